This design comes from an exercise in tuning for small area, a short achievable clock period and few clock cycles on the open sky130 flow, not from production work. RTL that was checked went through simulation tests only; none was proved equivalent to the original. Runs are listed by start time; runs that overlapped did not see each other's results, and the first one shown may already differ from the original design. The series may have gaps, and a smaller design here may also do less where the tests do not look. For runs 3, 4, 6 to 9 and 14 to 20, only the layout was checked, not whether the RTL still works. Power figures rest on the tool's default switching activity, not on a simulated workload.

<file path="run.sh">
#!/bin/bash
# synth_recipe.tcl (not shown) runs the flow's synth.tcl, then flattens the netlist and writes it again
# the make line also repeats each setting of config.mk as NAME=value (left out here)
make -C /OpenROAD-flow-scripts/flow DESIGN_CONFIG=/design/flow/config.mk WORK_HOME=/design/flow/orfs CLKGATE_MAP_FILE= SYNTH_SCRIPT=/design/flow/synth_recipe.tcl finish
</file>
<file path="config.mk">
export PLATFORM = sky130hd
export DESIGN_NAME = cnn_layer_top
export DESIGN_NICKNAME = cnn_layer_top
export VERILOG_FILES = /design/flow/design.v
export SDC_FILE = /design/flow/constraint.sdc
export NUM_CORES = 4
export LEC_CHECK = 0
export CAP_MARGIN = 20
export CORE_MARGIN = 2
export CORE_UTILIZATION = 40
export SLEW_MARGIN = 20
</file>
<file path="constraint.sdc">
create_clock -name core_clock -period 11.0 [get_ports {CLK}]
set_input_delay 2.2000 -clock core_clock [delete_from_list [all_inputs] [get_ports {CLK}]]
set_output_delay 2.2000 -clock core_clock [all_outputs]
set_load 0.01 [all_outputs]
</file>
<file path="design.v">
`default_nettype none
package cnn_pkg;
    typedef logic signed [16-1:0] pixel_t;
    typedef logic [16-1:0] addr_t;
    typedef logic [9*16-1:0] taps_t;
    typedef enum logic [3:0] {
        IDLE,
        LOAD_KERNEL,
        LOAD_PATCH,
        CONV_CALC,
        CONV_WRITE,
        LOAD_POOL,
        POOL_CALC,
        POOL_WRITE,
        FINISH
    } seq_state_t;
endpackage
`default_nettype wire
`default_nettype none
module wb_master (
    input  wire                   CLK,
    input  wire                   reset_i,
    input  wire                   mem_req_i,
    input  wire                   mem_we_i,
    input  wire cnn_pkg::addr_t   mem_addr_i,
    input  wire cnn_pkg::pixel_t  mem_wdata_i,
    output cnn_pkg::pixel_t       mem_rdata_o,
    output logic                  mem_ack_o,
    output logic                  wb_cyc_o,
    output logic                  wb_stb_o,
    output logic                  wb_we_o,
    output cnn_pkg::addr_t        wb_adr_o,
    output cnn_pkg::pixel_t       wb_dat_o,
    input  wire cnn_pkg::pixel_t  wb_dat_i,
    input  wire                   wb_ack_i
);
    logic cyc_q;
    logic we_q;
    logic ack_q;
    logic launch;
    cnn_pkg::addr_t adr_q;
    cnn_pkg::pixel_t dat_q;
    cnn_pkg::pixel_t rdata_q;
    assign launch = mem_req_i && !cyc_q && !ack_q;
    always_ff @(posedge CLK) begin
        if (reset_i) begin
            cyc_q <= 1'b0;
            we_q  <= 1'b0;
            ack_q <= 1'b0;
        end else begin
            ack_q <= 1'b0;
            if (cyc_q) begin
                if (wb_ack_i) begin
                    cyc_q <= 1'b0;
                    we_q  <= 1'b0;
                    ack_q <= 1'b1;
                end
            end else if (launch) begin
                cyc_q <= 1'b1;
                we_q  <= mem_we_i;
            end
        end
    end
    always_ff @(posedge CLK) begin
        if (launch) begin
            adr_q <= mem_addr_i;
            dat_q <= mem_wdata_i;
        end
        if (cyc_q && wb_ack_i) begin
            rdata_q <= wb_dat_i;
        end
    end
    assign wb_cyc_o  = cyc_q;
    assign wb_stb_o  = cyc_q;
    assign wb_we_o   = we_q;
    assign wb_adr_o  = adr_q;
    assign wb_dat_o  = dat_q;
    assign mem_ack_o   = ack_q;
    assign mem_rdata_o = rdata_q;
endmodule
`default_nettype wire
`default_nettype none
module conv_mac (
    input  wire                  CLK,
    input  wire                  reset_i,
    input  wire                  calc_i,
    input  wire cnn_pkg::taps_t  kern_i,
    input  wire cnn_pkg::taps_t  taps_i,
    output cnn_pkg::pixel_t      result_o
);
    localparam int ACC_W = 2 * 16;
    logic signed [ACC_W-1:0] acc_w;
    always_comb begin
        acc_w = '0;
        for (int i = 0; i < 9; i++) begin
            acc_w = acc_w + ACC_W'($signed(kern_i[i*16 +: 16]))
                          * ACC_W'($signed(taps_i[i*16 +: 16]));
        end
    end
    always_ff @(posedge CLK) begin
        if (reset_i) begin
            result_o <= '0;
        end else if (calc_i) begin
            result_o <= acc_w[16-1:0];
        end
    end
endmodule
`default_nettype wire
`default_nettype none
module max_pool4 (
    input  wire                  CLK,
    input  wire                  reset_i,
    input  wire                  calc_i,
    input  wire cnn_pkg::taps_t  taps_i,
    output cnn_pkg::pixel_t      result_o
);
    cnn_pkg::pixel_t t0, t1, t2, t3;
    cnn_pkg::pixel_t top_max;
    cnn_pkg::pixel_t bot_max;
    cnn_pkg::pixel_t win_max;
    always_comb begin
        t0 = taps_i[0*16 +: 16];
        t1 = taps_i[1*16 +: 16];
        t2 = taps_i[2*16 +: 16];
        t3 = taps_i[3*16 +: 16];
        top_max = (t0 > t1) ? t0 : t1;
        bot_max = (t2 > t3) ? t2 : t3;
        win_max = (top_max > bot_max) ? top_max : bot_max;
    end
    always_ff @(posedge CLK) begin
        if (reset_i) begin
            result_o <= '0;
        end else if (calc_i) begin
            result_o <= win_max;
        end
    end
endmodule
`default_nettype wire
`default_nettype none
module layer_sequencer (
    input  wire                   CLK,
    input  wire                   reset_i,
    input  wire                   start_i,
    input  wire cnn_pkg::pixel_t  conv_res_i,
    input  wire cnn_pkg::pixel_t  pool_res_i,
    output logic                  done_o,
    output cnn_pkg::taps_t        taps_o,
    output cnn_pkg::taps_t        kern_o,
    output logic                  conv_calc_o,
    output logic                  pool_calc_o,
    output logic                  mem_req_o,
    output logic                  mem_we_o,
    output cnn_pkg::addr_t        mem_addr_o,
    output cnn_pkg::pixel_t       mem_wdata_o,
    input  wire cnn_pkg::pixel_t  mem_rdata_i,
    input  wire                   mem_ack_i
);
    localparam int TAP_W = $clog2(9);
    localparam int POS_W = $clog2(8);
    localparam logic [TAP_W-1:0] LAST_TAP  = TAP_W'(9 - 1);
    localparam logic [TAP_W-1:0] LAST_POOL = TAP_W'(3);
    localparam logic [POS_W-1:0] LAST_CONV_POS = POS_W'(8 - 1);
    localparam logic [POS_W-1:0] LAST_POOL_POS = POS_W'(4 - 1);
    cnn_pkg::seq_state_t state_q;
    logic [TAP_W-1:0] tap_q;
    logic [POS_W-1:0] row_q;
    logic [POS_W-1:0] col_q;
    logic req_q;
    logic we_q;
    logic conv_calc_q;
    logic pool_calc_q;
    cnn_pkg::taps_t kern_q;
    cnn_pkg::taps_t win_q;
    logic [1:0] tap_r;
    logic [1:0] tap_c;
    logic [POS_W:0] r_eff;
    logic [POS_W:0] c_eff;
    cnn_pkg::addr_t addr_w;
    always_comb begin
        if (state_q == cnn_pkg::LOAD_POOL) begin
            tap_r = {1'b0, tap_q[1]};
            tap_c = {1'b0, tap_q[0]};
        end else begin
            case (tap_q)
                4'd0, 4'd1, 4'd2: tap_r = 2'd0;
                4'd3, 4'd4, 4'd5: tap_r = 2'd1;
                default:          tap_r = 2'd2;
            endcase
            case (tap_q)
                4'd0, 4'd3, 4'd6: tap_c = 2'd0;
                4'd1, 4'd4, 4'd7: tap_c = 2'd1;
                default:          tap_c = 2'd2;
            endcase
        end
    end
    always_comb begin
        r_eff = {1'b0, row_q};
        c_eff = {1'b0, col_q};
        case (state_q)
            cnn_pkg::LOAD_PATCH: begin
                r_eff = {1'b0, row_q} + {2'b00, tap_r};
                c_eff = {1'b0, col_q} + {2'b00, tap_c};
            end
            cnn_pkg::LOAD_POOL: begin
                r_eff = {row_q, 1'b0} + {2'b00, tap_r};
                c_eff = {col_q, 1'b0} + {2'b00, tap_c};
            end
            default: begin
            end
        endcase
        if (state_q == cnn_pkg::LOAD_KERNEL) begin
            addr_w = cnn_pkg::addr_t'(0) + cnn_pkg::addr_t'(tap_q);
        end else begin
            addr_w = cnn_pkg::addr_t'(18)
                   + cnn_pkg::addr_t'(r_eff) * cnn_pkg::addr_t'(10)
                   + cnn_pkg::addr_t'(c_eff);
        end
    end
    always_ff @(posedge CLK) begin
        if (reset_i) begin
            state_q     <= cnn_pkg::IDLE;
            tap_q       <= '0;
            row_q       <= '0;
            col_q       <= '0;
            req_q       <= 1'b0;
            we_q        <= 1'b0;
            conv_calc_q <= 1'b0;
            pool_calc_q <= 1'b0;
        end else begin
            conv_calc_q <= 1'b0;
            pool_calc_q <= 1'b0;
            case (state_q)
                cnn_pkg::IDLE: begin
                    if (start_i) begin
                        state_q <= cnn_pkg::LOAD_KERNEL;
                        tap_q   <= '0;
                        row_q   <= '0;
                        col_q   <= '0;
                        req_q   <= 1'b1;
                        we_q    <= 1'b0;
                    end
                end
                cnn_pkg::LOAD_KERNEL: begin
                    if (mem_ack_i) begin
                        if (tap_q == LAST_TAP) begin
                            tap_q   <= '0;
                            state_q <= cnn_pkg::LOAD_PATCH;
                        end else begin
                            tap_q <= tap_q + 1'b1;
                        end
                    end
                end
                cnn_pkg::LOAD_PATCH: begin
                    if (mem_ack_i) begin
                        if (tap_q == LAST_TAP) begin
                            tap_q       <= '0;
                            req_q       <= 1'b0;
                            conv_calc_q <= 1'b1;
                            state_q     <= cnn_pkg::CONV_CALC;
                        end else begin
                            tap_q <= tap_q + 1'b1;
                        end
                    end
                end
                cnn_pkg::CONV_CALC: begin
                    req_q   <= 1'b1;
                    we_q    <= 1'b1;
                    state_q <= cnn_pkg::CONV_WRITE;
                end
                cnn_pkg::CONV_WRITE: begin
                    if (mem_ack_i) begin
                        we_q    <= 1'b0;
                        state_q <= cnn_pkg::LOAD_PATCH;
                        if (col_q == LAST_CONV_POS) begin
                            col_q <= '0;
                            if (row_q == LAST_CONV_POS) begin
                                row_q   <= '0;
                                state_q <= cnn_pkg::LOAD_POOL;
                            end else begin
                                row_q <= row_q + 1'b1;
                            end
                        end else begin
                            col_q <= col_q + 1'b1;
                        end
                    end
                end
                cnn_pkg::LOAD_POOL: begin
                    if (mem_ack_i) begin
                        if (tap_q == LAST_POOL) begin
                            tap_q       <= '0;
                            req_q       <= 1'b0;
                            pool_calc_q <= 1'b1;
                            state_q     <= cnn_pkg::POOL_CALC;
                        end else begin
                            tap_q <= tap_q + 1'b1;
                        end
                    end
                end
                cnn_pkg::POOL_CALC: begin
                    req_q   <= 1'b1;
                    we_q    <= 1'b1;
                    state_q <= cnn_pkg::POOL_WRITE;
                end
                cnn_pkg::POOL_WRITE: begin
                    if (mem_ack_i) begin
                        we_q    <= 1'b0;
                        state_q <= cnn_pkg::LOAD_POOL;
                        if (col_q == LAST_POOL_POS) begin
                            col_q <= '0;
                            if (row_q == LAST_POOL_POS) begin
                                row_q   <= '0;
                                req_q   <= 1'b0;
                                state_q <= cnn_pkg::FINISH;
                            end else begin
                                row_q <= row_q + 1'b1;
                            end
                        end else begin
                            col_q <= col_q + 1'b1;
                        end
                    end
                end
                default: begin
                    state_q <= cnn_pkg::IDLE;
                end
            endcase
        end
    end
    always_ff @(posedge CLK) begin
        if (mem_ack_i) begin
            if (state_q == cnn_pkg::LOAD_KERNEL) begin
                kern_q[tap_q*16 +: 16] <= mem_rdata_i;
            end else if (state_q == cnn_pkg::LOAD_PATCH || state_q == cnn_pkg::LOAD_POOL) begin
                win_q[tap_q*16 +: 16] <= mem_rdata_i;
            end
        end
    end
    assign mem_req_o   = req_q;
    assign mem_we_o    = we_q;
    assign mem_addr_o  = addr_w;
    assign mem_wdata_o = (state_q == cnn_pkg::POOL_WRITE) ? pool_res_i : conv_res_i;
    assign taps_o      = win_q;
    assign kern_o      = kern_q;
    assign conv_calc_o = conv_calc_q;
    assign pool_calc_o = pool_calc_q;
    assign done_o      = (state_q == cnn_pkg::FINISH);
endmodule
`default_nettype wire
`default_nettype none
module cnn_layer_top (
    input  wire                   CLK,
    input  wire                   reset_i,
    input  wire                   start_i,
    output logic                  done_o,
    output logic                  wb_cyc_o,
    output logic                  wb_stb_o,
    output logic                  wb_we_o,
    output cnn_pkg::addr_t        wb_adr_o,
    output cnn_pkg::pixel_t       wb_dat_o,
    input  wire cnn_pkg::pixel_t  wb_dat_i,
    input  wire                   wb_ack_i
);
    logic            mem_req;
    logic            mem_we;
    cnn_pkg::addr_t  mem_addr;
    cnn_pkg::pixel_t mem_wdata;
    cnn_pkg::pixel_t mem_rdata;
    logic            mem_ack;
    cnn_pkg::taps_t taps;
    cnn_pkg::taps_t kern;
    cnn_pkg::pixel_t conv_res;
    cnn_pkg::pixel_t pool_res;
    logic conv_calc;
    logic pool_calc;
    layer_sequencer layer_sequencer_inst (
        .CLK         (CLK),
        .reset_i     (reset_i),
        .start_i     (start_i),
        .conv_res_i  (conv_res),
        .pool_res_i  (pool_res),
        .done_o      (done_o),
        .taps_o      (taps),
        .kern_o      (kern),
        .conv_calc_o (conv_calc),
        .pool_calc_o (pool_calc),
        .mem_req_o   (mem_req),
        .mem_we_o    (mem_we),
        .mem_addr_o  (mem_addr),
        .mem_wdata_o (mem_wdata),
        .mem_rdata_i (mem_rdata),
        .mem_ack_i   (mem_ack)
    );
    wb_master wb_master_inst (
        .CLK      (CLK),
        .reset_i  (reset_i),
        .mem_req_i   (mem_req),
        .mem_we_i    (mem_we),
        .mem_addr_i  (mem_addr),
        .mem_wdata_i (mem_wdata),
        .mem_rdata_o (mem_rdata),
        .mem_ack_o   (mem_ack),
        .wb_cyc_o (wb_cyc_o),
        .wb_stb_o (wb_stb_o),
        .wb_we_o  (wb_we_o),
        .wb_adr_o (wb_adr_o),
        .wb_dat_o (wb_dat_o),
        .wb_dat_i (wb_dat_i),
        .wb_ack_i (wb_ack_i)
    );
    conv_mac conv_mac_inst (
        .CLK      (CLK),
        .reset_i  (reset_i),
        .calc_i   (conv_calc),
        .kern_i   (kern),
        .taps_i   (taps),
        .result_o (conv_res)
    );
    max_pool4 max_pool4_inst (
        .CLK      (CLK),
        .reset_i  (reset_i),
        .calc_i   (pool_calc),
        .taps_i   (taps),
        .result_o (pool_res)
    );
endmodule
`default_nettype wire
</file>
==> results.yml, run 1 <==
status:
  outcome: "finished clean"
drt:
  drtAntennaViolNets: 0
  drt_pass1_iterations: 5
  routed_wl_um: 167000
  drtIter0Drc: 3173
  wl_per_cell_um: 22.6
  via_count: 38144
  route.detailed.drc: 0
  via_per_inst: 5.16
setup_path:
  critPathMostFrequentCell: "fa_1"
  r2r_cells: 32
  worstReg2RegEnd: "conv_mac_inst.result_o[15]"
  crit_arrival_ns: 10.28
  path_class: "flip-flop to flip-flop"
  cp.required_ns: 11.54
  rrSetupSlack_ns: 1.26
  worst_path_max_delay_cell: "edfxtp_1"
  reg2reg_from: "layer_sequencer_inst.win_q[17]"
  critPathLaunchType: "flip-flop"
  path_max_fanout: 19
  endpoint_kind: "flip-flop"
  max_stage_delay_ns: 0.90
cells_and_area:
  syn2layout_area_growth_pct: 6.81
  nets: 6916
  drive_gt1_share_pct: 4.61
yosys:
  syn_avg_cell_area_sq_um: 10.0
  synthSimpleGateAreaFrac_pct: 13.2
  ys.flop_type: "edfxtp_1"
  synth_edf_count: 329
  ys_types: 63
  async_flop_share_pct: 0
  synth_top_area_share_pct: 32.6
  synthAdderAreaFrac_pct: 43.9
  syn_inst: 5606
  synth_compound_area_share_pct: 5.46
  synth_seq_cells: 382
  yosysSeqAreaShare_pct: 19.5
  syn_area_sq_mm: 0.0562
  synth_area_leaders: "fa_1 33%, edfxtp_1 18%, ha_1 11%"
  synth_mux_area_share_pct: 2.89
  ys.warnings.count: 4
  synth_comb_area_leader: "adder cells"
  ys_top_cells_by_count: "1,205 x inv_1, 914 x fa_1, 677 x and2_1"
  synth.most_common_cell: "inv_1"
  yosysTopAreaCell: "fa_1"
  synthXorXnorAreaFrac_pct: 4.94
placement:
  port_buffers: 48
  finalWeightedCongestion: 0.918
  dpl.hpwl_um: 128000
hold_path:
  hp-class: "flip-flop to flip-flop"
  hold_depth: 2
  hold_path_end: "wb_master_inst.we_q"
  min_from: "layer_sequencer_inst.we_q"
floorplan:
  die_x_um: 379
  rows: 137
  pin_count: 56
  dieHeight_um: 379
  initial_utilization_pct: 40.3
  core_sq_mm: 0.139
  fp.dieArea_sq_mm: 0.143
clocking:
  cts_resized: 0
  clock_sinks: 382
  clockBufferDepth: 3
  cts_tree: "built"
  ctsHoldBuffers: 0
  post_cts_buffers: 0
  htreeDepth: 2
  clk_pin_slew_worst_paths_ns: 0.07
  cts_buffers: 49
  insertion_delay_ns: 0.67
  cts_root_buffer: "clkbuf_16"
sta:
  setup_viol: 0
  max_freq_mhz: 103
  timing.setup.tns_ns: 0
  relSlewSlack_pct: 33.0
  skew_ns: 0.0278
  hold_viol: 0
  period_share_pct: 88.5
  min_period_ns: 9.74
  rsz0062_at_grt: "no"
  tightest_slew_ns: 1.01
  slew_violations: 0
global_route:
  grt_max_degree: 53
  grt_pass1_vias: 39905
  antenna_found_initial: 11
  grt_usage_pct: 24.0
  overflow: 0
  grt_pass1_wl_um: 256000
run:
  maxCapViolations: 0
[how the worst max path moves through the flow]
stage                                         startpoint                          to  slack, ns  cells after the start
after CTS                 layer_sequencer_inst.win_q[48]  conv_mac_inst.result_o[15]       1.30                     32
after global routing      layer_sequencer_inst.win_q[17]  conv_mac_inst.result_o[15]       0.88                     32
after detailed placement  layer_sequencer_inst.win_q[48]  conv_mac_inst.result_o[15]       1.34                     32
final                     layer_sequencer_inst.win_q[17]  conv_mac_inst.result_o[15]       1.26                     32
after floorplan           layer_sequencer_inst.win_q[48]  conv_mac_inst.result_o[15]       1.98                     34
after global placement    layer_sequencer_inst.win_q[48]  conv_mac_inst.result_o[15]       1.33                     32
[state kept, by name, summed over array words and instances, names as in the netlist, 3 cells and up]
register and flops:
layer_sequencer_inst.kern_q 144, layer_sequencer_inst.win_q 144, conv_mac_inst.result_o 16, max_pool4_inst.result_o 16, wb_master_inst.dat_q 16, wb_master_inst.rdata_q 16, wb_master_inst.adr_q 9, layer_sequencer_inst.state_q 4
layer_sequencer_inst.tap_q 4, layer_sequencer_inst.col_q 3, layer_sequencer_inst.row_q 3
[metrics by stage]
stage          util, %  worst slack, ns  hold slack [ns]  std cells  instance area (sq um)
2_1_floorplan        -             1.98            0.432       5612                  56200
3_3_place_gp      41.8             1.33            0.454       7296                  58300
3_5_place_dp      41.8             1.34            0.456       7296                  58300
4_1_cts           43.0             1.30            0.466       7385                  60000
5_1_grt           43.0            0.884            0.489       7386                  60000
6_report          43.0             1.26            0.464       7389                  60000
[metal layers]
metal | vias to the layer above | part of all wire, % | wire length, um | GRT usage [%]
li1 | 16900 | - | - | -
met3 | 178 | 6.5 | 10800 | 2.95
met2 | 1243 | 46 | 77000 | 38.4
met4 | 0 | 3.2 | 5330 | 6.98
met1 | 19823 | 44 | 73700 | 34.0
met5 | - | 0 | 0 | 0
[worst max-delay path: cells and delay by family, from the launching register on]
| kind | cells | cell delay, ns |
|---|---|---|
| xor+xnor | 9 | 1.84 |
| flops | 1 | 0.90 |
| fa+ha+maj | 12 | 5.97 |
| buf+inv | 8 | 0.48 |
| simple gates | 2 | 0.23 |
| mux | 1 | 0.14 |
[cells in the final DEF (no fill, tap or decap), types with 27 or more instances in the layout]
cell             Yosys  routed
inv_1             1205    1204
fa_1               914     914
and2_1             677     676
nand2_1            596     594
ha_1               510     510
edfxtp_1           329     329
xnor2_1            255     255
a22o_1             192     192
mux2_2             113     113
nor2_1              81      78
dfxtp_1             53      53
xor2_1              49      49
clkbuf_16            0      49
a21oi_1             48      48
clkdlybuf4s50_1      0      47
buf_4                8      47
mux2i_1             35      35
nand2b_1            28      28
a21o_1              27      27
[cell families (layout without fill, tap and decap cells)]
| group | Yosys count | count (layout) |
|---|---|---|
| adder cells (fa/ha/maj) | 1424 | 1424 |
| AND/OR/NAND/NOR | 1459 | 1459 |
| other | 1 | 10 |
| flip-flops | 382 | 382 |
| multiplexers | 148 | 148 |
| XOR/XNOR | 309 | 309 |
| buffers and inverters | 1492 | 1390 |
| AO/OA/AOI/OAI | 391 | 391 |
[final cells by class]
| class | count | area (sq um) |
|---|---|---|
| inverters | 1205 | 4520 |
| fillers | 13538 | 79400 |
| repair buffers | 96 | 843 |
| diodes | 3 | 7.51 |
| multi-input cells | 3738 | 39600 |
| flip-flops and latches | 382 | 10900 |
| clock inverters | 35 | 429 |
| well taps | 1876 | 2350 |
| clock buffers | 54 | 1240 |
Testbench counts, summed over its fixed seeds: cycles 95,936.
Power of run 1 is not shown: the default activity estimate is doubtful for this run.
==> run 2: changes to the inputs <==
==> design.v (replaced) <==
`default_nettype none
package cnn_pkg;
    typedef logic signed [16-1:0] pixel_t;
    typedef logic [16-1:0] addr_t;
    typedef logic [9*16-1:0] taps_t;
    typedef enum logic [3:0] {
        IDLE,
        LOAD_KERNEL,
        LOAD_PATCH,
        CONV_CALC,
        CONV_WRITE,
        LOAD_POOL,
        POOL_CALC,
        POOL_WRITE,
        FINISH
    } seq_state_t;
endpackage
`default_nettype wire
`default_nettype none
module kenc (
    input  wire [15:0] k,
    output wire [7:0] one, two, neg
);
    assign one[0] = k[0] ^ 1'b0;
    assign two[0] = (k[1] & ~k[0] & ~1'b0) | (~k[1] & k[0] & 1'b0);
    assign neg[0] = k[1];
    assign one[1] = k[2] ^ k[1];
    assign two[1] = (k[3] & ~k[2] & ~k[1]) | (~k[3] & k[2] & k[1]);
    assign neg[1] = k[3];
    assign one[2] = k[4] ^ k[3];
    assign two[2] = (k[5] & ~k[4] & ~k[3]) | (~k[5] & k[4] & k[3]);
    assign neg[2] = k[5];
    assign one[3] = k[6] ^ k[5];
    assign two[3] = (k[7] & ~k[6] & ~k[5]) | (~k[7] & k[6] & k[5]);
    assign neg[3] = k[7];
    assign one[4] = k[8] ^ k[7];
    assign two[4] = (k[9] & ~k[8] & ~k[7]) | (~k[9] & k[8] & k[7]);
    assign neg[4] = k[9];
    assign one[5] = k[10] ^ k[9];
    assign two[5] = (k[11] & ~k[10] & ~k[9]) | (~k[11] & k[10] & k[9]);
    assign neg[5] = k[11];
    assign one[6] = k[12] ^ k[11];
    assign two[6] = (k[13] & ~k[12] & ~k[11]) | (~k[13] & k[12] & k[11]);
    assign neg[6] = k[13];
    assign one[7] = k[14] ^ k[13];
    assign two[7] = (k[15] & ~k[14] & ~k[13]) | (~k[15] & k[14] & k[13]);
    assign neg[7] = k[15];
endmodule
module mac_pp_rows (
    input  wire [7:0] one0, two0, neg0, one1, two1, neg1, one2, two2, neg2,
    input  wire [15:0] p0, p1, p2,
    output wire [63:0] rows
);
    wire pp0_0_0, pp0_0_1, pp0_0_2, pp0_0_3, pp0_0_4, pp0_0_5, pp0_0_6, pp0_0_7, pp0_0_8, pp0_0_9, pp0_0_10, pp0_0_11, pp0_0_12, pp0_0_13, pp0_0_14, pp0_0_15, pp0_1_0, pp0_1_1, pp0_1_2, pp0_1_3, pp0_1_4, pp0_1_5, pp0_1_6, pp0_1_7, pp0_1_8, pp0_1_9, pp0_1_10, pp0_1_11, pp0_1_12, pp0_1_13, pp0_2_0, pp0_2_1, pp0_2_2, pp0_2_3, pp0_2_4, pp0_2_5, pp0_2_6, pp0_2_7, pp0_2_8, pp0_2_9, pp0_2_10, pp0_2_11, pp0_3_0, pp0_3_1, pp0_3_2, pp0_3_3, pp0_3_4, pp0_3_5, pp0_3_6, pp0_3_7, pp0_3_8, pp0_3_9, pp0_4_0, pp0_4_1, pp0_4_2, pp0_4_3, pp0_4_4, pp0_4_5, pp0_4_6, pp0_4_7, pp0_5_0, pp0_5_1, pp0_5_2, pp0_5_3, pp0_5_4, pp0_5_5, pp0_6_0, pp0_6_1, pp0_6_2, pp0_6_3, pp0_7_0, pp0_7_1, pp1_0_0, pp1_0_1, pp1_0_2, pp1_0_3, pp1_0_4, pp1_0_5, pp1_0_6, pp1_0_7, pp1_0_8, pp1_0_9, pp1_0_10, pp1_0_11, pp1_0_12, pp1_0_13, pp1_0_14, pp1_0_15, pp1_1_0, pp1_1_1, pp1_1_2, pp1_1_3, pp1_1_4, pp1_1_5, pp1_1_6, pp1_1_7, pp1_1_8, pp1_1_9, pp1_1_10, pp1_1_11, pp1_1_12, pp1_1_13, pp1_2_0, pp1_2_1, pp1_2_2, pp1_2_3, pp1_2_4, pp1_2_5, pp1_2_6, pp1_2_7, pp1_2_8, pp1_2_9, pp1_2_10, pp1_2_11, pp1_3_0, pp1_3_1, pp1_3_2, pp1_3_3, pp1_3_4, pp1_3_5, pp1_3_6, pp1_3_7, pp1_3_8, pp1_3_9, pp1_4_0, pp1_4_1, pp1_4_2, pp1_4_3, pp1_4_4, pp1_4_5, pp1_4_6, pp1_4_7, pp1_5_0, pp1_5_1, pp1_5_2, pp1_5_3, pp1_5_4, pp1_5_5, pp1_6_0, pp1_6_1, pp1_6_2, pp1_6_3, pp1_7_0, pp1_7_1, pp2_0_0, pp2_0_1, pp2_0_2, pp2_0_3, pp2_0_4, pp2_0_5, pp2_0_6, pp2_0_7, pp2_0_8, pp2_0_9, pp2_0_10, pp2_0_11, pp2_0_12, pp2_0_13, pp2_0_14, pp2_0_15, pp2_1_0, pp2_1_1, pp2_1_2, pp2_1_3, pp2_1_4, pp2_1_5, pp2_1_6, pp2_1_7, pp2_1_8, pp2_1_9, pp2_1_10, pp2_1_11, pp2_1_12, pp2_1_13, pp2_2_0, pp2_2_1, pp2_2_2, pp2_2_3, pp2_2_4, pp2_2_5, pp2_2_6, pp2_2_7, pp2_2_8, pp2_2_9, pp2_2_10, pp2_2_11, pp2_3_0, pp2_3_1, pp2_3_2, pp2_3_3, pp2_3_4, pp2_3_5, pp2_3_6, pp2_3_7, pp2_3_8, pp2_3_9, pp2_4_0, pp2_4_1, pp2_4_2, pp2_4_3, pp2_4_4, pp2_4_5, pp2_4_6, pp2_4_7, pp2_5_0, pp2_5_1, pp2_5_2, pp2_5_3, pp2_5_4, pp2_5_5, pp2_6_0, pp2_6_1, pp2_6_2, pp2_6_3, pp2_7_0, pp2_7_1;
    assign pp0_0_0 = ((one0[0] & p0[0]) | (two0[0] & 1'b0)) ^ neg0[0];
    assign pp0_0_1 = ((one0[0] & p0[1]) | (two0[0] & p0[0])) ^ neg0[0];
    assign pp0_0_2 = ((one0[0] & p0[2]) | (two0[0] & p0[1])) ^ neg0[0];
    assign pp0_0_3 = ((one0[0] & p0[3]) | (two0[0] & p0[2])) ^ neg0[0];
    assign pp0_0_4 = ((one0[0] & p0[4]) | (two0[0] & p0[3])) ^ neg0[0];
    assign pp0_0_5 = ((one0[0] & p0[5]) | (two0[0] & p0[4])) ^ neg0[0];
    assign pp0_0_6 = ((one0[0] & p0[6]) | (two0[0] & p0[5])) ^ neg0[0];
    assign pp0_0_7 = ((one0[0] & p0[7]) | (two0[0] & p0[6])) ^ neg0[0];
    assign pp0_0_8 = ((one0[0] & p0[8]) | (two0[0] & p0[7])) ^ neg0[0];
    assign pp0_0_9 = ((one0[0] & p0[9]) | (two0[0] & p0[8])) ^ neg0[0];
    assign pp0_0_10 = ((one0[0] & p0[10]) | (two0[0] & p0[9])) ^ neg0[0];
    assign pp0_0_11 = ((one0[0] & p0[11]) | (two0[0] & p0[10])) ^ neg0[0];
    assign pp0_0_12 = ((one0[0] & p0[12]) | (two0[0] & p0[11])) ^ neg0[0];
    assign pp0_0_13 = ((one0[0] & p0[13]) | (two0[0] & p0[12])) ^ neg0[0];
    assign pp0_0_14 = ((one0[0] & p0[14]) | (two0[0] & p0[13])) ^ neg0[0];
    assign pp0_0_15 = ((one0[0] & p0[15]) | (two0[0] & p0[14])) ^ neg0[0];
    assign pp0_1_0 = ((one0[1] & p0[0]) | (two0[1] & 1'b0)) ^ neg0[1];
    assign pp0_1_1 = ((one0[1] & p0[1]) | (two0[1] & p0[0])) ^ neg0[1];
    assign pp0_1_2 = ((one0[1] & p0[2]) | (two0[1] & p0[1])) ^ neg0[1];
    assign pp0_1_3 = ((one0[1] & p0[3]) | (two0[1] & p0[2])) ^ neg0[1];
    assign pp0_1_4 = ((one0[1] & p0[4]) | (two0[1] & p0[3])) ^ neg0[1];
    assign pp0_1_5 = ((one0[1] & p0[5]) | (two0[1] & p0[4])) ^ neg0[1];
    assign pp0_1_6 = ((one0[1] & p0[6]) | (two0[1] & p0[5])) ^ neg0[1];
    assign pp0_1_7 = ((one0[1] & p0[7]) | (two0[1] & p0[6])) ^ neg0[1];
    assign pp0_1_8 = ((one0[1] & p0[8]) | (two0[1] & p0[7])) ^ neg0[1];
    assign pp0_1_9 = ((one0[1] & p0[9]) | (two0[1] & p0[8])) ^ neg0[1];
    assign pp0_1_10 = ((one0[1] & p0[10]) | (two0[1] & p0[9])) ^ neg0[1];
    assign pp0_1_11 = ((one0[1] & p0[11]) | (two0[1] & p0[10])) ^ neg0[1];
    assign pp0_1_12 = ((one0[1] & p0[12]) | (two0[1] & p0[11])) ^ neg0[1];
    assign pp0_1_13 = ((one0[1] & p0[13]) | (two0[1] & p0[12])) ^ neg0[1];
    assign pp0_2_0 = ((one0[2] & p0[0]) | (two0[2] & 1'b0)) ^ neg0[2];
    assign pp0_2_1 = ((one0[2] & p0[1]) | (two0[2] & p0[0])) ^ neg0[2];
    assign pp0_2_2 = ((one0[2] & p0[2]) | (two0[2] & p0[1])) ^ neg0[2];
    assign pp0_2_3 = ((one0[2] & p0[3]) | (two0[2] & p0[2])) ^ neg0[2];
    assign pp0_2_4 = ((one0[2] & p0[4]) | (two0[2] & p0[3])) ^ neg0[2];
    assign pp0_2_5 = ((one0[2] & p0[5]) | (two0[2] & p0[4])) ^ neg0[2];
    assign pp0_2_6 = ((one0[2] & p0[6]) | (two0[2] & p0[5])) ^ neg0[2];
    assign pp0_2_7 = ((one0[2] & p0[7]) | (two0[2] & p0[6])) ^ neg0[2];
    assign pp0_2_8 = ((one0[2] & p0[8]) | (two0[2] & p0[7])) ^ neg0[2];
    assign pp0_2_9 = ((one0[2] & p0[9]) | (two0[2] & p0[8])) ^ neg0[2];
    assign pp0_2_10 = ((one0[2] & p0[10]) | (two0[2] & p0[9])) ^ neg0[2];
    assign pp0_2_11 = ((one0[2] & p0[11]) | (two0[2] & p0[10])) ^ neg0[2];
    assign pp0_3_0 = ((one0[3] & p0[0]) | (two0[3] & 1'b0)) ^ neg0[3];
    assign pp0_3_1 = ((one0[3] & p0[1]) | (two0[3] & p0[0])) ^ neg0[3];
    assign pp0_3_2 = ((one0[3] & p0[2]) | (two0[3] & p0[1])) ^ neg0[3];
    assign pp0_3_3 = ((one0[3] & p0[3]) | (two0[3] & p0[2])) ^ neg0[3];
    assign pp0_3_4 = ((one0[3] & p0[4]) | (two0[3] & p0[3])) ^ neg0[3];
    assign pp0_3_5 = ((one0[3] & p0[5]) | (two0[3] & p0[4])) ^ neg0[3];
    assign pp0_3_6 = ((one0[3] & p0[6]) | (two0[3] & p0[5])) ^ neg0[3];
    assign pp0_3_7 = ((one0[3] & p0[7]) | (two0[3] & p0[6])) ^ neg0[3];
    assign pp0_3_8 = ((one0[3] & p0[8]) | (two0[3] & p0[7])) ^ neg0[3];
    assign pp0_3_9 = ((one0[3] & p0[9]) | (two0[3] & p0[8])) ^ neg0[3];
    assign pp0_4_0 = ((one0[4] & p0[0]) | (two0[4] & 1'b0)) ^ neg0[4];
    assign pp0_4_1 = ((one0[4] & p0[1]) | (two0[4] & p0[0])) ^ neg0[4];
    assign pp0_4_2 = ((one0[4] & p0[2]) | (two0[4] & p0[1])) ^ neg0[4];
    assign pp0_4_3 = ((one0[4] & p0[3]) | (two0[4] & p0[2])) ^ neg0[4];
    assign pp0_4_4 = ((one0[4] & p0[4]) | (two0[4] & p0[3])) ^ neg0[4];
    assign pp0_4_5 = ((one0[4] & p0[5]) | (two0[4] & p0[4])) ^ neg0[4];
    assign pp0_4_6 = ((one0[4] & p0[6]) | (two0[4] & p0[5])) ^ neg0[4];
    assign pp0_4_7 = ((one0[4] & p0[7]) | (two0[4] & p0[6])) ^ neg0[4];
    assign pp0_5_0 = ((one0[5] & p0[0]) | (two0[5] & 1'b0)) ^ neg0[5];
    assign pp0_5_1 = ((one0[5] & p0[1]) | (two0[5] & p0[0])) ^ neg0[5];
    assign pp0_5_2 = ((one0[5] & p0[2]) | (two0[5] & p0[1])) ^ neg0[5];
    assign pp0_5_3 = ((one0[5] & p0[3]) | (two0[5] & p0[2])) ^ neg0[5];
    assign pp0_5_4 = ((one0[5] & p0[4]) | (two0[5] & p0[3])) ^ neg0[5];
    assign pp0_5_5 = ((one0[5] & p0[5]) | (two0[5] & p0[4])) ^ neg0[5];
    assign pp0_6_0 = ((one0[6] & p0[0]) | (two0[6] & 1'b0)) ^ neg0[6];
    assign pp0_6_1 = ((one0[6] & p0[1]) | (two0[6] & p0[0])) ^ neg0[6];
    assign pp0_6_2 = ((one0[6] & p0[2]) | (two0[6] & p0[1])) ^ neg0[6];
    assign pp0_6_3 = ((one0[6] & p0[3]) | (two0[6] & p0[2])) ^ neg0[6];
    assign pp0_7_0 = ((one0[7] & p0[0]) | (two0[7] & 1'b0)) ^ neg0[7];
    assign pp0_7_1 = ((one0[7] & p0[1]) | (two0[7] & p0[0])) ^ neg0[7];
    assign pp1_0_0 = ((one1[0] & p1[0]) | (two1[0] & 1'b0)) ^ neg1[0];
    assign pp1_0_1 = ((one1[0] & p1[1]) | (two1[0] & p1[0])) ^ neg1[0];
    assign pp1_0_2 = ((one1[0] & p1[2]) | (two1[0] & p1[1])) ^ neg1[0];
    assign pp1_0_3 = ((one1[0] & p1[3]) | (two1[0] & p1[2])) ^ neg1[0];
    assign pp1_0_4 = ((one1[0] & p1[4]) | (two1[0] & p1[3])) ^ neg1[0];
    assign pp1_0_5 = ((one1[0] & p1[5]) | (two1[0] & p1[4])) ^ neg1[0];
    assign pp1_0_6 = ((one1[0] & p1[6]) | (two1[0] & p1[5])) ^ neg1[0];
    assign pp1_0_7 = ((one1[0] & p1[7]) | (two1[0] & p1[6])) ^ neg1[0];
    assign pp1_0_8 = ((one1[0] & p1[8]) | (two1[0] & p1[7])) ^ neg1[0];
    assign pp1_0_9 = ((one1[0] & p1[9]) | (two1[0] & p1[8])) ^ neg1[0];
    assign pp1_0_10 = ((one1[0] & p1[10]) | (two1[0] & p1[9])) ^ neg1[0];
    assign pp1_0_11 = ((one1[0] & p1[11]) | (two1[0] & p1[10])) ^ neg1[0];
    assign pp1_0_12 = ((one1[0] & p1[12]) | (two1[0] & p1[11])) ^ neg1[0];
    assign pp1_0_13 = ((one1[0] & p1[13]) | (two1[0] & p1[12])) ^ neg1[0];
    assign pp1_0_14 = ((one1[0] & p1[14]) | (two1[0] & p1[13])) ^ neg1[0];
    assign pp1_0_15 = ((one1[0] & p1[15]) | (two1[0] & p1[14])) ^ neg1[0];
    assign pp1_1_0 = ((one1[1] & p1[0]) | (two1[1] & 1'b0)) ^ neg1[1];
    assign pp1_1_1 = ((one1[1] & p1[1]) | (two1[1] & p1[0])) ^ neg1[1];
    assign pp1_1_2 = ((one1[1] & p1[2]) | (two1[1] & p1[1])) ^ neg1[1];
    assign pp1_1_3 = ((one1[1] & p1[3]) | (two1[1] & p1[2])) ^ neg1[1];
    assign pp1_1_4 = ((one1[1] & p1[4]) | (two1[1] & p1[3])) ^ neg1[1];
    assign pp1_1_5 = ((one1[1] & p1[5]) | (two1[1] & p1[4])) ^ neg1[1];
    assign pp1_1_6 = ((one1[1] & p1[6]) | (two1[1] & p1[5])) ^ neg1[1];
    assign pp1_1_7 = ((one1[1] & p1[7]) | (two1[1] & p1[6])) ^ neg1[1];
    assign pp1_1_8 = ((one1[1] & p1[8]) | (two1[1] & p1[7])) ^ neg1[1];
    assign pp1_1_9 = ((one1[1] & p1[9]) | (two1[1] & p1[8])) ^ neg1[1];
    assign pp1_1_10 = ((one1[1] & p1[10]) | (two1[1] & p1[9])) ^ neg1[1];
    assign pp1_1_11 = ((one1[1] & p1[11]) | (two1[1] & p1[10])) ^ neg1[1];
    assign pp1_1_12 = ((one1[1] & p1[12]) | (two1[1] & p1[11])) ^ neg1[1];
    assign pp1_1_13 = ((one1[1] & p1[13]) | (two1[1] & p1[12])) ^ neg1[1];
    assign pp1_2_0 = ((one1[2] & p1[0]) | (two1[2] & 1'b0)) ^ neg1[2];
    assign pp1_2_1 = ((one1[2] & p1[1]) | (two1[2] & p1[0])) ^ neg1[2];
    assign pp1_2_2 = ((one1[2] & p1[2]) | (two1[2] & p1[1])) ^ neg1[2];
    assign pp1_2_3 = ((one1[2] & p1[3]) | (two1[2] & p1[2])) ^ neg1[2];
    assign pp1_2_4 = ((one1[2] & p1[4]) | (two1[2] & p1[3])) ^ neg1[2];
    assign pp1_2_5 = ((one1[2] & p1[5]) | (two1[2] & p1[4])) ^ neg1[2];
    assign pp1_2_6 = ((one1[2] & p1[6]) | (two1[2] & p1[5])) ^ neg1[2];
    assign pp1_2_7 = ((one1[2] & p1[7]) | (two1[2] & p1[6])) ^ neg1[2];
    assign pp1_2_8 = ((one1[2] & p1[8]) | (two1[2] & p1[7])) ^ neg1[2];
    assign pp1_2_9 = ((one1[2] & p1[9]) | (two1[2] & p1[8])) ^ neg1[2];
    assign pp1_2_10 = ((one1[2] & p1[10]) | (two1[2] & p1[9])) ^ neg1[2];
    assign pp1_2_11 = ((one1[2] & p1[11]) | (two1[2] & p1[10])) ^ neg1[2];
    assign pp1_3_0 = ((one1[3] & p1[0]) | (two1[3] & 1'b0)) ^ neg1[3];
    assign pp1_3_1 = ((one1[3] & p1[1]) | (two1[3] & p1[0])) ^ neg1[3];
    assign pp1_3_2 = ((one1[3] & p1[2]) | (two1[3] & p1[1])) ^ neg1[3];
    assign pp1_3_3 = ((one1[3] & p1[3]) | (two1[3] & p1[2])) ^ neg1[3];
    assign pp1_3_4 = ((one1[3] & p1[4]) | (two1[3] & p1[3])) ^ neg1[3];
    assign pp1_3_5 = ((one1[3] & p1[5]) | (two1[3] & p1[4])) ^ neg1[3];
    assign pp1_3_6 = ((one1[3] & p1[6]) | (two1[3] & p1[5])) ^ neg1[3];
    assign pp1_3_7 = ((one1[3] & p1[7]) | (two1[3] & p1[6])) ^ neg1[3];
    assign pp1_3_8 = ((one1[3] & p1[8]) | (two1[3] & p1[7])) ^ neg1[3];
    assign pp1_3_9 = ((one1[3] & p1[9]) | (two1[3] & p1[8])) ^ neg1[3];
    assign pp1_4_0 = ((one1[4] & p1[0]) | (two1[4] & 1'b0)) ^ neg1[4];
    assign pp1_4_1 = ((one1[4] & p1[1]) | (two1[4] & p1[0])) ^ neg1[4];
    assign pp1_4_2 = ((one1[4] & p1[2]) | (two1[4] & p1[1])) ^ neg1[4];
    assign pp1_4_3 = ((one1[4] & p1[3]) | (two1[4] & p1[2])) ^ neg1[4];
    assign pp1_4_4 = ((one1[4] & p1[4]) | (two1[4] & p1[3])) ^ neg1[4];
    assign pp1_4_5 = ((one1[4] & p1[5]) | (two1[4] & p1[4])) ^ neg1[4];
    assign pp1_4_6 = ((one1[4] & p1[6]) | (two1[4] & p1[5])) ^ neg1[4];
    assign pp1_4_7 = ((one1[4] & p1[7]) | (two1[4] & p1[6])) ^ neg1[4];
    assign pp1_5_0 = ((one1[5] & p1[0]) | (two1[5] & 1'b0)) ^ neg1[5];
    assign pp1_5_1 = ((one1[5] & p1[1]) | (two1[5] & p1[0])) ^ neg1[5];
    assign pp1_5_2 = ((one1[5] & p1[2]) | (two1[5] & p1[1])) ^ neg1[5];
    assign pp1_5_3 = ((one1[5] & p1[3]) | (two1[5] & p1[2])) ^ neg1[5];
    assign pp1_5_4 = ((one1[5] & p1[4]) | (two1[5] & p1[3])) ^ neg1[5];
    assign pp1_5_5 = ((one1[5] & p1[5]) | (two1[5] & p1[4])) ^ neg1[5];
    assign pp1_6_0 = ((one1[6] & p1[0]) | (two1[6] & 1'b0)) ^ neg1[6];
    assign pp1_6_1 = ((one1[6] & p1[1]) | (two1[6] & p1[0])) ^ neg1[6];
    assign pp1_6_2 = ((one1[6] & p1[2]) | (two1[6] & p1[1])) ^ neg1[6];
    assign pp1_6_3 = ((one1[6] & p1[3]) | (two1[6] & p1[2])) ^ neg1[6];
    assign pp1_7_0 = ((one1[7] & p1[0]) | (two1[7] & 1'b0)) ^ neg1[7];
    assign pp1_7_1 = ((one1[7] & p1[1]) | (two1[7] & p1[0])) ^ neg1[7];
    assign pp2_0_0 = ((one2[0] & p2[0]) | (two2[0] & 1'b0)) ^ neg2[0];
    assign pp2_0_1 = ((one2[0] & p2[1]) | (two2[0] & p2[0])) ^ neg2[0];
    assign pp2_0_2 = ((one2[0] & p2[2]) | (two2[0] & p2[1])) ^ neg2[0];
    assign pp2_0_3 = ((one2[0] & p2[3]) | (two2[0] & p2[2])) ^ neg2[0];
    assign pp2_0_4 = ((one2[0] & p2[4]) | (two2[0] & p2[3])) ^ neg2[0];
    assign pp2_0_5 = ((one2[0] & p2[5]) | (two2[0] & p2[4])) ^ neg2[0];
    assign pp2_0_6 = ((one2[0] & p2[6]) | (two2[0] & p2[5])) ^ neg2[0];
    assign pp2_0_7 = ((one2[0] & p2[7]) | (two2[0] & p2[6])) ^ neg2[0];
    assign pp2_0_8 = ((one2[0] & p2[8]) | (two2[0] & p2[7])) ^ neg2[0];
    assign pp2_0_9 = ((one2[0] & p2[9]) | (two2[0] & p2[8])) ^ neg2[0];
    assign pp2_0_10 = ((one2[0] & p2[10]) | (two2[0] & p2[9])) ^ neg2[0];
    assign pp2_0_11 = ((one2[0] & p2[11]) | (two2[0] & p2[10])) ^ neg2[0];
    assign pp2_0_12 = ((one2[0] & p2[12]) | (two2[0] & p2[11])) ^ neg2[0];
    assign pp2_0_13 = ((one2[0] & p2[13]) | (two2[0] & p2[12])) ^ neg2[0];
    assign pp2_0_14 = ((one2[0] & p2[14]) | (two2[0] & p2[13])) ^ neg2[0];
    assign pp2_0_15 = ((one2[0] & p2[15]) | (two2[0] & p2[14])) ^ neg2[0];
    assign pp2_1_0 = ((one2[1] & p2[0]) | (two2[1] & 1'b0)) ^ neg2[1];
    assign pp2_1_1 = ((one2[1] & p2[1]) | (two2[1] & p2[0])) ^ neg2[1];
    assign pp2_1_2 = ((one2[1] & p2[2]) | (two2[1] & p2[1])) ^ neg2[1];
    assign pp2_1_3 = ((one2[1] & p2[3]) | (two2[1] & p2[2])) ^ neg2[1];
    assign pp2_1_4 = ((one2[1] & p2[4]) | (two2[1] & p2[3])) ^ neg2[1];
    assign pp2_1_5 = ((one2[1] & p2[5]) | (two2[1] & p2[4])) ^ neg2[1];
    assign pp2_1_6 = ((one2[1] & p2[6]) | (two2[1] & p2[5])) ^ neg2[1];
    assign pp2_1_7 = ((one2[1] & p2[7]) | (two2[1] & p2[6])) ^ neg2[1];
    assign pp2_1_8 = ((one2[1] & p2[8]) | (two2[1] & p2[7])) ^ neg2[1];
    assign pp2_1_9 = ((one2[1] & p2[9]) | (two2[1] & p2[8])) ^ neg2[1];
    assign pp2_1_10 = ((one2[1] & p2[10]) | (two2[1] & p2[9])) ^ neg2[1];
    assign pp2_1_11 = ((one2[1] & p2[11]) | (two2[1] & p2[10])) ^ neg2[1];
    assign pp2_1_12 = ((one2[1] & p2[12]) | (two2[1] & p2[11])) ^ neg2[1];
    assign pp2_1_13 = ((one2[1] & p2[13]) | (two2[1] & p2[12])) ^ neg2[1];
    assign pp2_2_0 = ((one2[2] & p2[0]) | (two2[2] & 1'b0)) ^ neg2[2];
    assign pp2_2_1 = ((one2[2] & p2[1]) | (two2[2] & p2[0])) ^ neg2[2];
    assign pp2_2_2 = ((one2[2] & p2[2]) | (two2[2] & p2[1])) ^ neg2[2];
    assign pp2_2_3 = ((one2[2] & p2[3]) | (two2[2] & p2[2])) ^ neg2[2];
    assign pp2_2_4 = ((one2[2] & p2[4]) | (two2[2] & p2[3])) ^ neg2[2];
    assign pp2_2_5 = ((one2[2] & p2[5]) | (two2[2] & p2[4])) ^ neg2[2];
    assign pp2_2_6 = ((one2[2] & p2[6]) | (two2[2] & p2[5])) ^ neg2[2];
    assign pp2_2_7 = ((one2[2] & p2[7]) | (two2[2] & p2[6])) ^ neg2[2];
    assign pp2_2_8 = ((one2[2] & p2[8]) | (two2[2] & p2[7])) ^ neg2[2];
    assign pp2_2_9 = ((one2[2] & p2[9]) | (two2[2] & p2[8])) ^ neg2[2];
    assign pp2_2_10 = ((one2[2] & p2[10]) | (two2[2] & p2[9])) ^ neg2[2];
    assign pp2_2_11 = ((one2[2] & p2[11]) | (two2[2] & p2[10])) ^ neg2[2];
    assign pp2_3_0 = ((one2[3] & p2[0]) | (two2[3] & 1'b0)) ^ neg2[3];
    assign pp2_3_1 = ((one2[3] & p2[1]) | (two2[3] & p2[0])) ^ neg2[3];
    assign pp2_3_2 = ((one2[3] & p2[2]) | (two2[3] & p2[1])) ^ neg2[3];
    assign pp2_3_3 = ((one2[3] & p2[3]) | (two2[3] & p2[2])) ^ neg2[3];
    assign pp2_3_4 = ((one2[3] & p2[4]) | (two2[3] & p2[3])) ^ neg2[3];
    assign pp2_3_5 = ((one2[3] & p2[5]) | (two2[3] & p2[4])) ^ neg2[3];
    assign pp2_3_6 = ((one2[3] & p2[6]) | (two2[3] & p2[5])) ^ neg2[3];
    assign pp2_3_7 = ((one2[3] & p2[7]) | (two2[3] & p2[6])) ^ neg2[3];
    assign pp2_3_8 = ((one2[3] & p2[8]) | (two2[3] & p2[7])) ^ neg2[3];
    assign pp2_3_9 = ((one2[3] & p2[9]) | (two2[3] & p2[8])) ^ neg2[3];
    assign pp2_4_0 = ((one2[4] & p2[0]) | (two2[4] & 1'b0)) ^ neg2[4];
    assign pp2_4_1 = ((one2[4] & p2[1]) | (two2[4] & p2[0])) ^ neg2[4];
    assign pp2_4_2 = ((one2[4] & p2[2]) | (two2[4] & p2[1])) ^ neg2[4];
    assign pp2_4_3 = ((one2[4] & p2[3]) | (two2[4] & p2[2])) ^ neg2[4];
    assign pp2_4_4 = ((one2[4] & p2[4]) | (two2[4] & p2[3])) ^ neg2[4];
    assign pp2_4_5 = ((one2[4] & p2[5]) | (two2[4] & p2[4])) ^ neg2[4];
    assign pp2_4_6 = ((one2[4] & p2[6]) | (two2[4] & p2[5])) ^ neg2[4];
    assign pp2_4_7 = ((one2[4] & p2[7]) | (two2[4] & p2[6])) ^ neg2[4];
    assign pp2_5_0 = ((one2[5] & p2[0]) | (two2[5] & 1'b0)) ^ neg2[5];
    assign pp2_5_1 = ((one2[5] & p2[1]) | (two2[5] & p2[0])) ^ neg2[5];
    assign pp2_5_2 = ((one2[5] & p2[2]) | (two2[5] & p2[1])) ^ neg2[5];
    assign pp2_5_3 = ((one2[5] & p2[3]) | (two2[5] & p2[2])) ^ neg2[5];
    assign pp2_5_4 = ((one2[5] & p2[4]) | (two2[5] & p2[3])) ^ neg2[5];
    assign pp2_5_5 = ((one2[5] & p2[5]) | (two2[5] & p2[4])) ^ neg2[5];
    assign pp2_6_0 = ((one2[6] & p2[0]) | (two2[6] & 1'b0)) ^ neg2[6];
    assign pp2_6_1 = ((one2[6] & p2[1]) | (two2[6] & p2[0])) ^ neg2[6];
    assign pp2_6_2 = ((one2[6] & p2[2]) | (two2[6] & p2[1])) ^ neg2[6];
    assign pp2_6_3 = ((one2[6] & p2[3]) | (two2[6] & p2[2])) ^ neg2[6];
    assign pp2_7_0 = ((one2[7] & p2[0]) | (two2[7] & 1'b0)) ^ neg2[7];
    assign pp2_7_1 = ((one2[7] & p2[1]) | (two2[7] & p2[0])) ^ neg2[7];
    wire s1_1, s1_2, s1_3, s1_4, s1_5, s1_6, s1_7, s1_8, s1_9, s1_10, s1_11, s1_12, s1_13, s1_14, s1_15, s1_16, s1_17, s1_18, s1_19, s1_20, s1_21, s1_22, s1_23, s1_24, s1_25, s1_26, s1_27, s1_28, s1_29, s1_30, s1_31, s1_32, s1_33, s1_34, s1_35, s1_36, s1_37, s1_38, s1_39, s1_40, s1_41, s1_42, s1_43, s1_44, s1_45, s1_46, s1_47, s1_48, s1_49, s1_50, s1_51, s1_52, s1_53, s1_54, s1_55, s1_56, s1_57, s1_58, s1_59, s1_60, s1_61, s1_62, s1_63, s1_64, s1_65, s1_66, s1_67, s1_68, s1_69, s1_70, s1_71, s1_72, s1_73, s1_74, s1_75, s1_76, s1_77, s1_78, s1_79, s1_80, s1_81, s1_82, s1_83, s1_84, s1_85, s1_86, s1_87, s1_88, s1_89, s1_90, s1_91, s1_92, s1_93, s1_94, s1_95, s1_96, s1_97, s1_98, s1_99, s1_100, s1_101, s1_102, s1_103, s1_104, s1_105, s1_106, s1_107, s1_108, s1_109, s1_110, s1_111, s1_112, s1_113, s1_114, s1_115, s1_116, s1_117, s1_118, s1_119, s1_120, s1_121, s1_122, s1_123, s1_124, s1_125, s1_126, s1_127, s1_128, s1_129, s1_130, s1_131, s1_132, s1_133, s1_134, s1_135, s1_136, s1_137, s1_138, s1_139, s1_140, s1_141, s1_142, s1_143, s1_144, s1_145, s1_146, s1_147, s1_148, s1_149, s1_150, s1_151, s1_152, s1_153, s1_154, s1_155, s1_156, s1_157, s1_158, s1_159, s1_160, s1_161, s1_162, s1_163, s1_164, s1_165, s1_166, s1_167, s1_168, s1_169, s1_170, s1_171, s1_172, s1_173, s1_174, s1_175, s1_176, s1_177, s1_178, s1_179, s1_180, s1_181, s1_182, s1_183, s1_184, s1_185, s1_186, s1_187, s1_188, s1_189, s1_190, s1_191, s1_192, s1_193, s1_194, s1_195, s1_196, s1_197, s1_198, s1_199, s1_200, s1_201, s1_202, s1_203, s1_204, s1_205, s1_206, s1_207, s1_208, s1_209, s1_210, s1_211, s1_212, s1_213, s1_214, s1_215, s1_216, s1_217, s1_218, s1_219, s1_220, s1_221, s1_222, s1_223, s1_224, s1_225, s1_226, s1_227, s1_228, s1_229, s1_230, s1_231, s1_232, s1_233, s1_234, s1_235, s1_236, s1_237, s1_238, s1_239, s1_240, s1_241, s1_242, s1_243, s1_244, s1_245, s1_246, s1_247, s1_248, s1_249, s1_250, s1_251, s1_252, s1_253, s1_254, s1_255, s1_256, s1_257, s1_258, s1_259, s1_260, s1_261, s1_262, s1_263, s1_264, s1_265, s1_266, s1_267, s1_268, s1_269, s1_270, s1_271, s1_272, s1_273, s1_274, s1_275, s1_276, s1_277, s1_278, s1_279, s1_280, s1_281, s1_282, s1_283, s1_284, s1_285, s1_286, s1_287, s1_288, s1_289, s1_290, s1_291, s1_292, s1_293, s1_294, s1_295, s1_296, s1_297, s1_298, s1_299, s1_300, s1_301, s1_302, s1_303, s1_304, s1_305, s1_306, s1_307, s1_308, s1_309, s1_310, s1_311, s1_312, s1_313, s1_314, s1_315, s1_316, s1_317, s1_318, s1_319, s1_320, s1_321, s1_322, s1_323, s1_324, s1_325, s1_326, s1_327, s1_328, s1_329, s1_330, s1_331, s1_332, s1_333, s1_334, s1_335, s1_336, s1_337, s1_338;
    assign s1_1 = pp0_0_10 ^ pp0_1_8 ^ pp0_2_6;
    assign s1_2 = (pp0_0_10 & pp0_1_8) | (pp0_0_10 & pp0_2_6) | (pp0_1_8 & pp0_2_6);
    assign s1_3 = pp0_0_12 ^ pp0_1_10 ^ pp0_2_8;
    assign s1_4 = (pp0_0_12 & pp0_1_10) | (pp0_0_12 & pp0_2_8) | (pp0_1_10 & pp0_2_8);
    assign s1_5 = pp0_3_6 ^ pp0_4_4 ^ pp0_5_2;
    assign s1_6 = (pp0_3_6 & pp0_4_4) | (pp0_3_6 & pp0_5_2) | (pp0_4_4 & pp0_5_2);
    assign s1_7 = pp0_6_0 ^ neg0[6];
    assign s1_8 = pp0_6_0 & neg0[6];
    assign s1_9 = pp0_0_13 ^ pp0_1_11 ^ pp0_2_9;
    assign s1_10 = (pp0_0_13 & pp0_1_11) | (pp0_0_13 & pp0_2_9) | (pp0_1_11 & pp0_2_9);
    assign s1_11 = pp0_3_7 ^ pp0_4_5 ^ pp0_5_3;
    assign s1_12 = (pp0_3_7 & pp0_4_5) | (pp0_3_7 & pp0_5_3) | (pp0_4_5 & pp0_5_3);
    assign s1_13 = pp0_6_1 ^ pp1_0_13;
    assign s1_14 = pp0_6_1 & pp1_0_13;
    assign s1_15 = pp0_0_14 ^ pp0_1_12 ^ pp0_2_10;
    assign s1_16 = (pp0_0_14 & pp0_1_12) | (pp0_0_14 & pp0_2_10) | (pp0_1_12 & pp0_2_10);
    assign s1_17 = pp0_3_8 ^ pp0_4_6 ^ pp0_5_4;
    assign s1_18 = (pp0_3_8 & pp0_4_6) | (pp0_3_8 & pp0_5_4) | (pp0_4_6 & pp0_5_4);
    assign s1_19 = pp0_6_2 ^ pp0_7_0 ^ neg0[7];
    assign s1_20 = (pp0_6_2 & pp0_7_0) | (pp0_6_2 & neg0[7]) | (pp0_7_0 & neg0[7]);
    assign s1_21 = pp1_0_14 ^ pp1_1_12 ^ pp1_2_10;
    assign s1_22 = (pp1_0_14 & pp1_1_12) | (pp1_0_14 & pp1_2_10) | (pp1_1_12 & pp1_2_10);
    assign s1_23 = pp1_3_8 ^ pp1_4_6 ^ pp1_5_4;
    assign s1_24 = (pp1_3_8 & pp1_4_6) | (pp1_3_8 & pp1_5_4) | (pp1_4_6 & pp1_5_4);
    assign s1_25 = pp1_6_2 ^ pp1_7_0;
    assign s1_26 = pp1_6_2 & pp1_7_0;
    assign s1_27 = pp0_0_15 ^ pp0_1_13 ^ pp0_2_11;
    assign s1_28 = (pp0_0_15 & pp0_1_13) | (pp0_0_15 & pp0_2_11) | (pp0_1_13 & pp0_2_11);
    assign s1_29 = pp0_3_9 ^ pp0_4_7 ^ pp0_5_5;
    assign s1_30 = (pp0_3_9 & pp0_4_7) | (pp0_3_9 & pp0_5_5) | (pp0_4_7 & pp0_5_5);
    assign s1_31 = pp0_6_3 ^ pp0_7_1 ^ pp1_0_15;
    assign s1_32 = (pp0_6_3 & pp0_7_1) | (pp0_6_3 & pp1_0_15) | (pp0_7_1 & pp1_0_15);
    assign s1_33 = pp1_1_13 ^ pp1_2_11 ^ pp1_3_9;
    assign s1_34 = (pp1_1_13 & pp1_2_11) | (pp1_1_13 & pp1_3_9) | (pp1_2_11 & pp1_3_9);
    assign s1_35 = pp1_4_7 ^ pp1_5_5 ^ pp1_6_3;
    assign s1_36 = (pp1_4_7 & pp1_5_5) | (pp1_4_7 & pp1_6_3) | (pp1_5_5 & pp1_6_3);
    assign s1_37 = pp1_7_1 ^ pp2_0_15;
    assign s1_38 = pp1_7_1 & pp2_0_15;
    assign s1_39 = pp0_0_6 ^ pp0_1_4 ^ pp0_2_2;
    assign s1_40 = (pp0_0_6 & pp0_1_4) | (pp0_0_6 & pp0_2_2) | (pp0_1_4 & pp0_2_2);
    assign s1_41 = pp0_0_8 ^ pp0_1_6 ^ pp0_2_4;
    assign s1_42 = (pp0_0_8 & pp0_1_6) | (pp0_0_8 & pp0_2_4) | (pp0_1_6 & pp0_2_4);
    assign s1_43 = pp0_3_2 ^ pp0_4_0 ^ neg0[4];
    assign s1_44 = (pp0_3_2 & pp0_4_0) | (pp0_3_2 & neg0[4]) | (pp0_4_0 & neg0[4]);
    assign s1_45 = pp1_0_8 ^ pp1_1_6;
    assign s1_46 = pp1_0_8 & pp1_1_6;
    assign s1_47 = pp0_0_9 ^ pp0_1_7 ^ pp0_2_5;
    assign s1_48 = (pp0_0_9 & pp0_1_7) | (pp0_0_9 & pp0_2_5) | (pp0_1_7 & pp0_2_5);
    assign s1_49 = pp0_3_3 ^ pp0_4_1 ^ pp1_0_9;
    assign s1_50 = (pp0_3_3 & pp0_4_1) | (pp0_3_3 & pp1_0_9) | (pp0_4_1 & pp1_0_9);
    assign s1_51 = pp1_1_7 ^ pp1_2_5;
    assign s1_52 = pp1_1_7 & pp1_2_5;
    assign s1_53 = pp0_3_4 ^ pp0_4_2 ^ pp0_5_0;
    assign s1_54 = (pp0_3_4 & pp0_4_2) | (pp0_3_4 & pp0_5_0) | (pp0_4_2 & pp0_5_0);
    assign s1_55 = neg0[5] ^ pp1_0_10 ^ pp1_1_8;
    assign s1_56 = (neg0[5] & pp1_0_10) | (neg0[5] & pp1_1_8) | (pp1_0_10 & pp1_1_8);
    assign s1_57 = pp1_2_6 ^ pp1_3_4 ^ pp1_4_2;
    assign s1_58 = (pp1_2_6 & pp1_3_4) | (pp1_2_6 & pp1_4_2) | (pp1_3_4 & pp1_4_2);
    assign s1_59 = pp1_5_0 ^ neg1[5] ^ pp2_0_10;
    assign s1_60 = (pp1_5_0 & neg1[5]) | (pp1_5_0 & pp2_0_10) | (neg1[5] & pp2_0_10);
    assign s1_61 = pp2_1_8 ^ pp2_2_6;
    assign s1_62 = pp2_1_8 & pp2_2_6;
    assign s1_63 = pp0_0_11 ^ pp0_1_9 ^ pp0_2_7;
    assign s1_64 = (pp0_0_11 & pp0_1_9) | (pp0_0_11 & pp0_2_7) | (pp0_1_9 & pp0_2_7);
    assign s1_65 = pp0_3_5 ^ pp0_4_3 ^ pp0_5_1;
    assign s1_66 = (pp0_3_5 & pp0_4_3) | (pp0_3_5 & pp0_5_1) | (pp0_4_3 & pp0_5_1);
    assign s1_67 = pp1_0_11 ^ pp1_1_9 ^ pp1_2_7;
    assign s1_68 = (pp1_0_11 & pp1_1_9) | (pp1_0_11 & pp1_2_7) | (pp1_1_9 & pp1_2_7);
    assign s1_69 = pp1_3_5 ^ pp1_4_3 ^ pp1_5_1;
    assign s1_70 = (pp1_3_5 & pp1_4_3) | (pp1_3_5 & pp1_5_1) | (pp1_4_3 & pp1_5_1);
    assign s1_71 = pp2_0_11 ^ pp2_1_9 ^ pp2_2_7;
    assign s1_72 = (pp2_0_11 & pp2_1_9) | (pp2_0_11 & pp2_2_7) | (pp2_1_9 & pp2_2_7);
    assign s1_73 = pp2_3_5 ^ pp2_4_3;
    assign s1_74 = pp2_3_5 & pp2_4_3;
    assign s1_75 = pp1_0_12 ^ pp1_1_10 ^ pp1_2_8;
    assign s1_76 = (pp1_0_12 & pp1_1_10) | (pp1_0_12 & pp1_2_8) | (pp1_1_10 & pp1_2_8);
    assign s1_77 = pp1_3_6 ^ pp1_4_4 ^ pp1_5_2;
    assign s1_78 = (pp1_3_6 & pp1_4_4) | (pp1_3_6 & pp1_5_2) | (pp1_4_4 & pp1_5_2);
    assign s1_79 = pp1_6_0 ^ neg1[6] ^ pp2_0_12;
    assign s1_80 = (pp1_6_0 & neg1[6]) | (pp1_6_0 & pp2_0_12) | (neg1[6] & pp2_0_12);
    assign s1_81 = pp2_1_10 ^ pp2_2_8 ^ pp2_3_6;
    assign s1_82 = (pp2_1_10 & pp2_2_8) | (pp2_1_10 & pp2_3_6) | (pp2_2_8 & pp2_3_6);
    assign s1_83 = pp2_4_4 ^ pp2_5_2 ^ pp2_6_0;
    assign s1_84 = (pp2_4_4 & pp2_5_2) | (pp2_4_4 & pp2_6_0) | (pp2_5_2 & pp2_6_0);
    assign s1_85 = neg2[6] ^ s1_3 ^ s1_5;
    assign s1_86 = (neg2[6] & s1_3) | (neg2[6] & s1_5) | (s1_3 & s1_5);
    assign s1_87 = pp1_1_11 ^ pp1_2_9 ^ pp1_3_7;
    assign s1_88 = (pp1_1_11 & pp1_2_9) | (pp1_1_11 & pp1_3_7) | (pp1_2_9 & pp1_3_7);
    assign s1_89 = pp1_4_5 ^ pp1_5_3 ^ pp1_6_1;
    assign s1_90 = (pp1_4_5 & pp1_5_3) | (pp1_4_5 & pp1_6_1) | (pp1_5_3 & pp1_6_1);
    assign s1_91 = pp2_0_13 ^ pp2_1_11 ^ pp2_2_9;
    assign s1_92 = (pp2_0_13 & pp2_1_11) | (pp2_0_13 & pp2_2_9) | (pp2_1_11 & pp2_2_9);
    assign s1_93 = pp2_3_7 ^ pp2_4_5 ^ pp2_5_3;
    assign s1_94 = (pp2_3_7 & pp2_4_5) | (pp2_3_7 & pp2_5_3) | (pp2_4_5 & pp2_5_3);
    assign s1_95 = pp2_6_1 ^ s1_9 ^ s1_11;
    assign s1_96 = (pp2_6_1 & s1_9) | (pp2_6_1 & s1_11) | (s1_9 & s1_11);
    assign s1_97 = s1_13 ^ s1_4 ^ s1_6;
    assign s1_98 = (s1_13 & s1_4) | (s1_13 & s1_6) | (s1_4 & s1_6);
    assign s1_99 = neg1[7] ^ pp2_0_14 ^ pp2_1_12;
    assign s1_100 = (neg1[7] & pp2_0_14) | (neg1[7] & pp2_1_12) | (pp2_0_14 & pp2_1_12);
    assign s1_101 = pp2_2_10 ^ pp2_3_8 ^ pp2_4_6;
    assign s1_102 = (pp2_2_10 & pp2_3_8) | (pp2_2_10 & pp2_4_6) | (pp2_3_8 & pp2_4_6);
    assign s1_103 = pp2_5_4 ^ pp2_6_2 ^ pp2_7_0;
    assign s1_104 = (pp2_5_4 & pp2_6_2) | (pp2_5_4 & pp2_7_0) | (pp2_6_2 & pp2_7_0);
    assign s1_105 = neg2[7] ^ s1_15 ^ s1_17;
    assign s1_106 = (neg2[7] & s1_15) | (neg2[7] & s1_17) | (s1_15 & s1_17);
    assign s1_107 = s1_19 ^ s1_21 ^ s1_23;
    assign s1_108 = (s1_19 & s1_21) | (s1_19 & s1_23) | (s1_21 & s1_23);
    assign s1_109 = s1_25 ^ s1_10 ^ s1_12;
    assign s1_110 = (s1_25 & s1_10) | (s1_25 & s1_12) | (s1_10 & s1_12);
    assign s1_111 = pp2_1_13 ^ pp2_2_11 ^ pp2_3_9;
    assign s1_112 = (pp2_1_13 & pp2_2_11) | (pp2_1_13 & pp2_3_9) | (pp2_2_11 & pp2_3_9);
    assign s1_113 = pp2_4_7 ^ pp2_5_5 ^ pp2_6_3;
    assign s1_114 = (pp2_4_7 & pp2_5_5) | (pp2_4_7 & pp2_6_3) | (pp2_5_5 & pp2_6_3);
    assign s1_115 = pp2_7_1 ^ s1_27 ^ s1_29;
    assign s1_116 = (pp2_7_1 & s1_27) | (pp2_7_1 & s1_29) | (s1_27 & s1_29);
    assign s1_117 = s1_31 ^ s1_33 ^ s1_35;
    assign s1_118 = (s1_31 & s1_33) | (s1_31 & s1_35) | (s1_33 & s1_35);
    assign s1_119 = s1_37 ^ s1_16 ^ s1_18;
    assign s1_120 = (s1_37 & s1_16) | (s1_37 & s1_18) | (s1_16 & s1_18);
    assign s1_121 = s1_20 ^ s1_22 ^ s1_24;
    assign s1_122 = (s1_20 & s1_22) | (s1_20 & s1_24) | (s1_22 & s1_24);
    assign s1_123 = pp0_0_4 ^ pp0_1_2 ^ pp0_2_0;
    assign s1_124 = (pp0_0_4 & pp0_1_2) | (pp0_0_4 & pp0_2_0) | (pp0_1_2 & pp0_2_0);
    assign s1_125 = neg0[2] ^ pp1_0_4;
    assign s1_126 = neg0[2] & pp1_0_4;
    assign s1_127 = pp0_0_5 ^ pp0_1_3 ^ pp0_2_1;
    assign s1_128 = (pp0_0_5 & pp0_1_3) | (pp0_0_5 & pp0_2_1) | (pp0_1_3 & pp0_2_1);
    assign s1_129 = pp0_3_0 ^ neg0[3] ^ pp1_0_6;
    assign s1_130 = (pp0_3_0 & neg0[3]) | (pp0_3_0 & pp1_0_6) | (neg0[3] & pp1_0_6);
    assign s1_131 = pp1_1_4 ^ pp1_2_2 ^ pp1_3_0;
    assign s1_132 = (pp1_1_4 & pp1_2_2) | (pp1_1_4 & pp1_3_0) | (pp1_2_2 & pp1_3_0);
    assign s1_133 = neg1[3] ^ pp2_0_6;
    assign s1_134 = neg1[3] & pp2_0_6;
    assign s1_135 = pp0_0_7 ^ pp0_1_5 ^ pp0_2_3;
    assign s1_136 = (pp0_0_7 & pp0_1_5) | (pp0_0_7 & pp0_2_3) | (pp0_1_5 & pp0_2_3);
    assign s1_137 = pp0_3_1 ^ pp1_0_7 ^ pp1_1_5;
    assign s1_138 = (pp0_3_1 & pp1_0_7) | (pp0_3_1 & pp1_1_5) | (pp1_0_7 & pp1_1_5);
    assign s1_139 = pp1_2_3 ^ pp1_3_1 ^ pp2_0_7;
    assign s1_140 = (pp1_2_3 & pp1_3_1) | (pp1_2_3 & pp2_0_7) | (pp1_3_1 & pp2_0_7);
    assign s1_141 = pp2_1_5 ^ pp2_2_3;
    assign s1_142 = pp2_1_5 & pp2_2_3;
    assign s1_143 = pp1_2_4 ^ pp1_3_2 ^ pp1_4_0;
    assign s1_144 = (pp1_2_4 & pp1_3_2) | (pp1_2_4 & pp1_4_0) | (pp1_3_2 & pp1_4_0);
    assign s1_145 = neg1[4] ^ pp2_0_8 ^ pp2_1_6;
    assign s1_146 = (neg1[4] & pp2_0_8) | (neg1[4] & pp2_1_6) | (pp2_0_8 & pp2_1_6);
    assign s1_147 = pp2_2_4 ^ pp2_3_2 ^ pp2_4_0;
    assign s1_148 = (pp2_2_4 & pp2_3_2) | (pp2_2_4 & pp2_4_0) | (pp2_3_2 & pp2_4_0);
    assign s1_149 = neg2[4] ^ s1_41 ^ s1_43;
    assign s1_150 = (neg2[4] & s1_41) | (neg2[4] & s1_43) | (s1_41 & s1_43);
    assign s1_151 = pp1_3_3 ^ pp1_4_1 ^ pp2_0_9;
    assign s1_152 = (pp1_3_3 & pp1_4_1) | (pp1_3_3 & pp2_0_9) | (pp1_4_1 & pp2_0_9);
    assign s1_153 = pp2_1_7 ^ pp2_2_5 ^ pp2_3_3;
    assign s1_154 = (pp2_1_7 & pp2_2_5) | (pp2_1_7 & pp2_3_3) | (pp2_2_5 & pp2_3_3);
    assign s1_155 = pp2_4_1 ^ s1_47 ^ s1_49;
    assign s1_156 = (pp2_4_1 & s1_47) | (pp2_4_1 & s1_49) | (s1_47 & s1_49);
    assign s1_157 = s1_51 ^ s1_42 ^ s1_44;
    assign s1_158 = (s1_51 & s1_42) | (s1_51 & s1_44) | (s1_42 & s1_44);
    assign s1_159 = pp2_3_4 ^ pp2_4_2 ^ pp2_5_0;
    assign s1_160 = (pp2_3_4 & pp2_4_2) | (pp2_3_4 & pp2_5_0) | (pp2_4_2 & pp2_5_0);
    assign s1_161 = neg2[5] ^ s1_1 ^ s1_53;
    assign s1_162 = (neg2[5] & s1_1) | (neg2[5] & s1_53) | (s1_1 & s1_53);
    assign s1_163 = s1_55 ^ s1_57 ^ s1_59;
    assign s1_164 = (s1_55 & s1_57) | (s1_55 & s1_59) | (s1_57 & s1_59);
    assign s1_165 = s1_61 ^ s1_48 ^ s1_50;
    assign s1_166 = (s1_61 & s1_48) | (s1_61 & s1_50) | (s1_48 & s1_50);
    assign s1_167 = pp2_5_1 ^ s1_2 ^ s1_63;
    assign s1_168 = (pp2_5_1 & s1_2) | (pp2_5_1 & s1_63) | (s1_2 & s1_63);
    assign s1_169 = s1_65 ^ s1_67 ^ s1_69;
    assign s1_170 = (s1_65 & s1_67) | (s1_65 & s1_69) | (s1_67 & s1_69);
    assign s1_171 = s1_71 ^ s1_73 ^ s1_54;
    assign s1_172 = (s1_71 & s1_73) | (s1_71 & s1_54) | (s1_73 & s1_54);
    assign s1_173 = s1_56 ^ s1_58 ^ s1_60;
    assign s1_174 = (s1_56 & s1_58) | (s1_56 & s1_60) | (s1_58 & s1_60);
    assign s1_175 = s1_7 ^ s1_75 ^ s1_77;
    assign s1_176 = (s1_7 & s1_75) | (s1_7 & s1_77) | (s1_75 & s1_77);
    assign s1_177 = s1_79 ^ s1_81 ^ s1_83;
    assign s1_178 = (s1_79 & s1_81) | (s1_79 & s1_83) | (s1_81 & s1_83);
    assign s1_179 = s1_85 ^ s1_64 ^ s1_66;
    assign s1_180 = (s1_85 & s1_64) | (s1_85 & s1_66) | (s1_64 & s1_66);
    assign s1_181 = s1_68 ^ s1_70 ^ s1_72;
    assign s1_182 = (s1_68 & s1_70) | (s1_68 & s1_72) | (s1_70 & s1_72);
    assign s1_183 = s1_8 ^ s1_87 ^ s1_89;
    assign s1_184 = (s1_8 & s1_87) | (s1_8 & s1_89) | (s1_87 & s1_89);
    assign s1_185 = s1_91 ^ s1_93 ^ s1_95;
    assign s1_186 = (s1_91 & s1_93) | (s1_91 & s1_95) | (s1_93 & s1_95);
    assign s1_187 = s1_97 ^ s1_76 ^ s1_78;
    assign s1_188 = (s1_97 & s1_76) | (s1_97 & s1_78) | (s1_76 & s1_78);
    assign s1_189 = s1_80 ^ s1_82 ^ s1_84;
    assign s1_190 = (s1_80 & s1_82) | (s1_80 & s1_84) | (s1_82 & s1_84);
    assign s1_191 = s1_14 ^ s1_99 ^ s1_101;
    assign s1_192 = (s1_14 & s1_99) | (s1_14 & s1_101) | (s1_99 & s1_101);
    assign s1_193 = s1_103 ^ s1_105 ^ s1_107;
    assign s1_194 = (s1_103 & s1_105) | (s1_103 & s1_107) | (s1_105 & s1_107);
    assign s1_195 = s1_109 ^ s1_88 ^ s1_90;
    assign s1_196 = (s1_109 & s1_88) | (s1_109 & s1_90) | (s1_88 & s1_90);
    assign s1_197 = s1_92 ^ s1_94 ^ s1_96;
    assign s1_198 = (s1_92 & s1_94) | (s1_92 & s1_96) | (s1_94 & s1_96);
    assign s1_199 = s1_26 ^ s1_111 ^ s1_113;
    assign s1_200 = (s1_26 & s1_111) | (s1_26 & s1_113) | (s1_111 & s1_113);
    assign s1_201 = s1_115 ^ s1_117 ^ s1_119;
    assign s1_202 = (s1_115 & s1_117) | (s1_115 & s1_119) | (s1_117 & s1_119);
    assign s1_203 = s1_121 ^ s1_100 ^ s1_102;
    assign s1_204 = (s1_121 & s1_100) | (s1_121 & s1_102) | (s1_100 & s1_102);
    assign s1_205 = s1_104 ^ s1_106 ^ s1_108;
    assign s1_206 = (s1_104 & s1_106) | (s1_104 & s1_108) | (s1_106 & s1_108);
    assign s1_207 = pp0_0_2 ^ pp0_1_0 ^ neg0[1];
    assign s1_208 = (pp0_0_2 & pp0_1_0) | (pp0_0_2 & neg0[1]) | (pp0_1_0 & neg0[1]);
    assign s1_209 = pp1_0_2 ^ pp1_1_0;
    assign s1_210 = pp1_0_2 & pp1_1_0;
    assign s1_211 = pp0_0_3 ^ pp0_1_1 ^ pp1_0_3;
    assign s1_212 = (pp0_0_3 & pp0_1_1) | (pp0_0_3 & pp1_0_3) | (pp0_1_1 & pp1_0_3);
    assign s1_213 = pp1_1_2 ^ pp1_2_0 ^ neg1[2];
    assign s1_214 = (pp1_1_2 & pp1_2_0) | (pp1_1_2 & neg1[2]) | (pp1_2_0 & neg1[2]);
    assign s1_215 = pp2_0_4 ^ pp2_1_2 ^ pp2_2_0;
    assign s1_216 = (pp2_0_4 & pp2_1_2) | (pp2_0_4 & pp2_2_0) | (pp2_1_2 & pp2_2_0);
    assign s1_217 = pp1_0_5 ^ pp1_1_3 ^ pp1_2_1;
    assign s1_218 = (pp1_0_5 & pp1_1_3) | (pp1_0_5 & pp1_2_1) | (pp1_1_3 & pp1_2_1);
    assign s1_219 = pp2_0_5 ^ pp2_1_3 ^ pp2_2_1;
    assign s1_220 = (pp2_0_5 & pp2_1_3) | (pp2_0_5 & pp2_2_1) | (pp2_1_3 & pp2_2_1);
    assign s1_221 = s1_127 ^ s1_124;
    assign s1_222 = s1_127 & s1_124;
    assign s1_223 = pp2_1_4 ^ pp2_2_2 ^ pp2_3_0;
    assign s1_224 = (pp2_1_4 & pp2_2_2) | (pp2_1_4 & pp2_3_0) | (pp2_2_2 & pp2_3_0);
    assign s1_225 = neg2[3] ^ s1_39 ^ s1_129;
    assign s1_226 = (neg2[3] & s1_39) | (neg2[3] & s1_129) | (s1_39 & s1_129);
    assign s1_227 = s1_131 ^ s1_133 ^ s1_128;
    assign s1_228 = (s1_131 & s1_133) | (s1_131 & s1_128) | (s1_133 & s1_128);
    assign s1_229 = pp2_3_1 ^ s1_40 ^ s1_135;
    assign s1_230 = (pp2_3_1 & s1_40) | (pp2_3_1 & s1_135) | (s1_40 & s1_135);
    assign s1_231 = s1_137 ^ s1_139 ^ s1_141;
    assign s1_232 = (s1_137 & s1_139) | (s1_137 & s1_141) | (s1_139 & s1_141);
    assign s1_233 = s1_130 ^ s1_132 ^ s1_134;
    assign s1_234 = (s1_130 & s1_132) | (s1_130 & s1_134) | (s1_132 & s1_134);
    assign s1_235 = s1_45 ^ s1_143 ^ s1_145;
    assign s1_236 = (s1_45 & s1_143) | (s1_45 & s1_145) | (s1_143 & s1_145);
    assign s1_237 = s1_147 ^ s1_149 ^ s1_136;
    assign s1_238 = (s1_147 & s1_149) | (s1_147 & s1_136) | (s1_149 & s1_136);
    assign s1_239 = s1_138 ^ s1_140 ^ s1_142;
    assign s1_240 = (s1_138 & s1_140) | (s1_138 & s1_142) | (s1_140 & s1_142);
    assign s1_241 = s1_46 ^ s1_151 ^ s1_153;
    assign s1_242 = (s1_46 & s1_151) | (s1_46 & s1_153) | (s1_151 & s1_153);
    assign s1_243 = s1_155 ^ s1_157 ^ s1_144;
    assign s1_244 = (s1_155 & s1_157) | (s1_155 & s1_144) | (s1_157 & s1_144);
    assign s1_245 = s1_146 ^ s1_148 ^ s1_150;
    assign s1_246 = (s1_146 & s1_148) | (s1_146 & s1_150) | (s1_148 & s1_150);
    assign s1_247 = s1_52 ^ s1_159 ^ s1_161;
    assign s1_248 = (s1_52 & s1_159) | (s1_52 & s1_161) | (s1_159 & s1_161);
    assign s1_249 = s1_163 ^ s1_165 ^ s1_152;
    assign s1_250 = (s1_163 & s1_165) | (s1_163 & s1_152) | (s1_165 & s1_152);
    assign s1_251 = s1_154 ^ s1_156 ^ s1_158;
    assign s1_252 = (s1_154 & s1_156) | (s1_154 & s1_158) | (s1_156 & s1_158);
    assign s1_253 = s1_62 ^ s1_167 ^ s1_169;
    assign s1_254 = (s1_62 & s1_167) | (s1_62 & s1_169) | (s1_167 & s1_169);
    assign s1_255 = s1_171 ^ s1_173 ^ s1_160;
    assign s1_256 = (s1_171 & s1_173) | (s1_171 & s1_160) | (s1_173 & s1_160);
    assign s1_257 = s1_162 ^ s1_164 ^ s1_166;
    assign s1_258 = (s1_162 & s1_164) | (s1_162 & s1_166) | (s1_164 & s1_166);
    assign s1_259 = s1_74 ^ s1_175 ^ s1_177;
    assign s1_260 = (s1_74 & s1_175) | (s1_74 & s1_177) | (s1_175 & s1_177);
    assign s1_261 = s1_179 ^ s1_181 ^ s1_168;
    assign s1_262 = (s1_179 & s1_181) | (s1_179 & s1_168) | (s1_181 & s1_168);
    assign s1_263 = s1_170 ^ s1_172 ^ s1_174;
    assign s1_264 = (s1_170 & s1_172) | (s1_170 & s1_174) | (s1_172 & s1_174);
    assign s1_265 = s1_86 ^ s1_183 ^ s1_185;
    assign s1_266 = (s1_86 & s1_183) | (s1_86 & s1_185) | (s1_183 & s1_185);
    assign s1_267 = s1_187 ^ s1_189 ^ s1_176;
    assign s1_268 = (s1_187 & s1_189) | (s1_187 & s1_176) | (s1_189 & s1_176);
    assign s1_269 = s1_178 ^ s1_180 ^ s1_182;
    assign s1_270 = (s1_178 & s1_180) | (s1_178 & s1_182) | (s1_180 & s1_182);
    assign s1_271 = s1_98 ^ s1_191 ^ s1_193;
    assign s1_272 = (s1_98 & s1_191) | (s1_98 & s1_193) | (s1_191 & s1_193);
    assign s1_273 = s1_195 ^ s1_197 ^ s1_184;
    assign s1_274 = (s1_195 & s1_197) | (s1_195 & s1_184) | (s1_197 & s1_184);
    assign s1_275 = s1_186 ^ s1_188 ^ s1_190;
    assign s1_276 = (s1_186 & s1_188) | (s1_186 & s1_190) | (s1_188 & s1_190);
    assign s1_277 = s1_110 ^ s1_199 ^ s1_201;
    assign s1_278 = (s1_110 & s1_199) | (s1_110 & s1_201) | (s1_199 & s1_201);
    assign s1_279 = s1_203 ^ s1_205 ^ s1_192;
    assign s1_280 = (s1_203 & s1_205) | (s1_203 & s1_192) | (s1_205 & s1_192);
    assign s1_281 = s1_194 ^ s1_196 ^ s1_198;
    assign s1_282 = (s1_194 & s1_196) | (s1_194 & s1_198) | (s1_196 & s1_198);
    assign s1_283 = pp0_0_0 ^ neg0[0] ^ pp1_0_0;
    assign s1_284 = (pp0_0_0 & neg0[0]) | (pp0_0_0 & pp1_0_0) | (neg0[0] & pp1_0_0);
    assign s1_285 = neg1[1] ^ pp2_0_2 ^ pp2_1_0;
    assign s1_286 = (neg1[1] & pp2_0_2) | (neg1[1] & pp2_1_0) | (pp2_0_2 & pp2_1_0);
    assign s1_287 = pp1_1_1 ^ pp2_0_3 ^ pp2_1_1;
    assign s1_288 = (pp1_1_1 & pp2_0_3) | (pp1_1_1 & pp2_1_1) | (pp2_0_3 & pp2_1_1);
    assign s1_289 = s1_211 ^ s1_208;
    assign s1_290 = s1_211 & s1_208;
    assign s1_291 = neg2[2] ^ s1_123 ^ s1_125;
    assign s1_292 = (neg2[2] & s1_123) | (neg2[2] & s1_125) | (s1_123 & s1_125);
    assign s1_293 = s1_213 ^ s1_215 ^ s1_212;
    assign s1_294 = (s1_213 & s1_215) | (s1_213 & s1_212) | (s1_215 & s1_212);
    assign s1_295 = s1_126 ^ s1_217 ^ s1_219;
    assign s1_296 = (s1_126 & s1_217) | (s1_126 & s1_219) | (s1_217 & s1_219);
    assign s1_297 = s1_221 ^ s1_214 ^ s1_216;
    assign s1_298 = (s1_221 & s1_214) | (s1_221 & s1_216) | (s1_214 & s1_216);
    assign s1_299 = s1_223 ^ s1_225 ^ s1_227;
    assign s1_300 = (s1_223 & s1_225) | (s1_223 & s1_227) | (s1_225 & s1_227);
    assign s1_301 = s1_218 ^ s1_220 ^ s1_222;
    assign s1_302 = (s1_218 & s1_220) | (s1_218 & s1_222) | (s1_220 & s1_222);
    assign s1_303 = s1_229 ^ s1_231 ^ s1_233;
    assign s1_304 = (s1_229 & s1_231) | (s1_229 & s1_233) | (s1_231 & s1_233);
    assign s1_305 = s1_224 ^ s1_226 ^ s1_228;
    assign s1_306 = (s1_224 & s1_226) | (s1_224 & s1_228) | (s1_226 & s1_228);
    assign s1_307 = s1_235 ^ s1_237 ^ s1_239;
    assign s1_308 = (s1_235 & s1_237) | (s1_235 & s1_239) | (s1_237 & s1_239);
    assign s1_309 = s1_230 ^ s1_232 ^ s1_234;
    assign s1_310 = (s1_230 & s1_232) | (s1_230 & s1_234) | (s1_232 & s1_234);
    assign s1_311 = s1_241 ^ s1_243 ^ s1_245;
    assign s1_312 = (s1_241 & s1_243) | (s1_241 & s1_245) | (s1_243 & s1_245);
    assign s1_313 = s1_236 ^ s1_238 ^ s1_240;
    assign s1_314 = (s1_236 & s1_238) | (s1_236 & s1_240) | (s1_238 & s1_240);
    assign s1_315 = s1_247 ^ s1_249 ^ s1_251;
    assign s1_316 = (s1_247 & s1_249) | (s1_247 & s1_251) | (s1_249 & s1_251);
    assign s1_317 = s1_242 ^ s1_244 ^ s1_246;
    assign s1_318 = (s1_242 & s1_244) | (s1_242 & s1_246) | (s1_244 & s1_246);
    assign s1_319 = s1_253 ^ s1_255 ^ s1_257;
    assign s1_320 = (s1_253 & s1_255) | (s1_253 & s1_257) | (s1_255 & s1_257);
    assign s1_321 = s1_248 ^ s1_250 ^ s1_252;
    assign s1_322 = (s1_248 & s1_250) | (s1_248 & s1_252) | (s1_250 & s1_252);
    assign s1_323 = s1_259 ^ s1_261 ^ s1_263;
    assign s1_324 = (s1_259 & s1_261) | (s1_259 & s1_263) | (s1_261 & s1_263);
    assign s1_325 = s1_254 ^ s1_256 ^ s1_258;
    assign s1_326 = (s1_254 & s1_256) | (s1_254 & s1_258) | (s1_256 & s1_258);
    assign s1_327 = s1_265 ^ s1_267 ^ s1_269;
    assign s1_328 = (s1_265 & s1_267) | (s1_265 & s1_269) | (s1_267 & s1_269);
    assign s1_329 = s1_260 ^ s1_262 ^ s1_264;
    assign s1_330 = (s1_260 & s1_262) | (s1_260 & s1_264) | (s1_262 & s1_264);
    assign s1_331 = s1_271 ^ s1_273 ^ s1_275;
    assign s1_332 = (s1_271 & s1_273) | (s1_271 & s1_275) | (s1_273 & s1_275);
    assign s1_333 = s1_266 ^ s1_268 ^ s1_270;
    assign s1_334 = (s1_266 & s1_268) | (s1_266 & s1_270) | (s1_268 & s1_270);
    assign s1_335 = s1_277 ^ s1_279 ^ s1_281;
    assign s1_336 = (s1_277 & s1_279) | (s1_277 & s1_281) | (s1_279 & s1_281);
    assign s1_337 = s1_272 ^ s1_274 ^ s1_276;
    assign s1_338 = (s1_272 & s1_274) | (s1_272 & s1_276) | (s1_274 & s1_276);
    assign rows[0] = neg1[0];
    assign rows[1] = pp2_0_0;
    assign rows[2] = neg2[0];
    assign rows[3] = s1_283;
    assign rows[4] = pp0_0_1;
    assign rows[5] = pp1_0_1;
    assign rows[6] = pp2_0_1;
    assign rows[7] = s1_284;
    assign rows[8] = neg2[1];
    assign rows[9] = s1_207;
    assign rows[10] = s1_209;
    assign rows[11] = s1_285;
    assign rows[12] = s1_210;
    assign rows[13] = s1_287;
    assign rows[14] = s1_289;
    assign rows[15] = s1_286;
    assign rows[16] = s1_291;
    assign rows[17] = s1_293;
    assign rows[18] = s1_288;
    assign rows[19] = s1_290;
    assign rows[20] = s1_295;
    assign rows[21] = s1_297;
    assign rows[22] = s1_292;
    assign rows[23] = s1_294;
    assign rows[24] = s1_299;
    assign rows[25] = s1_301;
    assign rows[26] = s1_296;
    assign rows[27] = s1_298;
    assign rows[28] = s1_303;
    assign rows[29] = s1_305;
    assign rows[30] = s1_300;
    assign rows[31] = s1_302;
    assign rows[32] = s1_307;
    assign rows[33] = s1_309;
    assign rows[34] = s1_304;
    assign rows[35] = s1_306;
    assign rows[36] = s1_311;
    assign rows[37] = s1_313;
    assign rows[38] = s1_308;
    assign rows[39] = s1_310;
    assign rows[40] = s1_315;
    assign rows[41] = s1_317;
    assign rows[42] = s1_312;
    assign rows[43] = s1_314;
    assign rows[44] = s1_319;
    assign rows[45] = s1_321;
    assign rows[46] = s1_316;
    assign rows[47] = s1_318;
    assign rows[48] = s1_323;
    assign rows[49] = s1_325;
    assign rows[50] = s1_320;
    assign rows[51] = s1_322;
    assign rows[52] = s1_327;
    assign rows[53] = s1_329;
    assign rows[54] = s1_324;
    assign rows[55] = s1_326;
    assign rows[56] = s1_331;
    assign rows[57] = s1_333;
    assign rows[58] = s1_328;
    assign rows[59] = s1_330;
    assign rows[60] = s1_335;
    assign rows[61] = s1_337;
    assign rows[62] = s1_332;
    assign rows[63] = s1_334;
endmodule
module mac_rows2 (
    input  wire [63:0] rows,
    input  wire [15:0] ad,
    output wire [15:0] sa, sb
);
    wire s2_1, s2_2, s2_3, s2_4, s2_5, s2_6, s2_7, s2_8, s2_9, s2_10, s2_11, s2_12, s2_13, s2_14, s2_15, s2_16, s2_17, s2_18, s2_19, s2_20, s2_21, s2_22, s2_23, s2_24, s2_25, s2_26, s2_27, s2_28, s2_29, s2_30, s2_31, s2_32, s2_33, s2_34, s2_35, s2_36, s2_37, s2_38, s2_39, s2_40, s2_41, s2_42, s2_43, s2_44, s2_45, s2_46, s2_47, s2_48, s2_49, s2_50, s2_51, s2_52, s2_53, s2_54, s2_55, s2_56, s2_57, s2_58, s2_59, s2_60, s2_61, s2_62, s2_63, s2_64, s2_65, s2_66, s2_67, s2_68, s2_69, s2_70, s2_71, s2_72, s2_73, s2_74, s2_75, s2_76, s2_77, s2_78, s2_79, s2_80, s2_81, s2_82, s2_83, s2_84, s2_85, s2_86, s2_87, s2_88, s2_89, s2_90, s2_91, s2_92, s2_93, s2_94, s2_95, s2_96;
    assign s2_1 = rows[0] ^ rows[1];
    assign s2_2 = rows[0] & rows[1];
    assign s2_3 = rows[4] ^ rows[5] ^ rows[6];
    assign s2_4 = (rows[4] & rows[5]) | (rows[4] & rows[6]) | (rows[5] & rows[6]);
    assign s2_5 = rows[8] ^ rows[9] ^ rows[10];
    assign s2_6 = (rows[8] & rows[9]) | (rows[8] & rows[10]) | (rows[9] & rows[10]);
    assign s2_7 = rows[12] ^ rows[13] ^ rows[14];
    assign s2_8 = (rows[12] & rows[13]) | (rows[12] & rows[14]) | (rows[13] & rows[14]);
    assign s2_9 = rows[16] ^ rows[17] ^ rows[18];
    assign s2_10 = (rows[16] & rows[17]) | (rows[16] & rows[18]) | (rows[17] & rows[18]);
    assign s2_11 = rows[20] ^ rows[21] ^ rows[22];
    assign s2_12 = (rows[20] & rows[21]) | (rows[20] & rows[22]) | (rows[21] & rows[22]);
    assign s2_13 = rows[24] ^ rows[25] ^ rows[26];
    assign s2_14 = (rows[24] & rows[25]) | (rows[24] & rows[26]) | (rows[25] & rows[26]);
    assign s2_15 = rows[28] ^ rows[29] ^ rows[30];
    assign s2_16 = (rows[28] & rows[29]) | (rows[28] & rows[30]) | (rows[29] & rows[30]);
    assign s2_17 = rows[32] ^ rows[33] ^ rows[34];
    assign s2_18 = (rows[32] & rows[33]) | (rows[32] & rows[34]) | (rows[33] & rows[34]);
    assign s2_19 = rows[36] ^ rows[37] ^ rows[38];
    assign s2_20 = (rows[36] & rows[37]) | (rows[36] & rows[38]) | (rows[37] & rows[38]);
    assign s2_21 = rows[40] ^ rows[41] ^ rows[42];
    assign s2_22 = (rows[40] & rows[41]) | (rows[40] & rows[42]) | (rows[41] & rows[42]);
    assign s2_23 = rows[44] ^ rows[45] ^ rows[46];
    assign s2_24 = (rows[44] & rows[45]) | (rows[44] & rows[46]) | (rows[45] & rows[46]);
    assign s2_25 = rows[48] ^ rows[49] ^ rows[50];
    assign s2_26 = (rows[48] & rows[49]) | (rows[48] & rows[50]) | (rows[49] & rows[50]);
    assign s2_27 = rows[52] ^ rows[53] ^ rows[54];
    assign s2_28 = (rows[52] & rows[53]) | (rows[52] & rows[54]) | (rows[53] & rows[54]);
    assign s2_29 = rows[56] ^ rows[57] ^ rows[58];
    assign s2_30 = (rows[56] & rows[57]) | (rows[56] & rows[58]) | (rows[57] & rows[58]);
    assign s2_31 = rows[60] ^ rows[61] ^ rows[62];
    assign s2_32 = (rows[60] & rows[61]) | (rows[60] & rows[62]) | (rows[61] & rows[62]);
    assign s2_33 = rows[2] ^ rows[3];
    assign s2_34 = rows[2] & rows[3];
    assign s2_35 = rows[7] ^ ad[1] ^ s2_3;
    assign s2_36 = (rows[7] & ad[1]) | (rows[7] & s2_3) | (ad[1] & s2_3);
    assign s2_37 = rows[11] ^ ad[2] ^ s2_5;
    assign s2_38 = (rows[11] & ad[2]) | (rows[11] & s2_5) | (ad[2] & s2_5);
    assign s2_39 = rows[15] ^ ad[3] ^ s2_7;
    assign s2_40 = (rows[15] & ad[3]) | (rows[15] & s2_7) | (ad[3] & s2_7);
    assign s2_41 = rows[19] ^ ad[4] ^ s2_9;
    assign s2_42 = (rows[19] & ad[4]) | (rows[19] & s2_9) | (ad[4] & s2_9);
    assign s2_43 = rows[23] ^ ad[5] ^ s2_11;
    assign s2_44 = (rows[23] & ad[5]) | (rows[23] & s2_11) | (ad[5] & s2_11);
    assign s2_45 = rows[27] ^ ad[6] ^ s2_13;
    assign s2_46 = (rows[27] & ad[6]) | (rows[27] & s2_13) | (ad[6] & s2_13);
    assign s2_47 = rows[31] ^ ad[7] ^ s2_15;
    assign s2_48 = (rows[31] & ad[7]) | (rows[31] & s2_15) | (ad[7] & s2_15);
    assign s2_49 = rows[35] ^ ad[8] ^ s2_17;
    assign s2_50 = (rows[35] & ad[8]) | (rows[35] & s2_17) | (ad[8] & s2_17);
    assign s2_51 = rows[39] ^ ad[9] ^ s2_19;
    assign s2_52 = (rows[39] & ad[9]) | (rows[39] & s2_19) | (ad[9] & s2_19);
    assign s2_53 = rows[43] ^ ad[10] ^ s2_21;
    assign s2_54 = (rows[43] & ad[10]) | (rows[43] & s2_21) | (ad[10] & s2_21);
    assign s2_55 = rows[47] ^ ad[11] ^ s2_23;
    assign s2_56 = (rows[47] & ad[11]) | (rows[47] & s2_23) | (ad[11] & s2_23);
    assign s2_57 = rows[51] ^ ad[12] ^ s2_25;
    assign s2_58 = (rows[51] & ad[12]) | (rows[51] & s2_25) | (ad[12] & s2_25);
    assign s2_59 = rows[55] ^ ad[13] ^ s2_27;
    assign s2_60 = (rows[55] & ad[13]) | (rows[55] & s2_27) | (ad[13] & s2_27);
    assign s2_61 = rows[59] ^ ad[14] ^ s2_29;
    assign s2_62 = (rows[59] & ad[14]) | (rows[59] & s2_29) | (ad[14] & s2_29);
    assign s2_63 = rows[63] ^ ad[15] ^ s2_31;
    assign s2_64 = (rows[63] & ad[15]) | (rows[63] & s2_31) | (ad[15] & s2_31);
    assign s2_65 = ad[0] ^ s2_1;
    assign s2_66 = ad[0] & s2_1;
    assign s2_67 = s2_2 ^ s2_35 ^ s2_34;
    assign s2_68 = (s2_2 & s2_35) | (s2_2 & s2_34) | (s2_35 & s2_34);
    assign s2_69 = s2_4 ^ s2_37 ^ s2_36;
    assign s2_70 = (s2_4 & s2_37) | (s2_4 & s2_36) | (s2_37 & s2_36);
    assign s2_71 = s2_6 ^ s2_39 ^ s2_38;
    assign s2_72 = (s2_6 & s2_39) | (s2_6 & s2_38) | (s2_39 & s2_38);
    assign s2_73 = s2_8 ^ s2_41 ^ s2_40;
    assign s2_74 = (s2_8 & s2_41) | (s2_8 & s2_40) | (s2_41 & s2_40);
    assign s2_75 = s2_10 ^ s2_43 ^ s2_42;
    assign s2_76 = (s2_10 & s2_43) | (s2_10 & s2_42) | (s2_43 & s2_42);
    assign s2_77 = s2_12 ^ s2_45 ^ s2_44;
    assign s2_78 = (s2_12 & s2_45) | (s2_12 & s2_44) | (s2_45 & s2_44);
    assign s2_79 = s2_14 ^ s2_47 ^ s2_46;
    assign s2_80 = (s2_14 & s2_47) | (s2_14 & s2_46) | (s2_47 & s2_46);
    assign s2_81 = s2_16 ^ s2_49 ^ s2_48;
    assign s2_82 = (s2_16 & s2_49) | (s2_16 & s2_48) | (s2_49 & s2_48);
    assign s2_83 = s2_18 ^ s2_51 ^ s2_50;
    assign s2_84 = (s2_18 & s2_51) | (s2_18 & s2_50) | (s2_51 & s2_50);
    assign s2_85 = s2_20 ^ s2_53 ^ s2_52;
    assign s2_86 = (s2_20 & s2_53) | (s2_20 & s2_52) | (s2_53 & s2_52);
    assign s2_87 = s2_22 ^ s2_55 ^ s2_54;
    assign s2_88 = (s2_22 & s2_55) | (s2_22 & s2_54) | (s2_55 & s2_54);
    assign s2_89 = s2_24 ^ s2_57 ^ s2_56;
    assign s2_90 = (s2_24 & s2_57) | (s2_24 & s2_56) | (s2_57 & s2_56);
    assign s2_91 = s2_26 ^ s2_59 ^ s2_58;
    assign s2_92 = (s2_26 & s2_59) | (s2_26 & s2_58) | (s2_59 & s2_58);
    assign s2_93 = s2_28 ^ s2_61 ^ s2_60;
    assign s2_94 = (s2_28 & s2_61) | (s2_28 & s2_60) | (s2_61 & s2_60);
    assign s2_95 = s2_30 ^ s2_63 ^ s2_62;
    assign s2_96 = (s2_30 & s2_63) | (s2_30 & s2_62) | (s2_63 & s2_62);
    assign sa[0] = s2_33;
    assign sb[0] = s2_65;
    assign sa[1] = s2_67;
    assign sb[1] = s2_66;
    assign sa[2] = s2_69;
    assign sb[2] = s2_68;
    assign sa[3] = s2_71;
    assign sb[3] = s2_70;
    assign sa[4] = s2_73;
    assign sb[4] = s2_72;
    assign sa[5] = s2_75;
    assign sb[5] = s2_74;
    assign sa[6] = s2_77;
    assign sb[6] = s2_76;
    assign sa[7] = s2_79;
    assign sb[7] = s2_78;
    assign sa[8] = s2_81;
    assign sb[8] = s2_80;
    assign sa[9] = s2_83;
    assign sb[9] = s2_82;
    assign sa[10] = s2_85;
    assign sb[10] = s2_84;
    assign sa[11] = s2_87;
    assign sb[11] = s2_86;
    assign sa[12] = s2_89;
    assign sb[12] = s2_88;
    assign sa[13] = s2_91;
    assign sb[13] = s2_90;
    assign sa[14] = s2_93;
    assign sb[14] = s2_92;
    assign sa[15] = s2_95;
    assign sb[15] = s2_94;
endmodule
`default_nettype wire
`default_nettype none
module cnn_layer_top (
    input  wire                   CLK,
    input  wire                   reset_i,
    input  wire                   start_i,
    output logic                  done_o,
    output logic                  wb_cyc_o,
    output logic                  wb_stb_o,
    output logic                  wb_we_o,
    output cnn_pkg::addr_t        wb_adr_o,
    output cnn_pkg::pixel_t       wb_dat_o,
    input  wire cnn_pkg::pixel_t  wb_dat_i,
    input  wire                   wb_ack_i
);
    typedef logic [15:0] w16_t;
    function automatic w16_t smax(input w16_t a, input w16_t b);
        smax = ($signed(a) > $signed(b)) ? a : b;
    endfunction
    function automatic w16_t add16(input w16_t a, input w16_t b);
        logic [15:0] g, p, gn, pn;
        g = a & b;
        p = a ^ b;
        for (int d = 1; d < 16; d = d * 2) begin
            gn = g;
            pn = p;
            for (int i = d; i < 16; i++) begin
                gn[i] = g[i] | (p[i] & g[i-d]);
                pn[i] = p[i] & p[i-d];
            end
            g = gn;
            p = pn;
        end
        add16 = (a ^ b) ^ {g[14:0], 1'b0};
    endfunction
    logic        busy_q;
    logic        done_q;
    logic        cyc_q;
    logic        we_q;
    logic [6:0]  adr_q;
    w16_t        dat_q;
    logic        kst_q;
    logic [3:0]  lr_q;
    logic [3:0]  lc_q;
    logic        rd_done_q;
    logic        cur_k_q;      
    logic        cur_st_q;     
    logic        cur_s3_q;     
    logic        cur_w_q;      
    logic [1:0]  cur_row_q;    
    logic        rd_ack_w;     
    w16_t        kq [0:8];
    w16_t        p0_q, p1_q, p2_q;
    logic [2:0]  seq_q;        
    logic [7:0]  ko_q [0:2], kw_q [0:2], kn_q [0:2];
    logic [63:0] r1_q;        
    logic [2:0]  a2_q;         
    w16_t        f1_q [0:7];
    w16_t        f2_q [0:7];
    w16_t        out_q;
    logic [2:0]  or_q, oc_q;   
    logic        ov_q, pv_q;
    w16_t        hm_q;
    w16_t        pm_q [0:3];
    w16_t        pr_q;
    logic [1:0]  pa_r_q, pa_c_q;
    logic        c_pend_q, p_pend_q;
    logic [4:0]  sh_q;
    logic free_w;
    logic launch_c, launch_p, launch_r, launch_any;
    logic rd_ok;
    logic [2:0] sh_cnt;
    assign free_w = !cyc_q || wb_ack_i;
    assign rd_ack_w = cyc_q && wb_ack_i && !we_q;
    w16_t pr_w;
    assign pr_w = smax(pm_q[0], hm_q);
    logic [2:0] or_n, oc_n;
    assign oc_n = oc_q + 3'd1;
    assign or_n = (oc_q == 3'd7) ? or_q + 3'd1 : or_q;
    always_comb begin
        sh_cnt = 3'(sh_q[0]) + 3'(sh_q[1]) + 3'(sh_q[2]);
    end
    logic c_now_w, p_now_w, c_avail_w, p_avail_w;
    assign c_now_w   = a2_q[2] && (or_n[2] || oc_n[2]);
    assign p_now_w   = pv_q && or_q[0];
    assign c_avail_w = c_pend_q || c_now_w;
    assign p_avail_w = p_pend_q || p_now_w;
    logic rd_base_w, nxt_s3_w, defer_w;
    assign rd_base_w = busy_q && !rd_done_q && !(cyc_q && cur_s3_q) && (sh_cnt <= 3'd1);
    assign nxt_s3_w  = !kst_q && (lc_q >= 4'd2) && (lr_q >= 4'd2);
    always_comb begin
        defer_w = 1'b0;
        if (rd_base_w && nxt_s3_w && !seq_q[2]) begin
            if (c_now_w && !c_pend_q && !p_avail_w)                  defer_w = 1'b1;
            if (c_pend_q && !c_now_w && !a2_q[2] && !p_avail_w)      defer_w = 1'b1;
            if (p_avail_w && !(p_pend_q && p_now_w) && !c_avail_w &&
                !a2_q[2] && !ov_q)                                   defer_w = 1'b1;
        end
    end
    assign rd_ok    = rd_base_w && ((!c_avail_w && !p_avail_w) || defer_w);
    assign launch_c = busy_q && c_avail_w && !defer_w;
    assign launch_p = busy_q && !c_avail_w && p_avail_w && !defer_w;
    assign launch_r = rd_ok;
    assign launch_any = launch_c || launch_p || launch_r;
    logic [3:0] ar_w, ac_w;
    logic [6:0] img_adr_w, nxt_adr_w;
    always_comb begin
        if (launch_c) begin
            ar_w = c_pend_q ? {1'b0, or_q} : {1'b0, or_n};
            ac_w = c_pend_q ? {1'b0, oc_q} : {1'b0, oc_n};
        end else if (launch_p) begin
            ar_w = p_pend_q ? {2'b00, pa_r_q} : {2'b00, or_q[2:1]};
            ac_w = p_pend_q ? {2'b00, pa_c_q} : {2'b00, oc_q[2:1]};
        end else begin
            ar_w = lr_q;
            ac_w = lc_q;
        end
        img_adr_w = 7'(18) + {ar_w, 3'b000} + {2'b00, ar_w, 1'b0} + {3'b000, ac_w};
        nxt_adr_w = (!launch_c && !launch_p && kst_q) ? {3'b000, lc_q} : img_adr_w;
    end
    logic h2_w, h1_w, h0_w;
    assign h2_w = seq_q[2];
    assign h1_w = seq_q[1] && !seq_q[2];
    assign h0_w = seq_q[0] && !seq_q[1];
    logic [2:0] seq_d;
    always_comb begin
        if (rd_ack_w && !cur_k_q && cur_st_q)
            seq_d = (cur_row_q == 2'd0) ? 3'b001 : (cur_row_q == 2'd1) ? 3'b011 : 3'b111;
        else
            seq_d = {1'b0, seq_q[2:1]};
    end
    w16_t kn_w [0:2];
    logic [7:0] ko_w [0:2], kw_w [0:2], kg_w [0:2];
    logic [2:0] ksel_w;
    always_comb begin
        if (seq_q[2:1] != 2'b00)
            ksel_w = {1'b0, seq_q[2:1]};
        else
            ksel_w = (cur_row_q == 2'd0) ? 3'b001 : (cur_row_q == 2'd1) ? 3'b011 : 3'b111;
        if (ksel_w[2]) begin
            kn_w[0] = kq[2]; kn_w[1] = kq[1]; kn_w[2] = kq[0];
        end else if (ksel_w[1]) begin
            kn_w[0] = kq[5]; kn_w[1] = kq[4]; kn_w[2] = kq[3];
        end else begin
            kn_w[0] = kq[8]; kn_w[1] = kq[7]; kn_w[2] = kq[6];
        end
    end
    kenc kenc0 (.k(kn_w[0]), .one(ko_w[0]), .two(kw_w[0]), .neg(kg_w[0]));
    kenc kenc1 (.k(kn_w[1]), .one(ko_w[1]), .two(kw_w[1]), .neg(kg_w[1]));
    kenc kenc2 (.k(kn_w[2]), .one(ko_w[2]), .two(kw_w[2]), .neg(kg_w[2]));
    logic [63:0] r1_w;
    mac_pp_rows mac_pp_rows_inst (
        .one0(ko_q[0]), .two0(kw_q[0]), .neg0(kn_q[0]),
        .one1(ko_q[1]), .two1(kw_q[1]), .neg1(kn_q[1]),
        .one2(ko_q[2]), .two2(kw_q[2]), .neg2(kn_q[2]),
        .p0(p2_q), .p1(p1_q), .p2(p0_q),
        .rows(r1_w)
    );
    w16_t addend_w, sum_w, sa_w, sb_w;
    always_comb begin
        if (a2_q[2])      addend_w = f2_q[0];
        else if (a2_q[1]) addend_w = f1_q[0];
        else              addend_w = '0;
    end
    mac_rows2 mac_rows2_inst (
        .rows(r1_q), .ad(addend_w),
        .sa(sa_w), .sb(sb_w)
    );
    assign sum_w = add16(sa_w, sb_w);
    logic fin_w;
    assign fin_w = busy_q && rd_done_q && cyc_q && we_q && wb_ack_i && !launch_any &&
                   (seq_q == 3'b000) && (a2_q == 3'b000) &&
                   !ov_q && !pv_q &&
                   !c_pend_q && !p_pend_q;
    always_ff @(posedge CLK) begin
        if (reset_i) begin
            busy_q    <= 1'b0;
            done_q    <= 1'b0;
            cyc_q     <= 1'b0;
            we_q      <= 1'b0;
            cur_s3_q  <= 1'b0;
            cur_w_q   <= 1'b0;
            seq_q     <= 3'b000;
            a2_q      <= 3'b000;
            ov_q      <= 1'b0;
            pv_q      <= 1'b0;
            c_pend_q  <= 1'b0;
            p_pend_q  <= 1'b0;
            sh_q      <= '0;
            rd_done_q <= 1'b0;
        end else begin
            done_q <= fin_w;
            if (fin_w) busy_q <= 1'b0;
            if (!busy_q && !done_q && start_i) begin
                busy_q    <= 1'b1;
                cyc_q     <= 1'b1;
                we_q      <= 1'b0;
                kst_q     <= 1'b1;
                lr_q      <= 4'd0;
                lc_q      <= 4'd1;
                rd_done_q <= 1'b0;
                cur_k_q   <= 1'b1;
                cur_st_q  <= 1'b0;
                cur_s3_q  <= 1'b0;
                cur_w_q   <= 1'b0;
                cur_row_q <= 2'd0;
                or_q      <= 3'd7;
                oc_q      <= 3'd7;
                sh_q      <= '0;
            end else if (busy_q) begin
                sh_q <= {sh_q[3:0], cyc_q && wb_ack_i && cur_w_q};
                if (free_w) begin
                    cyc_q <= launch_any;
                    we_q  <= launch_c || launch_p;
                    if (launch_r) begin
                        cur_k_q   <= kst_q;
                        cur_st_q  <= !kst_q && (lc_q >= 4'd2);
                        cur_s3_q  <= !kst_q && (lc_q >= 4'd2) && (lr_q >= 4'd2);
                        cur_w_q   <= !kst_q && (lc_q >= 4'd2) && (lr_q >= 4'd2) &&
                                     ((lr_q >= 4'd6) || (lc_q >= 4'd6) || (lr_q[0] && lc_q[0]));
                        cur_row_q <= (lr_q == 4'd0) ? 2'd0 : (lr_q == 4'd1) ? 2'd1 : 2'd2;
                        if (kst_q) begin
                            if (lc_q == 4'd8) begin
                                kst_q <= 1'b0;
                                lc_q  <= 4'd0;
                            end else begin
                                lc_q <= lc_q + 4'd1;
                            end
                        end else if (lc_q == 4'd9) begin
                            lc_q <= 4'd0;
                            lr_q <= lr_q + 4'd1;
                            if (lr_q == 4'd9) rd_done_q <= 1'b1;
                        end else begin
                            lc_q <= lc_q + 4'd1;
                        end
                    end else begin
                        cur_s3_q <= 1'b0;
                        cur_w_q  <= 1'b0;
                    end
                end
            end
            seq_q <= seq_d;
            a2_q  <= {h2_w, h1_w, h0_w};
            ov_q <= a2_q[2];
            if (a2_q[2]) begin
                or_q <= or_n;
                oc_q <= oc_n;
            end
            if (free_w && launch_c) c_pend_q <= c_pend_q && c_now_w;
            else if (c_now_w)       c_pend_q <= 1'b1;
            pv_q <= ov_q && oc_q[0];
            if (free_w && launch_p) p_pend_q <= p_pend_q && p_now_w;
            else if (p_now_w)       p_pend_q <= 1'b1;
        end
    end
    always_ff @(posedge CLK) begin
        if (free_w && launch_any) begin
            adr_q <= nxt_adr_w;
            if (launch_c) dat_q <= c_pend_q ? out_q : sum_w;
            else          dat_q <= p_pend_q ? pr_q : pr_w;
        end
        if (!busy_q && !done_q && start_i) begin
            adr_q <= 7'd0;
        end
        if (rd_ack_w) begin
            if (cur_k_q) begin
                kq[0] <= wb_dat_i;
                for (int i = 1; i < 9; i++) kq[i] <= kq[i-1];
            end else begin
                p0_q <= wb_dat_i;
                p1_q <= p0_q;
                p2_q <= p1_q;
            end
        end
        for (int j = 0; j < 3; j++) begin
            ko_q[j] <= ko_w[j];
            kw_q[j] <= kw_w[j];
            kn_q[j] <= kg_w[j];
        end
        r1_q <= r1_w;
        if (a2_q[2]) out_q <= sum_w;
        if (a2_q[1]) begin
            for (int i = 0; i < 7; i++) f2_q[i] <= f2_q[i+1];
            f2_q[7] <= sum_w;
        end
        if (a2_q[0]) begin
            for (int i = 0; i < 7; i++) f1_q[i] <= f1_q[i+1];
            f1_q[7] <= sum_w;
        end
        if (ov_q) hm_q <= oc_q[0] ? smax(hm_q, out_q) : out_q;
        if (pv_q) begin
            for (int i = 0; i < 3; i++) pm_q[i] <= pm_q[i+1];
            pm_q[3] <= hm_q;
            if (or_q[0]) begin
                pr_q   <= pr_w;
                pa_r_q <= or_q[2:1];
                pa_c_q <= oc_q[2:1];
            end
        end
    end
    assign done_o   = done_q;
    assign wb_cyc_o = cyc_q;
    assign wb_stb_o = cyc_q;
    assign wb_we_o  = we_q;
    assign wb_adr_o = {9'd0, adr_q};
    assign wb_dat_o = dat_q;
endmodule
`default_nettype wire
==> flow/run.sh (new file) <==
#!/bin/bash
# Layout flow: the standard ORFS flow, with timing repair aimed at a
# setup slack of 7.5 ns (the clock period and constraints are unchanged).
set -euo pipefail
bash standard.sh SETUP_SLACK_MARGIN=7.5 finish > standard.log 2>&1
==> standard.sh (new file) <==
#!/bin/bash
# synth_recipe.tcl (not shown) runs the flow's synth.tcl, then flattens the netlist and writes it again
# the make line also repeats each setting of config.mk as NAME=value (left out here)
make -C /OpenROAD-flow-scripts/flow DESIGN_CONFIG=/design/flow/config.mk WORK_HOME=/design/flow/orfs CLKGATE_MAP_FILE= SYNTH_SCRIPT=/design/flow/synth_recipe.tcl "${@:-finish}"
removed: run.sh
==> results.yml, run 2 <==
clocking:
  ctsHoldBuffers: 0
  insertion_delay_ns: 0.63
  clockBufferDepth: 3
  cts_tree: "built"
  cts_buffers: 77
  htreeDepth: 3
  clk_pin_slew_worst_paths_ns: 0.07
  cts_root_buffer: "clkbuf_16"
  clock_sinks: 762
placement:
  dpl.hpwl_um: 55700
  finalWeightedCongestion: 0.892
  dp_slack_ns: 5.86
  dp_cells: 3620
  port_buffers: 46
drt:
  drtIter0Drc: 1988
  route.detailed.drc: 0
  drt_pass1_iterations: 5
  via_count: 20589
  drtAntennaViolNets: 0
  via_per_inst: 5.29
  routed_wl_um: 84100
  wl_per_cell_um: 21.6
cells_and_area:
  top_register: "kq"
  diodes: 0
  nets: 2947
  stdcell_count: 3891
  syn2layout_area_growth_pct: 18.0
  final_common_cell: "edfxtp_1"
  nFillCells: 7539
  mostFrequentLayoutCells: "599 x edfxtp_1, 193 x inv_1, 170 x xor2_1"
  largest_reg_flops: 144
  drive_gt1_share_pct: 18.2
  top_regs: "kq x144, f1_q x128, f2_q x128"
global_route:
  overflow: 0
  antenna_found_initial: 0
  grt_pass1_wl_um: 128000
  grt_pass1_vias: 21122
  grt_usage_pct: 18.6
  grt_max_degree: 97
hold_path:
  hold_depth: 0
  hp-class: "flip-flop to flip-flop"
  min_from: "f2_q[4][14]"
  hold_path_end: "f2_q[3][14]"
yosys:
  yosysTopAreaCell: "edfxtp_1"
  syn_avg_cell_area_sq_um: 13.9
  synth.most_common_cell: "edfxtp_1"
  async_flop_share_pct: 0
  syn_area_sq_mm: 0.0353
  synth_area_leaders: "edfxtp_1 51%, fa_1 9.7%, dfxtp_1 9.3%"
  synth_edf_count: 599
  ys_types: 68
  ys.warnings.count: 20
  syn_inst: 2532
  synth_top_area_share_pct: 51.0
  synth_seq_cells: 762
  ys_top_cells_by_count: "599 x edfxtp_1, 220 x inv_1, 203 x a22oi_1"
  ys.flop_type: "edfxtp_1"
  yosysSeqAreaShare_pct: 60.2
setup_path:
  r2r_cells: 17
  reg2reg_from: "a2_q[2]"
  worst_path_max_delay_cell: "fa_1"
  endpoint_kind: "flip-flop"
  path_class: "flip-flop to flip-flop"
  worstReg2RegEnd: "dat_q[12]"
  rrSetupSlack_ns: 6.98
  crit_chain: "buf_4 -> buf_12 -> buf_16 -> a22o_1 -> fa_1 -> inv_1 -> fa_1 -> inv_2 -> ha_4 -> o21ai_2 -> o21a_1 -> or3_4 -> a31oi_4 -> buf_6 -> xor2_4 -> a211oi_2 -> a211oi_2"
  max_stage_delay_ns: 0.50
  cp_top_family: "adder cells"
  path_buf_inv: 6
  crit_arrival_ns: 4.38
  path_max_fanout: 7
  critPathLaunchType: "flip-flop"
  cp.required_ns: 11.37
sta:
  max_freq_mhz: 249
  period_share_pct: 36.5
  worst_slack_ns: 6.98
  slew_violations: 0
  rsz0062_at_grt: "yes"
  tightest_slew_ns: 1.07
  whs_ns: 0.411
  timing.setup.tns_ns: 0
  relSlewSlack_pct: 28.3
  skew_ns: 0.0303
  min_period_ns: 4.02
  hold_viol: 0
  setup_viol: 0
floorplan:
  rows: 108
  core_sq_mm: 0.0870
  dieHeight_um: 301
  pin_count: 56
  fp.dieArea_sq_mm: 0.0906
  die_x_um: 301
  initial_utilization_pct: 40.5
status:
  outcome: "finished clean"
run:
  maxCapViolations: 0
[run 2: cell type report]
cell class | instances | area [sq um] | area share [%]
Sequential cell | 762 | 21300 | 51.2
Multi-Input combinational cell | 1422 | 13700 | 32.9
Clock buffer | 104 | 2110 | 5.07
Timing Repair Buffer | 185 | 1720 | 4.13
Tap cell | 1155 | 1450 | 3.47
Inverter | 222 | 850 | 2.04
Clock inverter | 38 | 460 | 1.11
Timing Repair inverter | 3 | 17.5 | 0.0421
[run 2: logic make-up after synthesis]
group	Yosys count	share of synthesized area (%)
AO/OA/AOI/OAI	462	8.92
XOR/XNOR	311	7.72
adder cells (fa/ha/maj)	255	12.7
buffers and inverters	358	4.00
flip-flops	762	60.2
multiplexers	77	2.21
other	1	0.0106
AND/OR/NAND/NOR	306	4.21
[run 2: stage by stage]
| step | instance area, sq um | utilization, % |
|---|---|---|
| floorplan | 35700 | - |
| global placement | 37100 | 42.6 |
| detailed placement | 37100 | 42.6 |
| CTS | 41100 | 47.3 |
| global route | 41600 | 47.8 |
| finish | 41600 | 47.8 |
[run 2: layer usage]
metal  vias to the layer above  global-route usage, %  share of wire (%)
li1                       9242                      -                  -
met1                     10487                   26.2                 44
met2                       711                   29.1                 46
met3                       149                   2.78                6.5
met4                         0                   7.01                3.1
met5                         -                      0                  0
[run 2: worst max-delay path by stage]
stage | depth (start not counted) | slack (ns) | startpoint | to
floorplan | 2 | 4.65 | wb_ack_i | kq[0][0]
global placement | 5 | 5.99 | wb_ack_i | kq[8][15]
detailed placement | 5 | 5.86 | wb_ack_i | kq[6][15]
CTS | 17 | 7.07 | a2_q[2] | f1_q[7][14]
global route | 17 | 6.88 | a2_q[2] | dat_q[14]
finish | 17 | 6.98 | a2_q[2] | dat_q[12]
[run 2: repair_timing]
action,in CTS,in global routing
pin swaps,82,56
gates resized for setup,231,64
setup buffers,94,26
gates cloned,8,1
setup endpoints to repair,228,95
Testbench counts for the RTL of run 2, summed over its fixed seeds: cycles 11,904.
Power of run 2 is not shown: the default activity estimate is doubtful for this run.
==> run 3: changes to the inputs <==
--- a/design.v
+++ b/design.v
@@ -872,7 +872,11 @@
     w16_t        hm_q;
     w16_t        pm_q [0:3];
     w16_t        pr_q;
-    logic [1:0]  pa_r_q, pa_c_q;
+    logic [6:0]  pa_q;         
+    logic [6:0]  pn_q;         
+    logic [6:0]  ca_q, cn_q;   
+    logic [6:0]  ra_q;         
+    w16_t        ad_q;         
     logic        c_pend_q, p_pend_q;
     logic [4:0]  sh_q;
     logic free_w;
@@ -911,21 +915,11 @@
     assign launch_p = busy_q && !c_avail_w && p_avail_w && !defer_w;
     assign launch_r = rd_ok;
     assign launch_any = launch_c || launch_p || launch_r;
-    logic [3:0] ar_w, ac_w;
-    logic [6:0] img_adr_w, nxt_adr_w;
+    logic [6:0] nxt_adr_w;
     always_comb begin
-        if (launch_c) begin
-            ar_w = c_pend_q ? {1'b0, or_q} : {1'b0, or_n};
-            ac_w = c_pend_q ? {1'b0, oc_q} : {1'b0, oc_n};
-        end else if (launch_p) begin
-            ar_w = p_pend_q ? {2'b00, pa_r_q} : {2'b00, or_q[2:1]};
-            ac_w = p_pend_q ? {2'b00, pa_c_q} : {2'b00, oc_q[2:1]};
-        end else begin
-            ar_w = lr_q;
-            ac_w = lc_q;
-        end
-        img_adr_w = 7'(18) + {ar_w, 3'b000} + {2'b00, ar_w, 1'b0} + {3'b000, ac_w};
-        nxt_adr_w = (!launch_c && !launch_p && kst_q) ? {3'b000, lc_q} : img_adr_w;
+        if (launch_c)      nxt_adr_w = c_pend_q ? ca_q : cn_q;
+        else if (launch_p) nxt_adr_w = p_pend_q ? pa_q : pn_q;
+        else               nxt_adr_w = ra_q;
     end
     logic h2_w, h1_w, h0_w;
     assign h2_w = seq_q[2];
@@ -967,9 +961,7 @@
     );
     w16_t addend_w, sum_w, sa_w, sb_w;
     always_comb begin
-        if (a2_q[2])      addend_w = f2_q[0];
-        else if (a2_q[1]) addend_w = f1_q[0];
-        else              addend_w = '0;
+        addend_w = ad_q;
     end
     mac_rows2 mac_rows2_inst (
         .rows(r1_q), .ad(addend_w),
@@ -1015,6 +1007,8 @@
                 cur_row_q <= 2'd0;
                 or_q      <= 3'd7;
                 oc_q      <= 3'd7;
+                cn_q      <= 7'(18);
+                ra_q      <= 7'd1;
                 sh_q      <= '0;
             end else if (busy_q) begin
                 sh_q <= {sh_q[3:0], cyc_q && wb_ack_i && cur_w_q};
@@ -1022,6 +1016,7 @@
                     cyc_q <= launch_any;
                     we_q  <= launch_c || launch_p;
                     if (launch_r) begin
+                        ra_q      <= (ra_q == 7'd8) ? 7'(18) : ra_q + 7'd1;
                         cur_k_q   <= kst_q;
                         cur_st_q  <= !kst_q && (lc_q >= 4'd2);
                         cur_s3_q  <= !kst_q && (lc_q >= 4'd2) && (lr_q >= 4'd2);
@@ -1054,6 +1049,9 @@
             if (a2_q[2]) begin
                 or_q <= or_n;
                 oc_q <= oc_n;
+                ca_q <= cn_q;
+                cn_q <= (oc_n == 3'd7) ? cn_q + 7'd3 : cn_q + 7'd1;
+                pn_q <= 7'(18) + {1'b0, or_n[2:1], 3'b000} + {3'b000, or_n[2:1], 1'b0} + {5'b0, oc_n[2:1]};
             end
             if (free_w && launch_c) c_pend_q <= c_pend_q && c_now_w;
             else if (c_now_w)       c_pend_q <= 1'b1;
@@ -1087,6 +1085,9 @@
             kn_q[j] <= kg_w[j];
         end
         r1_q <= r1_w;
+        if (h2_w)      ad_q <= a2_q[1] ? f2_q[1] : f2_q[0];
+        else if (h1_w) ad_q <= a2_q[0] ? f1_q[1] : f1_q[0];
+        else           ad_q <= '0;
         if (a2_q[2]) out_q <= sum_w;
         if (a2_q[1]) begin
             for (int i = 0; i < 7; i++) f2_q[i] <= f2_q[i+1];
@@ -1102,8 +1103,7 @@
             pm_q[3] <= hm_q;
             if (or_q[0]) begin
                 pr_q   <= pr_w;
-                pa_r_q <= or_q[2:1];
-                pa_c_q <= oc_q[2:1];
+                pa_q   <= pn_q;
             end
         end
     end
==> flow/run.sh (replaced) <==
#!/bin/bash
# Layout flow: the standard ORFS flow, with timing repair aimed at a
# setup slack of 7.2 ns (the clock period and constraints are unchanged).
set -euo pipefail
bash standard.sh SETUP_SLACK_MARGIN=7.2 finish > standard.log 2>&1
==> results.yml, run 3 <==
drt:
  drtAntennaViolNets: 0
  met1_length_um: 38200
  routed_wl_um: 82300
  wl_per_cell_um: 20.6
  drt_pass1_iterations: 5
  routed-wl-met3_um: 5580
  via_count: 20826
  top_layer_used: "met4"
  via_per_inst: 5.21
  drtIter0Drc: 2110
  route.detailed.drc: 0
  wl_met2_um: 37000
yosys:
  ys.flop_type: "edfxtp_1"
  synth_area_leaders: "edfxtp_1 49%, dfxtp_1 11%, fa_1 9.3%"
  ys.warnings.count: 20
  ys_top_cells_by_count: "596 x edfxtp_1, 234 x inv_1, 211 x dfxtp_1"
  syn_avg_cell_area_sq_um: 13.9
  yosysSeqAreaShare_pct: 60.1
  async_flop_share_pct: 0
  yosysTopAreaCell: "edfxtp_1"
  synth_seq_cells: 807
  syn_inst: 2659
  synth.most_common_cell: "edfxtp_1"
  syn_area_sq_mm: 0.0368
  synth_top_area_share_pct: 48.6
  ys_types: 73
  synth_edf_count: 596
hold_path:
  hp-class: "flip-flop to flip-flop"
  min_from: "f2_q[3][2]"
  hold_depth: 0
setup_path:
  path_class: "flip-flop to flip-flop"
  path_max_fanout: 2
  worst_path_max_delay_cell: "fa_1"
  crit_start: "r1_q[6]"
  cp.depth: 15
  cp_top_family: "adder cells"
  crit_arrival_ns: 4.45
  critPathMostFrequentCell: "fa_1"
  max_stage_delay_ns: 0.53
  endpoint_kind: "flip-flop"
  reg2reg_from: "r1_q[6]"
  path_buf_inv: 3
  crit_chain: "fa_1 -> inv_1 -> fa_1 -> fa_1 -> inv_2 -> buf_4 -> fa_2 -> a211oi_4 -> o21ai_2 -> a31oi_2 -> a21oi_2 -> a21o_1 -> a21o_1 -> xnor2_2 -> o221ai_1"
  cp.required_ns: 11.37
  r2r_cells: 15
  critPathLaunchType: "flip-flop"
global_route:
  grt_pass1_vias: 21113
  grt_max_degree: 109
  overflow: 0
  antenna_found_initial: 0
  grt_pass1_wl_um: 127000
  grt_usage_pct: 17.5
sta:
  timing.setup.tns_ns: 0
  slew_violations: 0
  min_period_ns: 4.08
  period_share_pct: 37.1
  whs_ns: 0.405
  max_freq_mhz: 245
  tightest_slew_ns: 1.01
  hold_viol: 0
  rsz0062_at_grt: "yes"
  skew_ns: 0.0428
  relSlewSlack_pct: 32.5
  setup_viol: 0
cells_and_area:
  design_area_sq_mm: 0.0423
  syn2layout_area_growth_pct: 14.8
  diodes: 0
  nFillCells: 7991
  final_common_cell: "edfxtp_1"
  mostFrequentLayoutCells: "596 x edfxtp_1, 228 x inv_1, 186 x a22oi_1"
  largest_reg_flops: 144
  nets: 3014
  top_regs: "kq x144, f1_q x128, f2_q x128"
  seq_area_sq_mm: 0.0222
  drive_gt1_share_pct: 13.7
  top_register: "kq"
  multi_input_area_sq_mm: 0.0137
clocking:
  clock_sinks: 807
  cts_root_buffer: "clkbuf_16"
  htreeDepth: 3
  insertion_delay_ns: 0.66
  clk_pin_slew_worst_paths_ns: 0.07
  cts_buffers: 85
  cts_tree: "built"
  ctsHoldBuffers: 0
  clockBufferDepth: 3
floorplan:
  rows: 111
  core_sq_mm: 0.0914
  initial_utilization_pct: 40.3
  pin_count: 56
  fp.dieArea_sq_mm: 0.0945
  die_x_um: 307
  dieHeight_um: 307
placement:
  finalWeightedCongestion: 0.882
  port_buffers: 46
  dpl.hpwl_um: 56500
  placed_cell_area_sq_mm: 0.0385
status:
  outcome: "finished clean"
run:
  maxCapViolations: 0
-- run 3: final timing paths --
path | slack, ns | endpoint
setup / recovery | 6.92 | dat_q[14]
hold / removal | 0.40 | f2_q[2][2]
setup reg to reg | 6.92 | dat_q[14]
hold reg to reg | 0.40 | f2_q[2][2]
-- run 3: logic make-up (layout without fill, tap and decap cells) --
logic type,Yosys count,count (layout),share of synthesized area (%)
compound gates,417,417,7.80
buf+inv,378,525,4.13
other cells,1,9,0.0102
flops,807,807,60.1
xor+xnor,312,312,7.42
mux,128,128,3.66
fa+ha+maj,254,254,12.1
simple gates,362,362,4.80
-- run 3: final cells by class --
| cell class | instances | share of cell area (%) |
|---|---|---|
| Sequential cell | 807 | 52.5 |
| Multi-Input combinational cell | 1482 | 32.4 |
| Clock buffer | 113 | 5.70 |
| Tap cell | 1186 | 3.51 |
| Timing Repair Buffer | 128 | 2.70 |
| Inverter | 237 | 2.11 |
| Clock inverter | 47 | 1.08 |
-- run 3: worst reg2reg max path, stage by stage (launching register included) --
cell      delay (ns)
dfxtp_2         0.32
fa_1            0.52
inv_1           0.05
fa_1            0.48
fa_1            0.53
inv_2           0.06
buf_4           0.13
fa_2            0.38
a211oi_4        0.26
o21ai_2         0.13
a31oi_2         0.19
a21oi_2         0.09
a21o_1          0.17
a21o_1          0.18
xnor2_2         0.20
o221ai_1        0.13
-- run 3: layer usage --
layer  vias to the layer above  track usage (%)
li1                       9491                -
met1                     10477             25.9
met2                       725             26.4
met3                       133             3.29
met4                         0             4.66
met5                         -                0
-- run 3: stage by stage --
step	utilization [%]	worst slack [ns]	instances
6_report	46.3	6.92	4000
3_5_place_dp	42.1	5.84	3784
4_1_cts	45.7	6.82	3963
5_1_grt	46.3	6.82	4000
3_3_place_gp	42.1	5.92	3783
2_1_floorplan	-	4.65	2667
-- run 3: repair_timing --
action                     in CTS  in global routing
setup endpoints to repair     164                155
resized for setup              70                 62
pin swaps                      23                 39
setup buffers                  19                 37
Power of run 3 is not shown: the default activity estimate is doubtful for this run.
==> run 4: changes to the inputs <==
--- a/config.mk
+++ b/config.mk
@@ -7,5 +7,5 @@
 export LEC_CHECK = 0
 export CAP_MARGIN = 20
 export CORE_MARGIN = 2
-export CORE_UTILIZATION = 40
+export CORE_UTILIZATION = 55
 export SLEW_MARGIN = 20
==> results.yml, run 4 <==
setup_path:
  path_buf_inv: 2
  path_max_fanout: 3
  crit_arrival_ns: 4.53
  crit_chain: "fa_1 -> inv_2 -> fa_1 -> fa_1 -> inv_2 -> ha_4 -> a211oi_2 -> o21bai_1 -> o31a_1 -> a41oi_2 -> a21oi_2 -> a221oi_2 -> xnor2_2 -> o221ai_1"
  critPathMostFrequentCell: "fa_1"
  cp.required_ns: 11.35
  endpoint_kind: "flip-flop"
  max_stage_delay_ns: 0.55
  critPathLaunchType: "flip-flop"
  worst_path_max_delay_cell: "fa_1"
  cp_top_family: "adder cells"
  path_class: "flip-flop to flip-flop"
yosys:
  synth_top_area_share_pct: 48.6
  syn_avg_cell_area_sq_um: 13.9
  yosysTopAreaCell: "edfxtp_1"
  ys_types: 73
  ys.warnings.count: 20
  synthAdderAreaFrac_pct: 12.1
  yosysSeqAreaShare_pct: 60.1
  ys.flop_type: "edfxtp_1"
  async_flop_share_pct: 0
  synth_area_leaders: "edfxtp_1 49%, dfxtp_1 11%, fa_1 9.3%"
  synth_compound_area_share_pct: 7.80
  synth.most_common_cell: "edfxtp_1"
  synth_comb_area_leader: "adder cells"
  syn_inst: 2659
  synth_mux_area_share_pct: 3.66
  synthSimpleGateAreaFrac_pct: 4.80
  synthXorXnorAreaFrac_pct: 7.42
  syn_area_sq_mm: 0.0368
  ys_top_cells_by_count: "596 x edfxtp_1, 234 x inv_1, 211 x dfxtp_1"
  synth_seq_cells: 807
  synth_edf_count: 596
placement:
  dp_cells: 3470
  dpl.hpwl_um: 57300
  finalWeightedCongestion: 0.869
  port_buffers: 46
drt:
  via_count: 20746
  via_per_inst: 5.64
  drtIter0Drc: 1943
  drtAntennaViolNets: 0
  routed_wl_um: 84600
  wl_per_cell_um: 23.0
  drt_pass1_iterations: 6
  route.detailed.drc: 0
run:
  maxCapViolations: 0
floorplan:
  initial_utilization_pct: 55.8
  dieHeight_um: 263
  core_sq_mm: 0.0660
  fp.dieArea_sq_mm: 0.0690
  pin_count: 56
  die_x_um: 263
  rows: 94
sta:
  hold_viol: 0
  skew_ns: 0.0457
  relSlewSlack_pct: 21.9
  setup_viol: 0
  min_period_ns: 4.18
  tightest_slew_ns: 1.16
  slew_violations: 0
  rsz0062_at_grt: "yes"
  timing.setup.tns_ns: 0
  max_freq_mhz: 239
  period_share_pct: 38.0
global_route:
  grt_pass1_wl_um: 129000
  grt_usage_pct: 24.6
  antenna_found_initial: 0
  grt_pass1_vias: 21023
  overflow: 0
  grt_max_degree: 97
clocking:
  clk_pin_slew_worst_paths_ns: 0.06
  insertion_delay_ns: 0.65
  clock_sinks: 807
  cts_root_buffer: "clkbuf_16"
  cts_buffers: 84
  cts_tree: "built"
  ctsHoldBuffers: 0
  clockBufferDepth: 3
  htreeDepth: 3
status:
  outcome: "finished clean"
cells_and_area:
  top_register: "kq"
  diodes: 0
  drive_gt1_share_pct: 13.2
  top_regs: "kq x144, f1_q x128, f2_q x128"
  mostFrequentLayoutCells: "596 x edfxtp_1, 226 x inv_1, 189 x dfxtp_1"
  stdcell_count: 3678
  nets: 3015
  final_core_utilization_pct: 63.4
  syn2layout_area_growth_pct: 13.5
  final_common_cell: "edfxtp_1"
  largest_reg_flops: 144
hold_path:
  hp-class: "flip-flop to flip-flop"
run 4: cell counts after synthesis:
No cell type changed its count.
run 4: worst register-to-register path: cells and delay by family (launching register included):
kind | cells | cell delay, ns
flops | 1 | 0.32
buf+inv | 2 | 0.10
fa+ha+maj | 4 | 1.75
xor+xnor | 1 | 0.21
compound gates | 7 | 1.54
run 4: path summary, 6_finish.rpt:
kind,endpoint,slack [ns],from,cells past startpoint
worst max-delay path,dat_q[15],6.82,r1_q[4],14
worst min-delay path,f2_q[2][0],0.40,f2_q[3][0],0
worst max register to register,dat_q[15],6.82,r1_q[4],14
worst min register to register,f2_q[2][0],0.40,f2_q[3][0],0
run 4: cell families (layout without fill, tap and decap cells):
kind of cell,Yosys count,in the layout
DFF,807,807
AOI/OAI and AO/OA,417,417
buffers and inverters,378,525
and+or+nand+nor,362,362
xor gates and xnor gates,312,312
adders and majority gates,254,254
muxes,128,128
other,1,9
run 4: stage by stage:
stage          setup slack [ns]  area (sq um)  hold slack (ns)
2_1_floorplan              4.65         36900            0.329
3_3_place_gp               5.96         38100            0.400
3_5_place_dp               5.89         38100            0.405
4_1_cts                    6.82         41200            0.404
5_1_grt                    6.65         41800            0.406
6_report                   6.82         41800            0.399
run 4: routing by layer:
layer  wire, um  vias up  part of all wire, %  GRT usage [%]
met3       5100      128                  6.0           3.94
met2      37200      673                   44           36.2
met4       2110        0                  2.5           7.41
met1      40100    10460                   47           37.9
li1           -     9485                    -              -
met5          0        -                    0              0
run 4: layout make-up:
| cell class | instances | area (sq um) |
|---|---|---|
| fill | 4930 | 24200 |
| sequential | 807 | 22200 |
| multi-input combinational | 1482 | 13700 |
| clock buffer | 124 | 2460 |
| timing repair buffer | 129 | 1140 |
| tap | 864 | 1080 |
| inverter | 237 | 897 |
| clock inverter | 34 | 374 |
| timing repair inverter | 1 | 5.00 |
run 4: what timing repair did:
action	in CTS	in global routing
cloned	0	2
pin swaps	12	46
gates resized for setup	47	66
endpoints found under the setup margin	160	157
setup buffers	17	31
Power of run 4 is not shown: the default activity estimate is doubtful for this run.
==> run 5: changes to the inputs <==
==> design.v: back to that of run 2 <==
==> flow/run.sh (replaced) <==
#!/bin/bash
# Layout flow: the standard ORFS flow, with timing repair aimed at a
# setup slack of 7.0 ns (the clock period and constraints are unchanged).
set -euo pipefail
bash standard.sh SETUP_SLACK_MARGIN=7.0 finish > standard.log 2>&1
--- a/config.mk
+++ b/config.mk
@@ -7,5 +7,5 @@
 export LEC_CHECK = 0
 export CAP_MARGIN = 20
 export CORE_MARGIN = 2
-export CORE_UTILIZATION = 55
+export CORE_UTILIZATION = 40
 export SLEW_MARGIN = 20
==> results.yml, run 5 <==
hold_path:
  hold_depth: 0
  hold_path_end: "f2_q[2][3]"
  min_from: "f2_q[3][3]"
  hp-class: "flip-flop to flip-flop"
floorplan:
  rows: 108
  dieHeight_um: 301
  pin_count: 56
  fp.dieArea_sq_mm: 0.0906
  core_sq_mm: 0.0870
  initial_utilization_pct: 40.5
  die_x_um: 301
drt:
  wl_per_cell_um: 21.1
  drt_pass1_iterations: 6
  route.detailed.drc: 0
  drtIter0Drc: 2045
  routed_wl_um: 80800
  drtAntennaViolNets: 0
  via_count: 20035
  via_per_inst: 5.24
setup_path:
  crit_arrival_ns: 4.35
  cp.required_ns: 11.37
  worst_path_max_delay_cell: "fa_1"
  worstReg2RegEnd: "dat_q[14]"
  rrSetupSlack_ns: 7.02
  path_buf_inv: 2
  reg2reg_from: "r1_q[8]"
  max_stage_delay_ns: 0.54
  r2r_cells: 14
  path_max_fanout: 5
  cp.depth: 14
  path_class: "flip-flop to flip-flop"
  endpoint_kind: "flip-flop"
  cp_top_family: "adder cells"
  crit_chain: "fa_1 -> fa_1 -> inv_1 -> fa_1 -> inv_1 -> ha_4 -> a211oi_2 -> o21a_1 -> or3_4 -> a31oi_4 -> a21o_1 -> a21oi_2 -> xor2_2 -> a221oi_2"
  critPathMostFrequentCell: "fa_1"
  critPathLaunchType: "flip-flop"
clocking:
  cts_root_buffer: "clkbuf_16"
  cts_tree: "built"
  clock_sinks: 762
  insertion_delay_ns: 0.63
  clk_pin_slew_worst_paths_ns: 0.06
  clockBufferDepth: 3
  cts_buffers: 76
  htreeDepth: 3
cells_and_area:
  nFillCells: 7677
  top_regs: "kq x144, f1_q x128, f2_q x128"
  drive_gt1_share_pct: 11.6
  final_common_cell: "edfxtp_1"
  top_register: "kq"
  diodes: 0
  syn2layout_area_growth_pct: 14.6
  nets: 2879
  largest_reg_flops: 144
  mostFrequentLayoutCells: "599 x edfxtp_1, 211 x inv_1, 196 x a22oi_1"
sta:
  hold_viol: 0
  tightest_slew_ns: 1.03
  rsz0062_at_grt: "yes"
  timing.setup.tns_ns: 0
  max_freq_mhz: 251
  min_period_ns: 3.98
  slew_violations: 0
  setup_viol: 0
  skew_ns: 0.0289
  period_share_pct: 36.2
  relSlewSlack_pct: 30.4
placement:
  dpl.hpwl_um: 55600
  port_buffers: 46
  finalWeightedCongestion: 0.897
yosys:
  synth_area_leaders: "edfxtp_1 51%, fa_1 9.7%, dfxtp_1 9.3%"
  synth_mux_area_share_pct: 2.21
  ys_top_cells_by_count: "599 x edfxtp_1, 220 x inv_1, 203 x a22oi_1"
  synth_top_area_share_pct: 51.0
  async_flop_share_pct: 0
  ys_types: 68
  syn_area_sq_mm: 0.0353
  synthSimpleGateAreaFrac_pct: 4.21
  ys.flop_type: "edfxtp_1"
  synth_comb_area_leader: "adder cells"
  syn_inst: 2532
  synthAdderAreaFrac_pct: 12.7
  ys.warnings.count: 20
  yosysTopAreaCell: "edfxtp_1"
  synth_seq_cells: 762
  syn_avg_cell_area_sq_um: 13.9
  synth_edf_count: 599
  synthXorXnorAreaFrac_pct: 7.72
  synth.most_common_cell: "edfxtp_1"
  yosysSeqAreaShare_pct: 60.2
  synth_compound_area_share_pct: 8.92
global_route:
  overflow: 0
  grt_max_degree: 97
  antenna_found_initial: 0
  grt_pass1_wl_um: 125000
  grt_pass1_vias: 20404
  grt_usage_pct: 18.1
status:
  outcome: "finished clean"
run:
  maxCapViolations: 0
run 5: changes by cell type after synthesis, sizes merged, moves of 11 or more:
cell    before  now
nand2      154  128
inv        236  221
a211oi      13   24
dfxtp      211  163
mux2        51    6
nor2        66   52
a21oi       29   51
clkbuf      91  103
buf         50   33
run 5: repair_timing:
action	in CTS	in global routing
setup buffers	30	28
gates cloned	4	0
hold buffers	0	0
endpoints found under the setup margin	135	100
pin swaps	15	27
gates resized for setup	40	43
run 5: final cells by class:
type                    instances  area, sq um  area share (%)
flip-flops and latches        762        21300            52.7
multi-input cells            1421        13200            32.6
clock buffers                 103         2130            5.26
well taps                    1155         1450            3.57
repair buffers                121         1170            2.88
inverters                     222          838            2.07
clock inverters                36          382           0.944
repair inverters                1         5.00          0.0124
run 5: how the worst max path moves through the flow:
stage,start,to
2_1_floorplan,wb_ack_i,kq[0][0]
6_report,r1_q[8],dat_q[14]
3_5_place_dp,wb_ack_i,kq[8][0]
4_1_cts,a2_q[2],dat_q[14]
5_1_grt,r1_q[4],dat_q[14]
3_3_place_gp,wb_ack_i,kq[5][0]
run 5: metrics by stage:
| stage | hold slack, ns | instances | worst slack [ns] | area (sq um) | util [%] |
|---|---|---|---|---|---|
| 6_report | 0.412 | 3821 | 7.02 | 40400 | 46.5 |
| 3_5_place_dp | 0.405 | 3620 | 5.87 | 37000 | 42.5 |
| 4_1_cts | 0.409 | 3793 | 6.96 | 40100 | 46.0 |
| 2_1_floorplan | 0.329 | 2540 | 4.65 | 35600 | - |
| 3_3_place_gp | 0.400 | 3620 | 5.98 | 37000 | 42.5 |
| 5_1_grt | 0.413 | 3821 | 6.88 | 40400 | 46.5 |
run 5: layer usage:
layer / track usage [%] / share of wire [%]
met5: 0 / 0
met3: 2.30 / 5.4
met4: 6.14 / 2.7
met1: 25.9 / 46
met2: 28.4 / 46
run 5: cells by family after synthesis:
group                      Yosys count
DFF                                762
AOI/OAI and AO/OA                  462
buffers and inverters              358
xor gates and xnor gates           311
and+or+nand+nor                    306
adders and majority gates          255
muxes                               77
other                                1
Testbench counts for the RTL of run 5, summed over its fixed seeds: cycles 11,904.
Power of run 5 is not shown: the default activity estimate is doubtful for this run.
==> run 6: changes to the inputs <==
==> design.v (replaced) <==
`default_nettype none
package cnn_pkg;
    typedef logic signed [16-1:0] pixel_t;
    typedef logic [16-1:0] addr_t;
    typedef logic [9*16-1:0] taps_t;
    typedef enum logic [3:0] {
        IDLE,
        LOAD_KERNEL,
        LOAD_PATCH,
        CONV_CALC,
        CONV_WRITE,
        LOAD_POOL,
        POOL_CALC,
        POOL_WRITE,
        FINISH
    } seq_state_t;
endpackage
`default_nettype wire
`default_nettype none
module kenc (
    input  wire [15:0] k,
    output wire [7:0] one, two, neg
);
    assign one[0] = k[0] ^ 1'b0;
    assign two[0] = (k[1] & ~k[0] & ~1'b0) | (~k[1] & k[0] & 1'b0);
    assign neg[0] = k[1];
    assign one[1] = k[2] ^ k[1];
    assign two[1] = (k[3] & ~k[2] & ~k[1]) | (~k[3] & k[2] & k[1]);
    assign neg[1] = k[3];
    assign one[2] = k[4] ^ k[3];
    assign two[2] = (k[5] & ~k[4] & ~k[3]) | (~k[5] & k[4] & k[3]);
    assign neg[2] = k[5];
    assign one[3] = k[6] ^ k[5];
    assign two[3] = (k[7] & ~k[6] & ~k[5]) | (~k[7] & k[6] & k[5]);
    assign neg[3] = k[7];
    assign one[4] = k[8] ^ k[7];
    assign two[4] = (k[9] & ~k[8] & ~k[7]) | (~k[9] & k[8] & k[7]);
    assign neg[4] = k[9];
    assign one[5] = k[10] ^ k[9];
    assign two[5] = (k[11] & ~k[10] & ~k[9]) | (~k[11] & k[10] & k[9]);
    assign neg[5] = k[11];
    assign one[6] = k[12] ^ k[11];
    assign two[6] = (k[13] & ~k[12] & ~k[11]) | (~k[13] & k[12] & k[11]);
    assign neg[6] = k[13];
    assign one[7] = k[14] ^ k[13];
    assign two[7] = (k[15] & ~k[14] & ~k[13]) | (~k[15] & k[14] & k[13]);
    assign neg[7] = k[15];
endmodule
module mac_pp_rows (
    input  wire [7:0] one0, two0, neg0, one1, two1, neg1, one2, two2, neg2,
    input  wire [15:0] p0, p1, p2,
    input  wire [15:0] ad,
    output wire [63:0] rows
);
    wire pp0_0_0, pp0_0_1, pp0_0_2, pp0_0_3, pp0_0_4, pp0_0_5, pp0_0_6, pp0_0_7, pp0_0_8, pp0_0_9, pp0_0_10, pp0_0_11, pp0_0_12, pp0_0_13, pp0_0_14, pp0_0_15, pp0_1_0, pp0_1_1, pp0_1_2, pp0_1_3, pp0_1_4, pp0_1_5, pp0_1_6, pp0_1_7, pp0_1_8, pp0_1_9, pp0_1_10, pp0_1_11, pp0_1_12, pp0_1_13, pp0_2_0, pp0_2_1, pp0_2_2, pp0_2_3, pp0_2_4, pp0_2_5, pp0_2_6, pp0_2_7, pp0_2_8, pp0_2_9, pp0_2_10, pp0_2_11, pp0_3_0, pp0_3_1, pp0_3_2, pp0_3_3, pp0_3_4, pp0_3_5, pp0_3_6, pp0_3_7, pp0_3_8, pp0_3_9, pp0_4_0, pp0_4_1, pp0_4_2, pp0_4_3, pp0_4_4, pp0_4_5, pp0_4_6, pp0_4_7, pp0_5_0, pp0_5_1, pp0_5_2, pp0_5_3, pp0_5_4, pp0_5_5, pp0_6_0, pp0_6_1, pp0_6_2, pp0_6_3, pp0_7_0, pp0_7_1, pp1_0_0, pp1_0_1, pp1_0_2, pp1_0_3, pp1_0_4, pp1_0_5, pp1_0_6, pp1_0_7, pp1_0_8, pp1_0_9, pp1_0_10, pp1_0_11, pp1_0_12, pp1_0_13, pp1_0_14, pp1_0_15, pp1_1_0, pp1_1_1, pp1_1_2, pp1_1_3, pp1_1_4, pp1_1_5, pp1_1_6, pp1_1_7, pp1_1_8, pp1_1_9, pp1_1_10, pp1_1_11, pp1_1_12, pp1_1_13, pp1_2_0, pp1_2_1, pp1_2_2, pp1_2_3, pp1_2_4, pp1_2_5, pp1_2_6, pp1_2_7, pp1_2_8, pp1_2_9, pp1_2_10, pp1_2_11, pp1_3_0, pp1_3_1, pp1_3_2, pp1_3_3, pp1_3_4, pp1_3_5, pp1_3_6, pp1_3_7, pp1_3_8, pp1_3_9, pp1_4_0, pp1_4_1, pp1_4_2, pp1_4_3, pp1_4_4, pp1_4_5, pp1_4_6, pp1_4_7, pp1_5_0, pp1_5_1, pp1_5_2, pp1_5_3, pp1_5_4, pp1_5_5, pp1_6_0, pp1_6_1, pp1_6_2, pp1_6_3, pp1_7_0, pp1_7_1, pp2_0_0, pp2_0_1, pp2_0_2, pp2_0_3, pp2_0_4, pp2_0_5, pp2_0_6, pp2_0_7, pp2_0_8, pp2_0_9, pp2_0_10, pp2_0_11, pp2_0_12, pp2_0_13, pp2_0_14, pp2_0_15, pp2_1_0, pp2_1_1, pp2_1_2, pp2_1_3, pp2_1_4, pp2_1_5, pp2_1_6, pp2_1_7, pp2_1_8, pp2_1_9, pp2_1_10, pp2_1_11, pp2_1_12, pp2_1_13, pp2_2_0, pp2_2_1, pp2_2_2, pp2_2_3, pp2_2_4, pp2_2_5, pp2_2_6, pp2_2_7, pp2_2_8, pp2_2_9, pp2_2_10, pp2_2_11, pp2_3_0, pp2_3_1, pp2_3_2, pp2_3_3, pp2_3_4, pp2_3_5, pp2_3_6, pp2_3_7, pp2_3_8, pp2_3_9, pp2_4_0, pp2_4_1, pp2_4_2, pp2_4_3, pp2_4_4, pp2_4_5, pp2_4_6, pp2_4_7, pp2_5_0, pp2_5_1, pp2_5_2, pp2_5_3, pp2_5_4, pp2_5_5, pp2_6_0, pp2_6_1, pp2_6_2, pp2_6_3, pp2_7_0, pp2_7_1;
    assign pp0_0_0 = ((one0[0] & p0[0]) | (two0[0] & 1'b0)) ^ neg0[0];
    assign pp0_0_1 = ((one0[0] & p0[1]) | (two0[0] & p0[0])) ^ neg0[0];
    assign pp0_0_2 = ((one0[0] & p0[2]) | (two0[0] & p0[1])) ^ neg0[0];
    assign pp0_0_3 = ((one0[0] & p0[3]) | (two0[0] & p0[2])) ^ neg0[0];
    assign pp0_0_4 = ((one0[0] & p0[4]) | (two0[0] & p0[3])) ^ neg0[0];
    assign pp0_0_5 = ((one0[0] & p0[5]) | (two0[0] & p0[4])) ^ neg0[0];
    assign pp0_0_6 = ((one0[0] & p0[6]) | (two0[0] & p0[5])) ^ neg0[0];
    assign pp0_0_7 = ((one0[0] & p0[7]) | (two0[0] & p0[6])) ^ neg0[0];
    assign pp0_0_8 = ((one0[0] & p0[8]) | (two0[0] & p0[7])) ^ neg0[0];
    assign pp0_0_9 = ((one0[0] & p0[9]) | (two0[0] & p0[8])) ^ neg0[0];
    assign pp0_0_10 = ((one0[0] & p0[10]) | (two0[0] & p0[9])) ^ neg0[0];
    assign pp0_0_11 = ((one0[0] & p0[11]) | (two0[0] & p0[10])) ^ neg0[0];
    assign pp0_0_12 = ((one0[0] & p0[12]) | (two0[0] & p0[11])) ^ neg0[0];
    assign pp0_0_13 = ((one0[0] & p0[13]) | (two0[0] & p0[12])) ^ neg0[0];
    assign pp0_0_14 = ((one0[0] & p0[14]) | (two0[0] & p0[13])) ^ neg0[0];
    assign pp0_0_15 = ((one0[0] & p0[15]) | (two0[0] & p0[14])) ^ neg0[0];
    assign pp0_1_0 = ((one0[1] & p0[0]) | (two0[1] & 1'b0)) ^ neg0[1];
    assign pp0_1_1 = ((one0[1] & p0[1]) | (two0[1] & p0[0])) ^ neg0[1];
    assign pp0_1_2 = ((one0[1] & p0[2]) | (two0[1] & p0[1])) ^ neg0[1];
    assign pp0_1_3 = ((one0[1] & p0[3]) | (two0[1] & p0[2])) ^ neg0[1];
    assign pp0_1_4 = ((one0[1] & p0[4]) | (two0[1] & p0[3])) ^ neg0[1];
    assign pp0_1_5 = ((one0[1] & p0[5]) | (two0[1] & p0[4])) ^ neg0[1];
    assign pp0_1_6 = ((one0[1] & p0[6]) | (two0[1] & p0[5])) ^ neg0[1];
    assign pp0_1_7 = ((one0[1] & p0[7]) | (two0[1] & p0[6])) ^ neg0[1];
    assign pp0_1_8 = ((one0[1] & p0[8]) | (two0[1] & p0[7])) ^ neg0[1];
    assign pp0_1_9 = ((one0[1] & p0[9]) | (two0[1] & p0[8])) ^ neg0[1];
    assign pp0_1_10 = ((one0[1] & p0[10]) | (two0[1] & p0[9])) ^ neg0[1];
    assign pp0_1_11 = ((one0[1] & p0[11]) | (two0[1] & p0[10])) ^ neg0[1];
    assign pp0_1_12 = ((one0[1] & p0[12]) | (two0[1] & p0[11])) ^ neg0[1];
    assign pp0_1_13 = ((one0[1] & p0[13]) | (two0[1] & p0[12])) ^ neg0[1];
    assign pp0_2_0 = ((one0[2] & p0[0]) | (two0[2] & 1'b0)) ^ neg0[2];
    assign pp0_2_1 = ((one0[2] & p0[1]) | (two0[2] & p0[0])) ^ neg0[2];
    assign pp0_2_2 = ((one0[2] & p0[2]) | (two0[2] & p0[1])) ^ neg0[2];
    assign pp0_2_3 = ((one0[2] & p0[3]) | (two0[2] & p0[2])) ^ neg0[2];
    assign pp0_2_4 = ((one0[2] & p0[4]) | (two0[2] & p0[3])) ^ neg0[2];
    assign pp0_2_5 = ((one0[2] & p0[5]) | (two0[2] & p0[4])) ^ neg0[2];
    assign pp0_2_6 = ((one0[2] & p0[6]) | (two0[2] & p0[5])) ^ neg0[2];
    assign pp0_2_7 = ((one0[2] & p0[7]) | (two0[2] & p0[6])) ^ neg0[2];
    assign pp0_2_8 = ((one0[2] & p0[8]) | (two0[2] & p0[7])) ^ neg0[2];
    assign pp0_2_9 = ((one0[2] & p0[9]) | (two0[2] & p0[8])) ^ neg0[2];
    assign pp0_2_10 = ((one0[2] & p0[10]) | (two0[2] & p0[9])) ^ neg0[2];
    assign pp0_2_11 = ((one0[2] & p0[11]) | (two0[2] & p0[10])) ^ neg0[2];
    assign pp0_3_0 = ((one0[3] & p0[0]) | (two0[3] & 1'b0)) ^ neg0[3];
    assign pp0_3_1 = ((one0[3] & p0[1]) | (two0[3] & p0[0])) ^ neg0[3];
    assign pp0_3_2 = ((one0[3] & p0[2]) | (two0[3] & p0[1])) ^ neg0[3];
    assign pp0_3_3 = ((one0[3] & p0[3]) | (two0[3] & p0[2])) ^ neg0[3];
    assign pp0_3_4 = ((one0[3] & p0[4]) | (two0[3] & p0[3])) ^ neg0[3];
    assign pp0_3_5 = ((one0[3] & p0[5]) | (two0[3] & p0[4])) ^ neg0[3];
    assign pp0_3_6 = ((one0[3] & p0[6]) | (two0[3] & p0[5])) ^ neg0[3];
    assign pp0_3_7 = ((one0[3] & p0[7]) | (two0[3] & p0[6])) ^ neg0[3];
    assign pp0_3_8 = ((one0[3] & p0[8]) | (two0[3] & p0[7])) ^ neg0[3];
    assign pp0_3_9 = ((one0[3] & p0[9]) | (two0[3] & p0[8])) ^ neg0[3];
    assign pp0_4_0 = ((one0[4] & p0[0]) | (two0[4] & 1'b0)) ^ neg0[4];
    assign pp0_4_1 = ((one0[4] & p0[1]) | (two0[4] & p0[0])) ^ neg0[4];
    assign pp0_4_2 = ((one0[4] & p0[2]) | (two0[4] & p0[1])) ^ neg0[4];
    assign pp0_4_3 = ((one0[4] & p0[3]) | (two0[4] & p0[2])) ^ neg0[4];
    assign pp0_4_4 = ((one0[4] & p0[4]) | (two0[4] & p0[3])) ^ neg0[4];
    assign pp0_4_5 = ((one0[4] & p0[5]) | (two0[4] & p0[4])) ^ neg0[4];
    assign pp0_4_6 = ((one0[4] & p0[6]) | (two0[4] & p0[5])) ^ neg0[4];
    assign pp0_4_7 = ((one0[4] & p0[7]) | (two0[4] & p0[6])) ^ neg0[4];
    assign pp0_5_0 = ((one0[5] & p0[0]) | (two0[5] & 1'b0)) ^ neg0[5];
    assign pp0_5_1 = ((one0[5] & p0[1]) | (two0[5] & p0[0])) ^ neg0[5];
    assign pp0_5_2 = ((one0[5] & p0[2]) | (two0[5] & p0[1])) ^ neg0[5];
    assign pp0_5_3 = ((one0[5] & p0[3]) | (two0[5] & p0[2])) ^ neg0[5];
    assign pp0_5_4 = ((one0[5] & p0[4]) | (two0[5] & p0[3])) ^ neg0[5];
    assign pp0_5_5 = ((one0[5] & p0[5]) | (two0[5] & p0[4])) ^ neg0[5];
    assign pp0_6_0 = ((one0[6] & p0[0]) | (two0[6] & 1'b0)) ^ neg0[6];
    assign pp0_6_1 = ((one0[6] & p0[1]) | (two0[6] & p0[0])) ^ neg0[6];
    assign pp0_6_2 = ((one0[6] & p0[2]) | (two0[6] & p0[1])) ^ neg0[6];
    assign pp0_6_3 = ((one0[6] & p0[3]) | (two0[6] & p0[2])) ^ neg0[6];
    assign pp0_7_0 = ((one0[7] & p0[0]) | (two0[7] & 1'b0)) ^ neg0[7];
    assign pp0_7_1 = ((one0[7] & p0[1]) | (two0[7] & p0[0])) ^ neg0[7];
    assign pp1_0_0 = ((one1[0] & p1[0]) | (two1[0] & 1'b0)) ^ neg1[0];
    assign pp1_0_1 = ((one1[0] & p1[1]) | (two1[0] & p1[0])) ^ neg1[0];
    assign pp1_0_2 = ((one1[0] & p1[2]) | (two1[0] & p1[1])) ^ neg1[0];
    assign pp1_0_3 = ((one1[0] & p1[3]) | (two1[0] & p1[2])) ^ neg1[0];
    assign pp1_0_4 = ((one1[0] & p1[4]) | (two1[0] & p1[3])) ^ neg1[0];
    assign pp1_0_5 = ((one1[0] & p1[5]) | (two1[0] & p1[4])) ^ neg1[0];
    assign pp1_0_6 = ((one1[0] & p1[6]) | (two1[0] & p1[5])) ^ neg1[0];
    assign pp1_0_7 = ((one1[0] & p1[7]) | (two1[0] & p1[6])) ^ neg1[0];
    assign pp1_0_8 = ((one1[0] & p1[8]) | (two1[0] & p1[7])) ^ neg1[0];
    assign pp1_0_9 = ((one1[0] & p1[9]) | (two1[0] & p1[8])) ^ neg1[0];
    assign pp1_0_10 = ((one1[0] & p1[10]) | (two1[0] & p1[9])) ^ neg1[0];
    assign pp1_0_11 = ((one1[0] & p1[11]) | (two1[0] & p1[10])) ^ neg1[0];
    assign pp1_0_12 = ((one1[0] & p1[12]) | (two1[0] & p1[11])) ^ neg1[0];
    assign pp1_0_13 = ((one1[0] & p1[13]) | (two1[0] & p1[12])) ^ neg1[0];
    assign pp1_0_14 = ((one1[0] & p1[14]) | (two1[0] & p1[13])) ^ neg1[0];
    assign pp1_0_15 = ((one1[0] & p1[15]) | (two1[0] & p1[14])) ^ neg1[0];
    assign pp1_1_0 = ((one1[1] & p1[0]) | (two1[1] & 1'b0)) ^ neg1[1];
    assign pp1_1_1 = ((one1[1] & p1[1]) | (two1[1] & p1[0])) ^ neg1[1];
    assign pp1_1_2 = ((one1[1] & p1[2]) | (two1[1] & p1[1])) ^ neg1[1];
    assign pp1_1_3 = ((one1[1] & p1[3]) | (two1[1] & p1[2])) ^ neg1[1];
    assign pp1_1_4 = ((one1[1] & p1[4]) | (two1[1] & p1[3])) ^ neg1[1];
    assign pp1_1_5 = ((one1[1] & p1[5]) | (two1[1] & p1[4])) ^ neg1[1];
    assign pp1_1_6 = ((one1[1] & p1[6]) | (two1[1] & p1[5])) ^ neg1[1];
    assign pp1_1_7 = ((one1[1] & p1[7]) | (two1[1] & p1[6])) ^ neg1[1];
    assign pp1_1_8 = ((one1[1] & p1[8]) | (two1[1] & p1[7])) ^ neg1[1];
    assign pp1_1_9 = ((one1[1] & p1[9]) | (two1[1] & p1[8])) ^ neg1[1];
    assign pp1_1_10 = ((one1[1] & p1[10]) | (two1[1] & p1[9])) ^ neg1[1];
    assign pp1_1_11 = ((one1[1] & p1[11]) | (two1[1] & p1[10])) ^ neg1[1];
    assign pp1_1_12 = ((one1[1] & p1[12]) | (two1[1] & p1[11])) ^ neg1[1];
    assign pp1_1_13 = ((one1[1] & p1[13]) | (two1[1] & p1[12])) ^ neg1[1];
    assign pp1_2_0 = ((one1[2] & p1[0]) | (two1[2] & 1'b0)) ^ neg1[2];
    assign pp1_2_1 = ((one1[2] & p1[1]) | (two1[2] & p1[0])) ^ neg1[2];
    assign pp1_2_2 = ((one1[2] & p1[2]) | (two1[2] & p1[1])) ^ neg1[2];
    assign pp1_2_3 = ((one1[2] & p1[3]) | (two1[2] & p1[2])) ^ neg1[2];
    assign pp1_2_4 = ((one1[2] & p1[4]) | (two1[2] & p1[3])) ^ neg1[2];
    assign pp1_2_5 = ((one1[2] & p1[5]) | (two1[2] & p1[4])) ^ neg1[2];
    assign pp1_2_6 = ((one1[2] & p1[6]) | (two1[2] & p1[5])) ^ neg1[2];
    assign pp1_2_7 = ((one1[2] & p1[7]) | (two1[2] & p1[6])) ^ neg1[2];
    assign pp1_2_8 = ((one1[2] & p1[8]) | (two1[2] & p1[7])) ^ neg1[2];
    assign pp1_2_9 = ((one1[2] & p1[9]) | (two1[2] & p1[8])) ^ neg1[2];
    assign pp1_2_10 = ((one1[2] & p1[10]) | (two1[2] & p1[9])) ^ neg1[2];
    assign pp1_2_11 = ((one1[2] & p1[11]) | (two1[2] & p1[10])) ^ neg1[2];
    assign pp1_3_0 = ((one1[3] & p1[0]) | (two1[3] & 1'b0)) ^ neg1[3];
    assign pp1_3_1 = ((one1[3] & p1[1]) | (two1[3] & p1[0])) ^ neg1[3];
    assign pp1_3_2 = ((one1[3] & p1[2]) | (two1[3] & p1[1])) ^ neg1[3];
    assign pp1_3_3 = ((one1[3] & p1[3]) | (two1[3] & p1[2])) ^ neg1[3];
    assign pp1_3_4 = ((one1[3] & p1[4]) | (two1[3] & p1[3])) ^ neg1[3];
    assign pp1_3_5 = ((one1[3] & p1[5]) | (two1[3] & p1[4])) ^ neg1[3];
    assign pp1_3_6 = ((one1[3] & p1[6]) | (two1[3] & p1[5])) ^ neg1[3];
    assign pp1_3_7 = ((one1[3] & p1[7]) | (two1[3] & p1[6])) ^ neg1[3];
    assign pp1_3_8 = ((one1[3] & p1[8]) | (two1[3] & p1[7])) ^ neg1[3];
    assign pp1_3_9 = ((one1[3] & p1[9]) | (two1[3] & p1[8])) ^ neg1[3];
    assign pp1_4_0 = ((one1[4] & p1[0]) | (two1[4] & 1'b0)) ^ neg1[4];
    assign pp1_4_1 = ((one1[4] & p1[1]) | (two1[4] & p1[0])) ^ neg1[4];
    assign pp1_4_2 = ((one1[4] & p1[2]) | (two1[4] & p1[1])) ^ neg1[4];
    assign pp1_4_3 = ((one1[4] & p1[3]) | (two1[4] & p1[2])) ^ neg1[4];
    assign pp1_4_4 = ((one1[4] & p1[4]) | (two1[4] & p1[3])) ^ neg1[4];
    assign pp1_4_5 = ((one1[4] & p1[5]) | (two1[4] & p1[4])) ^ neg1[4];
    assign pp1_4_6 = ((one1[4] & p1[6]) | (two1[4] & p1[5])) ^ neg1[4];
    assign pp1_4_7 = ((one1[4] & p1[7]) | (two1[4] & p1[6])) ^ neg1[4];
    assign pp1_5_0 = ((one1[5] & p1[0]) | (two1[5] & 1'b0)) ^ neg1[5];
    assign pp1_5_1 = ((one1[5] & p1[1]) | (two1[5] & p1[0])) ^ neg1[5];
    assign pp1_5_2 = ((one1[5] & p1[2]) | (two1[5] & p1[1])) ^ neg1[5];
    assign pp1_5_3 = ((one1[5] & p1[3]) | (two1[5] & p1[2])) ^ neg1[5];
    assign pp1_5_4 = ((one1[5] & p1[4]) | (two1[5] & p1[3])) ^ neg1[5];
    assign pp1_5_5 = ((one1[5] & p1[5]) | (two1[5] & p1[4])) ^ neg1[5];
    assign pp1_6_0 = ((one1[6] & p1[0]) | (two1[6] & 1'b0)) ^ neg1[6];
    assign pp1_6_1 = ((one1[6] & p1[1]) | (two1[6] & p1[0])) ^ neg1[6];
    assign pp1_6_2 = ((one1[6] & p1[2]) | (two1[6] & p1[1])) ^ neg1[6];
    assign pp1_6_3 = ((one1[6] & p1[3]) | (two1[6] & p1[2])) ^ neg1[6];
    assign pp1_7_0 = ((one1[7] & p1[0]) | (two1[7] & 1'b0)) ^ neg1[7];
    assign pp1_7_1 = ((one1[7] & p1[1]) | (two1[7] & p1[0])) ^ neg1[7];
    assign pp2_0_0 = ((one2[0] & p2[0]) | (two2[0] & 1'b0)) ^ neg2[0];
    assign pp2_0_1 = ((one2[0] & p2[1]) | (two2[0] & p2[0])) ^ neg2[0];
    assign pp2_0_2 = ((one2[0] & p2[2]) | (two2[0] & p2[1])) ^ neg2[0];
    assign pp2_0_3 = ((one2[0] & p2[3]) | (two2[0] & p2[2])) ^ neg2[0];
    assign pp2_0_4 = ((one2[0] & p2[4]) | (two2[0] & p2[3])) ^ neg2[0];
    assign pp2_0_5 = ((one2[0] & p2[5]) | (two2[0] & p2[4])) ^ neg2[0];
    assign pp2_0_6 = ((one2[0] & p2[6]) | (two2[0] & p2[5])) ^ neg2[0];
    assign pp2_0_7 = ((one2[0] & p2[7]) | (two2[0] & p2[6])) ^ neg2[0];
    assign pp2_0_8 = ((one2[0] & p2[8]) | (two2[0] & p2[7])) ^ neg2[0];
    assign pp2_0_9 = ((one2[0] & p2[9]) | (two2[0] & p2[8])) ^ neg2[0];
    assign pp2_0_10 = ((one2[0] & p2[10]) | (two2[0] & p2[9])) ^ neg2[0];
    assign pp2_0_11 = ((one2[0] & p2[11]) | (two2[0] & p2[10])) ^ neg2[0];
    assign pp2_0_12 = ((one2[0] & p2[12]) | (two2[0] & p2[11])) ^ neg2[0];
    assign pp2_0_13 = ((one2[0] & p2[13]) | (two2[0] & p2[12])) ^ neg2[0];
    assign pp2_0_14 = ((one2[0] & p2[14]) | (two2[0] & p2[13])) ^ neg2[0];
    assign pp2_0_15 = ((one2[0] & p2[15]) | (two2[0] & p2[14])) ^ neg2[0];
    assign pp2_1_0 = ((one2[1] & p2[0]) | (two2[1] & 1'b0)) ^ neg2[1];
    assign pp2_1_1 = ((one2[1] & p2[1]) | (two2[1] & p2[0])) ^ neg2[1];
    assign pp2_1_2 = ((one2[1] & p2[2]) | (two2[1] & p2[1])) ^ neg2[1];
    assign pp2_1_3 = ((one2[1] & p2[3]) | (two2[1] & p2[2])) ^ neg2[1];
    assign pp2_1_4 = ((one2[1] & p2[4]) | (two2[1] & p2[3])) ^ neg2[1];
    assign pp2_1_5 = ((one2[1] & p2[5]) | (two2[1] & p2[4])) ^ neg2[1];
    assign pp2_1_6 = ((one2[1] & p2[6]) | (two2[1] & p2[5])) ^ neg2[1];
    assign pp2_1_7 = ((one2[1] & p2[7]) | (two2[1] & p2[6])) ^ neg2[1];
    assign pp2_1_8 = ((one2[1] & p2[8]) | (two2[1] & p2[7])) ^ neg2[1];
    assign pp2_1_9 = ((one2[1] & p2[9]) | (two2[1] & p2[8])) ^ neg2[1];
    assign pp2_1_10 = ((one2[1] & p2[10]) | (two2[1] & p2[9])) ^ neg2[1];
    assign pp2_1_11 = ((one2[1] & p2[11]) | (two2[1] & p2[10])) ^ neg2[1];
    assign pp2_1_12 = ((one2[1] & p2[12]) | (two2[1] & p2[11])) ^ neg2[1];
    assign pp2_1_13 = ((one2[1] & p2[13]) | (two2[1] & p2[12])) ^ neg2[1];
    assign pp2_2_0 = ((one2[2] & p2[0]) | (two2[2] & 1'b0)) ^ neg2[2];
    assign pp2_2_1 = ((one2[2] & p2[1]) | (two2[2] & p2[0])) ^ neg2[2];
    assign pp2_2_2 = ((one2[2] & p2[2]) | (two2[2] & p2[1])) ^ neg2[2];
    assign pp2_2_3 = ((one2[2] & p2[3]) | (two2[2] & p2[2])) ^ neg2[2];
    assign pp2_2_4 = ((one2[2] & p2[4]) | (two2[2] & p2[3])) ^ neg2[2];
    assign pp2_2_5 = ((one2[2] & p2[5]) | (two2[2] & p2[4])) ^ neg2[2];
    assign pp2_2_6 = ((one2[2] & p2[6]) | (two2[2] & p2[5])) ^ neg2[2];
    assign pp2_2_7 = ((one2[2] & p2[7]) | (two2[2] & p2[6])) ^ neg2[2];
    assign pp2_2_8 = ((one2[2] & p2[8]) | (two2[2] & p2[7])) ^ neg2[2];
    assign pp2_2_9 = ((one2[2] & p2[9]) | (two2[2] & p2[8])) ^ neg2[2];
    assign pp2_2_10 = ((one2[2] & p2[10]) | (two2[2] & p2[9])) ^ neg2[2];
    assign pp2_2_11 = ((one2[2] & p2[11]) | (two2[2] & p2[10])) ^ neg2[2];
    assign pp2_3_0 = ((one2[3] & p2[0]) | (two2[3] & 1'b0)) ^ neg2[3];
    assign pp2_3_1 = ((one2[3] & p2[1]) | (two2[3] & p2[0])) ^ neg2[3];
    assign pp2_3_2 = ((one2[3] & p2[2]) | (two2[3] & p2[1])) ^ neg2[3];
    assign pp2_3_3 = ((one2[3] & p2[3]) | (two2[3] & p2[2])) ^ neg2[3];
    assign pp2_3_4 = ((one2[3] & p2[4]) | (two2[3] & p2[3])) ^ neg2[3];
    assign pp2_3_5 = ((one2[3] & p2[5]) | (two2[3] & p2[4])) ^ neg2[3];
    assign pp2_3_6 = ((one2[3] & p2[6]) | (two2[3] & p2[5])) ^ neg2[3];
    assign pp2_3_7 = ((one2[3] & p2[7]) | (two2[3] & p2[6])) ^ neg2[3];
    assign pp2_3_8 = ((one2[3] & p2[8]) | (two2[3] & p2[7])) ^ neg2[3];
    assign pp2_3_9 = ((one2[3] & p2[9]) | (two2[3] & p2[8])) ^ neg2[3];
    assign pp2_4_0 = ((one2[4] & p2[0]) | (two2[4] & 1'b0)) ^ neg2[4];
    assign pp2_4_1 = ((one2[4] & p2[1]) | (two2[4] & p2[0])) ^ neg2[4];
    assign pp2_4_2 = ((one2[4] & p2[2]) | (two2[4] & p2[1])) ^ neg2[4];
    assign pp2_4_3 = ((one2[4] & p2[3]) | (two2[4] & p2[2])) ^ neg2[4];
    assign pp2_4_4 = ((one2[4] & p2[4]) | (two2[4] & p2[3])) ^ neg2[4];
    assign pp2_4_5 = ((one2[4] & p2[5]) | (two2[4] & p2[4])) ^ neg2[4];
    assign pp2_4_6 = ((one2[4] & p2[6]) | (two2[4] & p2[5])) ^ neg2[4];
    assign pp2_4_7 = ((one2[4] & p2[7]) | (two2[4] & p2[6])) ^ neg2[4];
    assign pp2_5_0 = ((one2[5] & p2[0]) | (two2[5] & 1'b0)) ^ neg2[5];
    assign pp2_5_1 = ((one2[5] & p2[1]) | (two2[5] & p2[0])) ^ neg2[5];
    assign pp2_5_2 = ((one2[5] & p2[2]) | (two2[5] & p2[1])) ^ neg2[5];
    assign pp2_5_3 = ((one2[5] & p2[3]) | (two2[5] & p2[2])) ^ neg2[5];
    assign pp2_5_4 = ((one2[5] & p2[4]) | (two2[5] & p2[3])) ^ neg2[5];
    assign pp2_5_5 = ((one2[5] & p2[5]) | (two2[5] & p2[4])) ^ neg2[5];
    assign pp2_6_0 = ((one2[6] & p2[0]) | (two2[6] & 1'b0)) ^ neg2[6];
    assign pp2_6_1 = ((one2[6] & p2[1]) | (two2[6] & p2[0])) ^ neg2[6];
    assign pp2_6_2 = ((one2[6] & p2[2]) | (two2[6] & p2[1])) ^ neg2[6];
    assign pp2_6_3 = ((one2[6] & p2[3]) | (two2[6] & p2[2])) ^ neg2[6];
    assign pp2_7_0 = ((one2[7] & p2[0]) | (two2[7] & 1'b0)) ^ neg2[7];
    assign pp2_7_1 = ((one2[7] & p2[1]) | (two2[7] & p2[0])) ^ neg2[7];
    wire s1_1, s1_2, s1_3, s1_4, s1_5, s1_6, s1_7, s1_8, s1_9, s1_10, s1_11, s1_12, s1_13, s1_14, s1_15, s1_16, s1_17, s1_18, s1_19, s1_20, s1_21, s1_22, s1_23, s1_24, s1_25, s1_26, s1_27, s1_28, s1_29, s1_30, s1_31, s1_32, s1_33, s1_34, s1_35, s1_36, s1_37, s1_38, s1_39, s1_40, s1_41, s1_42, s1_43, s1_44, s1_45, s1_46, s1_47, s1_48, s1_49, s1_50, s1_51, s1_52, s1_53, s1_54, s1_55, s1_56, s1_57, s1_58, s1_59, s1_60, s1_61, s1_62, s1_63, s1_64, s1_65, s1_66, s1_67, s1_68, s1_69, s1_70, s1_71, s1_72, s1_73, s1_74, s1_75, s1_76, s1_77, s1_78, s1_79, s1_80, s1_81, s1_82, s1_83, s1_84, s1_85, s1_86, s1_87, s1_88, s1_89, s1_90, s1_91, s1_92, s1_93, s1_94, s1_95, s1_96, s1_97, s1_98, s1_99, s1_100, s1_101, s1_102, s1_103, s1_104, s1_105, s1_106, s1_107, s1_108, s1_109, s1_110, s1_111, s1_112, s1_113, s1_114, s1_115, s1_116, s1_117, s1_118, s1_119, s1_120, s1_121, s1_122, s1_123, s1_124, s1_125, s1_126, s1_127, s1_128, s1_129, s1_130, s1_131, s1_132, s1_133, s1_134, s1_135, s1_136, s1_137, s1_138, s1_139, s1_140, s1_141, s1_142, s1_143, s1_144, s1_145, s1_146, s1_147, s1_148, s1_149, s1_150, s1_151, s1_152, s1_153, s1_154, s1_155, s1_156, s1_157, s1_158, s1_159, s1_160, s1_161, s1_162, s1_163, s1_164, s1_165, s1_166, s1_167, s1_168, s1_169, s1_170, s1_171, s1_172, s1_173, s1_174, s1_175, s1_176, s1_177, s1_178, s1_179, s1_180, s1_181, s1_182, s1_183, s1_184, s1_185, s1_186, s1_187, s1_188, s1_189, s1_190, s1_191, s1_192, s1_193, s1_194, s1_195, s1_196, s1_197, s1_198, s1_199, s1_200, s1_201, s1_202, s1_203, s1_204, s1_205, s1_206, s1_207, s1_208, s1_209, s1_210, s1_211, s1_212, s1_213, s1_214, s1_215, s1_216, s1_217, s1_218, s1_219, s1_220, s1_221, s1_222, s1_223, s1_224, s1_225, s1_226, s1_227, s1_228, s1_229, s1_230, s1_231, s1_232, s1_233, s1_234, s1_235, s1_236, s1_237, s1_238, s1_239, s1_240, s1_241, s1_242, s1_243, s1_244, s1_245, s1_246, s1_247, s1_248, s1_249, s1_250, s1_251, s1_252, s1_253, s1_254, s1_255, s1_256, s1_257, s1_258, s1_259, s1_260, s1_261, s1_262, s1_263, s1_264, s1_265, s1_266, s1_267, s1_268, s1_269, s1_270, s1_271, s1_272, s1_273, s1_274, s1_275, s1_276, s1_277, s1_278, s1_279, s1_280, s1_281, s1_282, s1_283, s1_284, s1_285, s1_286, s1_287, s1_288, s1_289, s1_290, s1_291, s1_292, s1_293, s1_294, s1_295, s1_296, s1_297, s1_298, s1_299, s1_300, s1_301, s1_302, s1_303, s1_304, s1_305, s1_306, s1_307, s1_308, s1_309, s1_310, s1_311, s1_312, s1_313, s1_314, s1_315, s1_316, s1_317, s1_318, s1_319, s1_320, s1_321, s1_322, s1_323, s1_324, s1_325, s1_326, s1_327, s1_328, s1_329, s1_330, s1_331, s1_332, s1_333, s1_334, s1_335, s1_336, s1_337, s1_338, s1_339, s1_340, s1_341, s1_342, s1_343, s1_344, s1_345, s1_346, s1_347, s1_348, s1_349, s1_350, s1_351, s1_352, s1_353, s1_354, s1_355, s1_356, s1_357, s1_358, s1_359, s1_360, s1_361, s1_362, s1_363, s1_364, s1_365, s1_366, s1_367, s1_368, s1_369, s1_370, s1_371, s1_372;
    assign s1_1 = pp0_0_10 ^ pp0_1_8 ^ pp0_2_6;
    assign s1_2 = (pp0_0_10 & pp0_1_8) | (pp0_0_10 & pp0_2_6) | (pp0_1_8 & pp0_2_6);
    assign s1_3 = pp0_3_4 ^ pp0_4_2;
    assign s1_4 = pp0_3_4 & pp0_4_2;
    assign s1_5 = pp0_0_11 ^ pp0_1_9 ^ pp0_2_7;
    assign s1_6 = (pp0_0_11 & pp0_1_9) | (pp0_0_11 & pp0_2_7) | (pp0_1_9 & pp0_2_7);
    assign s1_7 = pp0_0_12 ^ pp0_1_10 ^ pp0_2_8;
    assign s1_8 = (pp0_0_12 & pp0_1_10) | (pp0_0_12 & pp0_2_8) | (pp0_1_10 & pp0_2_8);
    assign s1_9 = pp0_3_6 ^ pp0_4_4 ^ pp0_5_2;
    assign s1_10 = (pp0_3_6 & pp0_4_4) | (pp0_3_6 & pp0_5_2) | (pp0_4_4 & pp0_5_2);
    assign s1_11 = pp0_6_0 ^ neg0[6] ^ pp1_0_12;
    assign s1_12 = (pp0_6_0 & neg0[6]) | (pp0_6_0 & pp1_0_12) | (neg0[6] & pp1_0_12);
    assign s1_13 = pp1_1_10 ^ pp1_2_8;
    assign s1_14 = pp1_1_10 & pp1_2_8;
    assign s1_15 = pp0_0_13 ^ pp0_1_11 ^ pp0_2_9;
    assign s1_16 = (pp0_0_13 & pp0_1_11) | (pp0_0_13 & pp0_2_9) | (pp0_1_11 & pp0_2_9);
    assign s1_17 = pp0_3_7 ^ pp0_4_5 ^ pp0_5_3;
    assign s1_18 = (pp0_3_7 & pp0_4_5) | (pp0_3_7 & pp0_5_3) | (pp0_4_5 & pp0_5_3);
    assign s1_19 = pp0_6_1 ^ pp1_0_13 ^ pp1_1_11;
    assign s1_20 = (pp0_6_1 & pp1_0_13) | (pp0_6_1 & pp1_1_11) | (pp1_0_13 & pp1_1_11);
    assign s1_21 = pp1_2_9 ^ pp1_3_7;
    assign s1_22 = pp1_2_9 & pp1_3_7;
    assign s1_23 = pp0_0_14 ^ pp0_1_12 ^ pp0_2_10;
    assign s1_24 = (pp0_0_14 & pp0_1_12) | (pp0_0_14 & pp0_2_10) | (pp0_1_12 & pp0_2_10);
    assign s1_25 = pp0_3_8 ^ pp0_4_6 ^ pp0_5_4;
    assign s1_26 = (pp0_3_8 & pp0_4_6) | (pp0_3_8 & pp0_5_4) | (pp0_4_6 & pp0_5_4);
    assign s1_27 = pp0_6_2 ^ pp0_7_0 ^ neg0[7];
    assign s1_28 = (pp0_6_2 & pp0_7_0) | (pp0_6_2 & neg0[7]) | (pp0_7_0 & neg0[7]);
    assign s1_29 = pp1_0_14 ^ pp1_1_12 ^ pp1_2_10;
    assign s1_30 = (pp1_0_14 & pp1_1_12) | (pp1_0_14 & pp1_2_10) | (pp1_1_12 & pp1_2_10);
    assign s1_31 = pp1_3_8 ^ pp1_4_6 ^ pp1_5_4;
    assign s1_32 = (pp1_3_8 & pp1_4_6) | (pp1_3_8 & pp1_5_4) | (pp1_4_6 & pp1_5_4);
    assign s1_33 = pp1_6_2 ^ pp1_7_0 ^ neg1[7];
    assign s1_34 = (pp1_6_2 & pp1_7_0) | (pp1_6_2 & neg1[7]) | (pp1_7_0 & neg1[7]);
    assign s1_35 = pp2_0_14 ^ pp2_1_12;
    assign s1_36 = pp2_0_14 & pp2_1_12;
    assign s1_37 = pp0_0_15 ^ pp0_1_13 ^ pp0_2_11;
    assign s1_38 = (pp0_0_15 & pp0_1_13) | (pp0_0_15 & pp0_2_11) | (pp0_1_13 & pp0_2_11);
    assign s1_39 = pp0_3_9 ^ pp0_4_7 ^ pp0_5_5;
    assign s1_40 = (pp0_3_9 & pp0_4_7) | (pp0_3_9 & pp0_5_5) | (pp0_4_7 & pp0_5_5);
    assign s1_41 = pp0_6_3 ^ pp0_7_1 ^ pp1_0_15;
    assign s1_42 = (pp0_6_3 & pp0_7_1) | (pp0_6_3 & pp1_0_15) | (pp0_7_1 & pp1_0_15);
    assign s1_43 = pp1_1_13 ^ pp1_2_11 ^ pp1_3_9;
    assign s1_44 = (pp1_1_13 & pp1_2_11) | (pp1_1_13 & pp1_3_9) | (pp1_2_11 & pp1_3_9);
    assign s1_45 = pp1_4_7 ^ pp1_5_5 ^ pp1_6_3;
    assign s1_46 = (pp1_4_7 & pp1_5_5) | (pp1_4_7 & pp1_6_3) | (pp1_5_5 & pp1_6_3);
    assign s1_47 = pp1_7_1 ^ pp2_0_15 ^ pp2_1_13;
    assign s1_48 = (pp1_7_1 & pp2_0_15) | (pp1_7_1 & pp2_1_13) | (pp2_0_15 & pp2_1_13);
    assign s1_49 = pp2_2_11 ^ pp2_3_9;
    assign s1_50 = pp2_2_11 & pp2_3_9;
    assign s1_51 = pp0_0_6 ^ pp0_1_4 ^ pp0_2_2;
    assign s1_52 = (pp0_0_6 & pp0_1_4) | (pp0_0_6 & pp0_2_2) | (pp0_1_4 & pp0_2_2);
    assign s1_53 = pp0_3_0 ^ neg0[3];
    assign s1_54 = pp0_3_0 & neg0[3];
    assign s1_55 = pp0_0_7 ^ pp0_1_5 ^ pp0_2_3;
    assign s1_56 = (pp0_0_7 & pp0_1_5) | (pp0_0_7 & pp0_2_3) | (pp0_1_5 & pp0_2_3);
    assign s1_57 = pp0_0_8 ^ pp0_1_6 ^ pp0_2_4;
    assign s1_58 = (pp0_0_8 & pp0_1_6) | (pp0_0_8 & pp0_2_4) | (pp0_1_6 & pp0_2_4);
    assign s1_59 = pp0_3_2 ^ pp0_4_0 ^ neg0[4];
    assign s1_60 = (pp0_3_2 & pp0_4_0) | (pp0_3_2 & neg0[4]) | (pp0_4_0 & neg0[4]);
    assign s1_61 = pp1_0_8 ^ pp1_1_6 ^ pp1_2_4;
    assign s1_62 = (pp1_0_8 & pp1_1_6) | (pp1_0_8 & pp1_2_4) | (pp1_1_6 & pp1_2_4);
    assign s1_63 = pp1_3_2 ^ pp1_4_0;
    assign s1_64 = pp1_3_2 & pp1_4_0;
    assign s1_65 = pp0_0_9 ^ pp0_1_7 ^ pp0_2_5;
    assign s1_66 = (pp0_0_9 & pp0_1_7) | (pp0_0_9 & pp0_2_5) | (pp0_1_7 & pp0_2_5);
    assign s1_67 = pp0_3_3 ^ pp0_4_1 ^ pp1_0_9;
    assign s1_68 = (pp0_3_3 & pp0_4_1) | (pp0_3_3 & pp1_0_9) | (pp0_4_1 & pp1_0_9);
    assign s1_69 = pp1_1_7 ^ pp1_2_5 ^ pp1_3_3;
    assign s1_70 = (pp1_1_7 & pp1_2_5) | (pp1_1_7 & pp1_3_3) | (pp1_2_5 & pp1_3_3);
    assign s1_71 = pp1_4_1 ^ pp2_0_9;
    assign s1_72 = pp1_4_1 & pp2_0_9;
    assign s1_73 = pp0_5_0 ^ neg0[5] ^ pp1_0_10;
    assign s1_74 = (pp0_5_0 & neg0[5]) | (pp0_5_0 & pp1_0_10) | (neg0[5] & pp1_0_10);
    assign s1_75 = pp1_1_8 ^ pp1_2_6 ^ pp1_3_4;
    assign s1_76 = (pp1_1_8 & pp1_2_6) | (pp1_1_8 & pp1_3_4) | (pp1_2_6 & pp1_3_4);
    assign s1_77 = pp1_4_2 ^ pp1_5_0 ^ neg1[5];
    assign s1_78 = (pp1_4_2 & pp1_5_0) | (pp1_4_2 & neg1[5]) | (pp1_5_0 & neg1[5]);
    assign s1_79 = pp2_0_10 ^ pp2_1_8 ^ pp2_2_6;
    assign s1_80 = (pp2_0_10 & pp2_1_8) | (pp2_0_10 & pp2_2_6) | (pp2_1_8 & pp2_2_6);
    assign s1_81 = pp2_3_4 ^ pp2_4_2 ^ pp2_5_0;
    assign s1_82 = (pp2_3_4 & pp2_4_2) | (pp2_3_4 & pp2_5_0) | (pp2_4_2 & pp2_5_0);
    assign s1_83 = pp0_3_5 ^ pp0_4_3 ^ pp0_5_1;
    assign s1_84 = (pp0_3_5 & pp0_4_3) | (pp0_3_5 & pp0_5_1) | (pp0_4_3 & pp0_5_1);
    assign s1_85 = pp1_0_11 ^ pp1_1_9 ^ pp1_2_7;
    assign s1_86 = (pp1_0_11 & pp1_1_9) | (pp1_0_11 & pp1_2_7) | (pp1_1_9 & pp1_2_7);
    assign s1_87 = pp1_3_5 ^ pp1_4_3 ^ pp1_5_1;
    assign s1_88 = (pp1_3_5 & pp1_4_3) | (pp1_3_5 & pp1_5_1) | (pp1_4_3 & pp1_5_1);
    assign s1_89 = pp2_0_11 ^ pp2_1_9 ^ pp2_2_7;
    assign s1_90 = (pp2_0_11 & pp2_1_9) | (pp2_0_11 & pp2_2_7) | (pp2_1_9 & pp2_2_7);
    assign s1_91 = pp2_3_5 ^ pp2_4_3 ^ pp2_5_1;
    assign s1_92 = (pp2_3_5 & pp2_4_3) | (pp2_3_5 & pp2_5_1) | (pp2_4_3 & pp2_5_1);
    assign s1_93 = ad[11] ^ s1_5;
    assign s1_94 = ad[11] & s1_5;
    assign s1_95 = pp1_3_6 ^ pp1_4_4 ^ pp1_5_2;
    assign s1_96 = (pp1_3_6 & pp1_4_4) | (pp1_3_6 & pp1_5_2) | (pp1_4_4 & pp1_5_2);
    assign s1_97 = pp1_6_0 ^ neg1[6] ^ pp2_0_12;
    assign s1_98 = (pp1_6_0 & neg1[6]) | (pp1_6_0 & pp2_0_12) | (neg1[6] & pp2_0_12);
    assign s1_99 = pp2_1_10 ^ pp2_2_8 ^ pp2_3_6;
    assign s1_100 = (pp2_1_10 & pp2_2_8) | (pp2_1_10 & pp2_3_6) | (pp2_2_8 & pp2_3_6);
    assign s1_101 = pp2_4_4 ^ pp2_5_2 ^ pp2_6_0;
    assign s1_102 = (pp2_4_4 & pp2_5_2) | (pp2_4_4 & pp2_6_0) | (pp2_5_2 & pp2_6_0);
    assign s1_103 = neg2[6] ^ ad[12] ^ s1_7;
    assign s1_104 = (neg2[6] & ad[12]) | (neg2[6] & s1_7) | (ad[12] & s1_7);
    assign s1_105 = s1_9 ^ s1_11 ^ s1_13;
    assign s1_106 = (s1_9 & s1_11) | (s1_9 & s1_13) | (s1_11 & s1_13);
    assign s1_107 = pp1_4_5 ^ pp1_5_3 ^ pp1_6_1;
    assign s1_108 = (pp1_4_5 & pp1_5_3) | (pp1_4_5 & pp1_6_1) | (pp1_5_3 & pp1_6_1);
    assign s1_109 = pp2_0_13 ^ pp2_1_11 ^ pp2_2_9;
    assign s1_110 = (pp2_0_13 & pp2_1_11) | (pp2_0_13 & pp2_2_9) | (pp2_1_11 & pp2_2_9);
    assign s1_111 = pp2_3_7 ^ pp2_4_5 ^ pp2_5_3;
    assign s1_112 = (pp2_3_7 & pp2_4_5) | (pp2_3_7 & pp2_5_3) | (pp2_4_5 & pp2_5_3);
    assign s1_113 = pp2_6_1 ^ ad[13] ^ s1_15;
    assign s1_114 = (pp2_6_1 & ad[13]) | (pp2_6_1 & s1_15) | (ad[13] & s1_15);
    assign s1_115 = s1_17 ^ s1_19 ^ s1_21;
    assign s1_116 = (s1_17 & s1_19) | (s1_17 & s1_21) | (s1_19 & s1_21);
    assign s1_117 = s1_8 ^ s1_10 ^ s1_12;
    assign s1_118 = (s1_8 & s1_10) | (s1_8 & s1_12) | (s1_10 & s1_12);
    assign s1_119 = pp2_2_10 ^ pp2_3_8 ^ pp2_4_6;
    assign s1_120 = (pp2_2_10 & pp2_3_8) | (pp2_2_10 & pp2_4_6) | (pp2_3_8 & pp2_4_6);
    assign s1_121 = pp2_5_4 ^ pp2_6_2 ^ pp2_7_0;
    assign s1_122 = (pp2_5_4 & pp2_6_2) | (pp2_5_4 & pp2_7_0) | (pp2_6_2 & pp2_7_0);
    assign s1_123 = neg2[7] ^ ad[14] ^ s1_23;
    assign s1_124 = (neg2[7] & ad[14]) | (neg2[7] & s1_23) | (ad[14] & s1_23);
    assign s1_125 = s1_25 ^ s1_27 ^ s1_29;
    assign s1_126 = (s1_25 & s1_27) | (s1_25 & s1_29) | (s1_27 & s1_29);
    assign s1_127 = s1_31 ^ s1_33 ^ s1_35;
    assign s1_128 = (s1_31 & s1_33) | (s1_31 & s1_35) | (s1_33 & s1_35);
    assign s1_129 = s1_16 ^ s1_18 ^ s1_20;
    assign s1_130 = (s1_16 & s1_18) | (s1_16 & s1_20) | (s1_18 & s1_20);
    assign s1_131 = pp2_4_7 ^ pp2_5_5 ^ pp2_6_3;
    assign s1_132 = (pp2_4_7 & pp2_5_5) | (pp2_4_7 & pp2_6_3) | (pp2_5_5 & pp2_6_3);
    assign s1_133 = pp2_7_1 ^ ad[15] ^ s1_37;
    assign s1_134 = (pp2_7_1 & ad[15]) | (pp2_7_1 & s1_37) | (ad[15] & s1_37);
    assign s1_135 = s1_39 ^ s1_41 ^ s1_43;
    assign s1_136 = (s1_39 & s1_41) | (s1_39 & s1_43) | (s1_41 & s1_43);
    assign s1_137 = s1_45 ^ s1_47 ^ s1_49;
    assign s1_138 = (s1_45 & s1_47) | (s1_45 & s1_49) | (s1_47 & s1_49);
    assign s1_139 = s1_24 ^ s1_26 ^ s1_28;
    assign s1_140 = (s1_24 & s1_26) | (s1_24 & s1_28) | (s1_26 & s1_28);
    assign s1_141 = s1_30 ^ s1_32 ^ s1_34;
    assign s1_142 = (s1_30 & s1_32) | (s1_30 & s1_34) | (s1_32 & s1_34);
    assign s1_143 = pp0_0_2 ^ pp0_1_0;
    assign s1_144 = pp0_0_2 & pp0_1_0;
    assign s1_145 = pp0_0_4 ^ pp0_1_2 ^ pp0_2_0;
    assign s1_146 = (pp0_0_4 & pp0_1_2) | (pp0_0_4 & pp0_2_0) | (pp0_1_2 & pp0_2_0);
    assign s1_147 = neg0[2] ^ pp1_0_4 ^ pp1_1_2;
    assign s1_148 = (neg0[2] & pp1_0_4) | (neg0[2] & pp1_1_2) | (pp1_0_4 & pp1_1_2);
    assign s1_149 = pp0_0_5 ^ pp0_1_3 ^ pp0_2_1;
    assign s1_150 = (pp0_0_5 & pp0_1_3) | (pp0_0_5 & pp0_2_1) | (pp0_1_3 & pp0_2_1);
    assign s1_151 = pp1_0_5 ^ pp1_1_3;
    assign s1_152 = pp1_0_5 & pp1_1_3;
    assign s1_153 = pp1_0_6 ^ pp1_1_4 ^ pp1_2_2;
    assign s1_154 = (pp1_0_6 & pp1_1_4) | (pp1_0_6 & pp1_2_2) | (pp1_1_4 & pp1_2_2);
    assign s1_155 = pp1_3_0 ^ neg1[3] ^ pp2_0_6;
    assign s1_156 = (pp1_3_0 & neg1[3]) | (pp1_3_0 & pp2_0_6) | (neg1[3] & pp2_0_6);
    assign s1_157 = pp2_1_4 ^ pp2_2_2 ^ pp2_3_0;
    assign s1_158 = (pp2_1_4 & pp2_2_2) | (pp2_1_4 & pp2_3_0) | (pp2_2_2 & pp2_3_0);
    assign s1_159 = pp0_3_1 ^ pp1_0_7 ^ pp1_1_5;
    assign s1_160 = (pp0_3_1 & pp1_0_7) | (pp0_3_1 & pp1_1_5) | (pp1_0_7 & pp1_1_5);
    assign s1_161 = pp1_2_3 ^ pp1_3_1 ^ pp2_0_7;
    assign s1_162 = (pp1_2_3 & pp1_3_1) | (pp1_2_3 & pp2_0_7) | (pp1_3_1 & pp2_0_7);
    assign s1_163 = pp2_1_5 ^ pp2_2_3 ^ pp2_3_1;
    assign s1_164 = (pp2_1_5 & pp2_2_3) | (pp2_1_5 & pp2_3_1) | (pp2_2_3 & pp2_3_1);
    assign s1_165 = ad[7] ^ s1_55;
    assign s1_166 = ad[7] & s1_55;
    assign s1_167 = neg1[4] ^ pp2_0_8 ^ pp2_1_6;
    assign s1_168 = (neg1[4] & pp2_0_8) | (neg1[4] & pp2_1_6) | (pp2_0_8 & pp2_1_6);
    assign s1_169 = pp2_2_4 ^ pp2_3_2 ^ pp2_4_0;
    assign s1_170 = (pp2_2_4 & pp2_3_2) | (pp2_2_4 & pp2_4_0) | (pp2_3_2 & pp2_4_0);
    assign s1_171 = neg2[4] ^ ad[8] ^ s1_57;
    assign s1_172 = (neg2[4] & ad[8]) | (neg2[4] & s1_57) | (ad[8] & s1_57);
    assign s1_173 = s1_59 ^ s1_61 ^ s1_63;
    assign s1_174 = (s1_59 & s1_61) | (s1_59 & s1_63) | (s1_61 & s1_63);
    assign s1_175 = pp2_1_7 ^ pp2_2_5 ^ pp2_3_3;
    assign s1_176 = (pp2_1_7 & pp2_2_5) | (pp2_1_7 & pp2_3_3) | (pp2_2_5 & pp2_3_3);
    assign s1_177 = pp2_4_1 ^ ad[9] ^ s1_65;
    assign s1_178 = (pp2_4_1 & ad[9]) | (pp2_4_1 & s1_65) | (ad[9] & s1_65);
    assign s1_179 = s1_67 ^ s1_69 ^ s1_71;
    assign s1_180 = (s1_67 & s1_69) | (s1_67 & s1_71) | (s1_69 & s1_71);
    assign s1_181 = s1_58 ^ s1_60 ^ s1_62;
    assign s1_182 = (s1_58 & s1_60) | (s1_58 & s1_62) | (s1_60 & s1_62);
    assign s1_183 = neg2[5] ^ ad[10] ^ s1_1;
    assign s1_184 = (neg2[5] & ad[10]) | (neg2[5] & s1_1) | (ad[10] & s1_1);
    assign s1_185 = s1_3 ^ s1_73 ^ s1_75;
    assign s1_186 = (s1_3 & s1_73) | (s1_3 & s1_75) | (s1_73 & s1_75);
    assign s1_187 = s1_77 ^ s1_79 ^ s1_81;
    assign s1_188 = (s1_77 & s1_79) | (s1_77 & s1_81) | (s1_79 & s1_81);
    assign s1_189 = s1_66 ^ s1_68 ^ s1_70;
    assign s1_190 = (s1_66 & s1_68) | (s1_66 & s1_70) | (s1_68 & s1_70);
    assign s1_191 = s1_2 ^ s1_4 ^ s1_83;
    assign s1_192 = (s1_2 & s1_4) | (s1_2 & s1_83) | (s1_4 & s1_83);
    assign s1_193 = s1_85 ^ s1_87 ^ s1_89;
    assign s1_194 = (s1_85 & s1_87) | (s1_85 & s1_89) | (s1_87 & s1_89);
    assign s1_195 = s1_91 ^ s1_93 ^ s1_74;
    assign s1_196 = (s1_91 & s1_93) | (s1_91 & s1_74) | (s1_93 & s1_74);
    assign s1_197 = s1_76 ^ s1_78 ^ s1_80;
    assign s1_198 = (s1_76 & s1_78) | (s1_76 & s1_80) | (s1_78 & s1_80);
    assign s1_199 = s1_6 ^ s1_95 ^ s1_97;
    assign s1_200 = (s1_6 & s1_95) | (s1_6 & s1_97) | (s1_95 & s1_97);
    assign s1_201 = s1_99 ^ s1_101 ^ s1_103;
    assign s1_202 = (s1_99 & s1_101) | (s1_99 & s1_103) | (s1_101 & s1_103);
    assign s1_203 = s1_105 ^ s1_84 ^ s1_86;
    assign s1_204 = (s1_105 & s1_84) | (s1_105 & s1_86) | (s1_84 & s1_86);
    assign s1_205 = s1_88 ^ s1_90 ^ s1_92;
    assign s1_206 = (s1_88 & s1_90) | (s1_88 & s1_92) | (s1_90 & s1_92);
    assign s1_207 = s1_14 ^ s1_107 ^ s1_109;
    assign s1_208 = (s1_14 & s1_107) | (s1_14 & s1_109) | (s1_107 & s1_109);
    assign s1_209 = s1_111 ^ s1_113 ^ s1_115;
    assign s1_210 = (s1_111 & s1_113) | (s1_111 & s1_115) | (s1_113 & s1_115);
    assign s1_211 = s1_117 ^ s1_96 ^ s1_98;
    assign s1_212 = (s1_117 & s1_96) | (s1_117 & s1_98) | (s1_96 & s1_98);
    assign s1_213 = s1_100 ^ s1_102 ^ s1_104;
    assign s1_214 = (s1_100 & s1_102) | (s1_100 & s1_104) | (s1_102 & s1_104);
    assign s1_215 = s1_22 ^ s1_119 ^ s1_121;
    assign s1_216 = (s1_22 & s1_119) | (s1_22 & s1_121) | (s1_119 & s1_121);
    assign s1_217 = s1_123 ^ s1_125 ^ s1_127;
    assign s1_218 = (s1_123 & s1_125) | (s1_123 & s1_127) | (s1_125 & s1_127);
    assign s1_219 = s1_129 ^ s1_108 ^ s1_110;
    assign s1_220 = (s1_129 & s1_108) | (s1_129 & s1_110) | (s1_108 & s1_110);
    assign s1_221 = s1_112 ^ s1_114 ^ s1_116;
    assign s1_222 = (s1_112 & s1_114) | (s1_112 & s1_116) | (s1_114 & s1_116);
    assign s1_223 = s1_36 ^ s1_131 ^ s1_133;
    assign s1_224 = (s1_36 & s1_131) | (s1_36 & s1_133) | (s1_131 & s1_133);
    assign s1_225 = s1_135 ^ s1_137 ^ s1_139;
    assign s1_226 = (s1_135 & s1_137) | (s1_135 & s1_139) | (s1_137 & s1_139);
    assign s1_227 = s1_141 ^ s1_120 ^ s1_122;
    assign s1_228 = (s1_141 & s1_120) | (s1_141 & s1_122) | (s1_120 & s1_122);
    assign s1_229 = s1_124 ^ s1_126 ^ s1_128;
    assign s1_230 = (s1_124 & s1_126) | (s1_124 & s1_128) | (s1_126 & s1_128);
    assign s1_231 = pp0_0_0 ^ neg0[0];
    assign s1_232 = pp0_0_0 & neg0[0];
    assign s1_233 = neg0[1] ^ pp1_0_2 ^ pp1_1_0;
    assign s1_234 = (neg0[1] & pp1_0_2) | (neg0[1] & pp1_1_0) | (pp1_0_2 & pp1_1_0);
    assign s1_235 = neg1[1] ^ pp2_0_2;
    assign s1_236 = neg1[1] & pp2_0_2;
    assign s1_237 = pp0_0_3 ^ pp0_1_1 ^ pp1_0_3;
    assign s1_238 = (pp0_0_3 & pp0_1_1) | (pp0_0_3 & pp1_0_3) | (pp0_1_1 & pp1_0_3);
    assign s1_239 = pp1_1_1 ^ pp2_0_3 ^ pp2_1_1;
    assign s1_240 = (pp1_1_1 & pp2_0_3) | (pp1_1_1 & pp2_1_1) | (pp2_0_3 & pp2_1_1);
    assign s1_241 = pp1_2_0 ^ neg1[2] ^ pp2_0_4;
    assign s1_242 = (pp1_2_0 & neg1[2]) | (pp1_2_0 & pp2_0_4) | (neg1[2] & pp2_0_4);
    assign s1_243 = pp2_1_2 ^ pp2_2_0 ^ neg2[2];
    assign s1_244 = (pp2_1_2 & pp2_2_0) | (pp2_1_2 & neg2[2]) | (pp2_2_0 & neg2[2]);
    assign s1_245 = ad[4] ^ s1_145;
    assign s1_246 = ad[4] & s1_145;
    assign s1_247 = pp1_2_1 ^ pp2_0_5 ^ pp2_1_3;
    assign s1_248 = (pp1_2_1 & pp2_0_5) | (pp1_2_1 & pp2_1_3) | (pp2_0_5 & pp2_1_3);
    assign s1_249 = pp2_2_1 ^ ad[5] ^ s1_149;
    assign s1_250 = (pp2_2_1 & ad[5]) | (pp2_2_1 & s1_149) | (ad[5] & s1_149);
    assign s1_251 = s1_151 ^ s1_146 ^ s1_148;
    assign s1_252 = (s1_151 & s1_146) | (s1_151 & s1_148) | (s1_146 & s1_148);
    assign s1_253 = neg2[3] ^ ad[6] ^ s1_51;
    assign s1_254 = (neg2[3] & ad[6]) | (neg2[3] & s1_51) | (ad[6] & s1_51);
    assign s1_255 = s1_53 ^ s1_153 ^ s1_155;
    assign s1_256 = (s1_53 & s1_153) | (s1_53 & s1_155) | (s1_153 & s1_155);
    assign s1_257 = s1_157 ^ s1_150 ^ s1_152;
    assign s1_258 = (s1_157 & s1_150) | (s1_157 & s1_152) | (s1_150 & s1_152);
    assign s1_259 = s1_52 ^ s1_54 ^ s1_159;
    assign s1_260 = (s1_52 & s1_54) | (s1_52 & s1_159) | (s1_54 & s1_159);
    assign s1_261 = s1_161 ^ s1_163 ^ s1_165;
    assign s1_262 = (s1_161 & s1_163) | (s1_161 & s1_165) | (s1_163 & s1_165);
    assign s1_263 = s1_154 ^ s1_156 ^ s1_158;
    assign s1_264 = (s1_154 & s1_156) | (s1_154 & s1_158) | (s1_156 & s1_158);
    assign s1_265 = s1_56 ^ s1_167 ^ s1_169;
    assign s1_266 = (s1_56 & s1_167) | (s1_56 & s1_169) | (s1_167 & s1_169);
    assign s1_267 = s1_171 ^ s1_173 ^ s1_160;
    assign s1_268 = (s1_171 & s1_173) | (s1_171 & s1_160) | (s1_173 & s1_160);
    assign s1_269 = s1_162 ^ s1_164 ^ s1_166;
    assign s1_270 = (s1_162 & s1_164) | (s1_162 & s1_166) | (s1_164 & s1_166);
    assign s1_271 = s1_64 ^ s1_175 ^ s1_177;
    assign s1_272 = (s1_64 & s1_175) | (s1_64 & s1_177) | (s1_175 & s1_177);
    assign s1_273 = s1_179 ^ s1_181 ^ s1_168;
    assign s1_274 = (s1_179 & s1_181) | (s1_179 & s1_168) | (s1_181 & s1_168);
    assign s1_275 = s1_170 ^ s1_172 ^ s1_174;
    assign s1_276 = (s1_170 & s1_172) | (s1_170 & s1_174) | (s1_172 & s1_174);
    assign s1_277 = s1_72 ^ s1_183 ^ s1_185;
    assign s1_278 = (s1_72 & s1_183) | (s1_72 & s1_185) | (s1_183 & s1_185);
    assign s1_279 = s1_187 ^ s1_189 ^ s1_176;
    assign s1_280 = (s1_187 & s1_189) | (s1_187 & s1_176) | (s1_189 & s1_176);
    assign s1_281 = s1_178 ^ s1_180 ^ s1_182;
    assign s1_282 = (s1_178 & s1_180) | (s1_178 & s1_182) | (s1_180 & s1_182);
    assign s1_283 = s1_82 ^ s1_191 ^ s1_193;
    assign s1_284 = (s1_82 & s1_191) | (s1_82 & s1_193) | (s1_191 & s1_193);
    assign s1_285 = s1_195 ^ s1_197 ^ s1_184;
    assign s1_286 = (s1_195 & s1_197) | (s1_195 & s1_184) | (s1_197 & s1_184);
    assign s1_287 = s1_186 ^ s1_188 ^ s1_190;
    assign s1_288 = (s1_186 & s1_188) | (s1_186 & s1_190) | (s1_188 & s1_190);
    assign s1_289 = s1_94 ^ s1_199 ^ s1_201;
    assign s1_290 = (s1_94 & s1_199) | (s1_94 & s1_201) | (s1_199 & s1_201);
    assign s1_291 = s1_203 ^ s1_205 ^ s1_192;
    assign s1_292 = (s1_203 & s1_205) | (s1_203 & s1_192) | (s1_205 & s1_192);
    assign s1_293 = s1_194 ^ s1_196 ^ s1_198;
    assign s1_294 = (s1_194 & s1_196) | (s1_194 & s1_198) | (s1_196 & s1_198);
    assign s1_295 = s1_106 ^ s1_207 ^ s1_209;
    assign s1_296 = (s1_106 & s1_207) | (s1_106 & s1_209) | (s1_207 & s1_209);
    assign s1_297 = s1_211 ^ s1_213 ^ s1_200;
    assign s1_298 = (s1_211 & s1_213) | (s1_211 & s1_200) | (s1_213 & s1_200);
    assign s1_299 = s1_202 ^ s1_204 ^ s1_206;
    assign s1_300 = (s1_202 & s1_204) | (s1_202 & s1_206) | (s1_204 & s1_206);
    assign s1_301 = s1_118 ^ s1_215 ^ s1_217;
    assign s1_302 = (s1_118 & s1_215) | (s1_118 & s1_217) | (s1_215 & s1_217);
    assign s1_303 = s1_219 ^ s1_221 ^ s1_208;
    assign s1_304 = (s1_219 & s1_221) | (s1_219 & s1_208) | (s1_221 & s1_208);
    assign s1_305 = s1_210 ^ s1_212 ^ s1_214;
    assign s1_306 = (s1_210 & s1_212) | (s1_210 & s1_214) | (s1_212 & s1_214);
    assign s1_307 = s1_130 ^ s1_223 ^ s1_225;
    assign s1_308 = (s1_130 & s1_223) | (s1_130 & s1_225) | (s1_223 & s1_225);
    assign s1_309 = s1_227 ^ s1_229 ^ s1_216;
    assign s1_310 = (s1_227 & s1_229) | (s1_227 & s1_216) | (s1_229 & s1_216);
    assign s1_311 = s1_218 ^ s1_220 ^ s1_222;
    assign s1_312 = (s1_218 & s1_220) | (s1_218 & s1_222) | (s1_220 & s1_222);
    assign s1_313 = pp1_0_0 ^ neg1[0] ^ pp2_0_0;
    assign s1_314 = (pp1_0_0 & neg1[0]) | (pp1_0_0 & pp2_0_0) | (neg1[0] & pp2_0_0);
    assign s1_315 = pp0_0_1 ^ pp1_0_1 ^ pp2_0_1;
    assign s1_316 = (pp0_0_1 & pp1_0_1) | (pp0_0_1 & pp2_0_1) | (pp1_0_1 & pp2_0_1);
    assign s1_317 = pp2_1_0 ^ neg2[1] ^ ad[2];
    assign s1_318 = (pp2_1_0 & neg2[1]) | (pp2_1_0 & ad[2]) | (neg2[1] & ad[2]);
    assign s1_319 = s1_143 ^ s1_233;
    assign s1_320 = s1_143 & s1_233;
    assign s1_321 = ad[3] ^ s1_144 ^ s1_237;
    assign s1_322 = (ad[3] & s1_144) | (ad[3] & s1_237) | (s1_144 & s1_237);
    assign s1_323 = s1_239 ^ s1_234 ^ s1_236;
    assign s1_324 = (s1_239 & s1_234) | (s1_239 & s1_236) | (s1_234 & s1_236);
    assign s1_325 = s1_147 ^ s1_241 ^ s1_243;
    assign s1_326 = (s1_147 & s1_241) | (s1_147 & s1_243) | (s1_241 & s1_243);
    assign s1_327 = s1_245 ^ s1_238 ^ s1_240;
    assign s1_328 = (s1_245 & s1_238) | (s1_245 & s1_240) | (s1_238 & s1_240);
    assign s1_329 = s1_247 ^ s1_249 ^ s1_251;
    assign s1_330 = (s1_247 & s1_249) | (s1_247 & s1_251) | (s1_249 & s1_251);
    assign s1_331 = s1_242 ^ s1_244 ^ s1_246;
    assign s1_332 = (s1_242 & s1_244) | (s1_242 & s1_246) | (s1_244 & s1_246);
    assign s1_333 = s1_253 ^ s1_255 ^ s1_257;
    assign s1_334 = (s1_253 & s1_255) | (s1_253 & s1_257) | (s1_255 & s1_257);
    assign s1_335 = s1_248 ^ s1_250 ^ s1_252;
    assign s1_336 = (s1_248 & s1_250) | (s1_248 & s1_252) | (s1_250 & s1_252);
    assign s1_337 = s1_259 ^ s1_261 ^ s1_263;
    assign s1_338 = (s1_259 & s1_261) | (s1_259 & s1_263) | (s1_261 & s1_263);
    assign s1_339 = s1_254 ^ s1_256 ^ s1_258;
    assign s1_340 = (s1_254 & s1_256) | (s1_254 & s1_258) | (s1_256 & s1_258);
    assign s1_341 = s1_265 ^ s1_267 ^ s1_269;
    assign s1_342 = (s1_265 & s1_267) | (s1_265 & s1_269) | (s1_267 & s1_269);
    assign s1_343 = s1_260 ^ s1_262 ^ s1_264;
    assign s1_344 = (s1_260 & s1_262) | (s1_260 & s1_264) | (s1_262 & s1_264);
    assign s1_345 = s1_271 ^ s1_273 ^ s1_275;
    assign s1_346 = (s1_271 & s1_273) | (s1_271 & s1_275) | (s1_273 & s1_275);
    assign s1_347 = s1_266 ^ s1_268 ^ s1_270;
    assign s1_348 = (s1_266 & s1_268) | (s1_266 & s1_270) | (s1_268 & s1_270);
    assign s1_349 = s1_277 ^ s1_279 ^ s1_281;
    assign s1_350 = (s1_277 & s1_279) | (s1_277 & s1_281) | (s1_279 & s1_281);
    assign s1_351 = s1_272 ^ s1_274 ^ s1_276;
    assign s1_352 = (s1_272 & s1_274) | (s1_272 & s1_276) | (s1_274 & s1_276);
    assign s1_353 = s1_283 ^ s1_285 ^ s1_287;
    assign s1_354 = (s1_283 & s1_285) | (s1_283 & s1_287) | (s1_285 & s1_287);
    assign s1_355 = s1_278 ^ s1_280 ^ s1_282;
    assign s1_356 = (s1_278 & s1_280) | (s1_278 & s1_282) | (s1_280 & s1_282);
    assign s1_357 = s1_289 ^ s1_291 ^ s1_293;
    assign s1_358 = (s1_289 & s1_291) | (s1_289 & s1_293) | (s1_291 & s1_293);
    assign s1_359 = s1_284 ^ s1_286 ^ s1_288;
    assign s1_360 = (s1_284 & s1_286) | (s1_284 & s1_288) | (s1_286 & s1_288);
    assign s1_361 = s1_295 ^ s1_297 ^ s1_299;
    assign s1_362 = (s1_295 & s1_297) | (s1_295 & s1_299) | (s1_297 & s1_299);
    assign s1_363 = s1_290 ^ s1_292 ^ s1_294;
    assign s1_364 = (s1_290 & s1_292) | (s1_290 & s1_294) | (s1_292 & s1_294);
    assign s1_365 = s1_301 ^ s1_303 ^ s1_305;
    assign s1_366 = (s1_301 & s1_303) | (s1_301 & s1_305) | (s1_303 & s1_305);
    assign s1_367 = s1_296 ^ s1_298 ^ s1_300;
    assign s1_368 = (s1_296 & s1_298) | (s1_296 & s1_300) | (s1_298 & s1_300);
    assign s1_369 = s1_307 ^ s1_309 ^ s1_311;
    assign s1_370 = (s1_307 & s1_309) | (s1_307 & s1_311) | (s1_309 & s1_311);
    assign s1_371 = s1_302 ^ s1_304 ^ s1_306;
    assign s1_372 = (s1_302 & s1_304) | (s1_302 & s1_306) | (s1_304 & s1_306);
    assign rows[0] = neg2[0];
    assign rows[1] = ad[0];
    assign rows[2] = s1_231;
    assign rows[3] = s1_313;
    assign rows[4] = ad[1];
    assign rows[5] = s1_232;
    assign rows[6] = s1_315;
    assign rows[7] = s1_314;
    assign rows[8] = s1_235;
    assign rows[9] = s1_317;
    assign rows[10] = s1_319;
    assign rows[11] = s1_316;
    assign rows[12] = s1_321;
    assign rows[13] = s1_323;
    assign rows[14] = s1_318;
    assign rows[15] = s1_320;
    assign rows[16] = s1_325;
    assign rows[17] = s1_327;
    assign rows[18] = s1_322;
    assign rows[19] = s1_324;
    assign rows[20] = s1_329;
    assign rows[21] = s1_331;
    assign rows[22] = s1_326;
    assign rows[23] = s1_328;
    assign rows[24] = s1_333;
    assign rows[25] = s1_335;
    assign rows[26] = s1_330;
    assign rows[27] = s1_332;
    assign rows[28] = s1_337;
    assign rows[29] = s1_339;
    assign rows[30] = s1_334;
    assign rows[31] = s1_336;
    assign rows[32] = s1_341;
    assign rows[33] = s1_343;
    assign rows[34] = s1_338;
    assign rows[35] = s1_340;
    assign rows[36] = s1_345;
    assign rows[37] = s1_347;
    assign rows[38] = s1_342;
    assign rows[39] = s1_344;
    assign rows[40] = s1_349;
    assign rows[41] = s1_351;
    assign rows[42] = s1_346;
    assign rows[43] = s1_348;
    assign rows[44] = s1_353;
    assign rows[45] = s1_355;
    assign rows[46] = s1_350;
    assign rows[47] = s1_352;
    assign rows[48] = s1_357;
    assign rows[49] = s1_359;
    assign rows[50] = s1_354;
    assign rows[51] = s1_356;
    assign rows[52] = s1_361;
    assign rows[53] = s1_363;
    assign rows[54] = s1_358;
    assign rows[55] = s1_360;
    assign rows[56] = s1_365;
    assign rows[57] = s1_367;
    assign rows[58] = s1_362;
    assign rows[59] = s1_364;
    assign rows[60] = s1_369;
    assign rows[61] = s1_371;
    assign rows[62] = s1_366;
    assign rows[63] = s1_368;
endmodule
module mac_rows2 (
    input  wire [63:0] rows,
    output wire [15:0] sa, sb
);
    wire s2_1, s2_2, s2_3, s2_4, s2_5, s2_6, s2_7, s2_8, s2_9, s2_10, s2_11, s2_12, s2_13, s2_14, s2_15, s2_16, s2_17, s2_18, s2_19, s2_20, s2_21, s2_22, s2_23, s2_24, s2_25, s2_26, s2_27, s2_28, s2_29, s2_30, s2_31, s2_32, s2_33, s2_34, s2_35, s2_36, s2_37, s2_38, s2_39, s2_40, s2_41, s2_42, s2_43, s2_44, s2_45, s2_46, s2_47, s2_48, s2_49, s2_50, s2_51, s2_52, s2_53, s2_54, s2_55, s2_56, s2_57, s2_58, s2_59, s2_60, s2_61, s2_62, s2_63, s2_64;
    assign s2_1 = rows[0] ^ rows[1];
    assign s2_2 = rows[0] & rows[1];
    assign s2_3 = rows[4] ^ rows[5] ^ rows[6];
    assign s2_4 = (rows[4] & rows[5]) | (rows[4] & rows[6]) | (rows[5] & rows[6]);
    assign s2_5 = rows[8] ^ rows[9] ^ rows[10];
    assign s2_6 = (rows[8] & rows[9]) | (rows[8] & rows[10]) | (rows[9] & rows[10]);
    assign s2_7 = rows[12] ^ rows[13] ^ rows[14];
    assign s2_8 = (rows[12] & rows[13]) | (rows[12] & rows[14]) | (rows[13] & rows[14]);
    assign s2_9 = rows[16] ^ rows[17] ^ rows[18];
    assign s2_10 = (rows[16] & rows[17]) | (rows[16] & rows[18]) | (rows[17] & rows[18]);
    assign s2_11 = rows[20] ^ rows[21] ^ rows[22];
    assign s2_12 = (rows[20] & rows[21]) | (rows[20] & rows[22]) | (rows[21] & rows[22]);
    assign s2_13 = rows[24] ^ rows[25] ^ rows[26];
    assign s2_14 = (rows[24] & rows[25]) | (rows[24] & rows[26]) | (rows[25] & rows[26]);
    assign s2_15 = rows[28] ^ rows[29] ^ rows[30];
    assign s2_16 = (rows[28] & rows[29]) | (rows[28] & rows[30]) | (rows[29] & rows[30]);
    assign s2_17 = rows[32] ^ rows[33] ^ rows[34];
    assign s2_18 = (rows[32] & rows[33]) | (rows[32] & rows[34]) | (rows[33] & rows[34]);
    assign s2_19 = rows[36] ^ rows[37] ^ rows[38];
    assign s2_20 = (rows[36] & rows[37]) | (rows[36] & rows[38]) | (rows[37] & rows[38]);
    assign s2_21 = rows[40] ^ rows[41] ^ rows[42];
    assign s2_22 = (rows[40] & rows[41]) | (rows[40] & rows[42]) | (rows[41] & rows[42]);
    assign s2_23 = rows[44] ^ rows[45] ^ rows[46];
    assign s2_24 = (rows[44] & rows[45]) | (rows[44] & rows[46]) | (rows[45] & rows[46]);
    assign s2_25 = rows[48] ^ rows[49] ^ rows[50];
    assign s2_26 = (rows[48] & rows[49]) | (rows[48] & rows[50]) | (rows[49] & rows[50]);
    assign s2_27 = rows[52] ^ rows[53] ^ rows[54];
    assign s2_28 = (rows[52] & rows[53]) | (rows[52] & rows[54]) | (rows[53] & rows[54]);
    assign s2_29 = rows[56] ^ rows[57] ^ rows[58];
    assign s2_30 = (rows[56] & rows[57]) | (rows[56] & rows[58]) | (rows[57] & rows[58]);
    assign s2_31 = rows[60] ^ rows[61] ^ rows[62];
    assign s2_32 = (rows[60] & rows[61]) | (rows[60] & rows[62]) | (rows[61] & rows[62]);
    assign s2_33 = rows[2] ^ rows[3];
    assign s2_34 = rows[2] & rows[3];
    assign s2_35 = rows[7] ^ s2_3 ^ s2_2;
    assign s2_36 = (rows[7] & s2_3) | (rows[7] & s2_2) | (s2_3 & s2_2);
    assign s2_37 = rows[11] ^ s2_5 ^ s2_4;
    assign s2_38 = (rows[11] & s2_5) | (rows[11] & s2_4) | (s2_5 & s2_4);
    assign s2_39 = rows[15] ^ s2_7 ^ s2_6;
    assign s2_40 = (rows[15] & s2_7) | (rows[15] & s2_6) | (s2_7 & s2_6);
    assign s2_41 = rows[19] ^ s2_9 ^ s2_8;
    assign s2_42 = (rows[19] & s2_9) | (rows[19] & s2_8) | (s2_9 & s2_8);
    assign s2_43 = rows[23] ^ s2_11 ^ s2_10;
    assign s2_44 = (rows[23] & s2_11) | (rows[23] & s2_10) | (s2_11 & s2_10);
    assign s2_45 = rows[27] ^ s2_13 ^ s2_12;
    assign s2_46 = (rows[27] & s2_13) | (rows[27] & s2_12) | (s2_13 & s2_12);
    assign s2_47 = rows[31] ^ s2_15 ^ s2_14;
    assign s2_48 = (rows[31] & s2_15) | (rows[31] & s2_14) | (s2_15 & s2_14);
    assign s2_49 = rows[35] ^ s2_17 ^ s2_16;
    assign s2_50 = (rows[35] & s2_17) | (rows[35] & s2_16) | (s2_17 & s2_16);
    assign s2_51 = rows[39] ^ s2_19 ^ s2_18;
    assign s2_52 = (rows[39] & s2_19) | (rows[39] & s2_18) | (s2_19 & s2_18);
    assign s2_53 = rows[43] ^ s2_21 ^ s2_20;
    assign s2_54 = (rows[43] & s2_21) | (rows[43] & s2_20) | (s2_21 & s2_20);
    assign s2_55 = rows[47] ^ s2_23 ^ s2_22;
    assign s2_56 = (rows[47] & s2_23) | (rows[47] & s2_22) | (s2_23 & s2_22);
    assign s2_57 = rows[51] ^ s2_25 ^ s2_24;
    assign s2_58 = (rows[51] & s2_25) | (rows[51] & s2_24) | (s2_25 & s2_24);
    assign s2_59 = rows[55] ^ s2_27 ^ s2_26;
    assign s2_60 = (rows[55] & s2_27) | (rows[55] & s2_26) | (s2_27 & s2_26);
    assign s2_61 = rows[59] ^ s2_29 ^ s2_28;
    assign s2_62 = (rows[59] & s2_29) | (rows[59] & s2_28) | (s2_29 & s2_28);
    assign s2_63 = rows[63] ^ s2_31 ^ s2_30;
    assign s2_64 = (rows[63] & s2_31) | (rows[63] & s2_30) | (s2_31 & s2_30);
    assign sa[0] = s2_1;
    assign sb[0] = s2_33;
    assign sa[1] = s2_35;
    assign sb[1] = s2_34;
    assign sa[2] = s2_37;
    assign sb[2] = s2_36;
    assign sa[3] = s2_39;
    assign sb[3] = s2_38;
    assign sa[4] = s2_41;
    assign sb[4] = s2_40;
    assign sa[5] = s2_43;
    assign sb[5] = s2_42;
    assign sa[6] = s2_45;
    assign sb[6] = s2_44;
    assign sa[7] = s2_47;
    assign sb[7] = s2_46;
    assign sa[8] = s2_49;
    assign sb[8] = s2_48;
    assign sa[9] = s2_51;
    assign sb[9] = s2_50;
    assign sa[10] = s2_53;
    assign sb[10] = s2_52;
    assign sa[11] = s2_55;
    assign sb[11] = s2_54;
    assign sa[12] = s2_57;
    assign sb[12] = s2_56;
    assign sa[13] = s2_59;
    assign sb[13] = s2_58;
    assign sa[14] = s2_61;
    assign sb[14] = s2_60;
    assign sa[15] = s2_63;
    assign sb[15] = s2_62;
endmodule
`default_nettype wire
`default_nettype none
module cnn_layer_top (
    input  wire                   CLK,
    input  wire                   reset_i,
    input  wire                   start_i,
    output logic                  done_o,
    output logic                  wb_cyc_o,
    output logic                  wb_stb_o,
    output logic                  wb_we_o,
    output cnn_pkg::addr_t        wb_adr_o,
    output cnn_pkg::pixel_t       wb_dat_o,
    input  wire cnn_pkg::pixel_t  wb_dat_i,
    input  wire                   wb_ack_i
);
    typedef logic [15:0] w16_t;
    function automatic w16_t smax(input w16_t a, input w16_t b);
        smax = ($signed(a) > $signed(b)) ? a : b;
    endfunction
    function automatic w16_t add16(input w16_t a, input w16_t b);
        logic [15:0] g, p, gn, pn;
        g = a & b;
        p = a ^ b;
        for (int d = 1; d < 16; d = d * 2) begin
            gn = g;
            pn = p;
            for (int i = d; i < 16; i++) begin
                gn[i] = g[i] | (p[i] & g[i-d]);
                pn[i] = p[i] & p[i-d];
            end
            g = gn;
            p = pn;
        end
        add16 = (a ^ b) ^ {g[14:0], 1'b0};
    endfunction
    logic        busy_q;
    logic        done_q;
    logic        cyc_q;
    logic        we_q;
    logic [6:0]  adr_q;
    w16_t        dat_q;
    logic        kst_q;
    logic [3:0]  lr_q;
    logic [3:0]  lc_q;
    logic        rd_done_q;
    logic        cur_k_q;      
    logic        cur_st_q;     
    logic        cur_s3_q;     
    logic        cur_w_q;      
    logic [1:0]  cur_row_q;    
    logic        rd_ack_w;     
    w16_t        kq [0:8];
    w16_t        p0_q, p1_q, p2_q;
    logic [2:0]  seq_q;        
    logic [7:0]  ko_q [0:2], kw_q [0:2], kn_q [0:2];
    logic [63:0] r1_q;        
    logic [2:0]  a2_q;         
    w16_t        f1_q [0:7];
    w16_t        f2_q [0:7];
    w16_t        out_q;
    logic [2:0]  or_q, oc_q;   
    logic        ov_q, pv_q;
    w16_t        hm_q;
    w16_t        pm_q [0:3];
    logic [6:0]  pa_q;         
    logic [6:0]  pn_q;         
    logic [6:0]  ca_q, cn_q;   
    logic [6:0]  ra_q;         
    w16_t        ad_q;         
    logic        c_pend_q, p_pend_q;
    logic [4:0]  sh_q;
    logic free_w;
    logic launch_c, launch_p, launch_r, launch_any;
    logic rd_ok;
    logic [2:0] sh_cnt;
    assign free_w = !cyc_q || wb_ack_i;
    assign rd_ack_w = cyc_q && wb_ack_i && !we_q;
    w16_t pr_w;
    assign pr_w = smax(pm_q[0], hm_q);
    logic [2:0] or_n, oc_n;
    assign oc_n = oc_q + 3'd1;
    assign or_n = (oc_q == 3'd7) ? or_q + 3'd1 : or_q;
    always_comb begin
        sh_cnt = 3'(sh_q[0]) + 3'(sh_q[1]) + 3'(sh_q[2]);
    end
    logic c_now_w, p_now_w, c_avail_w, p_avail_w;
    assign c_now_w   = a2_q[2] && (or_n[2] || oc_n[2]);
    assign p_now_w   = pv_q && or_q[0];
    assign c_avail_w = c_pend_q || c_now_w;
    assign p_avail_w = p_pend_q || p_now_w;
    logic rd_base_w, nxt_s3_w, defer_w;
    assign rd_base_w = busy_q && !rd_done_q && !(cyc_q && cur_s3_q) && (sh_cnt <= 3'd1);
    assign nxt_s3_w  = !kst_q && (lc_q >= 4'd2) && (lr_q >= 4'd2);
    always_comb begin
        defer_w = 1'b0;
        if (rd_base_w && nxt_s3_w && !seq_q[2]) begin
            if (c_now_w && !c_pend_q && !p_avail_w)                  defer_w = 1'b1;
            if (c_pend_q && !c_now_w && !a2_q[2] && !p_avail_w)      defer_w = 1'b1;
            if (p_avail_w && !(p_pend_q && p_now_w) && !c_avail_w &&
                !a2_q[2] && !ov_q)                                   defer_w = 1'b1;
        end
    end
    assign rd_ok    = rd_base_w && ((!c_avail_w && !p_avail_w) || defer_w);
    assign launch_c = busy_q && c_avail_w && !defer_w;
    assign launch_p = busy_q && !c_avail_w && p_avail_w && !defer_w;
    assign launch_r = rd_ok;
    assign launch_any = launch_c || launch_p || launch_r;
    logic [6:0] nxt_adr_w;
    always_comb begin
        if (launch_c)      nxt_adr_w = c_pend_q ? ca_q : cn_q;
        else if (launch_p) nxt_adr_w = p_pend_q ? pa_q : pn_q;
        else               nxt_adr_w = ra_q;
    end
    logic h2_w, h1_w, h0_w;
    assign h2_w = seq_q[2];
    assign h1_w = seq_q[1] && !seq_q[2];
    assign h0_w = seq_q[0] && !seq_q[1];
    logic [2:0] seq_d;
    always_comb begin
        if (rd_ack_w && !cur_k_q && cur_st_q)
            seq_d = (cur_row_q == 2'd0) ? 3'b001 : (cur_row_q == 2'd1) ? 3'b011 : 3'b111;
        else
            seq_d = {1'b0, seq_q[2:1]};
    end
    w16_t kn_w [0:2];
    logic [7:0] ko_w [0:2], kw_w [0:2], kg_w [0:2];
    logic [2:0] ksel_w;
    always_comb begin
        if (seq_q[2:1] != 2'b00)
            ksel_w = {1'b0, seq_q[2:1]};
        else
            ksel_w = (cur_row_q == 2'd0) ? 3'b001 : (cur_row_q == 2'd1) ? 3'b011 : 3'b111;
        if (ksel_w[2]) begin
            kn_w[0] = kq[2]; kn_w[1] = kq[1]; kn_w[2] = kq[0];
        end else if (ksel_w[1]) begin
            kn_w[0] = kq[5]; kn_w[1] = kq[4]; kn_w[2] = kq[3];
        end else begin
            kn_w[0] = kq[8]; kn_w[1] = kq[7]; kn_w[2] = kq[6];
        end
    end
    kenc kenc0 (.k(kn_w[0]), .one(ko_w[0]), .two(kw_w[0]), .neg(kg_w[0]));
    kenc kenc1 (.k(kn_w[1]), .one(ko_w[1]), .two(kw_w[1]), .neg(kg_w[1]));
    kenc kenc2 (.k(kn_w[2]), .one(ko_w[2]), .two(kw_w[2]), .neg(kg_w[2]));
    logic [63:0] r1_w;
    mac_pp_rows mac_pp_rows_inst (
        .one0(ko_q[0]), .two0(kw_q[0]), .neg0(kn_q[0]),
        .one1(ko_q[1]), .two1(kw_q[1]), .neg1(kn_q[1]),
        .one2(ko_q[2]), .two2(kw_q[2]), .neg2(kn_q[2]),
        .p0(p2_q), .p1(p1_q), .p2(p0_q),
        .ad(ad_q),
        .rows(r1_w)
    );
    w16_t sum_w, sa_w, sb_w;
    always_comb begin
    end
    mac_rows2 mac_rows2_inst (
        .rows(r1_q),
        .sa(sa_w), .sb(sb_w)
    );
    assign sum_w = add16(sa_w, sb_w);
    logic fin_w;
    assign fin_w = busy_q && rd_done_q && cyc_q && we_q && wb_ack_i && !launch_any &&
                   (seq_q == 3'b000) && (a2_q == 3'b000) &&
                   !ov_q && !pv_q &&
                   !c_pend_q && !p_pend_q;
    always_ff @(posedge CLK) begin
        if (reset_i) begin
            busy_q    <= 1'b0;
            done_q    <= 1'b0;
            cyc_q     <= 1'b0;
            we_q      <= 1'b0;
            cur_s3_q  <= 1'b0;
            cur_w_q   <= 1'b0;
            seq_q     <= 3'b000;
            a2_q      <= 3'b000;
            ov_q      <= 1'b0;
            pv_q      <= 1'b0;
            c_pend_q  <= 1'b0;
            p_pend_q  <= 1'b0;
            sh_q      <= '0;
            rd_done_q <= 1'b0;
        end else begin
            done_q <= fin_w;
            if (fin_w) busy_q <= 1'b0;
            if (!busy_q && !done_q && start_i) begin
                busy_q    <= 1'b1;
                cyc_q     <= 1'b1;
                we_q      <= 1'b0;
                kst_q     <= 1'b1;
                lr_q      <= 4'd0;
                lc_q      <= 4'd1;
                rd_done_q <= 1'b0;
                cur_k_q   <= 1'b1;
                cur_st_q  <= 1'b0;
                cur_s3_q  <= 1'b0;
                cur_w_q   <= 1'b0;
                cur_row_q <= 2'd0;
                or_q      <= 3'd7;
                oc_q      <= 3'd7;
                cn_q      <= 7'(18);
                ra_q      <= 7'd1;
                sh_q      <= '0;
            end else if (busy_q) begin
                sh_q <= {sh_q[3:0], cyc_q && wb_ack_i && cur_w_q};
                if (free_w) begin
                    cyc_q <= launch_any;
                    we_q  <= launch_c || launch_p;
                    if (launch_r) begin
                        ra_q      <= (ra_q == 7'd8) ? 7'(18) : ra_q + 7'd1;
                        cur_k_q   <= kst_q;
                        cur_st_q  <= !kst_q && (lc_q >= 4'd2);
                        cur_s3_q  <= !kst_q && (lc_q >= 4'd2) && (lr_q >= 4'd2);
                        cur_w_q   <= !kst_q && (lc_q >= 4'd2) && (lr_q >= 4'd2) &&
                                     ((lr_q >= 4'd6) || (lc_q >= 4'd6) || (lr_q[0] && lc_q[0]));
                        cur_row_q <= (lr_q == 4'd0) ? 2'd0 : (lr_q == 4'd1) ? 2'd1 : 2'd2;
                        if (kst_q) begin
                            if (lc_q == 4'd8) begin
                                kst_q <= 1'b0;
                                lc_q  <= 4'd0;
                            end else begin
                                lc_q <= lc_q + 4'd1;
                            end
                        end else if (lc_q == 4'd9) begin
                            lc_q <= 4'd0;
                            lr_q <= lr_q + 4'd1;
                            if (lr_q == 4'd9) rd_done_q <= 1'b1;
                        end else begin
                            lc_q <= lc_q + 4'd1;
                        end
                    end else begin
                        cur_s3_q <= 1'b0;
                        cur_w_q  <= 1'b0;
                    end
                end
            end
            seq_q <= seq_d;
            a2_q  <= {h2_w, h1_w, h0_w};
            ov_q <= a2_q[2];
            if (a2_q[2]) begin
                or_q <= or_n;
                oc_q <= oc_n;
                ca_q <= cn_q;
                cn_q <= (oc_n == 3'd7) ? cn_q + 7'd3 : cn_q + 7'd1;
                pn_q <= 7'(18) + {1'b0, or_n[2:1], 3'b000} + {3'b000, or_n[2:1], 1'b0} + {5'b0, oc_n[2:1]};
            end
            if (free_w && launch_c) c_pend_q <= c_pend_q && c_now_w;
            else if (c_now_w)       c_pend_q <= 1'b1;
            pv_q <= ov_q && oc_q[0];
            if (free_w && launch_p) p_pend_q <= p_pend_q && p_now_w;
            else if (p_now_w)       p_pend_q <= 1'b1;
        end
    end
    always_ff @(posedge CLK) begin
        if (free_w && launch_any) begin
            adr_q <= nxt_adr_w;
            if (launch_c) dat_q <= c_pend_q ? out_q : sum_w;
            else          dat_q <= p_pend_q ? pm_q[3] : pr_w;
        end
        if (!busy_q && !done_q && start_i) begin
            adr_q <= 7'd0;
        end
        if (rd_ack_w) begin
            if (cur_k_q) begin
                kq[0] <= wb_dat_i;
                for (int i = 1; i < 9; i++) kq[i] <= kq[i-1];
            end else begin
                p0_q <= wb_dat_i;
                p1_q <= p0_q;
                p2_q <= p1_q;
            end
        end
        for (int j = 0; j < 3; j++) begin
            ko_q[j] <= ko_w[j];
            kw_q[j] <= kw_w[j];
            kn_q[j] <= kg_w[j];
        end
        r1_q <= r1_w;
        if (ksel_w[2])      ad_q <= f2_q[2'(a2_q[1]) + 2'(h1_w)];
        else if (ksel_w[1]) ad_q <= f1_q[2'(a2_q[0]) + 2'(h0_w)];
        else                ad_q <= '0;
        if (a2_q[2]) out_q <= sum_w;
        if (a2_q[1]) begin
            for (int i = 0; i < 7; i++) f2_q[i] <= f2_q[i+1];
            f2_q[7] <= sum_w;
        end
        if (a2_q[0]) begin
            for (int i = 0; i < 7; i++) f1_q[i] <= f1_q[i+1];
            f1_q[7] <= sum_w;
        end
        if (ov_q) hm_q <= oc_q[0] ? smax(hm_q, out_q) : out_q;
        if (pv_q) begin
            for (int i = 0; i < 3; i++) pm_q[i] <= pm_q[i+1];
            pm_q[3] <= or_q[0] ? pr_w : hm_q;
            if (or_q[0]) begin
                pa_q   <= pn_q;
            end
        end
    end
    assign done_o   = done_q;
    assign wb_cyc_o = cyc_q;
    assign wb_stb_o = cyc_q;
    assign wb_we_o  = we_q;
    assign wb_adr_o = {9'd0, adr_q};
    assign wb_dat_o = dat_q;
endmodule
`default_nettype wire
==> results.yml, run 6 <==
drt:
  route.detailed.drc: 0
  via_per_inst: 5.34
  drt_pass1_iterations: 6
  via_count: 21187
  routed_wl_um: 87600
  drtAntennaViolNets: 0
  wl_per_cell_um: 22.1
  drtIter0Drc: 2034
clocking:
  clockBufferDepth: 3
  htreeDepth: 3
  cts_tree: "built"
  cts_buffers: 80
  clk_pin_slew_worst_paths_ns: 0.06
  clock_sinks: 791
  insertion_delay_ns: 0.66
  cts_root_buffer: "clkbuf_16"
  ctsHoldBuffers: 0
setup_path:
  critPathCapture: "wb_stb_o"
  endpoint_kind: "primary output"
  max_stage_delay_ns: 0.59
  crit_chain: "clkdlybuf4s50_1"
  reg2reg_from: "p2_q[4]"
  cp.required_ns: 8.80
  crit_arrival_ns: 1.73
  path_buf_inv: 1
  worstReg2RegEnd: "r1_q[48]"
  worst_path_max_delay_cell: "clkdlybuf4s50_1"
  crit_start: "cyc_q"
  critPathLaunchType: "flip-flop"
  r2r_cells: 9
  rrSetupSlack_ns: 7.11
  cp.depth: 1
  cp_top_family: "buffers and inverters"
  path_class: "flip-flop to primary output"
  path_max_fanout: 8
cells_and_area:
  syn2layout_area_growth_pct: 12.1
  drive_gt1_share_pct: 7.83
  diodes: 0
  nets: 2995
  final_common_cell: "edfxtp_1"
  design_area_sq_mm: 0.0414
  largest_reg_flops: 144
  mostFrequentLayoutCells: "612 x edfxtp_1, 227 x a22oi_1, 174 x xnor2_1"
  top_register: "kq"
  top_regs: "kq x144, f1_q x128, f2_q x128"
yosys:
  syn_inst: 2695
  synth_area_leaders: "edfxtp_1 50%, dfxtp_1 9.7%, fa_1 9.1%"
  ys.warnings.count: 20
  synth.most_common_cell: "edfxtp_1"
  yosysSeqAreaShare_pct: 59.5
  async_flop_share_pct: 0
  ys.flop_type: "edfxtp_1"
  synth_edf_count: 612
  ys_types: 68
  synth_top_area_share_pct: 49.8
  ys_top_cells_by_count: "612 x edfxtp_1, 227 x a22oi_1, 179 x dfxtp_1"
  syn_avg_cell_area_sq_um: 13.7
  synth_seq_cells: 791
  yosysTopAreaCell: "edfxtp_1"
  syn_area_sq_mm: 0.0369
sta:
  relSlewSlack_pct: 23.4
  tightest_slew_ns: 1.15
  period_share_pct: 35.7
  rsz0062_at_grt: "yes"
  timing.setup.tns_ns: 0
  min_period_ns: 3.93
  worst_slack_ns: 7.07
  setup_viol: 0
  skew_ns: 0.0267
  max_freq_mhz: 254
  hold_viol: 0
  slew_violations: 0
global_route:
  grt_pass1_vias: 21579
  overflow: 0
  grt_max_degree: 75
  grt_usage_pct: 18.5
  grt_pass1_wl_um: 133000
  antenna_found_initial: 1
hold_path:
  hold_depth: 0
  hp-class: "flip-flop to flip-flop"
floorplan:
  fp.dieArea_sq_mm: 0.0947
  dieHeight_um: 308
  pin_count: 56
  initial_utilization_pct: 40.3
  die_x_um: 308
  core_sq_mm: 0.0915
  rows: 111
pwr:
  p_leak_nw: 14.8
  irDropWorstVdd_mv: 0.644
  p_per_area_mw_per_mm2: 291
status:
  outcome: "finished clean"
placement:
  finalWeightedCongestion: 0.904
  port_buffers: 46
  dp_slack_ns: 5.82
  placed_cell_area_sq_mm: 0.0385
  dpl.hpwl_um: 60100
run:
  maxCapViolations: 0
-- run 6: changes by cell type in the layout (fill, tap and decap cells not counted), sizes merged, moves of 16 or more --
cell,change
a21o,+26
a21oi,+60
a22oi,+24
buf,-37
dfxtp,+16
inv,-42
nand2,-48
nor2,+95
o21ai,-41
o22ai,+16
xnor2,+48
xor2,-46
-- run 6: worst reg2reg max path, cell delays in order (launching register included) --
cell and delay [ns]:
edfxtp_1 0.74, a22oi_1 0.22, xnor2_1 0.23, fa_1 0.47
fa_1 0.51, fa_1 0.55, inv_1 0.05, fa_1 0.52
inv_1 0.05, fa_1 0.44
-- run 6: stage by stage --
stage	total power, W	hold WS, ns	instances	utilization [%]
2_1_floorplan	0.00734	0.310	2703	-
3_3_place_gp	0.00925	0.319	3811	42.1
3_5_place_dp	0.00937	0.320	3811	42.1
4_1_cts	0.0122	0.332	3963	45.1
5_1_grt	0.0129	0.338	3970	45.2
6_report	0.0120	0.327	3970	45.2
-- run 6: logic make-up (layout without fill, tap and decap cells) --
kind of cell	Yosys count	count (layout)	synth area share (%)
adder cells (fa/ha/maj)	256	256	12.1
AO/OA/AOI/OAI	538	538	9.86
XOR/XNOR	313	313	7.43
multiplexers	107	107	2.97
AND/OR/NAND/NOR	361	361	4.61
other	1	9	0.0102
buffers and inverters	328	409	3.56
flip-flops	791	791	59.5
-- run 6: worst min-delay path by stage --
stage | from | to | slack (ns)
final | ad_q[0] | r1_q[1] | 0.33
after floorplan | ad_q[0] | r1_q[1] | 0.31
after detailed placement | ad_q[0] | r1_q[1] | 0.32
after CTS | ad_q[0] | r1_q[1] | 0.33
after global routing | ad_q[0] | r1_q[1] | 0.34
after global placement | ad_q[0] | r1_q[1] | 0.32
-- run 6: what timing repair did --
item | 4_1_cts | 5_1_grt
pin swaps | 0 | 3
setup buffers | 5 | 7
resized for setup | 8 | 17
setup endpoints to repair | 98 | 109
-- run 6: layout make-up --
| cell class | count | area [sq um] |
|---|---|---|
| fillers | 8014 | 50100 |
| flip-flops and latches | 791 | 22000 |
| multi-input cells | 1584 | 13800 |
| clock buffers | 113 | 2210 |
| well taps | 1186 | 1480 |
| repair buffers | 83 | 796 |
| inverters | 179 | 676 |
| clock inverters | 34 | 462 |
-- run 6: per-layer routing --
layer / part of all wire [%] / global-route usage (%)
met1: 43 / 25.5
met2: 47 / 29.6
met5: 0 / 0
met3: 6.7 / 3.08
met4: 2.7 / 6.63
-- run 6: where the power goes --
group / internal (W) / switching [W]
sequential: 0.00386 / 0.000199
clock: 0.00160 / 0.00115
combinational: 0.00196 / 0.00326
total: 0.00742 / 0.00461
==> run 7: changes to the inputs <==
==> flow/run.sh (replaced) <==
#!/bin/bash
# Layout flow: the standard ORFS flow, with timing repair aimed at a
# setup slack of 7.4 ns (the clock period and constraints are unchanged).
set -euo pipefail
bash standard.sh SETUP_SLACK_MARGIN=7.4 finish > standard.log 2>&1
==> results.yml, run 7 <==
status:
  outcome: "finished clean"
yosys:
  ys.flop_type: "edfxtp_1"
  ys_top_cells_by_count: "612 x edfxtp_1, 227 x a22oi_1, 179 x dfxtp_1"
  syn_inst: 2695
  synth.most_common_cell: "edfxtp_1"
  synth_area_leaders: "edfxtp_1 50%, dfxtp_1 9.7%, fa_1 9.1%"
  syn_area_sq_mm: 0.0369
  synth_seq_cells: 791
  syn_avg_cell_area_sq_um: 13.7
  yosysTopAreaCell: "edfxtp_1"
  synth_edf_count: 612
  async_flop_share_pct: 0
  ys.warnings.count: 20
  yosysSeqAreaShare_pct: 59.5
  synth_top_area_share_pct: 49.8
  ys_types: 68
drt:
  via_count: 21712
  drtAntennaViolNets: 0
  route.detailed.drc: 0
  via_per_inst: 5.38
  wl_per_cell_um: 22.4
  routed_wl_um: 90400
  drtIter0Drc: 2116
  drt_pass1_iterations: 6
setup_path:
  worst_path_max_delay_cell: "dfxtp_2"
  r2r_cells: 7
  path_class: "flip-flop to flip-flop"
  critPathLaunchType: "flip-flop"
  cp.required_ns: 11.59
  path_buf_inv: 1
  critPathMostFrequentCell: "fa_1"
  path_max_fanout: 12
  cp_top_family: "adder cells"
  max_stage_delay_ns: 0.64
  endpoint_kind: "flip-flop"
  crit_arrival_ns: 4.21
  crit_chain: "xor2_1 -> fa_2 -> fa_1 -> fa_1 -> inv_1 -> fa_1 -> fa_2"
  cp.depth: 7
clocking:
  htreeDepth: 3
  cts_tree: "built"
  cts_buffers: 82
  clk_pin_slew_worst_paths_ns: 0.06
  insertion_delay_ns: 0.67
  clockBufferDepth: 3
  cts_root_buffer: "clkbuf_16"
  clock_sinks: 791
pwr:
  p_leak_nw: 15.4
  irDropWorstVdd_mv: 0.527
  report.power.total_w: 0.0131
  switchingPower_w: 0.00508
  pwr-share-seq_pct: 31.0
  power_frac_comb_pct: 47.3
  intPower_w: 0.00801
  p_clk_share_pct: 21.7
  swShare_pct: 38.8
  p_per_area_mw_per_mm2: 308
cells_and_area:
  final_core_utilization_pct: 46.4
  syn2layout_area_growth_pct: 15.1
  top_regs: "kq x144, f1_q x128, f2_q x128"
  final_common_cell: "edfxtp_1"
  largest_reg_flops: 144
  mostFrequentLayoutCells: "612 x edfxtp_1, 206 x a22oi_1, 169 x inv_1"
  stdcell_count: 4034
  top_register: "kq"
  nets: 3056
  nFillCells: 7925
  diodes: 0
  drive_gt1_share_pct: 13.3
sta:
  worst_slack_ns: 7.38
  relSlewSlack_pct: 22.9
  timing.setup.tns_ns: 0
  period_share_pct: 32.9
  hold_viol: 0
  setup_viol: 0
  max_freq_mhz: 276
  rsz0062_at_grt: "yes"
  skew_ns: 0.0442
  min_period_ns: 3.62
  tightest_slew_ns: 1.16
  slew_violations: 0
global_route:
  grt_usage_pct: 19.0
  grt_max_degree: 91
  grt_pass1_wl_um: 137000
  grt_pass1_vias: 22234
  antenna_found_initial: 5
  overflow: 0
hold_path:
  hp-class: "flip-flop to flip-flop"
  hold_depth: 0
floorplan:
  fp.dieArea_sq_mm: 0.0947
  dieHeight_um: 308
  rows: 111
  die_x_um: 308
  core_sq_mm: 0.0915
  pin_count: 56
  initial_utilization_pct: 40.3
run:
  maxCapViolations: 0
placement:
  dpl.hpwl_um: 60200
  port_buffers: 46
  dp_cells: 3809
  dp_slack_ns: 5.83
  finalWeightedCongestion: 0.913
[run 7: changes by cell type in the layout (fill, tap and decap cells not counted), moves of 7 or more]
cell,previous run,this run
xnor2_2,2,10
xnor2_1,174,164
a21oi_1,110,101
dfxtp_4,2,17
a21oi_2,0,9
dlygate4sd2_1,0,20
a22oi_2,0,21
a22oi_1,227,206
clkdlybuf4s50_1,46,18
clkbuf_1,25,18
buf_6,0,10
dfxtp_1,166,144
dfxtp_2,11,18
buf_4,32,75
[run 7: metal layers]
layer  part of all wire, %  GRT usage, %  up-vias
met5                     0             0        -
met4                   2.7          5.80        0
met3                   6.8          3.83      158
met2                    47          30.3      754
met1                    44          26.3    11001
li1                      -             -     9799
[run 7: what timing repair did]
item,CTS,global route
setup endpoints to repair,223,119
gates cloned,2,0
setup buffers,52,19
pin swaps,27,30
hold buffers,0,0
gates resized for setup,116,65
[run 7: area by class of cell]
cell class	instances	area [sq um]	share of cell area, %
multi-input combinational	1584	14100	33.3
sequential	791	22000	51.9
timing repair buffer	142	1360	3.19
tap	1186	1480	3.49
clock inverter	38	454	1.07
clock buffer	114	2340	5.51
inverter	179	678	1.60
[run 7: worst paths after layout]
path | slack (ns) | from | endpoint
setup / recovery | 7.38 | kn_q[1][2] | r1_q[56]
hold / removal | 0.36 | ad_q[0] | r1_q[1]
hold reg to reg | 0.36 | ad_q[0] | r1_q[1]
setup reg to reg | 7.38 | kn_q[1][2] | r1_q[56]
[run 7: stage by stage]
step	hold WS (ns)	area, sq um
6_report	0.356	42500
5_1_grt	0.364	42500
3_3_place_gp	0.318	38500
3_5_place_dp	0.318	38500
4_1_cts	0.349	42000
2_1_floorplan	0.310	37000
[run 7: worst register-to-register path: cells and delay by family (launching register included)]
family                     cells  cell delay, ns
buffers and inverters          1            0.05
DFF                            1            0.64
xor gates and xnor gates       1            0.26
adders and majority gates      5            2.61
[run 7: kinds of logic (layout without fill, tap and decap cells)]
kind of cell | after synthesis | in the layout | share of synthesized area, %
flops | 791 | 791 | 59.5
compound gates | 538 | 538 | 9.86
simple gates | 361 | 361 | 4.61
buf+inv | 328 | 473 | 3.56
xor+xnor | 313 | 313 | 7.43
fa+ha+maj | 256 | 256 | 12.1
mux | 107 | 107 | 2.97
other cells | 1 | 9 | 0.0102
[run 7: power groups by stage]
stage          Clock (W)  Combinational (W)  Sequential, W
5_1_grt          0.00301            0.00682        0.00408
4_1_cts          0.00289            0.00576        0.00406
6_report         0.00284            0.00620        0.00406
3_5_place_dp           0            0.00528        0.00412
3_3_place_gp           0            0.00513        0.00412
2_1_floorplan          0            0.00334        0.00400
==> run 8: changes to the inputs <==
==> flow/run.sh (replaced) <==
#!/bin/bash
# Layout flow: the standard ORFS flow, with two changes that leave the
# clock period and constraints as they are: timing repair aims at a setup
# slack of 7.2 ns, and the port buffers are buf_4 cells.
set -euo pipefail
bash standard.sh SETUP_SLACK_MARGIN=7.2 "BUFFER_PORTS_ARGS=-buffer_cell sky130_fd_sc_hd__buf_4" finish > standard.log 2>&1
==> results.yml, run 8 <==
setup_path:
  endpoint_kind: "flip-flop"
  r2r_cells: 8
  worstReg2RegEnd: "r1_q[56]"
  path_class: "flip-flop to flip-flop"
  path_max_fanout: 6
  cp.required_ns: 11.51
  critPathLaunchType: "flip-flop"
  reg2reg_from: "p2_q[7]"
  crit_arrival_ns: 4.25
  rrSetupSlack_ns: 7.27
  crit_start: "p2_q[7]"
floorplan:
  die_x_um: 308
  initial_utilization_pct: 40.3
  rows: 111
  dieHeight_um: 308
  core_sq_mm: 0.0915
  pin_count: 56
  fp.dieArea_sq_mm: 0.0947
yosys:
  synth_edf_count: 612
  synth_seq_cells: 791
  ys.warnings.count: 20
  synth_area_leaders: "edfxtp_1 50%, dfxtp_1 9.7%, fa_1 9.1%"
  async_flop_share_pct: 0
  ys.flop_type: "edfxtp_1"
  syn_inst: 2695
  ys_types: 68
  synth_top_area_share_pct: 49.8
  ys_top_cells_by_count: "612 x edfxtp_1, 227 x a22oi_1, 179 x dfxtp_1"
  yosysTopAreaCell: "edfxtp_1"
  yosysSeqAreaShare_pct: 59.5
  syn_avg_cell_area_sq_um: 13.7
  synth.most_common_cell: "edfxtp_1"
  syn_area_sq_mm: 0.0369
cells_and_area:
  largest_reg_flops: 144
  drive_gt1_share_pct: 11.7
  nFillCells: 8068
  mostFrequentLayoutCells: "612 x edfxtp_1, 222 x a22oi_1, 172 x inv_1"
  syn2layout_area_growth_pct: 12.9
  nets: 3030
  design_area_sq_mm: 0.0417
  diodes: 0
  final_common_cell: "edfxtp_1"
  final_core_utilization_pct: 45.5
  top_regs: "kq x144, f1_q x128, f2_q x128"
  top_register: "kq"
run:
  maxCapViolations: 0
sta:
  max_freq_mhz: 268
  relSlewSlack_pct: 30.4
  slew_violations: 0
  hold_viol: 0
  setup_viol: 0
  min_period_ns: 3.73
  tightest_slew_ns: 1.04
  timing.setup.tns_ns: 0
  period_share_pct: 34.0
  skew_ns: 0.0301
  whs_ns: 0.337
  rsz0062_at_grt: "yes"
global_route:
  antenna_found_initial: 2
  grt_usage_pct: 18.6
  grt_pass1_wl_um: 134000
  grt_pass1_vias: 21738
  grt_max_degree: 91
  overflow: 0
clocking:
  clk_pin_slew_worst_paths_ns: 0.06
  cts_buffers: 82
  clock_sinks: 791
  clockBufferDepth: 3
  insertion_delay_ns: 0.65
  htreeDepth: 3
  cts_tree: "built"
  cts_root_buffer: "clkbuf_16"
pwr:
  swShare_pct: 39.0
  p_per_area_mw_per_mm2: 299
  p_leak_nw: 15.1
  intPower_w: 0.00761
  switchingPower_w: 0.00486
  power_frac_comb_pct: 45.3
  p_clk_share_pct: 22.2
  report.power.total_w: 0.0125
  irDropWorstVdd_mv: 0.530
  pwr-share-seq_pct: 32.5
drt:
  route.detailed.drc: 0
  drtAntennaViolNets: 0
  via_count: 21469
  drtIter0Drc: 2360
  drt_pass1_iterations: 5
  routed_wl_um: 88500
  via_per_inst: 5.36
  wl_per_cell_um: 22.1
placement:
  finalWeightedCongestion: 0.908
  dpl.hpwl_um: 61500
  port_buffers: 46
  placed_cell_area_sq_mm: 0.0384
status:
  outcome: "finished clean"
hold_path:
  min_from: "ad_q[1]"
  hp-class: "flip-flop to flip-flop"
  hold_path_end: "r1_q[4]"
  hold_depth: 0
[run 8: changes by cell type in the layout (fill, tap and decap cells not counted), moves of 9 or more]
| cell | change |
|---|---|
| dfxtp_4 | -15 |
| dlygate4sd2_1 | -20 |
| a22oi_1 | +16 |
| clkbuf_8 | -9 |
| buf_4 | +34 |
| a22oi_2 | -16 |
| clkdlybuf4s50_1 | -18 |
[run 8: through the flow]
step | instances | setup slack (ns)
after floorplan | 2703 | 4.65
after global placement | 3808 | 6.46
after detailed placement | 3808 | 6.36
after CTS | 3970 | 7.16
after global routing | 4008 | 7.19
final | 4008 | 7.27
[run 8: logic make-up (layout without fill, tap and decap cells)]
kind of cell    count (synthesis)  in the layout  synth area share (%)
compound gates                538            538                  9.86
xor+xnor                      313            313                  7.43
other cells                     1              9                0.0102
mux                           107            107                  2.97
buf+inv                       328            447                  3.56
flops                         791            791                  59.5
fa+ha+maj                     256            256                  12.1
simple gates                  361            361                  4.61
[run 8: how the worst max path moves through the flow]
stage / end / cells past startpoint / slack, ns
2_1_floorplan: kq[0][0] / 2 / 4.65
3_5_place_dp: kq[6][15] / 5 / 6.36
5_1_grt: r1_q[56] / 8 / 7.19
3_3_place_gp: kq[5][15] / 5 / 6.46
6_report: r1_q[56] / 8 / 7.27
4_1_cts: dat_q[14] / 13 / 7.16
[run 8: critical path, stage by stage (launching register included)]
cell	delay, ns
edfxtp_1	0.52
a22oi_1	0.29
xor2_1	0.23
fa_2	0.52
fa_1	0.51
fa_1	0.53
inv_1	0.05
fa_1	0.46
fa_1	0.49
[run 8: what timing repair did]
action                                  in CTS  in global routing
pin swaps                                    0                 10
endpoints found under the setup margin     104                121
gates resized for setup                     15                 38
setup buffers                               10                 38
hold buffers                                 0                  0
[run 8: layout make-up]
cell class              count  area, sq um  share of cell area, %
clock buffers             105         2210                   5.31
flip-flops and latches    791        22000                   52.8
inverters                 179          672                   1.61
well taps                1186         1480                   3.56
multi-input cells        1584        13900                   33.3
repair buffers            116          911                   2.19
clock inverters            47          524                   1.26
[run 8: layer usage]
| layer | vias up | routed length [um] | GRT usage (%) |
|---|---|---|---|
| li1 | 9740 | - | - |
| met1 | 10812 | 39600 | 26.9 |
| met2 | 789 | 40800 | 28.7 |
| met3 | 128 | 5910 | 3.34 |
| met4 | 0 | 2210 | 5.59 |
| met5 | - | 0 | 0 |
[run 8: power by group through the flow]
stage | Clock, W | Sequential, W | Combinational [W]
4_1_cts | 0.00284 | 0.00406 | 0.00545
3_5_place_dp | 0 | 0.00412 | 0.00531
2_1_floorplan | 0 | 0.00400 | 0.00334
3_3_place_gp | 0 | 0.00411 | 0.00516
6_report | 0.00277 | 0.00406 | 0.00565
5_1_grt | 0.00295 | 0.00408 | 0.00623
==> run 9: changes to the inputs <==
==> flow/run.sh (replaced) <==
#!/bin/bash
# Layout flow: the standard ORFS flow, with two changes that leave the
# clock period and constraints as they are: timing repair aims at a setup
# slack of 7.5 ns, and the port buffers are buf_4 cells.
set -euo pipefail
bash standard.sh SETUP_SLACK_MARGIN=7.5 "BUFFER_PORTS_ARGS=-buffer_cell sky130_fd_sc_hd__buf_4" finish > standard.log 2>&1
==> results.yml, run 9 <==
status:
  outcome: "finished clean"
clocking:
  cts_root_buffer: "clkbuf_16"
  clock_sinks: 791
  cts_buffers: 82
  ctsHoldBuffers: 0
  clockBufferDepth: 3
  insertion_delay_ns: 0.65
  htreeDepth: 3
  clk_pin_slew_worst_paths_ns: 0.06
  cts_tree: "built"
pwr:
  p_leak_nw: 15.4
  pwr-share-seq_pct: 30.4
  intPower_w: 0.00824
  p_per_area_mw_per_mm2: 313
  p_clk_share_pct: 22.1
  irDropWorstVdd_mv: 0.564
  switchingPower_w: 0.00508
  swShare_pct: 38.1
  power_frac_comb_pct: 47.5
sta:
  skew_ns: 0.0255
  whs_ns: 0.337
  relSlewSlack_pct: 32.8
  timing.setup.tns_ns: 0
  period_share_pct: 33.1
  min_period_ns: 3.64
  tightest_slew_ns: 1.01
  slew_violations: 0
  hold_viol: 0
  setup_viol: 0
  max_freq_mhz: 275
  rsz0062_at_grt: "yes"
cells_and_area:
  final_common_cell: "edfxtp_1"
  diodes: 0
  nFillCells: 7988
  multi_input_area_sq_mm: 0.0142
  nets: 3060
  seq_area_sq_mm: 0.0220
  largest_reg_flops: 144
  top_register: "kq"
  mostFrequentLayoutCells: "612 x edfxtp_1, 200 x a22oi_1, 166 x xnor2_1"
  syn2layout_area_growth_pct: 15.2
  stdcell_count: 4040
  drive_gt1_share_pct: 15.6
  top_regs: "kq x144, f1_q x128, f2_q x128"
yosys:
  synth_compound_area_share_pct: 9.86
  synthAdderAreaFrac_pct: 12.1
  synthXorXnorAreaFrac_pct: 7.43
  synth_mux_area_share_pct: 2.97
  syn_area_sq_mm: 0.0369
  ys_types: 68
  synth.most_common_cell: "edfxtp_1"
  synth_comb_area_leader: "adder cells"
  synthSimpleGateAreaFrac_pct: 4.61
  syn_avg_cell_area_sq_um: 13.7
  yosysSeqAreaShare_pct: 59.5
  ys_top_cells_by_count: "612 x edfxtp_1, 227 x a22oi_1, 179 x dfxtp_1"
  synth_top_area_share_pct: 49.8
  synth_seq_cells: 791
  async_flop_share_pct: 0
  ys.flop_type: "edfxtp_1"
  ys.warnings.count: 20
  syn_inst: 2695
  yosysTopAreaCell: "edfxtp_1"
  synth_area_leaders: "edfxtp_1 50%, dfxtp_1 9.7%, fa_1 9.1%"
  synth_edf_count: 612
placement:
  dp_cells: 3811
  dpl.hpwl_um: 62600
  port_buffers: 46
  finalWeightedCongestion: 0.907
global_route:
  overflow: 0
  grt_usage_pct: 19.0
  antenna_found_initial: 2
  grt_pass1_wl_um: 136000
  grt_pass1_vias: 21973
  grt_max_degree: 97
hold_path:
  hp-class: "flip-flop to flip-flop"
floorplan:
  fp.dieArea_sq_mm: 0.0947
  initial_utilization_pct: 40.3
  dieHeight_um: 308
  die_x_um: 308
  pin_count: 56
  core_sq_mm: 0.0915
  rows: 111
setup_path:
  cp.required_ns: 11.51
  critPathLaunchType: "flip-flop"
  path_class: "flip-flop to flip-flop"
  crit_arrival_ns: 4.16
  endpoint_kind: "flip-flop"
  path_max_fanout: 3
drt:
  drtIter0Drc: 2170
  routed_wl_um: 90300
  drt_pass1_iterations: 5
  drtAntennaViolNets: 0
  route.detailed.drc: 0
  via_count: 21779
  via_per_inst: 5.39
  wl_per_cell_um: 22.4
run:
  maxCapViolations: 0
run 9: cell counts after synthesis:
No cell type changed its count.
run 9: through the flow:
| step | setup WS (ns) | cell area, sq um | utilization [%] | total power, W |
|---|---|---|---|---|
| after global placement | 6.46 | 38400 | 42.0 | 0.00936 |
| final | 7.36 | 42500 | 46.5 | 0.0133 |
| after global routing | 7.28 | 42500 | 46.5 | 0.0141 |
| after CTS | 7.39 | 42100 | 46.0 | 0.0130 |
| after floorplan | 4.65 | 37100 | - | 0.00735 |
| after detailed placement | 6.36 | 38400 | 42.0 | 0.00947 |
run 9: repair_timing:
action / in CTS / in global routing
gates cloned: 0 / 0
setup endpoints to repair: 151 / 133
setup buffers: 58 / 16
gates resized for setup: 88 / 70
pin swaps: 26 / 56
run 9: final timing paths:
check / start / to / slack [ns] / cells after the start
worst max register to register: p2_q[8] / r1_q[56] / 7.36 / 9
worst max-delay path: p2_q[8] / r1_q[56] / 7.36 / 9
worst min-delay path: ad_q[1] / r1_q[4] / 0.34 / 0
worst min register to register: ad_q[1] / r1_q[4] / 0.34 / 0
run 9: routing by layer:
layer	GRT usage [%]	up-vias	wire length, um
met2	29.3	729	41400
met4	4.83	4	1890
met5	0	-	29
met1	27.6	11075	41000
met3	3.43	146	5980
li1	-	9825	-
run 9: layout make-up:
cell class,count,area share (%)
clock buffers,110,5.22
well taps,1186,3.49
inverters,179,1.60
clock inverters,44,1.60
multi-input cells,1584,33.4
flip-flops and latches,791,51.8
repair buffers,146,2.87
run 9: worst max-delay path, stage by stage (launching register included):
cell,delay [ns]
edfxtp_1,0.44
buf_4,0.19
a22oi_2,0.12
xor2_1,0.22
fa_1,0.48
fa_1,0.50
fa_1,0.54
inv_2,0.05
fa_1,0.56
fa_1,0.42
run 9: power groups by stage:
stage          logic (W)  clock network [W]  registers [W]
6_report         0.00632            0.00295        0.00405
5_1_grt          0.00691            0.00313        0.00407
4_1_cts          0.00589            0.00301        0.00405
3_5_place_dp     0.00536                  0        0.00411
3_3_place_gp     0.00525                  0        0.00411
2_1_floorplan    0.00335                  0        0.00400
run 9: cells by family (layout without fill, tap and decap cells):
logic type	Yosys count	in the layout
other	1	9
multiplexers	107	107
AND/OR/NAND/NOR	361	361
adder cells (fa/ha/maj)	256	256
XOR/XNOR	313	313
AO/OA/AOI/OAI	538	538
buffers and inverters	328	479
flip-flops	791	791
==> run 10: changes to the inputs <==
--- a/design.v
+++ b/design.v
@@ -860,6 +860,7 @@
     logic        cur_w_q;      
     logic [1:0]  cur_row_q;    
     logic        rd_ack_w;     
+    logic        kv_q;         
     w16_t        kq [0:8];
     w16_t        p0_q, p1_q, p2_q;
     logic [2:0]  seq_q;        
@@ -1071,14 +1072,14 @@
             adr_q <= 7'd0;
         end
         if (rd_ack_w) begin
-            if (cur_k_q) begin
-                kq[0] <= wb_dat_i;
-                for (int i = 1; i < 9; i++) kq[i] <= kq[i-1];
-            end else begin
-                p0_q <= wb_dat_i;
-                p1_q <= p0_q;
-                p2_q <= p1_q;
-            end
+            p0_q <= wb_dat_i;
+            p1_q <= p0_q;
+            p2_q <= p1_q;
+        end
+        kv_q <= rd_ack_w && cur_k_q;
+        if (kv_q) begin
+            kq[0] <= p0_q;
+            for (int i = 1; i < 9; i++) kq[i] <= kq[i-1];
         end
         for (int j = 0; j < 3; j++) begin
             ko_q[j] <= ko_w[j];
==> flow/run.sh (replaced) <==
#!/bin/bash
# Layout flow: the standard ORFS flow, with two changes that leave the
# clock period and constraints as they are: timing repair aims at a setup
# slack of 7.3 ns, and the port buffers are buf_4 cells.
set -euo pipefail
bash standard.sh SETUP_SLACK_MARGIN=7.3 "BUFFER_PORTS_ARGS=-buffer_cell sky130_fd_sc_hd__buf_4" finish > standard.log 2>&1
==> results.yml, run 10 <==
sta:
  relSlewSlack_pct: 29.5
  period_share_pct: 34.0
  slew_violations: 0
  skew_ns: 0.0196
  max_freq_mhz: 267
  worst_slack_ns: 7.26
  hold_viol: 0
  timing.setup.tns_ns: 0
  setup_viol: 0
  tightest_slew_ns: 1.06
  rsz0062_at_grt: "yes"
  min_period_ns: 3.74
yosys:
  syn_avg_cell_area_sq_um: 13.6
  ys.flop_type: "edfxtp_1"
  ys_types: 71
  yosysTopAreaCell: "edfxtp_1"
  synth_comb_area_leader: "adder cells"
  synthXorXnorAreaFrac_pct: 7.42
  yosysSeqAreaShare_pct: 59.5
  synth.most_common_cell: "edfxtp_1"
  synth_seq_cells: 792
  syn_area_sq_mm: 0.0370
  ys.warnings.count: 20
  synth_area_leaders: "edfxtp_1 50%, dfxtp_1 9.8%, fa_1 9.0%"
  synthAdderAreaFrac_pct: 12.1
  ys_top_cells_by_count: "612 x edfxtp_1, 231 x a22oi_1, 180 x dfxtp_1"
  async_flop_share_pct: 0
  synthSimpleGateAreaFrac_pct: 5.04
  synth_compound_area_share_pct: 9.76
  syn_inst: 2719
  synth_edf_count: 612
  synth_top_area_share_pct: 49.7
  synth_mux_area_share_pct: 2.62
run:
  maxCapViolations: 0
drt:
  drtAntennaViolNets: 0
  drt_pass1_iterations: 6
  wl_per_cell_um: 21.9
  routed_wl_um: 88800
  via_per_inst: 5.33
  drtIter0Drc: 2310
  route.detailed.drc: 0
  via_count: 21585
pwr:
  report.power.total_w: 0.0128
  p_per_area_mw_per_mm2: 303
  p_leak_nw: 15.4
  irDropWorstVdd_mv: 0.479
placement:
  dpl.hpwl_um: 61800
  dp_slack_ns: 6.89
  finalWeightedCongestion: 0.897
  port_buffers: 46
floorplan:
  die_x_um: 308
  rows: 111
  pin_count: 56
  fp.dieArea_sq_mm: 0.0948
  dieHeight_um: 308
  initial_utilization_pct: 40.3
  core_sq_mm: 0.0917
global_route:
  grt_pass1_wl_um: 134000
  grt_usage_pct: 18.7
  grt_pass1_vias: 21715
  overflow: 0
  grt_max_degree: 81
  antenna_found_initial: 2
cells_and_area:
  nFillCells: 8092
  seq_area_sq_mm: 0.0220
  top_register: "kq"
  multi_input_area_sq_mm: 0.0140
  drive_gt1_share_pct: 13.9
  mostFrequentLayoutCells: "612 x edfxtp_1, 215 x a22oi_1, 174 x nand2_1"
  syn2layout_area_growth_pct: 13.7
  largest_reg_flops: 144
  final_common_cell: "edfxtp_1"
  nets: 3072
  top_regs: "kq x144, f1_q x128, f2_q x128"
  diodes: 0
clocking:
  cts_tree: "built"
  insertion_delay_ns: 0.65
  clock_sinks: 792
  clockBufferDepth: 3
  htreeDepth: 3
  cts_root_buffer: "clkbuf_16"
  cts_buffers: 83
  clk_pin_slew_worst_paths_ns: 0.06
setup_path:
  reg2reg_from: "p2_q[3]"
  path_max_fanout: 4
  critPathLaunchType: "flip-flop"
  endpoint_kind: "flip-flop"
  path_class: "flip-flop to flip-flop"
  crit_arrival_ns: 4.33
  cp.required_ns: 11.59
  worstReg2RegEnd: "r1_q[52]"
  rrSetupSlack_ns: 7.26
  r2r_cells: 9
status:
  outcome: "finished clean"
hold_path:
  hold_depth: 0
  hold_path_end: "r1_q[1]"
  hp-class: "flip-flop to flip-flop"
  min_from: "ad_q[0]"
## run 10: cell count changes after synthesis, moves of 11 or more
| cell | delta |
|---|---|
| a211oi_1 | -11 |
| o211a_1 | +12 |
| o21ai_0 | +38 |
| nor2_1 | -55 |
| mux2_2 | -11 |
| o21ai_1 | +11 |
| nand2_1 | +96 |
| a21oi_1 | -44 |
## run 10: routing by layer
metal,share of wire [%],vias up,track usage (%),wire [um]
met4,2.2,0,5.58,1970
met2,47,671,29.3,41400
met5,0,-,0,0
met1,45,10956,26.8,40200
li1,-,9829,-,-
met3,5.9,129,2.87,5230
## run 10: worst max path at each step
stage	startpoint	endpoint	slack (ns)	cells after the start
3_5_place_dp	wb_ack_i	lc_q[1]	6.89	6
4_1_cts	r1_q[4]	dat_q[14]	7.19	13
6_report	p2_q[3]	r1_q[52]	7.26	9
5_1_grt	r1_q[4]	dat_q[14]	7.15	13
2_1_floorplan	kn_q[0][0]	r1_q[52]	7.31	10
3_3_place_gp	wb_ack_i	lc_q[2]	7.02	6
## run 10: layout make-up
cell class	instances	share of cell area (%)
multi-input combinational	1604	33.2
clock inverter	48	1.21
sequential	792	52.4
timing repair buffer	142	2.60
inverter	173	1.54
clock buffer	108	5.49
tap	1186	3.53
## run 10: kinds of logic (layout without fill, tap and decap cells)
kind of cell,count (synthesis),after routing
AO/OA/AOI/OAI,531,531
multiplexers,95,95
AND/OR/NAND/NOR,399,399
flip-flops,792,792
buffers and inverters,331,471
XOR/XNOR,313,313
adder cells (fa/ha/maj),257,257
other,1,9
## run 10: repair_timing
action | in CTS | in global routing
hold buffers | 0 | 0
resized for setup | 24 | 56
gates cloned | 0 | 0
setup buffers | 26 | 45
pin swaps | 5 | 26
endpoints found under the setup margin | 25 | 60
## run 10: report_power, final
part	switching [W]	internal, W	total (W)
clock	0.00120	0.00165	0.00285
sequential	0.000202	0.00387	0.00407
combinational	0.00346	0.00237	0.00583
total	0.00487	0.00789	0.0128
## run 10: per-stage QoR
| stage | instance area, sq um | hold WS (ns) | utilization (%) | cells |
|---|---|---|---|---|
| after floorplan | 37000 | 0.310 | - | 2727 |
| after global placement | 38400 | 0.326 | 41.9 | 3826 |
| after detailed placement | 38400 | 0.316 | 41.9 | 3826 |
| after CTS | 41500 | 0.334 | 45.2 | 4008 |
| after global routing | 42000 | 0.343 | 45.9 | 4053 |
| final | 42000 | 0.331 | 45.9 | 4053 |
## run 10: worst max-delay path: stages, from the launching register on
cell,delay (ns)
edfxtp_1,0.50
buf_6,0.17
a22oi_2,0.21
xor2_2,0.20
fa_2,0.51
fa_2,0.59
fa_1,0.41
inv_1,0.08
fa_1,0.45
fa_2,0.57
Testbench counts for the RTL of run 10, summed over its fixed seeds: cycles 11,904.
==> run 11: changes to the inputs <==
--- a/config.mk
+++ b/config.mk
@@ -8,4 +8,6 @@
 export CAP_MARGIN = 20
 export CORE_MARGIN = 2
 export CORE_UTILIZATION = 40
+export CTS_CLUSTER_DIAMETER = 80
+export CTS_CLUSTER_SIZE = 30
 export SLEW_MARGIN = 20
==> results.yml, run 11 <==
setup_path:
  cp.required_ns: 11.49
  reg2reg_from: "p2_q[6]"
  cp_top_family: "adder cells"
  critPathMostFrequentCell: "fa_1"
  path_max_fanout: 4
  crit_chain: "a22oi_2 -> xor2_1 -> fa_2 -> fa_1 -> fa_2 -> inv_1 -> fa_1 -> fa_1"
  worst_path_max_delay_cell: "edfxtp_1"
  endpoint_kind: "flip-flop"
  crit_arrival_ns: 4.22
  critPathLaunchType: "flip-flop"
  path_buf_inv: 1
  crit_start: "p2_q[6]"
  path_class: "flip-flop to flip-flop"
  max_stage_delay_ns: 0.58
cells_and_area:
  top_regs: "kq x144, f1_q x128, f2_q x128"
  mostFrequentLayoutCells: "612 x edfxtp_1, 216 x a22oi_1, 174 x nand2_1"
  final_common_cell: "edfxtp_1"
  syn2layout_area_growth_pct: 9.85
  largest_reg_flops: 144
  top_register: "kq"
  drive_gt1_share_pct: 11.9
  nets: 3033
  design_area_sq_mm: 0.0406
  final_core_utilization_pct: 44.3
  diodes: 0
floorplan:
  dieHeight_um: 308
  die_x_um: 308
  pin_count: 56
  rows: 111
  fp.dieArea_sq_mm: 0.0948
  core_sq_mm: 0.0917
  initial_utilization_pct: 40.3
pwr:
  p_leak_nw: 14.7
  p_per_area_mw_per_mm2: 289
  irDropWorstVdd_mv: 0.514
  report.power.total_w: 0.0117
sta:
  skew_ns: 0.0413
  rsz0062_at_grt: "yes"
  hold_viol: 0
  relSlewSlack_pct: 30.0
  min_period_ns: 3.74
  max_freq_mhz: 268
  setup_viol: 0
  period_share_pct: 34.0
  timing.setup.tns_ns: 0
  tightest_slew_ns: 1.05
  slew_violations: 0
clocking:
  cts_buffers: 38
  cts_root_buffer: "clkbuf_16"
  ctsHoldBuffers: 0
  clk_pin_slew_worst_paths_ns: 0.11
  clockBufferDepth: 3
  htreeDepth: 2
  clock_sinks: 792
  insertion_delay_ns: 0.63
  cts_tree: "built"
yosys:
  yosysTopAreaCell: "edfxtp_1"
  synth.most_common_cell: "edfxtp_1"
  ys.flop_type: "edfxtp_1"
  syn_area_sq_mm: 0.0370
  async_flop_share_pct: 0
  synth_seq_cells: 792
  ys_types: 71
  synth_edf_count: 612
  syn_avg_cell_area_sq_um: 13.6
  synth_area_leaders: "edfxtp_1 50%, dfxtp_1 9.8%, fa_1 9.0%"
  syn_inst: 2719
  yosysSeqAreaShare_pct: 59.5
  ys_top_cells_by_count: "612 x edfxtp_1, 231 x a22oi_1, 180 x dfxtp_1"
  synth_top_area_share_pct: 49.7
  ys.warnings.count: 20
hold_path:
  hp-class: "flip-flop to flip-flop"
  min_from: "ad_q[0]"
placement:
  dpl.hpwl_um: 61800
  placed_cell_area_sq_mm: 0.0384
  port_buffers: 46
  finalWeightedCongestion: 0.897
run:
  maxCapViolations: 0
drt:
  via_count: 21268
  drt_pass1_iterations: 5
  routed_wl_um: 87700
  drtIter0Drc: 2102
  wl_per_cell_um: 22.1
  via_per_inst: 5.35
  drtAntennaViolNets: 0
  route.detailed.drc: 0
status:
  outcome: "finished clean"
global_route:
  grt_pass1_wl_um: 132000
  overflow: 0
  grt_pass1_vias: 21126
  grt_usage_pct: 18.3
  antenna_found_initial: 1
  grt_max_degree: 81
-- run 11: cell counts after synthesis --
No cell type changed its count.
-- run 11: cell families after synthesis --
| group | Yosys count | share of synthesized area (%) |
|---|---|---|
| flip-flops | 792 | 59.5 |
| multiplexers | 95 | 2.62 |
| AND/OR/NAND/NOR | 399 | 5.04 |
| AO/OA/AOI/OAI | 531 | 9.76 |
| other | 1 | 0.0101 |
| adder cells (fa/ha/maj) | 257 | 12.1 |
| XOR/XNOR | 313 | 7.42 |
| buffers and inverters | 331 | 3.59 |
-- run 11: final timing paths --
path	cells past startpoint	slack (ns)	end
max reg2reg	8	7.26	r1_q[52]
min reg2reg	0	0.33	r1_q[1]
max	8	7.26	r1_q[52]
min	0	0.33	r1_q[1]
-- run 11: cell type report --
| cell class | instances | area [sq um] |
|---|---|---|
| Clock buffer | 50 | 1050 |
| Clock inverter | 20 | 290 |
| Fill cell | 8218 | 51100 |
| Inverter | 173 | 649 |
| Multi-Input combinational cell | 1604 | 13900 |
| Sequential cell | 792 | 22000 |
| Tap cell | 1186 | 1480 |
| Timing Repair Buffer | 148 | 1140 |
-- run 11: per-layer routing --
layer | vias to the layer above | GRT usage [%] | wire length [um]
li1 | 9705 | - | -
met1 | 10810 | 26.1 | 39500
met2 | 630 | 28.4 | 40200
met3 | 123 | 3.73 | 5590
met4 | 0 | 5.30 | 2370
met5 | - | 0 | 0
-- run 11: what timing repair did --
action | CTS | global route
endpoints found under the hold margin | 0 | 0
setup buffers | 27 | 50
gates resized for setup | 24 | 53
pin swaps | 9 | 19
endpoints found under the setup margin | 20 | 59
-- run 11: through the flow --
stage | hold slack, ns | setup WS, ns | instances
6_report | 0.332 | 7.26 | 3973
5_1_grt | 0.349 | 7.20 | 3973
4_1_cts | 0.338 | 7.29 | 3923
3_5_place_dp | 0.316 | 6.89 | 3826
3_3_place_gp | 0.326 | 7.02 | 3826
2_1_floorplan | 0.310 | 7.31 | 2727
-- run 11: power by group --
| group | switching (W) | leakage [nW] | total (W) | internal [W] |
|---|---|---|---|---|
| sequential | 0.000202 | 7.05 | 0.00406 | 0.00386 |
| combinational | 0.00346 | 6.99 | 0.00591 | 0.00245 |
| clock | 0.00101 | 0.647 | 0.00177 | 0.000753 |
| total | 0.00468 | 14.7 | 0.0117 | 0.00706 |
==> run 12: changes to the inputs <==
--- a/config.mk
+++ b/config.mk
@@ -8,6 +8,6 @@
 export CAP_MARGIN = 20
 export CORE_MARGIN = 2
 export CORE_UTILIZATION = 40
-export CTS_CLUSTER_DIAMETER = 80
-export CTS_CLUSTER_SIZE = 30
+export CTS_CLUSTER_DIAMETER = 120
+export CTS_CLUSTER_SIZE = 25
 export SLEW_MARGIN = 20
==> results.yml, run 12 <==
status:
  outcome: "finished clean"
setup_path:
  worstReg2RegEnd: "r1_q[56]"
  endpoint_kind: "flip-flop"
  crit_chain: "a22oi_1 -> xor2_1 -> fa_1 -> fa_1 -> fa_1 -> inv_1 -> fa_1 -> fa_1"
  max_stage_delay_ns: 0.56
  path_buf_inv: 1
  critPathMostFrequentCell: "fa_1"
  r2r_cells: 8
  reg2reg_from: "p2_q[7]"
  worst_path_max_delay_cell: "edfxtp_1"
  crit_arrival_ns: 4.18
  cp_top_family: "adder cells"
  path_class: "flip-flop to flip-flop"
  rrSetupSlack_ns: 7.30
  cp.required_ns: 11.48
  critPathLaunchType: "flip-flop"
  path_max_fanout: 6
drt:
  via_per_inst: 5.34
  drtAntennaViolNets: 0
  drtIter0Drc: 2166
  via_count: 21181
  drt_pass1_iterations: 5
  route.detailed.drc: 0
  wl_per_cell_um: 22.1
  routed_wl_um: 87800
sta:
  relSlewSlack_pct: 30.2
  period_share_pct: 33.6
  max_freq_mhz: 271
  rsz0062_at_grt: "yes"
  skew_ns: 0.0243
  slew_violations: 0
  min_period_ns: 3.70
  hold_viol: 0
  timing.setup.tns_ns: 0
  setup_viol: 0
  tightest_slew_ns: 1.04
global_route:
  grt_pass1_wl_um: 132000
  grt_max_degree: 81
  overflow: 0
  grt_usage_pct: 18.4
  antenna_found_initial: 2
  grt_pass1_vias: 21103
yosys:
  yosysSeqAreaShare_pct: 59.5
  ys.warnings.count: 20
  synth_edf_count: 612
  synth.most_common_cell: "edfxtp_1"
  synth_top_area_share_pct: 49.7
  ys_types: 71
  syn_inst: 2719
  ys_top_cells_by_count: "612 x edfxtp_1, 231 x a22oi_1, 180 x dfxtp_1"
  syn_area_sq_mm: 0.0370
  synth_seq_cells: 792
  synth_area_leaders: "edfxtp_1 50%, dfxtp_1 9.8%, fa_1 9.0%"
  async_flop_share_pct: 0
  yosysTopAreaCell: "edfxtp_1"
  ys.flop_type: "edfxtp_1"
  syn_avg_cell_area_sq_um: 13.6
placement:
  dpl.hpwl_um: 61800
  finalWeightedCongestion: 0.897
  dp_cells: 3826
  port_buffers: 46
cells_and_area:
  stdcell_count: 3965
  nFillCells: 8253
  seq_area_sq_mm: 0.0220
  multi_input_area_sq_mm: 0.0138
  final_common_cell: "edfxtp_1"
  mostFrequentLayoutCells: "612 x edfxtp_1, 224 x a22oi_1, 174 x nand2_1"
  nets: 3025
  top_register: "kq"
  syn2layout_area_growth_pct: 8.89
  largest_reg_flops: 144
  drive_gt1_share_pct: 10.4
  top_regs: "kq x144, f1_q x128, f2_q x128"
  diodes: 0
hold_path:
  hold_depth: 0
  hp-class: "flip-flop to flip-flop"
  min_from: "ad_q[0]"
  hold_path_end: "r1_q[1]"
clocking:
  cts_tree: "built"
  insertion_delay_ns: 0.62
  clock_sinks: 792
  cts_buffers: 38
  htreeDepth: 2
  cts_root_buffer: "clkbuf_16"
  clk_pin_slew_worst_paths_ns: 0.11
  clockBufferDepth: 3
  ctsHoldBuffers: 0
floorplan:
  core_sq_mm: 0.0917
  pin_count: 56
  dieHeight_um: 308
  initial_utilization_pct: 40.3
  fp.dieArea_sq_mm: 0.0948
  rows: 111
  die_x_um: 308
pwr:
  irDropWorstVdd_mv: 0.470
  p_per_area_mw_per_mm2: 287
  p_leak_nw: 14.5
run:
  maxCapViolations: 0
run 12: cell counts after synthesis:
No cell type changed its count.
run 12: logic make-up (layout without fill, tap and decap cells):
logic type      after synthesis  count (layout)  synth area share [%]
buf+inv                     331             383                  3.59
flops                       792             792                  59.5
xor+xnor                    313             313                  7.42
compound gates              531             531                  9.76
simple gates                399             399                  5.04
fa+ha+maj                   257             257                  12.1
other cells                   1               9                0.0101
mux                          95              95                  2.62
run 12: per-stage QoR:
stage          hold WS, ns  setup slack (ns)  area (sq um)  util [%]  total power [W]
2_1_floorplan        0.310              7.31         37000         -          0.00741
3_3_place_gp         0.326              7.02         38400      41.9          0.00946
3_5_place_dp         0.316              6.89         38400      41.9          0.00957
4_1_cts              0.339              7.29         39800      43.4           0.0114
5_1_grt              0.353              7.21         40200      43.9           0.0123
6_report             0.338              7.30         40200      43.9           0.0116
run 12: what timing repair did:
item                                    CTS  global route
setup buffers                            31            38
endpoints found under the setup margin   25            59
pin swaps                                10            13
gates resized for setup                  28            28
run 12: worst reg2reg max path: cells and delay by family (launching register included):
kind,cells,cell delay (ns)
adder cells (fa/ha/maj),5,2.49
buffers and inverters,1,0.05
flip-flops,1,0.56
AO/OA/AOI/OAI,1,0.27
XOR/XNOR,1,0.20
run 12: layout make-up:
cell class | instances | area share (%)
Multi-Input combinational cell | 1604 | 34.4
Sequential cell | 792 | 54.8
Inverter | 173 | 1.61
Clock buffer | 64 | 2.61
Clock inverter | 6 | 0.249
Tap cell | 1186 | 3.69
Timing Repair Buffer | 140 | 2.68
run 12: per-layer routing:
layer / routed length [um] / vias to the layer above / share of wire, % / track usage [%]
met5: 0 / - / 0 / 0
li1: - / 9694 / - / -
met3: 5060 / 106 / 5.8 / 3.08
met4: 2120 / 0 / 2.4 / 4.93
met2: 40500 / 588 / 46 / 28.6
met1: 40100 / 10793 / 46 / 26.6
run 12: where the power goes:
part / switching [W] / internal (W)
Sequential: 0.000201 / 0.00386
Combinational: 0.00346 / 0.00240
Clock: 0.000960 / 0.000679
run 12: worst max path at each step:
stage	start	end	slack (ns)	cells after the start
final	p2_q[7]	r1_q[56]	7.30	8
after global routing	p2_q[3]	r1_q[56]	7.21	8
after CTS	r1_q[5]	dat_q[14]	7.29	13
after detailed placement	wb_ack_i	lc_q[1]	6.89	6
after global placement	wb_ack_i	lc_q[2]	7.02	6
after floorplan	kn_q[0][0]	r1_q[52]	7.31	10
==> run 13: changes to the inputs <==
--- a/config.mk
+++ b/config.mk
@@ -7,7 +7,7 @@
 export LEC_CHECK = 0
 export CAP_MARGIN = 20
 export CORE_MARGIN = 2
-export CORE_UTILIZATION = 40
+export CORE_UTILIZATION = 55
 export CTS_CLUSTER_DIAMETER = 120
 export CTS_CLUSTER_SIZE = 25
 export SLEW_MARGIN = 20
==> results.yml, run 13 <==
drt:
  drt_pass1_iterations: 6
  wl_per_cell_um: 24.4
  routed_wl_um: 89200
  drtAntennaViolNets: 0
  route.detailed.drc: 0
  via_count: 21346
  drtIter0Drc: 2223
  via_per_inst: 5.85
pwr:
  p_leak_nw: 14.5
  irDropWorstVdd_mv: 0.516
  report.power.total_w: 0.0115
  p_per_area_mw_per_mm2: 289
sta:
  relSlewSlack_pct: 25.4
  rsz0062_at_grt: "yes"
  period_share_pct: 33.9
  slew_violations: 0
  tightest_slew_ns: 1.12
  setup_viol: 0
  skew_ns: 0.0308
  hold_viol: 0
  max_freq_mhz: 268
  timing.setup.tns_ns: 0
  min_period_ns: 3.73
hold_path:
  hold_depth: 0
  hp-class: "flip-flop to flip-flop"
run:
  maxCapViolations: 0
setup_path:
  cp.depth: 9
  endpoint_kind: "flip-flop"
  r2r_cells: 9
  critPathMostFrequentCell: "fa_1"
  crit_arrival_ns: 4.21
  path_class: "flip-flop to flip-flop"
  critPathLaunchType: "flip-flop"
  cp.required_ns: 11.48
  cp_top_family: "adder cells"
  crit_chain: "buf_6 -> a22oi_2 -> xor2_1 -> fa_1 -> fa_1 -> fa_1 -> inv_1 -> fa_1 -> fa_1"
  worst_path_max_delay_cell: "edfxtp_1"
  max_stage_delay_ns: 0.54
  path_max_fanout: 4
  path_buf_inv: 2
floorplan:
  die_x_um: 263
  rows: 95
  dieHeight_um: 263
  initial_utilization_pct: 55.3
  fp.dieArea_sq_mm: 0.0693
  core_sq_mm: 0.0668
  pin_count: 56
clocking:
  ctsHoldBuffers: 0
  clock_sinks: 792
  clockBufferDepth: 3
  cts_root_buffer: "clkbuf_16"
  htreeDepth: 2
  cts_tree: "built"
  insertion_delay_ns: 0.62
  clk_pin_slew_worst_paths_ns: 0.12
  cts_buffers: 37
cells_and_area:
  diodes: 0
  top_register: "kq"
  largest_reg_flops: 144
  mostFrequentLayoutCells: "612 x edfxtp_1, 221 x a22oi_1, 173 x nand2_1"
  top_regs: "kq x144, f1_q x128, f2_q x128"
  nets: 3023
  syn2layout_area_growth_pct: 7.81
  final_common_cell: "edfxtp_1"
  nFillCells: 5323
  stdcell_count: 3649
  design_area_sq_mm: 0.0398
  drive_gt1_share_pct: 10.4
yosys:
  yosysSeqAreaShare_pct: 59.5
  synth_mux_area_share_pct: 2.62
  syn_inst: 2719
  synth_seq_cells: 792
  synth_comb_area_leader: "adder cells"
  synth_area_leaders: "edfxtp_1 50%, dfxtp_1 9.8%, fa_1 9.0%"
  synthAdderAreaFrac_pct: 12.1
  ys_top_cells_by_count: "612 x edfxtp_1, 231 x a22oi_1, 180 x dfxtp_1"
  ys.flop_type: "edfxtp_1"
  synth_edf_count: 612
  syn_area_sq_mm: 0.0370
  synthSimpleGateAreaFrac_pct: 5.04
  synth_compound_area_share_pct: 9.76
  synth.most_common_cell: "edfxtp_1"
  ys.warnings.count: 20
  async_flop_share_pct: 0
  synth_top_area_share_pct: 49.7
  yosysTopAreaCell: "edfxtp_1"
  ys_types: 71
  syn_avg_cell_area_sq_um: 13.6
  synthXorXnorAreaFrac_pct: 7.42
placement:
  placed_cell_area_sq_mm: 0.0380
  dpl.hpwl_um: 63200
  port_buffers: 46
  dp_cells: 3515
  finalWeightedCongestion: 0.952
global_route:
  grt_pass1_vias: 21355
  grt_pass1_wl_um: 134000
  antenna_found_initial: 0
  grt_max_degree: 88
  overflow: 0
  grt_usage_pct: 25.7
status:
  outcome: "finished clean"
==> run 13: timing repair <==
action	CTS	global route
resized for setup	29	36
setup buffers	43	22
setup endpoints to repair	36	61
pin swaps	13	27
==> run 13: logic make-up after synthesis <==
kind of cell               Yosys count
DFF                                792
AOI/OAI and AO/OA                  531
and+or+nand+nor                    399
buffers and inverters              331
xor gates and xnor gates           313
adders and majority gates          257
muxes                               95
other                                1
==> run 13: power by group <==
group | internal [W] | switching (W)
registers | 0.00386 | 0.000194
clock network | 0.000666 | 0.000917
logic | 0.00240 | 0.00350
total | 0.00692 | 0.00461
==> run 13: area by class of cell <==
| type | instances | area [sq um] | area share (%) |
|---|---|---|---|
| Clock inverter | 5 | 63.8 | 0.160 |
| Clock buffer | 63 | 1020 | 2.57 |
| Multi-Input combinational cell | 1604 | 13900 | 34.9 |
| Tap cell | 873 | 1090 | 2.74 |
| Inverter | 173 | 649 | 1.63 |
| Sequential cell | 792 | 22000 | 55.3 |
| Timing Repair Buffer | 139 | 1090 | 2.73 |
==> run 13: final timing paths <==
path,startpoint,to,slack (ns)
setup / recovery,p2_q[6],r1_q[56],7.27
setup reg to reg,p2_q[6],r1_q[56],7.27
hold reg to reg,ad_q[1],r1_q[4],0.34
hold / removal,ad_q[1],r1_q[4],0.34
==> run 13: layer usage <==
layer | track usage, % | vias to the layer above | share of wire (%) | wire length (um)
met4 | 5.27 | 0 | 1.9 | 1740
met1 | 39.7 | 10791 | 46 | 41400
met5 | 0 | - | 0 | 0
met2 | 38.1 | 738 | 44 | 39400
li1 | - | 9684 | - | -
met3 | 4.87 | 133 | 7.4 | 6600
==> run 13: through the flow <==
| stage | util, % | setup slack [ns] | hold WS [ns] |
|---|---|---|---|
| final | 59.6 | 7.27 | 0.342 |
| after global routing | 59.6 | 7.17 | 0.356 |
| after CTS | 59.2 | 7.20 | 0.351 |
| after detailed placement | 56.9 | 6.92 | 0.312 |
| after global placement | 56.9 | 6.99 | 0.320 |
| after floorplan | - | 7.31 | 0.310 |
==> run 14: changes to the inputs <==
--- a/design.v
+++ b/design.v
@@ -871,7 +871,7 @@
     w16_t        f2_q [0:7];
     w16_t        out_q;
     logic [2:0]  or_q, oc_q;   
-    logic        ov_q, pv_q;
+    logic        ov_q;
     w16_t        hm_q;
     w16_t        pm_q [0:3];
     logic [6:0]  pa_q;         
@@ -887,25 +887,26 @@
     logic [2:0] sh_cnt;
     assign free_w = !cyc_q || wb_ack_i;
     assign rd_ack_w = cyc_q && wb_ack_i && !we_q;
-    w16_t pr_w;
-    assign pr_w = smax(pm_q[0], hm_q);
+    w16_t m_w, x_w, pr_w;
+    assign m_w  = smax(hm_q, out_q);
+    assign x_w  = smax(pm_q[0], hm_q);
+    assign pr_w = smax(x_w, out_q);
     logic [2:0] or_n, oc_n;
     assign oc_n = oc_q + 3'd1;
     assign or_n = (oc_q == 3'd7) ? or_q + 3'd1 : or_q;
     always_comb begin
-        sh_cnt = 3'(sh_q[0]) + 3'(sh_q[1]) + 3'(sh_q[2]);
+        sh_cnt = 3'(sh_q[0]) + 3'(sh_q[1]);
     end
     logic c_now_w, p_now_w, c_avail_w, p_avail_w;
     assign c_now_w   = a2_q[2] && (or_n[2] || oc_n[2]);
-    assign p_now_w   = pv_q && or_q[0];
+    assign p_now_w   = ov_q && oc_q[0] && or_q[0];
     assign c_avail_w = c_pend_q || c_now_w;
     assign p_avail_w = p_pend_q || p_now_w;
-    logic rd_base_w, nxt_s3_w, defer_w;
+    logic rd_base_w, defer_w;
     assign rd_base_w = busy_q && !rd_done_q && !(cyc_q && cur_s3_q) && (sh_cnt <= 3'd1);
-    assign nxt_s3_w  = !kst_q && (lc_q >= 4'd2) && (lr_q >= 4'd2);
     always_comb begin
         defer_w = 1'b0;
-        if (rd_base_w && nxt_s3_w && !seq_q[2]) begin
+        if (rd_base_w && !seq_q[2]) begin
             if (c_now_w && !c_pend_q && !p_avail_w)                  defer_w = 1'b1;
             if (c_pend_q && !c_now_w && !a2_q[2] && !p_avail_w)      defer_w = 1'b1;
             if (p_avail_w && !(p_pend_q && p_now_w) && !c_avail_w &&
@@ -973,7 +974,7 @@
     logic fin_w;
     assign fin_w = busy_q && rd_done_q && cyc_q && we_q && wb_ack_i && !launch_any &&
                    (seq_q == 3'b000) && (a2_q == 3'b000) &&
-                   !ov_q && !pv_q &&
+                   !ov_q &&
                    !c_pend_q && !p_pend_q;
     always_ff @(posedge CLK) begin
         if (reset_i) begin
@@ -986,7 +987,6 @@
             seq_q     <= 3'b000;
             a2_q      <= 3'b000;
             ov_q      <= 1'b0;
-            pv_q      <= 1'b0;
             c_pend_q  <= 1'b0;
             p_pend_q  <= 1'b0;
             sh_q      <= '0;
@@ -1057,7 +1057,6 @@
             end
             if (free_w && launch_c) c_pend_q <= c_pend_q && c_now_w;
             else if (c_now_w)       c_pend_q <= 1'b1;
-            pv_q <= ov_q && oc_q[0];
             if (free_w && launch_p) p_pend_q <= p_pend_q && p_now_w;
             else if (p_now_w)       p_pend_q <= 1'b1;
         end
@@ -1099,13 +1098,11 @@
             for (int i = 0; i < 7; i++) f1_q[i] <= f1_q[i+1];
             f1_q[7] <= sum_w;
         end
-        if (ov_q) hm_q <= oc_q[0] ? smax(hm_q, out_q) : out_q;
-        if (pv_q) begin
+        if (ov_q && !oc_q[0]) hm_q <= out_q;
+        if (ov_q && oc_q[0]) begin
             for (int i = 0; i < 3; i++) pm_q[i] <= pm_q[i+1];
-            pm_q[3] <= or_q[0] ? pr_w : hm_q;
-            if (or_q[0]) begin
-                pa_q   <= pn_q;
-            end
+            pm_q[3] <= or_q[0] ? pr_w : m_w;
+            if (or_q[0]) pa_q <= pn_q;
         end
     end
     assign done_o   = done_q;
--- a/config.mk
+++ b/config.mk
@@ -7,7 +7,7 @@
 export LEC_CHECK = 0
 export CAP_MARGIN = 20
 export CORE_MARGIN = 2
-export CORE_UTILIZATION = 55
+export CORE_UTILIZATION = 40
 export CTS_CLUSTER_DIAMETER = 120
 export CTS_CLUSTER_SIZE = 25
 export SLEW_MARGIN = 20
==> results.yml, run 14 <==
hold_path:
  min_from: "ad_q[1]"
  hp-class: "flip-flop to flip-flop"
  hold_path_end: "r1_q[4]"
  hold_depth: 0
placement:
  dp_slack_ns: 5.05
  placed_cell_area_sq_mm: 0.0393
  dpl.hpwl_um: 65800
  port_buffers: 46
  finalWeightedCongestion: 0.894
setup_path:
  cp.required_ns: 11.36
  path_max_fanout: 4
  path_class: "flip-flop to flip-flop"
  critPathLaunchType: "flip-flop"
  crit_arrival_ns: 4.63
  max_stage_delay_ns: 0.47
  crit_chain: "inv_2 -> ha_4 -> nor2b_4 -> o21a_1 -> o21a_1 -> o311a_4 -> buf_4 -> o21a_4 -> o211ai_1 -> ha_1 -> o21a_1 -> o21ai_0 -> o211a_1 -> a21oi_4 -> buf_6 -> or4_1 -> o211ai_1 -> a31oi_1"
  critPathMostFrequentCell: "o21a_1"
  worstReg2RegEnd: "dat_q[12]"
  r2r_cells: 18
  rrSetupSlack_ns: 6.74
  reg2reg_from: "hm_q[1]"
  endpoint_kind: "flip-flop"
  worst_path_max_delay_cell: "or4_1"
drt:
  route.detailed.drc: 0
  via_per_inst: 5.43
  drtAntennaViolNets: 0
  routed_wl_um: 97600
  via_count: 22775
  drt_pass1_iterations: 5
  wl_per_cell_um: 23.3
  drtIter0Drc: 2274
yosys:
  synth_seq_cells: 790
  syn_inst: 2819
  synth.most_common_cell: "edfxtp_1"
  ys.flop_type: "edfxtp_1"
  synth_mux_area_share_pct: 2.72
  syn_area_sq_mm: 0.0377
  synthSimpleGateAreaFrac_pct: 5.24
  syn_avg_cell_area_sq_um: 13.4
  yosysTopAreaCell: "edfxtp_1"
  synth_area_leaders: "edfxtp_1 49%, dfxtp_1 9.4%, fa_1 8.9%"
  ys.warnings.count: 20
  yosysSeqAreaShare_pct: 58.1
  synthAdderAreaFrac_pct: 12.3
  async_flop_share_pct: 0
  ys_top_cells_by_count: "612 x edfxtp_1, 225 x a22oi_1, 178 x dfxtp_1"
  synthXorXnorAreaFrac_pct: 7.26
  ys_types: 75
  synth_comb_area_leader: "adder cells"
  synth_edf_count: 612
  synth_top_area_share_pct: 48.7
  synth_compound_area_share_pct: 10.7
sta:
  worst_slack_ns: 6.74
  rsz0062_at_grt: "yes"
  tightest_slew_ns: 1.11
  setup_viol: 0
  period_share_pct: 38.8
  min_period_ns: 4.26
  slew_violations: 0
  relSlewSlack_pct: 26.0
  timing.setup.tns_ns: 0
  max_freq_mhz: 234
  hold_viol: 0
  skew_ns: 0.0342
floorplan:
  fp.dieArea_sq_mm: 0.0968
  initial_utilization_pct: 40.4
  dieHeight_um: 311
  pin_count: 56
  core_sq_mm: 0.0935
  die_x_um: 311
  rows: 112
pwr:
  p_leak_nw: 15.3
  report.power.total_w: 0.0123
  irDropWorstVdd_mv: 0.357
  p_per_area_mw_per_mm2: 289
status:
  outcome: "finished clean"
clocking:
  ctsHoldBuffers: 0
  cts_tree: "built"
  clock_sinks: 790
  htreeDepth: 2
  cts_buffers: 39
  insertion_delay_ns: 0.62
  clockBufferDepth: 3
  clk_pin_slew_worst_paths_ns: 0.11
  cts_root_buffer: "clkbuf_16"
cells_and_area:
  nets: 3199
  diodes: 0
  largest_reg_flops: 144
  final_common_cell: "edfxtp_1"
  syn2layout_area_growth_pct: 12.2
  mostFrequentLayoutCells: "612 x edfxtp_1, 209 x a22oi_1, 174 x buf_4"
  design_area_sq_mm: 0.0423
  drive_gt1_share_pct: 14.5
  top_register: "kq"
  final_core_utilization_pct: 45.3
  top_regs: "kq x144, f1_q x128, f2_q x128"
global_route:
  grt_usage_pct: 19.7
  overflow: 0
  grt_pass1_wl_um: 145000
  grt_pass1_vias: 22911
  antenna_found_initial: 3
  grt_max_degree: 97
run:
  maxCapViolations: 0
## run 14: cells by family (layout without fill, tap and decap cells)
logic type / after synthesis / after routing
other: 1 / 9
and+or+nand+nor: 416 / 420
muxes: 101 / 101
AOI/OAI and AO/OA: 584 / 584
adders and majority gates: 271 / 271
buffers and inverters: 343 / 451
xor gates and xnor gates: 313 / 313
DFF: 790 / 790
## run 14: worst max-delay path by stage
| stage | cells past startpoint | slack, ns | start | end |
|---|---|---|---|---|
| 2_1_floorplan | 20 | 6.91 | hm_q[1] | pm_q[3][14] |
| 3_3_place_gp | 18 | 5.05 | pm_q[0][15] | dat_q[15] |
| 3_5_place_dp | 18 | 5.05 | pm_q[0][15] | dat_q[15] |
| 4_1_cts | 20 | 6.77 | hm_q[1] | dat_q[12] |
| 5_1_grt | 18 | 6.54 | hm_q[1] | dat_q[12] |
| 6_report | 18 | 6.74 | hm_q[1] | dat_q[12] |
## run 14: per-layer routing
metal | global-route usage, % | vias up | part of all wire, %
li1 | - | 10275 | -
met4 | 5.08 | 2 | 2.3
met1 | 29.0 | 11555 | 46
met5 | 0 | - | 0.011
met2 | 29.8 | 806 | 45
met3 | 3.71 | 137 | 7.2
## run 14: timing repair
item,CTS,global route
endpoints found under the hold margin,0,0
pin swaps,44,54
setup buffers,69,47
setup endpoints to repair,113,96
gates resized for setup,108,77
gates cloned,5,0
## run 14: through the flow
stage               hold WS [ns]  std cells
finish                     0.344       4193
global route               0.348       4193
CTS                        0.343       4145
detailed placement         0.324       3999
global placement           0.321       3999
floorplan                  0.310       2827
## run 14: layout make-up
class                      instances  area (sq um)
multi-input combinational       1698         15300
clock buffer                      63          1080
timing repair buffer             198          1650
clock inverter                     9          97.6
tap                             1254          1570
sequential                       790         22000
inverter                         181           682
fill                            8494         51100
## run 14: report_power, final
part / switching [W] / total, W / internal (W)
Clock: 0.000974 / 0.00167 / 0.000700
Combinational: 0.00388 / 0.00652 / 0.00264
Sequential: 0.000207 / 0.00406 / 0.00385
Total: 0.00506 / 0.0123 / 0.00719
## run 14: critical path: cells and delay by family, from the launching register on
| kind | cells | cell delay [ns] |
|---|---|---|
| AND/OR/NAND/NOR | 2 | 0.59 |
| AO/OA/AOI/OAI | 11 | 2.09 |
| adder cells (fa/ha/maj) | 2 | 0.53 |
| buffers and inverters | 3 | 0.39 |
| flip-flops | 1 | 0.42 |
==> run 15: changes to the inputs <==
==> flow/run.sh (replaced) <==
#!/bin/bash
# Layout flow: the standard ORFS flow, with two changes that leave the
# clock period and constraints as they are: timing repair aims at a setup
# slack of 7.5 ns, and the port buffers are buf_4 cells.
set -euo pipefail
bash standard.sh SETUP_SLACK_MARGIN=7.5 "BUFFER_PORTS_ARGS=-buffer_cell sky130_fd_sc_hd__buf_4" finish > standard.log 2>&1
==> results.yml, run 15 <==
cells_and_area:
  nets: 3233
  stdcell_count: 4227
  top_regs: "kq x144, f1_q x128, f2_q x128"
  largest_reg_flops: 144
  drive_gt1_share_pct: 17.1
  design_area_sq_mm: 0.0429
  mostFrequentLayoutCells: "612 x edfxtp_1, 196 x buf_4, 192 x a22oi_1"
  final_core_utilization_pct: 45.8
  syn2layout_area_growth_pct: 13.5
  top_register: "kq"
  final_common_cell: "edfxtp_1"
yosys:
  yosysSeqAreaShare_pct: 58.1
  synth_top_area_share_pct: 48.7
  ys.flop_type: "edfxtp_1"
  syn_area_sq_mm: 0.0377
  async_flop_share_pct: 0
  synth_area_leaders: "edfxtp_1 49%, dfxtp_1 9.4%, fa_1 8.9%"
  ys_types: 75
  synth.most_common_cell: "edfxtp_1"
  syn_avg_cell_area_sq_um: 13.4
  synth_seq_cells: 790
  ys.warnings.count: 20
  ys_top_cells_by_count: "612 x edfxtp_1, 225 x a22oi_1, 178 x dfxtp_1"
  synth_edf_count: 612
  syn_inst: 2819
  yosysTopAreaCell: "edfxtp_1"
pwr:
  irDropWorstVdd_mv: 0.728
  p_per_area_mw_per_mm2: 289
  p_leak_nw: 15.5
global_route:
  antenna_found_initial: 1
  grt_pass1_vias: 23213
  grt_usage_pct: 20.0
  overflow: 0
  grt_pass1_wl_um: 148000
  grt_max_degree: 97
drt:
  drtIter0Drc: 2188
  via_per_inst: 5.48
  top_layer_used: "met4"
  wl_met2_um: 44000
  met1_length_um: 44700
  routed_wl_um: 98800
  drtAntennaViolNets: 0
  routed-wl-met3_um: 7360
  via_count: 23159
  drt_pass1_iterations: 6
  wl_per_cell_um: 23.4
  route.detailed.drc: 0
sta:
  rsz0062_at_grt: "yes"
  slew_violations: 0
  setup_viol: 0
  timing.setup.tns_ns: 0
  skew_ns: 0.0399
  max_freq_mhz: 225
  tightest_slew_ns: 1.08
  period_share_pct: 40.4
  worst_slack_ns: 6.56
  min_period_ns: 4.44
  relSlewSlack_pct: 28.1
  hold_viol: 0
clocking:
  clk_pin_slew_worst_paths_ns: 0.12
  cts_buffers: 38
  cts_tree: "built"
  cts_root_buffer: "clkbuf_16"
  ctsHoldBuffers: 0
  clockBufferDepth: 3
  insertion_delay_ns: 0.61
  htreeDepth: 2
  clock_sinks: 790
floorplan:
  rows: 112
  die_x_um: 311
  initial_utilization_pct: 40.4
  core_sq_mm: 0.0935
  pin_count: 56
  dieHeight_um: 311
  fp.dieArea_sq_mm: 0.0968
placement:
  dpl.hpwl_um: 65700
  placed_cell_area_sq_mm: 0.0394
  dp_cells: 3997
  dp_slack_ns: 4.90
  finalWeightedCongestion: 0.894
  port_buffers: 46
setup_path:
  endpoint_kind: "flip-flop"
  crit_arrival_ns: 4.81
  path_max_fanout: 8
  critPathLaunchType: "flip-flop"
  path_class: "flip-flop to flip-flop"
  cp.required_ns: 11.37
run:
  maxCapViolations: 0
hold_path:
  hp-class: "flip-flop to flip-flop"
status:
  outcome: "finished clean"
[run 15: repair_timing]
action                                  in CTS  in global routing
cloned                                       6                  0
pin swaps                                   73                 63
endpoints found under the setup margin     125                 94
hold endpoints to repair                     0                  0
setup buffers                              110                 43
resized for setup                          163                 91
[run 15: cell type report]
type,instances,area (sq um)
fillers,8337,50600
flip-flops and latches,790,22000
multi-input cells,1700,15400
repair buffers,231,1960
well taps,1254,1570
clock buffers,65,1070
inverters,181,692
clock inverters,5,67.6
diodes,1,2.50
[run 15: cell families (layout without fill, tap and decap cells)]
group	after synthesis	count (layout)	synth area share (%)
buffers and inverters	343	482	3.59
AOI/OAI and AO/OA	584	585	10.7
and+or+nand+nor	416	421	5.24
other	1	10	0.00994
xor gates and xnor gates	313	313	7.26
muxes	101	101	2.72
adders and majority gates	271	271	12.3
DFF	790	790	58.1
[run 15: worst paths after layout]
| path | from | to | slack (ns) | cells after the start |
|---|---|---|---|---|
| setup / recovery | hm_q[1] | dat_q[10] | 6.56 | 20 |
| hold / removal | ad_q[0] | r1_q[1] | 0.34 | 0 |
| setup reg to reg | hm_q[1] | dat_q[10] | 6.56 | 20 |
| hold reg to reg | ad_q[0] | r1_q[1] | 0.34 | 0 |
[run 15: power breakdown]
part           leakage, nW  switching, W  internal, W  total, W
sequential            7.02      0.000210      0.00385   0.00406
clock                0.545      0.000950     0.000690   0.00164
combinational         7.90       0.00395      0.00273   0.00668
[run 15: stage by stage]
stage	power, W	hold slack, ns
final	0.0124	0.343
after global routing	0.0131	0.357
after CTS	0.0122	0.348
after detailed placement	0.00988	0.320
after global placement	0.00985	0.320
after floorplan	0.00726	0.310
[run 15: critical path: stages, from the launching register on]
cell      delay, ns
edfxtp_1       0.42
inv_2          0.10
ha_4           0.20
nor2b_4        0.12
o21a_1         0.16
o21a_1         0.18
o311a_4        0.35
o21ai_4        0.15
buf_12         0.15
nand2_8        0.07
mux2_4         0.34
ha_1           0.29
nand4_1        0.10
nor2_2         0.17
nand2_2        0.10
o32ai_4        0.34
a21oi_4        0.14
buf_6          0.16
or4_1          0.47
o211ai_1       0.11
a21oi_1        0.07
[run 15: routing by layer]
metal  GRT usage (%)  vias up
li1                -    10354
met1            29.5    11724
met2            30.2      913
met3            3.39      168
met4            5.94        0
met5               0        -
==> run 16: changes to the inputs <==
--- a/design.v
+++ b/design.v
@@ -871,7 +871,7 @@
     w16_t        f2_q [0:7];
     w16_t        out_q;
     logic [2:0]  or_q, oc_q;   
-    logic        ov_q;
+    logic        ov_q, pv_q;
     w16_t        hm_q;
     w16_t        pm_q [0:3];
     logic [6:0]  pa_q;         
@@ -887,19 +887,17 @@
     logic [2:0] sh_cnt;
     assign free_w = !cyc_q || wb_ack_i;
     assign rd_ack_w = cyc_q && wb_ack_i && !we_q;
-    w16_t m_w, x_w, pr_w;
-    assign m_w  = smax(hm_q, out_q);
-    assign x_w  = smax(pm_q[0], hm_q);
-    assign pr_w = smax(x_w, out_q);
+    w16_t pr_w;
+    assign pr_w = smax(pm_q[0], hm_q);
     logic [2:0] or_n, oc_n;
     assign oc_n = oc_q + 3'd1;
     assign or_n = (oc_q == 3'd7) ? or_q + 3'd1 : or_q;
     always_comb begin
-        sh_cnt = 3'(sh_q[0]) + 3'(sh_q[1]);
+        sh_cnt = 3'(sh_q[0]) + 3'(sh_q[1]) + 3'(sh_q[2]);
     end
     logic c_now_w, p_now_w, c_avail_w, p_avail_w;
     assign c_now_w   = a2_q[2] && (or_n[2] || oc_n[2]);
-    assign p_now_w   = ov_q && oc_q[0] && or_q[0];
+    assign p_now_w   = pv_q && or_q[0];
     assign c_avail_w = c_pend_q || c_now_w;
     assign p_avail_w = p_pend_q || p_now_w;
     logic rd_base_w, defer_w;
@@ -974,7 +972,7 @@
     logic fin_w;
     assign fin_w = busy_q && rd_done_q && cyc_q && we_q && wb_ack_i && !launch_any &&
                    (seq_q == 3'b000) && (a2_q == 3'b000) &&
-                   !ov_q &&
+                   !ov_q && !pv_q &&
                    !c_pend_q && !p_pend_q;
     always_ff @(posedge CLK) begin
         if (reset_i) begin
@@ -987,6 +985,7 @@
             seq_q     <= 3'b000;
             a2_q      <= 3'b000;
             ov_q      <= 1'b0;
+            pv_q      <= 1'b0;
             c_pend_q  <= 1'b0;
             p_pend_q  <= 1'b0;
             sh_q      <= '0;
@@ -1057,6 +1056,7 @@
             end
             if (free_w && launch_c) c_pend_q <= c_pend_q && c_now_w;
             else if (c_now_w)       c_pend_q <= 1'b1;
+            pv_q <= ov_q && oc_q[0];
             if (free_w && launch_p) p_pend_q <= p_pend_q && p_now_w;
             else if (p_now_w)       p_pend_q <= 1'b1;
         end
@@ -1098,11 +1098,13 @@
             for (int i = 0; i < 7; i++) f1_q[i] <= f1_q[i+1];
             f1_q[7] <= sum_w;
         end
-        if (ov_q && !oc_q[0]) hm_q <= out_q;
-        if (ov_q && oc_q[0]) begin
+        if (ov_q) hm_q <= oc_q[0] ? smax(hm_q, out_q) : out_q;
+        if (pv_q) begin
             for (int i = 0; i < 3; i++) pm_q[i] <= pm_q[i+1];
-            pm_q[3] <= or_q[0] ? pr_w : m_w;
-            if (or_q[0]) pa_q <= pn_q;
+            pm_q[3] <= or_q[0] ? pr_w : hm_q;
+            if (or_q[0]) begin
+                pa_q   <= pn_q;
+            end
         end
     end
     assign done_o   = done_q;
==> flow/run.sh (replaced) <==
#!/bin/bash
# Layout flow: the standard ORFS flow, with two changes that leave the
# clock period and constraints as they are: timing repair aims at a setup
# slack of 7.3 ns, and the port buffers are buf_4 cells.
set -euo pipefail
bash standard.sh SETUP_SLACK_MARGIN=7.3 "BUFFER_PORTS_ARGS=-buffer_cell sky130_fd_sc_hd__buf_4" finish > standard.log 2>&1
==> results.yml, run 16 <==
status:
  outcome: "finished clean"
hold_path:
  hold_path_end: "r1_q[4]"
  hold_depth: 0
  min_from: "ad_q[1]"
  hp-class: "flip-flop to flip-flop"
yosys:
  synth_seq_cells: 792
  syn_avg_cell_area_sq_um: 13.5
  synth_edf_count: 612
  ys.warnings.count: 20
  syn_area_sq_mm: 0.0369
  synth_top_area_share_pct: 49.8
  yosysTopAreaCell: "edfxtp_1"
  yosysSeqAreaShare_pct: 59.5
  async_flop_share_pct: 0
  synth_area_leaders: "edfxtp_1 50%, dfxtp_1 9.8%, fa_1 9.1%"
  synth.most_common_cell: "edfxtp_1"
  syn_inst: 2740
  ys_top_cells_by_count: "612 x edfxtp_1, 229 x a22oi_1, 180 x dfxtp_1"
  ys.flop_type: "edfxtp_1"
  ys_types: 71
clocking:
  insertion_delay_ns: 0.64
  htreeDepth: 2
  cts_buffers: 37
  clk_pin_slew_worst_paths_ns: 0.11
  clock_sinks: 792
  cts_root_buffer: "clkbuf_16"
  clockBufferDepth: 3
  ctsHoldBuffers: 0
  cts_tree: "built"
drt:
  drtAntennaViolNets: 0
  wl_per_cell_um: 21.9
  routed_wl_um: 87800
  route.detailed.drc: 0
  via_per_inst: 5.41
  via_count: 21642
  drt_pass1_iterations: 7
  drtIter0Drc: 2323
floorplan:
  fp.dieArea_sq_mm: 0.0947
  core_sq_mm: 0.0915
  initial_utilization_pct: 40.3
  rows: 111
  dieHeight_um: 308
  die_x_um: 308
  pin_count: 56
sta:
  whs_ns: 0.332
  tightest_slew_ns: 1.07
  skew_ns: 0.0395
  slew_violations: 0
  setup_viol: 0
  relSlewSlack_pct: 28.8
  period_share_pct: 34.1
  min_period_ns: 3.75
  rsz0062_at_grt: "yes"
  hold_viol: 0
  timing.setup.tns_ns: 0
  max_freq_mhz: 266
cells_and_area:
  mostFrequentLayoutCells: "612 x edfxtp_1, 215 x a22oi_1, 167 x inv_1"
  top_regs: "kq x144, f1_q x128, f2_q x128"
  drive_gt1_share_pct: 11.7
  largest_reg_flops: 144
  final_common_cell: "edfxtp_1"
  nFillCells: 8178
  syn2layout_area_growth_pct: 9.71
  top_register: "kq"
  nets: 3061
  diodes: 0
  final_core_utilization_pct: 44.3
global_route:
  grt_usage_pct: 18.4
  grt_max_degree: 86
  overflow: 0
  grt_pass1_wl_um: 133000
  grt_pass1_vias: 21513
  antenna_found_initial: 1
setup_path:
  crit_chain: "a22oi_1 -> xor2_1 -> fa_1 -> fa_2 -> fa_2 -> inv_2 -> fa_2 -> fa_2"
  max_stage_delay_ns: 0.57
  critPathLaunchType: "flip-flop"
  endpoint_kind: "flip-flop"
  rrSetupSlack_ns: 7.25
  r2r_cells: 8
  cp.required_ns: 11.50
  path_buf_inv: 1
  reg2reg_from: "kw_q[1][0]"
  cp_top_family: "adder cells"
  path_class: "flip-flop to flip-flop"
  worst_path_max_delay_cell: "fa_2"
  crit_arrival_ns: 4.25
  critPathMostFrequentCell: "fa_2"
  path_max_fanout: 15
  worstReg2RegEnd: "r1_q[52]"
placement:
  port_buffers: 46
  dpl.hpwl_um: 60200
  finalWeightedCongestion: 0.871
run:
  maxCapViolations: 0
[run 16: timing repair]
action,CTS,global route
pin swaps,17,47
setup buffers,52,39
setup endpoints to repair,39,57
gates cloned,0,0
endpoints found under the hold margin,0,0
resized for setup,51,59
[run 16: area by class of cell]
cell class | count | area [sq um] | area share, %
clock buffer | 63 | 1020 | 2.53
clock inverter | 5 | 73.8 | 0.182
inverter | 176 | 661 | 1.63
multi-input combinational | 1621 | 14000 | 34.6
sequential | 792 | 22100 | 54.4
tap | 1186 | 1480 | 3.66
timing repair buffer | 157 | 1210 | 2.99
[run 16: worst max path at each step]
stage          startpoint        end  slack, ns  depth (start not counted)
2_1_floorplan  kn_q[0][0]   r1_q[52]       7.31                         10
3_3_place_gp      start_i    cn_q[2]       6.58                          5
3_5_place_dp      start_i    cn_q[2]       6.46                          5
4_1_cts           r1_q[4]  dat_q[10]       7.16                         13
5_1_grt           r1_q[4]   dat_q[8]       7.11                         13
6_report       kw_q[1][0]   r1_q[52]       7.25                          8
[run 16: cells by family (layout without fill, tap and decap cells)]
kind of cell	Yosys count	after routing	synth area share (%)
adder cells (fa/ha/maj)	257	257	12.1
flip-flops	792	792	59.5
AND/OR/NAND/NOR	414	414	5.15
AO/OA/AOI/OAI	547	547	9.95
multiplexers	82	82	2.24
buffers and inverters	335	401	3.61
XOR/XNOR	312	312	7.40
other	1	9	0.0102
[run 16: worst register-to-register path: stages (launching register included)]
cell and delay [ns]:
dfxtp_2 0.55, a22oi_1 0.19, xor2_1 0.32, fa_1 0.50, fa_2 0.47, fa_2 0.55, inv_2 0.04, fa_2 0.57
fa_2 0.42
[run 16: stage by stage]
step	setup slack [ns]	instances	cell area, sq um
6_report	7.25	4000	40500
5_1_grt	7.11	4000	40500
4_1_cts	7.16	3961	40000
3_5_place_dp	6.46	3841	38300
3_3_place_gp	6.58	3841	38300
2_1_floorplan	7.31	2748	37000
[run 16: routing by layer]
| metal | GRT usage, % | up-vias | share of wire [%] |
|---|---|---|---|
| met1 | 27.2 | 11000 | 46 |
| met3 | 2.48 | 144 | 5.8 |
| met4 | 5.71 | 2 | 2.9 |
| met2 | 28.2 | 699 | 46 |
| met5 | 0 | - | 0.015 |
| li1 | - | 9797 | - |
Power of run 16 is not shown: the default activity estimate is doubtful for this run.
==> run 17: changes to the inputs <==
--- a/design.v
+++ b/design.v
@@ -871,7 +871,7 @@
     w16_t        f2_q [0:7];
     w16_t        out_q;
     logic [2:0]  or_q, oc_q;   
-    logic        ov_q, pv_q;
+    logic        ov_q;
     w16_t        hm_q;
     w16_t        pm_q [0:3];
     logic [6:0]  pa_q;         
@@ -887,17 +887,18 @@
     logic [2:0] sh_cnt;
     assign free_w = !cyc_q || wb_ack_i;
     assign rd_ack_w = cyc_q && wb_ack_i && !we_q;
-    w16_t pr_w;
-    assign pr_w = smax(pm_q[0], hm_q);
+    w16_t m_w, pr_w, x_q;
+    assign m_w  = smax(hm_q, out_q);
+    assign pr_w = smax(x_q, out_q);
     logic [2:0] or_n, oc_n;
     assign oc_n = oc_q + 3'd1;
     assign or_n = (oc_q == 3'd7) ? or_q + 3'd1 : or_q;
     always_comb begin
-        sh_cnt = 3'(sh_q[0]) + 3'(sh_q[1]) + 3'(sh_q[2]);
+        sh_cnt = 3'(sh_q[0]) + 3'(sh_q[1]);
     end
     logic c_now_w, p_now_w, c_avail_w, p_avail_w;
     assign c_now_w   = a2_q[2] && (or_n[2] || oc_n[2]);
-    assign p_now_w   = pv_q && or_q[0];
+    assign p_now_w   = ov_q && oc_q[0] && or_q[0];
     assign c_avail_w = c_pend_q || c_now_w;
     assign p_avail_w = p_pend_q || p_now_w;
     logic rd_base_w, defer_w;
@@ -972,7 +973,7 @@
     logic fin_w;
     assign fin_w = busy_q && rd_done_q && cyc_q && we_q && wb_ack_i && !launch_any &&
                    (seq_q == 3'b000) && (a2_q == 3'b000) &&
-                   !ov_q && !pv_q &&
+                   !ov_q &&
                    !c_pend_q && !p_pend_q;
     always_ff @(posedge CLK) begin
         if (reset_i) begin
@@ -985,7 +986,6 @@
             seq_q     <= 3'b000;
             a2_q      <= 3'b000;
             ov_q      <= 1'b0;
-            pv_q      <= 1'b0;
             c_pend_q  <= 1'b0;
             p_pend_q  <= 1'b0;
             sh_q      <= '0;
@@ -1056,7 +1056,6 @@
             end
             if (free_w && launch_c) c_pend_q <= c_pend_q && c_now_w;
             else if (c_now_w)       c_pend_q <= 1'b1;
-            pv_q <= ov_q && oc_q[0];
             if (free_w && launch_p) p_pend_q <= p_pend_q && p_now_w;
             else if (p_now_w)       p_pend_q <= 1'b1;
         end
@@ -1098,13 +1097,12 @@
             for (int i = 0; i < 7; i++) f1_q[i] <= f1_q[i+1];
             f1_q[7] <= sum_w;
         end
-        if (ov_q) hm_q <= oc_q[0] ? smax(hm_q, out_q) : out_q;
-        if (pv_q) begin
+        x_q <= smax(pm_q[0], hm_q);
+        if (ov_q && !oc_q[0]) hm_q <= out_q;
+        if (ov_q && oc_q[0]) begin
             for (int i = 0; i < 3; i++) pm_q[i] <= pm_q[i+1];
-            pm_q[3] <= or_q[0] ? pr_w : hm_q;
-            if (or_q[0]) begin
-                pa_q   <= pn_q;
-            end
+            pm_q[3] <= or_q[0] ? pr_w : m_w;
+            if (or_q[0]) pa_q <= pn_q;
         end
     end
     assign done_o   = done_q;
==> results.yml, run 17 <==
sta:
  timing.setup.tns_ns: 0
  rsz0062_at_grt: "yes"
  min_period_ns: 3.71
  hold_viol: 0
  max_freq_mhz: 270
  slew_violations: 0
  skew_ns: 0.0360
  tightest_slew_ns: 1.07
  relSlewSlack_pct: 28.0
  setup_viol: 0
  period_share_pct: 33.7
floorplan:
  dieHeight_um: 312
  initial_utilization_pct: 40.5
  pin_count: 56
  fp.dieArea_sq_mm: 0.0972
  rows: 112
  core_sq_mm: 0.0936
  die_x_um: 312
clocking:
  insertion_delay_ns: 0.63
  cts_tree: "built"
  cts_root_buffer: "clkbuf_16"
  clock_sinks: 806
  htreeDepth: 2
  cts_buffers: 38
  clk_pin_slew_worst_paths_ns: 0.10
  clockBufferDepth: 3
drt:
  via_count: 22187
  routed_wl_um: 91300
  via_per_inst: 5.39
  drt_pass1_iterations: 6
  wl_per_cell_um: 22.2
  drtIter0Drc: 2354
  route.detailed.drc: 0
  drtAntennaViolNets: 0
cells_and_area:
  top_regs: "kq x144, f1_q x128, f2_q x128"
  top_register: "kq"
  design_area_sq_mm: 0.0415
  final_common_cell: "edfxtp_1"
  nets: 3128
  mostFrequentLayoutCells: "612 x edfxtp_1, 215 x a22oi_1, 168 x xnor2_1"
  largest_reg_flops: 144
  nFillCells: 8527
  final_core_utilization_pct: 44.3
  drive_gt1_share_pct: 11.4
  syn2layout_area_growth_pct: 9.44
  diodes: 0
global_route:
  antenna_found_initial: 0
  grt_max_degree: 87
  grt_pass1_vias: 21949
  overflow: 0
  grt_usage_pct: 18.5
  grt_pass1_wl_um: 138000
setup_path:
  crit_arrival_ns: 4.21
  path_max_fanout: 5
  critPathLaunchType: "flip-flop"
  cp.required_ns: 11.51
  r2r_cells: 10
  endpoint_kind: "flip-flop"
  path_class: "flip-flop to flip-flop"
yosys:
  yosysSeqAreaShare_pct: 58.8
  synth_top_area_share_pct: 48.5
  synth_seq_cells: 806
  syn_inst: 2791
  yosysTopAreaCell: "edfxtp_1"
  ys_types: 60
  ys_top_cells_by_count: "612 x edfxtp_1, 227 x a22oi_1, 194 x dfxtp_1"
  ys.warnings.count: 20
  synth_edf_count: 612
  synth_area_leaders: "edfxtp_1 49%, dfxtp_1 10%, fa_1 8.8%"
  synth.most_common_cell: "edfxtp_1"
  async_flop_share_pct: 0
  ys.flop_type: "edfxtp_1"
  syn_area_sq_mm: 0.0379
  syn_avg_cell_area_sq_um: 13.6
pwr:
  irDropWorstVdd_mv: 0.480
  p_per_area_mw_per_mm2: 285
  p_leak_nw: 15.1
run:
  maxCapViolations: 0
hold_path:
  hp-class: "flip-flop to flip-flop"
  hold_depth: 0
placement:
  finalWeightedCongestion: 0.897
  port_buffers: 46
  placed_cell_area_sq_mm: 0.0394
  dpl.hpwl_um: 64200
status:
  outcome: "finished clean"
[run 17: cell types whose count changed in the layout (fill, tap and decap cells not counted), sizes merged, moves of 14 or more]
cell,previous run,this run
a21oi,75,89
nand2,147,130
o21bai,2,16
mux2,6,23
dfxtp,180,194
mux2i,76,118
ha,89,104
nor2,129,108
[run 17: through the flow]
stage / total power [W] / instances / hold WS [ns] / setup slack [ns]
6_report: 0.0118 / 4120 / 0.343 / 7.29
5_1_grt: 0.0127 / 4120 / 0.358 / 7.21
4_1_cts: 0.0117 / 4077 / 0.357 / 7.26
3_5_place_dp: 0.00973 / 3962 / 0.337 / 7.01
3_3_place_gp: 0.00955 / 3962 / 0.329 / 7.11
2_1_floorplan: 0.00776 / 2799 / 0.310 / 7.33
[run 17: final cells by class]
class	instances	area, sq um	share of cell area, %
multi-input combinational	1662	14600	35.2
tap	1254	1570	3.78
clock buffer	64	1050	2.53
timing repair buffer	156	1190	2.87
clock inverter	5	81.3	0.196
inverter	173	651	1.57
sequential	806	22300	53.9
[run 17: per-layer routing]
layer | global-route usage [%] | wire [um]
met5 | 0 | 0
met4 | 4.49 | 2030
met3 | 2.54 | 5940
met2 | 28.5 | 41700
met1 | 27.6 | 41600
[run 17: logic make-up after synthesis]
kind of cell	share of synthesized area [%]
buffers and inverters	3.49
flip-flops	58.8
adder cells (fa/ha/maj)	12.3
AO/OA/AOI/OAI	9.83
AND/OR/NAND/NOR	4.57
XOR/XNOR	7.24
other	0.00990
multiplexers	3.80
[run 17: worst paths after layout]
path | startpoint | to | slack, ns
hold / removal | ad_q[0] | r1_q[1] | 0.34
setup / recovery | p2_q[4] | r1_q[32] | 7.29
setup reg to reg | p2_q[4] | r1_q[32] | 7.29
hold reg to reg | ad_q[0] | r1_q[1] | 0.34
[run 17: critical path, cell delays in order, from the launching register on]
cell and delay (ns):
edfxtp_1 0.55, buf_4 0.20, buf_4 0.13, buf_4 0.14, a22oi_1 0.22, xnor2_1 0.19, fa_1 0.56, fa_1 0.54
fa_1 0.55, inv_1 0.05, fa_1 0.46
[run 17: timing repair]
item	CTS	global route
endpoints found under the setup margin	28	26
hold buffers	0	0
pin swaps	4	31
cloned	0	0
setup buffers	46	43
gates resized for setup	38	48
[run 17: where the power goes]
| part | switching [W] | internal, W |
|---|---|---|
| clock | 0.000962 | 0.000676 |
| sequential | 0.000230 | 0.00394 |
| combinational | 0.00348 | 0.00254 |
| total | 0.00467 | 0.00715 |
==> run 18: changes to the inputs <==
==> flow/run.sh (replaced) <==
#!/bin/bash
# Layout flow: the standard ORFS flow, with two changes that leave the
# clock period and constraints as they are: timing repair aims at a setup
# slack of 7.6 ns, and the port buffers are buf_4 cells.
set -euo pipefail
bash standard.sh SETUP_SLACK_MARGIN=7.6 "BUFFER_PORTS_ARGS=-buffer_cell sky130_fd_sc_hd__buf_4" finish > standard.log 2>&1
==> results.yml, run 18 <==
cells_and_area:
  top_regs: "kq x144, f1_q x128, f2_q x128"
  syn2layout_area_growth_pct: 11.1
  diodes: 0
  mostFrequentLayoutCells: "612 x edfxtp_1, 195 x a22oi_1, 164 x xnor2_1"
  final_common_cell: "edfxtp_1"
  largest_reg_flops: 144
  stdcell_count: 4138
  top_register: "kq"
  drive_gt1_share_pct: 14.5
  nFillCells: 8433
  nets: 3145
setup_path:
  cp.required_ns: 11.51
  endpoint_kind: "flip-flop"
  path_class: "flip-flop to flip-flop"
  path_max_fanout: 6
  crit_start: "p2_q[8]"
  rrSetupSlack_ns: 7.29
  r2r_cells: 10
  reg2reg_from: "p2_q[8]"
  crit_arrival_ns: 4.22
  critPathLaunchType: "flip-flop"
clocking:
  cts_tree: "built"
  cts_root_buffer: "clkbuf_16"
  clk_pin_slew_worst_paths_ns: 0.11
  insertion_delay_ns: 0.64
  clock_sinks: 806
  htreeDepth: 2
  cts_buffers: 38
  clockBufferDepth: 3
hold_path:
  hold_depth: 0
  hp-class: "flip-flop to flip-flop"
  min_from: "ad_q[0]"
placement:
  dp_cells: 3965
  port_buffers: 46
  finalWeightedCongestion: 0.912
  dpl.hpwl_um: 63800
drt:
  routed_wl_um: 92200
  drt_pass1_iterations: 6
  via_count: 22100
  drtIter0Drc: 2186
  drtAntennaViolNets: 0
  wl_per_cell_um: 22.3
  via_per_inst: 5.34
  route.detailed.drc: 0
global_route:
  grt_max_degree: 97
  overflow: 0
  grt_pass1_wl_um: 140000
  antenna_found_initial: 3
  grt_pass1_vias: 22153
  grt_usage_pct: 18.7
yosys:
  synth_edf_count: 612
  synth_top_area_share_pct: 48.5
  ys_types: 60
  syn_inst: 2791
  synth_seq_cells: 806
  yosysTopAreaCell: "edfxtp_1"
  ys.flop_type: "edfxtp_1"
  synth.most_common_cell: "edfxtp_1"
  syn_avg_cell_area_sq_um: 13.6
  ys.warnings.count: 20
  synth_area_leaders: "edfxtp_1 49%, dfxtp_1 10%, fa_1 8.8%"
  async_flop_share_pct: 0
  syn_area_sq_mm: 0.0379
  yosysSeqAreaShare_pct: 58.8
  ys_top_cells_by_count: "612 x edfxtp_1, 227 x a22oi_1, 194 x dfxtp_1"
sta:
  hold_viol: 0
  setup_viol: 0
  max_freq_mhz: 270
  min_period_ns: 3.71
  tightest_slew_ns: 1.12
  whs_ns: 0.354
  slew_violations: 0
  rsz0062_at_grt: "yes"
  period_share_pct: 33.7
  timing.setup.tns_ns: 0
  skew_ns: 0.0280
  relSlewSlack_pct: 24.6
floorplan:
  rows: 112
  fp.dieArea_sq_mm: 0.0972
  initial_utilization_pct: 40.5
  core_sq_mm: 0.0936
  die_x_um: 312
  dieHeight_um: 312
  pin_count: 56
run:
  maxCapViolations: 0
status:
  outcome: "finished clean"
-- run 18: cell counts after synthesis --
No cell type changed its count.
-- run 18: logic make-up after synthesis --
group                    synth area share [%]
buffers and inverters                    3.49
AND/OR/NAND/NOR                          4.57
AO/OA/AOI/OAI                            9.83
multiplexers                             3.80
XOR/XNOR                                 7.24
flip-flops                               58.8
adder cells (fa/ha/maj)                  12.3
other                                 0.00990
-- run 18: critical path: stages (launching register included) --
cell and delay (ns):
edfxtp_1 0.56, buf_6 0.19, a22oi_2 0.17, xnor2_2 0.12, fa_2 0.55, inv_2 0.05
fa_2 0.46, fa_2 0.54, inv_2 0.04, fa_2 0.53, fa_1 0.41
-- run 18: area by class of cell --
cell class                      count  area (sq um)  area share (%)
Multi-Input combinational cell   1662         15000            35.5
Clock buffer                       65          1050            2.50
Timing Repair Buffer              173          1440            3.41
Clock inverter                      5          86.3           0.205
Tap cell                         1254          1570            3.73
Inverter                          173           653            1.55
Sequential cell                   806         22300            53.1
-- run 18: final timing paths --
check	end
setup / recovery	r1_q[48]
hold / removal	r1_q[1]
setup reg to reg	r1_q[48]
hold reg to reg	r1_q[1]
-- run 18: timing repair --
| action | CTS | global route |
|---|---|---|
| hold buffers | 0 | 0 |
| endpoints found under the setup margin | 99 | 92 |
| cloned | 0 | 0 |
| pin swaps | 65 | 59 |
| gates resized for setup | 114 | 67 |
| setup buffers | 79 | 24 |
-- run 18: metrics by stage --
step                cell area [sq um]  utilization (%)  worst slack, ns
floorplan                       38200                -             7.37
global placement                39500             42.2             7.05
detailed placement              39500             42.2             7.01
CTS                             41600             44.5             7.31
global route                    42100             45.0             7.23
finish                          42100             45.0             7.29
-- run 18: metal layers --
| metal | track usage (%) | part of all wire [%] | up-vias |
|---|---|---|---|
| met5 | 0 | 0.020 | - |
| met4 | 4.64 | 2.3 | 2 |
| met3 | 3.03 | 6.7 | 141 |
| met2 | 28.7 | 45 | 731 |
| met1 | 27.7 | 46 | 11188 |
| li1 | - | - | 10038 |
Power of run 18 is not shown: the default activity estimate is doubtful for this run.
==> run 19: changes to the inputs <==
--- a/design.v
+++ b/design.v
@@ -874,9 +874,7 @@
     logic        ov_q;
     w16_t        hm_q;
     w16_t        pm_q [0:3];
-    logic [6:0]  pa_q;         
-    logic [6:0]  pn_q;         
-    logic [6:0]  ca_q, cn_q;   
+    logic [3:0]  pa_q;         
     logic [6:0]  ra_q;         
     w16_t        ad_q;         
     logic        c_pend_q, p_pend_q;
@@ -917,10 +915,18 @@
     assign launch_p = busy_q && !c_avail_w && p_avail_w && !defer_w;
     assign launch_r = rd_ok;
     assign launch_any = launch_c || launch_p || launch_r;
+    function automatic logic [6:0] img_adr(input logic [2:0] r, input logic [2:0] c);
+        img_adr = 7'(18) + {1'b0, r, 3'b000} + {3'b000, r, 1'b0} + {4'b0000, c};
+    endfunction
+    logic [6:0] ca_w, cn_w, pn_w, pa_w;
+    assign ca_w = img_adr(or_q, oc_q);
+    assign cn_w = img_adr(or_n, oc_n);
+    assign pn_w = img_adr({1'b0, or_q[2:1]}, {1'b0, oc_q[2:1]});
+    assign pa_w = img_adr({1'b0, pa_q[3:2]}, {1'b0, pa_q[1:0]});
     logic [6:0] nxt_adr_w;
     always_comb begin
-        if (launch_c)      nxt_adr_w = c_pend_q ? ca_q : cn_q;
-        else if (launch_p) nxt_adr_w = p_pend_q ? pa_q : pn_q;
+        if (launch_c)      nxt_adr_w = c_pend_q ? ca_w : cn_w;
+        else if (launch_p) nxt_adr_w = p_pend_q ? pa_w : pn_w;
         else               nxt_adr_w = ra_q;
     end
     logic h2_w, h1_w, h0_w;
@@ -1008,7 +1014,6 @@
                 cur_row_q <= 2'd0;
                 or_q      <= 3'd7;
                 oc_q      <= 3'd7;
-                cn_q      <= 7'(18);
                 ra_q      <= 7'd1;
                 sh_q      <= '0;
             end else if (busy_q) begin
@@ -1050,9 +1055,6 @@
             if (a2_q[2]) begin
                 or_q <= or_n;
                 oc_q <= oc_n;
-                ca_q <= cn_q;
-                cn_q <= (oc_n == 3'd7) ? cn_q + 7'd3 : cn_q + 7'd1;
-                pn_q <= 7'(18) + {1'b0, or_n[2:1], 3'b000} + {3'b000, or_n[2:1], 1'b0} + {5'b0, oc_n[2:1]};
             end
             if (free_w && launch_c) c_pend_q <= c_pend_q && c_now_w;
             else if (c_now_w)       c_pend_q <= 1'b1;
@@ -1102,7 +1104,7 @@
         if (ov_q && oc_q[0]) begin
             for (int i = 0; i < 3; i++) pm_q[i] <= pm_q[i+1];
             pm_q[3] <= or_q[0] ? pr_w : m_w;
-            if (or_q[0]) pa_q <= pn_q;
+            if (or_q[0]) pa_q <= {or_q[2:1], oc_q[2:1]};
         end
     end
     assign done_o   = done_q;
==> flow/run.sh (replaced) <==
#!/bin/bash
# Layout flow: the standard ORFS flow, with two changes that leave the
# clock period and constraints as they are: timing repair aims at a setup
# slack of 7.3 ns, and the port buffers are buf_4 cells.
set -euo pipefail
bash standard.sh SETUP_SLACK_MARGIN=7.3 "BUFFER_PORTS_ARGS=-buffer_cell sky130_fd_sc_hd__buf_4" finish > standard.log 2>&1
==> results.yml, run 19 <==
status:
  outcome: "finished clean"
yosys:
  ys_types: 72
  synth_mux_area_share_pct: 3.32
  ys.flop_type: "edfxtp_1"
  synth_top_area_share_pct: 47.3
  ys.warnings.count: 20
  async_flop_share_pct: 0
  syn_avg_cell_area_sq_um: 13.3
  synth_compound_area_share_pct: 10.2
  synth_seq_cells: 784
  syn_inst: 2812
  yosysSeqAreaShare_pct: 57.6
  synthAdderAreaFrac_pct: 13.0
  syn_area_sq_mm: 0.0375
  synthSimpleGateAreaFrac_pct: 4.94
  synth_edf_count: 590
  ys_top_cells_by_count: "590 x edfxtp_1, 228 x a22oi_1, 194 x dfxtp_1"
  synthXorXnorAreaFrac_pct: 7.31
  synth_area_leaders: "edfxtp_1 47%, dfxtp_1 10%, fa_1 9.0%"
  synth_comb_area_leader: "adder cells"
  synth.most_common_cell: "edfxtp_1"
  yosysTopAreaCell: "edfxtp_1"
drt:
  via_per_inst: 5.37
  wl_per_cell_um: 22.3
  drtAntennaViolNets: 0
  drtIter0Drc: 2031
  route.detailed.drc: 0
  drt_pass1_iterations: 8
  via_count: 22156
  routed_wl_um: 91800
global_route:
  met2_usage_pct: 29.8
  overflow: 0
  antenna_found_initial: 1
  grt_busiest_layer: "met2"
  grt_use_met1_pct: 28.2
  grt_max_degree: 97
  grt_pass1_wl_um: 139000
  grt_usage_pct: 19.1
  grt_pass1_vias: 22178
  grt_use_met3_pct: 2.47
hold_path:
  hold_depth: 0
  hp-class: "flip-flop to flip-flop"
cells_and_area:
  drive_gt1_share_pct: 11.2
  syn2layout_area_growth_pct: 9.48
  largest_reg_flops: 144
  design_area_sq_mm: 0.0410
  top_regs: "kq x144, f1_q x128, f2_q x128"
  mostFrequentLayoutCells: "590 x edfxtp_1, 209 x a22oi_1, 169 x xnor2_1"
  final_common_cell: "edfxtp_1"
  top_register: "kq"
  nets: 3147
sta:
  slew_violations: 0
  worst_slack_ns: 7.35
  relSlewSlack_pct: 29.3
  skew_ns: 0.0298
  min_period_ns: 3.65
  rsz0062_at_grt: "yes"
  max_freq_mhz: 274
  hold_viol: 0
  tightest_slew_ns: 1.06
  timing.setup.tns_ns: 0
  period_share_pct: 33.2
  setup_viol: 0
run:
  maxCapViolations: 0
pwr:
  pwr-share-seq_pct: 35.1
  p_leak_nw: 14.9
  report.power.total_w: 0.0114
  switchingPower_w: 0.00456
  swShare_pct: 40.0
  intPower_w: 0.00683
  power_frac_comb_pct: 50.8
  p_per_area_mw_per_mm2: 277
  p_clk_share_pct: 14.1
  irDropWorstVdd_mv: 0.462
setup_path:
  cp_top_family: "adder cells"
  max_stage_delay_ns: 0.57
  cp.depth: 8
  crit_arrival_ns: 4.15
  path_class: "flip-flop to flip-flop"
  path_buf_inv: 1
  worst_path_max_delay_cell: "edfxtp_1"
  critPathMostFrequentCell: "fa_1"
  path_max_fanout: 6
  cp.required_ns: 11.50
  r2r_cells: 8
  crit_chain: "a22oi_2 -> xor2_1 -> fa_2 -> fa_1 -> fa_1 -> inv_1 -> fa_1 -> fa_1"
  critPathLaunchType: "flip-flop"
  endpoint_kind: "flip-flop"
clocking:
  htreeDepth: 2
  clock_sinks: 784
  cts_tree: "built"
  insertion_delay_ns: 0.64
  clk_pin_slew_worst_paths_ns: 0.10
  cts_root_buffer: "clkbuf_16"
  clockBufferDepth: 3
  cts_buffers: 37
  ctsHoldBuffers: 0
placement:
  dp_slack_ns: 6.83
  port_buffers: 46
  placed_cell_area_sq_mm: 0.0390
  finalWeightedCongestion: 0.917
  dpl.hpwl_um: 64600
floorplan:
  core_sq_mm: 0.0930
  die_x_um: 310
  pin_count: 56
  fp.dieArea_sq_mm: 0.0962
  initial_utilization_pct: 40.3
  dieHeight_um: 310
  rows: 112
## run 19: cell families (layout without fill, tap and decap cells)
logic type                 count (synthesis)  count (layout)
AOI/OAI and AO/OA                        565             565
xor gates and xnor gates                 313             313
DFF                                      784             784
and+or+nand+nor                          404             404
buffers and inverters                    335             382
adders and majority gates                290             290
muxes                                    120             120
other                                      1              11
## run 19: area by class of cell
type | count | area, sq um
Clock inverter | 5 | 87.6
Tap cell | 1254 | 1570
Fill cell | 8492 | 52000
Inverter | 177 | 666
Multi-Input combinational cell | 1701 | 14900
Clock buffer | 63 | 1020
Timing Repair Buffer | 137 | 1090
Antenna cell | 2 | 5.00
Sequential cell | 784 | 21700
## run 19: path summary, 6_finish.rpt
kind / startpoint / end / slack, ns
max: p2_q[6] / r1_q[56] / 7.35
min: ad_q[0] / r1_q[1] / 0.34
max reg2reg: p2_q[6] / r1_q[56] / 7.35
min reg2reg: ad_q[0] / r1_q[1] / 0.34
## run 19: through the flow
step | hold WS [ns] | cells | utilization [%]
5_1_grt | 0.362 | 4121 | 44.1
3_5_place_dp | 0.314 | 3990 | 41.9
4_1_cts | 0.344 | 4084 | 43.5
3_3_place_gp | 0.322 | 3990 | 41.9
6_report | 0.343 | 4123 | 44.1
2_1_floorplan | 0.310 | 2820 | -
## run 19: power by group through the flow
stage	sequential, W	combinational, W	clock [W]
2_1_floorplan	0.00395	0.00338	0
3_5_place_dp	0.00407	0.00517	0
5_1_grt	0.00402	0.00644	0.00175
6_report	0.00400	0.00579	0.00160
4_1_cts	0.00400	0.00542	0.00165
3_3_place_gp	0.00406	0.00515	0
## run 19: timing repair
item,4_1_cts,5_1_grt
resized for setup,39,69
endpoints found under the setup margin,55,40
setup buffers,26,36
pin swaps,2,44
## run 19: per-layer routing
layer  vias to the layer above  wire (um)
li1                      10059          -
met2                       699      42400
met5                         -          0
met4                         0       1880
met3                       112       5300
met1                     11286      42200
==> run 20: changes to the inputs <==
==> flow/run.sh (replaced) <==
#!/bin/bash
# Layout flow: the standard ORFS flow, with two changes that leave the
# clock period and constraints as they are: timing repair aims at a setup
# slack of 7.1 ns, and the port buffers are buf_4 cells.
set -euo pipefail
bash standard.sh SETUP_SLACK_MARGIN=7.1 "BUFFER_PORTS_ARGS=-buffer_cell sky130_fd_sc_hd__buf_4" finish > standard.log 2>&1
==> results.yml, run 20 <==
cells_and_area:
  stdcell_count: 4086
  syn2layout_area_growth_pct: 7.77
  nets: 3112
  largest_reg_flops: 144
  diodes: 0
  mostFrequentLayoutCells: "590 x edfxtp_1, 227 x a22oi_1, 185 x dfxtp_1"
  drive_gt1_share_pct: 7.34
  multi_input_area_sq_mm: 0.0147
  nFillCells: 8539
  final_common_cell: "edfxtp_1"
  top_regs: "kq x144, f1_q x128, f2_q x128"
  seq_area_sq_mm: 0.0216
  top_register: "kq"
global_route:
  grt_pass1_wl_um: 136000
  antenna_found_initial: 0
  grt_max_degree: 97
  grt_usage_pct: 18.7
  overflow: 0
  grt_pass1_vias: 21919
pwr:
  p_leak_nw: 14.7
  pwr-share-seq_pct: 36.0
  intPower_w: 0.00663
  swShare_pct: 40.1
  power_frac_comb_pct: 49.5
  p_per_area_mw_per_mm2: 274
  p_clk_share_pct: 14.5
  switchingPower_w: 0.00444
  irDropWorstVdd_mv: 0.452
run:
  maxCapViolations: 0
sta:
  whs_ns: 0.355
  slew_violations: 0
  min_period_ns: 3.82
  setup_viol: 0
  relSlewSlack_pct: 28.2
  tightest_slew_ns: 1.08
  hold_viol: 0
  max_freq_mhz: 262
  period_share_pct: 34.7
  rsz0062_at_grt: "yes"
  skew_ns: 0.0252
  worst_slack_ns: 7.18
  timing.setup.tns_ns: 0
placement:
  dp_slack_ns: 7.06
  dpl.hpwl_um: 64500
  dp_cells: 3995
  port_buffers: 46
  finalWeightedCongestion: 0.941
yosys:
  ys_top_cells_by_count: "590 x edfxtp_1, 228 x a22oi_1, 194 x dfxtp_1"
  synth_edf_count: 590
  ys.warnings.count: 20
  yosysTopAreaCell: "edfxtp_1"
  syn_inst: 2812
  syn_avg_cell_area_sq_um: 13.3
  yosysSeqAreaShare_pct: 57.6
  synth_top_area_share_pct: 47.3
  synth_seq_cells: 784
  synth_area_leaders: "edfxtp_1 47%, dfxtp_1 10%, fa_1 9.0%"
  ys_types: 72
  syn_area_sq_mm: 0.0375
  async_flop_share_pct: 0
  synth.most_common_cell: "edfxtp_1"
  ys.flop_type: "edfxtp_1"
status:
  outcome: "finished clean"
clocking:
  clk_pin_slew_worst_paths_ns: 0.10
  clockBufferDepth: 3
  insertion_delay_ns: 0.63
  ctsHoldBuffers: 0
  cts_root_buffer: "clkbuf_16"
  clock_sinks: 784
  cts_buffers: 37
  cts_tree: "built"
  htreeDepth: 2
drt:
  drtIter0Drc: 2215
  route.detailed.drc: 0
  routed_wl_um: 90500
  via_count: 21860
  drtAntennaViolNets: 0
  via_per_inst: 5.35
  drt_pass1_iterations: 6
  wl_per_cell_um: 22.2
setup_path:
  critPathLaunchType: "flip-flop"
  crit_arrival_ns: 4.26
  endpoint_kind: "flip-flop"
  path_class: "flip-flop to flip-flop"
  path_max_fanout: 4
  cp.required_ns: 11.44
floorplan:
  die_x_um: 310
  fp.dieArea_sq_mm: 0.0962
  core_sq_mm: 0.0930
  dieHeight_um: 310
  rows: 112
  pin_count: 56
  initial_utilization_pct: 40.3
hold_path:
  hp-class: "flip-flop to flip-flop"
==> run 20: cell count changes in the layout (fill, tap and decap cells not counted), moves of 4 or more <==
| cell | delta |
|---|---|
| fa_2 | -4 |
| inv_2 | -5 |
| inv_1 | +5 |
| dfxtp_1 | +27 |
| fa_1 | +4 |
| a22oi_1 | +18 |
| dfxtp_2 | -25 |
| buf_4 | -31 |
| xnor2_2 | -4 |
| xnor2_1 | +5 |
| a22oi_2 | -18 |
==> run 20: worst max-delay path, stage by stage (launching register included) <==
cell     delay [ns]
dfxtp_1        0.33
fa_1           0.54
inv_1          0.06
fa_1           0.53
inv_1          0.07
ha_1           0.30
a21o_1         0.17
a21oi_1        0.26
o21ai_1        0.18
a41oi_1        0.36
xnor2_1        0.16
buf_4          0.20
nand2_1        0.06
and3_1         0.20
nor3_1         0.19
==> run 20: metrics by stage <==
stage	cell area [sq um]	utilization, %	power, W
floorplan	37500	-	0.00733
global placement	39100	42.0	0.00930
detailed placement	39100	42.0	0.00937
CTS	40200	43.2	0.0110
global route	40400	43.4	0.0119
finish	40400	43.4	0.0111
==> run 20: worst paths after layout <==
| kind | endpoint | start | depth (start not counted) | slack (ns) |
|---|---|---|---|---|
| max | dat_q[7] | r1_q[4] | 14 | 7.18 |
| min | r1_q[1] | ad_q[0] | 0 | 0.35 |
| max reg2reg | dat_q[7] | r1_q[4] | 14 | 7.18 |
| min reg2reg | r1_q[1] | ad_q[0] | 0 | 0.35 |
==> run 20: cell type report <==
class                   instances  share of cell area, %
inverters                     177                   1.65
clock inverters                 4                  0.204
flip-flops and latches        784                   53.5
clock buffers                  64                   2.57
repair buffers                102                   1.90
well taps                    1254                   3.88
multi-input cells            1701                   36.3
==> run 20: repair_timing <==
item                       CTS  global route
gates resized for setup      2            16
setup endpoints to repair   10            35
setup buffers                2            21
cloned                       0             0
pin swaps                    0             2
==> run 20: metal layers <==
metal / GRT usage [%] / vias up / wire [um]
met2: 29.2 / 695 / 41500
met3: 2.84 / 113 / 5380
met5: 0 / - / 0
met4: 4.94 / 0 / 2150
met1: 27.3 / 11083 / 41500
li1: - / 9969 / -
==> run 20: power by group through the flow <==
stage / registers, W / logic, W / clock network [W]
detailed placement: 0.00406 / 0.00531 / 0
floorplan: 0.00396 / 0.00338 / 0
CTS: 0.00399 / 0.00535 / 0.00166
global placement: 0.00405 / 0.00525 / 0
global route: 0.00401 / 0.00609 / 0.00175
finish: 0.00399 / 0.00548 / 0.00160
==> run 20: logic make-up (layout without fill, tap and decap cells) <==
| kind of cell | Yosys count | after routing | synth area share (%) |
|---|---|---|---|
| xor+xnor | 313 | 313 | 7.31 |
| buf+inv | 335 | 347 | 3.54 |
| compound gates | 565 | 565 | 10.2 |
| flops | 784 | 784 | 57.6 |
| other cells | 1 | 9 | 0.0100 |
| simple gates | 404 | 404 | 4.94 |
| mux | 120 | 120 | 3.32 |
| fa+ha+maj | 290 | 290 | 13.0 |
==> run 21: changes to the inputs <==
--- a/design.v
+++ b/design.v
@@ -875,7 +875,6 @@
     w16_t        hm_q;
     w16_t        pm_q [0:3];
     logic [3:0]  pa_q;         
-    logic [6:0]  ra_q;         
     w16_t        ad_q;         
     logic        c_pend_q, p_pend_q;
     logic [4:0]  sh_q;
@@ -918,7 +917,9 @@
     function automatic logic [6:0] img_adr(input logic [2:0] r, input logic [2:0] c);
         img_adr = 7'(18) + {1'b0, r, 3'b000} + {3'b000, r, 1'b0} + {4'b0000, c};
     endfunction
-    logic [6:0] ca_w, cn_w, pn_w, pa_w;
+    logic [6:0] ca_w, cn_w, pn_w, pa_w, ra_w;
+    assign ra_w = kst_q ? {3'b000, lc_q}
+                        : 7'(18) + {lr_q, 3'b000} + {2'b00, lr_q, 1'b0} + {3'b000, lc_q};
     assign ca_w = img_adr(or_q, oc_q);
     assign cn_w = img_adr(or_n, oc_n);
     assign pn_w = img_adr({1'b0, or_q[2:1]}, {1'b0, oc_q[2:1]});
@@ -927,7 +928,7 @@
     always_comb begin
         if (launch_c)      nxt_adr_w = c_pend_q ? ca_w : cn_w;
         else if (launch_p) nxt_adr_w = p_pend_q ? pa_w : pn_w;
-        else               nxt_adr_w = ra_q;
+        else               nxt_adr_w = ra_w;
     end
     logic h2_w, h1_w, h0_w;
     assign h2_w = seq_q[2];
@@ -1014,7 +1015,6 @@
                 cur_row_q <= 2'd0;
                 or_q      <= 3'd7;
                 oc_q      <= 3'd7;
-                ra_q      <= 7'd1;
                 sh_q      <= '0;
             end else if (busy_q) begin
                 sh_q <= {sh_q[3:0], cyc_q && wb_ack_i && cur_w_q};
@@ -1022,7 +1022,6 @@
                     cyc_q <= launch_any;
                     we_q  <= launch_c || launch_p;
                     if (launch_r) begin
-                        ra_q      <= (ra_q == 7'd8) ? 7'(18) : ra_q + 7'd1;
                         cur_k_q   <= kst_q;
                         cur_st_q  <= !kst_q && (lc_q >= 4'd2);
                         cur_s3_q  <= !kst_q && (lc_q >= 4'd2) && (lr_q >= 4'd2);
==> flow/run.sh (replaced) <==
#!/bin/bash
# Layout flow: the standard ORFS flow, with two changes that leave the
# clock period and constraints as they are: timing repair aims at a setup
# slack of 7.45 ns, and the port buffers are buf_4 cells.
set -euo pipefail
bash standard.sh SETUP_SLACK_MARGIN=7.45 "BUFFER_PORTS_ARGS=-buffer_cell sky130_fd_sc_hd__buf_4" finish > standard.log 2>&1
==> results.yml, run 21 <==
setup_path:
  path_class: "flip-flop to flip-flop"
  crit_arrival_ns: 4.12
  worstReg2RegEnd: "r1_q[48]"
  critPathLaunchType: "flip-flop"
  rrSetupSlack_ns: 7.34
  critPathMostFrequentCell: "fa_1"
  critPathCapture: "r1_q[48]"
  endpoint_kind: "flip-flop"
  path_max_fanout: 7
  crit_start: "p2_q[9]"
  cp.required_ns: 11.47
  worst_path_max_delay_cell: "edfxtp_1"
  reg2reg_from: "p2_q[9]"
  crit_chain: "a22oi_2 -> xnor2_2 -> fa_2 -> inv_1 -> fa_1 -> fa_1 -> inv_1 -> fa_2 -> fa_1"
  max_stage_delay_ns: 0.56
  r2r_cells: 9
yosys:
  syn_area_sq_mm: 0.0374
  synthXorXnorAreaFrac_pct: 7.36
  synth_seq_cells: 777
  synthSimpleGateAreaFrac_pct: 4.54
  synth_compound_area_share_pct: 10.2
  async_flop_share_pct: 0
  synth_comb_area_leader: "adder cells"
  synth_area_leaders: "edfxtp_1 47%, dfxtp_1 10%, fa_1 9.1%"
  ys.warnings.count: 20
  synth_top_area_share_pct: 46.8
  yosysSeqAreaShare_pct: 57.2
  synth.most_common_cell: "edfxtp_1"
  syn_avg_cell_area_sq_um: 13.4
  ys_types: 69
  synthAdderAreaFrac_pct: 13.3
  syn_inst: 2787
  ys_top_cells_by_count: "583 x edfxtp_1, 227 x a22oi_1, 194 x dfxtp_1"
  yosysTopAreaCell: "edfxtp_1"
  synth_edf_count: 583
  ys.flop_type: "edfxtp_1"
  synth_mux_area_share_pct: 3.68
drt:
  route.detailed.drc: 0
  drtIter0Drc: 1872
  via_count: 21987
  wl_per_cell_um: 22.7
  drtAntennaViolNets: 0
  routed_wl_um: 93200
  drt_pass1_iterations: 8
  via_per_inst: 5.35
floorplan:
  fp.dieArea_sq_mm: 0.0959
  pin_count: 56
  rows: 112
  initial_utilization_pct: 40.2
  die_x_um: 310
  dieHeight_um: 310
  core_sq_mm: 0.0929
cells_and_area:
  mostFrequentLayoutCells: "583 x edfxtp_1, 205 x a22oi_1, 171 x inv_1"
  drive_gt1_share_pct: 12.5
  nets: 3145
  nFillCells: 8361
  final_common_cell: "edfxtp_1"
  diodes: 0
  top_regs: "kq x144, f1_q x128, f2_q x128"
  largest_reg_flops: 144
  stdcell_count: 4111
  syn2layout_area_growth_pct: 10.2
  top_register: "kq"
sta:
  skew_ns: 0.0367
  setup_viol: 0
  period_share_pct: 33.2
  max_freq_mhz: 274
  relSlewSlack_pct: 23.7
  rsz0062_at_grt: "yes"
  hold_viol: 0
  tightest_slew_ns: 1.14
  slew_violations: 0
  timing.setup.tns_ns: 0
  min_period_ns: 3.66
clocking:
  cts_buffers: 37
  cts_tree: "built"
  clockBufferDepth: 3
  cts_root_buffer: "clkbuf_16"
  htreeDepth: 2
  clock_sinks: 777
  clk_pin_slew_worst_paths_ns: 0.11
  insertion_delay_ns: 0.62
global_route:
  antenna_found_initial: 2
  grt_pass1_vias: 22051
  grt_pass1_wl_um: 140000
  overflow: 0
  grt_max_degree: 97
  grt_usage_pct: 19.3
hold_path:
  min_from: "ad_q[1]"
  hp-class: "flip-flop to flip-flop"
run:
  maxCapViolations: 0
placement:
  dpl.hpwl_um: 64700
  dp_cells: 3958
  finalWeightedCongestion: 0.910
  port_buffers: 46
status:
  outcome: "finished clean"
## run 21: cell types whose count changed after synthesis, moves of 8 or more
cell      delta
mux2_1      -13
o21ai_1     -19
nand2_1     -24
a221oi_1     +8
nor2_1      -18
mux2i_1     +30
a21oi_1     +15
## run 21: cells by family after synthesis
logic type	after synthesis
compound gates	563
xor+xnor	314
fa+ha+maj	297
buf+inv	340
flops	777
mux	135
other cells	1
simple gates	360
## run 21: worst min-delay path by stage
stage                     slack, ns  endpoint  cells past startpoint
after CTS                      0.33   r1_q[4]                      0
after global routing           0.34   r1_q[4]                      0
after detailed placement       0.32   r1_q[4]                      0
after global placement         0.32   r1_q[1]                      0
after floorplan                0.31   r1_q[1]                      0
final                          0.33   r1_q[4]                      0
## run 21: routing by layer
layer / global-route usage, % / wire length, um
met5: 0 / 11
met4: 3.90 / 1690
met3: 2.55 / 5540
met2: 30.2 / 42900
met1: 28.8 / 43100
## run 21: through the flow
step                instance area (sq um)  utilization (%)  worst slack [ns]  hold WS [ns]
floorplan                           37500                -              7.38         0.310
global placement                    38900             41.8              6.89         0.320
detailed placement                  38900             41.8              6.86         0.319
CTS                                 40800             44.0              7.34         0.332
global route                        41200             44.3              7.26         0.344
finish                              41200             44.3              7.34         0.331
## run 21: final cells by class
| cell class | instances | area (sq um) | share of cell area [%] |
|---|---|---|---|
| flip-flops and latches | 777 | 21500 | 52.1 |
| multi-input cells | 1679 | 15100 | 36.7 |
| well taps | 1254 | 1570 | 3.81 |
| repair buffers | 152 | 1220 | 2.97 |
| clock buffers | 62 | 1040 | 2.52 |
| inverters | 181 | 683 | 1.66 |
| clock inverters | 5 | 82.6 | 0.200 |
| repair inverters | 1 | 5.00 | 0.0121 |
## run 21: critical path, delay by kind of cell, from the launching register on
family	cells	cell delay [ns]
adder cells (fa/ha/maj)	5	2.43
flip-flops	1	0.56
AO/OA/AOI/OAI	1	0.28
buffers and inverters	2	0.15
XOR/XNOR	1	0.11
## run 21: timing repair
| item | CTS | global route |
|---|---|---|
| setup endpoints to repair | 88 | 64 |
| resized for setup | 81 | 55 |
| setup buffers | 69 | 15 |
| pin swaps | 34 | 27 |
| hold buffers | 0 | 0 |
| gates cloned | 1 | 1 |
Testbench counts for the RTL of run 21, summed over its fixed seeds: cycles 11,552.
Power of run 21 is not shown: the default activity estimate is doubtful for this run.
==> run 22: changes to the inputs <==
==> flow/run.sh (replaced) <==
#!/bin/bash
# Layout flow: the standard ORFS flow, with two changes that leave the
# clock period and constraints as they are: timing repair aims at a setup
# slack of 7.3 ns, and the port buffers are buf_4 cells.
set -euo pipefail
bash standard.sh SETUP_SLACK_MARGIN=7.3 "BUFFER_PORTS_ARGS=-buffer_cell sky130_fd_sc_hd__buf_4" finish > standard.log 2>&1
==> results.yml, run 22 <==
floorplan:
  dieHeight_um: 310
  pin_count: 56
  fp.dieArea_sq_mm: 0.0959
  die_x_um: 310
  core_sq_mm: 0.0929
  rows: 112
  initial_utilization_pct: 40.2
run:
  maxCapViolations: 0
pwr:
  intPower_w: 0.00716
  p_leak_nw: 14.9
  swShare_pct: 41.1
  power_frac_comb_pct: 53.5
  switchingPower_w: 0.00500
  p_per_area_mw_per_mm2: 298
  pwr-share-seq_pct: 33.3
  irDropWorstVdd_mv: 0.485
  p_clk_share_pct: 13.2
global_route:
  grt_usage_pct: 19.0
  grt_pass1_vias: 21685
  grt_max_degree: 97
  grt_pass1_wl_um: 138000
  antenna_found_initial: 1
  overflow: 0
placement:
  port_buffers: 46
  dpl.hpwl_um: 64300
  placed_cell_area_sq_mm: 0.0388
  finalWeightedCongestion: 0.904
yosys:
  async_flop_share_pct: 0
  syn_area_sq_mm: 0.0374
  synth_top_area_share_pct: 46.8
  ys_top_cells_by_count: "583 x edfxtp_1, 227 x a22oi_1, 194 x dfxtp_1"
  yosysSeqAreaShare_pct: 57.2
  syn_inst: 2787
  ys.warnings.count: 20
  synth.most_common_cell: "edfxtp_1"
  yosysTopAreaCell: "edfxtp_1"
  synth_seq_cells: 777
  synth_area_leaders: "edfxtp_1 47%, dfxtp_1 10%, fa_1 9.1%"
  syn_avg_cell_area_sq_um: 13.4
  ys.flop_type: "edfxtp_1"
  synth_edf_count: 583
  ys_types: 69
clocking:
  cts_tree: "built"
  cts_buffers: 37
  ctsHoldBuffers: 0
  clock_sinks: 777
  insertion_delay_ns: 0.62
  htreeDepth: 2
  clk_pin_slew_worst_paths_ns: 0.11
  cts_root_buffer: "clkbuf_16"
  clockBufferDepth: 3
setup_path:
  crit_arrival_ns: 4.19
  critPathLaunchType: "flip-flop"
  cp.required_ns: 11.53
  endpoint_kind: "flip-flop"
  path_max_fanout: 8
  path_class: "flip-flop to flip-flop"
  r2r_cells: 9
drt:
  met1_length_um: 42700
  drt_pass1_iterations: 6
  top_layer_used: "met5"
  wl_met2_um: 42300
  routed_wl_um: 92800
  routed-wl-met3_um: 5810
  route.detailed.drc: 0
  via_count: 21927
  wl_per_cell_um: 22.7
  drtAntennaViolNets: 0
  via_per_inst: 5.36
  drtIter0Drc: 2074
sta:
  period_share_pct: 33.2
  max_freq_mhz: 274
  hold_viol: 0
  relSlewSlack_pct: 29.2
  min_period_ns: 3.65
  skew_ns: 0.0390
  rsz0062_at_grt: "yes"
  timing.setup.tns_ns: 0
  tightest_slew_ns: 1.06
  slew_violations: 0
  setup_viol: 0
cells_and_area:
  syn2layout_area_growth_pct: 9.14
  final_core_utilization_pct: 43.9
  diodes: 0
  top_regs: "kq x144, f1_q x128, f2_q x128"
  mostFrequentLayoutCells: "583 x edfxtp_1, 213 x a22oi_1, 173 x inv_1"
  largest_reg_flops: 144
  final_common_cell: "edfxtp_1"
  nets: 3123
  top_register: "kq"
  drive_gt1_share_pct: 10.9
  design_area_sq_mm: 0.0408
hold_path:
  hp-class: "flip-flop to flip-flop"
  hold_depth: 0
status:
  outcome: "finished clean"
[run 22: final cells by class]
type,instances,area [sq um]
Clock buffer,62,1020
Timing Repair inverter,1,5.00
Inverter,181,683
Tap cell,1254,1570
Fill cell,8397,52100
Timing Repair Buffer,130,1020
Multi-Input combinational cell,1679,15000
Sequential cell,777,21500
Clock inverter,6,92.6
[run 22: cell families after synthesis]
group	after synthesis	share of synthesized area [%]
AOI/OAI and AO/OA	563	10.2
xor gates and xnor gates	314	7.36
adders and majority gates	297	13.3
buffers and inverters	340	3.68
DFF	777	57.2
muxes	135	3.68
other	1	0.0100
and+or+nand+nor	360	4.54
[run 22: worst paths after layout]
check               start        to  slack (ns)
setup / recovery  p2_q[8]  r1_q[56]        7.35
hold / removal    ad_q[1]   r1_q[4]        0.36
setup reg to reg  p2_q[8]  r1_q[56]        7.35
hold reg to reg   ad_q[1]   r1_q[4]        0.36
[run 22: metrics by stage]
step / total power (W) / setup slack, ns / std cells / hold WS [ns]
after floorplan: 0.00755 / 7.31 / 2795 / 0.310
after global placement: 0.00975 / 6.96 / 3956 / 0.324
after detailed placement: 0.00984 / 6.92 / 3956 / 0.324
after CTS: 0.0120 / 7.26 / 4062 / 0.357
after global routing: 0.0130 / 7.23 / 4090 / 0.361
final: 0.0122 / 7.35 / 4090 / 0.356
[run 22: power by group through the flow]
stage / registers [W] / clock network, W / logic, W
5_1_grt: 0.00407 / 0.00174 / 0.00719
3_3_place_gp: 0.00412 / 0 / 0.00563
6_report: 0.00405 / 0.00160 / 0.00651
2_1_floorplan: 0.00397 / 0 / 0.00358
3_5_place_dp: 0.00412 / 0 / 0.00571
4_1_cts: 0.00405 / 0.00165 / 0.00629
[run 22: per-layer routing]
layer / up-vias / track usage (%)
met3: 122 / 2.75
met5: - / 0
met2: 717 / 29.1
met1: 11121 / 28.5
met4: 2 / 4.63
li1: 9965 / -
[run 22: worst max-delay path, stage by stage, from the launching register on]
cell and delay (ns):
edfxtp_1 0.61, a22oi_2 0.15, xnor2_1 0.24, fa_1 0.47, fa_1 0.52, inv_1 0.05
fa_1 0.42, fa_1 0.55, inv_1 0.05, fa_1 0.52
[run 22: timing repair]
action / 4_1_cts / 5_1_grt
gates cloned: 0 / 2
resized for setup: 41 / 58
setup endpoints to repair: 65 / 65
hold endpoints to repair: 0 / 0
pin swaps: 3 / 29
setup buffers: 38 / 26
==> run 23: changes to the inputs <==
--- a/config.mk
+++ b/config.mk
@@ -10,4 +10,5 @@
 export CORE_UTILIZATION = 40
 export CTS_CLUSTER_DIAMETER = 120
 export CTS_CLUSTER_SIZE = 25
+export GPL_TIMING_DRIVEN = 1
 export SLEW_MARGIN = 20
==> results.yml, run 23 <==
pwr:
  report.power.total_w: 0.0122
  p_per_area_mw_per_mm2: 298
  p_leak_nw: 14.9
  irDropWorstVdd_mv: 0.485
yosys:
  syn_inst: 2787
  ys.warnings.count: 20
  syn_area_sq_mm: 0.0374
  synth_seq_cells: 777
  synth_edf_count: 583
  ys.flop_type: "edfxtp_1"
  synth_top_area_share_pct: 46.8
  ys_top_cells_by_count: "583 x edfxtp_1, 227 x a22oi_1, 194 x dfxtp_1"
  syn_avg_cell_area_sq_um: 13.4
  yosysSeqAreaShare_pct: 57.2
  synth_area_leaders: "edfxtp_1 47%, dfxtp_1 10%, fa_1 9.1%"
  yosysTopAreaCell: "edfxtp_1"
  synth.most_common_cell: "edfxtp_1"
  async_flop_share_pct: 0
  ys_types: 69
setup_path:
  path_class: "flip-flop to flip-flop"
  critPathLaunchType: "flip-flop"
  cp.required_ns: 11.53
  reg2reg_from: "p2_q[8]"
  cp_top_family: "adder cells"
  path_max_fanout: 8
  crit_chain: "a22oi_2 -> xnor2_1 -> fa_1 -> fa_1 -> inv_1 -> fa_1 -> fa_1 -> inv_1 -> fa_1"
  critPathMostFrequentCell: "fa_1"
  max_stage_delay_ns: 0.61
  worst_path_max_delay_cell: "edfxtp_1"
  rrSetupSlack_ns: 7.35
  crit_arrival_ns: 4.19
  endpoint_kind: "flip-flop"
  worstReg2RegEnd: "r1_q[56]"
  r2r_cells: 9
  path_buf_inv: 2
global_route:
  antenna_found_initial: 1
  grt_max_degree: 97
  grt_pass1_vias: 21685
  overflow: 0
  grt_pass1_wl_um: 138000
  grt_usage_pct: 19.0
cells_and_area:
  mostFrequentLayoutCells: "583 x edfxtp_1, 213 x a22oi_1, 173 x inv_1"
  stdcell_count: 4090
  final_common_cell: "edfxtp_1"
  design_area_sq_mm: 0.0408
  nFillCells: 8397
  final_core_utilization_pct: 43.9
  top_register: "kq"
  largest_reg_flops: 144
  drive_gt1_share_pct: 10.9
  diodes: 0
  top_regs: "kq x144, f1_q x128, f2_q x128"
  nets: 3123
  syn2layout_area_growth_pct: 9.14
hold_path:
  hp-class: "flip-flop to flip-flop"
  hold_path_end: "r1_q[4]"
  hold_depth: 0
  min_from: "ad_q[1]"
floorplan:
  core_sq_mm: 0.0929
  die_x_um: 310
  dieHeight_um: 310
  initial_utilization_pct: 40.2
  rows: 112
  fp.dieArea_sq_mm: 0.0959
  pin_count: 56
clocking:
  clk_pin_slew_worst_paths_ns: 0.11
  cts_buffers: 37
  clock_sinks: 777
  cts_tree: "built"
  htreeDepth: 2
  cts_root_buffer: "clkbuf_16"
  clockBufferDepth: 3
  insertion_delay_ns: 0.62
drt:
  drtIter0Drc: 2074
  drtAntennaViolNets: 0
  route.detailed.drc: 0
  via_count: 21927
  via_per_inst: 5.36
  routed_wl_um: 92800
  wl_per_cell_um: 22.7
  drt_pass1_iterations: 6
placement:
  placed_cell_area_sq_mm: 0.0388
  dp_cells: 3956
  dpl.hpwl_um: 64300
  finalWeightedCongestion: 0.904
  port_buffers: 46
sta:
  slew_violations: 0
  relSlewSlack_pct: 29.2
  max_freq_mhz: 274
  timing.setup.tns_ns: 0
  skew_ns: 0.0390
  min_period_ns: 3.65
  setup_viol: 0
  period_share_pct: 33.2
  hold_viol: 0
  tightest_slew_ns: 1.06
  rsz0062_at_grt: "yes"
status:
  outcome: "finished clean"
run:
  maxCapViolations: 0
## run 23: cell counts in the layout (fill, tap and decap cells not counted)
Identical to the previous run, type by type.
## run 23: logic make-up (layout without fill, tap and decap cells)
kind of cell	Yosys count	count (layout)	share of synthesized area, %
flops	777	777	57.2
compound gates	563	564	10.2
simple gates	360	360	4.54
fa+ha+maj	297	297	13.3
xor+xnor	314	314	7.36
mux	135	135	3.68
buf+inv	340	380	3.68
other cells	1	9	0.0100
## run 23: how the worst max path moves through the flow
stage	from	endpoint	slack, ns	cells past startpoint
finish	p2_q[8]	r1_q[56]	7.35	9
CTS	r1_q[4]	dat_q[13]	7.26	13
detailed placement	r1_q[4]	dat_q[12]	6.92	13
global route	p2_q[8]	r1_q[52]	7.23	9
floorplan	kn_q[0][0]	r1_q[52]	7.31	10
global placement	r1_q[4]	dat_q[12]	6.96	13
## run 23: timing repair
| item | in CTS | in global routing |
|---|---|---|
| setup endpoints to repair | 65 | 65 |
| gates cloned | 0 | 2 |
| pin swaps | 3 | 29 |
| setup buffers | 38 | 26 |
| hold buffers | 0 | 0 |
| gates resized for setup | 41 | 58 |
## run 23: where the power goes
| group | switching [W] | total [W] | internal, W | leakage [nW] |
|---|---|---|---|---|
| sequential | 0.000235 | 0.00405 | 0.00381 | 6.90 |
| combinational | 0.00382 | 0.00651 | 0.00268 | 7.50 |
| clock | 0.000944 | 0.00160 | 0.000658 | 0.526 |
## run 23: cell type report
class | count | area [sq um] | area share, %
clock buffers | 62 | 1020 | 2.50
repair buffers | 130 | 1020 | 2.50
clock inverters | 6 | 92.6 | 0.227
repair inverters | 1 | 5.00 | 0.0123
well taps | 1254 | 1570 | 3.84
multi-input cells | 1679 | 15000 | 36.7
flip-flops and latches | 777 | 21500 | 52.6
inverters | 181 | 683 | 1.67
## run 23: through the flow
stage	worst slack [ns]	hold WS [ns]
finish	7.35	0.356
global route	7.23	0.361
CTS	7.26	0.357
detailed placement	6.92	0.324
global placement	6.96	0.324
floorplan	7.31	0.310
## run 23: layer usage
metal	vias to the layer above	track usage, %	part of all wire [%]
li1	9965	-	-
met1	11121	28.5	46
met2	717	29.1	46
met3	122	2.75	6.3
met4	2	4.63	2.2
met5	-	0	0.014
==> run 24: changes to the inputs <==
--- a/config.mk
+++ b/config.mk
@@ -8,7 +8,6 @@
 export CAP_MARGIN = 20
 export CORE_MARGIN = 2
 export CORE_UTILIZATION = 40
-export CTS_CLUSTER_DIAMETER = 120
-export CTS_CLUSTER_SIZE = 25
-export GPL_TIMING_DRIVEN = 1
+export CTS_CLUSTER_DIAMETER = 100
+export CTS_CLUSTER_SIZE = 20
 export SLEW_MARGIN = 20
==> results.yml, run 24 <==
global_route:
  grt_pass1_wl_um: 138000
  grt_max_degree: 97
  grt_usage_pct: 19.1
  grt_pass1_vias: 21744
  overflow: 0
  antenna_found_initial: 0
drt:
  wl_per_cell_um: 22.6
  drtAntennaViolNets: 0
  routed_wl_um: 92800
  wl_met2_um: 42500
  top_layer_used: "met4"
  route.detailed.drc: 0
  via_count: 21891
  drtIter0Drc: 2195
  drt_pass1_iterations: 6
  met1_length_um: 42700
  routed-wl-met3_um: 5570
  via_per_inst: 5.33
yosys:
  syn_area_sq_mm: 0.0374
  ys.flop_type: "edfxtp_1"
  yosysTopAreaCell: "edfxtp_1"
  synth_area_leaders: "edfxtp_1 47%, dfxtp_1 10%, fa_1 9.1%"
  synth_top_area_share_pct: 46.8
  yosysSeqAreaShare_pct: 57.2
  synth.most_common_cell: "edfxtp_1"
  ys_top_cells_by_count: "583 x edfxtp_1, 227 x a22oi_1, 194 x dfxtp_1"
  syn_avg_cell_area_sq_um: 13.4
  synth_seq_cells: 777
  ys.warnings.count: 20
  syn_inst: 2787
  synth_edf_count: 583
  ys_types: 69
  async_flop_share_pct: 0
placement:
  dp_slack_ns: 6.92
  dpl.hpwl_um: 64300
  port_buffers: 46
  finalWeightedCongestion: 0.904
floorplan:
  die_x_um: 310
  fp.dieArea_sq_mm: 0.0959
  pin_count: 56
  dieHeight_um: 310
  rows: 112
  initial_utilization_pct: 40.2
  core_sq_mm: 0.0929
setup_path:
  critPathLaunchType: "flip-flop"
  crit_arrival_ns: 4.30
  cp.required_ns: 11.57
  endpoint_kind: "flip-flop"
  path_max_fanout: 7
  path_class: "flip-flop to flip-flop"
sta:
  timing.setup.tns_ns: 0
  rsz0062_at_grt: "yes"
  setup_viol: 0
  period_share_pct: 33.9
  worst_slack_ns: 7.27
  max_freq_mhz: 268
  slew_violations: 0
  min_period_ns: 3.73
  relSlewSlack_pct: 29.5
  skew_ns: 0.0411
  hold_viol: 0
  tightest_slew_ns: 1.06
pwr:
  pwr-share-seq_pct: 33.3
  intPower_w: 0.00718
  swShare_pct: 40.9
  p_clk_share_pct: 14.7
  switchingPower_w: 0.00497
  p_per_area_mw_per_mm2: 296
  irDropWorstVdd_mv: 0.527
  power_frac_comb_pct: 51.9
  p_leak_nw: 15.1
  report.power.total_w: 0.0121
clocking:
  clock_sinks: 777
  insertion_delay_ns: 0.66
  clockBufferDepth: 3
  cts_root_buffer: "clkbuf_16"
  cts_buffers: 45
  clk_pin_slew_worst_paths_ns: 0.10
  cts_tree: "built"
  htreeDepth: 2
  ctsHoldBuffers: 0
cells_and_area:
  top_register: "kq"
  final_common_cell: "edfxtp_1"
  final_core_utilization_pct: 44.2
  largest_reg_flops: 144
  mostFrequentLayoutCells: "583 x edfxtp_1, 211 x a22oi_1, 173 x inv_1"
  multi_input_area_sq_mm: 0.0150
  drive_gt1_share_pct: 11.3
  syn2layout_area_growth_pct: 9.90
  nets: 3132
  diodes: 0
  top_regs: "kq x144, f1_q x128, f2_q x128"
  nFillCells: 8372
  seq_area_sq_mm: 0.0215
run:
  maxCapViolations: 0
status:
  outcome: "finished clean"
hold_path:
  hp-class: "flip-flop to flip-flop"
## run 24: cell counts after synthesis
No cell type changed its count.
## run 24: metal layers
| layer | global-route usage, % | vias to the layer above |
|---|---|---|
| met1 | 28.5 | 11094 |
| met4 | 4.91 | 0 |
| met3 | 2.86 | 113 |
| li1 | - | 9981 |
| met5 | 0 | - |
| met2 | 29.1 | 703 |
## run 24: through the flow
step | cells | hold WS [ns] | cell area (sq um)
after detailed placement | 3956 | 0.324 | 38800
after global routing | 4106 | 0.361 | 41100
after CTS | 4072 | 0.360 | 40600
after global placement | 3956 | 0.324 | 38800
final | 4106 | 0.362 | 41100
after floorplan | 2795 | 0.310 | 37400
## run 24: final timing paths
path	from	to	slack, ns	depth (start not counted)
worst max-delay path	p2_q[7]	r1_q[48]	7.27	10
worst min-delay path	ad_q[0]	r1_q[1]	0.36	0
worst max register to register	p2_q[7]	r1_q[48]	7.27	10
worst min register to register	ad_q[0]	r1_q[1]	0.36	0
## run 24: kinds of logic after synthesis
family	Yosys count	synth area share [%]
DFF	777	57.2
AOI/OAI and AO/OA	563	10.2
and+or+nand+nor	360	4.54
buffers and inverters	340	3.68
xor gates and xnor gates	314	7.36
adders and majority gates	297	13.3
muxes	135	3.68
other	1	0.0100
## run 24: area by class of cell
type | instances | area share (%)
flip-flops and latches | 777 | 52.2
multi-input cells | 1679 | 36.5
well taps | 1254 | 3.82
clock buffers | 77 | 3.06
repair buffers | 131 | 2.52
inverters | 181 | 1.66
clock inverters | 6 | 0.262
repair inverters | 1 | 0.0122
## run 24: power groups by stage
stage / clock (W) / sequential (W) / combinational [W]
4_1_cts: 0.00184 / 0.00405 / 0.00606
6_report: 0.00179 / 0.00405 / 0.00631
2_1_floorplan: 0 / 0.00397 / 0.00358
3_5_place_dp: 0 / 0.00412 / 0.00571
5_1_grt: 0.00194 / 0.00407 / 0.00699
3_3_place_gp: 0 / 0.00412 / 0.00563
## run 24: worst max-delay path, stage by stage, from the launching register on
cell and delay, ns:
edfxtp_1 0.54, buf_4 0.20, a22oi_2 0.19, xnor2_1 0.13, fa_2 0.53, inv_1 0.05
fa_1 0.49, fa_1 0.49, inv_1 0.05, fa_1 0.46, fa_1 0.53
## run 24: what timing repair did
action,CTS,global route
setup buffers,33,32
cloned,0,2
gates resized for setup,36,66
endpoints found under the setup margin,64,72
pin swaps,2,30
==> run 25: changes to the inputs <==
--- a/config.mk
+++ b/config.mk
@@ -7,7 +7,7 @@
 export LEC_CHECK = 0
 export CAP_MARGIN = 20
 export CORE_MARGIN = 2
-export CORE_UTILIZATION = 40
-export CTS_CLUSTER_DIAMETER = 100
-export CTS_CLUSTER_SIZE = 20
+export CORE_UTILIZATION = 50
+export CTS_CLUSTER_DIAMETER = 120
+export CTS_CLUSTER_SIZE = 25
 export SLEW_MARGIN = 20
==> results.yml, run 25 <==
yosys:
  synth_seq_cells: 777
  synth_edf_count: 583
  syn_inst: 2787
  syn_avg_cell_area_sq_um: 13.4
  ys.flop_type: "edfxtp_1"
  synth_area_leaders: "edfxtp_1 47%, dfxtp_1 10%, fa_1 9.1%"
  syn_area_sq_mm: 0.0374
  synth_top_area_share_pct: 46.8
  yosysTopAreaCell: "edfxtp_1"
  ys_top_cells_by_count: "583 x edfxtp_1, 227 x a22oi_1, 194 x dfxtp_1"
  synth.most_common_cell: "edfxtp_1"
  ys.warnings.count: 20
  ys_types: 69
  yosysSeqAreaShare_pct: 57.2
  async_flop_share_pct: 0
floorplan:
  dieHeight_um: 277
  fp.dieArea_sq_mm: 0.0770
  pin_count: 56
  rows: 100
  core_sq_mm: 0.0742
  initial_utilization_pct: 50.4
  die_x_um: 277
global_route:
  grt_pass1_vias: 21651
  grt_pass1_wl_um: 138000
  antenna_found_initial: 5
  grt_usage_pct: 23.8
  grt_max_degree: 93
  overflow: 0
setup_path:
  endpoint_kind: "flip-flop"
  crit_arrival_ns: 4.24
  path_class: "flip-flop to flip-flop"
  reg2reg_from: "p1_q[10]"
  critPathLaunchType: "flip-flop"
  worstReg2RegEnd: "r1_q[52]"
  path_max_fanout: 7
  cp.required_ns: 11.54
  rrSetupSlack_ns: 7.31
  r2r_cells: 8
placement:
  finalWeightedCongestion: 0.914
  dp_slack_ns: 6.93
  port_buffers: 46
  dp_cells: 3674
  dpl.hpwl_um: 65300
clocking:
  htreeDepth: 2
  insertion_delay_ns: 0.62
  cts_root_buffer: "clkbuf_16"
  cts_buffers: 37
  cts_tree: "built"
  clockBufferDepth: 3
  clk_pin_slew_worst_paths_ns: 0.10
  clock_sinks: 777
  ctsHoldBuffers: 0
pwr:
  irDropWorstVdd_mv: 0.560
  p_clk_share_pct: 13.9
  p_per_area_mw_per_mm2: 283
  pwr-share-seq_pct: 35.4
  p_leak_nw: 14.9
  report.power.total_w: 0.0114
  intPower_w: 0.00689
  power_frac_comb_pct: 50.7
  switchingPower_w: 0.00452
  swShare_pct: 39.6
run:
  maxCapViolations: 0
cells_and_area:
  stdcell_count: 3804
  top_regs: "kq x144, f1_q x128, f2_q x128"
  mostFrequentLayoutCells: "583 x edfxtp_1, 218 x a22oi_1, 175 x inv_1"
  syn2layout_area_growth_pct: 7.92
  drive_gt1_share_pct: 10.3
  largest_reg_flops: 144
  final_common_cell: "edfxtp_1"
  diodes: 0
  top_register: "kq"
  nets: 3122
sta:
  tightest_slew_ns: 1.08
  hold_viol: 0
  slew_violations: 0
  relSlewSlack_pct: 26.9
  skew_ns: 0.0346
  min_period_ns: 3.69
  worst_slack_ns: 7.31
  max_freq_mhz: 271
  timing.setup.tns_ns: 0
  period_share_pct: 33.6
  rsz0062_at_grt: "yes"
  setup_viol: 0
drt:
  routed_wl_um: 92000
  drtAntennaViolNets: 0
  drtIter0Drc: 2394
  wl_per_cell_um: 24.2
  route.detailed.drc: 0
  drt_pass1_iterations: 6
  via_per_inst: 5.74
  via_count: 21849
hold_path:
  hold_path_end: "r1_q[1]"
  min_from: "ad_q[0]"
  hold_depth: 0
  hp-class: "flip-flop to flip-flop"
status:
  outcome: "finished clean"
-- run 25: cell counts after synthesis --
No cell type changed its count.
-- run 25: cells by family (layout without fill, tap and decap cells) --
| group | Yosys count | count (layout) | synth area share, % |
|---|---|---|---|
| DFF | 777 | 777 | 57.2 |
| and+or+nand+nor | 360 | 360 | 4.54 |
| AOI/OAI and AO/OA | 563 | 563 | 10.2 |
| xor gates and xnor gates | 314 | 314 | 7.36 |
| other | 1 | 9 | 0.0100 |
| buffers and inverters | 340 | 380 | 3.68 |
| muxes | 135 | 135 | 3.68 |
| adders and majority gates | 297 | 297 | 13.3 |
-- run 25: how the worst max path moves through the flow --
stage / slack [ns] / endpoint / cells past startpoint / start
after floorplan: 7.31 / r1_q[52] / 10 / kn_q[0][0]
after global placement: 6.98 / adr_q[2] / 6 / wb_ack_i
after detailed placement: 6.93 / adr_q[3] / 6 / wb_ack_i
after CTS: 7.28 / r1_q[48] / 9 / kw_q[0][3]
after global routing: 7.19 / r1_q[52] / 10 / p1_q[11]
final: 7.31 / r1_q[52] / 8 / p1_q[10]
-- run 25: metrics by stage --
stage,utilization [%],hold slack [ns],cell area (sq um)
2_1_floorplan,-,0.310,37400
3_5_place_dp,51.9,0.317,38500
5_1_grt,54.4,0.353,40400
3_3_place_gp,51.9,0.322,38500
4_1_cts,53.8,0.338,39900
6_report,54.4,0.337,40400
-- run 25: critical path, stage by stage, from the launching register on --
cell	delay [ns]
edfxtp_1	0.56
a22oi_1	0.27
xor2_1	0.29
fa_1	0.49
fa_1	0.48
fa_1	0.49
inv_1	0.05
fa_1	0.47
fa_1	0.54
-- run 25: cell type report --
type / instances / area [sq um]
fillers: 6197 / 33800
flip-flops and latches: 777 / 21400
multi-input cells: 1678 / 14900
well taps: 969 / 1210
clock buffers: 63 / 1030
repair buffers: 130 / 1020
inverters: 181 / 683
clock inverters: 5 / 61.3
repair inverters: 1 / 5.00
-- run 25: routing by layer --
metal	part of all wire, %	vias up	global-route usage (%)
met4	1.9	2	4.93
met5	0.014	-	0
met2	44	706	34.8
met3	7.0	103	4.17
li1	-	9950	-
met1	48	11088	37.2
-- run 25: repair_timing --
action | in CTS | in global routing
resized for setup | 31 | 44
setup endpoints to repair | 23 | 33
setup buffers | 32 | 29
pin swaps | 3 | 20
cloned | 0 | 1
-- run 25: power by group through the flow --
stage / Sequential [W] / Combinational [W] / Clock [W]
2_1_floorplan: 0.00397 / 0.00358 / 0
3_3_place_gp: 0.00411 / 0.00520 / 0
3_5_place_dp: 0.00411 / 0.00530 / 0
4_1_cts: 0.00404 / 0.00556 / 0.00164
5_1_grt: 0.00406 / 0.00643 / 0.00173
6_report: 0.00404 / 0.00579 / 0.00158
==> run 26: changes to the inputs <==
--- a/config.mk
+++ b/config.mk
@@ -7,7 +7,8 @@
 export LEC_CHECK = 0
 export CAP_MARGIN = 20
 export CORE_MARGIN = 2
-export CORE_UTILIZATION = 50
+export CORE_UTILIZATION = 40
 export CTS_CLUSTER_DIAMETER = 120
 export CTS_CLUSTER_SIZE = 25
+export PLACE_DENSITY = 0.7
 export SLEW_MARGIN = 20
==> results.yml, run 26 <==
setup_path:
  max_stage_delay_ns: 0.55
  worst_path_max_delay_cell: "edfxtp_1"
  path_max_fanout: 5
  crit_chain: "a22oi_2 -> xor2_1 -> fa_1 -> fa_1 -> fa_1 -> inv_1 -> fa_1 -> fa_1"
  cp_top_family: "adder cells"
  crit_arrival_ns: 4.22
  endpoint_kind: "flip-flop"
  path_class: "flip-flop to flip-flop"
  cp.required_ns: 11.54
  path_buf_inv: 1
  critPathMostFrequentCell: "fa_1"
  critPathLaunchType: "flip-flop"
yosys:
  syn_area_sq_mm: 0.0374
  synth_top_area_share_pct: 46.8
  yosysTopAreaCell: "edfxtp_1"
  ys_top_cells_by_count: "583 x edfxtp_1, 227 x a22oi_1, 194 x dfxtp_1"
  synth_edf_count: 583
  async_flop_share_pct: 0
  syn_inst: 2787
  ys.flop_type: "edfxtp_1"
  ys.warnings.count: 20
  synth.most_common_cell: "edfxtp_1"
  syn_avg_cell_area_sq_um: 13.4
  synth_seq_cells: 777
  synth_area_leaders: "edfxtp_1 47%, dfxtp_1 10%, fa_1 9.1%"
  ys_types: 69
  yosysSeqAreaShare_pct: 57.2
cells_and_area:
  mostFrequentLayoutCells: "583 x edfxtp_1, 219 x a22oi_1, 176 x inv_1"
  largest_reg_flops: 144
  nets: 3116
  final_common_cell: "edfxtp_1"
  final_core_utilization_pct: 43.7
  top_regs: "kq x144, f1_q x128, f2_q x128"
  drive_gt1_share_pct: 9.61
  design_area_sq_mm: 0.0406
  syn2layout_area_growth_pct: 8.65
  top_register: "kq"
floorplan:
  pin_count: 56
  rows: 112
  initial_utilization_pct: 40.2
  dieHeight_um: 310
  fp.dieArea_sq_mm: 0.0959
  core_sq_mm: 0.0929
  die_x_um: 310
clocking:
  htreeDepth: 2
  insertion_delay_ns: 0.62
  ctsHoldBuffers: 0
  clock_sinks: 777
  cts_buffers: 37
  clk_pin_slew_worst_paths_ns: 0.10
  clockBufferDepth: 3
  cts_tree: "built"
  cts_root_buffer: "clkbuf_16"
placement:
  placed_cell_area_sq_mm: 0.0389
  port_buffers: 46
  finalWeightedCongestion: 0.924
  dpl.hpwl_um: 59600
sta:
  hold_viol: 0
  setup_viol: 0
  whs_ns: 0.353
  skew_ns: 0.0408
  max_freq_mhz: 272
  timing.setup.tns_ns: 0
  period_share_pct: 33.5
  slew_violations: 0
  relSlewSlack_pct: 29.5
  tightest_slew_ns: 1.06
  min_period_ns: 3.68
  rsz0062_at_grt: "yes"
drt:
  wl_per_cell_um: 21.0
  via_count: 21618
  via_per_inst: 5.29
  route.detailed.drc: 0
  drtAntennaViolNets: 0
  routed_wl_um: 85900
  drtIter0Drc: 2331
  drt_pass1_iterations: 6
status:
  outcome: "finished clean"
pwr:
  p_leak_nw: 14.9
  report.power.total_w: 0.0113
  irDropWorstVdd_mv: 0.451
  p_per_area_mw_per_mm2: 278
hold_path:
  hp-class: "flip-flop to flip-flop"
global_route:
  grt_max_degree: 97
  antenna_found_initial: 1
  grt_pass1_wl_um: 129000
  grt_pass1_vias: 21324
  grt_usage_pct: 17.7
  overflow: 0
run:
  maxCapViolations: 0
[run 26: stage by stage]
stage / std cells / setup WS, ns
finish: 4084 / 7.32
global route: 4083 / 7.20
CTS: 4057 / 7.31
detailed placement: 3959 / 6.97
global placement: 3959 / 7.07
floorplan: 2795 / 7.31
[run 26: timing repair]
action	4_1_cts	5_1_grt
resized for setup	20	40
cloned	0	1
pin swaps	2	13
setup endpoints to repair	17	32
setup buffers	30	25
[run 26: layout make-up]
| type | count | area (sq um) |
|---|---|---|
| Clock inverter | 4 | 82.6 |
| Fill cell | 8375 | 52300 |
| Sequential cell | 777 | 21400 |
| Timing Repair inverter | 1 | 5.00 |
| Tap cell | 1254 | 1570 |
| Multi-Input combinational cell | 1678 | 14800 |
| Clock buffer | 64 | 1050 |
| Timing Repair Buffer | 124 | 960 |
| Antenna cell | 1 | 2.50 |
| Inverter | 181 | 683 |
[run 26: worst paths after layout]
| kind | startpoint | end | slack [ns] | cells past startpoint |
|---|---|---|---|---|
| worst max register to register | p2_q[6] | r1_q[52] | 7.32 | 8 |
| worst min-delay path | ad_q[1] | r1_q[4] | 0.35 | 0 |
| worst max-delay path | p2_q[6] | r1_q[52] | 7.32 | 8 |
| worst min register to register | ad_q[1] | r1_q[4] | 0.35 | 0 |
[run 26: cells by family (layout without fill, tap and decap cells)]
| family | after synthesis | after routing | share of synthesized area (%) |
|---|---|---|---|
| AOI/OAI and AO/OA | 563 | 563 | 10.2 |
| and+or+nand+nor | 360 | 360 | 4.54 |
| muxes | 135 | 135 | 3.68 |
| adders and majority gates | 297 | 297 | 13.3 |
| other | 1 | 10 | 0.0100 |
| buffers and inverters | 340 | 374 | 3.68 |
| xor gates and xnor gates | 314 | 314 | 7.36 |
| DFF | 777 | 777 | 57.2 |
[run 26: per-layer routing]
metal,GRT usage (%),up-vias,routed length (um),part of all wire (%)
met3,4.74,130,7340,8.5
met4,4.95,0,2060,2.4
met5,0,-,0,0
li1,-,9941,-,-
met2,27.1,772,38800,45
met1,24.8,10775,37600,44
[run 26: power breakdown]
group | total [W] | internal (W) | switching (W)
sequential | 0.00403 | 0.00381 | 0.000220
clock | 0.00161 | 0.000674 | 0.000935
combinational | 0.00567 | 0.00237 | 0.00330
total | 0.0113 | 0.00686 | 0.00445
==> run 27: changes to the inputs <==
--- a/config.mk
+++ b/config.mk
@@ -10,5 +10,5 @@
 export CORE_UTILIZATION = 40
 export CTS_CLUSTER_DIAMETER = 120
 export CTS_CLUSTER_SIZE = 25
-export PLACE_DENSITY = 0.7
 export SLEW_MARGIN = 20
+export TNS_END_PERCENT = 5
==> results.yml, run 27 <==
cells_and_area:
  syn2layout_area_growth_pct: 8.85
  diodes: 0
  nets: 3123
  top_regs: "kq x144, f1_q x128, f2_q x128"
  final_common_cell: "edfxtp_1"
  top_register: "kq"
  largest_reg_flops: 144
  mostFrequentLayoutCells: "583 x edfxtp_1, 212 x a22oi_1, 174 x inv_1"
  drive_gt1_share_pct: 10.2
setup_path:
  path_class: "flip-flop to flip-flop"
  r2r_cells: 9
  endpoint_kind: "flip-flop"
  path_max_fanout: 4
  rrSetupSlack_ns: 7.26
  crit_arrival_ns: 4.23
  reg2reg_from: "p2_q[4]"
  cp.required_ns: 11.49
  critPathLaunchType: "flip-flop"
  worstReg2RegEnd: "r1_q[48]"
drt:
  wl_per_cell_um: 22.5
  via_per_inst: 5.37
  drtIter0Drc: 1924
  drtAntennaViolNets: 0
  via_count: 21979
  route.detailed.drc: 0
  routed_wl_um: 92000
  drt_pass1_iterations: 7
clocking:
  htreeDepth: 2
  cts_tree: "built"
  cts_root_buffer: "clkbuf_16"
  clockBufferDepth: 3
  clock_sinks: 777
  ctsHoldBuffers: 0
  cts_buffers: 37
  insertion_delay_ns: 0.64
  clk_pin_slew_worst_paths_ns: 0.11
yosys:
  ys.flop_type: "edfxtp_1"
  yosysTopAreaCell: "edfxtp_1"
  synth_area_leaders: "edfxtp_1 47%, dfxtp_1 10%, fa_1 9.1%"
  syn_inst: 2787
  synth_edf_count: 583
  ys.warnings.count: 20
  syn_avg_cell_area_sq_um: 13.4
  ys_types: 69
  async_flop_share_pct: 0
  syn_area_sq_mm: 0.0374
  ys_top_cells_by_count: "583 x edfxtp_1, 227 x a22oi_1, 194 x dfxtp_1"
  synth_seq_cells: 777
  yosysSeqAreaShare_pct: 57.2
  synth.most_common_cell: "edfxtp_1"
  synth_top_area_share_pct: 46.8
sta:
  timing.setup.tns_ns: 0
  hold_viol: 0
  max_freq_mhz: 267
  relSlewSlack_pct: 26.4
  min_period_ns: 3.74
  rsz0062_at_grt: "yes"
  tightest_slew_ns: 1.10
  setup_viol: 0
  slew_violations: 0
  skew_ns: 0.0355
  period_share_pct: 34.0
  whs_ns: 0.350
  worst_slack_ns: 7.26
hold_path:
  hp-class: "flip-flop to flip-flop"
  hold_depth: 0
  hold_path_end: "r1_q[4]"
  min_from: "ad_q[1]"
floorplan:
  dieHeight_um: 310
  pin_count: 56
  initial_utilization_pct: 40.2
  core_sq_mm: 0.0929
  die_x_um: 310
  fp.dieArea_sq_mm: 0.0959
  rows: 112
placement:
  port_buffers: 46
  dp_slack_ns: 6.80
  dpl.hpwl_um: 64500
  finalWeightedCongestion: 0.934
global_route:
  grt_max_degree: 97
  grt_pass1_vias: 21860
  antenna_found_initial: 2
  grt_pass1_wl_um: 138000
  overflow: 0
  grt_usage_pct: 19.0
run:
  maxCapViolations: 0
pwr:
  report.power.total_w: 0.0116
  irDropWorstVdd_mv: 0.519
  p_leak_nw: 14.9
  p_per_area_mw_per_mm2: 286
status:
  outcome: "finished clean"
[run 27: cell counts after synthesis]
No cell type changed its count.
[run 27: worst max-delay path by stage]
stage / cells past startpoint / start / slack, ns / endpoint
floorplan: 11 / oc_q[0] / 6.93 / lr_q[0]
global placement: 13 / r1_q[4] / 6.82 / dat_q[12]
detailed placement: 13 / r1_q[4] / 6.80 / dat_q[12]
CTS: 8 / kn_q[0][0] / 7.05 / r1_q[52]
global route: 13 / r1_q[4] / 7.11 / dat_q[10]
finish: 9 / p2_q[4] / 7.26 / r1_q[48]
[run 27: timing repair]
action                     CTS  global route
gates cloned                 1             1
setup endpoints to repair   67            70
setup buffers                3            61
pin swaps                    3            19
resized for setup            7            69
[run 27: logic make-up (layout without fill, tap and decap cells)]
logic type                 Yosys count  after routing  synth area share (%)
and+or+nand+nor                    360            360                  4.54
AOI/OAI and AO/OA                  563            564                  10.2
buffers and inverters              340            380                  3.68
xor gates and xnor gates           314            314                  7.36
muxes                              135            135                  3.68
other                                1              9                0.0100
DFF                                777            777                  57.2
adders and majority gates          297            297                  13.3
[run 27: cell type report]
type	count	area, sq um
clock buffers	63	1020
clock inverters	5	90.1
fillers	8421	52200
inverters	181	683
multi-input cells	1679	14900
flip-flops and latches	777	21400
well taps	1254	1570
repair buffers	130	988
repair inverters	1	5.00
[run 27: power by group]
group / internal, W / switching, W
sequential: 0.00382 / 0.000231
combinational: 0.00242 / 0.00356
clock: 0.000661 / 0.000945
[run 27: metal layers]
| metal | up-vias | GRT usage (%) | routed length [um] |
|---|---|---|---|
| met5 | - | 0 | 0 |
| met4 | 0 | 4.85 | 2200 |
| met3 | 137 | 3.59 | 6200 |
| met2 | 742 | 29.2 | 41600 |
| met1 | 11146 | 27.7 | 42000 |
| li1 | 9954 | - | - |
[run 27: through the flow]
stage	cell area, sq um	std cells	util (%)
3_5_place_dp	38800	3956	41.8
5_1_grt	40700	4090	43.8
3_3_place_gp	38800	3956	41.8
4_1_cts	40000	4028	43.1
6_report	40700	4090	43.8
2_1_floorplan	37400	2795	-
[run 27: worst max-delay path: stages (launching register included)]
cell and delay (ns):
edfxtp_1 0.55, a22oi_1 0.26, xnor2_1 0.17, fa_1 0.48
fa_1 0.53, fa_1 0.55, inv_1 0.05, fa_1 0.53
inv_1 0.05, fa_1 0.44
==> run 28: changes to the inputs <==
--- a/config.mk
+++ b/config.mk
@@ -11,4 +11,4 @@
 export CTS_CLUSTER_DIAMETER = 120
 export CTS_CLUSTER_SIZE = 25
 export SLEW_MARGIN = 20
-export TNS_END_PERCENT = 5
+export TNS_END_PERCENT = 25
==> results.yml, run 28 <==
status:
  outcome: "finished clean"
pwr:
  swShare_pct: 40.8
  p_per_area_mw_per_mm2: 298
  intPower_w: 0.00720
  p_leak_nw: 14.9
  power_frac_comb_pct: 53.4
  irDropWorstVdd_mv: 0.598
  pwr-share-seq_pct: 33.3
  switchingPower_w: 0.00497
  p_clk_share_pct: 13.3
clocking:
  clk_pin_slew_worst_paths_ns: 0.10
  htreeDepth: 2
  insertion_delay_ns: 0.61
  clock_sinks: 777
  cts_buffers: 37
  ctsHoldBuffers: 0
  clockBufferDepth: 3
  cts_root_buffer: "clkbuf_16"
  cts_tree: "built"
drt:
  drt_pass1_iterations: 5
  wl_per_cell_um: 22.5
  drtAntennaViolNets: 0
  routed_wl_um: 92000
  drtIter0Drc: 2076
  via_per_inst: 5.35
  route.detailed.drc: 0
  via_count: 21912
yosys:
  ys.flop_type: "edfxtp_1"
  ys.warnings.count: 20
  synth_area_leaders: "edfxtp_1 47%, dfxtp_1 10%, fa_1 9.1%"
  synth_edf_count: 583
  syn_inst: 2787
  yosysSeqAreaShare_pct: 57.2
  ys_types: 69
  yosysTopAreaCell: "edfxtp_1"
  synth_seq_cells: 777
  ys_top_cells_by_count: "583 x edfxtp_1, 227 x a22oi_1, 194 x dfxtp_1"
  synth_top_area_share_pct: 46.8
  syn_avg_cell_area_sq_um: 13.4
  syn_area_sq_mm: 0.0374
  async_flop_share_pct: 0
  synth.most_common_cell: "edfxtp_1"
run:
  maxCapViolations: 0
cells_and_area:
  drive_gt1_share_pct: 10.7
  nets: 3124
  top_regs: "kq x144, f1_q x128, f2_q x128"
  mostFrequentLayoutCells: "583 x edfxtp_1, 215 x a22oi_1, 175 x inv_1"
  design_area_sq_mm: 0.0409
  multi_input_area_sq_mm: 0.0150
  final_common_cell: "edfxtp_1"
  syn2layout_area_growth_pct: 9.27
  largest_reg_flops: 144
  seq_area_sq_mm: 0.0214
  nFillCells: 8424
  top_register: "kq"
hold_path:
  hold_path_end: "r1_q[4]"
  hp-class: "flip-flop to flip-flop"
  min_from: "ad_q[1]"
  hold_depth: 0
floorplan:
  fp.dieArea_sq_mm: 0.0959
  pin_count: 56
  dieHeight_um: 310
  die_x_um: 310
  rows: 112
  initial_utilization_pct: 40.2
  core_sq_mm: 0.0929
setup_path:
  endpoint_kind: "flip-flop"
  worstReg2RegEnd: "r1_q[52]"
  path_class: "flip-flop to flip-flop"
  crit_arrival_ns: 4.19
  path_max_fanout: 6
  r2r_cells: 10
  rrSetupSlack_ns: 7.27
  cp.required_ns: 11.47
  reg2reg_from: "p2_q[7]"
  critPathLaunchType: "flip-flop"
sta:
  tightest_slew_ns: 1.12
  skew_ns: 0.0316
  period_share_pct: 33.9
  timing.setup.tns_ns: 0
  worst_slack_ns: 7.27
  rsz0062_at_grt: "yes"
  max_freq_mhz: 268
  slew_violations: 0
  relSlewSlack_pct: 25.6
  setup_viol: 0
  min_period_ns: 3.73
  hold_viol: 0
placement:
  dp_slack_ns: 6.94
  port_buffers: 46
  dpl.hpwl_um: 64300
  placed_cell_area_sq_mm: 0.0388
  finalWeightedCongestion: 0.909
global_route:
  grt_max_degree: 97
  grt_usage_pct: 18.9
  grt_pass1_vias: 21931
  antenna_found_initial: 1
  grt_pass1_wl_um: 138000
  overflow: 0
-- run 28: how the worst max path moves through the flow --
stage | slack [ns] | start | to
2_1_floorplan | 7.06 | kv_q | kq[0][0]
3_3_place_gp | 6.93 | r1_q[4] | dat_q[13]
3_5_place_dp | 6.94 | wb_ack_i | adr_q[5]
4_1_cts | 7.23 | r1_q[4] | dat_q[7]
5_1_grt | 7.16 | p2_q[7] | r1_q[48]
6_report | 7.27 | p2_q[7] | r1_q[52]
-- run 28: timing repair --
action	in CTS	in global routing
endpoints found under the hold margin	0	0
setup buffers	47	18
setup endpoints to repair	59	67
resized for setup	41	49
cloned	0	2
pin swaps	4	20
-- run 28: cell families (layout without fill, tap and decap cells) --
logic type | after synthesis | after routing | synth area share, %
fa+ha+maj | 297 | 297 | 13.3
other cells | 1 | 11 | 0.0100
xor+xnor | 314 | 314 | 7.36
flops | 777 | 777 | 57.2
mux | 135 | 135 | 3.68
simple gates | 360 | 360 | 4.54
buf+inv | 340 | 381 | 3.68
compound gates | 563 | 564 | 10.2
-- run 28: cell type report --
type,count,area share (%)
clock buffers,62,2.50
repair inverters,1,0.0123
flip-flops and latches,777,52.5
repair buffers,131,2.56
multi-input cells,1679,36.6
clock inverters,6,0.288
well taps,1254,3.84
inverters,181,1.67
diodes,2,0.0123
-- run 28: power by group through the flow --
stage,clock (W),sequential (W),combinational (W)
4_1_cts,0.00167,0.00404,0.00625
2_1_floorplan,0,0.00397,0.00358
3_5_place_dp,0,0.00412,0.00568
5_1_grt,0.00177,0.00407,0.00714
6_report,0.00162,0.00405,0.00650
3_3_place_gp,0,0.00411,0.00561
-- run 28: layer usage --
layer / global-route usage [%] / vias up / share of wire, %
met5: 0 / - / 0
met4: 4.06 / 0 / 2.0
met3: 2.86 / 112 / 6.4
met2: 29.4 / 698 / 46
met1: 28.1 / 11149 / 46
li1: - / 9953 / -
-- run 28: per-stage QoR --
| stage | total power, W | instances | hold slack [ns] | util (%) |
|---|---|---|---|---|
| floorplan | 0.00755 | 2795 | 0.310 | - |
| global placement | 0.00972 | 3956 | 0.322 | 41.8 |
| detailed placement | 0.00980 | 3956 | 0.316 | 41.8 |
| CTS | 0.0120 | 4071 | 0.345 | 43.5 |
| global route | 0.0130 | 4091 | 0.349 | 44.0 |
| finish | 0.0122 | 4093 | 0.333 | 44.0 |
-- run 28: critical path, cell delays in order (launching register included) --
cell and delay [ns]:
edfxtp_1 0.54, buf_4 0.20, a22oi_1 0.20, xnor2_1 0.11
fa_1 0.41, fa_1 0.53, fa_1 0.54, inv_1 0.05
fa_1 0.52, inv_1 0.05, fa_1 0.44
==> run 29: changes to the inputs <==
--- a/config.mk
+++ b/config.mk
@@ -5,10 +5,10 @@
 export SDC_FILE = /design/flow/constraint.sdc
 export NUM_CORES = 4
 export LEC_CHECK = 0
+export ABC_AREA = 1
 export CAP_MARGIN = 20
 export CORE_MARGIN = 2
 export CORE_UTILIZATION = 40
 export CTS_CLUSTER_DIAMETER = 120
 export CTS_CLUSTER_SIZE = 25
 export SLEW_MARGIN = 20
-export TNS_END_PERCENT = 25
==> results.yml, run 29 <==
status:
  outcome: "finished clean"
placement:
  dpl.hpwl_um: 70700
  dp_cells: 4609
  finalWeightedCongestion: 0.906
  port_buffers: 46
cells_and_area:
  drive_gt1_share_pct: 11.2
  largest_reg_flops: 144
  top_regs: "kq x144, f1_q x128, f2_q x128"
  syn2layout_area_growth_pct: 9.35
  nFillCells: 8837
  final_common_cell: "edfxtp_1"
  top_register: "kq"
  stdcell_count: 4736
  nets: 3757
  final_core_utilization_pct: 44.1
  mostFrequentLayoutCells: "583 x edfxtp_1, 540 x nand2_1, 363 x inv_1"
yosys:
  syn_inst: 3395
  synth_edf_count: 583
  synth_top_area_share_pct: 45.7
  syn_avg_cell_area_sq_um: 11.3
  yosysTopAreaCell: "edfxtp_1"
  ys_types: 62
  ys.warnings.count: 20
  syn_area_sq_mm: 0.0383
  async_flop_share_pct: 0
  yosysSeqAreaShare_pct: 55.9
  synth.most_common_cell: "edfxtp_1"
  ys.flop_type: "edfxtp_1"
  synth_area_leaders: "edfxtp_1 46%, dfxtp_1 10%, fa_1 8.9%"
  synth_seq_cells: 777
  ys_top_cells_by_count: "583 x edfxtp_1, 543 x nand2_1, 404 x inv_1"
sta:
  skew_ns: 0.0315
  hold_viol: 0
  tightest_slew_ns: 1.16
  slew_violations: 0
  whs_ns: 0.411
  rsz0062_at_grt: "yes"
  timing.setup.tns_ns: 0
  max_freq_mhz: 267
  setup_viol: 0
  period_share_pct: 34.1
  min_period_ns: 3.75
  relSlewSlack_pct: 22.0
clocking:
  clock_sinks: 777
  htreeDepth: 2
  ctsHoldBuffers: 0
  cts_buffers: 37
  cts_root_buffer: "clkbuf_16"
  cts_tree: "built"
  clk_pin_slew_worst_paths_ns: 0.10
  clockBufferDepth: 3
  insertion_delay_ns: 0.63
global_route:
  grt_usage_pct: 19.7
  antenna_found_initial: 2
  grt_max_degree: 95
  grt_pass1_wl_um: 147000
  overflow: 0
  grt_pass1_vias: 23655
setup_path:
  endpoint_kind: "flip-flop"
  r2r_cells: 21
  crit_arrival_ns: 4.26
  path_max_fanout: 8
  critPathLaunchType: "flip-flop"
  cp.required_ns: 11.51
  path_class: "flip-flop to flip-flop"
  rrSetupSlack_ns: 7.25
  reg2reg_from: "p0_q[7]"
  crit_start: "p0_q[7]"
  worstReg2RegEnd: "r1_q[60]"
  critPathCapture: "r1_q[60]"
drt:
  via_per_inst: 5.16
  wl_per_cell_um: 20.6
  routed_wl_um: 97400
  drt_pass1_iterations: 5
  route.detailed.drc: 0
  drtAntennaViolNets: 0
  via_count: 24432
  drtIter0Drc: 2482
floorplan:
  core_sq_mm: 0.0949
  die_x_um: 313
  fp.dieArea_sq_mm: 0.0982
  rows: 113
  dieHeight_um: 313
  initial_utilization_pct: 40.4
  pin_count: 56
pwr:
  irDropWorstVdd_mv: 0.584
  p_per_area_mw_per_mm2: 270
  p_leak_nw: 16.4
  report.power.total_w: 0.0113
run:
  maxCapViolations: 0
hold_path:
  hp-class: "flip-flop to flip-flop"
==> run 29: cell types whose count changed after synthesis, moves of 51 or more <==
cell     change
nor2_1      +65
xor2_1      +91
nand2_1    +416
a21o_1      -51
o22ai_1    +158
nand3_1     +94
a22oi_1    -227
mux2i_1    -111
xnor2_1    -141
inv_1      +227
==> run 29: cell type report <==
cell class | count | area, sq um | area share, %
Antenna cell | 1 | 2.50 | 0.00598
Clock buffer | 63 | 1030 | 2.47
Clock inverter | 5 | 91.3 | 0.218
Inverter | 443 | 1780 | 4.26
Multi-Input combinational cell | 2063 | 15000 | 35.8
Sequential cell | 777 | 21400 | 51.2
Tap cell | 1265 | 1580 | 3.78
Timing Repair Buffer | 119 | 932 | 2.23
==> run 29: cell families (layout without fill, tap and decap cells) <==
kind of cell	count (synthesis)	in the layout	synth area share [%]
AO/OA/AOI/OAI	569	569	8.94
XOR/XNOR	264	264	6.04
adder cells (fa/ha/maj)	296	296	13.0
buffers and inverters	563	630	5.81
flip-flops	777	777	55.9
multiplexers	8	8	0.222
other	1	10	0.00979
AND/OR/NAND/NOR	917	917	10.1
==> run 29: metrics by stage <==
stage          worst slack (ns)  area, sq um
6_report                   7.25        41900
5_1_grt                    7.03        41900
4_1_cts                    7.26        41200
3_5_place_dp               7.10        39800
3_3_place_gp               7.11        39800
2_1_floorplan              7.29        38300
==> run 29: worst min path at each step <==
stage | slack, ns | start | endpoint | depth (start not counted)
3_5_place_dp | 0.39 | ad_q[0] | r1_q[1] | 0
5_1_grt | 0.42 | pm_q[2][6] | pm_q[1][6] | 0
4_1_cts | 0.40 | f2_q[4][8] | f2_q[3][8] | 0
6_report | 0.41 | f2_q[4][8] | f2_q[3][8] | 0
3_3_place_gp | 0.39 | ad_q[0] | r1_q[1] | 0
2_1_floorplan | 0.31 | ad_q[0] | r1_q[1] | 0
==> run 29: critical path, cell delays in order, from the launching register on <==
cell,delay [ns]
edfxtp_1,0.59
inv_1,0.32
o22ai_1,0.15
xor2_1,0.18
fa_1,0.52
inv_1,0.05
fa_1,0.40
or2_2,0.32
nand2_1,0.08
nand2_1,0.05
nand2_1,0.11
nand3_1,0.11
nand2_1,0.07
nand2_1,0.05
nand2_1,0.08
inv_1,0.04
nand2_1,0.06
nand3_1,0.08
nand2_1,0.17
inv_1,0.06
nand2_1,0.06
nand2_1,0.04
==> run 29: timing repair <==
action                                  4_1_cts  5_1_grt
endpoints found under the setup margin       16       62
hold endpoints to repair                      0        0
setup buffers                                17       40
resized for setup                            35      121
pin swaps                                     0       41
==> run 29: per-layer routing <==
metal	GRT usage (%)	vias up	part of all wire (%)
met1	29.3	11988	46
met4	4.31	0	2.4
li1	-	11555	-
met5	0	-	0
met2	30.6	757	45
met3	2.76	132	6.5
==> run 29: power by group <==
part	internal, W	leakage, nW	switching [W]
logic	0.00194	9.02	0.00378
registers	0.00380	6.89	0.000162
clock network	0.000667	0.532	0.000944
==> run 30: changes to the inputs <==
==> flow/run.sh (replaced) <==
#!/bin/bash
# Layout flow: the standard ORFS flow, with two changes that leave the
# clock period and constraints as they are: timing repair aims at a setup
# slack of 7.5 ns, and the port buffers are buf_4 cells.
set -euo pipefail
bash standard.sh SETUP_SLACK_MARGIN=7.5 "BUFFER_PORTS_ARGS=-buffer_cell sky130_fd_sc_hd__buf_4" finish > standard.log 2>&1
==> results.yml, run 30 <==
setup_path:
  path_buf_inv: 7
  worstReg2RegEnd: "r1_q[44]"
  crit_chain: "clkinvlp_4 -> buf_6 -> buf_6 -> buf_6 -> o22ai_4 -> xor2_2 -> fa_1 -> inv_2 -> ha_4 -> inv_4 -> fa_1 -> fa_2 -> inv_2 -> fa_2"
  critPathLaunchType: "flip-flop"
  max_stage_delay_ns: 0.55
  r2r_cells: 14
  cp_top_family: "adder cells"
  crit_arrival_ns: 4.25
  rrSetupSlack_ns: 7.31
  cp.required_ns: 11.55
  path_max_fanout: 5
  critPathMostFrequentCell: "buf_6"
  endpoint_kind: "flip-flop"
  cp.depth: 14
  path_class: "flip-flop to flip-flop"
  reg2reg_from: "ko_q[0][1]"
  critPathCapture: "r1_q[44]"
  crit_start: "ko_q[0][1]"
  worst_path_max_delay_cell: "fa_1"
yosys:
  ys_types: 62
  synth_top_area_share_pct: 45.7
  synth.most_common_cell: "edfxtp_1"
  synthAdderAreaFrac_pct: 13.0
  yosysTopAreaCell: "edfxtp_1"
  synth_compound_area_share_pct: 8.94
  ys_top_cells_by_count: "583 x edfxtp_1, 543 x nand2_1, 404 x inv_1"
  synth_comb_area_leader: "adder cells"
  synth_mux_area_share_pct: 0.222
  syn_avg_cell_area_sq_um: 11.3
  synthXorXnorAreaFrac_pct: 6.04
  synth_seq_cells: 777
  async_flop_share_pct: 0
  synthSimpleGateAreaFrac_pct: 10.1
  ys.flop_type: "edfxtp_1"
  ys.warnings.count: 20
  syn_inst: 3395
  syn_area_sq_mm: 0.0383
  synth_area_leaders: "edfxtp_1 46%, dfxtp_1 10%, fa_1 8.9%"
  yosysSeqAreaShare_pct: 55.9
  synth_edf_count: 583
cells_and_area:
  final_core_utilization_pct: 44.4
  top_register: "kq"
  syn2layout_area_growth_pct: 10.0
  largest_reg_flops: 144
  final_common_cell: "edfxtp_1"
  nets: 3765
  top_regs: "kq x144, f1_q x128, f2_q x128"
  mostFrequentLayoutCells: "583 x edfxtp_1, 536 x nand2_1, 359 x inv_1"
  drive_gt1_share_pct: 12.1
placement:
  finalWeightedCongestion: 0.923
  dpl.hpwl_um: 70500
  dp_slack_ns: 7.15
  port_buffers: 46
sta:
  hold_viol: 0
  period_share_pct: 33.6
  skew_ns: 0.0220
  tightest_slew_ns: 0.978
  slew_violations: 0
  setup_viol: 0
  worst_slack_ns: 7.31
  max_freq_mhz: 271
  timing.setup.tns_ns: 0
  relSlewSlack_pct: 34.8
  rsz0062_at_grt: "yes"
  min_period_ns: 3.69
drt:
  routed_wl_um: 96900
  wl_per_cell_um: 20.4
  drtAntennaViolNets: 0
  via_per_inst: 5.16
  drtIter0Drc: 2511
  drt_pass1_iterations: 7
  via_count: 24476
  route.detailed.drc: 0
global_route:
  overflow: 0
  antenna_found_initial: 1
  grt_usage_pct: 19.7
  grt_pass1_vias: 23873
  grt_pass1_wl_um: 147000
  grt_max_degree: 75
pwr:
  irDropWorstVdd_mv: 0.423
  p_leak_nw: 16.5
  p_per_area_mw_per_mm2: 274
clocking:
  clockBufferDepth: 3
  cts_buffers: 37
  ctsHoldBuffers: 0
  htreeDepth: 2
  cts_tree: "built"
  cts_root_buffer: "clkbuf_16"
  clk_pin_slew_worst_paths_ns: 0.11
  clock_sinks: 777
  insertion_delay_ns: 0.62
floorplan:
  core_sq_mm: 0.0949
  pin_count: 56
  die_x_um: 313
  dieHeight_um: 313
  fp.dieArea_sq_mm: 0.0982
  initial_utilization_pct: 40.4
  rows: 113
run:
  maxCapViolations: 0
status:
  outcome: "finished clean"
hold_path:
  hp-class: "flip-flop to flip-flop"
run 30: cell counts after synthesis:
No cell type changed its count.
run 30: logic make-up (layout without fill, tap and decap cells):
group / Yosys count / in the layout
simple gates: 917 / 917
flops: 777 / 777
compound gates: 569 / 569
buf+inv: 563 / 638
fa+ha+maj: 296 / 296
xor+xnor: 264 / 264
mux: 8 / 8
other cells: 1 / 10
run 30: power breakdown:
part | internal (W) | switching [W]
sequential | 0.00380 | 0.000155
clock | 0.000660 | 0.000941
combinational | 0.00216 | 0.00383
run 30: area by class of cell:
| class | count | area, sq um |
|---|---|---|
| multi-input combinational | 2063 | 15200 |
| antenna | 1 | 2.50 |
| timing repair buffer | 127 | 988 |
| clock buffer | 62 | 1020 |
| inverter | 443 | 1770 |
| clock inverter | 6 | 96.3 |
| fill | 8818 | 52800 |
| tap | 1265 | 1580 |
| sequential | 777 | 21400 |
run 30: what timing repair did:
item,in CTS,in global routing
resized for setup,93,96
endpoints found under the setup margin,62,57
setup buffers,41,24
cloned,0,0
pin swaps,29,28
run 30: layer usage:
layer	GRT usage, %	part of all wire [%]	vias up
li1	-	-	11564
met1	29.7	47	12067
met2	30.7	45	725
met3	1.96	5.7	120
met4	4.64	2.3	0
met5	0	0	-
run 30: worst min path at each step:
stage	start	endpoint	slack, ns	cells after the start
2_1_floorplan	ad_q[0]	r1_q[1]	0.31	0
3_3_place_gp	ad_q[0]	r1_q[1]	0.40	0
3_5_place_dp	ad_q[1]	r1_q[4]	0.39	0
4_1_cts	ad_q[0]	r1_q[1]	0.42	0
5_1_grt	ad_q[0]	r1_q[1]	0.42	0
6_report	f2_q[5][4]	f2_q[4][4]	0.42	0
run 30: through the flow:
step	area, sq um	cells	total power, W	hold slack [ns]
final	42100	4744	0.0115	0.420
after global routing	42100	4743	0.0124	0.424
after CTS	41600	4719	0.0111	0.417
after detailed placement	39900	4610	0.00935	0.386
after global placement	39900	4610	0.00933	0.398
after floorplan	38400	3403	0.00731	0.310

[what the ideal ports hide]
The flow's constraints put no driver on any port. The routed layouts listed below were extracted and timed again, unchanged, in two steps. Step 1 assumes that a clkbuf_16 drives the clock port and a buf_2 every other input. Step 2 moves the port delays by t, midway between the first and last clock arrival at a register: inputs arrive t later, outputs are due t later. That takes back most of the time a late clock gives input paths. Three values: ideal, step 1, step 2; two values: the first two.
run | t, ns | setup WS [ns] | hold WS [ns] | worst slew at a driven data input, ns | pins driven straight from the clock port
run 1 | 0.732 | 1.262 / 1.262 / 1.262 | 0.464 / 0.464 / 0.464 | 0.04 | 1
run 2 | 0.678 | 6.985 / 6.985 / 6.967 | 0.411 / 0.411 / 0.411 | 0.07 | 1
run 3 | 0.701 | 6.919 / 6.919 / 6.652 | 0.405 / 0.405 / 0.405 | 0.03 | 1
run 4 | 0.694 | 6.818 / 6.818 / 6.686 | 0.399 / 0.399 / 0.399 | 0.05 | 1
run 5 | 0.672 | 7.015 / 7.015 / 6.416 | 0.412 / 0.412 / 0.412 | 0.05 | 1
run 6 | 0.707 | 7.068 / 7.004 / 6.489 | 0.327 / 0.327 / 0.327 | 0.06 | 1
run 7 | 0.712 | 7.381 / 7.381 / 6.851 | 0.356 / 0.356 / 0.356 | 0.07 | 1
run 8 | 0.699 | 7.265 / 7.265 / 6.747 | 0.337 / 0.337 / 0.337 | 0.08 | 1
run 9 | 0.710 | 7.358 / 7.358 / 7.000 | 0.337 / 0.337 / 0.337 | 0.07 | 1
run 10 | 0.712 | 7.259 / 7.259 / 6.870 | 0.331 / 0.331 / 0.331 | 0.05 | 1
run 11 | 0.667 | 7.265 / 7.265 / 6.843 | 0.332 / 0.332 / 0.332 | 0.05 | 1
run 12 | 0.671 | 7.304 / 7.304 / 6.847 | 0.338 / 0.338 / 0.338 | 0.05 | 1
run 13 | 0.667 | 7.272 / 7.272 / 7.029 | 0.342 / 0.342 / 0.342 | 0.05 | 1
run 14 | 0.674 | 6.735 / 6.735 / 6.735 | 0.344 / 0.344 / 0.344 | 0.09 | 1
run 15 | 0.663 | 6.558 / 6.558 / 6.558 | 0.343 / 0.343 / 0.343 | 0.10 | 1
run 16 | 0.692 | 7.247 / 7.247 / 6.838 | 0.332 / 0.332 / 0.332 | 0.04 | 1
run 17 | 0.689 | 7.295 / 7.295 / 7.105 | 0.343 / 0.343 / 0.343 | 0.05 | 1
run 18 | 0.683 | 7.291 / 7.291 / 7.033 | 0.354 / 0.354 / 0.354 | 0.06 | 1
run 19 | 0.687 | 7.351 / 7.351 / 7.136 | 0.343 / 0.343 / 0.343 | 0.04 | 1
run 20 | 0.686 | 7.184 / 7.184 / 7.115 | 0.355 / 0.355 / 0.355 | 0.04 | 1
run 21 | 0.665 | 7.344 / 7.344 / 7.081 | 0.331 / 0.331 / 0.331 | 0.05 | 1
run 22 | 0.662 | 7.346 / 7.346 / 7.059 | 0.356 / 0.356 / 0.356 | 0.05 | 1
run 23 | 0.662 | 7.346 / 7.346 / 7.059 | 0.356 / 0.356 / 0.356 | 0.05 | 1
run 24 | 0.698 | 7.269 / 7.269 / 7.066 | 0.362 / 0.362 / 0.362 | 0.05 | 1
run 25 | 0.667 | 7.307 / 7.307 / 6.957 | 0.337 / 0.337 / 0.337 | 0.05 | 1
run 26 | 0.659 | 7.318 / 7.318 / 6.975 | 0.353 / 0.353 / 0.353 | 0.07 | 1
run 27 | 0.679 | 7.260 / 7.260 / 6.936 | 0.350 / 0.350 / 0.350 | 0.06 | 1
run 28 | 0.664 | 7.274 / 7.274 / 6.986 | 0.333 / 0.333 / 0.333 | 0.04 | 1
run 29 | 0.683 | 7.252 / 7.252 / 7.173 | 0.411 / 0.411 / 0.411 | 0.06 | 1
run 30 | 0.669 | 7.307 / 7.307 / 7.202 | 0.420 / 0.420 / 0.420 | 0.04 | 1
After both steps every run listed still meets setup and hold. The setup slack of run 5, which loses most, moves by 0.000 ns with the drivers and by -0.599 ns with both steps.
